Background: an optimization exercise with open tools, aiming at small area, a short achievable clock period and few clock cycles per item. Do not read the settings as production practice.
At most, simulation tests tie the RTL to the original design; equivalence was not proved.
The runs stand in the order in which they began. Some may have run side by side, so a run need not build on the results above it, and the first need not be the original design.
Not every run is shown, and edits may drop behaviour that the tests do not exercise.
No functional check of the RTL was part of runs 9, 13, 16 to 18 and 31 to 33.

`design/flow/design.v`:
```
package jdc_pkg;
  localparam int NSTAGE   = 10;
  localparam int YEAR_W   = 14;
  localparam int MONTH_W  = 4;
  localparam int DAY_W    = 5;
  localparam int JDN_W    = 23;
  localparam int TDATA_W  = 48;
  typedef enum logic {
    OP_DATE_TO_JDN = 1'b0,
    OP_JDN_TO_DATE = 1'b1
  } opcode_t;
  typedef struct packed {
    logic [NSTAGE-1:0] en;
    logic [NSTAGE-1:0] vld;
  } pipe_ctl_t;
  localparam logic [22:0] JDN_EPOCH     = 23'd1721119;
  localparam logic [22:0] JDN_FIRST     = 23'd1721426;
  localparam logic [22:0] JDN_LAST      = 23'd5373484;
  localparam logic [17:0] DAYS_400Y     = 18'd146097;
  localparam logic [10:0] DAYS_4Y       = 11'd1461;
  localparam logic [7:0]  MONTH_SPAN    = 8'd153;
  localparam logic [6:0]  YEARS_CENTURY = 7'd100;
  localparam logic [12:0] RCP_CENT  = 13'd5242;    
  localparam logic [13:0] RCP_400Y  = 14'd14699;   
  localparam logic [13:0] RCP_4Y    = 14'd11483;   
  localparam logic [8:0]  RCP_MSPAN = 9'd428;      
  localparam logic [7:0]  RCP_FIVE  = 8'd205;      
endpackage
import jdc_pkg::*;
module jdc_ctrl (
  input  logic                clk,
  input  logic                rst_n,
  input  logic                in_tvalid,
  input  logic                out_tready,
  output jdc_pkg::pipe_ctl_t  ctl
);
  logic [NSTAGE-1:0] vld_r;
  logic [NSTAGE-1:0] en_c;
  always_comb begin
    en_c[NSTAGE-1] = ~vld_r[NSTAGE-1] | out_tready;
    for (int i = NSTAGE - 2; i >= 0; i--) begin
      en_c[i] = ~vld_r[i] | en_c[i+1];
    end
  end
  always_ff @(posedge clk) begin
    if (!rst_n) begin
      vld_r <= '0;
    end else begin
      if (en_c[0]) begin
        vld_r[0] <= in_tvalid;
      end
      for (int i = 1; i < NSTAGE; i++) begin
        if (en_c[i]) begin
          vld_r[i] <= vld_r[i-1];
        end
      end
    end
  end
  assign ctl.en  = en_c;
  assign ctl.vld = vld_r;
endmodule
import jdc_pkg::*;
module jdc_fwd (
  input  logic                               clk,
  input  jdc_pkg::pipe_ctl_t                 ctl,
  input  jdc_pkg::opcode_t                   op,
  input  logic [jdc_pkg::YEAR_W-1:0]         year,
  input  logic [jdc_pkg::MONTH_W-1:0]        month,
  input  logic [jdc_pkg::DAY_W-1:0]          day,
  output logic [jdc_pkg::JDN_W-1:0]          day_number_out
);
  logic [YEAR_W-1:0]  y_clamp;
  logic [YEAR_W-1:0]  y0_nxt, y0_r;
  logic [MONTH_W-1:0] m0_nxt, m0_r;
  logic [DAY_W-1:0]   d0_r;
  jdc_pkg::opcode_t            op0_r;
  logic [26:0]        cq_prod;
  logic [7:0]         q1_r;
  logic [YEAR_W-1:0]  y1_r;
  logic [MONTH_W-1:0] m1_r;
  logic [DAY_W-1:0]   d1_r;
  jdc_pkg::opcode_t            op1_r;
  logic [14:0]        cr_diff;
  logic [7:0]         cent2_nxt, cent2_r;
  logic [6:0]         cy2_nxt, cy2_r;
  logic [MONTH_W-1:0] m2_r;
  logic [DAY_W-1:0]   d2_r;
  jdc_pkg::opcode_t            op2_r;
  logic [25:0]        a_prod;
  logic [17:0]        b_prod;
  logic [23:0]        a3_r;
  logic [15:0]        b3_r;
  logic [8:0]         c3_nxt, c3_r;
  logic [DAY_W-1:0]   d3_r;
  jdc_pkg::opcode_t            op3_r;
  logic [23:0]        sum4;
  logic [JDN_W-1:0]   jdn4_nxt;
  logic [JDN_W-1:0]   jdn_r [4:NSTAGE-1];
  always_comb begin
    y_clamp = (year == '0) ? YEAR_W'(1) : year;
    if (month > 4'd2) begin
      m0_nxt = month - 4'd3;
      y0_nxt = y_clamp;
    end else begin
      m0_nxt = month + 4'd9;
      y0_nxt = y_clamp - YEAR_W'(1);
    end
  end
  assign cq_prod = 27'(y0_r) * 27'(RCP_CENT);
  assign cr_diff = 15'(y1_r) - 15'(q1_r) * 15'(YEARS_CENTURY);
  always_comb begin
    if (cr_diff >= 15'(YEARS_CENTURY)) begin
      cent2_nxt = q1_r + 8'd1;
      cy2_nxt   = 7'(cr_diff - 15'(YEARS_CENTURY));
    end else begin
      cent2_nxt = q1_r;
      cy2_nxt   = 7'(cr_diff);
    end
  end
  always_comb begin
    unique case (m2_r)
      4'd0:  c3_nxt = 9'd0;
      4'd1:  c3_nxt = 9'd31;
      4'd2:  c3_nxt = 9'd61;
      4'd3:  c3_nxt = 9'd92;
      4'd4:  c3_nxt = 9'd122;
      4'd5:  c3_nxt = 9'd153;
      4'd6:  c3_nxt = 9'd184;
      4'd7:  c3_nxt = 9'd214;
      4'd8:  c3_nxt = 9'd245;
      4'd9:  c3_nxt = 9'd275;
      4'd10: c3_nxt = 9'd306;
      4'd11: c3_nxt = 9'd337;
      4'd12: c3_nxt = 9'd367;
      4'd13: c3_nxt = 9'd398;
      4'd14: c3_nxt = 9'd428;
      4'd15: c3_nxt = 9'd459;
        endcase
  end
  assign a_prod = 26'(DAYS_400Y) * 26'(cent2_r);
  assign b_prod = 18'(DAYS_4Y) * 18'(cy2_r);
  assign sum4 = 24'(a3_r) + 24'(b3_r) + 24'(c3_r) + 24'(d3_r) + 24'(JDN_EPOCH);
  assign jdn4_nxt = (op3_r == OP_JDN_TO_DATE) ? '0 : sum4[JDN_W-1:0];
  always_ff @(posedge clk) begin
    if (ctl.en[0]) begin
      y0_r  <= y0_nxt;
      m0_r  <= m0_nxt;
      d0_r  <= day;
      op0_r <= op;
    end
    if (ctl.en[1]) begin
      q1_r  <= cq_prod[26:19];
      y1_r  <= y0_r;
      m1_r  <= m0_r;
      d1_r  <= d0_r;
      op1_r <= op0_r;
    end
    if (ctl.en[2]) begin
      cent2_r <= cent2_nxt;
      cy2_r   <= cy2_nxt;
      m2_r    <= m1_r;
      d2_r    <= d1_r;
      op2_r   <= op1_r;
    end
    if (ctl.en[3]) begin
      a3_r  <= a_prod[25:2];
      b3_r  <= b_prod[17:2];
      c3_r  <= c3_nxt;
      d3_r  <= d2_r;
      op3_r <= op2_r;
    end
    if (ctl.en[4]) begin
      jdn_r[4] <= jdn4_nxt;
    end
    for (int i = 5; i < NSTAGE; i++) begin
      if (ctl.en[i]) begin
        jdn_r[i] <= jdn_r[i-1];
      end
    end
  end
  assign day_number_out = jdn_r[NSTAGE-1];
endmodule
import jdc_pkg::*;
module jdc_inv (
  input  logic                               clk,
  input  jdc_pkg::pipe_ctl_t                 ctl,
  input  jdc_pkg::opcode_t                   op,
  input  logic [jdc_pkg::JDN_W-1:0]          day_number,
  output logic [jdc_pkg::YEAR_W-1:0]         out_year,
  output logic [jdc_pkg::MONTH_W-1:0]        out_month,
  output logic [jdc_pkg::DAY_W-1:0]          out_day,
  output logic                               range_error
);
  logic                 op_r  [0:NSTAGE-2];
  logic        err_r [0:NSTAGE-2];
  logic [6:0]  cent_r [3:NSTAGE-2];
  logic [7:0]  yc_r   [6:NSTAGE-2];
  logic [JDN_W-1:0] t_full;
  logic [23:0]      x0_nxt, x0_r;
  logic             err0_nxt;
  logic [37:0]      p1;
  logic [6:0]       q1_r;
  logic [23:0]      x1_r;
  logic [24:0]      prod2, diff2;
  logic [18:0]      r2_r;
  logic [6:0]       q2_r;
  logic [18:0]      rr3;
  logic [6:0]       cent3_nxt;
  logic [17:0]      x3_r;
  logic [31:0]      p4;
  logic [7:0]       q4_r;
  logic [17:0]      x4_r;
  logic [18:0]      prod5, diff5;
  logic [11:0]      r5_r;
  logic [7:0]       q5_r;
  logic [11:0]      d6;
  logic [7:0]       yc6_nxt;
  logic [8:0]       d6b;
  logic [11:0]      x6_full;
  logic [10:0]      x6_r;
  logic [19:0]      p7;
  logic [3:0]       q7_r;
  logic [10:0]      x7_r;
  logic [11:0]      prod8, diff8;
  logic [8:0]       r8;
  logic [3:0]       m8_nxt, m8_r;
  logic [7:0]       d8_nxt, d8_r;
  logic [8:0]       d9s;
  logic [16:0]      dprod9;
  logic [YEAR_W-1:0]  year9;
  logic [MONTH_W-1:0] month9;
  logic             late9;
  logic             keep9;
  logic [YEAR_W-1:0]  year_r;
  logic [MONTH_W-1:0] month_r;
  logic [DAY_W-1:0]   day_r;
  logic             err_o_r;
  assign t_full   = day_number - JDN_EPOCH;
  assign x0_nxt   = {t_full[21:0], 2'b00} - 24'd1;
  assign err0_nxt = (day_number < JDN_FIRST) || (day_number > JDN_LAST);
  assign p1 = 38'(x0_r) * 38'(RCP_400Y);
  assign prod2 = 25'(DAYS_400Y) * 25'(q1_r);
  assign diff2 = 25'(x1_r) - prod2;
  always_comb begin
    if (r2_r >= 19'(DAYS_400Y)) begin
      cent3_nxt = q2_r + 7'd1;
      rr3       = r2_r - 19'(DAYS_400Y);
    end else begin
      cent3_nxt = q2_r;
      rr3       = r2_r;
    end
  end
  assign p4 = 32'(x3_r) * 32'(RCP_4Y);
  assign prod5 = 19'(DAYS_4Y) * 19'(q4_r);
  assign diff5 = 19'(x4_r) - prod5;
  always_comb begin
    if (r5_r >= 12'(DAYS_4Y)) begin
      yc6_nxt = q5_r + 8'd1;
      d6      = r5_r - 12'(DAYS_4Y);
    end else begin
      yc6_nxt = q5_r;
      d6      = r5_r;
    end
    d6b     = d6[10:2] + 9'd1;
    x6_full = 12'(d6b) * 12'd5 - 12'd3;
  end
  assign p7 = 20'(x6_r) * 20'(RCP_MSPAN);
  assign prod8 = 12'(MONTH_SPAN) * 12'(q7_r);
  assign diff8 = 12'(x7_r) - prod8;
  assign r8    = diff8[8:0];
  always_comb begin
    if (r8 >= 9'(MONTH_SPAN)) begin
      m8_nxt = q7_r + 4'd1;
      d8_nxt = 8'(r8 - 9'(MONTH_SPAN));
    end else begin
      m8_nxt = q7_r;
      d8_nxt = r8[7:0];
    end
  end
  always_comb begin
    late9  = (m8_r >= 4'd10);
    month9 = late9 ? (m8_r - 4'd9) : (m8_r + 4'd3);
    year9  = YEAR_W'(cent_r[NSTAGE-2]) * YEAR_W'(YEARS_CENTURY)
           + YEAR_W'(yc_r[NSTAGE-2]) + YEAR_W'(late9);
    d9s    = 9'(d8_r) + 9'd5;
    dprod9 = 17'(d9s) * 17'(RCP_FIVE);
    keep9  = (op_r[NSTAGE-2] == OP_JDN_TO_DATE) && !err_r[NSTAGE-2];
  end
  always_ff @(posedge clk) begin
    if (ctl.en[0]) begin
      x0_r     <= x0_nxt;
      op_r[0]  <= op;
      err_r[0] <= err0_nxt;
    end
    for (int i = 1; i < NSTAGE - 1; i++) begin
      if (ctl.en[i]) begin
        op_r[i]  <= op_r[i-1];
        err_r[i] <= err_r[i-1];
      end
    end
    if (ctl.en[1]) begin
      q1_r <= p1[37:31];
      x1_r <= x0_r;
    end
    if (ctl.en[2]) begin
      r2_r <= diff2[18:0];
      q2_r <= q1_r;
    end
    if (ctl.en[3]) begin
      cent_r[3] <= cent3_nxt;
      x3_r      <= {rr3[17:2], 2'b11};
    end
    for (int i = 4; i < NSTAGE - 1; i++) begin
      if (ctl.en[i]) begin
        cent_r[i] <= cent_r[i-1];
      end
    end
    if (ctl.en[4]) begin
      q4_r <= p4[31:24];
      x4_r <= x3_r;
    end
    if (ctl.en[5]) begin
      r5_r <= diff5[11:0];
      q5_r <= q4_r;
    end
    if (ctl.en[6]) begin
      yc_r[6] <= yc6_nxt;
      x6_r    <= x6_full[10:0];
    end
    for (int i = 7; i < NSTAGE - 1; i++) begin
      if (ctl.en[i]) begin
        yc_r[i] <= yc_r[i-1];
      end
    end
    if (ctl.en[7]) begin
      q7_r <= p7[19:16];
      x7_r <= x6_r;
    end
    if (ctl.en[8]) begin
      m8_r <= m8_nxt;
      d8_r <= d8_nxt;
    end
    if (ctl.en[NSTAGE-1]) begin
      year_r  <= keep9 ? year9 : '0;
      month_r <= keep9 ? month9 : '0;
      day_r   <= keep9 ? dprod9[14:10] : '0;
      err_o_r <= (op_r[NSTAGE-2] == OP_JDN_TO_DATE) && err_r[NSTAGE-2];
    end
  end
  assign out_year    = year_r;
  assign out_month   = month_r;
  assign out_day     = day_r;
  assign range_error = err_o_r;
endmodule
import jdc_pkg::*;
module julian_day_converter (
  input  logic                         clk,
  input  logic                         rst_n,
  input  logic                         in_tvalid,
  output logic                         in_tready,
  input  logic [jdc_pkg::TDATA_W-1:0]  in_tdata,
  input  logic                         in_tuser,
  output logic                         out_tvalid,
  input  logic                         out_tready,
  output logic [jdc_pkg::TDATA_W-1:0]  out_tdata,
  output logic                         out_tuser
);
  jdc_pkg::pipe_ctl_t          ctl;
  jdc_pkg::opcode_t            op;
  logic [JDN_W-1:0]   jdn_fwd;
  logic [YEAR_W-1:0]  year_inv;
  logic [MONTH_W-1:0] month_inv;
  logic [DAY_W-1:0]   day_inv;
  logic               err_inv;
  assign op = in_tuser ? OP_JDN_TO_DATE : OP_DATE_TO_JDN;
  jdc_ctrl u_ctrl (
    .clk        (clk),
    .rst_n      (rst_n),
    .in_tvalid  (in_tvalid),
    .out_tready (out_tready),
    .ctl        (ctl)
  );
  jdc_fwd u_fwd (
    .clk            (clk),
    .ctl            (ctl),
    .op             (op),
    .year           (in_tdata[13:0]),
    .month          (in_tdata[17:14]),
    .day            (in_tdata[22:18]),
    .day_number_out (jdn_fwd)
  );
  jdc_inv u_inv (
    .clk         (clk),
    .ctl         (ctl),
    .op          (op),
    .day_number  (in_tdata[45:23]),
    .out_year    (year_inv),
    .out_month   (month_inv),
    .out_day     (day_inv),
    .range_error (err_inv)
  );
  assign in_tready  = ctl.en[0];
  assign out_tvalid = ctl.vld[NSTAGE-1];
  assign out_tdata  = {2'b00, day_inv, month_inv, year_inv, jdn_fwd};
  assign out_tuser  = err_inv;
endmodule
```
`design/flow/config.mk`:
```
export PLATFORM = sky130hd
export DESIGN_NAME = julian_day_converter
export DESIGN_NICKNAME = julian_day_converter
export VERILOG_FILES = /design/flow/design.v
export SDC_FILE = /design/flow/constraint.sdc
export NUM_CORES = 4
export LEC_CHECK = 0
export CAP_MARGIN = 20
export CORE_MARGIN = 2
export CORE_UTILIZATION = 40
export SLEW_MARGIN = 20
```
`design/flow/constraint.sdc`:
```
create_clock -name core_clock -period 6.0 [get_ports {clk}]
set_input_delay 1.2000 -clock core_clock [delete_from_list [all_inputs] [get_ports {clk}]]
set_output_delay 1.2000 -clock core_clock [all_outputs]
set_load 0.01 [all_outputs]
```
`design/flow/run.sh`:
```
#!/bin/bash
# synth_recipe.tcl (not shown) runs the flow's synth.tcl, then flattens the netlist and writes it again
# the make line also repeats each setting of config.mk as NAME=value (left out here)
make -C /OpenROAD-flow-scripts/flow DESIGN_CONFIG=/design/flow/config.mk WORK_HOME=/design/flow/orfs CLKGATE_MAP_FILE= SYNTH_SCRIPT=/design/flow/synth_recipe.tcl finish
```
==> run summary, run 1 <==
Final GP Congestion 0.867; CP Data Arrival Time 6080 ps; CTS tree built; clk buf depth 3; Clock transition at path regs 60 ps; PnR worst setup slack 278 ps; DIE WIDTH 350 um; first-pass GRT wire length 146,000 um; Synth Register Bits 549; Reg2Reg Setup Slack 280 ps; Clock Latency Late Sink 680 ps; DRC Markers 0; share of layout cells above drive strength 1 0.0515; worst-path maximum fanout 4; hold path depth 0; DR vias 28,262; placed wire-length estimate 70,300 um; via/cell ratio 4.72; Die Area 123,000 um2; CTS Buf Count 61; Place WS 139 ps; synthesis warning total 8; Hold Path Class register to register; share of the yosys chip area belonging to registers 0.341; outcome complete, no violations; most common cell after layout, fill and taps aside inv_1; Crit. End Element register; routed len/inst 14.2 um; Mapped Area 48,000 um2; design area 53,400 um2; Post-Route WL 84,700 um; Synth Instances 4,129; I/O pins 104; DR iter-0 viols 1,084; Final Hold Viols 0; maxcap violations 0; row count 127; total global-route track usage 0.145; CP Launch Type register; setup TNS 0 ps; Final nets 5,638; Rel. slew slack 0.296; Synth Flop Type edfxtp_1; EDFF count, synth 539; largest net degree at the start of global routing 80; Area Overhead vs Synth 11.3%; DP Area 51,200 um2; Worst Setup Path Type register to register; r2r endpoint u_inv.q1_r[5]$_DFFE_PP_; Worst R2R Start u_inv.x0_r[2]$_DFFE_PP_; setup violators final 0; hold path endpoint u_inv.err_r[5]$_DFFE_PP_; Final Skew 55.3 ps; Mean Syn Cell Area 11.6 um2; Worst-Margin Slew 1060 ps; drt first pass iters 5; Placeable Area 119,000 um2; vias in the first global route 29,554; grt ovf 0; antenna-violating nets left 0; R2R depth 17; critical path data required time 6360 ps; Clock Root Buffer clkbuf_16; initial antenna violation count 2; commonest cells after routing, fill and taps aside inv_1 (880), ha_1 (818), edfxtp_1 (539); initial core utilization 0.402; Final period util 0.954; minimum clock period 5720 ps; Die Y-Extent 350 um; H-tree Lvls 2; async set or reset register ratio after synthesis 0; clk sinks 549; fillers 11,109; Worst Min Path Start u_inv.err_r[4]$_DFFE_PP_; distinct cell type count after synthesis 97; Slew Limit Fails 0; FMAX 175 MHz; Port Buffers 99
through the flow:
stage | std cells | hold WS, ps | utilization
final | 5985 | 382 | 0.447
after global routing | 5983 | 392 | 0.447
after CTS | 5972 | 381 | 0.446
after detailed placement | 5857 | 405 | 0.428
after global placement | 5857 | 400 | 0.428
after floorplan | 4130 | 400 | -
Yosys cell counts (8+ instances only):
master | number | area, um2
fa_1 | 448 | 8970
nand4_1 | 21 | 131
o211ai_1 | 23 | 173
clkbuf_1 | 15 | 56.3
ha_1 | 818 | 10200
nor4_1 | 10 | 62.6
a21oi_1 | 146 | 731
nand2_1 | 137 | 514
inv_1 | 887 | 3330
or3_1 | 15 | 93.8
o21ai_0 | 92 | 460
xor2_1 | 88 | 771
a21o_1 | 37 | 278
nand2b_1 | 30 | 188
o2111ai_1 | 8 | 70.1
a211o_1 | 8 | 70.1
xnor2_1 | 202 | 1770
nand3_1 | 50 | 250
nor3_1 | 61 | 305
and2_1 | 10 | 62.6
o21bai_1 | 22 | 165
dfxtp_1 | 10 | 200
o21a_1 | 34 | 255
nor2_1 | 153 | 574
a31oi_1 | 23 | 144
a211oi_1 | 10 | 75.1
nand3b_1 | 10 | 75.1
nor3b_1 | 8 | 60.1
o31ai_1 | 8 | 60.1
and3_1 | 23 | 144
or2_2 | 15 | 93.8
nor2b_1 | 31 | 194
edfxtp_1 | 539 | 16200
a21boi_0 | 10 | 75.1
worst max-delay path by stage:
| stage | slack [ps] | start | end | cells after the start |
|---|---|---|---|---|
| 5_1_grt | -10 | u_inv.x0_r[6]$_DFFE_PP_ | u_inv.q1_r[6]$_DFFE_PP_ | 20 |
| 2_1_floorplan | 280 | out_tready | in_tready | 7 |
| 3_3_place_gp | 150 | u_inv.x0_r[4]$_DFFE_PP_ | u_inv.q1_r[5]$_DFFE_PP_ | 17 |
| 3_5_place_dp | 140 | u_inv.x3_r[12]$_DFFE_PP_ | u_inv.q4_r[6]$_DFFE_PP_ | 18 |
| 6_report | 280 | u_inv.x0_r[2]$_DFFE_PP_ | u_inv.q1_r[5]$_DFFE_PP_ | 17 |
| 4_1_cts | 160 | u_inv.x3_r[12]$_DFFE_PP_ | u_inv.q4_r[6]$_DFFE_PP_ | 18 |
state kept, by name, indices dropped and copies added (netlist names), 10 cells and up:
register      cells
u_fwd.a3_r       23
u_inv.x6_r       11
u_inv.yc_r       24
u_inv.r5_r       12
u_inv.x1_r       17
u_ctrl.vld_r     10
u_inv.x3_r       16
u_fwd.y1_r       14
u_inv.r2_r       19
u_fwd.jdn_r     138
u_inv.x4_r       10
u_fwd.b3_r       16
u_fwd.y0_r       14
u_inv.cent_r     42
u_inv.x0_r       22
u_inv.year_r     14
kinds of logic after synthesis:
logic type | Yosys count | share of synthesized area
and+or+nand+nor | 607 | 0.0639
muxes | 8 | 0.00175
buffers and inverters | 919 | 0.0736
AOI/OAI and AO/OA | 488 | 0.0659
xor gates and xnor gates | 291 | 0.0533
DFF | 549 | 0.341
adders and majority gates | 1266 | 0.400
other | 1 | 0.0000781
cell type report:
class	count	area [um2]	area share
Inverter	888	3340	0.0626
Antenna cell	2	5.00	0.0000937
Clock buffer	77	1630	0.0305
Clock inverter	38	487	0.00911
Sequential cell	549	16400	0.307
Timing Repair Buffer	157	1430	0.0267
Tap cell	1612	2020	0.0378
Multi-Input combinational cell	2662	28100	0.527
routing by layer:
layer | up-vias | GRT usage | part of all wire
met4 | 4 | 0.0261 | 0.015
met5 | - | 0 | 0.00038
met1 | 13609 | 0.198 | 0.48
met2 | 280 | 0.247 | 0.47
li1 | 14287 | - | -
met3 | 82 | 0.0196 | 0.031
what timing repair did:
| action | CTS | global route |
|---|---|---|
| gates resized for setup | 0 | 7 |
| endpoints found under the setup margin | 0 | 6 |
| hold buffers | 0 | 0 |
| setup buffers | 0 | 11 |
critical path, cell delays in order, from the launching register on:
cell and delay [ps]:
edfxtp_1 350, inv_1 110, fa_1 610, inv_1 110, fa_1 520, inv_1 60
fa_1 510, fa_1 550, inv_1 60, fa_1 570, fa_1 430, ha_1 340
nor2b_1 140, a2111oi_0 420, buf_4 190, o221a_2 210, o21a_1 170, o211ai_1 110
Testbench counts, summed over its fixed seeds: cycles 8,080, items 8,000.
Power of run 1 is left out: the tool's default activity adds up to more than one toggle a clock period on the data nets, which glitch-free logic cannot reach.
==> run 2, diff against run 1 <==
==> design/flow/design.v (replaced) <==
package jdc_pkg;
  localparam int YEAR_W  = 14;
  localparam int MONTH_W = 4;
  localparam int DAY_W   = 5;
  localparam int JDN_W   = 23;
  localparam int TDATA_W = 48;
  localparam logic [22:0] JDN_EPOCH = 23'd1721119;   
  localparam logic [22:0] JDN_FIRST = 23'd1721426;   
  localparam logic [22:0] JDN_LAST  = 23'd5373484;   
  localparam logic [26:0] EST_OFS = 27'd38608000;
endpackage
module jdc_ctrl (
  input  logic clk,
  input  logic rst_n,
  input  logic in_tvalid,
  input  logic out_tready,
  output logic en,
  output logic vld_out
);
  logic v1_r, v2_r;
  assign en      = ~v2_r | out_tready;
  assign vld_out = v2_r;
  always_ff @(posedge clk) begin
    if (!rst_n) begin
      v1_r <= 1'b0;
      v2_r <= 1'b0;
    end else if (en) begin
      v1_r <= in_tvalid;
      v2_r <= v1_r;
    end
  end
endmodule
module jdc_fwd (
  input  logic [13:0] year,
  input  logic [3:0]  month,
  input  logic [4:0]  day,
  output logic [13:0] y_mar,
  output logic [8:0]  tday
);
  logic       early;
  logic [8:0] tmon;
  assign early = (month <= 4'd2);
  always_comb begin
    if (year == 14'd0) y_mar = early ? 14'd0 : 14'd1;
    else               y_mar = year - {13'd0, early};
  end
  always_comb begin
    case (month)
      4'd0:  tmon = 9'd275;
      4'd1:  tmon = 9'd306;
      4'd2:  tmon = 9'd337;
      4'd3:  tmon = 9'd0;
      4'd4:  tmon = 9'd31;
      4'd5:  tmon = 9'd61;
      4'd6:  tmon = 9'd92;
      4'd7:  tmon = 9'd122;
      4'd8:  tmon = 9'd153;
      4'd9:  tmon = 9'd184;
      4'd10: tmon = 9'd214;
      4'd11: tmon = 9'd245;
      4'd12: tmon = 9'd275;
      4'd13: tmon = 9'd306;
      4'd14: tmon = 9'd337;
      default: tmon = 9'd367;
    endcase
  end
  assign tday = tmon + {4'd0, day};
endmodule
import jdc_pkg::*;
module jdc_inv_est (
  input  logic [22:0] n,
  output logic [13:0] y_est,
  output logic        err
);
  logic [26:0] p;
  assign err   = (n < JDN_FIRST) || (n > JDN_LAST);
  assign p     = ({11'd0, n[22:7]} << 12) - ({11'd0, n[22:7]} << 10)
               - ({11'd0, n[22:7]} << 8) + ({11'd0, n[22:7]} << 6)
               - ({11'd0, n[22:7]} << 3) - {11'd0, n[22:7]} - EST_OFS;
  assign y_est = p[26:13];
endmodule
module jdc_inv_dec (
  input  logic [9:0]  doy_c,     
  input  logic [13:0] y_est,
  input  logic        leap,      
  output logic [13:0] year,
  output logic [3:0]  month,
  output logic [4:0]  day
);
  logic       corr;
  logic [8:0] doy;
  logic [3:0] m;
  logic [8:0] start;
  logic       jf;
  assign corr = leap ? (doy_c >= 10'd366) : (doy_c >= 10'd365);
  assign doy  = corr ? 9'(doy_c - (leap ? 10'd366 : 10'd365)) : doy_c[8:0];
  always_comb begin
    if      (doy >= 9'd337) begin m = 4'd11; start = 9'd337; end
    else if (doy >= 9'd306) begin m = 4'd10; start = 9'd306; end
    else if (doy >= 9'd275) begin m = 4'd9;  start = 9'd275; end
    else if (doy >= 9'd245) begin m = 4'd8;  start = 9'd245; end
    else if (doy >= 9'd214) begin m = 4'd7;  start = 9'd214; end
    else if (doy >= 9'd184) begin m = 4'd6;  start = 9'd184; end
    else if (doy >= 9'd153) begin m = 4'd5;  start = 9'd153; end
    else if (doy >= 9'd122) begin m = 4'd4;  start = 9'd122; end
    else if (doy >= 9'd92)  begin m = 4'd3;  start = 9'd92;  end
    else if (doy >= 9'd61)  begin m = 4'd2;  start = 9'd61;  end
    else if (doy >= 9'd31)  begin m = 4'd1;  start = 9'd31;  end
    else                    begin m = 4'd0;  start = 9'd0;   end
  end
  assign jf    = (m >= 4'd10);
  assign month = jf ? (m - 4'd9) : (m + 4'd3);
  assign day   = 5'(doy[4:0] - start[4:0] + 5'd1);
  assign year  = y_est + {12'd0, corr & jf, corr ^ jf};
endmodule
import jdc_pkg::*;
module julian_day_converter (
  input  logic                         clk,
  input  logic                         rst_n,
  input  logic                         in_tvalid,
  output logic                         in_tready,
  input  logic [jdc_pkg::TDATA_W-1:0]  in_tdata,
  input  logic                         in_tuser,
  output logic                         out_tvalid,
  input  logic                         out_tready,
  output logic [jdc_pkg::TDATA_W-1:0]  out_tdata,
  output logic                         out_tuser
);
  logic        en;
  logic [13:0] y_mar, y_est;
  logic [8:0]  tday;
  logic        err0;
  logic [13:0] x1_r;      
  logic [9:0]  z1_r;      
  logic        op1_r, err1_r;
  logic [11:0] q;
  logic [22:0] cprod;
  logic [7:0]  cent;
  logic        r99, leap2;
  logic [22:0] g;
  logic [9:0]  g2_r;      
  logic [13:0] w2_r;      
  logic        leap2_r, op2_r, err2_r;
  logic [13:0] year_d;
  logic [3:0]  month_d;
  logic [4:0]  day_d;
  jdc_ctrl u_ctrl (
    .clk        (clk),
    .rst_n      (rst_n),
    .in_tvalid  (in_tvalid),
    .out_tready (out_tready),
    .en         (en),
    .vld_out    (out_tvalid)
  );
  jdc_fwd u_fwd (
    .year  (in_tdata[13:0]),
    .month (in_tdata[17:14]),
    .day   (in_tdata[22:18]),
    .y_mar (y_mar),
    .tday  (tday)
  );
  jdc_inv_est u_est (
    .n     (in_tdata[45:23]),
    .y_est (y_est),
    .err   (err0)
  );
  assign in_tready = en;
  always_ff @(posedge clk) begin
    if (en) begin
      x1_r   <= in_tuser ? y_est : y_mar;
      z1_r   <= in_tuser ? ~in_tdata[32:23] : {1'b0, tday};
      op1_r  <= in_tuser;
      err1_r <= in_tuser & err0;
    end
  end
  assign q     = x1_r[13:2];
  assign cprod = ({11'd0, q} << 10) + ({11'd0, q} << 8) + ({11'd0, q} << 5) - {11'd0, q};
  assign cent  = cprod[22:15];
  assign r99   = (x1_r[1:0] == 2'b11) && (cprod[14:0] >= 15'd31296);
  assign leap2 = (x1_r[1:0] == 2'b11) && (!r99 || (cent[1:0] == 2'b11));
  assign g = ({9'd0, x1_r} << 8) + ({9'd0, x1_r} << 6) + ({9'd0, x1_r} << 5)
           + ({9'd0, x1_r} << 3) + ({9'd0, x1_r} << 2) + {9'd0, x1_r}
           + {11'd0, x1_r[13:2]} - {15'd0, cent} + {17'd0, cent[7:2]}
           + {13'd0, z1_r} + JDN_EPOCH + {22'd0, op1_r};
  always_ff @(posedge clk) begin
    if (en) begin
      g2_r    <= g[9:0];
      w2_r    <= op1_r ? x1_r : {1'b0, g[22:10]};
      leap2_r <= leap2;
      op2_r   <= op1_r;
      err2_r  <= err1_r;
    end
  end
  jdc_inv_dec u_dec (
    .doy_c (~g2_r),
    .y_est (w2_r),
    .leap  (leap2_r),
    .year  (year_d),
    .month (month_d),
    .day   (day_d)
  );
  always_comb begin
    out_tdata = '0;
    out_tuser = 1'b0;
    if (!op2_r) begin
      out_tdata[22:0] = {w2_r[12:0], g2_r};
    end else if (err2_r) begin
      out_tuser = 1'b1;
    end else begin
      out_tdata[36:23] = year_d;
      out_tdata[40:37] = month_d;
      out_tdata[45:41] = day_d;
    end
  end
endmodule
==> run summary, run 2 <==
hold path depth 2 (+2); I/O pins 104 (unchanged); EDFF count, synth 53 (-90%); antenna-violating nets left 0 (unchanged); Yosys top cell area share 0.229 (-0.108); Worst Setup Path Type register to register; async set or reset register ratio after synthesis 0 (unchanged); Rel. slew slack 0.392 (+0.0959); grt ovf 0 (unchanged); placed wire-length estimate 28,300 um (-60%); Area Overhead vs Synth 37.3%; number of inserted diodes 0 (-2); Synth Flop Type edfxtp_1; Final nets 2,062 (-63%); share of layout cells above drive strength 1 0.276 (+0.225); Post-synth top cells inv_1 (241), ha_1 (199), fa_1 (138); via/cell ratio 5.23 (+11%); DR iter-0 viols 433 (-60%); Slowest Stage Delay on Critical Path 560 ps (-50 ps); first-pass GRT wire length 54,800 um (-62%); Final GP Congestion 0.902 (+4.0%); largest net degree at the start of global routing 30 (-63%); worst-path maximum fanout 4 (unchanged); initial antenna violation count 0 (-2); Crit. End Element register; setup violators final 32 (+32); routed len/inst 16.6 um (+17%); share of the yosys chip area belonging to registers 0.135 (-0.206); minimum clock period 7490 ps (+1770 ps); clk buf depth 2 (-1); Placeable Area 29,600 um2 (-75%); Final Skew 11.1 ps (-44.2 ps); Clock Latency Late Sink 310 ps (-370 ps); vias in the first global route 11,089 (-62%); total global-route track usage 0.218 (+0.0734); Final Hold Viols 0 (unchanged); fillers 2,666 (-76%); SO Viols negative setup slack; CP Data Arrival Time 7550 ps (+1470 ps); cell with the most instances after synthesis inv_1; DIE WIDTH 178 um (-49%); Clock Root Buffer clkbuf_16; Synth Register Bits 55 (-90%); FMAX 133 MHz (-24%); drt first pass iters 7 (+2); Mapped Area 12,100 um2 (-75%); row count 63 (-50%); outcome complete, but fails checks; CTS Hold Bufs 0 (unchanged); Die Y-Extent 178 um (-49%); most common cell after layout, fill and taps aside buf_4; CTS Buf Count 5 (-92%); Post-Route WL 34,200 um (-60%); Mean Syn Cell Area 9.20 um2 (-21%); commonest cells after routing, fill and taps aside buf_4 (264), inv_1 (229), ha_1 (178); DR vias 10,782 (-62%); Slowest cell on crit path fa_2; Port Buffers 99 (unchanged); CTS tree built; PnR worst setup slack -1490 ps (-1770 ps); Top cell by count, worst path fa_1; critical path data required time 6050 ps (-310 ps); sequential cell area 1630 um2 (-90%); Hold Path Class register to register; multi-input logic area 10,300 um2 (-64%); largest area contributor in the netlist fa_1; Place WS -1700 ps (-1840 ps); Synth Instances 1,310 (-68%); H-tree Lvls 2 (unchanged); Slew Limit Fails 0 (unchanged); clk sinks 55 (-90%); Die Area 31,500 um2 (-74%); DRC Markers 0 (unchanged); Clock transition at path regs 70 ps (about the same); RSZ-0062 raised after global routing yes; top cells by area, synth fa_1 (23%), ha_1 (21%), edfxtp_1 (13%); synthesis warning total 4 (-4); biggest regs w2_r: 14 flops, x1_r: 14 flops; Final period util 1.25 (+0.295); Worst-Margin Slew 912 ps (-144 ps); R2R depth 28 (+11); CP Launch Type register; Post-Route Utilization 0.558 (+0.111); distinct cell type count after synthesis 89 (-8.2%); maxcap violations 0 (unchanged); initial core utilization 0.407 (+0.00500)
==> run 2: layer usage <==
| metal | share of wire | up-vias | GRT usage | wire (um) |
|---|---|---|---|---|
| li1 | - | 5232 | - | - |
| met4 | 0.026 | 0 | 0.0666 | 880 |
| met1 | 0.43 | 5232 | 0.272 | 14700 |
| met5 | 0 | - | 0 | 0 |
| met3 | 0.032 | 56 | 0.0163 | 1100 |
| met2 | 0.51 | 262 | 0.400 | 17500 |
==> run 2: layout make-up <==
class                   count  share of cell area
clock buffers               5             0.00756
clock inverters             3            0.000907
inverters                 241              0.0547
multi-input cells         987               0.620
flip-flops and latches     55              0.0986
well taps                 390              0.0295
repair buffers            382               0.188
==> run 2: logic make-up after synthesis <==
family,after synthesis,share of synthesized area
DFF,55,0.135
AOI/OAI and AO/OA,269,0.155
and+or+nand+nor,303,0.131
buffers and inverters,269,0.0849
xor gates and xnor gates,69,0.0501
other,1,0.000311
adders and majority gates,337,0.436
muxes,7,0.00695
==> run 2: path summary, 6_finish.rpt <==
kind | from | endpoint | slack, ps
setup / recovery | x1_r[5]$_DFFE_PP_ | w2_r[10]$_DFFE_PP_ | -1490
hold / removal | u_ctrl.v1_r$_SDFFE_PN0P_ | u_ctrl.v2_r$_SDFFE_PN0P_ | 470
setup reg to reg | x1_r[5]$_DFFE_PP_ | w2_r[10]$_DFFE_PP_ | -1490
hold reg to reg | u_ctrl.v1_r$_SDFFE_PN0P_ | u_ctrl.v2_r$_SDFFE_PN0P_ | 470
==> run 2: through the flow <==
| step | TNS, ps | area (um2) | instances | hold WS (ps) |
|---|---|---|---|---|
| after CTS | -20050 | 16100 | 2052 | 477 |
| after global placement | -23160 | 15300 | 1997 | 446 |
| final | -23360 | 16500 | 2063 | 472 |
| after detailed placement | -26600 | 15300 | 1997 | 468 |
| after global routing | -31230 | 16500 | 2063 | 493 |
| after floorplan | -16160 | 12300 | 1311 | 400 |
==> run 2: worst max-delay path: cells and delay by family, from the launching register on <==
kind | cells | cell delay [ps]
AOI/OAI and AO/OA | 12 | 2320
xor gates and xnor gates | 2 | 360
adders and majority gates | 9 | 3730
buffers and inverters | 4 | 260
DFF | 1 | 460
and+or+nand+nor | 1 | 130
==> run 2: repair_timing <==
action	4_1_cts	5_1_grt
resized for setup	138	86
endpoints found under the hold margin	0	0
setup buffers	48	23
pin swaps	47	66
setup endpoints to repair	35	42
Testbench counts for the RTL of run 2, summed over its fixed seeds: cycles 8,016, items 8,000.
Power of run 2 is left out for the same reason.
==> run 3, diff against run 2 <==
--- a/design/flow/design.v
+++ b/design/flow/design.v
@@ -19,5 +19,5 @@
 );
-  logic v1_r, v2_r;
-  assign en      = ~v2_r | out_tready;
-  assign vld_out = v2_r;
+  logic v1_r, v2_r, v3_r;
+  assign en      = ~v3_r | out_tready;
+  assign vld_out = v3_r;
   always_ff @(posedge clk) begin
@@ -26,2 +26,3 @@
       v2_r <= 1'b0;
+      v3_r <= 1'b0;
     end else if (en) begin
@@ -29,2 +30,3 @@
       v2_r <= v1_r;
+      v3_r <= v2_r;
     end
@@ -82,5 +84,5 @@
 module jdc_inv_dec (
-  input  logic [9:0]  doy_c,     
+  input  logic [8:0]  doy,       
+  input  logic        corr,      
   input  logic [13:0] y_est,
-  input  logic        leap,      
   output logic [13:0] year,
@@ -89,4 +91,2 @@
 );
-  logic       corr;
-  logic [8:0] doy;
   logic [3:0] m;
@@ -94,4 +94,2 @@
   logic       jf;
-  assign corr = leap ? (doy_c >= 10'd366) : (doy_c >= 10'd365);
-  assign doy  = corr ? 9'(doy_c - (leap ? 10'd366 : 10'd365)) : doy_c[8:0];
   always_comb begin
@@ -138,7 +136,15 @@
   logic [7:0]  cent;
-  logic        r99, leap2;
+  logic        r99, leap;
+  logic [22:0] p;
+  logic [9:0]  p2_r;      
+  logic [13:0] w2_r;      
+  logic [7:0]  c2_r;
+  logic        leap2_r, op2_r, err2_r;
   logic [22:0] g;
-  logic [9:0]  g2_r;      
-  logic [13:0] w2_r;      
-  logic        leap2_r, op2_r, err2_r;
+  logic [9:0]  doy_c;
+  logic        corr;
+  logic [8:0]  doy;
+  logic [13:0] w3_r;      
+  logic [9:0]  d3_r;      
+  logic        op3_r, err3_r;
   logic [13:0] year_d;
@@ -179,12 +185,12 @@
   assign r99   = (x1_r[1:0] == 2'b11) && (cprod[14:0] >= 15'd31296);
-  assign leap2 = (x1_r[1:0] == 2'b11) && (!r99 || (cent[1:0] == 2'b11));
-  assign g = ({9'd0, x1_r} << 8) + ({9'd0, x1_r} << 6) + ({9'd0, x1_r} << 5)
+  assign leap  = (x1_r[1:0] == 2'b11) && (!r99 || (cent[1:0] == 2'b11));
+  assign p = ({9'd0, x1_r} << 8) + ({9'd0, x1_r} << 6) + ({9'd0, x1_r} << 5)
            + ({9'd0, x1_r} << 3) + ({9'd0, x1_r} << 2) + {9'd0, x1_r}
-           + {11'd0, x1_r[13:2]} - {15'd0, cent} + {17'd0, cent[7:2]}
-           + {13'd0, z1_r} + JDN_EPOCH + {22'd0, op1_r};
+           + {11'd0, x1_r[13:2]} + {13'd0, z1_r} + JDN_EPOCH + {22'd0, op1_r};
   always_ff @(posedge clk) begin
     if (en) begin
-      g2_r    <= g[9:0];
-      w2_r    <= op1_r ? x1_r : {1'b0, g[22:10]};
-      leap2_r <= leap2;
+      p2_r    <= p[9:0];
+      w2_r    <= op1_r ? x1_r : {1'b0, p[22:10]};
+      c2_r    <= cent;
+      leap2_r <= leap;
       op2_r   <= op1_r;
@@ -193,6 +199,18 @@
   end
+  assign g     = {w2_r[12:0], p2_r} - {15'd0, c2_r} + {17'd0, c2_r[7:2]};
+  assign doy_c = ~g[9:0];
+  assign corr  = leap2_r ? (doy_c >= 10'd366) : (doy_c >= 10'd365);
+  assign doy   = corr ? 9'(doy_c - (leap2_r ? 10'd366 : 10'd365)) : doy_c[8:0];
+  always_ff @(posedge clk) begin
+    if (en) begin
+      w3_r   <= op2_r ? w2_r : {1'b0, g[22:10]};
+      d3_r   <= op2_r ? {corr, doy} : g[9:0];
+      op3_r  <= op2_r;
+      err3_r <= err2_r;
+    end
+  end
   jdc_inv_dec u_dec (
-    .doy_c (~g2_r),
-    .y_est (w2_r),
-    .leap  (leap2_r),
+    .doy   (d3_r[8:0]),
+    .corr  (d3_r[9]),
+    .y_est (w3_r),
     .year  (year_d),
@@ -204,5 +222,5 @@
     out_tuser = 1'b0;
-    if (!op2_r) begin
-      out_tdata[22:0] = {w2_r[12:0], g2_r};
-    end else if (err2_r) begin
+    if (!op3_r) begin
+      out_tdata[22:0] = {w3_r[12:0], d3_r};
+    end else if (err3_r) begin
       out_tuser = 1'b1;
==> run summary, run 3 <==
Slew Limit Fails 0 (unchanged); drt first pass iters 5 (-2); outcome complete, no violations; Post-Route WL 30,200 um (-12%); Final GP Congestion 0.889 (-1.5%); Port Buffers 99 (unchanged); Final nets 1,951 (-5.4%); Final Skew 9.31 ps (-1.82 ps); Clock Root Buffer clkbuf_16; r2r endpoint w2_r[9]$_DFFE_PP_; biggest regs w2_r: 14 flops, w3_r: 14 flops, x1_r: 14 flops; setup TNS 0 ps (+23,360 ps); Mapped Area 13,400 um2 (+11%); setup violators final 0 (-100%); Post-synth top cells inv_1 (232), ha_1 (212), fa_1 (131); Worst Setup Path Type input pin to register; Reg2Reg Setup Slack 580 ps (+2070 ps); routed len/inst 15.1 um (-9.3%); minimum clock period 5750 ps (-1740 ps); synthesis warning total 4 (unchanged); H-tree Lvls 3 (+1); CP Launch Type input pin; share of layout cells above drive strength 1 0.0647 (-0.211); CTS Buf Count 9 (+4); CP Data Arrival Time 5860 ps (-1690 ps); DR iter-0 viols 342 (-21%); Die Area 35,100 um2 (+11%); clk buf depth 2 (unchanged); FMAX 174 MHz (+30%); Synth Flop Type edfxtp_1; share of the yosys chip area belonging to registers 0.199 (+0.0636); commonest cells after routing, fill and taps aside inv_1 (231), ha_1 (212), fa_1 (131); worst-path maximum fanout 4 (unchanged); top cells by area, synth ha_1 (20%), fa_1 (20%), edfxtp_1 (19%); number of inserted diodes 0 (unchanged); PnR worst setup slack 248 ps (+1740 ps); row count 67 (+6.3%); DR vias 10,250 (-4.9%); clk sinks 90 (+64%); Placed Instances 1,982 (-0.75%); vias in the first global route 10,515 (-5.2%); initial antenna violation count 0 (unchanged); critical path data required time 6100 ps (+50 ps); hold path depth 0 (-2); Die Y-Extent 187 um (+5.4%); via/cell ratio 5.10 (-2.3%); maxcap violations 0 (unchanged); DIE WIDTH 187 um (+5.4%); I/O pins 104 (unchanged); async set or reset register ratio after synthesis 0 (unchanged); first-pass GRT wire length 50,600 um (-7.7%); Clock transition at path regs 70 ps (about the same); initial core utilization 0.404 (-0.00315); Synth Register Bits 90 (+64%); RSZ-0062 raised after global routing no; most common cell after layout, fill and taps aside inv_1; Place WS -151 ps (+1550 ps); Worst Setup SP in_tdata[32]; Crit. End Element register; grt ovf 0 (unchanged); Area Overhead vs Synth 16.2%; Final period util 0.959 (-0.290); hold_ws 435 ps (-36.6 ps); Mean Syn Cell Area 9.50 um2 (+3.3%); EDFF count, synth 87 (+64%); cell with the most instances after synthesis inv_1; Worst-Margin Slew 853 ps (-59.1 ps); DRC Markers 0 (unchanged); Setup crit end x1_r[13]$_DFFE_PP_; Yosys top cell area share 0.198 (-0.0317); CTS tree built; Clock Latency Late Sink 350 ps (+40 ps); Synth Instances 1,413 (+7.9%); Placeable Area 33,300 um2 (+12%); fillers 3,148 (+18%); Worst R2R Start x1_r[3]$_DFFE_PP_; Finished Layout Cells 2,008 (-2.7%); placed wire-length estimate 25,800 um (-8.9%); Hold Path Class register to register; antenna-violating nets left 0 (unchanged); total global-route track usage 0.177 (-0.0414); largest area contributor in the netlist ha_1; Rel. slew slack 0.430 (+0.0383); largest net degree at the start of global routing 58 (+93%); R2R depth 16 (-43%); distinct cell type count after synthesis 80 (-10%); Final Hold Viols 0 (unchanged)
==> run 3: changes by cell type after synthesis, moves of 6 or more <==
cell	delta
a21oi_1	+16
edfxtp_1	+34
fa_1	-7
ha_1	+13
inv_1	-9
nand2_1	+12
nand2b_1	-6
nand3_1	+6
nor3_1	-11
o21a_1	-6
o21ai_0	+24
o21bai_1	+9
xnor2_1	+15
xor2_1	+14
==> run 3: cell type report <==
cell class	instances	area (um2)	area share
repair buffers	156	1420	0.0909
clock inverters	6	66.3	0.00425
well taps	448	561	0.0359
flip-flops and latches	90	2670	0.171
clock buffers	10	229	0.0147
inverters	232	872	0.0559
multi-input cells	1066	9790	0.627
==> run 3: what timing repair did <==
action | 4_1_cts | 5_1_grt
hold buffers | 0 | 0
setup endpoints to repair | 0 | 10
setup buffers | 0 | 10
gates resized for setup | 0 | 4
==> run 3: cells by family after synthesis <==
group                    Yosys count  synth area share
multiplexers                       5           0.00466
adder cells (fa/ha/maj)          343             0.393
AND/OR/NAND/NOR                  306             0.114
other                              1          0.000279
XOR/XNOR                          98            0.0639
AO/OA/AOI/OAI                    312             0.152
flip-flops                        90             0.199
buffers and inverters            258            0.0733
==> run 3: how the worst min path moves through the flow <==
| stage | slack, ps | end | startpoint |
|---|---|---|---|
| CTS | 440 | err3_r$_DFFE_PP_ | err2_r$_DFFE_PP_ |
| floorplan | 400 | err2_r$_DFFE_PP_ | err1_r$_DFFE_PP_ |
| global route | 440 | err3_r$_DFFE_PP_ | err2_r$_DFFE_PP_ |
| detailed placement | 420 | err3_r$_DFFE_PP_ | err2_r$_DFFE_PP_ |
| finish | 440 | err3_r$_DFFE_PP_ | err2_r$_DFFE_PP_ |
| global placement | 410 | err3_r$_DFFE_PP_ | err2_r$_DFFE_PP_ |
==> run 3: metal layers <==
| metal | global-route usage | wire length (um) |
|---|---|---|
| met5 | 0 | 0 |
| met4 | 0.0528 | 615 |
| met3 | 0.0171 | 1110 |
| met2 | 0.334 | 15600 |
| met1 | 0.211 | 12900 |
==> run 3: per-stage QoR <==
step | util | cell area (um2)
global route | 0.469 | 15600
global placement | 0.457 | 15200
detailed placement | 0.457 | 15200
CTS | 0.466 | 15500
finish | 0.469 | 15600
floorplan | - | 13400
==> run 3: worst max-delay path: stages <==
cell	delay, ps
clkdlybuf4s50_1	570
fa_1	590
inv_1	50
fa_1	470
inv_1	50
fa_1	550
fa_1	420
ha_1	340
a21o_1	180
a21oi_1	180
o21ai_0	150
nand3_1	160
a21oi_2	100
o31ai_1	390
nor2_1	90
or3_1	350
Testbench counts for the RTL of run 3, summed over its fixed seeds: cycles 8,024, items 8,000.
Power of run 3 is left out for the same reason.
==> run 4, diff against run 3 <==
--- a/design/flow/design.v
+++ b/design/flow/design.v
@@ -9,3 +9,3 @@
   localparam logic [22:0] JDN_LAST  = 23'd5373484;   
-  localparam logic [26:0] EST_OFS = 27'd38608000;
+  localparam logic [18:0] EST_OFS = 19'd37704;
 endpackage
@@ -76,8 +76,7 @@
 );
-  logic [26:0] p;
+  logic [18:0] p;
   assign err   = (n < JDN_FIRST) || (n > JDN_LAST);
-  assign p     = ({11'd0, n[22:7]} << 12) - ({11'd0, n[22:7]} << 10)
-               - ({11'd0, n[22:7]} << 8) + ({11'd0, n[22:7]} << 6)
-               - ({11'd0, n[22:7]} << 3) - {11'd0, n[22:7]} - EST_OFS;
-  assign y_est = p[26:13];
+  assign p     = 19'(n[22:6]) + 19'(n[22:8]) + 19'(n[22:9]) + 19'(n[22:11])
+               - 19'(n[22:14]) - 19'(n[22:17]) - EST_OFS;
+  assign y_est = p[16:3];
 endmodule
@@ -134,3 +133,3 @@
   logic [11:0] q;
-  logic [22:0] cprod;
+  logic [15:0] cprod;
   logic [7:0]  cent;
@@ -182,5 +181,5 @@
   assign q     = x1_r[13:2];
-  assign cprod = ({11'd0, q} << 10) + ({11'd0, q} << 8) + ({11'd0, q} << 5) - {11'd0, q};
-  assign cent  = cprod[22:15];
-  assign r99   = (x1_r[1:0] == 2'b11) && (cprod[14:0] >= 15'd31296);
+  assign cprod = ({1'b0, q, 3'd0}) + ({3'd0, q, 1'b0}) + {6'd0, q[11:2]} - {11'd0, q[11:7]};
+  assign cent  = cprod[15:8];
+  assign r99   = (x1_r[1:0] == 2'b11) && (cprod[7:0] >= 8'd246);
   assign leap  = (x1_r[1:0] == 2'b11) && (!r99 || (cent[1:0] == 2'b11));
==> run summary, run 4 <==
Crit. End Element register; DP Area 14,400 um2 (-5.7%); Mean Syn Cell Area 9.45 um2 (-0.54%); initial core utilization 0.404 (about the same); top cells by area, synth edfxtp_1 (21%), fa_1 (20%), ha_1 (17%); clk sinks 90 (unchanged); Post-synth top cells inv_1 (217), ha_1 (173), fa_1 (127); total global-route track usage 0.176 (-0.000939); most common cell after layout, fill and taps aside inv_1; initial antenna violation count 0 (unchanged); worst-path maximum fanout 2 (-2); minimum clock period 5790 ps (+41.8 ps); FMAX 173 MHz (-0.72%); Place WS -332 ps (-181 ps); maxcap violations 0 (unchanged); DIE WIDTH 182 um (-2.9%); share of the yosys chip area belonging to registers 0.211 (+0.0124); CTS Hold Bufs 0 (unchanged); Worst R2R Start x1_r[3]$_DFFE_PP_; DR iter-0 viols 381 (+11%); Clock Root Buffer clkbuf_16; Final nets 1,826 (-6.4%); Worst-Margin Slew 879 ps (+26.3 ps); cell with the most instances after synthesis inv_1; Final GP Congestion 0.894 (+0.53%); CP Launch Type input pin; largest net degree at the start of global routing 63 (+8.6%); outcome complete, no violations; Placed Instances 1,854 (-6.5%); critical path data required time 6100 ps (about the same); H-tree Lvls 3 (unchanged); Slew Limit Fails 0 (unchanged); Synth Flop Type edfxtp_1; post-synthesis mux area share 0.00584 (+0.00118); clk buf depth 2 (unchanged); Area Overhead vs Synth 16.6%; first-pass GRT wire length 47,000 um (-7.0%); row count 65 (-3.0%); EDFF count, synth 87 (unchanged); Final Hold Viols 0 (unchanged); Finished Layout Cells 1,880 (-6.4%); synthesis warning total 4 (unchanged); XOR/XNOR Fraction of Synth Area 0.0637 (-0.000159); Synth Register Bits 90 (unchanged); Placeable Area 31,300 um2 (-5.9%); Clock transition at path regs 70 ps (about the same); Simple-Gate Fraction of Synth Area 0.128 (+0.0145); CP Data Arrival Time 5900 ps (+40 ps); Final Skew 9.86 ps (+0.545 ps); Synth Instances 1,337 (-5.4%); antenna-violating nets left 0 (unchanged); Port Buffers 99 (unchanged); main combinational cell family by area after synthesis adder cells; CTS tree built; Yosys top cell area share 0.207 (+0.00919); PnR worst setup slack 206 ps (-41.8 ps); Slowest cell on crit path fa_1; I/O pins 104 (unchanged); Worst Min Path Start err1_r$_DFFE_PP_; design area 14,700 um2 (-5.5%); Worst Setup SP in_tdata[39]; Top cell by count, worst path fa_1; setup violators final 0 (unchanged); DRC Markers 0 (unchanged); Clock Latency Late Sink 350 ps (about the same); adder-cell share of the synthesized area 0.372 (-0.0204); placed wire-length estimate 23,300 um (-9.8%); vias in the first global route 9,891 (-5.9%); Post-Route Utilization 0.471 (+0.00200); biggest regs w2_r: 14 flops, w3_r: 14 flops, x1_r: 14 flops; distinct cell type count after synthesis 78 (-2.5%); Die Area 33,000 um2 (-5.8%); DR vias 9,608 (-6.3%); CTS Buf Count 9 (unchanged); compound-gate portion of the synthesized area 0.144 (-0.00838); Post-Route WL 27,600 um (-8.8%); Die Y-Extent 182 um (-2.9%); Worst Setup Path Type input pin to register; drt first pass iters 5 (unchanged); grt ovf 0 (unchanged); via/cell ratio 5.11 (+0.12%); commonest cells after routing, fill and taps aside inv_1 (216), ha_1 (173), fa_1 (126); share of layout cells above drive strength 1 0.0650 (+0.000209); Final period util 0.966 (+0.00696); Mapped Area 12,600 um2 (-5.9%); Rel. slew slack 0.414 (-0.0165); number of inserted diodes 0 (unchanged); async set or reset register ratio after synthesis 0 (unchanged); routed len/inst 14.7 um (-2.6%); worst-path cell chain clkdlybuf4s50_1, inv_1, fa_1, fa_1, fa_1, fa_1, fa_2, a21o_1, a21oi_2, o21ai_1, a211o_1, nor4bb_1, o31a_1, or3_1, a32o_1; Slowest Stage Delay on Critical Path 550 ps (-40 ps); largest area contributor in the netlist edfxtp_1; Hold Path Class register to register
## run 4: changes by cell type in the layout (fill, tap and decap cells not counted), moves of 9 or more
cell,delta
ha_1,-39
nand3_1,-9
nand2_1,+9
inv_1,-15
## run 4: final cells by class
class,count,area (um2)
fillers,2977,16600
multi-input cells,1001,9050
flip-flops and latches,90,2670
repair buffers,154,1410
inverters,217,816
well taps,402,503
clock buffers,11,233
clock inverters,5,55.1
## run 4: logic make-up (layout without fill, tap and decap cells)
group                    count (synthesis)  after routing
AND/OR/NAND/NOR                        316            316
other                                    1              2
XOR/XNOR                                92             92
buffers and inverters                  247            387
multiplexers                             6              6
flip-flops                              90             90
AO/OA/AOI/OAI                          285            285
adder cells (fa/ha/maj)                300            300
## run 4: critical path: cells and delay by family
kind	cells	cell delay, ps
buffers and inverters	2	570
and+or+nand+nor	2	450
adders and majority gates	5	2400
AOI/OAI and AO/OA	6	1280
## run 4: per-stage QoR
stage	hold slack, ps	TNS (ps)
2_1_floorplan	400	0
3_3_place_gp	405	-739
3_5_place_dp	412	-846
4_1_cts	429	0
5_1_grt	453	-15.0
6_report	432	0
## run 4: worst paths after layout
| check | endpoint | slack (ps) | depth (start not counted) |
|---|---|---|---|
| max reg2reg | w2_r[5]$_DFFE_PP_ | 550 | 16 |
| max | x1_r[11]$_DFFE_PP_ | 210 | 15 |
| min reg2reg | err2_r$_DFFE_PP_ | 430 | 0 |
| min | err2_r$_DFFE_PP_ | 430 | 0 |
## run 4: what timing repair did
| item | in CTS | in global routing |
|---|---|---|
| resized for setup | 0 | 10 |
| setup buffers | 0 | 10 |
| endpoints found under the setup margin | 0 | 10 |
## run 4: metal layers
layer	global-route usage	wire, um
met1	0.214	12200
met2	0.334	14200
met3	0.0150	733
met4	0.0413	435
met5	0	0
Testbench counts for the RTL of run 4, summed over its fixed seeds: cycles 8,024, items 8,000.
Power of run 4 is left out for the same reason.
==> run 5, diff against run 4 <==
--- a/design/flow/config.mk
+++ b/design/flow/config.mk
@@ -10,2 +10,3 @@
 export CORE_UTILIZATION = 40
+export SETUP_SLACK_MARGIN = 1.0
 export SLEW_MARGIN = 20
==> run summary, run 5 <==
CTS Hold Bufs 0 (unchanged); Reg2Reg Setup Slack 1110 ps (+560 ps); synthesis warning total 4 (unchanged); Final period util 0.892 (-0.0741); DIE WIDTH 182 um (unchanged); Placed Instances 1,855 (+0.054%); Crit. End Element register; largest area contributor in the netlist edfxtp_1; via/cell ratio 5.16 (+0.94%); Clock transition at path regs 70 ps (about the same); hold path endpoint err3_r$_DFFE_PP_; CP Launch Type input pin; antenna-violating nets left 0 (unchanged); clk sinks 90 (unchanged); share of layout cells above drive strength 1 0.168 (+0.103); top cells by area, synth edfxtp_1 (21%), fa_1 (20%), ha_1 (17%); maxcap violations 0 (unchanged); Mapped Area 12,600 um2 (unchanged); I/O pins 104 (unchanged); CP Data Arrival Time 5450 ps (-450 ps); Post-synth top cells inv_1 (217), ha_1 (173), fa_1 (127); r2r endpoint w2_r[12]$_DFFE_PP_; Clock Latency Late Sink 350 ps (about the same); share of the yosys chip area belonging to registers 0.211 (unchanged); Final Hold Viols 0 (unchanged); vias in the first global route 10,050 (+1.6%); Synth Flop Type edfxtp_1; Die Y-Extent 182 um (unchanged); DR vias 9,987 (+3.9%); Slew Limit Fails 0 (unchanged); H-tree Lvls 3 (unchanged); initial antenna violation count 0 (unchanged); RSZ-0062 raised after global routing yes; Yosys top cell area share 0.207 (unchanged); Worst Setup Path Type input pin to register; async set or reset register ratio after synthesis 0 (unchanged); placed wire-length estimate 23,600 um (+1.7%); Mean Syn Cell Area 9.45 um2 (unchanged); routed len/inst 15.2 um (+3.5%); most common cell after layout, fill and taps aside inv_1; Die Area 33,000 um2 (unchanged); largest net degree at the start of global routing 61 (-3.2%); minimum clock period 5350 ps (-445 ps); Hold Path Class register to register; Worst R2R Start x1_r[6]$_DFFE_PP_; biggest regs w2_r: 14 flops, w3_r: 14 flops, x1_r: 14 flops; Placeable Area 31,300 um2 (unchanged); clk buf depth 2 (unchanged); Port Buffers 99 (unchanged); DRC Markers 0 (unchanged); setup TNS 0 ps (unchanged); outcome complete, no violations; Final GP Congestion 0.892 (-0.25%); fillers 2,900 (-2.6%); DR iter-0 viols 386 (+1.3%); Area Overhead vs Synth 24.3%; sequential cell area 2670 um2 (unchanged); CTS tree built; Synth Register Bits 90 (unchanged); EDFF count, synth 87 (unchanged); R2R depth 17 (+1); Rel. slew slack 0.399 (-0.0145); Finished Layout Cells 1,936 (+3.0%); initial core utilization 0.404 (unchanged); DP Area 14,400 um2 (+0.48%); number of inserted diodes 0 (unchanged); Synth Instances 1,337 (unchanged); total global-route track usage 0.183 (+0.00669); commonest cells after routing, fill and taps aside inv_1 (203), ha_1 (153), fa_1 (114); hold path depth 0 (unchanged); Post-Route WL 29,400 um (+6.6%); setup violators final 0 (unchanged); Worst Min Path Start err2_r$_DFFE_PP_; Final Skew 11.7 ps (+1.82 ps); cell with the most instances after synthesis inv_1; first-pass GRT wire length 48,700 um (+3.5%); distinct cell type count after synthesis 78 (unchanged); design area 15,700 um2 (+6.6%); FMAX 187 MHz (+8.3%); drt first pass iters 5 (unchanged); Clock Root Buffer clkbuf_16; Final nets 1,882 (+3.1%); Worst-Margin Slew 901 ps (+21.8 ps); CTS Buf Count 9 (unchanged); worst-path maximum fanout 3 (+1); critical path data required time 6100 ps (about the same); grt ovf 0 (unchanged); multi-input logic area 9580 um2 (+5.8%); row count 65 (unchanged)
-- run 5: cell counts after synthesis --
No cell type changed its count.
-- run 5: what timing repair did --
action	4_1_cts	5_1_grt
pin swaps	41	57
endpoints found under the setup margin	39	33
setup buffers	46	19
resized for setup	143	84
-- run 5: worst max-delay path by stage --
stage	slack, ps	cells after the start	endpoint	startpoint
after CTS	590	14	x1_r[11]$_DFFE_PP_	in_tdata[35]
after detailed placement	-170	17	x1_r[11]$_DFFE_PP_	in_tdata[32]
after global placement	-110	17	x1_r[11]$_DFFE_PP_	in_tdata[32]
after floorplan	600	15	x1_r[11]$_DFFE_PP_	in_tdata[39]
after global routing	500	14	x1_r[11]$_DFFE_PP_	in_tdata[35]
final	650	14	x1_r[11]$_DFFE_PP_	in_tdata[35]
-- run 5: layer usage --
layer | vias up | routed length, um | global-route usage
met3 | 36 | 891 | 0.0203
li1 | 4961 | - | -
met5 | - | 0 | 0
met2 | 160 | 15000 | 0.337
met1 | 4830 | 12900 | 0.226
met4 | 0 | 558 | 0.0488
-- run 5: cell families (layout without fill, tap and decap cells) --
| family | count (synthesis) | after routing | synth area share |
|---|---|---|---|
| and+or+nand+nor | 316 | 316 | 0.128 |
| adders and majority gates | 300 | 300 | 0.372 |
| AOI/OAI and AO/OA | 285 | 285 | 0.144 |
| buffers and inverters | 247 | 443 | 0.0740 |
| xor gates and xnor gates | 92 | 92 | 0.0637 |
| DFF | 90 | 90 | 0.211 |
| muxes | 6 | 6 | 0.00584 |
| other | 1 | 2 | 0.000297 |
-- run 5: worst max-delay path, cell delays in order --
cell	delay [ps]
buf_8	100
fa_1	500
fa_1	530
fa_1	440
fa_1	550
fa_2	390
a21o_1	200
a21oi_2	160
o21ai_2	90
a211o_1	280
nor4bb_4	160
o31a_1	290
or3_1	310
a32o_1	250
-- run 5: metrics by stage --
stage          hold WS [ps]   util  worst slack [ps]
2_1_floorplan           400      -               603
3_3_place_gp            407  0.461              -106
3_5_place_dp            408  0.461              -173
4_1_cts                 424  0.489               595
5_1_grt                 430  0.502               501
6_report                422  0.502               651
-- run 5: cell type report --
class	count	area share
Tap cell	402	0.0320
Multi-Input combinational cell	1001	0.610
Clock buffer	12	0.0151
Sequential cell	90	0.170
Timing Repair Buffer	210	0.116
Inverter	217	0.0526
Clock inverter	4	0.00486
Power of run 5 is left out for the same reason.
==> run 6, diff against run 5 <==
--- a/design/flow/config.mk
+++ b/design/flow/config.mk
@@ -7,2 +7,3 @@
 export LEC_CHECK = 0
+export ABC_AREA = 1
 export CAP_MARGIN = 20
@@ -10,3 +11,2 @@
 export CORE_UTILIZATION = 40
-export SETUP_SLACK_MARGIN = 1.0
 export SLEW_MARGIN = 20
==> run summary, run 6 <==
row count 66 (+1.5%); commonest cells after routing, fill and taps aside inv_1 (318), nand2_1 (262), ha_1 (173); Die Area 34,100 um2 (+3.3%); Die Y-Extent 185 um (+1.6%); Placeable Area 32,400 um2 (+3.4%); Clock Latency Late Sink 360 ps (about the same); Crit. End Element output port; Yosys top cell area share 0.200 (-0.00669); top cells by area, synth edfxtp_1 (20%), fa_1 (19%), ha_1 (17%); Slew Limit Fails 0 (unchanged); Synth Register Bits 90 (unchanged); DIE WIDTH 185 um (+1.6%); Slowest Stage Delay on Critical Path 540 ps (about the same); distinct cell type count after synthesis 49 (-37%); Finished Layout Cells 2,173 (+12%); Slowest cell on crit path clkdlybuf4s50_1; CTS Buf Count 9 (unchanged); initial core utilization 0.404 (about the same); Final Skew 17.3 ps (+5.63 ps); Port Buffers 99 (unchanged); largest net degree at the start of global routing 59 (-3.3%); DR vias 10,698 (+7.1%); Synth Flop Type edfxtp_1; Area Overhead vs Synth 15.2%; I/O pins 104 (unchanged); biggest regs w2_r: 14 flops, w3_r: 14 flops, x1_r: 14 flops; Clock Root Buffer clkbuf_16; setup TNS 0 ps (unchanged); Hold Path Class register to register; clk sinks 90 (unchanged); maxcap violations 0 (unchanged); cell with the most instances after synthesis inv_1; Worst-Margin Slew 722 ps (-178 ps); synthesis warning total 4 (unchanged); worst-path maximum fanout 6 (+3); CTS tree built; EDFF count, synth 87 (unchanged); critical path data required time 4800 ps (-1300 ps); hold_ws 438 ps (+16.1 ps); Final GP Congestion 0.897 (+0.57%); clk buf depth 2 (unchanged); largest area contributor in the netlist edfxtp_1; Mean Syn Cell Area 8.08 um2 (-14%); number of inserted diodes 0 (unchanged); Worst Setup Path Type register to output port; vias in the first global route 10,988 (+9.3%); FMAX 179 MHz (-4.4%); Rel. slew slack 0.518 (+0.119); initial antenna violation count 1 (+1); DR iter-0 viols 500 (+30%); Reg2Reg Setup Slack 840 ps (-270 ps); antenna-violating nets left 0 (unchanged); Final Hold Viols 0 (unchanged); total global-route track usage 0.189 (+0.00692); placed wire-length estimate 25,700 um (+8.5%); drt first pass iters 5 (unchanged); grt ovf 0 (unchanged); CP Data Arrival Time 4390 ps (-1060 ps); share of layout cells above drive strength 1 0.0543 (-0.113); setup violators final 0 (unchanged); first-pass GRT wire length 52,000 um (+6.8%); Synth Instances 1,616 (+21%); Clock transition at path regs 70 ps (about the same); Top cell by count, worst path nand2_1; Post-Route WL 30,100 um (+2.4%); CTS Hold Bufs 0 (unchanged); H-tree Lvls 3 (unchanged); routed len/inst 13.8 um (-8.8%); DRC Markers 0 (unchanged); Placed Instances 2,152 (+16%); share of the yosys chip area belonging to registers 0.205 (-0.00685); Mapped Area 13,100 um2 (+3.3%); CP Launch Type register; Final period util 0.932 (+0.0406); Final nets 2,079 (+10%); RSZ-0062 raised after global routing no; most common cell after layout, fill and taps aside inv_1; minimum clock period 5590 ps (+244 ps); async set or reset register ratio after synthesis 0 (unchanged); Post-Route Utilization 0.465 (-0.0371); outcome complete, no violations; via/cell ratio 4.92 (-4.6%); Post-synth top cells inv_1 (319), nand2_1 (266), ha_1 (173)
[run 6: kinds of logic after synthesis]
group                      Yosys count  synth area share
AOI/OAI and AO/OA                  284             0.119
buffers and inverters              341            0.0992
DFF                                 90             0.205
adders and majority gates          300             0.360
and+or+nand+nor                    553             0.183
other                                1          0.000287
xor gates and xnor gates            47            0.0335
[run 6: final cells by class]
cell class | instances | area (um2)
Clock buffer | 9 | 225
Clock inverter | 7 | 60.1
Fill cell | 3245 | 17300
Inverter | 322 | 1210
Multi-Input combinational cell | 1186 | 9180
Sequential cell | 90 | 2670
Tap cell | 442 | 553
Timing Repair Buffer | 117 | 1140
[run 6: stage by stage]
| step | instance area (um2) | setup slack, ps |
|---|---|---|
| 2_1_floorplan | 13100 | 1260 |
| 3_3_place_gp | 14600 | 273 |
| 3_5_place_dp | 14600 | 265 |
| 4_1_cts | 14900 | -7.86 |
| 5_1_grt | 15000 | 18.4 |
| 6_report | 15000 | 407 |
[run 6: path summary, 6_finish.rpt]
kind                      from           endpoint  depth (start not counted)
min           err2_r$_DFFE_PP_   err3_r$_DFFE_PP_                          0
max reg2reg  x1_r[5]$_DFFE_PP_  w2_r[7]$_DFFE_PP_                         19
min reg2reg   err2_r$_DFFE_PP_   err3_r$_DFFE_PP_                          0
max          d3_r[4]$_DFFE_PP_      out_tdata[31]                         29
[run 6: repair_timing]
item                       in CTS  in global routing
setup endpoints to repair       3                  6
pin swaps                       0                  1
gates resized for setup         1                 26
setup buffers                   1                  4
[run 6: critical path, delay by kind of cell, from the launching register on]
kind / cells / cell delay [ps]
AO/OA/AOI/OAI: 1 / 260
adder cells (fa/ha/maj): 4 / 970
buffers and inverters: 4 / 770
flip-flops: 1 / 490
AND/OR/NAND/NOR: 20 / 1540
[run 6: metal layers]
layer  GRT usage  up-vias  wire length [um]
li1            -     5494                 -
met5           0        -                13
met2       0.347      188             15300
met3      0.0176       35               880
met1       0.236     4979             13300
met4      0.0546        2               589
Power of run 6 is left out for the same reason.
==> run 7, diff against run 6 <==
==> design/flow/flow/run.sh (new file) <==
#!/bin/bash
# Standard layout, with the port buffers made of buf_1 instead of the flow's
# default pick, which is a slow delay cell. Every port still gets a buffer.
set -e
cp standard.sh standard_sh.txt
export BUFFER_PORTS_ARGS="-buffer_cell sky130_fd_sc_hd__buf_1"
bash standard.sh > standard.log 2>&1
==> design/flow/standard.sh (new file) <==
#!/bin/bash
# synth_recipe.tcl (not shown) runs the flow's synth.tcl, then flattens the netlist and writes it again
# the make line also repeats each setting of config.mk as NAME=value (left out here)
make -C /OpenROAD-flow-scripts/flow DESIGN_CONFIG=/design/flow/config.mk WORK_HOME=/design/flow/orfs CLKGATE_MAP_FILE= SYNTH_SCRIPT=/design/flow/synth_recipe.tcl "${@:-finish}"
--- a/design/flow/config.mk
+++ b/design/flow/config.mk
@@ -7,3 +7,2 @@
 export LEC_CHECK = 0
-export ABC_AREA = 1
 export CAP_MARGIN = 20
removed: design/flow/run.sh
==> run summary, run 7 <==
Mapped Area 12,600 um2 (-3.2%); Reg2Reg Setup Slack 490 ps (-350 ps); async set or reset register ratio after synthesis 0 (unchanged); CP Launch Type input pin; largest net degree at the start of global routing 60 (+1.7%); Final nets 1,799 (-13%); DRC Markers 0 (unchanged); Post-Route WL 27,000 um (-10%); CP Data Arrival Time 5640 ps (+1250 ps); Final GP Congestion 0.914 (+1.9%); RSZ-0062 raised after global routing no; Hold Path Class register to register; first-pass GRT wire length 46,800 um (-9.9%); critical path data required time 6090 ps (+1290 ps); row count 65 (-1.5%); share of layout cells above drive strength 1 0.0462 (-0.00813); multi-input logic area 9030 um2 (-1.6%); Simple-Gate Fraction of Synth Area 0.128 (-0.0544); CTS Hold Bufs 0 (unchanged); outcome complete, no violations; antenna-violating nets left 0 (unchanged); minimum clock period 5550 ps (-45.8 ps); Synth Register Bits 90 (unchanged); distinct cell type count after synthesis 78 (+59%); hold path endpoint err3_r$_DFFE_PP_; largest area contributor in the netlist edfxtp_1; compound-gate portion of the synthesized area 0.144 (+0.0246); adder-cell share of the synthesized area 0.372 (+0.0121); total global-route track usage 0.174 (-0.0157); Worst Min Path Start err2_r$_DFFE_PP_; XOR/XNOR Fraction of Synth Area 0.0637 (+0.0302); post-synthesis mux area share 0.00584 (+0.00584); Final Hold Viols 0 (unchanged); FMAX 180 MHz (+0.83%); placed wire-length estimate 22,900 um (-11%); DP Area 13,600 um2 (-6.9%); most common cell after layout, fill and taps aside inv_1; Yosys top cell area share 0.207 (+0.00669); initial core utilization 0.404 (about the same); Final Skew 19.3 ps (+1.99 ps); top cells by area, synth edfxtp_1 (21%), fa_1 (20%), ha_1 (17%); routed len/inst 14.6 um (+5.1%); Synth Instances 1,337 (-17%); CTS Buf Count 9 (unchanged); I/O pins 104 (unchanged); fillers 3,056 (-5.8%); CTS resizes 0 (-1); Die Area 33,000 um2 (-3.2%); synthesis warning total 4 (unchanged); design area 13,900 um2 (-7.6%); r2r endpoint w2_r[12]$_DFFE_PP_; Synth Flop Type edfxtp_1; DIE WIDTH 182 um (-1.6%); Port Buffers 99 (unchanged); DR iter-0 viols 442 (-12%); Placeable Area 31,300 um2 (-3.3%); DR vias 9,571 (-11%); drt first pass iters 5 (unchanged); worst-path maximum fanout 4 (-2); cell with the most instances after synthesis inv_1; hold_ws 434 ps (-4.44 ps); Worst R2R Start x1_r[7]$_DFFE_PP_; Place WS 73.8 ps (-191 ps); H-tree Lvls 3 (unchanged); clk sinks 90 (unchanged); initial antenna violation count 0 (-1); biggest regs w2_r: 14 flops, w3_r: 14 flops, x1_r: 14 flops; maxcap violations 0 (unchanged); Post-CTS Setup Inserts 0 (-1); R2R depth 15 (-4); Clock transition at path regs 80 ps (about the same); Worst Setup Path Type input pin to register; setup TNS 0 ps (unchanged); setup violators final 0 (unchanged); number of inserted diodes 0 (unchanged); via/cell ratio 5.17 (+4.9%); PnR worst setup slack 453 ps (+45.8 ps); EDFF count, synth 87 (unchanged); Mean Syn Cell Area 9.45 um2 (+17%); Worst-Margin Slew 917 ps (+195 ps); Clock Latency Late Sink 350 ps (about the same); Post-synth top cells inv_1 (217), ha_1 (173), fa_1 (127); Die Y-Extent 182 um (-1.6%); share of the yosys chip area belonging to registers 0.211 (+0.00685); sequential cell area 2670 um2 (unchanged); main combinational cell family by area after synthesis adder cells; commonest cells after routing, fill and taps aside inv_1 (216), ha_1 (173), fa_1 (127); vias in the first global route 9,766 (-11%); CTS tree built; Clock Root Buffer clkbuf_16; Slew Limit Fails 0 (unchanged); Crit. End Element register; Area Overhead vs Synth 10.0%; clk buf depth 2 (unchanged); grt ovf 0 (unchanged); Rel. slew slack 0.389 (-0.130); Final period util 0.925 (-0.00763); hold path depth 0 (unchanged)
==> run 7: kinds of logic after synthesis <==
| group | Yosys count |
|---|---|
| compound gates | 285 |
| xor+xnor | 92 |
| fa+ha+maj | 300 |
| buf+inv | 247 |
| flops | 90 |
| mux | 6 |
| other cells | 1 |
| simple gates | 316 |
==> run 7: layout make-up <==
class                           instances  area share
Multi-Input combinational cell       1001       0.650
Clock buffer                           10      0.0165
Sequential cell                        90       0.192
Clock inverter                          6     0.00477
Inverter                              217      0.0587
Timing Repair Buffer                  127      0.0418
Tap cell                              402      0.0362
==> run 7: worst max-delay path by stage <==
| stage | startpoint | endpoint | slack (ps) | cells after the start |
|---|---|---|---|---|
| finish | in_tdata[32] | x1_r[11]$_DFFE_PP_ | 450 | 16 |
| global route | in_tdata[32] | x1_r[11]$_DFFE_PP_ | 180 | 16 |
| CTS | in_tdata[34] | x1_r[11]$_DFFE_PP_ | 430 | 14 |
| detailed placement | in_tdata[32] | x1_r[11]$_DFFE_PP_ | 70 | 16 |
| global placement | in_tdata[34] | x1_r[11]$_DFFE_PP_ | 110 | 14 |
| floorplan | in_tdata[32] | x1_r[11]$_DFFE_PP_ | 400 | 13 |
==> run 7: through the flow <==
| stage | cells | utilization |
|---|---|---|
| floorplan | 1338 | - |
| global placement | 1837 | 0.435 |
| detailed placement | 1837 | 0.435 |
| CTS | 1853 | 0.444 |
| global route | 1853 | 0.444 |
| finish | 1853 | 0.444 |
==> run 7: critical path, stage by stage <==
cell and delay (ps):
buf_1 210, inv_1 150, fa_1 520, inv_1 50, fa_1 380, fa_1 420
fa_1 510, fa_1 460, a21o_1 160, a21oi_1 180, o21ai_1 100, a211o_1 320
nor4bb_1 150, o31a_1 290, or3_1 310, a32o_1 260
==> run 7: routing by layer <==
metal / GRT usage / part of all wire / vias to the layer above
li1: - / - / 4797
met2: 0.328 / 0.52 / 163
met4: 0.0397 / 0.012 / 0
met5: 0 / 0 / -
met3: 0.0152 / 0.026 / 20
met1: 0.215 / 0.45 / 4591
Power of run 7 is left out for the same reason.
==> run 8, diff against run 7 <==
--- a/design/flow/config.mk
+++ b/design/flow/config.mk
@@ -9,3 +9,3 @@
 export CORE_MARGIN = 2
-export CORE_UTILIZATION = 40
+export CORE_UTILIZATION = 60
 export SLEW_MARGIN = 20
==> run summary, run 8 <==
Die Y-Extent 149 um (-18%); EDFF count, synth 87 (unchanged); post-synthesis mux area share 0.00584 (unchanged); minimum clock period 5580 ps (+34.9 ps); adder-cell share of the synthesized area 0.372 (unchanged); Die Area 22,200 um2 (-33%); number of inserted diodes 0 (unchanged); r2r endpoint w2_r[12]$_DFFE_PP_; Placeable Area 20,800 um2 (-33%); commonest cells after routing, fill and taps aside inv_1 (216), ha_1 (173), fa_1 (127); CP Launch Type input pin; maxcap violations 0 (unchanged); placed wire-length estimate 22,400 um (-2.0%); RSZ-0062 raised after global routing no; share of the yosys chip area belonging to registers 0.211 (unchanged); FMAX 179 MHz (-0.63%); top cells by area, synth edfxtp_1 (21%), fa_1 (20%), ha_1 (17%); share of layout cells above drive strength 1 0.0449 (-0.00129); Finished Layout Cells 1,723 (-7.0%); CTS resizes 0 (unchanged); R2R depth 15 (unchanged); Crit. End Element register; grt ovf 0 (unchanged); Final Hold Viols 0 (unchanged); Final period util 0.930 (+0.00582); largest net degree at the start of global routing 61 (+1.7%); cell with the most instances after synthesis inv_1; Post-CTS Setup Inserts 0 (unchanged); Worst R2R Start x1_r[4]$_DFFE_PP_; DR vias 9,546 (-0.26%); Placed Instances 1,707 (-7.1%); setup violators final 0 (unchanged); via/cell ratio 5.54 (+7.3%); main combinational cell family by area after synthesis adder cells; Post-synth top cells inv_1 (217), ha_1 (173), fa_1 (127); Yosys top cell area share 0.207 (unchanged); initial core utilization 0.607 (+0.203); routed len/inst 15.5 um (+6.7%); setup TNS 0 ps (unchanged); worst-path maximum fanout 5 (+1); Synth Instances 1,337 (unchanged); Final GP Congestion 0.885 (-3.2%); critical path data required time 6110 ps (+20 ps); Mean Syn Cell Area 9.45 um2 (unchanged); Slew Limit Fails 0 (unchanged); DIE WIDTH 149 um (-18%); Final nets 1,796 (-0.17%); outcome complete, no violations; Setup crit end x1_r[11]$_DFFE_PP_; DRC Markers 0 (unchanged); distinct cell type count after synthesis 78 (unchanged); clk sinks 90 (unchanged); Rel. slew slack 0.441 (+0.0522); initial antenna violation count 2 (+2); I/O pins 104 (unchanged); XOR/XNOR Fraction of Synth Area 0.0637 (unchanged); async set or reset register ratio after synthesis 0 (unchanged); total global-route track usage 0.257 (+0.0830); compound-gate portion of the synthesized area 0.144 (unchanged); Synth Register Bits 90 (unchanged); Area Overhead vs Synth 8.77%; CTS tree built; largest area contributor in the netlist edfxtp_1; Synth Flop Type edfxtp_1; Final Skew 8.85 ps (-10.4 ps); CP Data Arrival Time 5690 ps (+50 ps); CTS Buf Count 9 (unchanged); antenna-violating nets left 0 (unchanged); biggest regs w2_r: 14 flops, w3_r: 14 flops, x1_r: 14 flops; Clock transition at path regs 80 ps (about the same); CTS Hold Bufs 0 (unchanged); clk buf depth 2 (unchanged); synthesis warning total 4 (unchanged); Reg2Reg Setup Slack 570 ps (+80 ps); DR iter-0 viols 383 (-13%); Worst Setup Path Type input pin to register; Post-Route WL 26,800 um (-0.81%); Clock Root Buffer clkbuf_16; Hold Path Class register to register; H-tree Lvls 3 (unchanged); Worst Setup SP in_tdata[35]; first-pass GRT wire length 45,500 um (-2.9%); Clock Latency Late Sink 360 ps (about the same); Port Buffers 99 (unchanged); row count 53 (-18%); most common cell after layout, fill and taps aside inv_1; Mapped Area 12,600 um2 (unchanged); drt first pass iters 5 (unchanged); Simple-Gate Fraction of Synth Area 0.128 (unchanged); Worst-Margin Slew 839 ps (-78.3 ps); vias in the first global route 9,442 (-3.3%)
==> run 8: cell counts after synthesis <==
No cell type changed its count.
==> run 8: routing by layer <==
layer,track usage,wire length [um]
met1,0.345,12300
met2,0.447,13000
met3,0.0385,1140
met4,0.0481,323
met5,0,22
==> run 8: how the worst min path moves through the flow <==
stage	depth (start not counted)	startpoint	to	slack, ps
floorplan	0	err1_r$_DFFE_PP_	err2_r$_DFFE_PP_	400
global placement	0	err1_r$_DFFE_PP_	err2_r$_DFFE_PP_	400
detailed placement	0	err1_r$_DFFE_PP_	err2_r$_DFFE_PP_	410
CTS	0	err1_r$_DFFE_PP_	err2_r$_DFFE_PP_	430
global route	0	err1_r$_DFFE_PP_	err2_r$_DFFE_PP_	450
finish	0	err1_r$_DFFE_PP_	err2_r$_DFFE_PP_	430
==> run 8: cell families after synthesis <==
family / Yosys count
and+or+nand+nor: 316
adders and majority gates: 300
DFF: 90
other: 1
xor gates and xnor gates: 92
AOI/OAI and AO/OA: 285
muxes: 6
buffers and inverters: 247
==> run 8: metrics by stage <==
stage                util  area, um2  hold slack (ps)  setup slack [ps]
floorplan               -      12600              400               405
global placement    0.645      13400              404              80.6
detailed placement  0.645      13400              408              52.6
CTS                 0.660      13700              430               425
global route        0.660      13700              453               201
finish              0.660      13700              426               418
==> run 8: worst max-delay path: stages <==
cell	delay (ps)
buf_1	230
fa_1	480
fa_1	480
fa_1	570
fa_1	470
fa_1	470
a21o_1	170
a21oi_1	180
o21ai_1	100
a211o_1	320
nor4bb_1	150
o31a_1	290
or3_1	310
a32o_1	260
==> run 8: cell type report <==
class	instances	area, um2
Inverter	217	816
Sequential cell	90	2670
Clock inverter	7	96.3
Clock buffer	9	225
Tap cell	275	344
Timing Repair Buffer	124	559
Fill cell	1791	7070
Multi-Input combinational cell	1001	9030
Power of run 8 is left out for the same reason.
==> run 9, diff against run 8 <==
--- a/design/flow/design.v
+++ b/design/flow/design.v
@@ -7,2 +7,3 @@
   localparam logic [22:0] JDN_EPOCH = 23'd1721119;   
+  localparam logic [22:0] EPOCH_HI  = 23'd1720832;   
   localparam logic [22:0] JDN_FIRST = 23'd1721426;   
@@ -39,6 +40,6 @@
   output logic [13:0] y_mar,
-  output logic [8:0]  tday
+  output logic [9:0]  tday
 );
   logic       early;
-  logic [8:0] tmon;
+  logic [9:0] tmon;
   assign early = (month <= 4'd2);
@@ -50,21 +51,21 @@
     case (month)
-      4'd0:  tmon = 9'd275;
-      4'd1:  tmon = 9'd306;
-      4'd2:  tmon = 9'd337;
-      4'd3:  tmon = 9'd0;
-      4'd4:  tmon = 9'd31;
-      4'd5:  tmon = 9'd61;
-      4'd6:  tmon = 9'd92;
-      4'd7:  tmon = 9'd122;
-      4'd8:  tmon = 9'd153;
-      4'd9:  tmon = 9'd184;
-      4'd10: tmon = 9'd214;
-      4'd11: tmon = 9'd245;
-      4'd12: tmon = 9'd275;
-      4'd13: tmon = 9'd306;
-      4'd14: tmon = 9'd337;
-      default: tmon = 9'd367;
+      4'd0: tmon = 10'd562;
+      4'd1: tmon = 10'd593;
+      4'd2: tmon = 10'd624;
+      4'd3: tmon = 10'd287;
+      4'd4: tmon = 10'd318;
+      4'd5: tmon = 10'd348;
+      4'd6: tmon = 10'd379;
+      4'd7: tmon = 10'd409;
+      4'd8: tmon = 10'd440;
+      4'd9: tmon = 10'd471;
+      4'd10:tmon = 10'd501;
+      4'd11:tmon = 10'd532;
+      4'd12:tmon = 10'd562;
+      4'd13:tmon = 10'd593;
+      4'd14:tmon = 10'd624;
+      default: tmon = 10'd654;
     endcase
   end
-  assign tday = tmon + {4'd0, day};
+  assign tday = tmon + {5'd0, day};
 endmodule
@@ -127,3 +128,3 @@
   logic [13:0] y_mar, y_est;
-  logic [8:0]  tday;
+  logic [9:0]  tday;
   logic        err0;
@@ -175,3 +176,3 @@
       x1_r   <= in_tuser ? y_est : y_mar;
-      z1_r   <= in_tuser ? ~in_tdata[32:23] : {1'b0, tday};
+      z1_r   <= in_tuser ? ~in_tdata[32:23] : tday;
       op1_r  <= in_tuser;
@@ -187,3 +188,3 @@
            + ({9'd0, x1_r} << 3) + ({9'd0, x1_r} << 2) + {9'd0, x1_r}
-           + {11'd0, x1_r[13:2]} + {13'd0, z1_r} + JDN_EPOCH + {22'd0, op1_r};
+           + {11'd0, x1_r[13:2]} + {13'd0, z1_r} + EPOCH_HI;
   always_ff @(posedge clk) begin
@@ -199,5 +200,5 @@
   assign g     = {w2_r[12:0], p2_r} - {15'd0, c2_r} + {17'd0, c2_r[7:2]};
-  assign doy_c = ~g[9:0];
-  assign corr  = leap2_r ? (doy_c >= 10'd366) : (doy_c >= 10'd365);
-  assign doy   = corr ? 9'(doy_c - (leap2_r ? 10'd366 : 10'd365)) : doy_c[8:0];
+  assign doy_c = ~g[9:0];     
+  assign corr  = leap2_r ? (doy_c >= 10'd654) : (doy_c >= 10'd653);
+  assign doy   = 9'(doy_c - (corr ? (leap2_r ? 10'd654 : 10'd653) : 10'd288));
   always_ff @(posedge clk) begin
--- a/design/flow/config.mk
+++ b/design/flow/config.mk
@@ -9,3 +9,3 @@
 export CORE_MARGIN = 2
-export CORE_UTILIZATION = 60
+export CORE_UTILIZATION = 40
 export SLEW_MARGIN = 20
==> run summary, run 9 <==
outcome complete, no violations; CP Launch Type register; Synth Instances 1,352 (+1.1%); grt ovf 0 (unchanged); Final nets 1,797 (+0.056%); async set or reset register ratio after synthesis 0 (unchanged); Clock Root Buffer clkbuf_16; cell with the most instances after synthesis inv_1; synthesis warning total 4 (unchanged); I/O pins 104 (unchanged); Mean Syn Cell Area 9.44 um2 (-0.19%); Worst Setup SP d3_r[2]$_DFFE_PP_; biggest regs w2_r: 14 flops, w3_r: 14 flops, x1_r: 14 flops; worst-path maximum fanout 9 (+4); critical path data required time 4800 ps (-1310 ps); Slew Limit Fails 0 (unchanged); clk buf depth 2 (unchanged); initial core utilization 0.405 (-0.202); number of inserted diodes 0 (unchanged); CP Data Arrival Time 4320 ps (-1370 ps); Final Hold Viols 0 (unchanged); Placeable Area 31,500 um2 (+51%); share of the yosys chip area belonging to registers 0.209 (-0.00195); top cells by area, synth edfxtp_1 (20%), fa_1 (19%), ha_1 (17%); Synth Register Bits 90 (unchanged); antenna-violating nets left 0 (unchanged); CTS resizes 0 (unchanged); Yosys top cell area share 0.205 (-0.00191); Crit. End Element output port; largest net degree at the start of global routing 60 (-1.6%); Rel. slew slack 0.431 (-0.00974); CTS tree built; clk sinks 90 (unchanged); FMAX 181 MHz (+1.1%); Post-Route Utilization 0.441 (-0.219); setup violators final 0 (unchanged); RSZ-0062 raised after global routing no; Worst R2R Start x1_r[7]$_DFFE_PP_; DRC Markers 0 (unchanged); total global-route track usage 0.176 (-0.0809); Area Overhead vs Synth 8.81% (about the same); drt first pass iters 5 (unchanged); DR iter-0 viols 405 (+5.7%); Hold Path Class register to register; setup TNS 0 ps (unchanged); H-tree Lvls 3 (unchanged); commonest cells after routing, fill and taps aside inv_1 (204), ha_1 (176), fa_1 (124); Worst Setup Path Type register to output port; Die Y-Extent 183 um (+22%); Post-Route WL 27,400 um (+2.6%); CTS Buf Count 9 (unchanged); CTS Hold Bufs 0 (unchanged); Port Buffers 99 (unchanged); distinct cell type count after synthesis 81 (+3.8%); most common cell after layout, fill and taps aside inv_1; Worst Min Path Start err2_r$_DFFE_PP_; initial antenna violation count 0 (-2); maxcap violations 0 (unchanged); DIE WIDTH 183 um (+22%); first-pass GRT wire length 47,800 um (+5.1%); EDFF count, synth 87 (unchanged); via/cell ratio 5.19 (-6.3%); minimum clock period 5520 ps (-58.7 ps); placed wire-length estimate 22,800 um (+1.8%); share of layout cells above drive strength 1 0.0338 (-0.0111); Post-synth top cells inv_1 (205), ha_1 (176), fa_1 (124); Synth Flop Type edfxtp_1; routed len/inst 14.8 um (-4.5%); Die Area 33,300 um2 (+50%); vias in the first global route 9,878 (+4.6%); Final GP Congestion 0.869 (-1.8%); row count 65 (+23%); Post-CTS Setup Inserts 0 (unchanged); Clock transition at path regs 70 ps (about the same); fillers 3,045 (+70%); largest area contributor in the netlist edfxtp_1; Worst-Margin Slew 853 ps (+14.6 ps); Final period util 0.921 (-0.00978); Clock Latency Late Sink 350 ps (about the same); Mapped Area 12,800 um2 (+0.93%); Final Skew 10.9 ps (+2.05 ps); DR vias 9,610 (+0.67%)
run 9: path summary, 6_finish.rpt:
check,to,cells past startpoint,slack [ps]
max,out_tdata[35],15,480
max reg2reg,w2_r[9]$_DFFE_PP_,15,610
min reg2reg,err3_r$_DFFE_PP_,0,430
min,err3_r$_DFFE_PP_,0,430
run 9: critical path, cell delays in order (launching register included):
cell and delay (ps):
edfxtp_1 540, a211oi_1 260, nor2b_1 70, o41ai_1 600, o21ai_1 210, a21oi_1 250, ha_1 200, inv_1 60
o21ai_0 210, ha_1 270, ha_1 210, fa_1 510, nand4_1 170, xor2_1 190, nor2_1 60, buf_1 150
run 9: metrics by stage:
step	cell area [um2]	instances	hold slack (ps)	worst slack (ps)
after floorplan	12800	1353	400	815
after global placement	13600	1835	406	249
after detailed placement	13600	1835	416	229
after CTS	13900	1851	432	494
after global routing	13900	1851	439	124
final	13900	1851	427	476
run 9: cell families after synthesis:
group	count (synthesis)	synth area share
buf+inv	237	0.0715
other cells	1	0.000294
fa+ha+maj	300	0.367
xor+xnor	93	0.0659
flops	90	0.209
compound gates	296	0.151
mux	10	0.00893
simple gates	325	0.125
run 9: cell type report:
class,count,area (um2),area share
flip-flops and latches,90,2670,0.193
inverters,205,771,0.0555
well taps,402,503,0.0362
multi-input cells,1026,9180,0.661
clock inverters,4,52.6,0.00379
clock buffers,12,236,0.0170
repair buffers,112,469,0.0338
run 9: routing by layer:
| metal | part of all wire | global-route usage | vias to the layer above |
|---|---|---|---|
| li1 | - | - | 4838 |
| met1 | 0.46 | 0.226 | 4609 |
| met2 | 0.51 | 0.323 | 143 |
| met3 | 0.026 | 0.0172 | 20 |
| met4 | 0.011 | 0.0323 | 0 |
| met5 | 0 | 0 | - |
Power of run 9 is left out for the same reason.
==> run 10, diff against run 9 <==
==> design/flow/design.v: back to that of run 4 <==
--- a/design/flow/config.mk
+++ b/design/flow/config.mk
@@ -7,2 +7,3 @@
 export LEC_CHECK = 0
+export ABC_CLOCK_PERIOD_IN_PS = 4500
 export CAP_MARGIN = 20
==> run summary, run 10 <==
outcome complete, no violations; grt ovf 0 (unchanged); initial core utilization 0.404 (-0.00165); Worst R2R Start x1_r[7]$_DFFE_PP_; routing usage on met3 0.0152 (-0.00192); vias in the first global route 9,766 (-1.1%); via/cell ratio 5.17 (-0.51%); Clock transition at path regs 80 ps (about the same); Final Hold Viols 0 (unchanged); Post-synth top cells inv_1 (217), ha_1 (173), fa_1 (127); DR iter-0 viols 442 (+9.1%); placed wire-length estimate 22,900 um (+0.20%); Setup crit end x1_r[11]$_DFFE_PP_; Post-CTS Setup Inserts 0 (unchanged); Reg2Reg Setup Slack 490 ps (-120 ps); fillers 3,056 (+0.36%); Mean Syn Cell Area 9.45 um2 (+0.19%); maxcap violations 0 (unchanged); commonest cells after routing, fill and taps aside inv_1 (216), ha_1 (173), fa_1 (127); DRC Markers 0 (unchanged); Area Overhead vs Synth 10.0%; distinct cell type count after synthesis 78 (-3.7%); Slew Limit Fails 0 (unchanged); EDFF count, synth 87 (unchanged); r2r endpoint w2_r[12]$_DFFE_PP_; worst-path maximum fanout 4 (-5); number of inserted diodes 0 (unchanged); total global-route track usage 0.174 (-0.00218); Worst Min Path Start err2_r$_DFFE_PP_; Rel. slew slack 0.389 (-0.0425); buffer and inverter count on the worst path 3 (+1); Post-Route WL 27,000 um (-1.7%); drt first pass iters 5 (unchanged); clk sinks 90 (unchanged); Die Y-Extent 182 um (-0.45%); largest net degree at the start of global routing 60 (unchanged); async set or reset register ratio after synthesis 0 (unchanged); setup violators final 0 (unchanged); Synth Flop Type edfxtp_1; CTS Buf Count 9 (unchanged); first-pass GRT wire length 46,800 um (-2.0%); Mapped Area 12,600 um2 (-0.92%); R2R depth 15 (unchanged); Crit. End Element register; Worst Setup SP in_tdata[32]; setup TNS 0 ps (unchanged); Worst Setup Path Type input pin to register; Final Skew 19.3 ps (+8.39 ps); share of the yosys chip area belonging to registers 0.211 (+0.00195); H-tree Lvls 3 (unchanged); Final period util 0.925 (+0.00397); CTS tree built; Worst-Margin Slew 917 ps (+63.7 ps); FMAX 180 MHz (-0.43%); Synth Instances 1,337 (-1.1%); Slowest cell on crit path fa_1; Final GP Congestion 0.914 (+5.2%); share of layout cells above drive strength 1 0.0462 (+0.0124); Port Buffers 99 (unchanged); Slowest Stage Delay on Critical Path 520 ps (-80 ps); Post-Route Utilization 0.444 (+0.00301); Synth Register Bits 90 (unchanged); routed len/inst 14.6 um (-1.8%); RSZ-0062 raised after global routing no; Placeable Area 31,300 um2 (-0.52%); row count 65 (unchanged); initial antenna violation count 0 (unchanged); antenna-violating nets left 0 (unchanged); Die Area 33,000 um2 (-0.90%); Placed Instances 1,837 (+0.11%); synthesis warning total 4 (unchanged); largest area contributor in the netlist edfxtp_1; biggest regs w2_r: 14 flops, w3_r: 14 flops, x1_r: 14 flops; Clock Root Buffer clkbuf_16; Yosys top cell area share 0.207 (+0.00191); most common cell after layout, fill and taps aside inv_1; DR vias 9,571 (-0.41%); Largest delay share family, worst path adder cells; cell with the most instances after synthesis inv_1; CP Data Arrival Time 5640 ps (+1320 ps); CTS Hold Bufs 0 (unchanged); Final nets 1,799 (+0.11%); CP Launch Type input pin; DIE WIDTH 182 um (-0.45%); most used routing layer met2; Stages on worst setup path 16 (+1); top cells by area, synth edfxtp_1 (21%), fa_1 (20%), ha_1 (17%); Finished Layout Cells 1,853 (+0.11%); clk buf depth 2 (unchanged); Hold Path Class register to register; Clock Latency Late Sink 350 ps (about the same); CTS resizes 0 (unchanged); critical path data required time 6090 ps (+1290 ps); I/O pins 104 (unchanged); Top cell by count, worst path fa_1; worst-path cell chain buf_1, inv_1, fa_1, inv_1, fa_1, fa_1, fa_1, fa_1, a21o_1, a21oi_1, o21ai_1, a211o_1, nor4bb_1, o31a_1, or3_1, a32o_1; minimum clock period 5550 ps (+23.8 ps); met2 GRT Util 0.328 (+0.00447); met1 Usage GRT 0.215 (-0.0115)
-- run 10: cell types whose count changed in the layout (fill, tap and decap cells not counted), sizes merged, moves of 5 or more --
cell	before	now
nand2	85	77
buf	112	127
and2	15	20
a31oi	10	19
a21o	25	18
nor2	76	69
a21oi	77	67
or3	8	13
inv	204	217
o22ai	6	0
o21ai	76	89
nand3	28	22
a41oi	6	1
o21a	8	13
-- run 10: cell type report --
type	count	area, um2	area share
clock buffer	10	229	0.0165
clock inverter	6	66.3	0.00477
tap	402	503	0.0362
sequential	90	2670	0.192
multi-input combinational	1001	9030	0.650
inverter	217	816	0.0587
timing repair buffer	127	582	0.0418
-- run 10: per-layer routing --
metal  vias to the layer above  part of all wire
met5                         -                 0
met4                         0             0.012
met3                        20             0.026
met2                       163              0.52
met1                      4591              0.45
li1                       4797                 -
-- run 10: worst min-delay path by stage --
stage | cells past startpoint | slack, ps | endpoint
floorplan | 0 | 400 | err2_r$_DFFE_PP_
global placement | 0 | 400 | err2_r$_DFFE_PP_
detailed placement | 0 | 420 | err3_r$_DFFE_PP_
CTS | 0 | 440 | err3_r$_DFFE_PP_
global route | 0 | 440 | err3_r$_DFFE_PP_
finish | 0 | 430 | err3_r$_DFFE_PP_
-- run 10: worst register-to-register path: cells and delay by family, from the launching register on --
kind | cells | cell delay, ps
adder cells (fa/ha/maj) | 5 | 2410
AND/OR/NAND/NOR | 2 | 330
XOR/XNOR | 1 | 150
buffers and inverters | 2 | 250
flip-flops | 1 | 580
AO/OA/AOI/OAI | 5 | 1530
-- run 10: stage by stage --
stage	hold slack [ps]	setup WS, ps	area [um2]
after global placement	405	112	13600
after CTS	438	432	13900
final	434	453	13900
after global routing	440	178	13900
after detailed placement	420	73.8	13600
after floorplan	400	405	12600
-- run 10: kinds of logic after synthesis --
kind of cell    Yosys count  share of synthesized area
compound gates          285                      0.144
flops                    90                      0.211
xor+xnor                 92                     0.0637
buf+inv                 247                     0.0740
fa+ha+maj               300                      0.372
simple gates            316                      0.128
other cells               1                   0.000297
mux                       6                    0.00584
Testbench counts for the RTL of run 10, summed over its fixed seeds: cycles 8,024, items 8,000.
Power of run 10 is left out for the same reason.
==> run 11, diff against run 10 <==
--- a/design/flow/config.mk
+++ b/design/flow/config.mk
@@ -7,6 +7,6 @@
 export LEC_CHECK = 0
-export ABC_CLOCK_PERIOD_IN_PS = 4500
 export CAP_MARGIN = 20
 export CORE_MARGIN = 2
-export CORE_UTILIZATION = 40
+export CORE_UTILIZATION = 60
+export PLACE_DENSITY = 0.8
 export SLEW_MARGIN = 20
==> run summary, run 11 <==
outcome complete, no violations; initial core utilization 0.607 (+0.203); Clock Latency Late Sink 360 ps (about the same); Clock transition at path regs 70 ps (about the same); Post-CTS Setup Inserts 0 (unchanged); grt ovf 0 (unchanged); Crit. End Element register; maxcap violations 0 (unchanged); cell with the most instances after synthesis inv_1; H-tree Lvls 3 (unchanged); CTS tree built; R2R depth 15 (unchanged); DR iter-0 viols 431 (-2.5%); critical path data required time 6110 ps (+20 ps); Post-Route WL 27,300 um (+1.1%); Mean Syn Cell Area 9.45 um2 (unchanged); Rel. slew slack 0.406 (+0.0170); EDFF count, synth 87 (unchanged); Synth Register Bits 90 (unchanged); Worst Min Path Start err2_r$_DFFE_PP_; worst-path maximum fanout 4 (unchanged); fillers 1,636 (-46%); hold path endpoint err3_r$_DFFE_PP_; biggest regs w2_r: 14 flops, w3_r: 14 flops, x1_r: 14 flops; drt first pass iters 5 (unchanged); DRC Markers 0 (unchanged); Clock Root Buffer clkbuf_16; I/O pins 104 (unchanged); Die Area 22,200 um2 (-33%); vias in the first global route 10,161 (+4.0%); clk sinks 90 (unchanged); Placeable Area 20,800 um2 (-33%); hold path depth 0 (unchanged); Area Overhead vs Synth 8.63%; Final Skew 8.92 ps (-10.4 ps); Synth Flop Type edfxtp_1; Final GP Congestion 0.919 (+0.53%); Synth Instances 1,337 (unchanged); largest net degree at the start of global routing 59 (-1.7%); CTS Hold Bufs 0 (unchanged); placed wire-length estimate 22,500 um (-1.6%); Post-synth top cells inv_1 (217), ha_1 (173), fa_1 (127); CTS Buf Count 9 (unchanged); Port Buffers 99 (unchanged); Slew Limit Fails 0 (unchanged); largest area contributor in the netlist edfxtp_1; row count 53 (-18%); DR vias 9,806 (+2.5%); Worst Setup Path Type input pin to register; distinct cell type count after synthesis 78 (unchanged); minimum clock period 5600 ps (+52.6 ps); Die Y-Extent 149 um (-18%); first-pass GRT wire length 46,500 um (-0.83%); Hold Path Class register to register; Final period util 0.933 (+0.00877); initial antenna violation count 0 (unchanged); Post-Route Utilization 0.659 (+0.215); total global-route track usage 0.262 (+0.0880); share of the yosys chip area belonging to registers 0.211 (unchanged); DIE WIDTH 149 um (-18%); Worst R2R Start x1_r[7]$_DFFE_PP_; routed len/inst 15.8 um (+8.7%); CTS resizes 0 (unchanged); clk buf depth 2 (unchanged); synthesis warning total 4 (unchanged); antenna-violating nets left 0 (unchanged); share of layout cells above drive strength 1 0.0442 (-0.00195); commonest cells after routing, fill and taps aside inv_1 (216), ha_1 (173), fa_1 (127); FMAX 179 MHz (-0.94%); most common cell after layout, fill and taps aside inv_1; Worst-Margin Slew 892 ps (-25.5 ps); Yosys top cell area share 0.207 (unchanged); Reg2Reg Setup Slack 540 ps (+50 ps); r2r endpoint w2_r[10]$_DFFE_PP_; CP Launch Type input pin; setup violators final 0 (unchanged); via/cell ratio 5.69 (+10%); RSZ-0062 raised after global routing no; top cells by area, synth edfxtp_1 (21%), fa_1 (20%), ha_1 (17%); Mapped Area 12,600 um2 (unchanged); number of inserted diodes 0 (unchanged); Final Hold Viols 0 (unchanged); CP Data Arrival Time 5710 ps (+70 ps); async set or reset register ratio after synthesis 0 (unchanged); Final nets 1,795 (-0.22%); setup TNS 0 ps (unchanged)
-- run 11: cell types whose count changed in the layout (fill, tap and decap cells not counted) --
cell,before,now
clkinvlp_4,3,1
clkinv_4,0,2
clkbuf_8,0,1
clkinv_2,2,1
buf_4,28,24
inv_6,1,2
clkbuf_1,1,0
-- run 11: logic make-up (layout without fill, tap and decap cells) --
logic type	Yosys count	after routing	synth area share
AND/OR/NAND/NOR	316	316	0.128
multiplexers	6	6	0.00584
other	1	2	0.000297
flip-flops	90	90	0.211
adder cells (fa/ha/maj)	300	300	0.372
AO/OA/AOI/OAI	285	285	0.144
XOR/XNOR	92	92	0.0637
buffers and inverters	247	356	0.0740
-- run 11: critical path, stage by stage --
cell	delay (ps)
buf_1	200
inv_1	150
fa_1	520
inv_1	50
fa_1	470
fa_1	460
ha_1	310
and3_1	160
fa_1	400
a21o_1	170
a21oi_1	190
o21ai_1	110
a211o_1	320
nor4bb_1	150
o31a_1	290
or3_1	310
a32o_1	250
-- run 11: routing by layer --
metal / wire length [um] / track usage / up-vias
met2: 14000 / 0.478 / 252
met1: 11100 / 0.304 / 4692
met4: 1080 / 0.114 / 0
met5: 0 / 0 / -
met3: 1060 / 0.0407 / 74
li1: - / - / 4788
-- run 11: worst max path at each step --
stage	slack, ps	end	depth (start not counted)	from
floorplan	400	x1_r[11]$_DFFE_PP_	13	in_tdata[32]
global placement	100	x1_r[11]$_DFFE_PP_	14	in_tdata[34]
detailed placement	80	x1_r[11]$_DFFE_PP_	17	in_tdata[32]
CTS	400	x1_r[11]$_DFFE_PP_	17	in_tdata[32]
global route	210	x1_r[12]$_DFFE_PP_	18	in_tdata[36]
finish	400	x1_r[11]$_DFFE_PP_	17	in_tdata[32]
-- run 11: area by class of cell --
cell class	count	area (um2)	area share
clock inverters	6	72.6	0.00529
clock buffers	10	239	0.0174
flip-flops and latches	90	2670	0.195
multi-input cells	1001	9030	0.658
repair buffers	123	552	0.0402
inverters	217	816	0.0594
well taps	275	344	0.0251
-- run 11: metrics by stage --
| stage | worst slack (ps) | cells | cell area (um2) | hold WS, ps |
|---|---|---|---|---|
| 2_1_floorplan | 405 | 1338 | 12600 | 400 |
| 3_3_place_gp | 103 | 1706 | 13400 | 406 |
| 3_5_place_dp | 77.2 | 1706 | 13400 | 410 |
| 4_1_cts | 399 | 1722 | 13700 | 427 |
| 5_1_grt | 208 | 1722 | 13700 | 439 |
| 6_report | 400 | 1722 | 13700 | 424 |
Power of run 11 is left out for the same reason.
==> run 12, diff against run 11 <==
--- a/design/flow/config.mk
+++ b/design/flow/config.mk
@@ -9,4 +9,4 @@
 export CORE_MARGIN = 2
-export CORE_UTILIZATION = 60
-export PLACE_DENSITY = 0.8
+export CORE_UTILIZATION = 40
+export SETUP_SLACK_MARGIN = 0.4
 export SLEW_MARGIN = 20
==> run summary, run 12 <==
outcome complete, no violations; Clock transition at path regs 80 ps (about the same); synthesis warning total 4 (unchanged); Die Area 33,000 um2 (+49%); first-pass GRT wire length 46,800 um (+0.83%); critical path data required time 6090 ps (-20 ps); Clock Latency Late Sink 350 ps (about the same); Mapped Area 12,600 um2 (unchanged); Final Skew 19.0 ps (+10.1 ps); Mean Syn Cell Area 9.45 um2 (unchanged); DR vias 9,593 (-2.2%); drt first pass iters 5 (unchanged); number of inserted diodes 0 (unchanged); share of the yosys chip area belonging to registers 0.211 (unchanged); Post-synth top cells inv_1 (217), ha_1 (173), fa_1 (127); clk sinks 90 (unchanged); CTS tree built; Port Buffers 99 (unchanged); antenna-violating nets left 0 (unchanged); CP Launch Type input pin; placed wire-length estimate 22,900 um (+1.6%); initial antenna violation count 0 (unchanged); Worst Setup SP in_tdata[32]; share of layout cells above drive strength 1 0.0614 (+0.0172); Worst R2R Start x1_r[8]$_DFFE_PP_; maxcap violations 0 (unchanged); grt ovf 0 (unchanged); CTS Buf Count 9 (unchanged); commonest cells after routing, fill and taps aside inv_1 (215), ha_1 (173), fa_1 (126); clk buf depth 2 (unchanged); Clock Root Buffer clkbuf_16; async set or reset register ratio after synthesis 0 (unchanged); Rel. slew slack 0.381 (-0.0251); setup violators final 0 (unchanged); RSZ-0062 raised after global routing yes; Synth Instances 1,337 (unchanged); largest area contributor in the netlist edfxtp_1; setup TNS 0 ps (unchanged); Post-Route Utilization 0.449 (-0.211); Post-Route WL 27,100 um (-0.52%); Slew Limit Fails 0 (unchanged); Final GP Congestion 0.914 (-0.52%); cell with the most instances after synthesis inv_1; DRC Markers 0 (unchanged); minimum clock period 5460 ps (-141 ps); FMAX 183 MHz (+2.6%); H-tree Lvls 3 (unchanged); routed len/inst 14.5 um (-8.3%); Synth Register Bits 90 (unchanged); Die Y-Extent 182 um (+22%); Synth Flop Type edfxtp_1; Worst Min Path Start err2_r$_DFFE_PP_; row count 65 (+23%); largest net degree at the start of global routing 60 (+1.7%); EDFF count, synth 87 (unchanged); I/O pins 104 (unchanged); initial core utilization 0.404 (-0.203); Placed Instances 1,837 (+7.7%); PnR worst setup slack 541 ps (+141 ps); Crit. End Element register; vias in the first global route 9,766 (-3.9%); Place WS 73.8 ps (-3.46 ps); top cells by area, synth edfxtp_1 (21%), fa_1 (20%), ha_1 (17%); CP Data Arrival Time 5550 ps (-160 ps); DIE WIDTH 182 um (+22%); Final period util 0.910 (-0.0235); fillers 3,053 (+87%); Worst-Margin Slew 929 ps (+37.6 ps); DR iter-0 viols 419 (-2.8%); distinct cell type count after synthesis 78 (unchanged); worst-path maximum fanout 4 (unchanged); Yosys top cell area share 0.207 (unchanged); total global-route track usage 0.174 (-0.0880); Hold Path Class register to register; Area Overhead vs Synth 11.1%; biggest regs w2_r: 14 flops, w3_r: 14 flops, x1_r: 14 flops; most common cell after layout, fill and taps aside inv_1; Worst Setup Path Type input pin to register; Final nets 1,813 (+1.0%); via/cell ratio 5.14 (-9.8%); Final Hold Viols 0 (unchanged); Placeable Area 31,300 um2 (+50%); CTS Hold Bufs 0 (unchanged); Finished Layout Cells 1,867 (+8.4%)
[run 12: cell counts after synthesis]
No cell type changed its count.
[run 12: through the flow]
step / area [um2] / hold WS, ps
finish: 14000 / 434
detailed placement: 13600 / 420
global placement: 13600 / 405
CTS: 13900 / 438
global route: 14000 / 440
floorplan: 12600 / 400
[run 12: cells by family after synthesis]
kind of cell | after synthesis | synth area share
xor gates and xnor gates | 92 | 0.0637
muxes | 6 | 0.00584
and+or+nand+nor | 316 | 0.128
other | 1 | 0.000297
buffers and inverters | 247 | 0.0740
AOI/OAI and AO/OA | 285 | 0.144
DFF | 90 | 0.211
adders and majority gates | 300 | 0.372
[run 12: cell type report]
type / count / area [um2] / area share
tap: 402 / 503 / 0.0358
sequential: 90 / 2670 / 0.190
multi-input combinational: 1001 / 9060 / 0.645
inverter: 217 / 816 / 0.0581
clock inverter: 6 / 66.3 / 0.00472
clock buffer: 10 / 229 / 0.0163
timing repair buffer: 141 / 692 / 0.0493
[run 12: final timing paths]
| check | end | slack (ps) | depth (start not counted) |
|---|---|---|---|
| max reg2reg | w2_r[12]$_DFFE_PP_ | 680 | 15 |
| max | x1_r[11]$_DFFE_PP_ | 540 | 14 |
| min | err3_r$_DFFE_PP_ | 430 | 0 |
| min reg2reg | err3_r$_DFFE_PP_ | 430 | 0 |
[run 12: metal layers]
metal / vias up / global-route usage / routed length (um)
met3: 19 / 0.0152 / 684
met4: 0 / 0.0397 / 339
met5: - / 0 / 0
li1: 4822 / - / -
met1: 4596 / 0.215 / 12000
met2: 156 / 0.328 / 14100
[run 12: what timing repair did]
action	in CTS	in global routing
setup buffers	0	14
resized for setup	0	13
endpoints found under the setup margin	0	12
endpoints found under the hold margin	0	0
[run 12: worst max-delay path, stage by stage]
cell and delay [ps]:
clkbuf_2 130, fa_1 570, fa_1 450, fa_1 520, fa_1 550, fa_2 410, a21o_1 170, a21oi_2 150
o21ai_1 90, a211o_1 320, nor4bb_1 150, o31a_1 290, or3_1 310, a32o_1 260
Power of run 12 is left out for the same reason.
==> run 13, diff against run 12 <==
--- a/design/flow/design.v
+++ b/design/flow/design.v
@@ -39,6 +39,6 @@
   output logic [13:0] y_mar,
-  output logic [8:0]  tday
+  output logic [10:0] tday
 );
   logic       early;
-  logic [8:0] tmon;
+  logic [10:0] tmon;
   assign early = (month <= 4'd2);
@@ -50,21 +50,21 @@
     case (month)
-      4'd0:  tmon = 9'd275;
-      4'd1:  tmon = 9'd306;
-      4'd2:  tmon = 9'd337;
-      4'd3:  tmon = 9'd0;
-      4'd4:  tmon = 9'd31;
-      4'd5:  tmon = 9'd61;
-      4'd6:  tmon = 9'd92;
-      4'd7:  tmon = 9'd122;
-      4'd8:  tmon = 9'd153;
-      4'd9:  tmon = 9'd184;
-      4'd10: tmon = 9'd214;
-      4'd11: tmon = 9'd245;
-      4'd12: tmon = 9'd275;
-      4'd13: tmon = 9'd306;
-      4'd14: tmon = 9'd337;
-      default: tmon = 9'd367;
+      4'd0: tmon = 11'd1074;
+      4'd1: tmon = 11'd1105;
+      4'd2: tmon = 11'd1136;
+      4'd3: tmon = 11'd799;
+      4'd4: tmon = 11'd830;
+      4'd5: tmon = 11'd860;
+      4'd6: tmon = 11'd891;
+      4'd7: tmon = 11'd921;
+      4'd8: tmon = 11'd952;
+      4'd9: tmon = 11'd983;
+      4'd10:tmon = 11'd1013;
+      4'd11:tmon = 11'd1044;
+      4'd12:tmon = 11'd1074;
+      4'd13:tmon = 11'd1105;
+      4'd14:tmon = 11'd1136;
+      default: tmon = 11'd1166;
     endcase
   end
-  assign tday = tmon + {4'd0, day};
+  assign tday = tmon + {6'd0, day};
 endmodule
@@ -127,6 +127,6 @@
   logic [13:0] y_mar, y_est;
-  logic [8:0]  tday;
+  logic [10:0] tday;
   logic        err0;
   logic [13:0] x1_r;      
-  logic [9:0]  z1_r;      
+  logic [10:0] z1_r;      
   logic        op1_r, err1_r;
@@ -137,3 +137,3 @@
   logic [22:0] p;
-  logic [9:0]  p2_r;      
+  logic [10:0] p2_r;      
   logic [13:0] w2_r;      
@@ -142,3 +142,3 @@
   logic [22:0] g;
-  logic [9:0]  doy_c;
+  logic [10:0] doy_c;
   logic        corr;
@@ -175,3 +175,3 @@
       x1_r   <= in_tuser ? y_est : y_mar;
-      z1_r   <= in_tuser ? ~in_tdata[32:23] : {1'b0, tday};
+      z1_r   <= in_tuser ? ~in_tdata[33:23] : tday;
       op1_r  <= in_tuser;
@@ -187,7 +187,7 @@
            + ({9'd0, x1_r} << 3) + ({9'd0, x1_r} << 2) + {9'd0, x1_r}
-           + {11'd0, x1_r[13:2]} + {13'd0, z1_r} + JDN_EPOCH + {22'd0, op1_r};
+           + {11'd0, x1_r[13:2]} + {JDN_EPOCH[22:11], z1_r};
   always_ff @(posedge clk) begin
     if (en) begin
-      p2_r    <= p[9:0];
-      w2_r    <= op1_r ? x1_r : {1'b0, p[22:10]};
+      p2_r    <= p[10:0];
+      w2_r    <= op1_r ? x1_r : {2'd0, p[22:11]};
       c2_r    <= cent;
@@ -198,6 +198,6 @@
   end
-  assign g     = {w2_r[12:0], p2_r} - {15'd0, c2_r} + {17'd0, c2_r[7:2]};
-  assign doy_c = ~g[9:0];
-  assign corr  = leap2_r ? (doy_c >= 10'd366) : (doy_c >= 10'd365);
-  assign doy   = corr ? 9'(doy_c - (leap2_r ? 10'd366 : 10'd365)) : doy_c[8:0];
+  assign g     = {w2_r[11:0], p2_r} - {15'd0, c2_r} + {17'd0, c2_r[7:2]};
+  assign doy_c = ~g[10:0];    
+  assign corr  = leap2_r ? (doy_c >= 11'd1166) : (doy_c >= 11'd1165);
+  assign doy   = 9'(doy_c - (corr ? (leap2_r ? 11'd1166 : 11'd1165) : 11'd800));
   always_ff @(posedge clk) begin
--- a/design/flow/config.mk
+++ b/design/flow/config.mk
@@ -10,3 +10,2 @@
 export CORE_UTILIZATION = 40
-export SETUP_SLACK_MARGIN = 0.4
 export SLEW_MARGIN = 20
==> run summary, run 13 <==
outcome complete, no violations; first-pass GRT wire length 48,800 um (+4.3%); Worst R2R Start c2_r[4]$_DFFE_PP_; Synth Register Bits 92 (+2.2%); largest net degree at the start of global routing 65 (+8.3%); Synth Flop Type edfxtp_1; Mean Syn Cell Area 9.51 um2 (+0.64%); vias in the first global route 10,097 (+3.4%); r2r endpoint d3_r[8]$_DFFE_PP_; FMAX 181 MHz (-1.1%); multi-input logic area 9380 um2 (+3.5%); DRC Markers 0 (unchanged); via/cell ratio 5.15 (+0.20%); total global-route track usage 0.178 (+0.00392); Post-Route Utilization 0.442 (-0.00691); Worst-Margin Slew 786 ps (-143 ps); Clock Root Buffer clkbuf_16; routed len/inst 15.0 um (+3.3%); CTS tree built; maxcap violations 0 (unchanged); Post-Route WL 28,700 um (+6.0%); Final GP Congestion 0.924 (+1.1%); Final nets 1,820 (+0.39%); I/O pins 104 (unchanged); Area Overhead vs Synth 9.39%; Final period util 0.920 (+0.0105); distinct cell type count after synthesis 85 (+9.0%); commonest cells after routing, fill and taps aside inv_1 (208), ha_1 (172), fa_1 (127); share of layout cells above drive strength 1 0.0448 (-0.0166); biggest regs w2_r: 14 flops, w3_r: 14 flops, x1_r: 14 flops; clk sinks 92 (+2.2%); Slew Limit Fails 0 (unchanged); DR iter-0 viols 459 (+9.5%); Reg2Reg Setup Slack 860 ps (+180 ps); minimum clock period 5520 ps (+62.9 ps); Clock transition at path regs 70 ps (about the same); antenna-violating nets left 0 (unchanged); sequential cell area 2730 um2 (+2.2%); worst-path maximum fanout 11 (+7); initial antenna violation count 0 (unchanged); Worst Setup SP d3_r[2]$_DFFE_PP_; drt first pass iters 5 (unchanged); CP Launch Type register; RSZ-0062 raised after global routing no; synthesis warning total 4 (unchanged); Post-CTS Setup Inserts 0 (unchanged); hold_ws 428 ps (-5.38 ps); H-tree Lvls 3 (unchanged); R2R depth 18 (+3); Synth Instances 1,370 (+2.5%); Post-synth top cells inv_1 (209), ha_1 (172), fa_1 (127); largest area contributor in the netlist edfxtp_1; row count 66 (+1.5%); async set or reset register ratio after synthesis 0 (unchanged); Placeable Area 32,300 um2 (+3.1%); Yosys top cell area share 0.205 (-0.00166); CTS Hold Bufs 0 (unchanged); fillers 3,128 (+2.5%); CP Data Arrival Time 4320 ps (-1230 ps); CTS resizes 0 (unchanged); Die Area 34,000 um2 (+3.1%); number of inserted diodes 0 (unchanged); placed wire-length estimate 23,900 um (+4.6%); setup TNS 0 ps (unchanged); top cells by area, synth edfxtp_1 (21%), fa_1 (20%), ha_1 (17%); Hold Path Class register to register; DIE WIDTH 185 um (+1.5%); Final Skew 12.4 ps (-6.65 ps); Crit. End Element output port; critical path data required time 4800 ps (-1290 ps); CTS Buf Count 9 (unchanged); clk buf depth 2 (unchanged); hold path depth 0 (unchanged); share of the yosys chip area belonging to registers 0.210 (-0.00181); most common cell after layout, fill and taps aside inv_1; Rel. slew slack 0.476 (+0.0955); grt ovf 0 (unchanged); Worst Setup Path Type register to output port; setup violators final 0 (unchanged); Worst Min Path Start err2_r$_DFFE_PP_; cell with the most instances after synthesis inv_1; initial core utilization 0.404 (about the same); Final Hold Viols 0 (unchanged); EDFF count, synth 89 (+2.3%); Clock Latency Late Sink 350 ps (about the same); hold path endpoint err3_r$_DFFE_PP_; DR vias 9,859 (+2.8%); Mapped Area 13,000 um2 (+3.1%); Port Buffers 99 (unchanged); Die Y-Extent 185 um (+1.5%)
run 13: logic make-up (layout without fill, tap and decap cells):
group | after synthesis | count (layout) | synth area share
AOI/OAI and AO/OA | 305 | 305 | 0.160
xor gates and xnor gates | 84 | 84 | 0.0564
adders and majority gates | 299 | 299 | 0.360
buffers and inverters | 240 | 342 | 0.0707
DFF | 92 | 92 | 0.210
muxes | 15 | 15 | 0.0129
other | 1 | 2 | 0.000288
and+or+nand+nor | 334 | 334 | 0.130
run 13: worst max-delay path by stage:
stage	end	slack (ps)	cells after the start
after floorplan	x1_r[13]$_DFFE_PP_	930	12
after CTS	out_tdata[33]	510	17
after global routing	out_tdata[32]	170	18
after detailed placement	x1_r[13]$_DFFE_PP_	300	15
after global placement	x1_r[13]$_DFFE_PP_	400	13
final	out_tdata[33]	480	17
run 13: final cells by class:
type                    instances  area share
clock buffers                  11      0.0163
clock inverters                 5     0.00439
inverters                     209      0.0551
multi-input cells            1039       0.658
flip-flops and latches         92       0.192
well taps                     442      0.0388
repair buffers                117      0.0356
run 13: worst max-delay path, cell delays in order, from the launching register on:
cell	delay (ps)
edfxtp_1	560
o311ai_0	430
nand2_1	100
a21o_1	230
o21a_1	190
o21ai_0	180
a21oi_1	130
nor2_1	170
ha_1	190
inv_1	60
o21bai_1	190
ha_1	260
ha_1	210
fa_1	480
nand2_1	160
o21ai_0	90
a21oi_1	160
buf_1	180
run 13: routing by layer:
metal | wire length [um] | up-vias | GRT usage
li1 | - | 4952 | -
met1 | 12600 | 4666 | 0.218
met2 | 14600 | 201 | 0.331
met3 | 834 | 40 | 0.0176
met4 | 652 | 0 | 0.0477
met5 | 0 | - | 0
run 13: through the flow:
stage,std cells,area (um2),worst slack (ps)
2_1_floorplan,1371,13000,934
3_3_place_gp,1899,14000,397
3_5_place_dp,1899,14000,301
4_1_cts,1915,14300,514
5_1_grt,1915,14300,172
6_report,1915,14300,478
Power of run 13 is left out for the same reason.
==> run 14, diff against run 13 <==
==> design/flow/design.v: back to that of run 4 <==
==> design/flow/flow/run.sh (replaced) <==
#!/bin/bash
# Standard layout, with the port buffers made of buf_2 instead of the flow's
# default pick, which is a slow delay cell. Every port still gets a buffer.
set -e
cp standard.sh standard_sh.txt
export BUFFER_PORTS_ARGS="-buffer_cell sky130_fd_sc_hd__buf_2"
bash standard.sh > standard.log 2>&1
==> run summary, run 14 <==
biggest regs w2_r: 14 flops, w3_r: 14 flops, x1_r: 14 flops; via/cell ratio 5.13 (-0.41%); Crit. End Element register; EDFF count, synth 87 (-2.2%); row count 65 (-1.5%); DR iter-0 viols 415 (-9.6%); antenna-violating nets left 0 (unchanged); commonest cells after routing, fill and taps aside inv_1 (216), ha_1 (173), fa_1 (127); routed len/inst 14.5 um (-3.3%); initial antenna violation count 0 (unchanged); Final Skew 7.12 ps (-5.27 ps); Final period util 0.933 (+0.0125); Synth Instances 1,337 (-2.4%); Synth Flop Type edfxtp_1; Placeable Area 31,300 um2 (-3.0%); largest net degree at the start of global routing 59 (-9.2%); Area Overhead vs Synth 10.3%; Post-CTS Setup Inserts 0 (unchanged); largest area contributor in the netlist edfxtp_1; cell with the most instances after synthesis inv_1; top cells by area, synth edfxtp_1 (21%), fa_1 (20%), ha_1 (17%); Clock Root Buffer clkbuf_16; Worst-Margin Slew 940 ps (+154 ps); Die Y-Extent 182 um (-1.5%); CTS resizes 0 (unchanged); Finished Layout Cells 1,839 (-4.0%); drt first pass iters 5 (unchanged); clk buf depth 2 (unchanged); clk sinks 90 (-2.2%); Worst Setup Path Type input pin to register; worst-path maximum fanout 6 (-5); Post-synth top cells inv_1 (217), ha_1 (173), fa_1 (127); Post-Route Utilization 0.445 (+0.00347); Yosys top cell area share 0.207 (+0.00166); I/O pins 104 (unchanged); Mean Syn Cell Area 9.45 um2 (-0.64%); H-tree Lvls 3 (unchanged); CTS Hold Bufs 0 (unchanged); Placed Instances 1,823 (-4.0%); Port Buffers 99 (unchanged); first-pass GRT wire length 45,900 um (-6.0%); Die Area 33,000 um2 (-3.0%); number of inserted diodes 0 (unchanged); CTS tree built; Mapped Area 12,600 um2 (-3.0%); total global-route track usage 0.171 (-0.00714); CTS Buf Count 9 (unchanged); setup TNS 0 ps (unchanged); Clock transition at path regs 60 ps (about the same); FMAX 179 MHz (-1.3%); Synth Register Bits 90 (-2.2%); setup violators final 0 (unchanged); minimum clock period 5600 ps (+74.9 ps); DIE WIDTH 182 um (-1.5%); Final nets 1,785 (-1.9%); grt ovf 0 (unchanged); Final Hold Viols 0 (unchanged); async set or reset register ratio after synthesis 0 (unchanged); share of layout cells above drive strength 1 0.104 (+0.0589); Clock Latency Late Sink 350 ps (about the same); outcome complete, no violations; placed wire-length estimate 22,500 um (-6.0%); initial core utilization 0.404 (about the same); Post-Route WL 26,700 um (-7.1%); CP Data Arrival Time 5700 ps (+1380 ps); vias in the first global route 9,650 (-4.4%); distinct cell type count after synthesis 78 (-8.2%); Slew Limit Fails 0 (unchanged); synthesis warning total 4 (unchanged); maxcap violations 0 (unchanged); DRC Markers 0 (unchanged); share of the yosys chip area belonging to registers 0.211 (+0.00181); RSZ-0062 raised after global routing no; most common cell after layout, fill and taps aside inv_1; Final GP Congestion 0.926 (+0.25%); critical path data required time 6100 ps (+1300 ps); DR vias 9,429 (-4.4%); CP Launch Type input pin; Hold Path Class register to register; Rel. slew slack 0.374 (-0.102)
## run 14: changes by cell type after synthesis, moves of 7 or more
cell,before,now
and2_1,13,20
xnor2_1,61,50
nand2b_1,13,6
o21ai_0,73,85
nand3_1,31,22
a211oi_1,10,3
nor2_1,84,68
inv_1,209,217
xor2_1,23,42
a31oi_1,7,19
## run 14: final timing paths
| path | startpoint | to | slack [ps] | cells past startpoint |
|---|---|---|---|---|
| worst max register to register | x1_r[7]$_DFFE_PP_ | w2_r[12]$_DFFE_PP_ | 600 | 15 |
| worst min register to register | err2_r$_DFFE_PP_ | err3_r$_DFFE_PP_ | 430 | 0 |
| worst max-delay path | in_tdata[34] | x1_r[11]$_DFFE_PP_ | 400 | 14 |
| worst min-delay path | err2_r$_DFFE_PP_ | err3_r$_DFFE_PP_ | 430 | 0 |
## run 14: final cells by class
cell class,instances,area (um2)
repair buffers,113,601
fillers,3078,17400
clock inverters,6,80.1
inverters,217,816
flip-flops and latches,90,2670
multi-input cells,1001,9030
clock buffers,10,229
well taps,402,503
## run 14: through the flow
step                      hold WS (ps)  cell area (um2)  setup slack, ps
final                              428            13900              403
after global placement             405            13600             93.1
after CTS                          431            13900              412
after detailed placement           414            13600             52.5
after floorplan                    400            12600              405
after global routing               433            13900              113
## run 14: cell families after synthesis
logic type	synth area share
compound gates	0.144
xor+xnor	0.0637
fa+ha+maj	0.372
buf+inv	0.0740
flops	0.211
mux	0.00584
other cells	0.000297
simple gates	0.128
## run 14: worst max-delay path: stages
cell and delay (ps):
buf_2 150, fa_1 530, fa_1 450, fa_1 580, fa_1 470, fa_1 480
a21o_1 180, a21oi_1 220, o21ai_1 120, a211o_1 310, nor4bb_1 150, o31a_1 290
or3_1 310, a32o_1 250
## run 14: layer usage
layer  track usage  share of wire
met1         0.207           0.44
met2         0.314           0.50
met3        0.0235          0.034
met4        0.0504          0.025
met5             0              0
Testbench counts for the RTL of run 14, summed over its fixed seeds: cycles 8,024, items 8,000.
Power of run 14 is left out for the same reason.
==> run 15, diff against run 14 <==
==> design/flow/flow/run.sh (replaced) <==
#!/bin/bash
# Standard layout, with the port buffers made of buf_4 instead of the flow's
# default pick, which is a slow delay cell. Every port still gets a buffer.
set -e
cp standard.sh standard_sh.txt
export BUFFER_PORTS_ARGS="-buffer_cell sky130_fd_sc_hd__buf_4"
bash standard.sh > standard.log 2>&1
==> run summary, run 15 <==
via/cell ratio 5.16 (+0.63%); largest net degree at the start of global routing 63 (+6.8%); minimum clock period 5520 ps (-72.1 ps); Slew Limit Fails 0 (unchanged); CP Data Arrival Time 5630 ps (-70 ps); Hold Path Class register to register; Final Skew 11.4 ps (+4.30 ps); CTS Buf Count 9 (unchanged); Synth Register Bits 90 (unchanged); Worst Min Path Start err1_r$_DFFE_PP_; placed wire-length estimate 23,000 um (+2.3%); commonest cells after routing, fill and taps aside inv_1 (216), ha_1 (173), fa_1 (127); total global-route track usage 0.175 (+0.00439); DR vias 9,483 (+0.57%); Post-Route WL 27,400 um (+2.8%); DRC Markers 0 (unchanged); Worst Setup SP in_tdata[32]; critical path data required time 6100 ps (about the same); Placeable Area 31,300 um2 (unchanged); Crit. End Element register; Final period util 0.921 (-0.0120); RSZ-0062 raised after global routing no; maxcap violations 0 (unchanged); distinct cell type count after synthesis 78 (unchanged); I/O pins 104 (unchanged); worst-path maximum fanout 4 (-2); Synth Instances 1,337 (unchanged); setup violators final 0 (unchanged); FMAX 181 MHz (+1.3%); biggest regs w2_r: 14 flops, w3_r: 14 flops, x1_r: 14 flops; Die Area 33,000 um2 (unchanged); sequential cell area 2670 um2 (unchanged); CTS resizes 0 (unchanged); Clock transition at path regs 70 ps (about the same); CTS Hold Bufs 0 (unchanged); H-tree Lvls 3 (unchanged); initial antenna violation count 0 (unchanged); EDFF count, synth 87 (unchanged); Post-synth top cells inv_1 (217), ha_1 (173), fa_1 (127); Clock Latency Late Sink 350 ps (about the same); drt first pass iters 5 (unchanged); synthesis warning total 4 (unchanged); CP Launch Type input pin; cell with the most instances after synthesis inv_1; Post-CTS Setup Inserts 0 (unchanged); number of inserted diodes 0 (unchanged); DIE WIDTH 182 um (unchanged); Worst R2R Start x1_r[3]$_DFFE_PP_; vias in the first global route 9,749 (+1.0%); CTS tree built; share of layout cells above drive strength 1 0.106 (+0.00216); Port Buffers 99 (unchanged); first-pass GRT wire length 47,000 um (+2.3%); clk buf depth 2 (unchanged); initial core utilization 0.404 (unchanged); Worst-Margin Slew 917 ps (-22.7 ps); Rel. slew slack 0.389 (+0.0151); routed len/inst 14.9 um (+2.9%); clk sinks 90 (unchanged); grt ovf 0 (unchanged); async set or reset register ratio after synthesis 0 (unchanged); most common cell after layout, fill and taps aside inv_1; top cells by area, synth edfxtp_1 (21%), fa_1 (20%), ha_1 (17%); Final GP Congestion 0.897 (-3.2%); antenna-violating nets left 0 (unchanged); hold_ws 422 ps (-5.78 ps); Area Overhead vs Synth 12.3%; multi-input logic area 9030 um2 (unchanged); row count 65 (unchanged); Mean Syn Cell Area 9.45 um2 (unchanged); Clock Root Buffer clkbuf_16; share of the yosys chip area belonging to registers 0.211 (unchanged); Yosys top cell area share 0.207 (unchanged); largest area contributor in the netlist edfxtp_1; Worst Setup Path Type input pin to register; fillers 3,013 (-2.1%); Final Hold Viols 0 (unchanged); setup TNS 0 ps (unchanged); outcome complete, no violations; Mapped Area 12,600 um2 (unchanged); Die Y-Extent 182 um (unchanged); Synth Flop Type edfxtp_1; Final nets 1,784 (-0.056%); DR iter-0 viols 402 (-3.1%)
## run 15: kinds of logic (layout without fill, tap and decap cells)
family	count (synthesis)	in the layout	share of synthesized area
other cells	1	2	0.000297
buf+inv	247	345	0.0740
simple gates	316	316	0.128
compound gates	285	285	0.144
mux	6	6	0.00584
xor+xnor	92	92	0.0637
fa+ha+maj	300	300	0.372
flops	90	90	0.211
## run 15: layer usage
metal | vias up | global-route usage | wire length (um)
li1 | 4765 | - | -
met1 | 4537 | 0.215 | 12100
met2 | 154 | 0.328 | 14200
met3 | 27 | 0.0176 | 677
met4 | 0 | 0.0416 | 452
met5 | - | 0 | 0
## run 15: path summary, 6_finish.rpt
path	cells after the start	slack, ps	to
min	0	420	err2_r$_DFFE_PP_
max reg2reg	16	550	w2_r[5]$_DFFE_PP_
min reg2reg	0	420	err2_r$_DFFE_PP_
max	14	480	x1_r[11]$_DFFE_PP_
## run 15: layout make-up
class                           count  area share
Sequential cell                    90       0.188
Multi-Input combinational cell   1001       0.636
Clock inverter                      6     0.00635
Inverter                          217      0.0575
Clock buffer                       10      0.0168
Tap cell                          402      0.0354
Timing Repair Buffer              112      0.0592
## run 15: critical path, cell delays in order
cell and delay (ps):
buf_4 130, fa_1 540, fa_1 440, fa_1 580, fa_1 470, fa_1 470
a21o_1 170, a21oi_1 200, o21ai_1 110, a211o_1 320, nor4bb_1 150, o31a_1 280
or3_1 300, a32o_1 250
## run 15: metrics by stage
| step | cells | setup slack (ps) | cell area, um2 | util |
|---|---|---|---|---|
| 6_report | 1838 | 475 | 14200 | 0.453 |
| 5_1_grt | 1838 | 252 | 14200 | 0.453 |
| 4_1_cts | 1838 | 498 | 14200 | 0.453 |
| 3_5_place_dp | 1822 | 126 | 13900 | 0.443 |
| 3_3_place_gp | 1822 | 134 | 13900 | 0.443 |
| 2_1_floorplan | 1338 | 405 | 12600 | - |
Power of run 15 is left out for the same reason.
==> run 16, diff against run 15 <==
--- a/design/flow/design.v
+++ b/design/flow/design.v
@@ -76,6 +76,140 @@
 );
-  logic [18:0] p;
+  logic [16:0] sa, sb, p;
   assign err   = (n < JDN_FIRST) || (n > JDN_LAST);
-  assign p     = 19'(n[22:6]) + 19'(n[22:8]) + 19'(n[22:9]) + 19'(n[22:11])
-               - 19'(n[22:14]) - 19'(n[22:17]) - EST_OFS;
+  logic e_c0, e_c1, e_c2, e_c3, e_c4, e_c5, e_c6, e_c7;
+  logic e_c8, e_c9, e_c10, e_c11, e_c12, e_c13, e_c14, e_c15;
+  logic e_c16, e_c17, e_c18, e_c19, e_c20, e_c21, e_c22, e_c23;
+  logic e_c24, e_c25, e_c26, e_c27, e_c28, e_c29, e_c30, e_c31;
+  logic e_c32, e_c33, e_c34, e_c35, e_c36, e_c37, e_c38, e_c39;
+  logic e_c40, e_c41, e_c42, e_c43, e_c44, e_c45, e_c46, e_c47;
+  logic e_c48, e_c49, e_c50, e_c51, e_c52, e_c53, e_c54, e_c55;
+  logic e_c56, e_c57, e_c58, e_s0, e_s1, e_s2, e_s3, e_s4;
+  logic e_s5, e_s6, e_s7, e_s8, e_s9, e_s10, e_s11, e_s12;
+  logic e_s13, e_s14, e_s15, e_s16, e_s17, e_s18, e_s19, e_s20;
+  logic e_s21, e_s22, e_s23, e_s24, e_s25, e_s26, e_s27, e_s28;
+  logic e_s29, e_s30, e_s31, e_s32, e_s33, e_s34, e_s35, e_s36;
+  logic e_s37, e_s38, e_s39, e_s40, e_s41, e_s42, e_s43, e_s44;
+  logic e_s45, e_s46, e_s47, e_s48, e_s49, e_s50, e_s51, e_s52;
+  logic e_s53, e_s54, e_s55, e_s56, e_s57, e_s58;
+  assign e_s0 = n[7] ^ n[9];
+  assign e_c0 = n[7] & n[9];
+  assign e_s1 = n[8] ^ n[10];
+  assign e_c1 = n[8] & n[10];
+  assign e_s2 = n[9] ^ n[11] ^ n[12];
+  assign e_c2 = (n[9] & n[11]) | (n[9] & n[12]) | (n[11] & n[12]);
+  assign e_s3 = n[10] ^ n[12] ^ n[13];
+  assign e_c3 = (n[10] & n[12]) | (n[10] & n[13]) | (n[12] & n[13]);
+  assign e_s4 = n[11] ^ n[13] ^ n[14];
+  assign e_c4 = (n[11] & n[13]) | (n[11] & n[14]) | (n[13] & n[14]);
+  assign e_s5 = n[12] ^ n[14];
+  assign e_c5 = n[12] & n[14];
+  assign e_s6 = n[6] ^ n[8] ^ n[9];
+  assign e_c6 = (n[6] & n[8]) | (n[6] & n[9]) | (n[8] & n[9]);
+  assign e_s7 = n[10] ^ n[12] ^ ~n[15];
+  assign e_c7 = (n[10] & n[12]) | (n[10] & ~n[15]) | (n[12] & ~n[15]);
+  assign e_s8 = ~n[18] ^ 1'b1;
+  assign e_c8 = ~n[18] & 1'b1;
+  assign e_s9 = n[11] ^ n[13] ^ ~n[16];
+  assign e_c9 = (n[11] & n[13]) | (n[11] & ~n[16]) | (n[13] & ~n[16]);
+  assign e_s10 = ~n[19] ^ e_c0 ^ e_s1;
+  assign e_c10 = (~n[19] & e_c0) | (~n[19] & e_s1) | (e_c0 & e_s1);
+  assign e_s11 = n[14] ^ ~n[17] ^ ~n[20];
+  assign e_c11 = (n[14] & ~n[17]) | (n[14] & ~n[20]) | (~n[17] & ~n[20]);
+  assign e_s12 = 1'b1 ^ e_c1 ^ e_s2;
+  assign e_c12 = (1'b1 & e_c1) | (1'b1 & e_s2) | (e_c1 & e_s2);
+  assign e_s13 = n[15] ^ ~n[18] ^ ~n[21];
+  assign e_c13 = (n[15] & ~n[18]) | (n[15] & ~n[21]) | (~n[18] & ~n[21]);
+  assign e_s14 = 1'b1 ^ e_c2 ^ e_s3;
+  assign e_c14 = (1'b1 & e_c2) | (1'b1 & e_s3) | (e_c2 & e_s3);
+  assign e_s15 = n[16] ^ ~n[19] ^ ~n[22];
+  assign e_c15 = (n[16] & ~n[19]) | (n[16] & ~n[22]) | (~n[19] & ~n[22]);
+  assign e_s16 = 1'b1 ^ e_c3 ^ e_s4;
+  assign e_c16 = (1'b1 & e_c3) | (1'b1 & e_s4) | (e_c3 & e_s4);
+  assign e_s17 = n[15] ^ n[17] ^ ~n[20];
+  assign e_c17 = (n[15] & n[17]) | (n[15] & ~n[20]) | (n[17] & ~n[20]);
+  assign e_s18 = 1'b1 ^ e_c4 ^ e_s5;
+  assign e_c18 = (1'b1 & e_c4) | (1'b1 & e_s5) | (e_c4 & e_s5);
+  assign e_s19 = n[13] ^ n[15] ^ n[16];
+  assign e_c19 = (n[13] & n[15]) | (n[13] & n[16]) | (n[15] & n[16]);
+  assign e_s20 = n[18] ^ ~n[21] ^ e_c5;
+  assign e_c20 = (n[18] & ~n[21]) | (n[18] & e_c5) | (~n[21] & e_c5);
+  assign e_s21 = n[14] ^ n[16] ^ n[17];
+  assign e_c21 = (n[14] & n[16]) | (n[14] & n[17]) | (n[16] & n[17]);
+  assign e_s22 = n[19] ^ ~n[22];
+  assign e_c22 = n[19] & ~n[22];
+  assign e_s23 = n[15] ^ n[17] ^ n[18];
+  assign e_c23 = (n[15] & n[17]) | (n[15] & n[18]) | (n[17] & n[18]);
+  assign e_s24 = n[20] ^ 1'b1;
+  assign e_c24 = n[20] & 1'b1;
+  assign e_s25 = n[16] ^ n[18] ^ n[19];
+  assign e_c25 = (n[16] & n[18]) | (n[16] & n[19]) | (n[18] & n[19]);
+  assign e_s26 = n[17] ^ n[19] ^ n[20];
+  assign e_c26 = (n[17] & n[19]) | (n[17] & n[20]) | (n[19] & n[20]);
+  assign e_s27 = n[11] ^ ~n[14];
+  assign e_c27 = n[11] & ~n[14];
+  assign e_s28 = e_s0 ^ e_c6 ^ e_s7;
+  assign e_c28 = (e_s0 & e_c6) | (e_s0 & e_s7) | (e_c6 & e_s7);
+  assign e_s29 = e_c7 ^ e_c8 ^ e_s9;
+  assign e_c29 = (e_c7 & e_c8) | (e_c7 & e_s9) | (e_c8 & e_s9);
+  assign e_s30 = e_c9 ^ e_c10 ^ e_s11;
+  assign e_c30 = (e_c9 & e_c10) | (e_c9 & e_s11) | (e_c10 & e_s11);
+  assign e_s31 = e_c11 ^ e_c12 ^ e_s13;
+  assign e_c31 = (e_c11 & e_c12) | (e_c11 & e_s13) | (e_c12 & e_s13);
+  assign e_s32 = e_c13 ^ e_c14 ^ e_s15;
+  assign e_c32 = (e_c13 & e_c14) | (e_c13 & e_s15) | (e_c14 & e_s15);
+  assign e_s33 = e_c15 ^ e_c16 ^ e_s17;
+  assign e_c33 = (e_c15 & e_c16) | (e_c15 & e_s17) | (e_c16 & e_s17);
+  assign e_s34 = e_c17 ^ e_c18 ^ e_s19;
+  assign e_c34 = (e_c17 & e_c18) | (e_c17 & e_s19) | (e_c18 & e_s19);
+  assign e_s35 = e_c19 ^ e_c20 ^ e_s21;
+  assign e_c35 = (e_c19 & e_c20) | (e_c19 & e_s21) | (e_c20 & e_s21);
+  assign e_s36 = e_c21 ^ e_c22 ^ e_s23;
+  assign e_c36 = (e_c21 & e_c22) | (e_c21 & e_s23) | (e_c22 & e_s23);
+  assign e_s37 = n[21] ^ e_c23 ^ e_c24;
+  assign e_c37 = (n[21] & e_c23) | (n[21] & e_c24) | (e_c23 & e_c24);
+  assign e_s38 = n[22] ^ 1'b1 ^ e_c25;
+  assign e_c38 = (n[22] & 1'b1) | (n[22] & e_c25) | (1'b1 & e_c25);
+  assign e_s39 = n[18] ^ n[20] ^ n[21];
+  assign e_c39 = (n[18] & n[20]) | (n[18] & n[21]) | (n[20] & n[21]);
+  assign e_s40 = n[19] ^ n[21] ^ n[22];
+  assign e_c40 = (n[19] & n[21]) | (n[19] & n[22]) | (n[21] & n[22]);
+  assign e_s41 = n[20] ^ n[22];
+  assign e_c41 = n[20] & n[22];
+  assign e_s42 = ~n[17] ^ e_s6;
+  assign e_c42 = ~n[17] & e_s6;
+  assign e_s43 = e_s8 ^ e_c27 ^ e_s28;
+  assign e_c43 = (e_s8 & e_c27) | (e_s8 & e_s28) | (e_c27 & e_s28);
+  assign e_s44 = e_s10 ^ e_c28 ^ e_s29;
+  assign e_c44 = (e_s10 & e_c28) | (e_s10 & e_s29) | (e_c28 & e_s29);
+  assign e_s45 = e_s12 ^ e_c29 ^ e_s30;
+  assign e_c45 = (e_s12 & e_c29) | (e_s12 & e_s30) | (e_c29 & e_s30);
+  assign e_s46 = e_s14 ^ e_c30 ^ e_s31;
+  assign e_c46 = (e_s14 & e_c30) | (e_s14 & e_s31) | (e_c30 & e_s31);
+  assign e_s47 = e_s16 ^ e_c31 ^ e_s32;
+  assign e_c47 = (e_s16 & e_c31) | (e_s16 & e_s32) | (e_c31 & e_s32);
+  assign e_s48 = e_s18 ^ e_c32 ^ e_s33;
+  assign e_c48 = (e_s18 & e_c32) | (e_s18 & e_s33) | (e_c32 & e_s33);
+  assign e_s49 = e_s20 ^ e_c33 ^ e_s34;
+  assign e_c49 = (e_s20 & e_c33) | (e_s20 & e_s34) | (e_c33 & e_s34);
+  assign e_s50 = e_s22 ^ e_c34 ^ e_s35;
+  assign e_c50 = (e_s22 & e_c34) | (e_s22 & e_s35) | (e_c34 & e_s35);
+  assign e_s51 = e_s24 ^ e_c35 ^ e_s36;
+  assign e_c51 = (e_s24 & e_c35) | (e_s24 & e_s36) | (e_c35 & e_s36);
+  assign e_s52 = e_s25 ^ e_c36 ^ e_s37;
+  assign e_c52 = (e_s25 & e_c36) | (e_s25 & e_s37) | (e_c36 & e_s37);
+  assign e_s53 = e_s26 ^ e_c37 ^ e_s38;
+  assign e_c53 = (e_s26 & e_c37) | (e_s26 & e_s38) | (e_c37 & e_s38);
+  assign e_s54 = e_c26 ^ e_c38 ^ e_s39;
+  assign e_c54 = (e_c26 & e_c38) | (e_c26 & e_s39) | (e_c38 & e_s39);
+  assign e_s55 = 1'b1 ^ e_c39 ^ e_s40;
+  assign e_c55 = (1'b1 & e_c39) | (1'b1 & e_s40) | (e_c39 & e_s40);
+  assign e_s56 = 1'b1 ^ e_c40 ^ e_s41;
+  assign e_c56 = (1'b1 & e_c40) | (1'b1 & e_s41) | (e_c40 & e_s41);
+  assign e_s57 = n[21] ^ e_c41;
+  assign e_c57 = n[21] & e_c41;
+  assign e_s58 = n[22] ^ 1'b1;
+  assign e_c58 = n[22] & 1'b1;
+  assign sa = {e_c57, e_c56, e_c55, e_c54, e_c53, e_c52, e_c51, e_c50, e_c49, e_c48, e_c47, e_c46, e_c45, e_c44, e_c43, e_c42, e_s27};
+  assign sb = {e_s58, e_s57, e_s56, e_s55, e_s54, e_s53, e_s52, e_s51, e_s50, e_s49, e_s48, e_s47, e_s46, e_s45, e_s44, e_s43, e_s42};
+  assign p     = sa + sb;
   assign y_est = p[16:3];
@@ -133,6 +267,6 @@
   logic [11:0] q;
-  logic [15:0] cprod;
+  logic [15:0] cprod, ca, cb;
   logic [7:0]  cent;
   logic        r99, leap;
-  logic [22:0] p;
+  logic [22:0] p, pa, pb;
   logic [9:0]  p2_r;      
@@ -181,3 +315,62 @@
   assign q     = x1_r[13:2];
-  assign cprod = ({1'b0, q, 3'd0}) + ({3'd0, q, 1'b0}) + {6'd0, q[11:2]} - {11'd0, q[11:7]};
+  logic q_c0, q_c1, q_c2, q_c3, q_c4, q_c5, q_c6, q_c7;
+  logic q_c8, q_c9, q_c10, q_c11, q_c12, q_c13, q_c14, q_c15;
+  logic q_c16, q_c17, q_c18, q_c19, q_c20, q_c21, q_c22, q_c23;
+  logic q_c24, q_s0, q_s1, q_s2, q_s3, q_s4, q_s5, q_s6;
+  logic q_s7, q_s8, q_s9, q_s10, q_s11, q_s12, q_s13, q_s14;
+  logic q_s15, q_s16, q_s17, q_s18, q_s19, q_s20, q_s21, q_s22;
+  logic q_s23, q_s24;
+  assign q_s0 = q[0] ^ q[2];
+  assign q_c0 = q[0] & q[2];
+  assign q_s1 = q[1] ^ q[3] ^ q[6];
+  assign q_c1 = (q[1] & q[3]) | (q[1] & q[6]) | (q[3] & q[6]);
+  assign q_s2 = q[2] ^ q[4] ^ q[7];
+  assign q_c2 = (q[2] & q[4]) | (q[2] & q[7]) | (q[4] & q[7]);
+  assign q_s3 = q[3] ^ q[5] ^ q[8];
+  assign q_c3 = (q[3] & q[5]) | (q[3] & q[8]) | (q[5] & q[8]);
+  assign q_s4 = q[4] ^ q[6] ^ q[9];
+  assign q_c4 = (q[4] & q[6]) | (q[4] & q[9]) | (q[6] & q[9]);
+  assign q_s5 = q[5] ^ q[7] ^ q[10];
+  assign q_c5 = (q[5] & q[7]) | (q[5] & q[10]) | (q[7] & q[10]);
+  assign q_s6 = q[6] ^ q[8] ^ q[11];
+  assign q_c6 = (q[6] & q[8]) | (q[6] & q[11]) | (q[8] & q[11]);
+  assign q_s7 = q[7] ^ q[9];
+  assign q_c7 = q[7] & q[9];
+  assign q_s8 = q[8] ^ q[10];
+  assign q_c8 = q[8] & q[10];
+  assign q_s9 = q[9] ^ q[11];
+  assign q_c9 = q[9] & q[11];
+  assign q_s10 = q[2] ^ ~q[7];
+  assign q_c10 = q[2] & ~q[7];
+  assign q_s11 = q[0] ^ q[3] ^ ~q[8];
+  assign q_c11 = (q[0] & q[3]) | (q[0] & ~q[8]) | (q[3] & ~q[8]);
+  assign q_s12 = q[1] ^ q[4] ^ ~q[9];
+  assign q_c12 = (q[1] & q[4]) | (q[1] & ~q[9]) | (q[4] & ~q[9]);
+  assign q_s13 = q[5] ^ ~q[10] ^ q_s0;
+  assign q_c13 = (q[5] & ~q[10]) | (q[5] & q_s0) | (~q[10] & q_s0);
+  assign q_s14 = ~q[11] ^ q_c0 ^ q_s1;
+  assign q_c14 = (~q[11] & q_c0) | (~q[11] & q_s1) | (q_c0 & q_s1);
+  assign q_s15 = 1'b1 ^ q_c1 ^ q_s2;
+  assign q_c15 = (1'b1 & q_c1) | (1'b1 & q_s2) | (q_c1 & q_s2);
+  assign q_s16 = 1'b1 ^ q_c2 ^ q_s3;
+  assign q_c16 = (1'b1 & q_c2) | (1'b1 & q_s3) | (q_c2 & q_s3);
+  assign q_s17 = 1'b1 ^ q_c3 ^ q_s4;
+  assign q_c17 = (1'b1 & q_c3) | (1'b1 & q_s4) | (q_c3 & q_s4);
+  assign q_s18 = 1'b1 ^ q_c4 ^ q_s5;
+  assign q_c18 = (1'b1 & q_c4) | (1'b1 & q_s5) | (q_c4 & q_s5);
+  assign q_s19 = 1'b1 ^ q_c5 ^ q_s6;
+  assign q_c19 = (1'b1 & q_c5) | (1'b1 & q_s6) | (q_c5 & q_s6);
+  assign q_s20 = 1'b1 ^ q_c6 ^ q_s7;
+  assign q_c20 = (1'b1 & q_c6) | (1'b1 & q_s7) | (q_c6 & q_s7);
+  assign q_s21 = 1'b1 ^ q_c7 ^ q_s8;
+  assign q_c21 = (1'b1 & q_c7) | (1'b1 & q_s8) | (q_c7 & q_s8);
+  assign q_s22 = 1'b1 ^ q_c8 ^ q_s9;
+  assign q_c22 = (1'b1 & q_c8) | (1'b1 & q_s9) | (q_c8 & q_s9);
+  assign q_s23 = q[10] ^ 1'b1 ^ q_c9;
+  assign q_c23 = (q[10] & 1'b1) | (q[10] & q_c9) | (1'b1 & q_c9);
+  assign q_s24 = q[11] ^ 1'b1;
+  assign q_c24 = q[11] & 1'b1;
+  assign ca = {1'b1, q_c23, q_c22, q_c21, q_c20, q_c19, q_c18, q_c17, q_c16, q_c15, q_c14, q_c13, q_c12, q_c11, q_c10, 1'b1};
+  assign cb = {q_c24, q_s24, q_s23, q_s22, q_s21, q_s20, q_s19, q_s18, q_s17, q_s16, q_s15, q_s14, q_s13, q_s12, q_s11, q_s10};
+  assign cprod = ca + cb;
   assign cent  = cprod[15:8];
@@ -185,5 +378,199 @@
   assign leap  = (x1_r[1:0] == 2'b11) && (!r99 || (cent[1:0] == 2'b11));
-  assign p = ({9'd0, x1_r} << 8) + ({9'd0, x1_r} << 6) + ({9'd0, x1_r} << 5)
-           + ({9'd0, x1_r} << 3) + ({9'd0, x1_r} << 2) + {9'd0, x1_r}
-           + {11'd0, x1_r[13:2]} + {13'd0, z1_r} + JDN_EPOCH + {22'd0, op1_r};
+  logic f_c0, f_c1, f_c2, f_c3, f_c4, f_c5, f_c6, f_c7;
+  logic f_c8, f_c9, f_c10, f_c11, f_c12, f_c13, f_c14, f_c15;
+  logic f_c16, f_c17, f_c18, f_c19, f_c20, f_c21, f_c22, f_c23;
+  logic f_c24, f_c25, f_c26, f_c27, f_c28, f_c29, f_c30, f_c31;
+  logic f_c32, f_c33, f_c34, f_c35, f_c36, f_c37, f_c38, f_c39;
+  logic f_c40, f_c41, f_c42, f_c43, f_c44, f_c45, f_c46, f_c47;
+  logic f_c48, f_c49, f_c50, f_c51, f_c52, f_c53, f_c54, f_c55;
+  logic f_c56, f_c57, f_c58, f_c59, f_c60, f_c61, f_c62, f_c63;
+  logic f_c64, f_c65, f_c66, f_c67, f_c68, f_c69, f_c70, f_c71;
+  logic f_c72, f_c73, f_c74, f_c75, f_c76, f_c77, f_c78, f_c79;
+  logic f_c80, f_c81, f_c82, f_c83, f_c84, f_c85, f_s0, f_s1;
+  logic f_s2, f_s3, f_s4, f_s5, f_s6, f_s7, f_s8, f_s9;
+  logic f_s10, f_s11, f_s12, f_s13, f_s14, f_s15, f_s16, f_s17;
+  logic f_s18, f_s19, f_s20, f_s21, f_s22, f_s23, f_s24, f_s25;
+  logic f_s26, f_s27, f_s28, f_s29, f_s30, f_s31, f_s32, f_s33;
+  logic f_s34, f_s35, f_s36, f_s37, f_s38, f_s39, f_s40, f_s41;
+  logic f_s42, f_s43, f_s44, f_s45, f_s46, f_s47, f_s48, f_s49;
+  logic f_s50, f_s51, f_s52, f_s53, f_s54, f_s55, f_s56, f_s57;
+  logic f_s58, f_s59, f_s60, f_s61, f_s62, f_s63, f_s64, f_s65;
+  logic f_s66, f_s67, f_s68, f_s69, f_s70, f_s71, f_s72, f_s73;
+  logic f_s74, f_s75, f_s76, f_s77, f_s78, f_s79, f_s80, f_s81;
+  logic f_s82, f_s83, f_s84, f_s85;
+  assign f_s0 = x1_r[0] ^ x1_r[1];
+  assign f_c0 = x1_r[0] & x1_r[1];
+  assign f_s1 = x1_r[1] ^ x1_r[2] ^ x1_r[4];
+  assign f_c1 = (x1_r[1] & x1_r[2]) | (x1_r[1] & x1_r[4]) | (x1_r[2] & x1_r[4]);
+  assign f_s2 = x1_r[0] ^ x1_r[2] ^ x1_r[3];
+  assign f_c2 = (x1_r[0] & x1_r[2]) | (x1_r[0] & x1_r[3]) | (x1_r[2] & x1_r[3]);
+  assign f_s3 = x1_r[5] ^ x1_r[6] ^ x1_r[8];
+  assign f_c3 = (x1_r[5] & x1_r[6]) | (x1_r[5] & x1_r[8]) | (x1_r[6] & x1_r[8]);
+  assign f_s4 = x1_r[1] ^ x1_r[3] ^ x1_r[4];
+  assign f_c4 = (x1_r[1] & x1_r[3]) | (x1_r[1] & x1_r[4]) | (x1_r[3] & x1_r[4]);
+  assign f_s5 = x1_r[6] ^ x1_r[7] ^ x1_r[9];
+  assign f_c5 = (x1_r[6] & x1_r[7]) | (x1_r[6] & x1_r[9]) | (x1_r[7] & x1_r[9]);
+  assign f_s6 = x1_r[11] ^ z1_r[9];
+  assign f_c6 = x1_r[11] & z1_r[9];
+  assign f_s7 = x1_r[2] ^ x1_r[4] ^ x1_r[5];
+  assign f_c7 = (x1_r[2] & x1_r[4]) | (x1_r[2] & x1_r[5]) | (x1_r[4] & x1_r[5]);
+  assign f_s8 = x1_r[7] ^ x1_r[8] ^ x1_r[10];
+  assign f_c8 = (x1_r[7] & x1_r[8]) | (x1_r[7] & x1_r[10]) | (x1_r[8] & x1_r[10]);
+  assign f_s9 = x1_r[3] ^ x1_r[5] ^ x1_r[6];
+  assign f_c9 = (x1_r[3] & x1_r[5]) | (x1_r[3] & x1_r[6]) | (x1_r[5] & x1_r[6]);
+  assign f_s10 = x1_r[8] ^ x1_r[9];
+  assign f_c10 = x1_r[8] & x1_r[9];
+  assign f_s11 = x1_r[4] ^ x1_r[6] ^ x1_r[7];
+  assign f_c11 = (x1_r[4] & x1_r[6]) | (x1_r[4] & x1_r[7]) | (x1_r[6] & x1_r[7]);
+  assign f_s12 = x1_r[5] ^ x1_r[7];
+  assign f_c12 = x1_r[5] & x1_r[7];
+  assign f_s13 = x1_r[6] ^ x1_r[8];
+  assign f_c13 = x1_r[6] & x1_r[8];
+  assign f_s14 = x1_r[0] ^ x1_r[2];
+  assign f_c14 = x1_r[0] & x1_r[2];
+  assign f_s15 = x1_r[1] ^ x1_r[3];
+  assign f_c15 = x1_r[1] & x1_r[3];
+  assign f_s16 = x1_r[0] ^ x1_r[2] ^ x1_r[4];
+  assign f_c16 = (x1_r[0] & x1_r[2]) | (x1_r[0] & x1_r[4]) | (x1_r[2] & x1_r[4]);
+  assign f_s17 = x1_r[0] ^ x1_r[1] ^ x1_r[3];
+  assign f_c17 = (x1_r[0] & x1_r[1]) | (x1_r[0] & x1_r[3]) | (x1_r[1] & x1_r[3]);
+  assign f_s18 = x1_r[5] ^ z1_r[3];
+  assign f_c18 = x1_r[5] & z1_r[3];
+  assign f_s19 = x1_r[1] ^ x1_r[2] ^ x1_r[4];
+  assign f_c19 = (x1_r[1] & x1_r[2]) | (x1_r[1] & x1_r[4]) | (x1_r[2] & x1_r[4]);
+  assign f_s20 = x1_r[6] ^ z1_r[4] ^ 1'b1;
+  assign f_c20 = (x1_r[6] & z1_r[4]) | (x1_r[6] & 1'b1) | (z1_r[4] & 1'b1);
+  assign f_s21 = x1_r[0] ^ x1_r[2] ^ x1_r[3];
+  assign f_c21 = (x1_r[0] & x1_r[2]) | (x1_r[0] & x1_r[3]) | (x1_r[2] & x1_r[3]);
+  assign f_s22 = x1_r[5] ^ x1_r[7] ^ z1_r[5];
+  assign f_c22 = (x1_r[5] & x1_r[7]) | (x1_r[5] & z1_r[5]) | (x1_r[7] & z1_r[5]);
+  assign f_s23 = x1_r[3] ^ x1_r[4] ^ x1_r[6];
+  assign f_c23 = (x1_r[3] & x1_r[4]) | (x1_r[3] & x1_r[6]) | (x1_r[4] & x1_r[6]);
+  assign f_s24 = x1_r[8] ^ z1_r[6] ^ f_s0;
+  assign f_c24 = (x1_r[8] & z1_r[6]) | (x1_r[8] & f_s0) | (z1_r[6] & f_s0);
+  assign f_s25 = x1_r[5] ^ x1_r[7] ^ x1_r[9];
+  assign f_c25 = (x1_r[5] & x1_r[7]) | (x1_r[5] & x1_r[9]) | (x1_r[7] & x1_r[9]);
+  assign f_s26 = z1_r[7] ^ f_c0 ^ f_s1;
+  assign f_c26 = (z1_r[7] & f_c0) | (z1_r[7] & f_s1) | (f_c0 & f_s1);
+  assign f_s27 = x1_r[10] ^ z1_r[8] ^ 1'b1;
+  assign f_c27 = (x1_r[10] & z1_r[8]) | (x1_r[10] & 1'b1) | (z1_r[8] & 1'b1);
+  assign f_s28 = f_c1 ^ f_s2 ^ f_s3;
+  assign f_c28 = (f_c1 & f_s2) | (f_c1 & f_s3) | (f_s2 & f_s3);
+  assign f_s29 = 1'b1 ^ f_c2 ^ f_c3;
+  assign f_c29 = (1'b1 & f_c2) | (1'b1 & f_c3) | (f_c2 & f_c3);
+  assign f_s30 = f_s4 ^ f_s5 ^ f_s6;
+  assign f_c30 = (f_s4 & f_s5) | (f_s4 & f_s6) | (f_s5 & f_s6);
+  assign f_s31 = x1_r[12] ^ f_c4 ^ f_c5;
+  assign f_c31 = (x1_r[12] & f_c4) | (x1_r[12] & f_c5) | (f_c4 & f_c5);
+  assign f_s32 = f_c6 ^ f_s7 ^ f_s8;
+  assign f_c32 = (f_c6 & f_s7) | (f_c6 & f_s8) | (f_s7 & f_s8);
+  assign f_s33 = x1_r[11] ^ x1_r[13] ^ f_c7;
+  assign f_c33 = (x1_r[11] & x1_r[13]) | (x1_r[11] & f_c7) | (x1_r[13] & f_c7);
+  assign f_s34 = f_c8 ^ f_s9 ^ f_s10;
+  assign f_c34 = (f_c8 & f_s9) | (f_c8 & f_s10) | (f_s9 & f_s10);
+  assign f_s35 = x1_r[9] ^ x1_r[10] ^ x1_r[12];
+  assign f_c35 = (x1_r[9] & x1_r[10]) | (x1_r[9] & x1_r[12]) | (x1_r[10] & x1_r[12]);
+  assign f_s36 = f_c9 ^ f_c10 ^ f_s11;
+  assign f_c36 = (f_c9 & f_c10) | (f_c9 & f_s11) | (f_c10 & f_s11);
+  assign f_s37 = x1_r[8] ^ x1_r[10] ^ x1_r[11];
+  assign f_c37 = (x1_r[8] & x1_r[10]) | (x1_r[8] & x1_r[11]) | (x1_r[10] & x1_r[11]);
+  assign f_s38 = x1_r[13] ^ f_c11 ^ f_s12;
+  assign f_c38 = (x1_r[13] & f_c11) | (x1_r[13] & f_s12) | (f_c11 & f_s12);
+  assign f_s39 = x1_r[9] ^ x1_r[11] ^ x1_r[12];
+  assign f_c39 = (x1_r[9] & x1_r[11]) | (x1_r[9] & x1_r[12]) | (x1_r[11] & x1_r[12]);
+  assign f_s40 = 1'b1 ^ f_c12 ^ f_s13;
+  assign f_c40 = (1'b1 & f_c12) | (1'b1 & f_s13) | (f_c12 & f_s13);
+  assign f_s41 = x1_r[7] ^ x1_r[9] ^ x1_r[10];
+  assign f_c41 = (x1_r[7] & x1_r[9]) | (x1_r[7] & x1_r[10]) | (x1_r[9] & x1_r[10]);
+  assign f_s42 = x1_r[12] ^ x1_r[13] ^ f_c13;
+  assign f_c42 = (x1_r[12] & x1_r[13]) | (x1_r[12] & f_c13) | (x1_r[13] & f_c13);
+  assign f_s43 = x1_r[8] ^ x1_r[10] ^ x1_r[11];
+  assign f_c43 = (x1_r[8] & x1_r[10]) | (x1_r[8] & x1_r[11]) | (x1_r[10] & x1_r[11]);
+  assign f_s44 = x1_r[9] ^ x1_r[11];
+  assign f_c44 = x1_r[9] & x1_r[11];
+  assign f_s45 = z1_r[0] ^ op1_r;
+  assign f_c45 = z1_r[0] & op1_r;
+  assign f_s46 = z1_r[1] ^ 1'b1 ^ f_c14;
+  assign f_c46 = (z1_r[1] & 1'b1) | (z1_r[1] & f_c14) | (1'b1 & f_c14);
+  assign f_s47 = z1_r[2] ^ 1'b1 ^ f_c15;
+  assign f_c47 = (z1_r[2] & 1'b1) | (z1_r[2] & f_c15) | (1'b1 & f_c15);
+  assign f_s48 = 1'b1 ^ f_c16 ^ f_s17;
+  assign f_c48 = (1'b1 & f_c16) | (1'b1 & f_s17) | (f_c16 & f_s17);
+  assign f_s49 = f_c17 ^ f_c18 ^ f_s19;
+  assign f_c49 = (f_c17 & f_c18) | (f_c17 & f_s19) | (f_c18 & f_s19);
+  assign f_s50 = f_c19 ^ f_c20 ^ f_s21;
+  assign f_c50 = (f_c19 & f_c20) | (f_c19 & f_s21) | (f_c20 & f_s21);
+  assign f_s51 = f_c21 ^ f_c22 ^ f_s23;
+  assign f_c51 = (f_c21 & f_c22) | (f_c21 & f_s23) | (f_c22 & f_s23);
+  assign f_s52 = f_c23 ^ f_c24 ^ f_s25;
+  assign f_c52 = (f_c23 & f_c24) | (f_c23 & f_s25) | (f_c24 & f_s25);
+  assign f_s53 = f_c25 ^ f_c26 ^ f_s27;
+  assign f_c53 = (f_c25 & f_c26) | (f_c25 & f_s27) | (f_c26 & f_s27);
+  assign f_s54 = f_c27 ^ f_c28 ^ f_s29;
+  assign f_c54 = (f_c27 & f_c28) | (f_c27 & f_s29) | (f_c28 & f_s29);
+  assign f_s55 = f_c29 ^ f_c30 ^ f_s31;
+  assign f_c55 = (f_c29 & f_c30) | (f_c29 & f_s31) | (f_c30 & f_s31);
+  assign f_s56 = f_c31 ^ f_c32 ^ f_s33;
+  assign f_c56 = (f_c31 & f_c32) | (f_c31 & f_s33) | (f_c32 & f_s33);
+  assign f_s57 = f_c33 ^ f_c34 ^ f_s35;
+  assign f_c57 = (f_c33 & f_c34) | (f_c33 & f_s35) | (f_c34 & f_s35);
+  assign f_s58 = f_c35 ^ f_c36 ^ f_s37;
+  assign f_c58 = (f_c35 & f_c36) | (f_c35 & f_s37) | (f_c36 & f_s37);
+  assign f_s59 = f_c37 ^ f_c38 ^ f_s39;
+  assign f_c59 = (f_c37 & f_c38) | (f_c37 & f_s39) | (f_c38 & f_s39);
+  assign f_s60 = f_c39 ^ f_c40 ^ f_s41;
+  assign f_c60 = (f_c39 & f_c40) | (f_c39 & f_s41) | (f_c40 & f_s41);
+  assign f_s61 = x1_r[13] ^ f_c41 ^ f_c42;
+  assign f_c61 = (x1_r[13] & f_c41) | (x1_r[13] & f_c42) | (f_c41 & f_c42);
+  assign f_s62 = x1_r[12] ^ 1'b1 ^ f_c43;
+  assign f_c62 = (x1_r[12] & 1'b1) | (x1_r[12] & f_c43) | (1'b1 & f_c43);
+  assign f_s63 = x1_r[10] ^ x1_r[12] ^ x1_r[13];
+  assign f_c63 = (x1_r[10] & x1_r[12]) | (x1_r[10] & x1_r[13]) | (x1_r[12] & x1_r[13]);
+  assign f_s64 = x1_r[11] ^ x1_r[13];
+  assign f_c64 = x1_r[11] & x1_r[13];
+  assign f_s65 = 1'b1 ^ f_s14;
+  assign f_c65 = 1'b1 & f_s14;
+  assign f_s66 = f_s15 ^ f_c45 ^ f_s46;
+  assign f_c66 = (f_s15 & f_c45) | (f_s15 & f_s46) | (f_c45 & f_s46);
+  assign f_s67 = f_s16 ^ f_c46 ^ f_s47;
+  assign f_c67 = (f_s16 & f_c46) | (f_s16 & f_s47) | (f_c46 & f_s47);
+  assign f_s68 = f_s18 ^ f_c47 ^ f_s48;
+  assign f_c68 = (f_s18 & f_c47) | (f_s18 & f_s48) | (f_c47 & f_s48);
+  assign f_s69 = f_s20 ^ f_c48 ^ f_s49;
+  assign f_c69 = (f_s20 & f_c48) | (f_s20 & f_s49) | (f_c48 & f_s49);
+  assign f_s70 = f_s22 ^ f_c49 ^ f_s50;
+  assign f_c70 = (f_s22 & f_c49) | (f_s22 & f_s50) | (f_c49 & f_s50);
+  assign f_s71 = f_s24 ^ f_c50 ^ f_s51;
+  assign f_c71 = (f_s24 & f_c50) | (f_s24 & f_s51) | (f_c50 & f_s51);
+  assign f_s72 = f_s26 ^ f_c51 ^ f_s52;
+  assign f_c72 = (f_s26 & f_c51) | (f_s26 & f_s52) | (f_c51 & f_s52);
+  assign f_s73 = f_s28 ^ f_c52 ^ f_s53;
+  assign f_c73 = (f_s28 & f_c52) | (f_s28 & f_s53) | (f_c52 & f_s53);
+  assign f_s74 = f_s30 ^ f_c53 ^ f_s54;
+  assign f_c74 = (f_s30 & f_c53) | (f_s30 & f_s54) | (f_c53 & f_s54);
+  assign f_s75 = f_s32 ^ f_c54 ^ f_s55;
+  assign f_c75 = (f_s32 & f_c54) | (f_s32 & f_s55) | (f_c54 & f_s55);
+  assign f_s76 = f_s34 ^ f_c55 ^ f_s56;
+  assign f_c76 = (f_s34 & f_c55) | (f_s34 & f_s56) | (f_c55 & f_s56);
+  assign f_s77 = f_s36 ^ f_c56 ^ f_s57;
+  assign f_c77 = (f_s36 & f_c56) | (f_s36 & f_s57) | (f_c56 & f_s57);
+  assign f_s78 = f_s38 ^ f_c57 ^ f_s58;
+  assign f_c78 = (f_s38 & f_c57) | (f_s38 & f_s58) | (f_c57 & f_s58);
+  assign f_s79 = f_s40 ^ f_c58 ^ f_s59;
+  assign f_c79 = (f_s40 & f_c58) | (f_s40 & f_s59) | (f_c58 & f_s59);
+  assign f_s80 = f_s42 ^ f_c59 ^ f_s60;
+  assign f_c80 = (f_s42 & f_c59) | (f_s42 & f_s60) | (f_c59 & f_s60);
+  assign f_s81 = f_s43 ^ f_c60 ^ f_s61;
+  assign f_c81 = (f_s43 & f_c60) | (f_s43 & f_s61) | (f_c60 & f_s61);
+  assign f_s82 = f_s44 ^ f_c61 ^ f_s62;
+  assign f_c82 = (f_s44 & f_c61) | (f_s44 & f_s62) | (f_c61 & f_s62);
+  assign f_s83 = f_c44 ^ f_c62 ^ f_s63;
+  assign f_c83 = (f_c44 & f_c62) | (f_c44 & f_s63) | (f_c62 & f_s63);
+  assign f_s84 = 1'b1 ^ f_c63 ^ f_s64;
+  assign f_c84 = (1'b1 & f_c63) | (1'b1 & f_s64) | (f_c63 & f_s64);
+  assign f_s85 = x1_r[12] ^ 1'b1 ^ f_c64;
+  assign f_c85 = (x1_r[12] & 1'b1) | (x1_r[12] & f_c64) | (1'b1 & f_c64);
+  assign pa = {1'b0, x1_r[13], f_c84, f_c83, f_c82, f_c81, f_c80, f_c79, f_c78, f_c77, f_c76, f_c75, f_c74, f_c73, f_c72, f_c71, f_c70, f_c69, f_c68, f_c67, f_c66, f_c65, f_s45};
+  assign pb = {1'b0, f_c85, f_s85, f_s84, f_s83, f_s82, f_s81, f_s80, f_s79, f_s78, f_s77, f_s76, f_s75, f_s74, f_s73, f_s72, f_s71, f_s70, f_s69, f_s68, f_s67, f_s66, f_s65};
+  assign p = pa + pb;
   always_ff @(posedge clk) begin
==> design/flow/flow/run.sh (replaced) <==
#!/bin/bash
# Standard layout, with the port buffers made of buf_1 instead of the flow's
# default pick, which is a slow delay cell. Every port still gets a buffer.
set -e
cp standard.sh standard_sh.txt
export BUFFER_PORTS_ARGS="-buffer_cell sky130_fd_sc_hd__buf_1"
bash standard.sh > standard.log 2>&1
==> run summary, run 16 <==
outcome complete, no violations; worst-path maximum fanout 10 (+6); first-pass GRT wire length 50,200 um (+6.8%); Port Buffers 99 (unchanged); biggest regs w2_r: 14 flops, w3_r: 14 flops, x1_r: 14 flops; routed len/inst 14.7 um (-1.2%); DR vias 10,416 (+9.8%); RSZ-0062 raised after global routing no; Die Y-Extent 184 um (+1.5%); hold path depth 0 (unchanged); Worst-Margin Slew 875 ps (-41.6 ps); fillers 3,160 (+4.9%); Clock Latency Late Sink 360 ps (about the same); Reg2Reg Setup Slack 740 ps (+190 ps); initial core utilization 0.403 (-0.000437); cell with the most instances after synthesis inv_1; DR iter-0 viols 460 (+14%); Setup crit end out_tdata[29]; Final Hold Viols 0 (unchanged); Post-Route WL 30,000 um (+9.4%); CP Launch Type register; largest net degree at the start of global routing 61 (-3.2%); initial antenna violation count 0 (unchanged); Yosys top cell area share 0.201 (-0.00604); Die Area 34,000 um2 (+2.9%); Synth Flop Type edfxtp_1; Final nets 1,915 (+7.3%); total global-route track usage 0.186 (+0.0110); Post-synth top cells inv_1 (294), ha_1 (150), fa_1 (124); sequential cell area 2670 um2 (unchanged); Worst Setup Path Type register to output port; largest area contributor in the netlist edfxtp_1; Mean Syn Cell Area 8.77 um2 (-7.2%); share of the yosys chip area belonging to registers 0.205 (-0.00618); I/O pins 104 (unchanged); Hold Path Class register to register; critical path data required time 4800 ps (-1300 ps); Area Overhead vs Synth 10.1%; multi-input logic area 9100 um2 (+0.76%); setup TNS 0 ps (unchanged); Rel. slew slack 0.416 (+0.0277); FMAX 178 MHz (-1.9%); Finished Layout Cells 2,035 (+11%); row count 66 (+1.5%); distinct cell type count after synthesis 75 (-3.8%); via/cell ratio 5.12 (-0.79%); number of inserted diodes 0 (unchanged); CTS Buf Count 9 (unchanged); CTS tree built; DRC Markers 0 (unchanged); drt first pass iters 5 (unchanged); Final period util 0.938 (+0.0175); Worst Setup SP d3_r[2]$_DFFE_PP_; commonest cells after routing, fill and taps aside inv_1 (293), ha_1 (150), fa_1 (124); async set or reset register ratio after synthesis 0 (unchanged); Placeable Area 32,300 um2 (+3.1%); DIE WIDTH 184 um (+1.5%); Synth Register Bits 90 (unchanged); hold_ws 424 ps (+1.82 ps); antenna-violating nets left 0 (unchanged); CP Data Arrival Time 4430 ps (-1200 ps); clk buf depth 2 (unchanged); r2r endpoint w2_r[12]$_DFFE_PP_; Placed Instances 2,019 (+11%); placed wire-length estimate 24,800 um (+7.6%); top cells by area, synth edfxtp_1 (20%), fa_1 (19%), ha_1 (14%); Final Skew 5.67 ps (-5.75 ps); EDFF count, synth 87 (unchanged); Post-CTS Setup Inserts 0 (unchanged); vias in the first global route 10,489 (+7.6%); Synth Instances 1,484 (+11%); R2R depth 14 (-2); H-tree Lvls 3 (unchanged); setup violators final 0 (unchanged); share of layout cells above drive strength 1 0.0408 (-0.0650); Slew Limit Fails 0 (unchanged); Final GP Congestion 0.957 (+6.8%); grt ovf 0 (unchanged); Mapped Area 13,000 um2 (+3.0%); Clock transition at path regs 70 ps (about the same); maxcap violations 0 (unchanged); Crit. End Element output port; synthesis warning total 4 (unchanged); minimum clock period 5630 ps (+105 ps); most common cell after layout, fill and taps aside inv_1; clk sinks 90 (unchanged); Worst R2R Start x1_r[3]$_DFFE_PP_; Clock Root Buffer clkbuf_16
[run 16: cell count changes after synthesis, sizes merged, moves of 9 or more]
cell / previous run / this run
inv: 217 / 294
nor2: 69 / 112
ha: 173 / 150
a21oi: 67 / 85
nand2: 77 / 91
a31oi: 19 / 6
o21a: 13 / 24
o21ai: 89 / 78
xnor2: 50 / 39
a211oi: 4 / 13
[run 16: layer usage]
layer  vias up  share of wire  track usage
met2       212           0.52        0.353
met5         -              0            0
met4         0          0.017       0.0467
met1      4946           0.43        0.222
met3        35          0.032       0.0196
li1       5223              -            -
[run 16: how the worst min path moves through the flow]
stage | startpoint | endpoint | slack, ps
6_report | err2_r$_DFFE_PP_ | err3_r$_DFFE_PP_ | 420
5_1_grt | err2_r$_DFFE_PP_ | err3_r$_DFFE_PP_ | 430
4_1_cts | err2_r$_DFFE_PP_ | err3_r$_DFFE_PP_ | 420
3_5_place_dp | err2_r$_DFFE_PP_ | err3_r$_DFFE_PP_ | 410
3_3_place_gp | err2_r$_DFFE_PP_ | err3_r$_DFFE_PP_ | 410
2_1_floorplan | err1_r$_DFFE_PP_ | err2_r$_DFFE_PP_ | 400
[run 16: cell families after synthesis]
family	count (synthesis)	synth area share
mux	7	0.00634
other cells	1	0.000288
simple gates	389	0.145
buf+inv	329	0.0962
fa+ha+maj	274	0.335
compound gates	321	0.163
xor+xnor	73	0.0491
flops	90	0.205
[run 16: timing repair]
action                                  CTS  global route
endpoints found under the setup margin    0            10
hold buffers                              0             0
gates resized for setup                   0             4
[run 16: per-stage QoR]
stage	cell area [um2]	utilization	worst slack [ps]
after floorplan	13000	-	772
after global placement	14000	0.434	323
after detailed placement	14000	0.434	267
after CTS	14300	0.444	203
after global routing	14300	0.444	84.8
final	14300	0.444	370
[run 16: cell type report]
type	count	area share
Clock buffer	9	0.0157
Clock inverter	7	0.00637
Inverter	294	0.0771
Multi-Input combinational cell	1066	0.635
Sequential cell	90	0.186
Tap cell	442	0.0386
Timing Repair Buffer	127	0.0406
[run 16: worst max-delay path, cell delays in order, from the launching register on]
cell,delay [ps]
edfxtp_1,570
o311ai_0,400
nand2_1,90
a21o_1,230
o21bai_1,170
a21oi_1,180
o31ai_1,100
a21oi_1,250
ha_1,180
inv_1,40
o21ai_1,270
ha_1,300
ha_1,210
fa_1,480
nand2_1,170
o21ai_0,90
a21oi_1,170
buf_1,170
Power of run 16 is left out for the same reason.
==> run 17, diff against run 16 <==
--- a/design/flow/design.v
+++ b/design/flow/design.v
@@ -216,4 +216,24 @@
 endmodule
-module jdc_inv_dec (
+module jdc_inv_mon (
   input  logic [8:0]  doy,       
+  output logic [3:0]  m          
+);
+  always_comb begin
+    if      (doy >= 9'd337) m = 4'd11;
+    else if (doy >= 9'd306) m = 4'd10;
+    else if (doy >= 9'd275) m = 4'd9;
+    else if (doy >= 9'd245) m = 4'd8;
+    else if (doy >= 9'd214) m = 4'd7;
+    else if (doy >= 9'd184) m = 4'd6;
+    else if (doy >= 9'd153) m = 4'd5;
+    else if (doy >= 9'd122) m = 4'd4;
+    else if (doy >= 9'd92)  m = 4'd3;
+    else if (doy >= 9'd61)  m = 4'd2;
+    else if (doy >= 9'd31)  m = 4'd1;
+    else                    m = 4'd0;
+  end
+endmodule
+module jdc_inv_dec (
+  input  logic [3:0]  m,         
+  input  logic [4:0]  doy_lo,    
   input  logic        corr,      
@@ -224,18 +244,19 @@
 );
-  logic [3:0] m;
-  logic [8:0] start;
+  logic [4:0] start;             
   logic       jf;
   always_comb begin
-    if      (doy >= 9'd337) begin m = 4'd11; start = 9'd337; end
-    else if (doy >= 9'd306) begin m = 4'd10; start = 9'd306; end
-    else if (doy >= 9'd275) begin m = 4'd9;  start = 9'd275; end
-    else if (doy >= 9'd245) begin m = 4'd8;  start = 9'd245; end
-    else if (doy >= 9'd214) begin m = 4'd7;  start = 9'd214; end
-    else if (doy >= 9'd184) begin m = 4'd6;  start = 9'd184; end
-    else if (doy >= 9'd153) begin m = 4'd5;  start = 9'd153; end
-    else if (doy >= 9'd122) begin m = 4'd4;  start = 9'd122; end
-    else if (doy >= 9'd92)  begin m = 4'd3;  start = 9'd92;  end
-    else if (doy >= 9'd61)  begin m = 4'd2;  start = 9'd61;  end
-    else if (doy >= 9'd31)  begin m = 4'd1;  start = 9'd31;  end
-    else                    begin m = 4'd0;  start = 9'd0;   end
+    case (m)
+      4'd0:    start = 5'(9'd0);
+      4'd1:    start = 5'(9'd31);
+      4'd2:    start = 5'(9'd61);
+      4'd3:    start = 5'(9'd92);
+      4'd4:    start = 5'(9'd122);
+      4'd5:    start = 5'(9'd153);
+      4'd6:    start = 5'(9'd184);
+      4'd7:    start = 5'(9'd214);
+      4'd8:    start = 5'(9'd245);
+      4'd9:    start = 5'(9'd275);
+      4'd10:   start = 5'(9'd306);
+      default: start = 5'(9'd337);
+    endcase
   end
@@ -243,3 +264,3 @@
   assign month = jf ? (m - 4'd9) : (m + 4'd3);
-  assign day   = 5'(doy[4:0] - start[4:0] + 5'd1);
+  assign day   = 5'(doy_lo - start + 5'd1);
   assign year  = y_est + {12'd0, corr & jf, corr ^ jf};
@@ -279,2 +300,3 @@
   logic [8:0]  doy;
+  logic [3:0]  mon;
   logic [13:0] w3_r;      
@@ -589,2 +611,6 @@
   assign doy   = corr ? 9'(doy_c - (leap2_r ? 10'd366 : 10'd365)) : doy_c[8:0];
+  jdc_inv_mon u_mon (
+    .doy (doy),
+    .m   (mon)
+  );
   always_ff @(posedge clk) begin
@@ -592,3 +618,3 @@
       w3_r   <= op2_r ? w2_r : {1'b0, g[22:10]};
-      d3_r   <= op2_r ? {corr, doy} : g[9:0];
+      d3_r   <= op2_r ? {corr, mon, doy[4:0]} : g[9:0];
       op3_r  <= op2_r;
@@ -598,8 +624,9 @@
   jdc_inv_dec u_dec (
-    .doy   (d3_r[8:0]),
-    .corr  (d3_r[9]),
-    .y_est (w3_r),
-    .year  (year_d),
-    .month (month_d),
-    .day   (day_d)
+    .m      (d3_r[8:5]),
+    .doy_lo (d3_r[4:0]),
+    .corr   (d3_r[9]),
+    .y_est  (w3_r),
+    .year   (year_d),
+    .month  (month_d),
+    .day    (day_d)
   );
==> run summary, run 17 <==
Slew Limit Fails 0 (unchanged); Rel. slew slack 0.341 (-0.0752); setup violators final 0 (unchanged); share of layout cells above drive strength 1 0.0578 (+0.0170); maxcap violations 0 (unchanged); Port Buffers 99 (unchanged); CTS Buf Count 9 (unchanged); DP Area 14,200 um2 (+1.6%); CP Launch Type register; Placed Instances 2,001 (-0.89%); H-tree Lvls 3 (unchanged); Hold Path Class register to register; antenna-violating nets left 0 (unchanged); Post-synth top cells inv_1 (296), ha_1 (156), fa_1 (124); Final period util 0.954 (+0.0160); EDFF count, synth 87 (unchanged); number of inserted diodes 0 (unchanged); vias in the first global route 9,998 (-4.7%); fillers 3,168 (+0.25%); CP Data Arrival Time 6000 ps (+1570 ps); hold_ws 420 ps (-3.15 ps); clk buf depth 2 (unchanged); biggest regs w2_r: 14 flops, w3_r: 14 flops, x1_r: 14 flops; Die Area 34,300 um2 (+0.90%); Die Y-Extent 185 um (+0.45%); routed len/inst 14.1 um (-4.0%); I/O pins 104 (unchanged); Setup crit end u_dec.start[0]$_DFF_P_; top cells by area, synth edfxtp_1 (20%), fa_1 (19%), ha_1 (15%); Final Skew 13.9 ps (+8.23 ps); row count 66 (unchanged); CTS Hold Bufs 0 (unchanged); Clock transition at path regs 60 ps (about the same); initial antenna violation count 0 (unchanged); drt first pass iters 5 (unchanged); distinct cell type count after synthesis 74 (-1.3%); most common cell after layout, fill and taps aside inv_1; r2r endpoint u_dec.start[0]$_DFF_P_; first-pass GRT wire length 48,100 um (-4.1%); synthesis warning total 5 (+1); DRC Markers 0 (unchanged); FMAX 175 MHz (-1.7%); setup TNS 0 ps (unchanged); Crit. End Element register; Final Hold Viols 0 (unchanged); share of the yosys chip area belonging to registers 0.211 (+0.00574); critical path data required time 6280 ps (+1480 ps); Synth Flop Type edfxtp_1; async set or reset register ratio after synthesis 0 (unchanged); DR vias 10,142 (-2.6%); DIE WIDTH 185 um (+0.45%); Clock Root Buffer clkbuf_16; Worst Setup Path Type register to register; design area 14,500 um2 (+1.5%); Synth Register Bits 95 (+5.6%); minimum clock period 5730 ps (+95.9 ps); clk sinks 95 (+5.6%); Placeable Area 32,500 um2 (+0.51%); Clock Latency Late Sink 350 ps (about the same); cell with the most instances after synthesis inv_1; Area Overhead vs Synth 10.7%; Reg2Reg Setup Slack 270 ps (-470 ps); R2R depth 18 (+4); RSZ-0062 raised after global routing no; Worst R2R Start c2_r[4]$_DFFE_PN_; Post-Route WL 28,500 um (-4.9%); Mapped Area 13,100 um2 (+0.92%); placed wire-length estimate 24,300 um (-1.7%); Finished Layout Cells 2,017 (-0.88%); grt ovf 0 (unchanged); outcome complete, no violations; Synth Instances 1,454 (-2.0%); Final GP Congestion 0.864 (-9.7%); Final nets 1,903 (-0.63%); largest area contributor in the netlist edfxtp_1; via/cell ratio 5.03 (-1.8%); DR iter-0 viols 410 (-11%); Yosys top cell area share 0.199 (-0.00183); CTS tree built; largest net degree at the start of global routing 81 (+33%); Worst-Margin Slew 986 ps (+111 ps); total global-route track usage 0.175 (-0.0111); initial core utilization 0.405 (+0.00165); Worst Setup SP c2_r[4]$_DFFE_PN_; commonest cells after routing, fill and taps aside inv_1 (295), ha_1 (156), fa_1 (124); worst-path maximum fanout 8 (-2); Worst Min Path Start err2_r$_DFFE_PN_; Mean Syn Cell Area 9.04 um2 (+3.0%)
## run 17: cell count changes in the layout (fill, tap and decap cells not counted), moves of 8 or more
cell and change:
and3_1 -8, buf_4 +12, nand2_1 -10, nand3_1 -9, nor2_1 -28, o21a_1 -13
o311ai_0 -8, xnor2_1 +24
## run 17: final cells by class
type                    count  area [um2]  area share
clock buffers              10         229      0.0157
clock inverters             6        72.6     0.00499
inverters                 296        1110      0.0765
multi-input cells        1029        9130       0.628
flip-flops and latches     95        2770       0.191
well taps                 442         553      0.0380
repair buffers            139         672      0.0462
## run 17: metal layers
metal  vias to the layer above  GRT usage  share of wire
met5                         -          0              0
met4                         0     0.0454          0.020
met3                        33     0.0197          0.029
met2                       190      0.324           0.51
met1                      4792      0.214           0.44
li1                       5127          -              -
## run 17: worst min-delay path by stage
stage / end / slack [ps] / cells after the start
final: err3_r$_DFFE_PN_ / 420 / 0
after global routing: err2_r$_DFFE_PN_ / 430 / 0
after CTS: err3_r$_DFFE_PN_ / 420 / 0
after detailed placement: err3_r$_DFFE_PN_ / 400 / 0
after global placement: err3_r$_DFFE_PN_ / 400 / 0
after floorplan: err2_r$_DFFE_PN_ / 400 / 0
## run 17: critical path, cell delays in order, from the launching register on
cell      delay [ps]
edfxtp_1         460
fa_1             530
inv_1             40
ha_1             390
a21o_1           220
and2_1           170
or4_4            430
a221o_1          410
a311oi_1         320
a211oi_1         100
or4_1            530
a2111o_1         510
and4_1           200
o32ai_1          300
buf_4            180
o21ai_0          140
ha_1             290
mux2_1           290
mux2i_1          130
## run 17: logic make-up (layout without fill, tap and decap cells)
group	count (synthesis)	in the layout	share of synthesized area
other	1	2	0.000285
AO/OA/AOI/OAI	315	315	0.159
buffers and inverters	331	451	0.0952
multiplexers	17	17	0.0148
XOR/XNOR	93	93	0.0620
flip-flops	95	95	0.211
AND/OR/NAND/NOR	322	322	0.120
adder cells (fa/ha/maj)	280	280	0.337
## run 17: stage by stage
step           setup WS [ps]   util
6_report                 274  0.448
2_1_floorplan            560      -
5_1_grt                 27.2  0.448
4_1_cts                  221  0.448
3_3_place_gp             234  0.438
3_5_place_dp             156  0.438
## run 17: timing repair
action                                 in CTS  in global routing
endpoints found under the hold margin       0                  0
setup endpoints to repair                   0                  2
resized for setup                           0                  4
setup buffers                               0                  0
Power of run 17 is left out for the same reason.
==> run 18, diff against run 17 <==
==> design/flow/flow/run.sh (replaced) <==
#!/bin/bash
# Standard layout with two changes:
# - port buffers are buf_1 instead of the flow's default pick, a slow delay
#   cell; every port still gets its buffer;
# - after the standard synthesis, flow/invopt.py chooses the output polarity
#   of each full-adder cell (a full adder is self-dual) so that fewer
#   inverters are needed between adder cells. Registers, ports and all other
#   cells are left as the standard synthesis made them.
set -euo pipefail
cp standard.sh standard_sh.txt
export BUFFER_PORTS_ARGS="-buffer_cell sky130_fd_sc_hd__buf_1"
R=orfs/results/sky130hd/julian_day_converter/base
bash standard.sh synth > standard_synth.log 2>&1
cp $R/1_2_yosys.v yosys_netlist_standard.v
python3 flow/invopt.py yosys_netlist_standard.v $R/1_2_yosys.v > invopt.log 2>&1
touch $R/1_2_yosys.v
bash standard.sh > standard.log 2>&1
==> design/flow/flow/invopt.py (new file) <==
#!/usr/bin/env python3
"""Full-adder polarity pass on a mapped sky130hd netlist.

A full adder is self-dual: fa(~a, ~b, ~c) = ~fa(a, b, c) for both outputs.
Yosys's adder extraction leaves many inverters between adder cells. This pass
treats every inverter as a free negation, chooses for each fa cell whether it
computes the true or the complemented outputs, and then puts back one inverter
per net whose complement is still needed. Registers, ports and every other cell
are untouched; inverters that drive a port are kept.
usage: invopt.py IN.v OUT.v
"""
import re, sys

OUTPINS = {"X", "Y", "Q", "Q_N", "SUM", "COUT", "HI", "LO"}
src = open(sys.argv[1]).read()

inst_re = re.compile(r"^(\s*)(sky130_fd_sc_hd__\w+)\s+(\\\S+\s|\S+)\s*\((.*?)\);\n", re.S | re.M)
pin_re = re.compile(r"\.(\w+)\(\s*(\\\S+\s|[^()\s]+)\s*\)")

def norm(n):
    return n.strip()

# module ports
m = re.search(r"module\s+\w+\s*\((.*?)\);", src, re.S)
ports_out = set()
for d in re.finditer(r"^\s*output\s+(?:\[[^\]]*\]\s*)?(.*?);", src, re.M):
    pass
# output port nets: declared "output [..] name;" -> bits used as name[i] or name
outdecl = {}
for d in re.finditer(r"^\s*output\s+(\[(\d+):(\d+)\]\s*)?(\\\S+\s|\w+)\s*;", src, re.M):
    name = norm(d.group(4))
    outdecl[name] = (int(d.group(2)), int(d.group(3))) if d.group(1) else None

def is_out_port(net):
    base = re.sub(r"\[\d+\]$", "", net)
    return base in outdecl

insts = []
for mo in inst_re.finditer(src):
    typ, name, body = mo.group(2), norm(mo.group(3)), mo.group(4)
    pins = [(p, norm(n)) for p, n in pin_re.findall(body)]
    insts.append(dict(typ=typ, name=name, pins=pins, span=mo.span(), indent=mo.group(1)))

is_inv = lambda t: re.match(r"sky130_fd_sc_hd__(clk)?inv_\d+$", t) is not None
drv_inv = {}   # net Y -> net A for removable inverters
keep = set()
for i in insts:
    if is_inv(i["typ"]):
        d = dict(i["pins"])
        if is_out_port(d["Y"]):
            keep.add(i["name"])
        else:
            drv_inv[d["Y"]] = d["A"]

def resolve(net):
    par = 0
    while net in drv_inv:
        net = drv_inv[net]; par ^= 1
    return net, par

fa = [i for i in insts if i["typ"].startswith("sky130_fd_sc_hd__fa_")]
fa_idx = {i["name"]: k for k, i in enumerate(fa)}
out_of = {}   # base net -> fa index driving it
for k, i in enumerate(fa):
    for p, n in i["pins"]:
        if p in ("SUM", "COUT"):
            out_of[n] = k

# consumers: list of (inst index or None, pin, base net, parity)
cons = []
for i in insts:
    if is_inv(i["typ"]) and i["name"] not in keep:
        continue
    for p, n in i["pins"]:
        if p in OUTPINS:
            continue
        b, par = resolve(n)
        cons.append([i, p, b, par])
flip = [0] * len(fa)
by_net = {}
for c in cons:
    by_net.setdefault(c[2], []).append(c)
fa_in = {k: [] for k in range(len(fa))}
for c in cons:
    if c[0]["name"] in fa_idx:
        fa_in[fa_idx[c[0]["name"]]].append(c)

def need(c):
    b = c[2]
    ph = flip[out_of[b]] if b in out_of else 0
    f = flip[fa_idx[c[0]["name"]]] if c[0]["name"] in fa_idx else 0
    return c[3] ^ ph ^ f

def netcost(b):
    return 1 if any(need(c) for c in by_net.get(b, [])) else 0

def affected(k):
    nets = {c[2] for c in fa_in[k]}
    for p, n in fa[k]["pins"]:
        if p in ("SUM", "COUT"):
            nets.add(n)
    return nets

before = sum(netcost(b) for b in by_net)
improved = True
rounds = 0
while improved and rounds < 50:
    improved = False; rounds += 1
    for k in range(len(fa)):
        nets = affected(k)
        c0 = sum(netcost(b) for b in nets)
        flip[k] ^= 1
        c1 = sum(netcost(b) for b in nets)
        if c1 < c0:
            improved = True
        else:
            flip[k] ^= 1
after = sum(netcost(b) for b in by_net)
sys.stderr.write(f"inverters: {len(drv_inv)} removable, nets needing one before {before}, after {after}, fa flipped {sum(flip)}\n")

# rebuild
neg_name = {}
newwires = []
newinsts = []
def negnet(b):
    if b not in neg_name:
        k = len(neg_name)
        neg_name[b] = f"_invopt_n{k}_"
        newwires.append(neg_name[b])
        bn = b + " " if b.startswith("\\") else b
        newinsts.append(f"  sky130_fd_sc_hd__inv_1 _invopt_i{k}_ (\n    .A({bn}),\n    .Y({neg_name[b]})\n  );\n")
    return neg_name[b]

repl = {}
for c in cons:
    b = c[2]
    n = negnet(b) if need(c) else b
    repl[(c[0]["name"], c[1])] = n
out = []
pos = 0
for i in insts:
    s, e = i["span"]
    out.append(src[pos:s]); pos = e
    if is_inv(i["typ"]) and i["name"] not in keep:
        continue
    nm = i["name"] + " " if i["name"].startswith("\\") else i["name"]
    pl = []
    for p, n in i["pins"]:
        nn = repl.get((i["name"], p), n)
        if nn.startswith("\\"):
            nn += " "
        pl.append(f"    .{p}({nn})")
    out.append(f"{i['indent']}{i['typ']} {nm} (\n" + ",\n".join(pl) + "\n  );\n")
out.append(src[pos:])
txt = "".join(out)
# declare new wires and add new inverters before endmodule
idx = txt.rindex("endmodule")
decl = "".join(f"  wire {w};\n" for w in newwires)
txt = txt[:idx] + decl + "".join(newinsts) + txt[idx:]
open(sys.argv[2], "w").write(txt)
==> run summary, run 18 <==
critical path data required time 6280 ps (about the same); Final GP Congestion 0.925 (+7.0%); Final nets 1,789 (-6.0%); Final Hold Viols 0 (unchanged); Slowest cell on crit path or4_1; Die Area 33,300 um2 (-3.0%); number of inserted diodes 0 (unchanged); Top Layer Used met4; Worst-Margin Slew 1010 ps (+25.8 ps); DR vias 9,739 (-4.0%); Post-Route Utilization 0.445 (-0.00291); synthesis warning total 5 (unchanged); Hold Path Class register to register; DIE WIDTH 182 um (-1.5%); initial core utilization 0.404 (about the same); Synth Instances 1,345 (-7.5%); Worst R2R Start c2_r[4]$_DFFE_PN_; buffer and inverter count on the worst path 2 (unchanged); fillers 3,066 (-3.2%); commonest cells after routing, fill and taps aside inv_1 (186), ha_1 (156), fa_1 (124); Rel. slew slack 0.325 (-0.0159); most common cell after layout, fill and taps aside inv_1; DRC Markers 0 (unchanged); RSZ-0062 raised after global routing no; H-tree Lvls 3 (unchanged); CTS Buf Count 9 (unchanged); Final Skew 11.6 ps (-2.27 ps); outcome complete, no violations; placed wire-length estimate 23,500 um (-3.4%); Final period util 0.926 (-0.0280); maxcap violations 0 (unchanged); Clock Latency Late Sink 350 ps (about the same); metal2 WL 13,800 um (-4.7%); I/O pins 104 (unchanged); Mean Syn Cell Area 9.47 um2 (+4.7%); Mapped Area 12,700 um2 (-3.1%); Worst Min Path Start err2_r$_DFFE_PN_; CP Launch Type register; worst-path maximum fanout 6 (-2); row count 65 (-1.5%); routed length on met3 830 um (-1.2%); Clock Root Buffer clkbuf_16; share of layout cells above drive strength 1 0.0568 (-0.000967); CP Data Arrival Time 5840 ps (-160 ps); drt first pass iters 5 (unchanged); largest net degree at the start of global routing 82 (+1.2%); worst-path cell chain fa_1, ha_1, nor2b_4, o2111a_1, or4_4, a221o_1, a31oi_1, nor4b_1, or4_1, a2111o_1, and4_1, o32ai_2, buf_4, o21a_1, ha_1, inv_1, mux2_1, mux2i_1; hold path endpoint err3_r$_DFFE_PN_; hold path depth 0 (unchanged); Crit. End Element register; Area Overhead vs Synth 10.1%; vias in the first global route 10,030 (+0.32%); FMAX 180 MHz (+3.0%); Slowest Stage Delay on Critical Path 580 ps (+50 ps); CTS tree built; design area 14,000 um2 (-3.6%); Port Buffers 99 (unchanged); clk sinks 95 (unchanged); Post-Route M1 WL 12,600 um (about the same); first-pass GRT wire length 47,900 um (-0.37%); setup TNS 0 ps (unchanged); Worst Setup SP c2_r[4]$_DFFE_PN_; hold_ws 428 ps (+7.86 ps); Placeable Area 31,500 um2 (-3.0%); Reg2Reg Setup Slack 440 ps (+170 ps); routed len/inst 15.0 um (+5.7%); R2R depth 18 (unchanged); Worst Setup Path Type register to register; Post-Route WL 27,900 um (-2.4%); antenna-violating nets left 0 (unchanged); Die Y-Extent 182 um (-1.5%); clk buf depth 2 (unchanged); Clock transition at path regs 70 ps (about the same); r2r endpoint u_dec.start[0]$_DFF_P_; Top cell by count, worst path ha_1; setup violators final 0 (unchanged); DP Area 13,700 um2 (-3.5%); total global-route track usage 0.176 (+0.000754); via/cell ratio 5.23 (+4.0%); grt ovf 0 (unchanged); Post-CTS Setup Inserts 0 (unchanged); initial antenna violation count 0 (unchanged); Slew Limit Fails 0 (unchanged); DR iter-0 viols 443 (+8.0%); minimum clock period 5560 ps (-168 ps); Largest delay share family, worst path compound AO/OA/AOI/OAI gates; biggest regs w2_r: 14 flops, w3_r: 14 flops, x1_r: 14 flops
[run 18: repair_timing]
action	CTS	global route
hold buffers	0	0
setup endpoints to repair	0	1
gates resized for setup	0	1
[run 18: area by class of cell]
type                            instances  area (um2)  share of cell area
Clock buffer                           10         229              0.0163
Clock inverter                          6        45.0             0.00321
Timing Repair Buffer                  134         634              0.0453
Tap cell                              402         503              0.0359
Inverter                              187         703              0.0502
Sequential cell                        95        2770               0.198
Multi-Input combinational cell       1029        9130               0.651
[run 18: metrics by stage]
stage	worst slack, ps	instances
2_1_floorplan	777	1346
3_3_place_gp	252	1847
3_5_place_dp	207	1847
4_1_cts	311	1863
5_1_grt	11.7	1863
6_report	442	1863
[run 18: metal layers]
layer,vias up,GRT usage
met2,183,0.323
met3,41,0.0208
met5,-,0
met1,4625,0.219
li1,4890,-
met4,0,0.0442
[run 18: worst max path at each step]
stage / end / cells past startpoint
floorplan: x1_r[13]$_DFFE_PN_ / 16
global placement: x1_r[13]$_DFFE_PN_ / 17
detailed placement: x1_r[13]$_DFFE_PN_ / 17
CTS: u_dec.start[0]$_DFF_P_ / 19
global route: u_dec.start[1]$_DFF_P_ / 18
finish: u_dec.start[0]$_DFF_P_ / 18
Power of run 18 is left out for the same reason.
==> run 19, diff against run 18 <==
--- a/design/flow/design.v
+++ b/design/flow/design.v
@@ -246,18 +246,13 @@
   logic       jf;
-  always_comb begin
-    case (m)
-      4'd0:    start = 5'(9'd0);
-      4'd1:    start = 5'(9'd31);
-      4'd2:    start = 5'(9'd61);
-      4'd3:    start = 5'(9'd92);
-      4'd4:    start = 5'(9'd122);
-      4'd5:    start = 5'(9'd153);
-      4'd6:    start = 5'(9'd184);
-      4'd7:    start = 5'(9'd214);
-      4'd8:    start = 5'(9'd245);
-      4'd9:    start = 5'(9'd275);
-      4'd10:   start = 5'(9'd306);
-      default: start = 5'(9'd337);
-    endcase
-  end
+  assign start = (m == 4'd0)  ? 5'(9'd0)   :
+                 (m == 4'd1)  ? 5'(9'd31)  :
+                 (m == 4'd2)  ? 5'(9'd61)  :
+                 (m == 4'd3)  ? 5'(9'd92)  :
+                 (m == 4'd4)  ? 5'(9'd122) :
+                 (m == 4'd5)  ? 5'(9'd153) :
+                 (m == 4'd6)  ? 5'(9'd184) :
+                 (m == 4'd7)  ? 5'(9'd214) :
+                 (m == 4'd8)  ? 5'(9'd245) :
+                 (m == 4'd9)  ? 5'(9'd275) :
+                 (m == 4'd10) ? 5'(9'd306) : 5'(9'd337);
   assign jf    = (m >= 4'd10);
==> design/flow/flow/run.sh (replaced) <==
#!/bin/bash
# Standard layout, with the port buffers made of buf_1 instead of the flow's
# default pick, which is a slow delay cell. Every port still gets a buffer.
set -e
cp standard.sh standard_sh.txt
export BUFFER_PORTS_ARGS="-buffer_cell sky130_fd_sc_hd__buf_1"
bash standard.sh > standard.log 2>&1
removed: design/flow/flow/invopt.py
==> run summary, run 19 <==
outcome complete, no violations; CTS resizes 0 (unchanged); hold path depth 0 (unchanged); buffer and inverter count on the worst path 3 (+1); largest area contributor in the netlist edfxtp_1; row count 65 (unchanged); biggest regs w2_r: 14 flops, w3_r: 14 flops, x1_r: 14 flops; Final nets 1,891 (+5.7%); hold_ws 419 ps (-9.72 ps); Post-Route Utilization 0.447 (+0.00162); via/cell ratio 5.10 (-2.5%); Mean Syn Cell Area 8.86 um2 (-6.3%); distinct cell type count after synthesis 80; R2R depth 15 (-3); clk buf depth 2 (unchanged); initial antenna violation count 0 (unchanged); maxcap violations 0 (unchanged); setup violators final 0 (unchanged); placed wire-length estimate 23,200 um (-1.1%); minimum clock period 5430 ps (-129 ps); Final Hold Viols 0 (unchanged); Yosys top cell area share 0.202; worst-path cell chain buf_1, ha_1, fa_1, inv_1, fa_1, inv_1, ha_1, a31o_2, a21oi_1, o21bai_1, a21oi_1, nand2b_1, a211oi_1, nor3_1, nor3_1, a2111oi_0, xnor2_1, o22ai_1; Post-synth top cells inv_1 (310), ha_1 (153), fa_1 (124); Synth Instances 1,461 (+8.6%); FMAX 184 MHz (+2.4%); Clock Root Buffer clkbuf_16; Rel. slew slack 0.318 (-0.00758); clk sinks 90 (-5.3%); CTS Hold Bufs 0 (unchanged); CTS tree built; Placeable Area 31,700 um2 (+0.78%); worst-path maximum fanout 5 (-1); critical path data required time 6070 ps (-210 ps); async set or reset register ratio after synthesis 0; synthesis warning total 4 (-1); sequential cell area 2670 um2 (-3.6%); Final GP Congestion 0.902 (-2.5%); grt ovf 0 (unchanged); antenna-violating nets left 0 (unchanged); commonest cells after routing, fill and taps aside inv_1 (309), ha_1 (153), fa_1 (124); H-tree Lvls 3 (unchanged); Worst-Margin Slew 1010 ps (+2.69 ps); Stages on worst setup path 18 (unchanged); Slowest Stage Delay on Critical Path 540 ps (-40 ps); setup TNS 0 ps (unchanged); CP Data Arrival Time 5500 ps (-340 ps); number of inserted diodes 0 (unchanged); multi-input logic area 8970 um2 (-1.7%); DRC Markers 0 (unchanged); share of the yosys chip area belonging to registers 0.206; total global-route track usage 0.171 (-0.00469); Slowest cell on crit path fa_1; Final period util 0.905 (-0.0215); CTS Buf Count 9 (unchanged); cell with the most instances after synthesis inv_1; Die Y-Extent 184 um (+0.84%); Final Skew 15.2 ps (+3.57 ps); I/O pins 104 (unchanged); DIE WIDTH 184 um (+0.84%); RSZ-0062 raised after global routing no; Worst Setup Path Type input pin to register; DR vias 10,027 (+3.0%); CP Launch Type input pin; first-pass GRT wire length 47,000 um (-1.9%); Crit. End Element register; fillers 3,175 (+3.6%); Port Buffers 99 (unchanged); share of layout cells above drive strength 1 0.0390 (-0.0179); Mapped Area 13,000 um2 (+1.7%); DR iter-0 viols 373 (-16%); most common cell after layout, fill and taps aside inv_1; Post-CTS Setup Inserts 0 (unchanged); Area Overhead vs Synth 9.45%; Largest delay share family, worst path adder cells; Clock transition at path regs 70 ps (about the same); initial core utilization 0.408 (+0.00383); Slew Limit Fails 0 (unchanged); routed len/inst 14.2 um (-5.1%); Post-Route WL 27,900 um (+0.28%); largest net degree at the start of global routing 67 (-18%); Synth Register Bits 90; Hold Path Class register to register; top cells by area, synth edfxtp_1 (20%), fa_1 (19%), ha_1 (15%); vias in the first global route 9,930 (-1.0%); Synth Flop Type edfxtp_1; drt first pass iters 5 (unchanged); Clock Latency Late Sink 360 ps (about the same); Die Area 33,800 um2 (+1.7%); EDFF count, synth 87
==> run 19: stage by stage <==
step           std cells  instance area (um2)  setup WS (ps)
2_1_floorplan       1462                13000            604
3_3_place_gp        1952                13900            267
3_5_place_dp        1952                13900            185
4_1_cts             1968                14200            538
5_1_grt             1968                14200            168
6_report            1968                14200            571
==> run 19: worst register-to-register path, cell delays in order, from the launching register on <==
cell	delay (ps)
edfxtp_1	720
fa_1	580
fa_1	380
inv_1	100
fa_1	440
fa_1	490
inv_1	40
ha_1	390
nand2_1	110
nor4b_1	540
o31ai_1	260
o31ai_1	530
a211o_1	230
a21oi_1	80
xnor2_1	150
mux2i_1	110
==> run 19: area by class of cell <==
class                           instances  area share
Clock inverter                          7     0.00697
Clock buffer                            9      0.0159
Multi-Input combinational cell       1029       0.633
Sequential cell                        90       0.189
Timing Repair Buffer                  121      0.0379
Tap cell                              402      0.0355
Inverter                              310      0.0822
==> run 19: path summary, 6_finish.rpt <==
kind	start	endpoint	slack (ps)
setup / recovery	in_tdata[32]	x1_r[13]$_DFFE_PP_	570
hold / removal	err2_r$_DFFE_PP_	err3_r$_DFFE_PP_	420
setup reg to reg	x1_r[4]$_DFFE_PP_	w2_r[11]$_DFFE_PP_	610
hold reg to reg	err2_r$_DFFE_PP_	err3_r$_DFFE_PP_	420
==> run 19: logic make-up (layout without fill, tap and decap cells) <==
kind of cell,after synthesis,count (layout),synth area share
and+or+nand+nor,352,352,0.135
AOI/OAI and AO/OA,296,296,0.145
adders and majority gates,277,277,0.339
muxes,7,7,0.00638
DFF,90,90,0.206
other,1,2,0.000290
buffers and inverters,343,447,0.101
xor gates and xnor gates,95,95,0.0663
==> run 19: routing by layer <==
metal  global-route usage  wire [um]
met1                0.211      12700
met2                0.316      13800
met3               0.0178        902
met4               0.0454        558
met5                    0          0
Testbench counts for the RTL of run 19, summed over its fixed seeds: cycles 8,024, items 8,000.
Power of run 19 is left out for the same reason.
==> run 20, diff against run 19 <==
==> design/flow/flow/run.sh (replaced) <==
#!/bin/bash
# Standard layout with two changes:
# - port buffers are buf_1 instead of the flow's default pick, a slow delay
#   cell; every port still gets its buffer;
# - after the standard synthesis, flow/invopt.py chooses the output polarity
#   of each full-adder cell (a full adder is self-dual) so that fewer
#   inverters are needed between adder cells. Registers, ports and all other
#   cells are left as the standard synthesis made them.
set -euo pipefail
cp standard.sh standard_sh.txt
export BUFFER_PORTS_ARGS="-buffer_cell sky130_fd_sc_hd__buf_1"
R=orfs/results/sky130hd/julian_day_converter/base
bash standard.sh synth > standard_synth.log 2>&1
cp $R/1_2_yosys.v yosys_netlist_standard.v
python3 flow/invopt.py yosys_netlist_standard.v $R/1_2_yosys.v > invopt.log 2>&1
touch $R/1_2_yosys.v
bash standard.sh > standard.log 2>&1
==> design/flow/flow/invopt.py: back to that of run 18 <==
==> run summary, run 20 <==
first-pass GRT wire length 46,900 um (-0.37%); Die Y-Extent 181 um (-1.7%); grt ovf 0 (unchanged); DIE WIDTH 181 um (-1.7%); Worst Setup Path Type input pin to register; share of layout cells above drive strength 1 0.0388 (-0.000198); CTS tree built; DR iter-0 viols 359 (-3.8%); Finished Layout Cells 1,841 (-6.5%); antenna-violating nets left 0 (unchanged); Mapped Area 12,500 um2 (-3.4%); clk sinks 90 (unchanged); initial antenna violation count 0 (unchanged); Placed Instances 1,825 (-6.5%); most common cell after layout, fill and taps aside inv_1; Worst R2R Start x1_r[6]$_DFFE_PP_; number of inserted diodes 0 (unchanged); CTS Hold Bufs 0 (unchanged); clk buf depth 2 (unchanged); vias in the first global route 9,838 (-0.93%); Final period util 0.893 (-0.0117); H-tree Lvls 3 (unchanged); Post-CTS Setup Inserts 0 (unchanged); initial core utilization 0.408 (about the same); synthesis warning total 4 (unchanged); largest net degree at the start of global routing 59 (-12%); sequential cell area 2670 um2 (unchanged); total global-route track usage 0.175 (+0.00356); multi-input logic area 8970 um2 (unchanged); CTS resizes 0 (unchanged); Area Overhead vs Synth 9.44% (about the same); Slew Limit Fails 0 (unchanged); worst-path maximum fanout 5 (unchanged); Clock Latency Late Sink 360 ps (about the same); row count 64 (-1.5%); Post-Route Utilization 0.446 (about the same); PnR worst setup slack 641 ps (+70.0 ps); Place WS 211 ps (+26.1 ps); Port Buffers 99 (unchanged); CP Data Arrival Time 5440 ps (-60 ps); Worst-Margin Slew 1010 ps (-3.74 ps); maxcap violations 0 (unchanged); Worst Setup SP in_tdata[34]; via/cell ratio 5.24 (+2.9%); minimum clock period 5360 ps (-70.0 ps); I/O pins 104 (unchanged); biggest regs w2_r: 14 flops, w3_r: 14 flops, x1_r: 14 flops; setup violators final 0 (unchanged); Mean Syn Cell Area 9.31 um2 (+5.0%); DRC Markers 0 (unchanged); CP Launch Type input pin; CTS Buf Count 9 (unchanged); RSZ-0062 raised after global routing no; Die Area 32,700 um2 (-3.3%); fillers 3,015 (-5.0%); Final Skew 5.11 ps (-10.1 ps); placed wire-length estimate 22,900 um (-1.5%); Post-Route WL 27,400 um (-1.8%); FMAX 187 MHz (+1.3%); Hold Path Class register to register; Rel. slew slack 0.320 (+0.00252); Clock transition at path regs 70 ps (about the same); routed len/inst 14.9 um (+5.0%); setup TNS 0 ps (unchanged); Final Hold Viols 0 (unchanged); outcome complete, no violations; Final nets 1,770 (-6.4%); drt first pass iters 5 (unchanged); Worst Min Path Start err2_r$_DFFE_PP_; Final GP Congestion 0.883 (-2.1%); commonest cells after routing, fill and taps aside inv_1 (192), ha_1 (153), fa_1 (124); critical path data required time 6080 ps (about the same); Clock Root Buffer clkbuf_16; DR vias 9,654 (-3.7%); Placeable Area 30,700 um2 (-3.3%); Crit. End Element register; Synth Instances 1,344 (-8.0%)
run 20: area by class of cell:
cell class	count	area share
inverter	193	0.0530
clock buffer	10	0.0167
timing repair buffer	117	0.0370
sequential	90	0.195
tap	396	0.0362
clock inverter	6	0.00658
multi-input combinational	1029	0.655
run 20: through the flow:
| stage | instance area, um2 | hold slack (ps) |
|---|---|---|
| after global placement | 13400 | 409 |
| after global routing | 13700 | 433 |
| final | 13700 | 423 |
| after detailed placement | 13400 | 411 |
| after CTS | 13700 | 427 |
| after floorplan | 12500 | 400 |
run 20: final timing paths:
kind	endpoint	slack, ps	cells past startpoint
setup / recovery	x1_r[13]$_DFFE_PP_	640	16
hold / removal	err3_r$_DFFE_PP_	420	0
setup reg to reg	w2_r[11]$_DFFE_PP_	760	15
hold reg to reg	err3_r$_DFFE_PP_	420	0
run 20: critical path: stages:
cell       delay [ps]
buf_1             240
inv_1             140
fa_1              550
ha_1              140
inv_1              50
fa_1              510
fa_1              430
ha_1              350
or3_1             340
o21ai_0           110
a211oi_1          130
nor3_1            370
nor3_1            110
a2111oi_0         470
xnor2_1           190
o22ai_1           100
run 20: per-layer routing:
layer / routed length, um / vias up / track usage
li1: - / 4850 / -
met1: 12400 / 4565 / 0.220
met2: 13400 / 204 / 0.310
met3: 970 / 35 / 0.0230
met4: 627 / 0 / 0.0548
met5: 0 / - / 0
Power of run 20 is left out for the same reason.
==> run 21, diff against run 20 <==
--- a/design/flow/design.v
+++ b/design/flow/design.v
@@ -291,3 +291,3 @@
   logic        leap2_r, op2_r, err2_r;
-  logic [22:0] g;
+  logic [22:0] g, ga, gb;
   logic [9:0]  doy_c;
@@ -404,15 +404,12 @@
   logic f_c64, f_c65, f_c66, f_c67, f_c68, f_c69, f_c70, f_c71;
-  logic f_c72, f_c73, f_c74, f_c75, f_c76, f_c77, f_c78, f_c79;
-  logic f_c80, f_c81, f_c82, f_c83, f_c84, f_c85, f_s0, f_s1;
-  logic f_s2, f_s3, f_s4, f_s5, f_s6, f_s7, f_s8, f_s9;
-  logic f_s10, f_s11, f_s12, f_s13, f_s14, f_s15, f_s16, f_s17;
-  logic f_s18, f_s19, f_s20, f_s21, f_s22, f_s23, f_s24, f_s25;
-  logic f_s26, f_s27, f_s28, f_s29, f_s30, f_s31, f_s32, f_s33;
-  logic f_s34, f_s35, f_s36, f_s37, f_s38, f_s39, f_s40, f_s41;
-  logic f_s42, f_s43, f_s44, f_s45, f_s46, f_s47, f_s48, f_s49;
-  logic f_s50, f_s51, f_s52, f_s53, f_s54, f_s55, f_s56, f_s57;
-  logic f_s58, f_s59, f_s60, f_s61, f_s62, f_s63, f_s64, f_s65;
-  logic f_s66, f_s67, f_s68, f_s69, f_s70, f_s71, f_s72, f_s73;
-  logic f_s74, f_s75, f_s76, f_s77, f_s78, f_s79, f_s80, f_s81;
-  logic f_s82, f_s83, f_s84, f_s85;
+  logic f_c72, f_c73, f_s0, f_s1, f_s2, f_s3, f_s4, f_s5;
+  logic f_s6, f_s7, f_s8, f_s9, f_s10, f_s11, f_s12, f_s13;
+  logic f_s14, f_s15, f_s16, f_s17, f_s18, f_s19, f_s20, f_s21;
+  logic f_s22, f_s23, f_s24, f_s25, f_s26, f_s27, f_s28, f_s29;
+  logic f_s30, f_s31, f_s32, f_s33, f_s34, f_s35, f_s36, f_s37;
+  logic f_s38, f_s39, f_s40, f_s41, f_s42, f_s43, f_s44, f_s45;
+  logic f_s46, f_s47, f_s48, f_s49, f_s50, f_s51, f_s52, f_s53;
+  logic f_s54, f_s55, f_s56, f_s57, f_s58, f_s59, f_s60, f_s61;
+  logic f_s62, f_s63, f_s64, f_s65, f_s66, f_s67, f_s68, f_s69;
+  logic f_s70, f_s71, f_s72, f_s73;
   assign f_s0 = x1_r[0] ^ x1_r[1];
@@ -423,4 +420,4 @@
   assign f_c2 = (x1_r[0] & x1_r[2]) | (x1_r[0] & x1_r[3]) | (x1_r[2] & x1_r[3]);
-  assign f_s3 = x1_r[5] ^ x1_r[6] ^ x1_r[8];
-  assign f_c3 = (x1_r[5] & x1_r[6]) | (x1_r[5] & x1_r[8]) | (x1_r[6] & x1_r[8]);
+  assign f_s3 = x1_r[5] ^ x1_r[6];
+  assign f_c3 = x1_r[5] & x1_r[6];
   assign f_s4 = x1_r[1] ^ x1_r[3] ^ x1_r[4];
@@ -429,164 +426,140 @@
   assign f_c5 = (x1_r[6] & x1_r[7]) | (x1_r[6] & x1_r[9]) | (x1_r[7] & x1_r[9]);
-  assign f_s6 = x1_r[11] ^ z1_r[9];
-  assign f_c6 = x1_r[11] & z1_r[9];
-  assign f_s7 = x1_r[2] ^ x1_r[4] ^ x1_r[5];
-  assign f_c7 = (x1_r[2] & x1_r[4]) | (x1_r[2] & x1_r[5]) | (x1_r[4] & x1_r[5]);
-  assign f_s8 = x1_r[7] ^ x1_r[8] ^ x1_r[10];
-  assign f_c8 = (x1_r[7] & x1_r[8]) | (x1_r[7] & x1_r[10]) | (x1_r[8] & x1_r[10]);
-  assign f_s9 = x1_r[3] ^ x1_r[5] ^ x1_r[6];
-  assign f_c9 = (x1_r[3] & x1_r[5]) | (x1_r[3] & x1_r[6]) | (x1_r[5] & x1_r[6]);
-  assign f_s10 = x1_r[8] ^ x1_r[9];
-  assign f_c10 = x1_r[8] & x1_r[9];
-  assign f_s11 = x1_r[4] ^ x1_r[6] ^ x1_r[7];
-  assign f_c11 = (x1_r[4] & x1_r[6]) | (x1_r[4] & x1_r[7]) | (x1_r[6] & x1_r[7]);
-  assign f_s12 = x1_r[5] ^ x1_r[7];
-  assign f_c12 = x1_r[5] & x1_r[7];
-  assign f_s13 = x1_r[6] ^ x1_r[8];
-  assign f_c13 = x1_r[6] & x1_r[8];
-  assign f_s14 = x1_r[0] ^ x1_r[2];
-  assign f_c14 = x1_r[0] & x1_r[2];
-  assign f_s15 = x1_r[1] ^ x1_r[3];
-  assign f_c15 = x1_r[1] & x1_r[3];
-  assign f_s16 = x1_r[0] ^ x1_r[2] ^ x1_r[4];
-  assign f_c16 = (x1_r[0] & x1_r[2]) | (x1_r[0] & x1_r[4]) | (x1_r[2] & x1_r[4]);
-  assign f_s17 = x1_r[0] ^ x1_r[1] ^ x1_r[3];
-  assign f_c17 = (x1_r[0] & x1_r[1]) | (x1_r[0] & x1_r[3]) | (x1_r[1] & x1_r[3]);
-  assign f_s18 = x1_r[5] ^ z1_r[3];
-  assign f_c18 = x1_r[5] & z1_r[3];
-  assign f_s19 = x1_r[1] ^ x1_r[2] ^ x1_r[4];
-  assign f_c19 = (x1_r[1] & x1_r[2]) | (x1_r[1] & x1_r[4]) | (x1_r[2] & x1_r[4]);
-  assign f_s20 = x1_r[6] ^ z1_r[4] ^ 1'b1;
-  assign f_c20 = (x1_r[6] & z1_r[4]) | (x1_r[6] & 1'b1) | (z1_r[4] & 1'b1);
-  assign f_s21 = x1_r[0] ^ x1_r[2] ^ x1_r[3];
-  assign f_c21 = (x1_r[0] & x1_r[2]) | (x1_r[0] & x1_r[3]) | (x1_r[2] & x1_r[3]);
-  assign f_s22 = x1_r[5] ^ x1_r[7] ^ z1_r[5];
-  assign f_c22 = (x1_r[5] & x1_r[7]) | (x1_r[5] & z1_r[5]) | (x1_r[7] & z1_r[5]);
-  assign f_s23 = x1_r[3] ^ x1_r[4] ^ x1_r[6];
-  assign f_c23 = (x1_r[3] & x1_r[4]) | (x1_r[3] & x1_r[6]) | (x1_r[4] & x1_r[6]);
-  assign f_s24 = x1_r[8] ^ z1_r[6] ^ f_s0;
-  assign f_c24 = (x1_r[8] & z1_r[6]) | (x1_r[8] & f_s0) | (z1_r[6] & f_s0);
-  assign f_s25 = x1_r[5] ^ x1_r[7] ^ x1_r[9];
-  assign f_c25 = (x1_r[5] & x1_r[7]) | (x1_r[5] & x1_r[9]) | (x1_r[7] & x1_r[9]);
-  assign f_s26 = z1_r[7] ^ f_c0 ^ f_s1;
-  assign f_c26 = (z1_r[7] & f_c0) | (z1_r[7] & f_s1) | (f_c0 & f_s1);
-  assign f_s27 = x1_r[10] ^ z1_r[8] ^ 1'b1;
-  assign f_c27 = (x1_r[10] & z1_r[8]) | (x1_r[10] & 1'b1) | (z1_r[8] & 1'b1);
-  assign f_s28 = f_c1 ^ f_s2 ^ f_s3;
-  assign f_c28 = (f_c1 & f_s2) | (f_c1 & f_s3) | (f_s2 & f_s3);
-  assign f_s29 = 1'b1 ^ f_c2 ^ f_c3;
-  assign f_c29 = (1'b1 & f_c2) | (1'b1 & f_c3) | (f_c2 & f_c3);
-  assign f_s30 = f_s4 ^ f_s5 ^ f_s6;
-  assign f_c30 = (f_s4 & f_s5) | (f_s4 & f_s6) | (f_s5 & f_s6);
-  assign f_s31 = x1_r[12] ^ f_c4 ^ f_c5;
-  assign f_c31 = (x1_r[12] & f_c4) | (x1_r[12] & f_c5) | (f_c4 & f_c5);
-  assign f_s32 = f_c6 ^ f_s7 ^ f_s8;
-  assign f_c32 = (f_c6 & f_s7) | (f_c6 & f_s8) | (f_s7 & f_s8);
-  assign f_s33 = x1_r[11] ^ x1_r[13] ^ f_c7;
-  assign f_c33 = (x1_r[11] & x1_r[13]) | (x1_r[11] & f_c7) | (x1_r[13] & f_c7);
-  assign f_s34 = f_c8 ^ f_s9 ^ f_s10;
-  assign f_c34 = (f_c8 & f_s9) | (f_c8 & f_s10) | (f_s9 & f_s10);
-  assign f_s35 = x1_r[9] ^ x1_r[10] ^ x1_r[12];
-  assign f_c35 = (x1_r[9] & x1_r[10]) | (x1_r[9] & x1_r[12]) | (x1_r[10] & x1_r[12]);
-  assign f_s36 = f_c9 ^ f_c10 ^ f_s11;
-  assign f_c36 = (f_c9 & f_c10) | (f_c9 & f_s11) | (f_c10 & f_s11);
-  assign f_s37 = x1_r[8] ^ x1_r[10] ^ x1_r[11];
-  assign f_c37 = (x1_r[8] & x1_r[10]) | (x1_r[8] & x1_r[11]) | (x1_r[10] & x1_r[11]);
-  assign f_s38 = x1_r[13] ^ f_c11 ^ f_s12;
-  assign f_c38 = (x1_r[13] & f_c11) | (x1_r[13] & f_s12) | (f_c11 & f_s12);
-  assign f_s39 = x1_r[9] ^ x1_r[11] ^ x1_r[12];
-  assign f_c39 = (x1_r[9] & x1_r[11]) | (x1_r[9] & x1_r[12]) | (x1_r[11] & x1_r[12]);
-  assign f_s40 = 1'b1 ^ f_c12 ^ f_s13;
-  assign f_c40 = (1'b1 & f_c12) | (1'b1 & f_s13) | (f_c12 & f_s13);
-  assign f_s41 = x1_r[7] ^ x1_r[9] ^ x1_r[10];
-  assign f_c41 = (x1_r[7] & x1_r[9]) | (x1_r[7] & x1_r[10]) | (x1_r[9] & x1_r[10]);
-  assign f_s42 = x1_r[12] ^ x1_r[13] ^ f_c13;
-  assign f_c42 = (x1_r[12] & x1_r[13]) | (x1_r[12] & f_c13) | (x1_r[13] & f_c13);
-  assign f_s43 = x1_r[8] ^ x1_r[10] ^ x1_r[11];
-  assign f_c43 = (x1_r[8] & x1_r[10]) | (x1_r[8] & x1_r[11]) | (x1_r[10] & x1_r[11]);
-  assign f_s44 = x1_r[9] ^ x1_r[11];
-  assign f_c44 = x1_r[9] & x1_r[11];
-  assign f_s45 = z1_r[0] ^ op1_r;
-  assign f_c45 = z1_r[0] & op1_r;
-  assign f_s46 = z1_r[1] ^ 1'b1 ^ f_c14;
-  assign f_c46 = (z1_r[1] & 1'b1) | (z1_r[1] & f_c14) | (1'b1 & f_c14);
-  assign f_s47 = z1_r[2] ^ 1'b1 ^ f_c15;
-  assign f_c47 = (z1_r[2] & 1'b1) | (z1_r[2] & f_c15) | (1'b1 & f_c15);
-  assign f_s48 = 1'b1 ^ f_c16 ^ f_s17;
-  assign f_c48 = (1'b1 & f_c16) | (1'b1 & f_s17) | (f_c16 & f_s17);
-  assign f_s49 = f_c17 ^ f_c18 ^ f_s19;
-  assign f_c49 = (f_c17 & f_c18) | (f_c17 & f_s19) | (f_c18 & f_s19);
-  assign f_s50 = f_c19 ^ f_c20 ^ f_s21;
-  assign f_c50 = (f_c19 & f_c20) | (f_c19 & f_s21) | (f_c20 & f_s21);
-  assign f_s51 = f_c21 ^ f_c22 ^ f_s23;
-  assign f_c51 = (f_c21 & f_c22) | (f_c21 & f_s23) | (f_c22 & f_s23);
-  assign f_s52 = f_c23 ^ f_c24 ^ f_s25;
-  assign f_c52 = (f_c23 & f_c24) | (f_c23 & f_s25) | (f_c24 & f_s25);
-  assign f_s53 = f_c25 ^ f_c26 ^ f_s27;
-  assign f_c53 = (f_c25 & f_c26) | (f_c25 & f_s27) | (f_c26 & f_s27);
-  assign f_s54 = f_c27 ^ f_c28 ^ f_s29;
-  assign f_c54 = (f_c27 & f_c28) | (f_c27 & f_s29) | (f_c28 & f_s29);
-  assign f_s55 = f_c29 ^ f_c30 ^ f_s31;
-  assign f_c55 = (f_c29 & f_c30) | (f_c29 & f_s31) | (f_c30 & f_s31);
-  assign f_s56 = f_c31 ^ f_c32 ^ f_s33;
-  assign f_c56 = (f_c31 & f_c32) | (f_c31 & f_s33) | (f_c32 & f_s33);
-  assign f_s57 = f_c33 ^ f_c34 ^ f_s35;
-  assign f_c57 = (f_c33 & f_c34) | (f_c33 & f_s35) | (f_c34 & f_s35);
-  assign f_s58 = f_c35 ^ f_c36 ^ f_s37;
-  assign f_c58 = (f_c35 & f_c36) | (f_c35 & f_s37) | (f_c36 & f_s37);
-  assign f_s59 = f_c37 ^ f_c38 ^ f_s39;
-  assign f_c59 = (f_c37 & f_c38) | (f_c37 & f_s39) | (f_c38 & f_s39);
-  assign f_s60 = f_c39 ^ f_c40 ^ f_s41;
-  assign f_c60 = (f_c39 & f_c40) | (f_c39 & f_s41) | (f_c40 & f_s41);
-  assign f_s61 = x1_r[13] ^ f_c41 ^ f_c42;
-  assign f_c61 = (x1_r[13] & f_c41) | (x1_r[13] & f_c42) | (f_c41 & f_c42);
-  assign f_s62 = x1_r[12] ^ 1'b1 ^ f_c43;
-  assign f_c62 = (x1_r[12] & 1'b1) | (x1_r[12] & f_c43) | (1'b1 & f_c43);
-  assign f_s63 = x1_r[10] ^ x1_r[12] ^ x1_r[13];
-  assign f_c63 = (x1_r[10] & x1_r[12]) | (x1_r[10] & x1_r[13]) | (x1_r[12] & x1_r[13]);
-  assign f_s64 = x1_r[11] ^ x1_r[13];
-  assign f_c64 = x1_r[11] & x1_r[13];
-  assign f_s65 = 1'b1 ^ f_s14;
-  assign f_c65 = 1'b1 & f_s14;
-  assign f_s66 = f_s15 ^ f_c45 ^ f_s46;
-  assign f_c66 = (f_s15 & f_c45) | (f_s15 & f_s46) | (f_c45 & f_s46);
-  assign f_s67 = f_s16 ^ f_c46 ^ f_s47;
-  assign f_c67 = (f_s16 & f_c46) | (f_s16 & f_s47) | (f_c46 & f_s47);
-  assign f_s68 = f_s18 ^ f_c47 ^ f_s48;
-  assign f_c68 = (f_s18 & f_c47) | (f_s18 & f_s48) | (f_c47 & f_s48);
-  assign f_s69 = f_s20 ^ f_c48 ^ f_s49;
-  assign f_c69 = (f_s20 & f_c48) | (f_s20 & f_s49) | (f_c48 & f_s49);
-  assign f_s70 = f_s22 ^ f_c49 ^ f_s50;
-  assign f_c70 = (f_s22 & f_c49) | (f_s22 & f_s50) | (f_c49 & f_s50);
-  assign f_s71 = f_s24 ^ f_c50 ^ f_s51;
-  assign f_c71 = (f_s24 & f_c50) | (f_s24 & f_s51) | (f_c50 & f_s51);
-  assign f_s72 = f_s26 ^ f_c51 ^ f_s52;
-  assign f_c72 = (f_s26 & f_c51) | (f_s26 & f_s52) | (f_c51 & f_s52);
-  assign f_s73 = f_s28 ^ f_c52 ^ f_s53;
-  assign f_c73 = (f_s28 & f_c52) | (f_s28 & f_s53) | (f_c52 & f_s53);
-  assign f_s74 = f_s30 ^ f_c53 ^ f_s54;
-  assign f_c74 = (f_s30 & f_c53) | (f_s30 & f_s54) | (f_c53 & f_s54);
-  assign f_s75 = f_s32 ^ f_c54 ^ f_s55;
-  assign f_c75 = (f_s32 & f_c54) | (f_s32 & f_s55) | (f_c54 & f_s55);
-  assign f_s76 = f_s34 ^ f_c55 ^ f_s56;
-  assign f_c76 = (f_s34 & f_c55) | (f_s34 & f_s56) | (f_c55 & f_s56);
-  assign f_s77 = f_s36 ^ f_c56 ^ f_s57;
-  assign f_c77 = (f_s36 & f_c56) | (f_s36 & f_s57) | (f_c56 & f_s57);
-  assign f_s78 = f_s38 ^ f_c57 ^ f_s58;
-  assign f_c78 = (f_s38 & f_c57) | (f_s38 & f_s58) | (f_c57 & f_s58);
-  assign f_s79 = f_s40 ^ f_c58 ^ f_s59;
-  assign f_c79 = (f_s40 & f_c58) | (f_s40 & f_s59) | (f_c58 & f_s59);
-  assign f_s80 = f_s42 ^ f_c59 ^ f_s60;
-  assign f_c80 = (f_s42 & f_c59) | (f_s42 & f_s60) | (f_c59 & f_s60);
-  assign f_s81 = f_s43 ^ f_c60 ^ f_s61;
-  assign f_c81 = (f_s43 & f_c60) | (f_s43 & f_s61) | (f_c60 & f_s61);
-  assign f_s82 = f_s44 ^ f_c61 ^ f_s62;
-  assign f_c82 = (f_s44 & f_c61) | (f_s44 & f_s62) | (f_c61 & f_s62);
-  assign f_s83 = f_c44 ^ f_c62 ^ f_s63;
-  assign f_c83 = (f_c44 & f_c62) | (f_c44 & f_s63) | (f_c62 & f_s63);
-  assign f_s84 = 1'b1 ^ f_c63 ^ f_s64;
-  assign f_c84 = (1'b1 & f_c63) | (1'b1 & f_s64) | (f_c63 & f_s64);
-  assign f_s85 = x1_r[12] ^ 1'b1 ^ f_c64;
-  assign f_c85 = (x1_r[12] & 1'b1) | (x1_r[12] & f_c64) | (1'b1 & f_c64);
-  assign pa = {1'b0, x1_r[13], f_c84, f_c83, f_c82, f_c81, f_c80, f_c79, f_c78, f_c77, f_c76, f_c75, f_c74, f_c73, f_c72, f_c71, f_c70, f_c69, f_c68, f_c67, f_c66, f_c65, f_s45};
-  assign pb = {1'b0, f_c85, f_s85, f_s84, f_s83, f_s82, f_s81, f_s80, f_s79, f_s78, f_s77, f_s76, f_s75, f_s74, f_s73, f_s72, f_s71, f_s70, f_s69, f_s68, f_s67, f_s66, f_s65};
+  assign f_s6 = x1_r[2] ^ x1_r[4] ^ x1_r[5];
+  assign f_c6 = (x1_r[2] & x1_r[4]) | (x1_r[2] & x1_r[5]) | (x1_r[4] & x1_r[5]);
+  assign f_s7 = x1_r[7] ^ x1_r[8];
+  assign f_c7 = x1_r[7] & x1_r[8];
+  assign f_s8 = x1_r[3] ^ x1_r[5] ^ x1_r[6];
+  assign f_c8 = (x1_r[3] & x1_r[5]) | (x1_r[3] & x1_r[6]) | (x1_r[5] & x1_r[6]);
+  assign f_s9 = x1_r[8] ^ x1_r[9];
+  assign f_c9 = x1_r[8] & x1_r[9];
+  assign f_s10 = x1_r[4] ^ x1_r[6] ^ x1_r[7];
+  assign f_c10 = (x1_r[4] & x1_r[6]) | (x1_r[4] & x1_r[7]) | (x1_r[6] & x1_r[7]);
+  assign f_s11 = x1_r[5] ^ x1_r[7];
+  assign f_c11 = x1_r[5] & x1_r[7];
+  assign f_s12 = x1_r[0] ^ x1_r[1];
+  assign f_c12 = x1_r[0] & x1_r[1];
+  assign f_s13 = x1_r[1] ^ x1_r[2] ^ x1_r[4];
+  assign f_c13 = (x1_r[1] & x1_r[2]) | (x1_r[1] & x1_r[4]) | (x1_r[2] & x1_r[4]);
+  assign f_s14 = x1_r[0] ^ x1_r[2] ^ x1_r[3];
+  assign f_c14 = (x1_r[0] & x1_r[2]) | (x1_r[0] & x1_r[3]) | (x1_r[2] & x1_r[3]);
+  assign f_s15 = x1_r[5] ^ x1_r[7];
+  assign f_c15 = x1_r[5] & x1_r[7];
+  assign f_s16 = x1_r[3] ^ x1_r[4] ^ x1_r[6];
+  assign f_c16 = (x1_r[3] & x1_r[4]) | (x1_r[3] & x1_r[6]) | (x1_r[4] & x1_r[6]);
+  assign f_s17 = x1_r[8] ^ z1_r[6] ^ f_s0;
+  assign f_c17 = (x1_r[8] & z1_r[6]) | (x1_r[8] & f_s0) | (z1_r[6] & f_s0);
+  assign f_s18 = x1_r[5] ^ x1_r[7] ^ x1_r[9];
+  assign f_c18 = (x1_r[5] & x1_r[7]) | (x1_r[5] & x1_r[9]) | (x1_r[7] & x1_r[9]);
+  assign f_s19 = z1_r[7] ^ f_c0 ^ f_s1;
+  assign f_c19 = (z1_r[7] & f_c0) | (z1_r[7] & f_s1) | (f_c0 & f_s1);
+  assign f_s20 = x1_r[8] ^ x1_r[10] ^ z1_r[8];
+  assign f_c20 = (x1_r[8] & x1_r[10]) | (x1_r[8] & z1_r[8]) | (x1_r[10] & z1_r[8]);
+  assign f_s21 = f_c1 ^ f_s2 ^ f_s3;
+  assign f_c21 = (f_c1 & f_s2) | (f_c1 & f_s3) | (f_s2 & f_s3);
+  assign f_s22 = x1_r[11] ^ z1_r[9] ^ f_c2;
+  assign f_c22 = (x1_r[11] & z1_r[9]) | (x1_r[11] & f_c2) | (z1_r[9] & f_c2);
+  assign f_s23 = f_c3 ^ f_s4 ^ f_s5;
+  assign f_c23 = (f_c3 & f_s4) | (f_c3 & f_s5) | (f_s4 & f_s5);
+  assign f_s24 = x1_r[10] ^ x1_r[12] ^ f_c4;
+  assign f_c24 = (x1_r[10] & x1_r[12]) | (x1_r[10] & f_c4) | (x1_r[12] & f_c4);
+  assign f_s25 = f_c5 ^ f_s6 ^ f_s7;
+  assign f_c25 = (f_c5 & f_s6) | (f_c5 & f_s7) | (f_s6 & f_s7);
+  assign f_s26 = x1_r[11] ^ x1_r[13] ^ f_c6;
+  assign f_c26 = (x1_r[11] & x1_r[13]) | (x1_r[11] & f_c6) | (x1_r[13] & f_c6);
+  assign f_s27 = f_c7 ^ f_s8 ^ f_s9;
+  assign f_c27 = (f_c7 & f_s8) | (f_c7 & f_s9) | (f_s8 & f_s9);
+  assign f_s28 = x1_r[9] ^ x1_r[10] ^ x1_r[12];
+  assign f_c28 = (x1_r[9] & x1_r[10]) | (x1_r[9] & x1_r[12]) | (x1_r[10] & x1_r[12]);
+  assign f_s29 = f_c8 ^ f_c9 ^ f_s10;
+  assign f_c29 = (f_c8 & f_c9) | (f_c8 & f_s10) | (f_c9 & f_s10);
+  assign f_s30 = x1_r[8] ^ x1_r[10] ^ x1_r[11];
+  assign f_c30 = (x1_r[8] & x1_r[10]) | (x1_r[8] & x1_r[11]) | (x1_r[10] & x1_r[11]);
+  assign f_s31 = x1_r[13] ^ f_c10 ^ f_s11;
+  assign f_c31 = (x1_r[13] & f_c10) | (x1_r[13] & f_s11) | (f_c10 & f_s11);
+  assign f_s32 = x1_r[6] ^ x1_r[8] ^ x1_r[9];
+  assign f_c32 = (x1_r[6] & x1_r[8]) | (x1_r[6] & x1_r[9]) | (x1_r[8] & x1_r[9]);
+  assign f_s33 = x1_r[11] ^ x1_r[12] ^ f_c11;
+  assign f_c33 = (x1_r[11] & x1_r[12]) | (x1_r[11] & f_c11) | (x1_r[12] & f_c11);
+  assign f_s34 = x1_r[7] ^ x1_r[9] ^ x1_r[10];
+  assign f_c34 = (x1_r[7] & x1_r[9]) | (x1_r[7] & x1_r[10]) | (x1_r[9] & x1_r[10]);
+  assign f_s35 = x1_r[12] ^ x1_r[13];
+  assign f_c35 = x1_r[12] & x1_r[13];
+  assign f_s36 = x1_r[8] ^ x1_r[10] ^ x1_r[11];
+  assign f_c36 = (x1_r[8] & x1_r[10]) | (x1_r[8] & x1_r[11]) | (x1_r[10] & x1_r[11]);
+  assign f_s37 = x1_r[0] ^ x1_r[2];
+  assign f_c37 = x1_r[0] & x1_r[2];
+  assign f_s38 = x1_r[3] ^ x1_r[5] ^ z1_r[3];
+  assign f_c38 = (x1_r[3] & x1_r[5]) | (x1_r[3] & z1_r[3]) | (x1_r[5] & z1_r[3]);
+  assign f_s39 = x1_r[6] ^ z1_r[4] ^ f_c12;
+  assign f_c39 = (x1_r[6] & z1_r[4]) | (x1_r[6] & f_c12) | (z1_r[4] & f_c12);
+  assign f_s40 = z1_r[5] ^ f_c13 ^ f_s14;
+  assign f_c40 = (z1_r[5] & f_c13) | (z1_r[5] & f_s14) | (f_c13 & f_s14);
+  assign f_s41 = f_c14 ^ f_c15 ^ f_s16;
+  assign f_c41 = (f_c14 & f_c15) | (f_c14 & f_s16) | (f_c15 & f_s16);
+  assign f_s42 = f_c16 ^ f_c17 ^ f_s18;
+  assign f_c42 = (f_c16 & f_c17) | (f_c16 & f_s18) | (f_c17 & f_s18);
+  assign f_s43 = f_c18 ^ f_c19 ^ f_s20;
+  assign f_c43 = (f_c18 & f_c19) | (f_c18 & f_s20) | (f_c19 & f_s20);
+  assign f_s44 = f_c20 ^ f_c21 ^ f_s22;
+  assign f_c44 = (f_c20 & f_c21) | (f_c20 & f_s22) | (f_c21 & f_s22);
+  assign f_s45 = f_c22 ^ f_c23 ^ f_s24;
+  assign f_c45 = (f_c22 & f_c23) | (f_c22 & f_s24) | (f_c23 & f_s24);
+  assign f_s46 = f_c24 ^ f_c25 ^ f_s26;
+  assign f_c46 = (f_c24 & f_c25) | (f_c24 & f_s26) | (f_c25 & f_s26);
+  assign f_s47 = f_c26 ^ f_c27 ^ f_s28;
+  assign f_c47 = (f_c26 & f_c27) | (f_c26 & f_s28) | (f_c27 & f_s28);
+  assign f_s48 = f_c28 ^ f_c29 ^ f_s30;
+  assign f_c48 = (f_c28 & f_c29) | (f_c28 & f_s30) | (f_c29 & f_s30);
+  assign f_s49 = f_c30 ^ f_c31 ^ f_s32;
+  assign f_c49 = (f_c30 & f_c31) | (f_c30 & f_s32) | (f_c31 & f_s32);
+  assign f_s50 = f_c32 ^ f_c33 ^ f_s34;
+  assign f_c50 = (f_c32 & f_c33) | (f_c32 & f_s34) | (f_c33 & f_s34);
+  assign f_s51 = x1_r[13] ^ f_c34 ^ f_c35;
+  assign f_c51 = (x1_r[13] & f_c34) | (x1_r[13] & f_c35) | (f_c34 & f_c35);
+  assign f_s52 = x1_r[9] ^ x1_r[11] ^ x1_r[12];
+  assign f_c52 = (x1_r[9] & x1_r[11]) | (x1_r[9] & x1_r[12]) | (x1_r[11] & x1_r[12]);
+  assign f_s53 = x1_r[10] ^ x1_r[12];
+  assign f_c53 = x1_r[10] & x1_r[12];
+  assign f_s54 = x1_r[0] ^ x1_r[2];
+  assign f_c54 = x1_r[0] & x1_r[2];
+  assign f_s55 = x1_r[1] ^ x1_r[3] ^ z1_r[1];
+  assign f_c55 = (x1_r[1] & x1_r[3]) | (x1_r[1] & z1_r[1]) | (x1_r[3] & z1_r[1]);
+  assign f_s56 = x1_r[4] ^ z1_r[2] ^ f_s37;
+  assign f_c56 = (x1_r[4] & z1_r[2]) | (x1_r[4] & f_s37) | (z1_r[2] & f_s37);
+  assign f_s57 = f_s12 ^ f_c37 ^ f_s38;
+  assign f_c57 = (f_s12 & f_c37) | (f_s12 & f_s38) | (f_c37 & f_s38);
+  assign f_s58 = f_s13 ^ f_c38 ^ f_s39;
+  assign f_c58 = (f_s13 & f_c38) | (f_s13 & f_s39) | (f_c38 & f_s39);
+  assign f_s59 = f_s15 ^ f_c39 ^ f_s40;
+  assign f_c59 = (f_s15 & f_c39) | (f_s15 & f_s40) | (f_c39 & f_s40);
+  assign f_s60 = f_s17 ^ f_c40 ^ f_s41;
+  assign f_c60 = (f_s17 & f_c40) | (f_s17 & f_s41) | (f_c40 & f_s41);
+  assign f_s61 = f_s19 ^ f_c41 ^ f_s42;
+  assign f_c61 = (f_s19 & f_c41) | (f_s19 & f_s42) | (f_c41 & f_s42);
+  assign f_s62 = f_s21 ^ f_c42 ^ f_s43;
+  assign f_c62 = (f_s21 & f_c42) | (f_s21 & f_s43) | (f_c42 & f_s43);
+  assign f_s63 = f_s23 ^ f_c43 ^ f_s44;
+  assign f_c63 = (f_s23 & f_c43) | (f_s23 & f_s44) | (f_c43 & f_s44);
+  assign f_s64 = f_s25 ^ f_c44 ^ f_s45;
+  assign f_c64 = (f_s25 & f_c44) | (f_s25 & f_s45) | (f_c44 & f_s45);
+  assign f_s65 = f_s27 ^ f_c45 ^ f_s46;
+  assign f_c65 = (f_s27 & f_c45) | (f_s27 & f_s46) | (f_c45 & f_s46);
+  assign f_s66 = f_s29 ^ f_c46 ^ f_s47;
+  assign f_c66 = (f_s29 & f_c46) | (f_s29 & f_s47) | (f_c46 & f_s47);
+  assign f_s67 = f_s31 ^ f_c47 ^ f_s48;
+  assign f_c67 = (f_s31 & f_c47) | (f_s31 & f_s48) | (f_c47 & f_s48);
+  assign f_s68 = f_s33 ^ f_c48 ^ f_s49;
+  assign f_c68 = (f_s33 & f_c48) | (f_s33 & f_s49) | (f_c48 & f_s49);
+  assign f_s69 = f_s35 ^ f_c49 ^ f_s50;
+  assign f_c69 = (f_s35 & f_c49) | (f_s35 & f_s50) | (f_c49 & f_s50);
+  assign f_s70 = f_s36 ^ f_c50 ^ f_s51;
+  assign f_c70 = (f_s36 & f_c50) | (f_s36 & f_s51) | (f_c50 & f_s51);
+  assign f_s71 = f_c36 ^ f_c51 ^ f_s52;
+  assign f_c71 = (f_c36 & f_c51) | (f_c36 & f_s52) | (f_c51 & f_s52);
+  assign f_s72 = x1_r[13] ^ f_c52 ^ f_s53;
+  assign f_c72 = (x1_r[13] & f_c52) | (x1_r[13] & f_s53) | (f_c52 & f_s53);
+  assign f_s73 = x1_r[11] ^ x1_r[13] ^ f_c53;
+  assign f_c73 = (x1_r[11] & x1_r[13]) | (x1_r[11] & f_c53) | (x1_r[13] & f_c53);
+  assign pa = {1'b0, x1_r[13], x1_r[12], f_c72, f_c71, f_c70, f_c69, f_c68, f_c67, f_c66, f_c65, f_c64, f_c63, f_c62, f_c61, f_c60, f_c59, f_c58, f_c57, f_c56, f_c55, f_c54, z1_r[0]};
+  assign pb = {1'b0, 1'b0, f_c73, f_s73, f_s72, f_s71, f_s70, f_s69, f_s68, f_s67, f_s66, f_s65, f_s64, f_s63, f_s62, f_s61, f_s60, f_s59, f_s58, f_s57, f_s56, f_s55, f_s54};
   assign p = pa + pb;
@@ -602,3 +575,37 @@
   end
-  assign g     = {w2_r[12:0], p2_r} - {15'd0, c2_r} + {17'd0, c2_r[7:2]};
+  logic g_c0, g_c1, g_c2, g_c3, g_c4, g_c5, g_c6, g_c7;
+  logic g_c8, g_c9, g_c10, g_c11, g_c12, g_c13, g_s0, g_s1;
+  logic g_s2, g_s3, g_s4, g_s5, g_s6, g_s7, g_s8, g_s9;
+  logic g_s10, g_s11, g_s12, g_s13;
+  assign g_s0 = p2_r[0] ^ ~c2_r[0];
+  assign g_c0 = p2_r[0] & ~c2_r[0];
+  assign g_s1 = p2_r[1] ^ ~c2_r[1];
+  assign g_c1 = p2_r[1] & ~c2_r[1];
+  assign g_s2 = p2_r[2] ^ ~c2_r[2];
+  assign g_c2 = p2_r[2] & ~c2_r[2];
+  assign g_s3 = p2_r[3] ^ ~c2_r[3];
+  assign g_c3 = p2_r[3] & ~c2_r[3];
+  assign g_s4 = p2_r[4] ^ ~c2_r[4];
+  assign g_c4 = p2_r[4] & ~c2_r[4];
+  assign g_s5 = p2_r[5] ^ ~c2_r[5] ^ c2_r[7];
+  assign g_c5 = (p2_r[5] & ~c2_r[5]) | (p2_r[5] & c2_r[7]) | (~c2_r[5] & c2_r[7]);
+  assign g_s6 = c2_r[2] ^ op2_r;
+  assign g_c6 = c2_r[2] & op2_r;
+  assign g_s7 = c2_r[3] ^ g_c0 ^ g_s1;
+  assign g_c7 = (c2_r[3] & g_c0) | (c2_r[3] & g_s1) | (g_c0 & g_s1);
+  assign g_s8 = c2_r[4] ^ g_c1 ^ g_s2;
+  assign g_c8 = (c2_r[4] & g_c1) | (c2_r[4] & g_s2) | (g_c1 & g_s2);
+  assign g_s9 = c2_r[5] ^ g_c2 ^ g_s3;
+  assign g_c9 = (c2_r[5] & g_c2) | (c2_r[5] & g_s3) | (g_c2 & g_s3);
+  assign g_s10 = c2_r[6] ^ g_c3 ^ g_s4;
+  assign g_c10 = (c2_r[6] & g_c3) | (c2_r[6] & g_s4) | (g_c3 & g_s4);
+  assign g_s11 = 1'b1 ^ g_c4 ^ g_s5;
+  assign g_c11 = (1'b1 & g_c4) | (1'b1 & g_s5) | (g_c4 & g_s5);
+  assign g_s12 = p2_r[6] ^ ~c2_r[6] ^ g_c5;
+  assign g_c12 = (p2_r[6] & ~c2_r[6]) | (p2_r[6] & g_c5) | (~c2_r[6] & g_c5);
+  assign g_s13 = p2_r[7] ^ ~c2_r[7];
+  assign g_c13 = p2_r[7] & ~c2_r[7];
+  assign ga = {w2_r[12], w2_r[11], w2_r[10], w2_r[9], w2_r[8], w2_r[7], w2_r[6], w2_r[5], w2_r[4], w2_r[3], w2_r[2], w2_r[1], w2_r[0], p2_r[9], p2_r[8], g_c12, g_c11, g_c10, g_c9, g_c8, g_c7, g_c6, g_s0};
+  assign gb = {1'b0, 1'b0, 1'b1, 1'b1, 1'b0, 1'b1, 1'b0, 1'b0, 1'b1, 1'b0, 1'b0, 1'b0, 1'b0, 1'b1, g_c13, g_s13, g_s12, g_s11, g_s10, g_s9, g_s8, g_s7, g_s6};
+  assign g     = ga + gb;
   assign doy_c = ~g[9:0];
--- a/design/flow/flow/run.sh
+++ b/design/flow/flow/run.sh
@@ -5,5 +5,6 @@
 # - after the standard synthesis, flow/invopt.py chooses the output polarity
-#   of each full-adder cell (a full adder is self-dual) so that fewer
-#   inverters are needed between adder cells. Registers, ports and all other
-#   cells are left as the standard synthesis made them.
+#   of each full-adder cell (a full adder is self-dual) and turns some
+#   half-adder cells into an xor and a two-input gate, so that fewer inverters
+#   are needed around the adder cells. Registers, ports and all other cells
+#   are left as the standard synthesis made them.
 set -euo pipefail
==> design/flow/flow/invopt.py (replaced) <==
#!/usr/bin/env python3
"""Adder polarity pass on a mapped sky130hd netlist.

Yosys's adder extraction leaves many inverters around the full- and half-adder
cells. This pass treats every inverter as a free negation and then chooses:
- for each full adder, whether it computes its true or its complemented
  outputs (a full adder is self-dual: fa(~a, ~b, ~c) = ~fa(a, b, c));
- for each half adder, whether it stays a half-adder cell or becomes an
  xor/xnor gate plus a two-input and/nand/nor/or gate, which take any input
  polarity and give either output polarity;
so that the total area of inverters and half adders is smallest (local
search). It then puts back one inverter per net whose complement is still
needed. Registers, ports and all other cells are left as they are; inverters
that drive a port are kept.
usage: invopt2.py IN.v OUT.v
"""
import re, sys

OUTPINS = {"X", "Y", "Q", "Q_N", "SUM", "COUT", "HI", "LO"}
INV_A = 3.7536
HA_A = 12.512
XOR_A = 8.7584
# cout gate area by (pa, pb, c_ph): pa/pb = input needs inversion, c_ph = output complemented
def cout_area(pa, pb, cph):
    if pa == pb:
        if pa == 0:
            return 3.7536 if cph else 6.256      # nand2 / and2
        return 6.256 if cph else 3.7536          # or2 / nor2
    return 6.256 if cph else 7.5072              # nand2b / and2b

src = open(sys.argv[1]).read()
inst_re = re.compile(r"^(\s*)(sky130_fd_sc_hd__\w+)\s+(\\\S+\s|\S+)\s*\((.*?)\);\n", re.S | re.M)
pin_re = re.compile(r"\.(\w+)\(\s*(\\\S+\s|[^()\s]+)\s*\)")
norm = lambda n: n.strip()

outdecl = set()
for d in re.finditer(r"^\s*output\s+(\[(\d+):(\d+)\]\s*)?(\\\S+\s|\w+)\s*;", src, re.M):
    outdecl.add(norm(d.group(4)))
is_out_port = lambda net: re.sub(r"\[\d+\]$", "", net) in outdecl

insts = []
for mo in inst_re.finditer(src):
    typ, name, body = mo.group(2), norm(mo.group(3)), mo.group(4)
    pins = [(p, norm(n)) for p, n in pin_re.findall(body)]
    insts.append(dict(typ=typ, name=name, pins=pins, span=mo.span(), indent=mo.group(1)))

is_inv = lambda t: re.match(r"sky130_fd_sc_hd__(clk)?inv_\d+$", t) is not None
drv_inv, keep = {}, set()
for i in insts:
    if is_inv(i["typ"]):
        d = dict(i["pins"])
        if is_out_port(d["Y"]):
            keep.add(i["name"])
        else:
            drv_inv[d["Y"]] = d["A"]

def resolve(net):
    par = 0
    while net in drv_inv:
        net = drv_inv[net]; par ^= 1
    return net, par

for i in insts:
    t = i["typ"]
    i["kind"] = "fa" if t.startswith("sky130_fd_sc_hd__fa_") else "ha" if t.startswith("sky130_fd_sc_hd__ha_") else "other"
    i["flip"] = 0          # fa: complemented outputs
    i["mode"] = None       # ha: None = half-adder cell, else (s_ph, c_ph) for gates
drv = {}
for i in insts:
    if i["kind"] in ("fa", "ha"):
        for p, n in i["pins"]:
            if p in ("SUM", "COUT"):
                drv[n] = (i, p)

cons = []
for i in insts:
    if is_inv(i["typ"]) and i["name"] not in keep:
        continue
    for p, n in i["pins"]:
        if p in OUTPINS:
            continue
        b, par = resolve(n)
        cons.append(dict(inst=i, pin=p, net=b, par=par))
by_net = {}
for c in cons:
    by_net.setdefault(c["net"], []).append(c)
ins_of = {}
for c in cons:
    ins_of.setdefault(id(c["inst"]), []).append(c)

def phase(net):
    d = drv.get(net)
    if d is None:
        return 0
    i, p = d
    if i["kind"] == "fa":
        return i["flip"]
    if i["mode"] is None:
        return 0
    return i["mode"][0] if p == "SUM" else i["mode"][1]

def eff(c):
    """inversion the consumer needs on the physical net"""
    return c["par"] ^ phase(c["net"])

def need(c):
    i = c["inst"]
    if i["kind"] == "ha" and i["mode"] is not None:
        return 0
    return eff(c) ^ (i["flip"] if i["kind"] == "fa" else 0)

def netcost(b):
    return INV_A if any(need(c) for c in by_net.get(b, [])) else 0.0

def hacost(i):
    if i["mode"] is None:
        return HA_A
    d = {c["pin"]: eff(c) for c in ins_of[id(i)]}
    return XOR_A + cout_area(d.get("A", 0), d.get("B", 0), i["mode"][1])

def out_nets(i):
    return [n for p, n in i["pins"] if p in ("SUM", "COUT")]

def affected(i):
    nets = set(c["net"] for c in ins_of.get(id(i), []))
    nets.update(out_nets(i))
    has = set()
    for n in out_nets(i):
        for c in by_net.get(n, []):
            if c["inst"]["kind"] == "ha":
                has.add(id(c["inst"]))
    if i["kind"] == "ha":
        has.add(id(i))
    return nets, has

by_id = {id(i): i for i in insts}
def local_cost(nets, has):
    return sum(netcost(b) for b in nets) + sum(hacost(by_id[h]) for h in has)

def total():
    return sum(netcost(b) for b in by_net) + sum(hacost(i) for i in insts if i["kind"] == "ha")

before = total()
movers = [i for i in insts if i["kind"] in ("fa", "ha")]
opts_ha = [None, (0, 0), (0, 1), (1, 0), (1, 1)]
for rnd in range(30):
    improved = False
    for i in movers:
        nets, has = affected(i)
        base = local_cost(nets, has)
        if i["kind"] == "fa":
            i["flip"] ^= 1
            if local_cost(nets, has) < base - 1e-9:
                improved = True
            else:
                i["flip"] ^= 1
        else:
            cur = i["mode"]; best, bestc = cur, base
            for o in opts_ha:
                if o == cur:
                    continue
                i["mode"] = o
                cst = local_cost(nets, has)
                if cst < bestc - 1e-9:
                    best, bestc = o, cst
            i["mode"] = best
            if best != cur:
                improved = True
    if not improved:
        break
after = total()
nfl = sum(1 for i in insts if i["kind"] == "fa" and i["flip"])
nha = sum(1 for i in insts if i["kind"] == "ha" and i["mode"] is not None)
sys.stderr.write(f"inverters removed {len(drv_inv)}; inverter+half-adder area {before:.1f} -> {after:.1f}; fa flipped {nfl}; ha as gates {nha}\n")

esc = lambda n: n + " " if n.startswith("\\") else n
neg_name, newwires, newinsts = {}, [], []
def negnet(b):
    if b not in neg_name:
        k = len(neg_name)
        neg_name[b] = f"_invopt_n{k}_"
        newwires.append(neg_name[b])
        newinsts.append(f"  sky130_fd_sc_hd__inv_1 _invopt_i{k}_ (\n    .A({esc(b)}),\n    .Y({neg_name[b]})\n  );\n")
    return neg_name[b]

def cell(indent, typ, name, pins):
    return f"{indent}sky130_fd_sc_hd__{typ} {esc(name)} (\n" + ",\n".join(f"    .{p}({esc(n)})" for p, n in pins) + "\n  );\n"

out, pos = [], 0
for i in insts:
    s, e = i["span"]
    out.append(src[pos:s]); pos = e
    if is_inv(i["typ"]) and i["name"] not in keep:
        continue
    if i["kind"] == "ha" and i["mode"] is not None:
        d = {c["pin"]: c for c in ins_of[id(i)]}
        a, b = d["A"]["net"], d["B"]["net"]
        pa, pb = eff(d["A"]), eff(d["B"])
        o = dict((p, n) for p, n in i["pins"] if p in ("SUM", "COUT"))
        sph, cph = i["mode"]
        base = i["name"].lstrip("\\")
        if "SUM" in o:
            if pa ^ pb ^ sph:
                out.append(cell(i["indent"], "xnor2_1", base + "_s", [("A", a), ("B", b), ("Y", o["SUM"])]))
            else:
                out.append(cell(i["indent"], "xor2_1", base + "_s", [("A", a), ("B", b), ("X", o["SUM"])]))
        if "COUT" in o:
            if pa == pb == 0:
                g = ("nand2_1", [("A", a), ("B", b), ("Y", o["COUT"])]) if cph else ("and2_1", [("A", a), ("B", b), ("X", o["COUT"])])
            elif pa == pb == 1:
                g = ("or2_1", [("A", a), ("B", b), ("X", o["COUT"])]) if cph else ("nor2_1", [("A", a), ("B", b), ("Y", o["COUT"])])
            else:
                inv_in, oth = (a, b) if pa else (b, a)
                g = ("nand2b_1", [("A_N", inv_in), ("B", oth), ("Y", o["COUT"])]) if cph else ("and2b_1", [("A_N", inv_in), ("B", oth), ("X", o["COUT"])])
            out.append(cell(i["indent"], g[0], base + "_c", g[1]))
        continue
    pl = []
    cmap = {c["pin"]: c for c in ins_of.get(id(i), [])}
    for p, n in i["pins"]:
        if p in cmap:
            c = cmap[p]
            n = negnet(c["net"]) if need(c) else c["net"]
        pl.append((p, n))
    out.append(f"{i['indent']}{i['typ']} {esc(i['name'])} (\n" + ",\n".join(f"    .{p}({esc(n)})" for p, n in pl) + "\n  );\n")
out.append(src[pos:])
txt = "".join(out)
idx = txt.rindex("endmodule")
txt = txt[:idx] + "".join(f"  wire {w};\n" for w in newwires) + "".join(newinsts) + txt[idx:]
open(sys.argv[2], "w").write(txt)
==> run summary, run 21 <==
CP Launch Type input pin; hold path endpoint err3_r$_DFFE_PP_; CTS Buf Count 9 (unchanged); sequential cell area 2670 um2 (unchanged); Clock transition at path regs 60 ps (about the same); share of layout cells above drive strength 1 0.0500 (+0.0112); Hold Path Class register to register; most common cell after layout, fill and taps aside fa_1; FMAX 188 MHz (+0.74%); initial antenna violation count 0 (unchanged); number of inserted diodes 0 (unchanged); setup TNS 0 ps (unchanged); Slew Limit Fails 0 (unchanged); Clock Latency Late Sink 350 ps (about the same); Placed Instances 1,668 (-8.6%); buffer and inverter count on the worst path 2 (-1); fillers 2,805 (-7.0%); Worst-Margin Slew 826 ps (-185 ps); Port Buffers 99 (unchanged); vias in the first global route 8,863 (-9.9%); Post-CTS Setup Inserts 0 (unchanged); CTS Hold Bufs 0 (unchanged); Final period util 0.887 (-0.00660); worst-path maximum fanout 4 (-1); Area Overhead vs Synth 10.3%; Worst Min Path Start err2_r$_DFFE_PP_; Placeable Area 28,900 um2 (-5.9%); Worst R2R Start x1_r[4]$_DFFE_PP_; RSZ-0062 raised after global routing no; commonest cells after routing, fill and taps aside fa_1 (123), ha_1 (108), nor2_1 (104); biggest regs w2_r: 14 flops, w3_r: 14 flops, x1_r: 14 flops; hold path depth 0 (unchanged); DR vias 8,865 (-8.2%); Largest delay share family, worst path compound AO/OA/AOI/OAI gates; Final Skew 6.50 ps (+1.38 ps); Synth Instances 1,196 (-11%); Stages on worst setup path 17 (+1); CTS resizes 0 (unchanged); antenna-violating nets left 0 (unchanged); DP Area 12,600 um2 (-5.7%); worst-path cell chain buf_1, inv_1, fa_1, fa_1, fa_1, ha_1, a31o_2, a21o_1, a21oi_1, o21ai_0, o211ai_1, a31oi_1, a21o_1, a21o_1, a21oi_1, xnor2_1, o22ai_1; DR iter-0 viols 428 (+19%); Die Y-Extent 175 um (-3.0%); Slowest Stage Delay on Critical Path 520 ps (-30 ps); routed len/inst 15.6 um (+4.4%); multi-input logic area 8690 um2 (-3.1%); H-tree Lvls 3 (unchanged); Mapped Area 11,800 um2 (-6.1%); Worst Setup Path Type input pin to register; Post-Route WL 26,200 um (-4.5%); placed wire-length estimate 21,600 um (-5.7%); Post-Route Utilization 0.449 (+0.00267); DIE WIDTH 175 um (-3.0%); largest net degree at the start of global routing 61 (+3.4%); grt ovf 0 (unchanged); synthesis warning total 4 (unchanged); drt first pass iters 5 (unchanged); row count 62 (-3.1%); maxcap violations 0 (unchanged); Mean Syn Cell Area 9.83 um2 (+5.6%); Reg2Reg Setup Slack 710 ps (-50 ps); Slowest cell on crit path fa_1; initial core utilization 0.407 (-0.000619); critical path data required time 6060 ps (-20 ps); r2r endpoint w2_r[11]$_DFFE_PP_; first-pass GRT wire length 43,800 um (-6.4%); CP Data Arrival Time 5380 ps (-60 ps); I/O pins 104 (unchanged); via/cell ratio 5.26 (+0.39%); R2R depth 14 (-1); Clock Root Buffer clkbuf_16; design area 13,000 um2 (-5.3%); minimum clock period 5320 ps (-39.6 ps); total global-route track usage 0.175 (+0.000886); DRC Markers 0 (unchanged); Rel. slew slack 0.450 (+0.129); Die Area 30,800 um2 (-5.9%); setup violators final 0 (unchanged); outcome complete, no violations; Final Hold Viols 0 (unchanged); CTS tree built; Final nets 1,579 (-11%); clk sinks 90 (unchanged); Final GP Congestion 0.870 (-1.4%); Crit. End Element register; clk buf depth 2 (unchanged); Finished Layout Cells 1,684 (-8.5%)
## run 21: cell types whose count changed in the layout (fill, tap and decap cells not counted), sizes merged, moves of 9 or more
| cell | delta |
|---|---|
| nor2 | +28 |
| nand2 | -9 |
| xor2 | +15 |
| inv | -123 |
| nand2b | +9 |
| o21ai | -22 |
| xnor2 | +10 |
| ha | -45 |
## run 21: worst max-delay path by stage
stage,startpoint,end,slack [ps]
finish,in_tdata[38],x1_r[13]$_DFFE_PP_,680
global route,x1_r[4]$_DFFE_PP_,w2_r[10]$_DFFE_PP_,380
CTS,in_tdata[33],x1_r[13]$_DFFE_PP_,680
detailed placement,in_tdata[33],x1_r[13]$_DFFE_PP_,320
global placement,in_tdata[33],x1_r[13]$_DFFE_PP_,370
floorplan,in_tdata[38],x1_r[13]$_DFFE_PP_,880
## run 21: layout make-up
| class | instances | area share |
|---|---|---|
| well taps | 384 | 0.0371 |
| multi-input cells | 1008 | 0.671 |
| clock inverters | 5 | 0.00850 |
| inverters | 70 | 0.0204 |
| clock buffers | 11 | 0.0187 |
| repair buffers | 116 | 0.0385 |
| flip-flops and latches | 90 | 0.206 |
## run 21: metrics by stage
step                setup slack, ps  hold slack (ps)
CTS                             678              419
global route                    383              434
finish                          681              420
floorplan                       884              400
detailed placement              318              405
global placement                367              405
## run 21: metal layers
| metal | vias to the layer above | global-route usage | wire, um |
|---|---|---|---|
| li1 | 4420 | - | - |
| met1 | 4222 | 0.223 | 11700 |
| met2 | 190 | 0.317 | 13000 |
| met3 | 33 | 0.0229 | 973 |
| met4 | 0 | 0.0403 | 501 |
| met5 | - | 0 | 0 |
Testbench counts for the RTL of run 21, summed over its fixed seeds: cycles 8,024, items 8,000.
Power of run 21 is left out for the same reason.
==> run 22, diff against run 21 <==
--- a/design/flow/flow/run.sh
+++ b/design/flow/flow/run.sh
@@ -5,6 +5,5 @@
 # - after the standard synthesis, flow/invopt.py chooses the output polarity
-#   of each full-adder cell (a full adder is self-dual) and turns some
-#   half-adder cells into an xor and a two-input gate, so that fewer inverters
-#   are needed around the adder cells. Registers, ports and all other cells
-#   are left as the standard synthesis made them.
+#   of each full-adder cell (a full adder is self-dual) so that fewer
+#   inverters are needed between adder cells. Registers, ports and all other
+#   cells are left as the standard synthesis made them.
 set -euo pipefail
==> design/flow/flow/invopt.py: back to that of run 18 <==
==> run summary, run 22 <==
outcome complete, no violations; I/O pins 104 (unchanged); hold_ws 423 ps (+2.85 ps); total global-route track usage 0.181 (+0.00580); Hold Path Class register to register; worst-path maximum fanout 5 (+1); Slowest Stage Delay on Critical Path 530 ps (about the same); placed wire-length estimate 22,400 um (+3.8%); Largest delay share family, worst path compound AO/OA/AOI/OAI gates; CP Data Arrival Time 5350 ps (-30 ps); Final GP Congestion 0.884 (+1.6%); drt first pass iters 5 (unchanged); H-tree Lvls 3 (unchanged); Area Overhead vs Synth 9.31%; Worst Setup Path Type input pin to register; minimum clock period 5270 ps (-50.0 ps); DR vias 8,903 (+0.43%); Die Y-Extent 177 um (+0.70%); number of inserted diodes 0 (unchanged); Placeable Area 29,500 um2 (+2.2%); DRC Markers 0 (unchanged); row count 63 (+1.6%); Synth Instances 1,223 (+2.3%); Clock Root Buffer clkbuf_16; CTS Buf Count 9 (unchanged); Clock transition at path regs 70 ps (about the same); antenna-violating nets left 0 (unchanged); first-pass GRT wire length 45,000 um (+2.7%); Rel. slew slack 0.438 (-0.0114); Clock Latency Late Sink 360 ps (about the same); maxcap violations 0 (unchanged); critical path data required time 6080 ps (+20 ps); setup TNS 0 ps (unchanged); via/cell ratio 5.21 (-1.1%); DR iter-0 viols 482 (+13%); fillers 2,910 (+3.7%); commonest cells after routing, fill and taps aside ha_1 (134), fa_1 (123), inv_1 (121); initial core utilization 0.404 (-0.00288); clk sinks 90 (unchanged); share of layout cells above drive strength 1 0.0439 (-0.00606); CTS Hold Bufs 0 (unchanged); Mean Syn Cell Area 9.75 um2 (-0.80%); Die Area 31,200 um2 (+1.4%); Final nets 1,625 (+2.9%); synthesis warning total 4 (unchanged); CTS resizes 0 (unchanged); Mapped Area 11,900 um2 (+1.4%); grt ovf 0 (unchanged); Final Hold Viols 0 (unchanged); worst-path cell chain buf_1, fa_1, fa_1, fa_1, ha_1, a31o_2, a21o_1, a21oi_1, o21ai_0, o211ai_1, a31oi_1, a21o_1, a21o_1, a21oi_1, xnor2_1, o22ai_1; biggest regs w2_r: 14 flops, w3_r: 14 flops, x1_r: 14 flops; Slew Limit Fails 0 (unchanged); Placed Instances 1,694 (+1.6%); Post-CTS Setup Inserts 0 (unchanged); Post-Route Utilization 0.442 (-0.00703); routed len/inst 15.7 um (+0.92%); Worst-Margin Slew 843 ps (+17.1 ps); RSZ-0062 raised after global routing no; Post-Route WL 26,800 um (+2.5%); setup violators final 0 (unchanged); initial antenna violation count 0 (unchanged); CTS tree built; Slowest cell on crit path fa_1; Final Skew 12.2 ps (+5.74 ps); Finished Layout Cells 1,710 (+1.5%); buffer and inverter count on the worst path 1 (-1); Port Buffers 99 (unchanged); Final period util 0.878 (-0.00833); largest net degree at the start of global routing 61 (unchanged); DIE WIDTH 177 um (+0.70%); Crit. End Element register; most common cell after layout, fill and taps aside ha_1; FMAX 190 MHz (+0.95%); vias in the first global route 9,113 (+2.8%); CP Launch Type input pin; clk buf depth 2 (unchanged)
run 22: cell count changes in the layout (fill, tap and decap cells not counted), sizes merged, moves of 2 or more:
cell	before	now
buf	116	109
ha	108	134
xor2	49	42
or2	11	9
inv	70	124
xnor2	71	52
nand2	83	71
bufinv	3	1
and2	17	15
nand2b	20	12
run 22: per-layer routing:
layer	part of all wire	routed length (um)	up-vias	global-route usage
met5	0	0	-	0
met4	0.027	715	0	0.0637
met3	0.033	882	35	0.0232
met2	0.49	13100	176	0.315
met1	0.45	12200	4230	0.232
li1	-	-	4462	-
run 22: final timing paths:
kind	slack, ps	depth (start not counted)	endpoint	start
worst max-delay path	730	16	x1_r[13]$_DFFE_PP_	in_tdata[35]
worst min-delay path	420	0	err3_r$_DFFE_PP_	err2_r$_DFFE_PP_
worst max register to register	770	13	w2_r[11]$_DFFE_PP_	x1_r[3]$_DFFE_PP_
worst min register to register	420	0	err3_r$_DFFE_PP_	err2_r$_DFFE_PP_
run 22: layout make-up:
type,count,area (um2),share of cell area
clock inverters,6,72.6,0.00557
multi-input cells,983,8670,0.665
repair buffers,109,447,0.0343
inverters,122,459,0.0352
well taps,390,488,0.0374
flip-flops and latches,90,2670,0.205
clock buffers,10,229,0.0176
run 22: metrics by stage:
step                      setup WS [ps]  instance area (um2)
final                               731                13000
after global placement              386                12700
after CTS                           714                13000
after detailed placement            326                12700
after global routing                416                13000
after floorplan                     884                11900
run 22: worst register-to-register path: stages, from the launching register on:
cell,delay (ps)
edfxtp_1,760
fa_1,590
fa_1,450
fa_1,560
fa_1,420
ha_1,390
nand4_1,120
nor3b_1,350
nor2_1,100
a21oi_1,330
a21oi_1,120
a2111oi_0,530
o21a_1,180
o31ai_1,70
Power of run 22 is left out for the same reason.
==> run 23, diff against run 22 <==
--- a/design/flow/config.mk
+++ b/design/flow/config.mk
@@ -10,2 +10,3 @@
 export CORE_UTILIZATION = 40
+export SETUP_SLACK_MARGIN = 0.5
 export SLEW_MARGIN = 20
==> run summary, run 23 <==
outcome complete, no violations; Reg2Reg Setup Slack 760 ps (about the same); via/cell ratio 5.22 (+0.30%); multi-input logic area 8670 um2 (about the same); biggest regs w2_r: 14 flops, w3_r: 14 flops, x1_r: 14 flops; most common cell after layout, fill and taps aside ha_1; FMAX 191 MHz (+0.50%); Final period util 0.874 (-0.00439); total global-route track usage 0.181 (unchanged); DR vias 8,930 (+0.30%); Synth Instances 1,223 (unchanged); vias in the first global route 9,113 (unchanged); Final nets 1,625 (unchanged); CTS Hold Bufs 0 (unchanged); DR iter-0 viols 480 (-0.41%); CP Data Arrival Time 5330 ps (-20 ps); initial core utilization 0.404 (unchanged); Clock Root Buffer clkbuf_16; Finished Layout Cells 1,710 (unchanged); Die Y-Extent 177 um (unchanged); DRC Markers 0 (unchanged); met2 GRT Util 0.315 (unchanged); Crit. End Element register; Final Hold Viols 0 (unchanged); clk buf depth 2 (unchanged); CTS Buf Count 9 (unchanged); critical path data required time 6090 ps (about the same); DP Area 12,700 um2 (unchanged); Final GP Congestion 0.884 (unchanged); Top cell by count, worst path fa_1; most used routing layer met2; I/O pins 104 (unchanged); first-pass GRT wire length 45,000 um (unchanged); worst-path maximum fanout 9 (+4); DIE WIDTH 177 um (unchanged); H-tree Lvls 3 (unchanged); met1 Usage GRT 0.232 (unchanged); CTS tree built; setup violators final 0 (unchanged); CTS resizes 0 (unchanged); Mapped Area 11,900 um2 (unchanged); Placed Instances 1,694 (unchanged); Worst Setup Path Type register to register; initial antenna violation count 0 (unchanged); number of inserted diodes 0 (unchanged); maxcap violations 0 (unchanged); Slowest cell on crit path edfxtp_1; Placeable Area 29,500 um2 (unchanged); RSZ-0062 raised after global routing no; design area 13,000 um2 (about the same); CP Launch Type register; Rel. slew slack 0.437 (-0.00161); Slowest Stage Delay on Critical Path 760 ps (+230 ps); routed len/inst 15.7 um (+0.21%); Area Overhead vs Synth 9.34% (about the same); setup TNS 0 ps (unchanged); Hold Path Class register to register; Slew Limit Fails 0 (unchanged); routing usage on met3 0.0232 (unchanged); row count 63 (unchanged); Port Buffers 99 (unchanged); hold_ws 423 ps (unchanged); Clock Latency Late Sink 360 ps (about the same); largest net degree at the start of global routing 61 (unchanged); buffer and inverter count on the worst path 0 (-1); fillers 2,910 (unchanged); Post-Route WL 26,900 um (+0.21%); worst-path cell chain fa_1, fa_1, fa_1, fa_1, ha_1, nand4_1, nor3b_1, nor2_1, a21oi_1, a21oi_1, a2111oi_0, o21a_1, o31ai_1; Clock transition at path regs 70 ps (about the same); placed wire-length estimate 22,400 um (unchanged); sequential cell area 2670 um2 (unchanged); drt first pass iters 7 (+2); Final Skew 12.2 ps (+0.00550 ps); Post-CTS Setup Inserts 0 (unchanged); Mean Syn Cell Area 9.75 um2 (unchanged); Die Area 31,200 um2 (unchanged); antenna-violating nets left 0 (unchanged); minimum clock period 5240 ps (-26.3 ps); synthesis warning total 4 (unchanged); clk sinks 90 (unchanged); commonest cells after routing, fill and taps aside ha_1 (134), fa_1 (123), inv_1 (121); Largest delay share family, worst path adder cells; grt ovf 0 (unchanged); Worst-Margin Slew 845 ps (+2.42 ps); share of layout cells above drive strength 1 0.0447 (+0.000758)
==> run 23: cell count changes in the layout (fill, tap and decap cells not counted) <==
cell,before,now
a21oi_2,0,1
a21oi_1,69,68
==> run 23: cell type report <==
class,instances,share of cell area
Timing Repair Buffer,109,0.0343
Inverter,122,0.0352
Clock inverter,6,0.00557
Sequential cell,90,0.205
Clock buffer,10,0.0176
Multi-Input combinational cell,983,0.665
Tap cell,390,0.0374
==> run 23: routing by layer <==
| metal | up-vias | wire, um |
|---|---|---|
| li1 | 4462 | - |
| met5 | - | 0 |
| met2 | 179 | 13100 |
| met4 | 0 | 715 |
| met3 | 35 | 851 |
| met1 | 4254 | 12200 |
==> run 23: per-stage QoR <==
| step | setup slack [ps] | util |
|---|---|---|
| after floorplan | 884 | - |
| after global placement | 386 | 0.432 |
| after detailed placement | 326 | 0.432 |
| after CTS | 714 | 0.442 |
| after global routing | 530 | 0.442 |
| final | 757 | 0.442 |
==> run 23: worst reg2reg max path: stages, from the launching register on <==
cell and delay, ps:
edfxtp_1 760, fa_1 590, fa_1 450, fa_1 560
fa_1 420, ha_1 390, nand4_1 120, nor3b_1 360
nor2_1 100, a21oi_1 330, a21oi_1 120, a2111oi_0 520
o21a_1 180, o31ai_1 70
==> run 23: final timing paths <==
kind,depth (start not counted),endpoint,start
max,13,w2_r[11]$_DFFE_PP_,x1_r[3]$_DFFE_PP_
min reg2reg,0,err3_r$_DFFE_PP_,err2_r$_DFFE_PP_
min,0,err3_r$_DFFE_PP_,err2_r$_DFFE_PP_
max reg2reg,13,w2_r[11]$_DFFE_PP_,x1_r[3]$_DFFE_PP_
Power of run 23 is left out for the same reason.
==> run 24, diff against run 23 <==
--- a/design/flow/config.mk
+++ b/design/flow/config.mk
@@ -10,3 +10,3 @@
 export CORE_UTILIZATION = 40
-export SETUP_SLACK_MARGIN = 0.5
+export SETUP_SLACK_MARGIN = 1.2
 export SLEW_MARGIN = 20
==> run summary, run 24 <==
outcome complete, no violations; CP Launch Type input pin; drt first pass iters 5 (-2); Final Skew 14.3 ps (+2.06 ps); setup violators final 0 (unchanged); DRC Markers 0 (unchanged); Die Area 31,200 um2 (unchanged); DR iter-0 viols 500 (+4.2%); critical path data required time 6070 ps (-20 ps); row count 63 (unchanged); H-tree Lvls 3 (unchanged); vias in the first global route 8,995 (-1.3%); Finished Layout Cells 1,749 (+2.3%); minimum clock period 4790 ps (-455 ps); synthesis warning total 4 (unchanged); worst-path maximum fanout 5 (-4); Placeable Area 29,500 um2 (unchanged); largest net degree at the start of global routing 60 (-1.6%); Clock Root Buffer clkbuf_16; antenna-violating nets left 0 (unchanged); Final GP Congestion 0.885 (+0.16%); total global-route track usage 0.179 (-0.00222); Mean Syn Cell Area 9.75 um2 (unchanged); Post-Route WL 27,100 um (+0.69%); grt ovf 0 (unchanged); commonest cells after routing, fill and taps aside ha_1 (128), fa_1 (117), inv_1 (116); Area Overhead vs Synth 13.8%; Die Y-Extent 177 um (unchanged); Clock Latency Late Sink 360 ps (about the same); Final nets 1,664 (+2.4%); Clock transition at path regs 70 ps (about the same); Rel. slew slack 0.437 (+0.000762); clk buf depth 2 (unchanged); CTS Buf Count 9 (unchanged); initial antenna violation count 0 (unchanged); Placed Instances 1,691 (-0.18%); CP Data Arrival Time 4860 ps (-470 ps); RSZ-0062 raised after global routing yes; Final period util 0.798 (-0.0758); biggest regs w2_r: 14 flops, w3_r: 14 flops, x1_r: 14 flops; Worst-Margin Slew 844 ps (-1.14 ps); Reg2Reg Setup Slack 1400 ps (+640 ps); clk sinks 90 (unchanged); Port Buffers 99 (unchanged); first-pass GRT wire length 44,700 um (-0.73%); Synth Instances 1,223 (unchanged); DIE WIDTH 177 um (unchanged); number of inserted diodes 0 (unchanged); via/cell ratio 5.22 (about the same); I/O pins 104 (unchanged); Hold Path Class register to register; Worst Setup Path Type input pin to register; CTS tree built; FMAX 209 MHz (+9.5%); placed wire-length estimate 22,000 um (-1.9%); routed len/inst 15.5 um (-1.6%); DR vias 9,137 (+2.3%); maxcap violations 0 (unchanged); Slew Limit Fails 0 (unchanged); Mapped Area 11,900 um2 (unchanged); setup TNS 0 ps (unchanged); most common cell after layout, fill and taps aside ha_1; Crit. End Element register; Final Hold Viols 0 (unchanged); share of layout cells above drive strength 1 0.110 (+0.0657); initial core utilization 0.404 (unchanged)
[run 24: layer usage]
metal | routed length, um | global-route usage | vias up
li1 | - | - | 4542
met2 | 13600 | 0.314 | 182
met4 | 405 | 0.0499 | 0
met5 | 0 | 0 | -
met3 | 979 | 0.0219 | 21
met1 | 12100 | 0.233 | 4392
[run 24: final timing paths]
| path | depth (start not counted) | to | from |
|---|---|---|---|
| max | 16 | x1_r[13]$_DFFE_PP_ | in_tdata[35] |
| min | 0 | err3_r$_DFFE_PP_ | err2_r$_DFFE_PP_ |
| max reg2reg | 14 | w2_r[12]$_DFFE_PP_ | x1_r[6]$_DFFE_PP_ |
| min reg2reg | 0 | err3_r$_DFFE_PP_ | err2_r$_DFFE_PP_ |
[run 24: area by class of cell]
cell class                 instances  area [um2]
clock buffer                       9         225
clock inverter                     7        55.1
fill                            2821       15900
inverter                         122         459
multi-input combinational        983        8890
sequential                        90        2670
tap                              390         488
timing repair buffer             148         778
[run 24: worst max-delay path: stages]
cell      delay (ps)
buf_2            140
inv_1             90
fa_1             510
ha_1             150
inv_1             50
fa_1             520
fa_1             420
ha_1             220
or3_1            390
o211ai_1         270
a31oi_1          150
a21o_1           210
a21o_1           190
a21oi_2          130
xnor2_1          130
o22ai_1           90
[run 24: timing repair]
action	in CTS	in global routing
hold buffers	0	0
pin swaps	13	7
setup endpoints to repair	11	12
resized for setup	28	39
setup buffers	35	7
[run 24: stage by stage]
step | hold WS [ps] | worst slack, ps | cell area [um2] | utilization
after floorplan | 400 | 1140 | 11900 | -
after global placement | 402 | 654 | 12700 | 0.432
after detailed placement | 414 | 631 | 12700 | 0.432
after CTS | 427 | 1190 | 13400 | 0.453
after global routing | 451 | 1000 | 13600 | 0.460
final | 428 | 1210 | 13600 | 0.460
Power of run 24 is left out for the same reason.
==> run 25, diff against run 24 <==
--- a/design/flow/config.mk
+++ b/design/flow/config.mk
@@ -10,3 +10,3 @@
 export CORE_UTILIZATION = 40
-export SETUP_SLACK_MARGIN = 1.2
+export SETUP_SLACK_MARGIN = 1.6
 export SLEW_MARGIN = 20
==> run summary, run 25 <==
initial antenna violation count 0 (unchanged); I/O pins 104 (unchanged); hold path endpoint err3_r$_DFFE_PP_; drt first pass iters 6 (+1); Final Skew 10.7 ps (-3.65 ps); DR iter-0 viols 533 (+6.6%); Final Hold Viols 0 (unchanged); PnR worst setup slack 1160 ps (-55.9 ps); share of layout cells above drive strength 1 0.188 (+0.0778); placed wire-length estimate 22,200 um (+0.78%); Hold Path Class register to register; number of inserted diodes 0 (unchanged); r2r endpoint w2_r[12]$_DFFE_PP_; DIE WIDTH 177 um (unchanged); Die Y-Extent 177 um (unchanged); via/cell ratio 5.27 (+0.94%); CTS Buf Count 9 (unchanged); antenna-violating nets left 0 (unchanged); Die Area 31,200 um2 (unchanged); Reg2Reg Setup Slack 1460 ps (+60 ps); Clock Latency Late Sink 350 ps (about the same); DR vias 9,455 (+3.5%); grt ovf 0 (unchanged); Synth Instances 1,223 (unchanged); Rel. slew slack 0.431 (-0.00653); Post-Route WL 29,000 um (+7.1%); DRC Markers 0 (unchanged); first-pass GRT wire length 45,500 um (+1.9%); Worst R2R Start x1_r[6]$_DFFE_PP_; routed len/inst 16.2 um (+4.5%); minimum clock period 4840 ps (+55.9 ps); H-tree Lvls 3 (unchanged); CP Launch Type input pin; commonest cells after routing, fill and taps aside ha_1 (114), inv_1 (113), nor2_1 (100); Crit. End Element register; outcome complete, no violations; worst-path maximum fanout 5 (unchanged); Mean Syn Cell Area 9.75 um2 (unchanged); Final nets 1,708 (+2.6%); Worst-Margin Slew 854 ps (+9.80 ps); R2R depth 14 (unchanged); biggest regs w2_r: 14 flops, w3_r: 14 flops, x1_r: 14 flops; Final period util 0.807 (+0.00931); maxcap violations 0 (unchanged); CTS Hold Bufs 0 (unchanged); initial core utilization 0.404 (unchanged); Worst Setup Path Type input pin to register; Finished Layout Cells 1,793 (+2.5%); clk sinks 90 (unchanged); RSZ-0062 raised after global routing yes; clk buf depth 2 (unchanged); total global-route track usage 0.183 (+0.00356); Place WS 617 ps (-14.8 ps); Worst Setup SP in_tdata[35]; synthesis warning total 4 (unchanged); Slew Limit Fails 0 (unchanged); setup TNS 0 ps (unchanged); Final GP Congestion 0.873 (-1.4%); CTS tree built; Clock transition at path regs 70 ps (about the same); Port Buffers 99 (unchanged); critical path data required time 6070 ps (about the same); most common cell after layout, fill and taps aside ha_1; hold path depth 0 (unchanged); row count 63 (unchanged); Worst Min Path Start err2_r$_DFFE_PP_; CP Data Arrival Time 4910 ps (+50 ps); Area Overhead vs Synth 20.9%; Placed Instances 1,691 (unchanged); Mapped Area 11,900 um2 (unchanged); Placeable Area 29,500 um2 (unchanged); setup violators final 0 (unchanged); FMAX 206 MHz (-1.2%); vias in the first global route 9,221 (+2.5%); largest net degree at the start of global routing 63 (+5.0%); Clock Root Buffer clkbuf_16; fillers 2,711 (-3.9%); Post-Route Utilization 0.489 (+0.0286)
==> run 25: stage by stage <==
stage | hold slack (ps) | cell area [um2]
global route | 462 | 14400
global placement | 411 | 12800
finish | 459 | 14400
floorplan | 400 | 12000
detailed placement | 441 | 12800
CTS | 457 | 13700
==> run 25: cell type report <==
class                   count  area [um2]  share of cell area
well taps                 390         488              0.0339
repair buffers            192        1160              0.0804
multi-input cells         983        9320               0.647
inverters                 122         462              0.0320
flip-flops and latches     90        2670               0.185
clock inverters             7        83.8             0.00582
clock buffers               9         225              0.0156
==> run 25: worst max-delay path: stages <==
cell      delay, ps
buf_8           100
fa_1            570
fa_1            450
fa_1            470
ha_1            280
a31o_2          200
a21o_1          210
a21oi_4         170
o21ai_4          70
o211ai_1        260
a31oi_2         160
a21o_1          190
a21o_1          190
a21oi_2         150
xnor2_1         130
o22ai_1          90
==> run 25: routing by layer <==
metal | share of wire | vias up | track usage
met3 | 0.034 | 44 | 0.0204
met2 | 0.50 | 226 | 0.317
met4 | 0.026 | 0 | 0.0599
li1 | - | 4643 | -
met5 | 0 | - | 0
met1 | 0.44 | 4542 | 0.238
==> run 25: repair_timing <==
action	CTS	global route
setup buffers	51	35
resized for setup	61	101
setup endpoints to repair	25	29
pin swaps	38	59
==> run 25: worst max-delay path by stage <==
| stage | cells past startpoint | to | slack [ps] |
|---|---|---|---|
| 2_1_floorplan | 15 | x1_r[13]$_DFFE_PP_ | 1140 |
| 3_3_place_gp | 16 | x1_r[13]$_DFFE_PP_ | 660 |
| 3_5_place_dp | 16 | x1_r[13]$_DFFE_PP_ | 620 |
| 4_1_cts | 17 | x1_r[12]$_DFFE_PP_ | 1100 |
| 5_1_grt | 17 | x1_r[12]$_DFFE_PP_ | 990 |
| 6_report | 16 | x1_r[13]$_DFFE_PP_ | 1160 |
Power of run 25 is left out for the same reason.
==> run 26, diff against run 25 <==
--- a/design/flow/config.mk
+++ b/design/flow/config.mk
@@ -10,3 +10,3 @@
 export CORE_UTILIZATION = 40
-export SETUP_SLACK_MARGIN = 1.6
+export SETUP_SLACK_MARGIN = 2.0
 export SLEW_MARGIN = 20
==> run summary, run 26 <==
first-pass GRT wire length 47,700 um (+4.7%); CP Launch Type input pin; Rel. slew slack 0.380 (-0.0511); routed len/inst 16.4 um (+1.1%); Synth Instances 1,223 (unchanged); DP Area 12,900 um2 (+1.0%); Hold Path Class register to register; FMAX 206 MHz (about the same); Final Hold Viols 0 (unchanged); outcome complete, no violations; maxcap violations 0 (unchanged); worst-path maximum fanout 4 (-1); DRC Markers 0 (unchanged); setup violators final 0 (unchanged); initial core utilization 0.404 (unchanged); Final period util 0.808 (about the same); number of inserted diodes 0 (unchanged); Die Y-Extent 177 um (unchanged); Die Area 31,200 um2 (unchanged); Port Buffers 99 (unchanged); Slew Limit Fails 0 (unchanged); DIE WIDTH 177 um (unchanged); critical path data required time 6110 ps (+40 ps); DR vias 9,590 (+1.4%); Placeable Area 29,500 um2 (unchanged); initial antenna violation count 0 (unchanged); grt ovf 0 (unchanged); Area Overhead vs Synth 26.6%; Clock Root Buffer clkbuf_16; minimum clock period 4850 ps (+3.98 ps); Worst Setup Path Type input pin to register; vias in the first global route 9,770 (+6.0%); RSZ-0062 raised after global routing yes; Post-Route WL 29,900 um (+3.1%); I/O pins 104 (unchanged); antenna-violating nets left 0 (unchanged); CTS Buf Count 9 (unchanged); placed wire-length estimate 22,400 um (+1.0%); drt first pass iters 7 (+1); Mapped Area 11,900 um2 (unchanged); Clock Latency Late Sink 360 ps (about the same); Crit. End Element register; row count 63 (unchanged); Final GP Congestion 0.893 (+2.3%); clk buf depth 2 (unchanged); biggest regs w2_r: 14 flops, w3_r: 14 flops, x1_r: 14 flops; setup TNS 0 ps (unchanged); H-tree Lvls 3 (unchanged); CP Data Arrival Time 4950 ps (+40 ps); commonest cells after routing, fill and taps aside inv_1 (109), buf_4 (106), ha_1 (104); Mean Syn Cell Area 9.75 um2 (unchanged); CTS tree built; via/cell ratio 5.25 (-0.46%); largest net degree at the start of global routing 62 (-1.6%); DR iter-0 viols 537 (+0.75%); Final Skew 8.54 ps (-2.11 ps); most common cell after layout, fill and taps aside inv_1; Final nets 1,742 (+2.0%); design area 15,100 um2 (+4.8%); Clock transition at path regs 70 ps (about the same); total global-route track usage 0.191 (+0.00808); clk sinks 90 (unchanged); synthesis warning total 4 (unchanged); share of layout cells above drive strength 1 0.260 (+0.0714); Worst-Margin Slew 931 ps (+76.6 ps)
[run 26: area by class of cell]
class	count	area [um2]
fill	2704	14400
multi-input combinational	983	9700
sequential	90	2670
timing repair buffer	226	1470
tap	390	488
inverter	122	469
clock buffer	10	229
clock inverter	6	71.3
[run 26: worst max-delay path, cell delays in order]
cell and delay (ps):
buf_8 100, fa_1 550, fa_1 450, fa_1 500
ha_1 300, a31o_2 240, a21o_1 180, a21oi_2 160
o21ai_2 80, o211ai_1 240, a31oi_1 140, a21o_1 190
a21o_1 210, buf_4 140, o31a_1 250
[run 26: path summary, 6_finish.rpt]
kind              cells after the start  slack [ps]               from            endpoint
setup / recovery                     15        1150       in_tdata[33]  x1_r[12]$_DFFE_PP_
hold / removal                        0         430   err2_r$_DFFE_PP_    err3_r$_DFFE_PP_
setup reg to reg                     15        1420  x1_r[6]$_DFFE_PP_   w2_r[9]$_DFFE_PP_
hold reg to reg                       0         430   err2_r$_DFFE_PP_    err3_r$_DFFE_PP_
[run 26: repair_timing]
item                       4_1_cts  5_1_grt
pin swaps                       80      100
setup buffers                   84       36
cloned                           0        0
setup endpoints to repair       48       49
gates resized for setup        119      123
hold buffers                     0        0
[run 26: per-stage QoR]
step | util | setup slack (ps) | hold WS, ps | cells
after floorplan | - | 1140 | 400 | 1224
after global routing | 0.512 | 922 | 448 | 1827
after CTS | 0.485 | 1160 | 430 | 1791
after detailed placement | 0.438 | 631 | 405 | 1691
final | 0.512 | 1150 | 427 | 1827
after global placement | 0.438 | 650 | 410 | 1691
[run 26: metal layers]
metal | track usage | vias to the layer above | share of wire
li1 | - | 4702 | -
met1 | 0.236 | 4656 | 0.44
met2 | 0.347 | 196 | 0.51
met3 | 0.0217 | 36 | 0.031
met4 | 0.0568 | 0 | 0.023
met5 | 0 | - | 0
Power of run 26 is left out for the same reason.
==> run 27, diff against run 26 <==
--- a/design/flow/flow/run.sh
+++ b/design/flow/flow/run.sh
@@ -5,5 +5,6 @@
 # - after the standard synthesis, flow/invopt.py chooses the output polarity
-#   of each full-adder cell (a full adder is self-dual) so that fewer
-#   inverters are needed between adder cells. Registers, ports and all other
-#   cells are left as the standard synthesis made them.
+#   of each full-adder cell (a full adder is self-dual) and turns some
+#   half-adder cells into an xor and a two-input gate, so that fewer inverters
+#   are needed around the adder cells. Registers, ports and all other cells
+#   are left as the standard synthesis made them.
 set -euo pipefail
==> design/flow/flow/invopt.py: back to that of run 21 <==
--- a/design/flow/config.mk
+++ b/design/flow/config.mk
@@ -10,3 +10,3 @@
 export CORE_UTILIZATION = 40
-export SETUP_SLACK_MARGIN = 2.0
+export SETUP_SLACK_MARGIN = 1.2
 export SLEW_MARGIN = 20
==> run summary, run 27 <==
worst-path maximum fanout 4 (unchanged); largest net degree at the start of global routing 65 (+4.8%); Port Buffers 99 (unchanged); via/cell ratio 5.18 (-1.3%); drt first pass iters 7 (unchanged); critical path data required time 6070 ps (-40 ps); sequential cell area 2670 um2 (unchanged); I/O pins 104 (unchanged); first-pass GRT wire length 45,100 um (-5.4%); DR iter-0 viols 407 (-24%); DP Area 12,600 um2 (-2.2%); Clock transition at path regs 70 ps (about the same); Worst-Margin Slew 806 ps (-124 ps); Place WS 541 ps (-89.8 ps); DIE WIDTH 175 um (-0.69%); Clock Root Buffer clkbuf_16; Mapped Area 11,800 um2 (-1.4%); Die Y-Extent 175 um (-0.69%); Hold Path Class register to register; FMAX 208 MHz (+0.70%); Slew Limit Fails 0 (unchanged); most common cell after layout, fill and taps aside fa_1; maxcap violations 0 (unchanged); H-tree Lvls 3 (unchanged); DRC Markers 0 (unchanged); Post-Route Utilization 0.474 (-0.0382); CTS Buf Count 9 (unchanged); Final period util 0.802 (-0.00561); vias in the first global route 9,094 (-6.9%); setup TNS 0 ps (unchanged); CTS Hold Bufs 0 (unchanged); PnR worst setup slack 1190 ps (+33.7 ps); Placeable Area 28,900 um2 (-2.1%); Clock Latency Late Sink 350 ps (about the same); Rel. slew slack 0.463 (+0.0829); clk buf depth 2 (unchanged); Crit. End Element register; multi-input logic area 8960 um2 (-7.6%); Mean Syn Cell Area 9.83 um2 (+0.81%); DR vias 9,050 (-5.6%); placed wire-length estimate 21,900 um (-2.1%); CTS tree built; Reg2Reg Setup Slack 1290 ps (-130 ps); initial antenna violation count 0 (unchanged); outcome complete, no violations; initial core utilization 0.407 (+0.00288); total global-route track usage 0.182 (-0.00887); Post-Route WL 27,400 um (-8.4%); Final Skew 11.0 ps (+2.41 ps); CP Launch Type input pin; clk sinks 90 (unchanged); biggest regs w2_r: 14 flops, w3_r: 14 flops, x1_r: 14 flops; number of inserted diodes 0 (unchanged); antenna-violating nets left 0 (unchanged); synthesis warning total 4 (unchanged); Worst Setup Path Type input pin to register; fillers 2,740 (+1.3%); commonest cells after routing, fill and taps aside fa_1 (107), nor2_1 (102), ha_1 (99); row count 62 (-1.6%); Die Area 30,800 um2 (-1.4%); setup violators final 0 (unchanged); Area Overhead vs Synth 16.4%; RSZ-0062 raised after global routing yes; share of layout cells above drive strength 1 0.136 (-0.123); Final GP Congestion 0.873 (-2.3%); grt ovf 0 (unchanged); Final nets 1,642 (-5.7%); CP Data Arrival Time 4880 ps (-70 ps); routed len/inst 15.7 um (-4.2%); Final Hold Viols 0 (unchanged); design area 13,700 um2 (-9.4%); minimum clock period 4810 ps (-33.7 ps); Synth Instances 1,196 (-2.2%)
## run 27: changes by cell type in the layout (fill, tap and decap cells not counted), moves of 13 or more
| cell | previous run | this run |
|---|---|---|
| a21oi_1 | 39 | 63 |
| a21oi_2 | 25 | 5 |
| buf_1 | 74 | 93 |
| buf_2 | 19 | 3 |
| buf_4 | 106 | 74 |
| buf_6 | 22 | 7 |
| ha_4 | 26 | 4 |
| inv_1 | 109 | 67 |
| nand2_1 | 66 | 82 |
| o21ai_0 | 43 | 56 |
| xnor2_1 | 45 | 71 |
## run 27: layer usage
layer / vias to the layer above / wire (um) / track usage
li1: 4544 / - / -
met2: 173 / 13800 / 0.331
met5: - / 0 / 0
met3: 31 / 831 / 0.0190
met4: 0 / 455 / 0.0362
met1: 4302 / 12300 / 0.234
## run 27: what timing repair did
action / CTS / global route
gates resized for setup: 29 / 55
endpoints found under the setup margin: 10 / 18
hold endpoints to repair: 0 / 0
pin swaps: 6 / 27
setup buffers: 30 / 32
## run 27: worst max-delay path, stage by stage
cell	delay (ps)
buf_8	100
fa_1	550
fa_1	450
fa_1	550
ha_1	220
a31o_2	200
a21o_1	200
a21oi_4	160
o21ai_2	90
o211ai_1	290
a31oi_2	150
a21o_1	180
a21o_1	190
a21oi_2	140
xnor2_1	130
o22ai_1	80
## run 27: cell type report
| class | instances | area share |
|---|---|---|
| multi-input combinational | 1008 | 0.655 |
| sequential | 90 | 0.195 |
| timing repair buffer | 179 | 0.0756 |
| tap | 384 | 0.0351 |
| inverter | 70 | 0.0195 |
| clock buffer | 12 | 0.0173 |
| clock inverter | 4 | 0.00220 |
## run 27: metrics by stage
step	hold slack [ps]	cells
finish	424	1747
global route	452	1747
CTS	428	1715
detailed placement	413	1669
global placement	407	1669
floorplan	400	1197
## run 27: path summary, 6_finish.rpt
kind	start	to	cells past startpoint
max reg2reg	x1_r[3]$_DFFE_PP_	w2_r[11]$_DFFE_PP_	16
min	err2_r$_DFFE_PP_	err3_r$_DFFE_PP_	0
min reg2reg	err2_r$_DFFE_PP_	err3_r$_DFFE_PP_	0
max	in_tdata[33]	x1_r[13]$_DFFE_PP_	16
Power of run 27 is left out for the same reason.
==> run 28, diff against run 27 <==
--- a/design/flow/flow/run.sh
+++ b/design/flow/flow/run.sh
@@ -5,6 +5,5 @@
 # - after the standard synthesis, flow/invopt.py chooses the output polarity
-#   of each full-adder cell (a full adder is self-dual) and turns some
-#   half-adder cells into an xor and a two-input gate, so that fewer inverters
-#   are needed around the adder cells. Registers, ports and all other cells
-#   are left as the standard synthesis made them.
+#   of each full-adder cell (a full adder is self-dual) so that fewer
+#   inverters are needed between adder cells. Registers, ports and all other
+#   cells are left as the standard synthesis made them.
 set -euo pipefail
==> design/flow/flow/invopt.py: back to that of run 18 <==
--- a/design/flow/config.mk
+++ b/design/flow/config.mk
@@ -10,3 +10,3 @@
 export CORE_UTILIZATION = 40
-export SETUP_SLACK_MARGIN = 1.2
+export SETUP_SLACK_MARGIN = 1.0
 export SLEW_MARGIN = 20
==> run summary, run 28 <==
grt ovf 0 (unchanged); Worst-Margin Slew 829 ps (+23.2 ps); FMAX 207 MHz (-0.52%); placed wire-length estimate 22,200 um (+1.4%); Slew Limit Fails 0 (unchanged); most common cell after layout, fill and taps aside ha_1; Clock Root Buffer clkbuf_16; Placeable Area 29,500 um2 (+2.2%); Final period util 0.807 (+0.00423); I/O pins 104 (unchanged); Clock Latency Late Sink 350 ps (about the same); CP Data Arrival Time 4910 ps (+30 ps); initial antenna violation count 0 (unchanged); share of layout cells above drive strength 1 0.0875 (-0.0490); RSZ-0062 raised after global routing yes; critical path data required time 6070 ps (about the same); worst-path cell chain buf_8, fa_1, fa_1, fa_1, ha_1, a31o_2, a21o_1, a21oi_2, o21ai_2, o211ai_1, a31oi_1, a21o_1, a21o_1, a21oi_2, xnor2_1, o22ai_1; total global-route track usage 0.179 (-0.00310); maxcap violations 0 (unchanged); Final Hold Viols 0 (unchanged); via/cell ratio 5.24 (+1.1%); Mean Syn Cell Area 9.75 um2 (-0.80%); initial core utilization 0.404 (-0.00288); Reg2Reg Setup Slack 1170 ps (-120 ps); Synth Instances 1,223 (+2.3%); outcome complete, no violations; synthesis warning total 4 (unchanged); vias in the first global route 9,141 (+0.52%); clk sinks 90 (unchanged); row count 63 (+1.6%); Worst Setup Path Type input pin to register; Final GP Congestion 0.851 (-2.5%); number of inserted diodes 0 (unchanged); antenna-violating nets left 0 (unchanged); Die Area 31,200 um2 (+1.4%); H-tree Lvls 3 (unchanged); CTS Hold Bufs 0 (unchanged); Hold Path Class register to register; setup TNS 0 ps (unchanged); buffer and inverter count on the worst path 1 (unchanged); Final nets 1,654 (+0.73%); minimum clock period 4840 ps (+25.4 ps); Port Buffers 99 (unchanged); Slowest Stage Delay on Critical Path 570 ps (+20 ps); commonest cells after routing, fill and taps aside ha_1 (133), fa_1 (122), inv_1 (116); Post-Route WL 27,000 um (-1.5%); Final Skew 11.1 ps (+0.153 ps); worst-path maximum fanout 4 (unchanged); biggest regs w2_r: 14 flops, w3_r: 14 flops, x1_r: 14 flops; Largest delay share family, worst path adder cells; Slowest cell on crit path fa_1; setup violators final 0 (unchanged); DIE WIDTH 177 um (+0.70%); Mapped Area 11,900 um2 (+1.4%); Die Y-Extent 177 um (+0.70%); Clock transition at path regs 70 ps (about the same); largest net degree at the start of global routing 61 (-6.2%); routed len/inst 15.5 um (-1.0%); DR iter-0 viols 505 (+24%); Crit. End Element register; DRC Markers 0 (unchanged); CP Launch Type input pin; clk buf depth 2 (unchanged); DR vias 9,112 (+0.69%); CTS Buf Count 9 (unchanged); Area Overhead vs Synth 12.3%; Rel. slew slack 0.447 (-0.0155); CTS tree built; drt first pass iters 5 (-2); first-pass GRT wire length 44,800 um (-0.78%)
run 28: routing by layer:
metal / vias to the layer above / part of all wire / wire, um / global-route usage
met5: - / 0 / 0 / 0
met4: 0 / 0.022 / 603 / 0.0579
met3: 30 / 0.033 / 881 / 0.0180
met2: 181 / 0.49 / 13300 / 0.314
met1: 4378 / 0.45 / 12200 / 0.231
li1: 4523 / - / - / -
run 28: layout make-up:
type,instances,area (um2)
fill,2871,16100
tap,390,488
sequential,90,2670
multi-input combinational,983,8740
inverter,122,463
clock inverter,7,110
timing repair buffer,138,694
clock buffer,9,225
run 28: path summary, 6_finish.rpt:
| kind | cells past startpoint | startpoint | end |
|---|---|---|---|
| max | 16 | in_tdata[33] | x1_r[13]$_DFFE_PP_ |
| min reg2reg | 0 | err2_r$_DFFE_PP_ | err3_r$_DFFE_PP_ |
| min | 0 | err2_r$_DFFE_PP_ | err3_r$_DFFE_PP_ |
| max reg2reg | 14 | x1_r[4]$_DFFE_PP_ | w2_r[10]$_DFFE_PP_ |
run 28: timing repair:
| item | CTS | global route |
|---|---|---|
| pin swaps | 7 | 15 |
| endpoints found under the hold margin | 0 | 0 |
| setup endpoints to repair | 6 | 12 |
| gates resized for setup | 8 | 31 |
| setup buffers | 18 | 14 |
| cloned | 0 | 0 |
run 28: metrics by stage:
step / worst slack, ps / cell area, um2 / util / hold slack [ps] / cells
floorplan: 1010 / 11900 / - / 400 / 1224
global placement: 499 / 12700 / 0.431 / 408 / 1691
detailed placement: 422 / 12700 / 0.431 / 446 / 1691
CTS: 1020 / 13200 / 0.448 / 463 / 1725
global route: 951 / 13400 / 0.454 / 458 / 1739
finish: 1160 / 13400 / 0.454 / 451 / 1739
Power of run 28 is left out for the same reason.
==> run 29, diff against run 28 <==
--- a/design/flow/config.mk
+++ b/design/flow/config.mk
@@ -9,3 +9,4 @@
 export CORE_MARGIN = 2
-export CORE_UTILIZATION = 40
+export CORE_UTILIZATION = 70
+export PLACE_DENSITY = 0.8
 export SETUP_SLACK_MARGIN = 1.0
==> run summary, run 29 <==
most common cell after layout, fill and taps aside ha_1; Mapped Area 11,900 um2 (unchanged); H-tree Lvls 3 (unchanged); Rel. slew slack 0.486 (+0.0389); Final Skew 13.0 ps (+1.86 ps); multi-input logic area 8740 um2 (about the same); row count 47 (-25%); clk buf depth 2 (unchanged); grt ovf 0 (unchanged); maxcap violations 0 (unchanged); design area 13,200 um2 (-1.6%); Area Overhead vs Synth 10.6%; Placeable Area 16,600 um2 (-44%); fillers 1,087 (-62%); Post-Route WL 27,200 um (+0.81%); routed len/inst 17.3 um (+12%); Mean Syn Cell Area 9.75 um2 (unchanged); drt first pass iters 7 (+2); Final nets 1,656 (+0.12%); vias in the first global route 9,439 (+3.3%); CP Data Arrival Time 4950 ps (+40 ps); CTS tree built; commonest cells after routing, fill and taps aside ha_1 (133), fa_1 (121), inv_1 (118); initial antenna violation count 0 (unchanged); biggest regs w2_r: 14 flops, w3_r: 14 flops, x1_r: 14 flops; FMAX 205 MHz (-0.70%); setup TNS 0 ps (unchanged); RSZ-0062 raised after global routing yes; setup violators final 0 (unchanged); minimum clock period 4870 ps (+34.3 ps); share of layout cells above drive strength 1 0.0866 (-0.000870); Clock transition at path regs 70 ps (about the same); critical path data required time 6080 ps (about the same); Worst-Margin Slew 771 ps (-58.4 ps); Hold Path Class register to register; placed wire-length estimate 21,400 um (-3.5%); DR iter-0 viols 556 (+10%); Die Y-Extent 135 um (-24%); Port Buffers 99 (unchanged); Top cell by count, worst path fa_1; DP Area 12,500 um2 (-1.6%); worst-path maximum fanout 5 (+1); Clock Root Buffer clkbuf_16; hold path depth 0 (unchanged); CTS Buf Count 9 (unchanged); total global-route track usage 0.309 (+0.130); Final period util 0.812 (+0.00571); CP Launch Type input pin; largest net degree at the start of global routing 90 (+48%); antenna-violating nets left 0 (unchanged); first-pass GRT wire length 44,500 um (-0.56%); worst-path cell chain buf_1, ha_1, fa_1, fa_1, fa_1, ha_1, a21oi_2, o21ai_2, o211ai_1, a31oi_1, a21o_1, a21o_1, a21oi_2, xnor2_1, o22ai_1; synthesis warning total 4 (unchanged); DIE WIDTH 135 um (-24%); I/O pins 104 (unchanged); via/cell ratio 6.02 (+15%); outcome complete, no violations; DR vias 9,457 (+3.8%); buffer and inverter count on the worst path 1 (unchanged); Clock Latency Late Sink 350 ps (about the same); DRC Markers 0 (unchanged); Largest delay share family, worst path adder cells; clk sinks 90 (unchanged); Synth Instances 1,223 (unchanged); number of inserted diodes 0 (unchanged); Slew Limit Fails 0 (unchanged); Final GP Congestion 0.937 (+10%); Stages on worst setup path 15 (-1); R2R depth 16 (+2); Final Hold Viols 0 (unchanged); initial core utilization 0.716 (+0.312); Die Area 18,100 um2 (-42%); Worst Setup Path Type input pin to register; Slowest cell on crit path fa_1; Crit. End Element register; sequential cell area 2670 um2 (unchanged); Slowest Stage Delay on Critical Path 540 ps (-30 ps)
[run 29: layout make-up]
class	instances	area share
clock buffers	10	0.0174
clock inverters	6	0.00588
repair buffers	140	0.0554
inverters	122	0.0350
multi-input cells	983	0.663
flip-flops and latches	90	0.203
well taps	220	0.0209
[run 29: repair_timing]
action / CTS / global route
pin swaps: 3 / 16
hold buffers: 0 / 0
resized for setup: 8 / 28
setup endpoints to repair: 6 / 11
setup buffers: 14 / 18
[run 29: metrics by stage]
stage / std cells / hold slack [ps] / setup slack [ps] / utilization
after floorplan: 1224 / 400 / 1010 / -
after global placement: 1522 / 404 / 521 / 0.752
after detailed placement: 1522 / 406 / 458 / 0.752
after CTS: 1552 / 421 / 1010 / 0.777
after global routing: 1571 / 436 / 912 / 0.792
final: 1571 / 424 / 1130 / 0.792
[run 29: path summary, 6_finish.rpt]
check | startpoint | end | slack [ps]
setup / recovery | in_tdata[31] | x1_r[13]$_DFFE_PP_ | 1130
hold / removal | err2_r$_DFFE_PP_ | err3_r$_DFFE_PP_ | 420
setup reg to reg | p2_r[1]$_DFFE_PP_ | d3_r[5]$_DFFE_PP_ | 1210
hold reg to reg | err2_r$_DFFE_PP_ | err3_r$_DFFE_PP_ | 420
[run 29: per-layer routing]
metal | global-route usage | vias to the layer above | share of wire
met5 | 0 | - | 0
met4 | 0.133 | 0 | 0.046
met3 | 0.0398 | 65 | 0.038
met2 | 0.565 | 274 | 0.52
met1 | 0.365 | 4589 | 0.39
li1 | - | 4529 | -
Power of run 29 is left out for the same reason.
==> run 30, diff against run 29 <==
--- a/design/flow/config.mk
+++ b/design/flow/config.mk
@@ -9,4 +9,3 @@
 export CORE_MARGIN = 2
-export CORE_UTILIZATION = 70
-export PLACE_DENSITY = 0.8
+export CORE_UTILIZATION = 55
 export SETUP_SLACK_MARGIN = 1.0
==> run summary, run 30 <==
outcome complete, no violations; via/cell ratio 5.61 (-6.8%); most common cell after layout, fill and taps aside ha_1; Worst-Margin Slew 810 ps (+39.2 ps); initial core utilization 0.564 (-0.153); metal2 WL 13,600 um (-4.3%); Post-Route WL 27,300 um (+0.36%); DR iter-0 viols 311 (-44%); commonest cells after routing, fill and taps aside ha_1 (133), fa_1 (121), inv_1 (117); worst-path maximum fanout 4 (-1); H-tree Lvls 3 (unchanged); Area Overhead vs Synth 10.4%; CTS Buf Count 9 (unchanged); Worst R2R Start x1_r[3]$_DFFE_PP_; Clock transition at path regs 80 ps (about the same); DR vias 9,062 (-4.2%); synthesis warning total 4 (unchanged); largest net degree at the start of global routing 64 (-29%); hold path depth 0 (unchanged); FMAX 207 MHz (+0.92%); Synth Instances 1,223 (unchanged); Mean Syn Cell Area 9.75 um2 (unchanged); Worst Setup SP in_tdata[33]; Top Layer Used met4; total global-route track usage 0.250 (-0.0583); drt first pass iters 6 (-1); Final nets 1,645 (-0.66%); Worst Setup Path Type input pin to register; clk buf depth 2 (unchanged); initial antenna violation count 0 (unchanged); placed wire-length estimate 22,300 um (+4.0%); Die Area 22,900 um2 (+26%); row count 53 (+13%); clk sinks 90 (unchanged); Port Buffers 99 (unchanged); number of inserted diodes 0 (unchanged); DRC Markers 0 (unchanged); antenna-violating nets left 0 (unchanged); RSZ-0062 raised after global routing no; Post-Route M1 WL 12,100 um (+13%); R2R depth 14 (-2); I/O pins 104 (unchanged); Worst Min Path Start err2_r$_DFFE_PP_; Reg2Reg Setup Slack 1220 ps (about the same); Crit. End Element register; Slew Limit Fails 0 (unchanged); CTS tree built; Rel. slew slack 0.460 (-0.0262); first-pass GRT wire length 44,500 um (about the same); CP Launch Type input pin; CTS Hold Bufs 0 (unchanged); vias in the first global route 9,040 (-4.2%); routed len/inst 16.9 um (-2.4%); Placeable Area 21,200 um2 (+27%); Clock Root Buffer clkbuf_16; Final period util 0.805 (-0.00740); Final GP Congestion 0.878 (-6.3%); grt ovf 0 (unchanged); biggest regs w2_r: 14 flops, w3_r: 14 flops, x1_r: 14 flops; Final Hold Viols 0 (unchanged); Die Y-Extent 151 um (+12%); share of layout cells above drive strength 1 0.0821 (-0.00451); Final Skew 15.3 ps (+2.29 ps); CP Data Arrival Time 4910 ps (-40 ps); setup TNS 0 ps (unchanged); DIE WIDTH 151 um (+12%); critical path data required time 6080 ps (about the same); maxcap violations 0 (unchanged); Mapped Area 11,900 um2 (unchanged); setup violators final 0 (unchanged); Clock Latency Late Sink 360 ps (about the same); routed length on met3 858 um (-17%); minimum clock period 4830 ps (-44.4 ps); Hold Path Class register to register
run 30: changes by cell type in the layout (fill, tap and decap cells not counted), moves of 2 or more:
cell / before / now
buf_2: 3 / 6
buf_4: 39 / 30
buf_6: 2 / 0
clkbuf_2: 4 / 2
clkinvlp_4: 0 / 2
inv_8: 0 / 3
o21ai_0: 60 / 58
o21ai_1: 4 / 6
run 30: stage by stage:
step / util / std cells / cell area, um2 / worst slack, ps / hold WS [ps]
floorplan: - / 1224 / 11900 / 1010 / 400
global placement: 0.596 / 1580 / 12600 / 492 / 401
detailed placement: 0.596 / 1580 / 12600 / 484 / 406
CTS: 0.615 / 1607 / 13000 / 1000 / 421
global route: 0.622 / 1615 / 13200 / 969 / 427
finish: 0.622 / 1615 / 13200 / 1170 / 421
run 30: final timing paths:
kind / to
worst max register to register: w2_r[12]$_DFFE_PP_
worst max-delay path: x1_r[13]$_DFFE_PP_
worst min register to register: err3_r$_DFFE_PP_
worst min-delay path: err3_r$_DFFE_PP_
run 30: repair_timing:
action,4_1_cts,5_1_grt
gates resized for setup,8,28
pin swaps,2,7
setup buffers,11,8
setup endpoints to repair,7,9
run 30: routing by layer:
metal / vias up / global-route usage
li1: 4516 / -
met1: 4327 / 0.324
met2: 182 / 0.439
met3: 37 / 0.0292
met4: 0 / 0.0785
met5: - / 0
run 30: cell type report:
| type | count | area, um2 |
|---|---|---|
| repair buffers | 129 | 611 |
| inverters | 122 | 463 |
| clock inverters | 7 | 96.3 |
| fillers | 1889 | 7990 |
| flip-flops and latches | 90 | 2670 |
| well taps | 275 | 344 |
| multi-input cells | 983 | 8750 |
| clock buffers | 9 | 225 |
run 30: critical path, cell delays in order:
cell and delay [ps]:
clkbuf_4 150, fa_1 550, fa_1 430, fa_1 440
ha_1 300, a31o_2 220, a21o_1 180, a21oi_2 180
o21ai_2 90, o211ai_1 260, a31oi_2 140, a21o_1 190
a21o_1 190, a21oi_2 150, xnor2_1 130, o22ai_1 100
Power of run 30 is left out for the same reason.
==> run 31, diff against run 30 <==
--- a/design/flow/design.v
+++ b/design/flow/design.v
@@ -77,2 +77,3 @@
   logic [16:0] sa, sb, p;
+  logic [8:0]  plo, phi0, phi1;
   assign err   = (n < JDN_FIRST) || (n > JDN_LAST);
@@ -213,3 +214,6 @@
   assign sb = {e_s58, e_s57, e_s56, e_s55, e_s54, e_s53, e_s52, e_s51, e_s50, e_s49, e_s48, e_s47, e_s46, e_s45, e_s44, e_s43, e_s42};
-  assign p     = sa + sb;
+  assign plo   = {1'b0, sa[7:0]} + {1'b0, sb[7:0]};
+  assign phi0  = sa[16:8] + sb[16:8];
+  assign phi1  = sa[16:8] + sb[16:8] + 9'd1;
+  assign p     = {plo[8] ? phi1 : phi0, plo[7:0]};
   assign y_est = p[16:3];
==> run summary, run 31 <==
antenna-violating nets left 0 (unchanged); Slew Limit Fails 0 (unchanged); vias in the first global route 8,621 (-4.6%); minimum clock period 4850 ps (+17.0 ps); routed len/inst 16.6 um (-1.6%); row count 53 (unchanged); Mean Syn Cell Area 9.91 um2 (+1.6%); CP Data Arrival Time 4920 ps (about the same); commonest cells after routing, fill and taps aside ha_1 (131), inv_1 (127), fa_1 (119); DR iter-0 viols 308 (-0.96%); Reg2Reg Setup Slack 1150 ps (-70 ps); Largest delay share family, worst path compound AO/OA/AOI/OAI gates; synthesis warning total 4 (unchanged); FMAX 206 MHz (-0.35%); DR vias 8,956 (-1.2%); Synth Instances 1,194 (-2.4%); Final GP Congestion 0.838 (-4.6%); Clock transition at path regs 60 ps (-20 ps); clk sinks 90 (unchanged); Place WS 423 ps (-61.1 ps); Mapped Area 11,800 um2 (-0.78%); Rel. slew slack 0.444 (-0.0163); CTS Hold Bufs 0 (unchanged); initial antenna violation count 0 (unchanged); critical path data required time 6070 ps (about the same); Crit. End Element register; initial core utilization 0.561 (-0.00262); share of layout cells above drive strength 1 0.0958 (+0.0137); Hold Path Class register to register; H-tree Lvls 3 (unchanged); Port Buffers 99 (unchanged); CTS tree built; Worst-Margin Slew 814 ps (+3.36 ps); Post-Route WL 26,600 um (-2.5%); Slowest cell on crit path fa_1; clk buf depth 2 (unchanged); Die Area 22,700 um2 (-0.75%); CTS Buf Count 9 (unchanged); fillers 1,823 (-3.5%); CP Launch Type register; via/cell ratio 5.59 (-0.31%); setup violators final 0 (unchanged); setup TNS 0 ps (unchanged); RSZ-0062 raised after global routing yes; buffer and inverter count on the worst path 1 (unchanged); Worst Setup Path Type register to register; Clock Latency Late Sink 350 ps (about the same); Final Hold Viols 0 (unchanged); placed wire-length estimate 22,100 um (-1.0%); worst-path maximum fanout 5 (+1); drt first pass iters 4 (-2); Final nets 1,633 (-0.73%); DIE WIDTH 151 um (-0.38%); Die Y-Extent 151 um (-0.38%); most common cell after layout, fill and taps aside ha_1; Top cell by count, worst path fa_1; PnR worst setup slack 1150 ps (-17.0 ps); worst-path cell chain buf_4, fa_1, fa_1, fa_1, ha_2, a211o_1, a211oi_2, o31ai_2, a211oi_2, nor3_2, o41a_1, a41o_1, o41ai_4, o21ba_2, o31ai_1; largest net degree at the start of global routing 90 (+41%); Placeable Area 21,100 um2 (-0.31%); Final period util 0.808 (+0.00283); grt ovf 0 (unchanged); Clock Root Buffer clkbuf_16; biggest regs w2_r: 14 flops, w3_r: 14 flops, x1_r: 14 flops; DRC Markers 0 (unchanged); number of inserted diodes 0 (unchanged); first-pass GRT wire length 43,300 um (-2.6%); hold_ws 434 ps (+13.1 ps); maxcap violations 0 (unchanged); total global-route track usage 0.245 (-0.00544); outcome complete, no violations; Area Overhead vs Synth 11.8%; Slowest Stage Delay on Critical Path 560 ps (about the same); Final Skew 7.57 ps (-7.69 ps); I/O pins 104 (unchanged)
[run 31: layout make-up]
class | count | area [um2] | share of cell area
Inverter | 129 | 485 | 0.0367
Multi-Input combinational cell | 953 | 8740 | 0.661
Clock inverter | 6 | 65.1 | 0.00492
Clock buffer | 10 | 239 | 0.0181
Timing Repair Buffer | 138 | 682 | 0.0515
Tap cell | 275 | 344 | 0.0260
Sequential cell | 90 | 2670 | 0.202
[run 31: stage by stage]
step,utilization,instance area (um2),cells
floorplan,-,11800,1195
global placement,0.596,12600,1562
detailed placement,0.596,12600,1562
CTS,0.616,13000,1589
global route,0.627,13200,1601
finish,0.627,13200,1601
[run 31: final timing paths]
path                          start                  to  depth (start not counted)
hold reg to reg    err1_r$_DFFE_PP_    err2_r$_DFFE_PP_                          0
setup reg to reg  x1_r[3]$_DFFE_PP_  w2_r[12]$_DFFE_PP_                         15
setup / recovery  x1_r[3]$_DFFE_PP_  w2_r[12]$_DFFE_PP_                         15
hold / removal     err1_r$_DFFE_PP_    err2_r$_DFFE_PP_                          0
[run 31: metal layers]
metal / up-vias / track usage / part of all wire
li1: 4449 / - / -
met3: 29 / 0.0336 / 0.033
met4: 0 / 0.0822 / 0.026
met1: 4314 / 0.321 / 0.44
met5: - / 0 / 0
met2: 164 / 0.419 / 0.50
[run 31: timing repair]
action | 4_1_cts | 5_1_grt
cloned | 0 | 0
setup buffers | 11 | 12
endpoints found under the setup margin | 11 | 15
pin swaps | 0 | 26
resized for setup | 10 | 37
Power of run 31 is left out for the same reason.
==> run 32, diff against run 31 <==
--- a/design/flow/design.v
+++ b/design/flow/design.v
@@ -291,2 +291,3 @@
   logic [22:0] p, pa, pb;
+  logic [11:0] plo, phi0, phi1;
   logic [9:0]  p2_r;      
@@ -296,2 +297,3 @@
   logic [22:0] g, ga, gb;
+  logic [11:0] glo, ghi0, ghi1;
   logic [9:0]  doy_c;
@@ -568,3 +570,6 @@
   assign pb = {1'b0, 1'b0, f_c73, f_s73, f_s72, f_s71, f_s70, f_s69, f_s68, f_s67, f_s66, f_s65, f_s64, f_s63, f_s62, f_s61, f_s60, f_s59, f_s58, f_s57, f_s56, f_s55, f_s54};
-  assign p = pa + pb;
+  assign plo  = {1'b0, pa[10:0]} + {1'b0, pb[10:0]};
+  assign phi0 = pa[22:11] + pb[22:11];
+  assign phi1 = pa[22:11] + pb[22:11] + 12'd1;
+  assign p    = {plo[11] ? phi1 : phi0, plo[10:0]};
   always_ff @(posedge clk) begin
@@ -613,3 +618,6 @@
   assign gb = {1'b0, 1'b0, 1'b1, 1'b1, 1'b0, 1'b1, 1'b0, 1'b0, 1'b1, 1'b0, 1'b0, 1'b0, 1'b0, 1'b1, g_c13, g_s13, g_s12, g_s11, g_s10, g_s9, g_s8, g_s7, g_s6};
-  assign g     = ga + gb;
+  assign glo   = {1'b0, ga[10:0]} + {1'b0, gb[10:0]};
+  assign ghi0  = ga[22:11] + gb[22:11];
+  assign ghi1  = ga[22:11] + gb[22:11] + 12'd1;
+  assign g     = {glo[11] ? ghi1 : ghi0, glo[10:0]};
   assign doy_c = ~g[9:0];
--- a/design/flow/config.mk
+++ b/design/flow/config.mk
@@ -10,3 +10,3 @@
 export CORE_UTILIZATION = 55
-export SETUP_SLACK_MARGIN = 1.0
+export SETUP_SLACK_MARGIN = 1.3
 export SLEW_MARGIN = 20
==> run summary, run 32 <==
Top cell by count, worst path fa_1; CTS tree built; DR iter-0 viols 480 (+56%); Synth Instances 1,234 (+3.4%); Rel. slew slack 0.359 (-0.0847); Final Hold Viols 0 (unchanged); Final period util 0.818 (+0.0100); DP Area 12,900 um2 (+2.8%); Mapped Area 12,100 um2 (+2.5%); drt first pass iters 5 (+1); row count 54 (+1.9%); DIE WIDTH 152 um (+1.2%); Worst R2R Start x1_r[5]$_DFFE_PP_; Slew Limit Fails 0 (unchanged); Worst Min Path Start err2_r$_DFFE_PP_; CP Launch Type register; outcome complete, no violations; Post-Route WL 27,900 um (+4.7%); biggest regs w2_r: 14 flops, w3_r: 14 flops, x1_r: 14 flops; clk buf depth 2 (unchanged); Worst Setup SP x1_r[5]$_DFFE_PP_; Slowest cell on crit path fa_1; CTS Buf Count 9 (unchanged); initial antenna violation count 0 (unchanged); largest net degree at the start of global routing 76 (-16%); Largest delay share family, worst path adder cells; antenna-violating nets left 0 (unchanged); Placeable Area 21,800 um2 (+3.2%); Die Y-Extent 152 um (+1.2%); synthesis warning total 4 (unchanged); Worst-Margin Slew 962 ps (+148 ps); grt ovf 0 (unchanged); clk sinks 90 (unchanged); Crit. End Element register; CP Data Arrival Time 4970 ps (+50 ps); buffer and inverter count on the worst path 2 (+1); first-pass GRT wire length 45,600 um (+5.3%); design area 14,400 um2 (+9.1%); fillers 1,787 (-2.0%); worst-path maximum fanout 4 (-1); Clock Latency Late Sink 350 ps (about the same); routed len/inst 16.5 um (-0.73%); Mean Syn Cell Area 9.83 um2 (-0.83%); maxcap violations 0 (unchanged); Worst Setup Path Type register to register; I/O pins 104 (unchanged); DR vias 9,408 (+5.0%); setup TNS 0 ps (unchanged); worst-path cell chain fa_1, fa_2, fa_1, fa_1, buf_4, fa_2, a21o_1, a21oi_2, buf_4, xnor2_2, and2_1, nand3_2, or4_4, nor2_2, xnor2_1, o21ai_0; Port Buffers 99 (unchanged); FMAX 204 MHz (-1.2%); Final Skew 13.4 ps (+5.87 ps); RSZ-0062 raised after global routing yes; initial core utilization 0.557 (-0.00366); Area Overhead vs Synth 19.1%; Hold Path Class register to register; Die Area 23,300 um2 (+2.4%); minimum clock period 4910 ps (+60.0 ps); Clock Root Buffer clkbuf_16; DRC Markers 0 (unchanged); Clock transition at path regs 60 ps (about the same); Final GP Congestion 0.868 (+3.6%); Final nets 1,720 (+5.3%); number of inserted diodes 0 (unchanged); commonest cells after routing, fill and taps aside ha_1 (127), inv_1 (127), fa_1 (100); vias in the first global route 9,317 (+8.1%); setup violators final 0 (unchanged); placed wire-length estimate 22,000 um (-0.18%); share of layout cells above drive strength 1 0.180 (+0.0846); Slowest Stage Delay on Critical Path 540 ps (-20 ps); H-tree Lvls 3 (unchanged); critical path data required time 6060 ps (about the same); via/cell ratio 5.57 (-0.37%); total global-route track usage 0.240 (-0.00454)
[run 32: cell types whose count changed in the layout (fill, tap and decap cells not counted), moves of 7 or more]
cell | previous run | this run
fa_2 | 5 | 25
inv_2 | 1 | 10
ha_4 | 2 | 10
buf_4 | 38 | 84
a21oi_1 | 66 | 53
o21ai_0 | 51 | 42
o21a_1 | 12 | 5
nor2_1 | 87 | 75
o211ai_1 | 3 | 10
fa_1 | 119 | 100
[run 32: layout make-up]
class,count,area (um2),share of cell area
clock buffer,10,229,0.0159
clock inverter,6,88.8,0.00615
inverter,140,533,0.0369
multi-input combinational,976,9440,0.654
sequential,90,2670,0.185
tap,280,350,0.0243
timing repair buffer,186,1130,0.0780
[run 32: metrics by stage]
step           hold WS (ps)  worst slack (ps)   util  instances
2_1_floorplan           400              1230      -       1235
3_3_place_gp            408               498  0.594       1600
3_5_place_dp            415               439  0.594       1600
4_1_cts                 426              1070  0.632       1653
5_1_grt                 438               933  0.664       1688
6_report                423              1090  0.664       1688
[run 32: final timing paths]
| check | depth (start not counted) | slack [ps] | end |
|---|---|---|---|
| hold reg to reg | 0 | 420 | err3_r$_DFFE_PP_ |
| setup reg to reg | 16 | 1090 | w2_r[10]$_DFFE_PP_ |
| setup / recovery | 16 | 1090 | w2_r[10]$_DFFE_PP_ |
| hold / removal | 0 | 420 | err3_r$_DFFE_PP_ |
[run 32: what timing repair did]
| item | in CTS | in global routing |
|---|---|---|
| setup buffers | 37 | 35 |
| endpoints found under the setup margin | 19 | 21 |
| pin swaps | 27 | 81 |
| gates resized for setup | 58 | 103 |
| hold buffers | 0 | 0 |
[run 32: per-layer routing]
metal	part of all wire	track usage	vias up	routed length, um
met2	0.50	0.424	205	14000
met5	0	0	-	0
met4	0.025	0.0719	0	696
met3	0.030	0.0307	55	842
li1	-	-	4675	-
met1	0.44	0.311	4473	12300
Power of run 32 is left out for the same reason.
==> run 33, diff against run 32 <==
--- a/design/flow/design.v
+++ b/design/flow/design.v
@@ -291,3 +291,2 @@
   logic [22:0] p, pa, pb;
-  logic [11:0] plo, phi0, phi1;
   logic [9:0]  p2_r;      
@@ -297,3 +296,2 @@
   logic [22:0] g, ga, gb;
-  logic [11:0] glo, ghi0, ghi1;
   logic [9:0]  doy_c;
@@ -570,6 +568,3 @@
   assign pb = {1'b0, 1'b0, f_c73, f_s73, f_s72, f_s71, f_s70, f_s69, f_s68, f_s67, f_s66, f_s65, f_s64, f_s63, f_s62, f_s61, f_s60, f_s59, f_s58, f_s57, f_s56, f_s55, f_s54};
-  assign plo  = {1'b0, pa[10:0]} + {1'b0, pb[10:0]};
-  assign phi0 = pa[22:11] + pb[22:11];
-  assign phi1 = pa[22:11] + pb[22:11] + 12'd1;
-  assign p    = {plo[11] ? phi1 : phi0, plo[10:0]};
+  assign p = pa + pb;
   always_ff @(posedge clk) begin
@@ -618,6 +613,3 @@
   assign gb = {1'b0, 1'b0, 1'b1, 1'b1, 1'b0, 1'b1, 1'b0, 1'b0, 1'b1, 1'b0, 1'b0, 1'b0, 1'b0, 1'b1, g_c13, g_s13, g_s12, g_s11, g_s10, g_s9, g_s8, g_s7, g_s6};
-  assign glo   = {1'b0, ga[10:0]} + {1'b0, gb[10:0]};
-  assign ghi0  = ga[22:11] + gb[22:11];
-  assign ghi1  = ga[22:11] + gb[22:11] + 12'd1;
-  assign g     = {glo[11] ? ghi1 : ghi0, glo[10:0]};
+  assign g     = ga + gb;
   assign doy_c = ~g[9:0];
==> run summary, run 33 <==
Clock Latency Late Sink 360 ps (about the same); Slew Limit Fails 0 (unchanged); Worst R2R Start x1_r[3]$_DFFE_PP_; CTS tree built; minimum clock period 4710 ps (-194 ps); Top Layer Used met4; CP Launch Type register; maxcap violations 0 (unchanged); initial core utilization 0.561 (+0.00366); Mapped Area 11,800 um2 (-2.4%); critical path data required time 6080 ps (+20 ps); setup violators final 0 (unchanged); biggest regs w2_r: 14 flops, w3_r: 14 flops, x1_r: 14 flops; worst-path maximum fanout 4 (unchanged); DIE WIDTH 151 um (-1.2%); Port Buffers 99 (unchanged); Final Hold Viols 0 (unchanged); CP Data Arrival Time 4800 ps (-170 ps); clk buf depth 2 (unchanged); initial antenna violation count 0 (unchanged); outcome complete, no violations; Worst Setup Path Type register to register; Post-Route M1 WL 11,600 um (-5.7%); Final Skew 8.56 ps (-4.88 ps); metal2 WL 13,900 um (-0.96%); FMAX 212 MHz (+4.1%); Final nets 1,654 (-3.8%); Die Y-Extent 151 um (-1.2%); antenna-violating nets left 0 (unchanged); routed len/inst 16.5 um (+0.15%); Clock transition at path regs 70 ps (about the same); Worst-Margin Slew 870 ps (-91.7 ps); Final GP Congestion 0.898 (+3.4%); synthesis warning total 4 (unchanged); grt ovf 0 (unchanged); fillers 1,828 (+2.3%); PnR worst setup slack 1290 ps (+194 ps); Die Area 22,700 um2 (-2.4%); Placeable Area 21,100 um2 (-3.1%); RSZ-0062 raised after global routing yes; Synth Instances 1,194 (-3.2%); most common cell after layout, fill and taps aside ha_1; setup TNS 0 ps (unchanged); first-pass GRT wire length 43,800 um (-3.9%); H-tree Lvls 3 (unchanged); CTS Buf Count 9 (unchanged); Final period util 0.785 (-0.0324); vias in the first global route 8,989 (-3.5%); DR iter-0 viols 356 (-26%); via/cell ratio 5.59 (+0.23%); Worst Min Path Start err1_r$_DFFE_PP_; CTS Hold Bufs 0 (unchanged); DR vias 9,061 (-3.7%); DRC Markers 0 (unchanged); largest net degree at the start of global routing 90 (+18%); Post-Route WL 26,800 um (-3.8%); Mean Syn Cell Area 9.91 um2 (+0.83%); Hold Path Class register to register; commonest cells after routing, fill and taps aside ha_1 (125), inv_1 (122), fa_1 (112); Crit. End Element register; row count 53 (-1.9%); Place WS 584 ps (+145 ps); drt first pass iters 5 (unchanged); number of inserted diodes 0 (unchanged); Worst Setup SP x1_r[3]$_DFFE_PP_; placed wire-length estimate 21,600 um (-1.8%); routed length on met3 812 um (-3.6%); total global-route track usage 0.246 (+0.00617); I/O pins 104 (unchanged); clk sinks 90 (unchanged); share of layout cells above drive strength 1 0.140 (-0.0401); Clock Root Buffer clkbuf_16; Area Overhead vs Synth 15.4%; Rel. slew slack 0.405 (+0.0461)
==> run 33: critical path, cell delays in order (launching register included) <==
cell	delay, ps
edfxtp_1	410
buf_6	150
fa_2	490
buf_6	140
fa_2	350
fa_1	470
fa_1	580
ha_4	230
a21oi_4	170
o31ai_4	100
a211oi_2	220
nor3_2	80
o41a_1	350
a41o_1	240
o41ai_4	260
o21ba_2	170
o31ai_1	60
==> run 33: metal layers <==
metal	GRT usage	vias to the layer above
met5	0	-
met4	0.0696	0
met3	0.0242	29
met2	0.455	170
met1	0.306	4366
li1	-	4496
==> run 33: metrics by stage <==
stage	hold slack, ps	area, um2	std cells	utilization
after CTS	425	13300	1601	0.629
after global placement	403	12600	1557	0.597
after global routing	432	13600	1622	0.647
after floorplan	400	11900	1195	-
final	422	13600	1622	0.647
after detailed placement	407	12600	1557	0.597
==> run 33: final timing paths <==
kind	end	slack (ps)	depth (start not counted)
setup / recovery	w2_r[12]$_DFFE_PP_	1290	16
setup reg to reg	w2_r[12]$_DFFE_PP_	1290	16
hold / removal	err2_r$_DFFE_PP_	420	0
hold reg to reg	err2_r$_DFFE_PP_	420	0
==> run 33: layout make-up <==
cell class                      count  area [um2]  area share
Multi-Input combinational cell    953        8940       0.655
Clock buffer                        9         225      0.0165
Sequential cell                    90        2670       0.196
Inverter                          129         489      0.0358
Tap cell                          275         344      0.0252
Timing Repair Buffer              159         892      0.0654
Clock inverter                      7        81.3     0.00596
==> run 33: what timing repair did <==
item,4_1_cts,5_1_grt
endpoints found under the setup margin,19,22
setup buffers,28,21
pin swaps,31,43
gates resized for setup,42,58
hold endpoints to repair,0,0
Power of run 33 is left out for the same reason.

afterwards: timing with drivers on the ports:
No port has a modelled driver above. Below, the same layouts with a new extraction and two added sets of constraints. Step 1 sets driving cells, clkbuf_16 on the clock port and buf_2 on the other inputs (assumed; they add their load-dependent delay and slew). Step 2 moves the port delays by t, midway between the first and last clock arrival at a register: inputs arrive t later, outputs are due t later. That takes back most of the time a late clock gives input paths. Three values: ideal ports, drivers, drivers and shift; two values: the first two.
| run | t (ns) | setup WS [ns] | worst setup path at the end | latest minus earliest clock arrival (ns) | worst register clock-pin slew, ns |
|---|---|---|---|---|---|
| run 1 | 0.719 | 0.278 / 0.278 / 0.278 | register to register | 0.056 / 0.056 | 0.07 / 0.07 |
| run 2 | 0.346 | -1.493 / -1.493 / -1.493 | register to register | 0.011 / 0.011 | 0.07 / 0.07 |
| run 3 | 0.395 | 0.248 / 0.254 / -0.124 | input to register | 0.011 / 0.010 | 0.07 / 0.07 |
| run 4 | 0.395 | 0.206 / 0.228 / -0.167 | input to register | 0.010 / 0.010 | 0.07 / 0.07 |
| run 5 | 0.391 | 0.651 / 0.654 / 0.263 | input to register | 0.012 / 0.012 | 0.07 / 0.07 |
| run 6 | 0.403 | 0.407 / 0.358 / 0.252 | input to register | 0.019 / 0.020 | 0.08 / 0.08 |
| run 7 | 0.386 | 0.453 / 0.477 / 0.091 | input to register | 0.019 / 0.019 | 0.08 / 0.08 |
| run 8 | 0.399 | 0.418 / 0.439 / 0.040 | input to register | 0.009 / 0.010 | 0.08 / 0.08 |
| run 9 | 0.384 | 0.476 / 0.433 / 0.245 | input to register | 0.011 / 0.011 | 0.07 / 0.07 |
| run 10 | 0.386 | 0.453 / 0.477 / 0.091 | input to register | 0.019 / 0.019 | 0.08 / 0.08 |
| run 11 | 0.395 | 0.400 / 0.421 / 0.026 | input to register | 0.009 / 0.010 | 0.07 / 0.07 |
| run 12 | 0.387 | 0.541 / 0.566 / 0.179 | input to register | 0.019 / 0.020 | 0.08 / 0.08 |
| run 13 | 0.387 | 0.478 / 0.434 / 0.306 | input to register | 0.013 / 0.013 | 0.07 / 0.07 |
| run 14 | 0.389 | 0.403 / 0.429 / 0.040 | input to register | 0.008 / 0.008 | 0.06 / 0.06 |
| run 15 | 0.389 | 0.475 / 0.497 / 0.108 | input to register | 0.012 / 0.012 | 0.07 / 0.07 |
| run 16 | 0.404 | 0.370 / 0.324 / 0.318 | input to register | 0.006 / 0.006 | 0.07 / 0.07 |
| run 17 | 0.392 | 0.274 / 0.274 / 0.182 | input to register | 0.014 / 0.014 | 0.07 / 0.07 |
| run 18 | 0.391 | 0.442 / 0.442 / 0.216 | input to register | 0.011 / 0.011 | 0.07 / 0.07 |
| run 19 | 0.397 | 0.571 / 0.595 / 0.198 | input to register | 0.016 / 0.016 | 0.08 / 0.08 |
| run 20 | 0.398 | 0.641 / 0.661 / 0.264 | input to register | 0.005 / 0.005 | 0.07 / 0.07 |
| run 21 | 0.389 | 0.681 / 0.702 / 0.314 | input to register | 0.007 / 0.007 | 0.07 / 0.07 |
| run 22 | 0.404 | 0.731 / 0.758 / 0.354 | input to register | 0.012 / 0.012 | 0.07 / 0.07 |
| run 23 | 0.405 | 0.757 / 0.757 / 0.445 | input to register | 0.013 / 0.012 | 0.07 / 0.07 |
| run 24 | 0.393 | 1.212 / 1.230 / 0.837 | input to register | 0.014 / 0.014 | 0.07 / 0.07 |
| run 25 | 0.396 | 1.156 / 1.165 / 0.770 | input to register | 0.010 / 0.011 | 0.07 / 0.07 |
| run 26 | 0.403 | 1.152 / 1.165 / 0.761 | input to register | 0.008 / 0.009 | 0.07 / 0.07 |
| run 27 | 0.390 | 1.186 / 1.192 / 0.803 | input to register | 0.011 / 0.011 | 0.07 / 0.07 |
| run 28 | 0.396 | 1.160 / 1.169 / 0.773 | input to register | 0.011 / 0.011 | 0.07 / 0.07 |
| run 29 | 0.393 | 1.126 / 1.149 / 0.757 | input to register | 0.013 / 0.013 | 0.07 / 0.07 |
| run 30 | 0.400 | 1.170 / 1.198 / 0.798 | input to register | 0.016 / 0.015 | 0.08 / 0.08 |
| run 31 | 0.392 | 1.153 / 1.153 / 0.868 | input to register | 0.009 / 0.008 | 0.06 / 0.06 |
| run 32 | 0.393 | 1.093 / 1.093 / 0.919 | input to register | 0.013 / 0.014 | 0.07 / 0.07 |
| run 33 | 0.396 | 1.288 / 1.288 / 0.964 | input to register | 0.009 / 0.010 | 0.07 / 0.07 |
Met with ideal ports but missed after step 2: setup timing in run 3 and run 4. The setup slack of run 26, which loses most, moves by +0.013 ns with the drivers and by -0.391 ns with both steps.
